Context: an optimization exercise on an open-source flow, tuned for small area, a short achievable clock period and few clock cycles per item. The choices shown serve that exercise and are no tape-out recipe.
Where RTL was checked, it was by simulation tests only, not by an equivalence proof against the original.
Runs are listed by start time; runs that overlapped did not see each other's results, and the first one shown may already differ from the original design.
Not every run is shown, and edits may drop behaviour that the tests do not exercise.
Function not checked in runs 8 to 10, 12 and 25: the RTL went through the layout flow alone.
Power figures rest on the tool's default switching activity, not on a simulated workload.

`flow/run.sh`:
```
#!/bin/bash
# synth_recipe.tcl (not shown) runs the flow's synth.tcl, then flattens the netlist and writes it again
# the make line also repeats each setting of config.mk as NAME=value (left out here)
make -C /OpenROAD-flow-scripts/flow DESIGN_CONFIG=/design/flow/config.mk WORK_HOME=/design/flow/orfs CLKGATE_MAP_FILE= SYNTH_SCRIPT=/design/flow/synth_recipe.tcl finish
```
`flow/config.mk`:
```
export PLATFORM = sky130hd
export DESIGN_NAME = wm_block_blender
export DESIGN_NICKNAME = wm_block_blender
export VERILOG_FILES = /design/flow/design.v
export SDC_FILE = /design/flow/constraint.sdc
export NUM_CORES = 4
export LEC_CHECK = 0
export CAP_MARGIN = 20
export CORE_MARGIN = 2
export CORE_UTILIZATION = 40
export SLEW_MARGIN = 20
```
`flow/constraint.sdc`:
```
create_clock -name core_clock -period 13.0 [get_ports {clk}]
set_input_delay 2.6000 -clock core_clock [delete_from_list [all_inputs] [get_ports {clk}]]
set_output_delay 2.6000 -clock core_clock [all_outputs]
set_load 0.01 [all_outputs]
```
`flow/design.v`:
```
`default_nettype none
module wm_block_blender #(
    parameter  int DATA_W = 8,
    parameter  int MAX_M  = 8,
    localparam int IDX_W  = $clog2(MAX_M * MAX_M)
) (
    input  wire logic              clk,
    input  wire logic              rst,
    input  wire logic [IDX_W-1:0]  cfg_m,
    input  wire logic [DATA_W:0]   cfg_bthr,
    input  wire logic [7:0]        cfg_amin,
    input  wire logic [7:0]        cfg_amax,
    input  wire logic [7:0]        cfg_bmin,
    input  wire logic [7:0]        cfg_bmax,
    input  wire logic              s_valid,
    output logic                   s_ready,
    input  wire logic [DATA_W-1:0] s_data,
    output logic                   m_valid,
    input  wire logic              m_ready,
    output logic [DATA_W-1:0]      m_data,
    output logic                   m_last,
    output logic                   busy,
    output logic                   err
);
    localparam int N_MAX  = MAX_M * MAX_M;
    localparam int ACC_W  = 2 * $clog2(MAX_M) + DATA_W + 2;
    localparam int CNT_W  = $clog2(ACC_W + 1);
    localparam int PROD_W = DATA_W + 10;
    localparam int BL_W   = DATA_W + 9;
    localparam logic [DATA_W-1:0] WHITE = '1;
    localparam logic [DATA_W:0]   MID   = {2'b01, {(DATA_W-1){1'b0}}};
    typedef enum logic [2:0] {IDLE, LOAD_P, LOAD_W, DIV, COEF, OUT} state_t;
    state_t state, state_nx;
    logic [DATA_W-1:0] p_mem [N_MAX];
    logic [DATA_W-1:0] w_mem [N_MAX];
    logic [IDX_W-1:0]  m_reg, idx, col, row;
    logic [IDX_W:0]    n_reg;
    logic [DATA_W:0]   bthr;
    logic [7:0]        amin, amax, bmin, bmax, ak, bk;
    logic [ACC_W-1:0]  sum_p, sum_g, quo_p, quo_g, rem_p, rem_g;
    logic [CNT_W-1:0]  div_cnt;
    logic              armed, err_q;
    logic              xfer_in, xfer_out, cfg_bad, last_idx;
    logic [IDX_W:0]    n_cfg;
    logic [DATA_W:0]   grad;
    logic [ACC_W:0]    trial_p, trial_g, div_x;
    logic              ge_p, ge_g;
    logic [DATA_W:0]   uk, dev;
    logic [PROD_W-1:0] a_prod, b_prod;
    logic [BL_W-1:0]   blend, blend_sh;
    function automatic logic [DATA_W-1:0] absdiff(input logic [DATA_W-1:0] a,
                                                  input logic [DATA_W-1:0] b);
        absdiff = (a > b) ? (a - b) : (b - a);
    endfunction
    always_comb begin
        xfer_in  = s_valid && s_ready;
        xfer_out = m_valid && m_ready;
        n_cfg    = (IDX_W+1)'({1'b0, cfg_m} * {1'b0, cfg_m});
        cfg_bad  = (cfg_m == '0) || (cfg_m > IDX_W'(MAX_M)) ||
                   (cfg_amin > cfg_amax) || (cfg_bmin > cfg_bmax);
        last_idx = ({1'b0, idx} == (n_reg - (IDX_W+1)'(1)));
    end
    always_comb begin
        grad = '0;
        if (col != '0)
            grad = grad + {1'b0, absdiff(s_data, p_mem[idx - IDX_W'(1)])};
        if (row != '0)
            grad = grad + {1'b0, absdiff(s_data, p_mem[idx - m_reg])};
    end
    always_comb begin
        div_x   = (ACC_W+1)'(n_reg);
        trial_p = {rem_p, quo_p[ACC_W-1]};
        trial_g = {rem_g, quo_g[ACC_W-1]};
        ge_p    = (trial_p >= div_x);
        ge_g    = (trial_g >= div_x);
    end
    always_comb begin
        uk     = {1'b0, quo_p[DATA_W-1:0]};
        dev    = (uk >= MID) ? (uk - MID) : (MID - uk);
        a_prod = PROD_W'(amax - amin) * PROD_W'(MID - dev);
        b_prod = PROD_W'(bmax - bmin) * PROD_W'(dev);
    end
    always_comb begin
        blend    = BL_W'(ak) * BL_W'(p_mem[idx]) + BL_W'(bk) * BL_W'(w_mem[idx]);
        blend_sh = blend >> 7;
        m_valid = (state == OUT);
        m_last  = (state == OUT) && last_idx;
        m_data  = '0;
        if (state == OUT)
            m_data = (blend_sh > BL_W'(WHITE)) ? WHITE : blend_sh[DATA_W-1:0];
        s_ready = armed && ((state == IDLE) || (state == LOAD_P) || (state == LOAD_W));
        busy        = (state != IDLE);
        err         = err_q;
    end
    always_ff @(posedge clk or negedge rst) begin
        if (!rst) state <= IDLE;
        else      state <= state_nx;
    end
    always_comb begin
        state_nx = state;
        case (state)
            IDLE:    if (xfer_in && !cfg_bad)
                         state_nx = (n_cfg == (IDX_W+1)'(1)) ? LOAD_W : LOAD_P;
            LOAD_P:  if (xfer_in && last_idx) state_nx = LOAD_W;
            LOAD_W:  if (xfer_in && last_idx) state_nx = DIV;
            DIV:     if (div_cnt == CNT_W'(ACC_W - 1)) state_nx = COEF;
            COEF:    state_nx = OUT;
            OUT:     if (xfer_out && last_idx) state_nx = IDLE;
            default: state_nx = IDLE;
        endcase
    end
    always_ff @(posedge clk) begin
        if (state == IDLE && xfer_in && !cfg_bad) p_mem[0]   <= s_data;
        if (state == LOAD_P && xfer_in)           p_mem[idx] <= s_data;
        if (state == LOAD_W && xfer_in)           w_mem[idx] <= s_data;
    end
    always_ff @(posedge clk or negedge rst) begin
        if (!rst) begin
            armed <= 1'b0;  err_q <= 1'b0;
            m_reg <= '0;    n_reg <= '0;    bthr <= '0;
            amin  <= '0;    amax  <= '0;    bmin <= '0;  bmax <= '0;
            idx   <= '0;    col   <= '0;    row  <= '0;
            sum_p <= '0;    sum_g <= '0;
            quo_p <= '0;    quo_g <= '0;    rem_p <= '0; rem_g <= '0;
            div_cnt <= '0;  ak <= '0;       bk <= '0;
        end else begin
            armed <= 1'b1;
            err_q <= 1'b0;
            case (state)
                IDLE: if (xfer_in) begin
                    m_reg <= cfg_m;    n_reg <= n_cfg;    bthr <= cfg_bthr;
                    amin  <= cfg_amin; amax  <= cfg_amax;
                    bmin  <= cfg_bmin; bmax  <= cfg_bmax;
                    if (cfg_bad) begin
                        err_q <= 1'b1;
                    end else begin
                        sum_p <= ACC_W'(s_data);
                        sum_g <= '0;
                        idx   <= (n_cfg == (IDX_W+1)'(1)) ? '0 : IDX_W'(1);
                        col   <= IDX_W'(1);
                        row   <= '0;
                    end
                end
                LOAD_P: if (xfer_in) begin
                    sum_p <= sum_p + ACC_W'(s_data);
                    sum_g <= sum_g + ACC_W'(grad);
                    idx   <= last_idx ? '0 : idx + IDX_W'(1);
                    if (col == m_reg - IDX_W'(1)) begin
                        col <= '0;
                        row <= row + IDX_W'(1);
                    end else begin
                        col <= col + IDX_W'(1);
                    end
                end
                LOAD_W: if (xfer_in) begin
                    if (last_idx) begin
                        idx     <= '0;
                        quo_p   <= sum_p;  quo_g <= sum_g;
                        rem_p   <= '0;     rem_g <= '0;
                        div_cnt <= '0;
                    end else begin
                        idx <= idx + IDX_W'(1);
                    end
                end
                DIV: begin
                    rem_p   <= ge_p ? ACC_W'(trial_p - div_x) : ACC_W'(trial_p);
                    rem_g   <= ge_g ? ACC_W'(trial_g - div_x) : ACC_W'(trial_g);
                    quo_p   <= {quo_p[ACC_W-2:0], ge_p};
                    quo_g   <= {quo_g[ACC_W-2:0], ge_g};
                    div_cnt <= div_cnt + CNT_W'(1);
                end
                COEF: begin
                    if (quo_g >= ACC_W'(bthr)) begin
                        ak <= amax;
                        bk <= bmin;
                    end else begin
                        ak <= 8'(PROD_W'(amin) + (a_prod >> (DATA_W - 1)));
                        bk <= 8'(PROD_W'(bmin) + (b_prod >> (DATA_W - 1)));
                    end
                end
                OUT: if (xfer_out) idx <= last_idx ? '0 : idx + IDX_W'(1);
                default: ;
            endcase
        end
    end
endmodule
`default_nettype wire
```
==> results.json, run 1 <==
{
  "startpoint_type": "flop",
  "vias": 47095,
  "async_flop_share": 0.158,
  "dieArea_um2": 175000,
  "place.gp.congestion": 0.926,
  "synth-edff-count": 1024,
  "endpoint_kind": "primary output",
  "die_y_um": 419,
  "antenna_found_initial": 18,
  "hold_path.class": "reg -> reg",
  "max_stage_delay_ps": 790,
  "synth_area_um2": 68800,
  "fmax_mhz": 78.9,
  "grtUsageTotal": 0.247,
  "nFillCells": 15178,
  "numClockSinks": 1216,
  "cts_buffers": 134,
  "cp_max_fo": 34,
  "reg_top3": "p_mem x512, w_mem x512",
  "drt-wirelength-per-cell_um": 28.5,
  "finalClockSkew_ps": 64.1,
  "worst-setup-path-type": "reg -> out",
  "synthCells": 5153,
  "cts_hold_buf": 0,
  "drc": 0,
  "tightest_slew_ps": 1250,
  "root_buffer": "clkbuf_16",
  "ctsLongestPathBuffers": 3,
  "hold_viol": 0,
  "dr.pass1.iters": 9,
  "ys_seq_area_frac": 0.517,
  "drtIter0Drc": 6305,
  "synth-main-ff-cell": "edfxtp_1",
  "period_needed_ps": 12670,
  "core_area_um2": 171000,
  "yosysTopAreaCellShare": 0.447,
  "seq_area_um2": 35600,
  "num-nets-final": 5762,
  "outcome": "timing/DRC/antenna clean",
  "num_rows": 152,
  "die_w_um": 419,
  "grt_max_degree": 97,
  "synth_seq_cells": 1216,
  "portBuffers": 71,
  "multi_input_area_um2": 30800,
  "area.growth.synth_to_final_pct": 12.3,
  "clk_pin_slew_worst_paths_ps": 60,
  "syn_area_per_cell_um2": 13.4,
  "gr-total-overflow": 0,
  "grt_pass1_wl_mm": 320,
  "utilization": 0.451,
  "finalSetupViolCount": 0,
  "rsz0062_at_grt": "false",
  "tritoncts": "built",
  "antenna_left": 0,
  "netlist-cell-type-count": 88,
  "cp_slowest_cell": "nor4_1",
  "insertion_delay_ps": 800,
  "final_max_slew_viol_count": 0,
  "final_layout_size_suffix_gt1_frac": 0.149,
  "arrival_ps": 10070,
  "pin_count": 72,
  "slew_headroom": 0.165,
  "cp.required_ps": 10400,
  "grt_pass1_vias": 47093,
  "cap_violations": 0,
  "final.setup.tns_ps": 0,
  "initial_core_util": 0.402,
  "hpwl_mm": 147,
  "drt_wl_total_mm": 217,
  "yosysTopAreaCell": "edfxtp_1",
  "post-route-period-util": 0.975,
  "yosysWarnings": 1,
  "vias_per_cell": 6.17,
  "cpMostUsedCell": "fa_1",
  "synthTopCellsByArea": "edfxtp_1 (45%), mux4_2 (11%), dfrtp_1 (7.0%)",
  "htreeDepth": 4
}
[cell families after synthesis]
group / share of synthesized area
simple gates: 0.0719
buf+inv: 0.0396
compound gates: 0.112
flops: 0.517
xor+xnor: 0.0230
other cells: 0.000109
mux: 0.125
fa+ha+maj: 0.112
[metrics by stage]
step           setup WS [ps]  std cells  hold slack [ps]  instance area, um2
5_1_grt                 39.2       7634              522               77200
2_1_floorplan           2830       5158              437               68800
3_5_place_dp             876       7388              459               72700
3_3_place_gp             959       7386              464               72600
4_1_cts                 17.9       7628              475               77200
6_report                 328       7639              476               77300
[worst max-delay path, delay by kind of cell (launching register included)]
family	cells	cell delay (ps)
fa+ha+maj	7	3260
compound gates	9	2130
simple gates	6	2020
buf+inv	6	1190
flops	1	670
[layer usage]
metal	global-route usage	part of all wire
met5	0	0.00040
met4	0.102	0.044
met3	0.0660	0.11
met2	0.375	0.45
met1	0.335	0.39
[cell usage after synthesis, drive strengths merged (7+ instances only)]
master and number:
nand4 33, o21ai 224, nor2 319, a41oi 28, a22o 75, a21boi 9, fa 219, a22oi 316
or2 9, o211ai 10, mux4 347, dfrtp 192, o22ai 25, xor2 53, a31oi 80, o21bai 15
nand2b 49, nor2b 95, inv 407, mux2i 59, clkbuf 183, nor3 40, o21a 18, a21oi 132
nand2 307, edfxtp 1024, and2 39, and3 26, o31ai 7, a221oi 82, or4 17, a21o 38
nand3 46, xnor2 117, buf 107, ha 267, nor4 26, mux2 15, or3 13
[cells in the final DEF (no fill, tap or decap), drive strengths merged, types with 75 or more instances in the layout]
cell,Yosys,routed
a22oi,316,316
o21ai,224,224
a21oi,132,132
clkbuf,183,162
a22o,75,75
nand2,307,307
fa,219,219
a221oi,82,82
inv,407,411
nor2b,95,95
mux4,347,347
edfxtp,1024,1024
xnor2,117,117
nor2,319,319
dfrtp,192,192
a31oi,80,80
buf,107,150
ha,267,267
[timing repair]
action                     CTS  global route
hold endpoints to repair     0             0
setup endpoints to repair    0             8
resized for setup            0             2
setup buffers                0             1
[layout make-up]
cell class              count  share of cell area
well taps                2310              0.0374
flip-flops and latches   1216               0.460
multi-input cells        3245               0.399
diodes                      8            0.000259
clock inverters            79              0.0128
repair buffers            213              0.0254
clock buffers             161              0.0452
inverters                 407              0.0198
[path summary, 6_finish.rpt]
path	startpoint	to	slack, ps	cells past startpoint
setup / recovery	idx[1]	m_data[7]	330	28
hold / removal	row[5]	row[5]	480	1
setup reg to reg	idx[0]	sum_g[12]	2790	31
hold reg to reg	row[5]	row[5]	480	1
max in group asynchronous	rst	idx[2]	8900	3
min in group asynchronous	rst	bthr[2]	1840	1
Testbench counts, summed over its fixed seeds: cycles 27,132, items 7,956.
Power of run 1 is left out: the tool's default activity adds up to more than one toggle a clock period on the data nets, which glitch-free logic cannot reach.
==> run 2: changes to the inputs <==
==> flow/design.v (replaced) <==
`default_nettype none
module wm_block_blender #(
    parameter  int DATA_W = 8,
    parameter  int MAX_M  = 8,
    localparam int IDX_W  = $clog2(MAX_M * MAX_M)
) (
    input  wire logic              clk,
    input  wire logic              rst,
    input  wire logic [IDX_W-1:0]  cfg_m,
    input  wire logic [DATA_W:0]   cfg_bthr,
    input  wire logic [7:0]        cfg_amin,
    input  wire logic [7:0]        cfg_amax,
    input  wire logic [7:0]        cfg_bmin,
    input  wire logic [7:0]        cfg_bmax,
    input  wire logic              s_valid,
    output logic                   s_ready,
    input  wire logic [DATA_W-1:0] s_data,
    output logic                   m_valid,
    input  wire logic              m_ready,
    output logic [DATA_W-1:0]      m_data,
    output logic                   m_last,
    output logic                   busy,
    output logic                   err
);
    localparam int GAP = 5;
    logic       rdy_q;
    logic       st_first, st_w, st_last, st_rownz;
    logic [5:0] st_k;
    logic [2:0] st_col;
    logic [5:0] ac;                  
    logic [2:0] cnt;                 
    logic [2:0] nopen;               
    logic       err_q, busy_q;
    logic [2:0] mm1;                 
    logic [5:0] nm1;                 
    logic [8:0] bthr;
    logic [7:0] amin, amax, bmin, bmax;
    logic       xfer, bad, xfer_p, xfer_w, first_ok;
    logic [5:0] cfg_nm1;
    always_comb begin
        xfer = s_valid && rdy_q;
        bad  = (cfg_m == 6'd0) || (cfg_m > 6'd8) ||
               (cfg_amin > cfg_amax) || (cfg_bmin > cfg_bmax);
        first_ok = st_first && !bad;
        xfer_p = xfer && (st_first ? !bad : !st_w);
        xfer_w = xfer && !st_first && st_w;
        case (cfg_m[2:0])
            3'd1:    cfg_nm1 = 6'd0;
            3'd2:    cfg_nm1 = 6'd3;
            3'd3:    cfg_nm1 = 6'd8;
            3'd4:    cfg_nm1 = 6'd15;
            3'd5:    cfg_nm1 = 6'd24;
            3'd6:    cfg_nm1 = 6'd35;
            3'd7:    cfg_nm1 = 6'd48;
            default: cfg_nm1 = 6'd63;
        endcase
    end
    logic [511:0] ring;
    logic         a_p, a_first, a_last, a_colnz, a_rownz;
    logic [7:0]   a_d;
    logic [7:0]   tap_up, tap_p;
    always_comb begin
        case (mm1)
            3'd0: tap_up = ring[7:0];
            3'd1: tap_up = ring[15:8];
            3'd2: tap_up = ring[23:16];
            3'd3: tap_up = ring[31:24];
            3'd4: tap_up = ring[39:32];
            3'd5: tap_up = ring[47:40];
            3'd6: tap_up = ring[55:48];
            default: tap_up = ring[63:56];
        endcase
        case (mm1)
            3'd0: tap_p = ring[8*((1  + GAP - 2) % 64) +: 8];
            3'd1: tap_p = ring[8*((4  + GAP - 2) % 64) +: 8];
            3'd2: tap_p = ring[8*((9  + GAP - 2) % 64) +: 8];
            3'd3: tap_p = ring[8*((16 + GAP - 2) % 64) +: 8];
            3'd4: tap_p = ring[8*((25 + GAP - 2) % 64) +: 8];
            3'd5: tap_p = ring[8*((36 + GAP - 2) % 64) +: 8];
            3'd6: tap_p = ring[8*((49 + GAP - 2) % 64) +: 8];
            default: tap_p = ring[8*((64 + GAP - 2) % 64) +: 8];
        endcase
    end
    always_ff @(posedge clk) begin
        ring <= {ring[503:0], a_p ? a_d : ring[511:504]};
        a_d  <= s_data;
    end
    logic [8:0]  g_sum;
    logic [7:0]  d_left, d_up;
    logic        g_v, g_first;
    logic [8:0]  g_q;
    logic [13:0] sp;
    logic [16:0] dg;
    logic        ge;
    function automatic logic [7:0] absdiff(input logic [7:0] x, input logic [7:0] y);
        logic [8:0] t;
        t = {1'b0, x} - {1'b0, y};
        absdiff = t[8] ? (8'd0 - t[7:0]) : t[7:0];
    endfunction
    always_comb begin
        d_left = a_colnz ? absdiff(a_d, ring[7:0]) : 8'd0;
        d_up   = a_rownz ? absdiff(a_d, tap_up)    : 8'd0;
        g_sum  = {1'b0, d_left} + {1'b0, d_up};
        ge     = !dg[16];
    end
    always_ff @(posedge clk) begin
        if (a_p) sp <= (a_first ? 14'd0 : sp) + {6'd0, a_d};
        g_q <= g_sum;
        if (g_v) dg <= (g_first ? 17'd0 : dg) + {8'd0, g_q} - {8'd0, bthr};
    end
    logic        q1, q2;
    logic [7:0]  uk, uq, dev, devq;
    logic [11:0] x9;
    logic [25:0] p9;
    logic [29:0] p25;
    logic [29:0] p49;
    always_comb begin
        x9  = (mm1 == 3'd5) ? sp[13:2] : sp[11:0];
        p9  = {14'd0, x9} * 26'd1821;
        p25 = {16'd0, sp} * 30'd5243;
        p49 = {16'd0, sp} * 30'd2675;
        case (mm1)
            3'd0: uk = sp[7:0];
            3'd1: uk = sp[9:2];
            3'd2: uk = p9[21:14];
            3'd3: uk = sp[11:4];
            3'd4: uk = p25[24:17];
            3'd5: uk = p9[21:14];
            3'd6: uk = p49[24:17];
            default: uk = sp[13:6];
        endcase
        dev = ge ? 8'd0 : (uq[7] ? {1'b0, uq[6:0]} : (8'd128 - uq));
    end
    logic [7:0]  x1, x2, y1, y2;
    logic        o_pix, o_last, o_ka;
    logic [16:0] s_sum, b_q;
    logic        b_pix, b_last, b_ka, b_kb;
    logic [7:0]  b_sat;
    always_comb begin
        s_sum = ({9'd0, x1} * {9'd0, y1}) + ({9'd0, x2} * {9'd0, y2});
        b_sat = (b_q[16:15] != 2'b00) ? 8'hFF : b_q[14:7];
    end
    always_ff @(posedge clk) begin
        if (q2) begin
            x1 <= amax - amin;
            x2 <= amin;
            y1 <= 8'd128 - dev;
            y2 <= 8'd128;
            devq <= dev;
        end else if (o_ka) begin
            x1 <= bmax - bmin;
            x2 <= bmin;
            y1 <= devq;
            y2 <= 8'd128;
        end else begin
            if (b_ka) x1 <= b_q[14:7];
            if (b_kb) x2 <= b_q[14:7];
            y1 <= tap_p;
            y2 <= s_data;
        end
        b_q <= s_sum;
        if (q1) uq <= uk;
    end
    logic [8:0] fb0, fb1, fb2;
    logic [1:0] fh, ft, fc;
    logic       oxfer, out_free, buf_pop, buf_push;
    logic [8:0] fb_head, b_item;
    logic [2:0] cnt_nx;
    logic [2:0] nopen_nx;
    logic [5:0] ac_nx;
    logic       first_nx, w_nx;
    always_comb begin
        oxfer    = m_valid && m_ready;
        out_free = !m_valid || m_ready;
        b_item   = {b_last, b_sat};
        case (fh)
            2'd0:    fb_head = fb0;
            2'd1:    fb_head = fb1;
            default: fb_head = fb2;
        endcase
        buf_pop  = out_free && (fc != 2'd0);
        buf_push = b_pix && !(out_free && (fc == 2'd0));
    end
    always_ff @(posedge clk) begin
        if (out_free) {m_last, m_data} <= (fc != 2'd0) ? fb_head : b_item;
        if (buf_push) begin
            case (ft)
                2'd0:    fb0 <= b_item;
                2'd1:    fb1 <= b_item;
                default: fb2 <= b_item;
            endcase
        end
    end
    always_comb begin
        cnt_nx   = cnt + {2'd0, xfer_w} - {2'd0, oxfer};
        nopen_nx = nopen + {2'd0, xfer && first_ok} - {2'd0, oxfer && m_last};
        first_nx = st_first;
        w_nx     = st_w;
        ac_nx    = ac + 6'd1;
        if (xfer) begin
            ac_nx = 6'd0;
            if (st_first) begin
                if (!bad) begin
                    first_nx = 1'b0;
                    w_nx     = (cfg_nm1 == 6'd0);
                    if (cfg_nm1 == 6'd0) ac_nx = 6'(64 - GAP);
                end
            end else if (!st_w) begin
                if (st_last) begin
                    w_nx  = 1'b1;
                    ac_nx = 6'(64 - GAP);
                end
            end else if (st_last) begin
                first_nx = 1'b1;
            end
        end
    end
    always_ff @(posedge clk or negedge rst) begin
        if (!rst) begin
            rdy_q <= 1'b0;
            st_first <= 1'b1; st_w <= 1'b0; st_last <= 1'b0; st_rownz <= 1'b0;
            st_k <= '0; st_col <= '0; ac <= '0;
            cnt <= '0; nopen <= '0; err_q <= 1'b0; busy_q <= 1'b0;
            a_p <= 1'b0; a_first <= 1'b0; a_last <= 1'b0; a_colnz <= 1'b0; a_rownz <= 1'b0;
            g_v <= 1'b0; g_first <= 1'b0;
            q1 <= 1'b0; q2 <= 1'b0;
            o_pix <= 1'b0; o_last <= 1'b0; o_ka <= 1'b0;
            b_pix <= 1'b0; b_last <= 1'b0; b_ka <= 1'b0; b_kb <= 1'b0;
            m_valid <= 1'b0;
            fh <= '0; ft <= '0; fc <= '0;
        end else begin
            rdy_q    <= first_nx || ((ac_nx == 6'd0) && (!w_nx || (cnt_nx <= 3'd3)));
            st_first <= first_nx;
            st_w     <= w_nx;
            ac       <= ac_nx;
            cnt      <= cnt_nx;
            nopen    <= nopen_nx;
            busy_q   <= (nopen_nx != 3'd0);
            err_q    <= xfer && st_first && bad;
            if (xfer) begin
                if (st_first) begin
                    st_k     <= 6'd1;
                    st_last  <= (cfg_nm1 == 6'd0) || (cfg_nm1 == 6'd1);
                    st_col   <= (cfg_m[2:0] == 3'd1) ? 3'd0 : 3'd1;
                    st_rownz <= 1'b0;
                    if (cfg_nm1 == 6'd0) st_k <= 6'd0;
                end else if (!st_w && st_last) begin
                    st_k    <= 6'd0;
                    st_last <= (nm1 == 6'd0);
                end else begin
                    st_k    <= st_k + 6'd1;
                    st_last <= ((st_k + 6'd1) == nm1);
                    if (st_col == mm1) begin
                        st_col   <= 3'd0;
                        st_rownz <= 1'b1;
                    end else begin
                        st_col <= st_col + 3'd1;
                    end
                end
            end
            a_p     <= xfer_p;
            a_first <= st_first;
            a_last  <= st_first ? (cfg_nm1 == 6'd0) : st_last;
            a_colnz <= !st_first && (st_col != 3'd0);
            a_rownz <= !st_first && st_rownz;
            g_v     <= a_p;
            g_first <= a_first;
            q1      <= a_p && a_last;
            q2      <= q1;
            o_pix  <= xfer_w;
            o_last <= st_last;
            o_ka   <= q2;
            b_pix  <= o_pix;
            b_last <= o_last;
            b_ka   <= o_ka;
            b_kb   <= b_ka;
            if (out_free) m_valid <= (fc != 2'd0) || b_pix;
            if (buf_pop)  fh <= (fh == 2'd2) ? 2'd0 : fh + 2'd1;
            if (buf_push) ft <= (ft == 2'd2) ? 2'd0 : ft + 2'd1;
            fc <= fc + {1'b0, buf_push} - {1'b0, buf_pop};
        end
    end
    always_ff @(posedge clk) begin
        if (xfer && st_first) begin
            mm1   <= cfg_m[2:0] - 3'd1;
            nm1   <= cfg_nm1;
            bthr  <= cfg_bthr;
            amin  <= cfg_amin;
            amax  <= cfg_amax;
            bmin  <= cfg_bmin;
            bmax  <= cfg_bmax;
        end
    end
    always_comb begin
        s_ready = rdy_q;
        busy    = busy_q;
        err     = err_q;
    end
endmodule
`default_nettype wire
==> results.json, run 2 <==
{
  "reg_top3": "ring x512, dg x17, sp x14",
  "area.growth.synth_to_final_pct": 12.9,
  "cts_resized": 0,
  "tightest_slew_ps": 978,
  "layout.cells.most_common": "dfxtp_1",
  "synthTopCellsByArea": "dfxtp_1 (31%), fa_1 (14%), ha_1 (13%)",
  "grtUsageTotal": 0.165,
  "hold_path_startpoint": "ring[139]",
  "drt-wirelength-per-cell_um": 16.7,
  "mostFrequentLayoutCells": "dfxtp_1 (555), inv_1 (526), ha_1 (382), fa_1 (253), nand2_1 (157)",
  "largest_register": "ring",
  "synth-main-ff-cell": "dfxtp_1",
  "finalSetupViolCount": 0,
  "post-route-period-util": 0.513,
  "arrival_ps": 7170,
  "pin_count": 72,
  "cp.required_ps": 13490,
  "startpoint_type": "flop",
  "core_area_um2": 89700,
  "synthAdderAreaFrac": 0.272,
  "clk_pin_slew_worst_paths_ps": 70,
  "synth-edff-count": 148,
  "period_needed_ps": 6670,
  "synthXorXnorAreaFrac": 0.0303,
  "htreeDepth": 3,
  "antenna_left": 0,
  "syn_area_per_cell_um2": 11.6,
  "netlist-cell-type-count": 78,
  "synth_comb_area_leader": "adder cells",
  "rsz0062_at_grt": "false",
  "grt_pass1_wl_mm": 120,
  "final_layout_size_suffix_gt1_frac": 0.0576,
  "root_buffer": "clkbuf_16",
  "r2r_slack_ps": 6330,
  "grt_max_degree": 60,
  "portBuffers": 71,
  "synth_common_cells": "dfxtp_1 (555), inv_1 (526), ha_1 (382)",
  "final.setup.tns_ps": 0,
  "yosysTopAreaCell": "dfxtp_1",
  "drt_wl_total_mm": 74.2,
  "async_flop_share": 0.0676,
  "synth.area.mux_share": 0.0262,
  "ys_seq_area_frac": 0.466,
  "dieArea_um2": 92800,
  "grt_pass1_vias": 21272,
  "cts_buffers": 72,
  "outcome": "timing/DRC/antenna clean",
  "synth_seq_cells": 754,
  "cts_setup_buffers": 0,
  "vias": 21076,
  "cap_violations": 0,
  "drtIter0Drc": 1122,
  "synthCells": 3116,
  "antennaDiodeCount": 0,
  "drc": 0,
  "yosysWarnings": 1,
  "die_w_um": 305,
  "largest_register_ffs": 512,
  "cts_hold_buf": 0,
  "endpoint_kind": "flop",
  "hold_viol": 0,
  "vias_per_cell": 4.73,
  "nFillCells": 8315,
  "fmax_mhz": 150,
  "dr.pass1.iters": 5,
  "numClockSinks": 754,
  "synth-compound-area-share": 0.0662,
  "final_max_slew_viol_count": 0,
  "finalClockSkew_ps": 30.6,
  "antenna_found_initial": 2,
  "gr-total-overflow": 0,
  "hpwl_mm": 56.6,
  "tritoncts": "built",
  "place.gp.congestion": 0.882,
  "worst-setup-path-type": "reg -> reg",
  "synth-simple-area-share": 0.0791,
  "insertion_delay_ps": 640,
  "rr_startpoint": "mm1[0]",
  "post-synth-top-count-cell": "dfxtp_1",
  "yosysTopAreaCellShare": 0.307,
  "startpoint": "mm1[0]",
  "slew_headroom": 0.348,
  "cp_max_fo": 55,
  "ctsLongestPathBuffers": 3,
  "num-nets-final": 3916,
  "die_y_um": 305,
  "synth_area_um2": 36200,
  "hold_path.class": "reg -> reg",
  "num_rows": 110,
  "initial_core_util": 0.403
}
-- run 2: worst paths after layout --
kind	end	cells after the start
worst max-delay path	uq[5]	24
worst min-delay path	ring[147]	0
worst max register to register	uq[5]	24
worst min register to register	ring[147]	0
max in group asynchronous	q2	2
min in group asynchronous	g_v	2
-- run 2: logic make-up after synthesis --
group	count (synthesis)
AO/OA/AOI/OAI	382
flip-flops	754
buffers and inverters	576
multiplexers	69
AND/OR/NAND/NOR	575
adder cells (fa/ha/maj)	635
XOR/XNOR	125
-- run 2: through the flow --
step | hold slack, ps | util | instance area (um2) | setup WS (ps) | std cells
floorplan | 310 | - | 36200 | 6140 | 3116
finish | 310 | 0.455 | 40800 | 6330 | 4456
global route | 313 | 0.455 | 40800 | 5860 | 4456
detailed placement | 312 | 0.426 | 38200 | 6360 | 4324
CTS | 301 | 0.455 | 40800 | 6330 | 4456
global placement | 310 | 0.426 | 38200 | 6450 | 4324
-- run 2: cell type report --
cell class	count	area (um2)	area share
clock inverter	39	567	0.0139
sequential	754	16800	0.412
inverter	526	1970	0.0484
clock buffer	93	2020	0.0494
timing repair buffer	82	788	0.0193
tap	1176	1470	0.0361
multi-input combinational	1786	17200	0.420
-- run 2: metal layers --
metal  vias up  share of wire  GRT usage
met2       364           0.44      0.254
met3        94          0.046     0.0275
met4         2          0.020     0.0428
met1     10208           0.49      0.241
li1      10408              -          -
met5         -        0.00015          0
-- run 2: worst max-delay path: stages, from the launching register on --
cell,delay (ps)
edfxtp_1,320
buf_4,610
nand3b_4,380
a21oi_1,600
xor2_1,140
ha_1,220
o21bai_1,160
ha_1,340
inv_1,60
fa_1,480
inv_1,50
fa_1,480
inv_1,50
fa_1,470
inv_1,40
ha_1,330
nand4_1,150
a21oi_1,90
a2111oi_4,340
a21oi_2,130
nor3_2,350
o21ai_1,150
a221oi_1,280
o21ai_0,120
a21oi_1,130
Testbench counts for the RTL of run 2, summed over its fixed seeds: cycles 16,896, items 7,956.
Power of run 2 is not shown: the default activity estimate is doubtful for this run.
==> run 3: changes to the inputs <==
--- a/flow/design.v
+++ b/flow/design.v
@@ -24,3 +24,3 @@
 );
-    localparam int GAP = 5;
+    localparam int GAP = 8;
     logic       rdy_q;
@@ -35,2 +35,3 @@
     logic [5:0] nm1;                 
+    logic [6:0] nsq;                 
     logic [8:0] bthr;
@@ -107,2 +108,3 @@
         if (a_p) sp <= (a_first ? 14'd0 : sp) + {6'd0, a_d};
+        else if (dv != 4'd0) sp <= sp_s2;
         g_q <= g_sum;
@@ -110,23 +112,17 @@
     end
-    logic        q1, q2;
-    logic [7:0]  uk, uq, dev, devq;
-    logic [11:0] x9;
-    logic [25:0] p9;
-    logic [29:0] p25;
-    logic [29:0] p49;
-    always_comb begin
-        x9  = (mm1 == 3'd5) ? sp[13:2] : sp[11:0];
-        p9  = {14'd0, x9} * 26'd1821;
-        p25 = {16'd0, sp} * 30'd5243;
-        p49 = {16'd0, sp} * 30'd2675;
-        case (mm1)
-            3'd0: uk = sp[7:0];
-            3'd1: uk = sp[9:2];
-            3'd2: uk = p9[21:14];
-            3'd3: uk = sp[11:4];
-            3'd4: uk = p25[24:17];
-            3'd5: uk = p9[21:14];
-            3'd6: uk = p49[24:17];
-            default: uk = sp[13:6];
-        endcase
+    logic [3:0]  dv;
+    logic        q2;
+    logic [7:0]  uq, dev, devq;
+    logic [13:0] sp_s1, sp_s2;
+    function automatic logic [13:0] divstep(input logic [13:0] x, input logic [6:0] n);
+        logic [6:0] t;
+        logic [7:0] d;
+        t = {x[13:8], x[7]};
+        d = {1'b0, t} - {1'b0, n};
+        divstep = {d[7] ? t[5:0] : d[5:0], x[6:0], !d[7]};
+    endfunction
+    always_comb begin
+        sp_s1 = divstep(sp, nsq);
+        sp_s2 = divstep(sp_s1, nsq);
+        uq    = sp[7:0];
         dev = ge ? 8'd0 : (uq[7] ? {1'b0, uq[6:0]} : (8'd128 - uq));
@@ -161,3 +157,2 @@
         b_q <= s_sum;
-        if (q1) uq <= uk;
     end
@@ -225,3 +220,3 @@
             g_v <= 1'b0; g_first <= 1'b0;
-            q1 <= 1'b0; q2 <= 1'b0;
+            dv <= '0; q2 <= 1'b0;
             o_pix <= 1'b0; o_last <= 1'b0; o_ka <= 1'b0;
@@ -267,4 +262,4 @@
             g_first <= a_first;
-            q1      <= a_p && a_last;
-            q2      <= q1;
+            dv      <= {dv[2:0], a_p && a_last};
+            q2      <= dv[3];
             o_pix  <= xfer_w;
@@ -286,2 +281,3 @@
             nm1   <= cfg_nm1;
+            nsq   <= {1'b0, cfg_nm1} + 7'd1;
             bthr  <= cfg_bthr;
==> results.json, run 3 <==
{
  "outcome": "timing/DRC/antenna clean",
  "synth_seq_cells": 755,
  "dieArea_um2": 74700,
  "post-route-period-util": 0.475,
  "synthCells": 2393,
  "yosysTopAreaCellShare": 0.383,
  "hold_path.class": "reg -> reg",
  "power_density_nw_per_um2": 185,
  "ys_seq_area_frac": 0.581,
  "num-nets-final": 2857,
  "rr_endpoint": "b_q[16]",
  "grt_pass1_vias": 17446,
  "startpoint": "cfg_amax[1]",
  "numClockSinks": 755,
  "max_stage_delay_ps": 850,
  "largest_register_ffs": 512,
  "async_flop_share": 0.0715,
  "ctsLongestPathBuffers": 3,
  "rsz0062_at_grt": "false",
  "grtUsageTotal": 0.153,
  "initial_core_util": 0.405,
  "cap_violations": 0,
  "hold_viol": 0,
  "clk_pin_slew_worst_paths_ps": 60,
  "r2r_slack_ps": 7060,
  "post-synth-top-count-cell": "dfxtp_1",
  "root_buffer": "clkbuf_16",
  "tightest_slew_ps": 1030,
  "area.growth.synth_to_final_pct": 14.9,
  "arrival_ps": 6650,
  "worstRegToRegCells": 19,
  "gr-total-overflow": 0,
  "yosysWarnings": 1,
  "synth_area_um2": 29000,
  "drt_wl_total_mm": 55.9,
  "crit_end": "busy_q",
  "final_layout_size_suffix_gt1_frac": 0.0732,
  "netlist-cell-type-count": 66,
  "dr.pass1.iters": 5,
  "portBuffers": 71,
  "max-vdd-ir-drop_mv": 0.0976,
  "htreeDepth": 3,
  "drtIter0Drc": 824,
  "drc": 0,
  "utilization": 0.465,
  "worst-setup-path-type": "in -> reg",
  "cp_max_fo": 6,
  "drt-wirelength-per-cell_um": 15.9,
  "fmax_mhz": 162,
  "grt_max_degree": 61,
  "tritoncts": "built",
  "synthTopCellsByArea": "dfxtp_1 (38%), edfxtp_1 (15%), fa_1 (7.8%)",
  "leakage_nw": 14.1,
  "num_rows": 98,
  "rr_startpoint": "x2[3]",
  "synth_common_cells": "dfxtp_1 (555), inv_1 (269), ha_1 (176)",
  "largest_register": "ring",
  "insertion_delay_ps": 620,
  "die_w_um": 273,
  "antenna_left": 0,
  "mostFrequentLayoutCells": "dfxtp_1 (555), inv_1 (269), ha_1 (176), edfxtp_1 (146), nand2_1 (134)",
  "final.setup.tns_ps": 0,
  "antenna_found_initial": 1,
  "final_max_slew_viol_count": 0,
  "synth-main-ff-cell": "dfxtp_1",
  "grt_pass1_wl_mm": 91.2,
  "finalSetupViolCount": 0,
  "yosysTopAreaCell": "dfxtp_1",
  "layout.cells.most_common": "dfxtp_1",
  "slew_headroom": 0.295,
  "vias": 16873,
  "core_area_um2": 71600,
  "cts_resized": 0,
  "syn_area_per_cell_um2": 12.1,
  "hpwl_mm": 40.1,
  "reg_top3": "ring x512, dg x17, sp x14",
  "finalClockSkew_ps": 21.5,
  "cp.required_ps": 13480,
  "cts_hold_buf": 0,
  "pin_count": 72,
  "cp_slowest_cell": "nor4b_1",
  "cts_buffers": 73,
  "die_y_um": 273,
  "place.gp.congestion": 0.869,
  "startpoint_type": "input pin",
  "vias_per_cell": 4.79,
  "period_needed_ps": 6170,
  "cp_cell_sequence": "clkdlybuf4s50_1 > inv_1 > ha_1 > nor2b_1 > o21ai_0 > a21oi_1 > o31ai_1 > nor4b_1 > nand2_1 > ha_1 > inv_1 > ha_1 > inv_1 > fa_1 > xnor2_1 > xnor2_1 > or3_1",
  "synth-edff-count": 146,
  "endpoint_kind": "flop",
  "cts_setup_buffers": 0
}
## run 3: cell types whose count changed in the layout (fill, tap and decap cells not counted), sizes merged, moves of 15 or more
cell	delta
ha	-206
fa	-140
mux2	+17
inv	-260
o21ai	-36
o21a	+15
nand2	-23
nor2	-21
## run 3: cell type report
type,count,area [um2]
clock inverter,27,323
timing repair buffer,84,803
clock buffer,107,2160
antenna,1,2.50
fill,6422,38300
sequential,755,16800
inverter,269,1010
tap,950,1190
multi-input combinational,1326,11000
## run 3: layer usage
layer | wire length [um] | track usage
met5 | 0 | 0
met4 | 2040 | 0.0679
met3 | 2230 | 0.0242
met2 | 25700 | 0.247
met1 | 25900 | 0.204
## run 3: cell families after synthesis
group           after synthesis  share of synthesized area
flops                       755                      0.581
simple gates                530                     0.0917
compound gates              333                     0.0720
buf+inv                     312                     0.0405
fa+ha+maj                   289                      0.154
xor+xnor                    102                     0.0308
mux                          72                     0.0302
## run 3: metrics by stage
step	cells	hold slack [ps]	total power [mW]	area (um2)	worst slack (ps)
after floorplan	2393	310	3.73	29000	6900
after global placement	3384	310	4.06	30800	6320
after detailed placement	3384	312	4.09	30800	6180
after CTS	3518	308	6.24	33300	6830
after global routing	3519	316	6.52	33300	6400
final	3519	311	6.16	33300	6830
## run 3: worst min-delay path by stage
stage / from / to / slack, ps / cells past startpoint
6_report: ring[215] / ring[223] / 310 / 0
4_1_cts: ring[215] / ring[223] / 310 / 0
2_1_floorplan: ring[92] / ring[100] / 310 / 0
5_1_grt: ring[163] / ring[171] / 320 / 0
3_5_place_dp: ring[129] / ring[137] / 310 / 0
3_3_place_gp: ring[347] / ring[355] / 310 / 0
## run 3: worst max-delay path: cells and delay by family
kind,cells,cell delay (ps)
compound gates,3,620
buf+inv,4,640
fa+ha+maj,4,1090
xor+xnor,2,290
simple gates,4,1420
## run 3: report_power, final
part | leakage [nW] | internal, mW | total [mW] | switching, mW
clock | 1.20 | 1.23 | 2.12 | 0.890
combinational | 6.43 | 0.580 | 1.25 | 0.671
sequential | 6.51 | 2.65 | 2.79 | 0.139
Testbench counts for the RTL of run 3, summed over its fixed seeds: cycles 17,472, items 7,956.
==> run 4: changes to the inputs <==
--- a/flow/design.v
+++ b/flow/design.v
@@ -114,3 +114,3 @@
     logic        q2;
-    logic [7:0]  uq, dev, devq;
+    logic [7:0]  uq, dev;
     logic [13:0] sp_s1, sp_s2;
@@ -131,7 +131,350 @@
     logic        o_pix, o_last, o_ka;
-    logic [16:0] s_sum, b_q;
+    logic [16:0] csa_r0, csa_r1, b_r0, b_r1, b_q;
     logic        b_pix, b_last, b_ka, b_kb;
     logic [7:0]  b_sat;
+    logic cs1, cs2, cs3, cs4, cs5, cs6, cs7, cs8, cs9, cs10, cs11, cs12, cs13, cs14, cs15, cs16, cs17, cs18, cs19, cs20, cs21, cs22, cs23, cs24, cs25, cs26, cs27, cs28, cs29, cs30, cs31, cs32, cs33, cs34, cs35, cs36, cs37, cs38, cs39, cs40, cs41, cs42, cs43, cs44, cs45, cs46, cs47, cs48, cs49, cs50, cs51, cs52, cs53, cs54, cs55, cs56, cs57, cs58, cs59, cs60, cs61, cs62, cs63, cs64, cs65, cs66, cs67, cs68, cs69, cs70, cs71, cs72, cs73, cs74, cs75, cs76, cs77, cs78, cs79, cs80, cs81, cs82, cs83, cs84, cs85, cs86, cs87, cs88, cs89, cs90, cs91, cs92, cs93, cs94, cs95, cs96, cs97, cs98, cs99, cs100, cs101, cs102, cs103, cs104, cs105, cs106, cs107, cs108, cs109, cs110, cs111, cs112, cs113, cs114, cs115, cs116, cs117, cs118, cs119, cs120, cs121, cs122, cs123, cs124, cs125, cs126, cs127, cs128, cs129, cs130, cs131, cs132, cs133, cs134, cs135, cs136, cs137, cs138, cs139, cs140, cs141, cs142, cs143, cs144, cs145, cs146, cs147, cs148, cs149, cs150, cs151, cs152, cs153, cs154, cs155, cs156, cs157, cs158, cs159, cs160, cs161, cs162, cs163, cs164, cs165, cs166, cs167, cs168, cs169, cs170, cs171, cs172, cs173, cs174, cs175, cs176, cs177, cs178, cs179, cs180, cs181, cs182, cs183, cs184, cs185, cs186, cs187, cs188, cs189, cs190, cs191, cs192, cs193, cs194, cs195, cs196, cs197, cs198, cs199, cs200, cs201, cs202, cs203, cs204, cs205, cs206, cs207, cs208, cs209, cs210, cs211, cs212, cs213, cs214, cs215, cs216, cs217, cs218, cs219, cs220, cs221, cs222, cs223, cs224, cs225, cs226, cs227, cs228, cs229, cs230, cs231, cs232, cs233, cs234, cs235, cs236, cs237, cs238, cs239, cs240, cs241, cs242, cs243, cs244, cs245, cs246, cs247, cs248, cs249, cs250, cs251, cs252, cs253, cs254, cs255, cs256, cs257, cs258, cs259, cs260, cs261, cs262, cs263, cs264, cs265, cs266, cs267, cs268, cs269, cs270, cs271, cs272, cs273, cs274, cs275, cs276, cs277, cs278, cs279, cs280, cs281, cs282, cs283, cs284, cs285, cs286, cs287, cs288, cs289, cs290, cs291, cs292, cs293, cs294, cs295, cs296, cs297, cs298, cs299, cs300, cs301, cs302, cs303, cs304, cs305, cs306, cs307, cs308, cs309, cs310, cs311, cs312, cs313, cs314, cs315, cs316, cs317, cs318, cs319, cs320, cs321, cs322, cs323, cs324, cs325, cs326, cs327, cs328, cs329, cs330, cs331, cs332, cs333, cs334, cs335, cs336, cs337, cs338;
     always_comb begin
-        s_sum = ({9'd0, x1} * {9'd0, y1}) + ({9'd0, x2} * {9'd0, y2});
+        cs1 = x1[0] & y1[0];
+        cs2 = x2[0] & y2[0];
+        cs3 = x1[0] & y1[1];
+        cs4 = x1[1] & y1[0];
+        cs5 = x2[0] & y2[1];
+        cs6 = x2[1] & y2[0];
+        cs7 = x1[0] & y1[2];
+        cs8 = x1[1] & y1[1];
+        cs9 = x1[2] & y1[0];
+        cs10 = x2[0] & y2[2];
+        cs11 = x2[1] & y2[1];
+        cs12 = x2[2] & y2[0];
+        cs13 = x1[0] & y1[3];
+        cs14 = x1[1] & y1[2];
+        cs15 = x1[2] & y1[1];
+        cs16 = x1[3] & y1[0];
+        cs17 = x2[0] & y2[3];
+        cs18 = x2[1] & y2[2];
+        cs19 = x2[2] & y2[1];
+        cs20 = x2[3] & y2[0];
+        cs21 = x1[0] & y1[4];
+        cs22 = x1[1] & y1[3];
+        cs23 = x1[2] & y1[2];
+        cs24 = x1[3] & y1[1];
+        cs25 = x1[4] & y1[0];
+        cs26 = x2[0] & y2[4];
+        cs27 = x2[1] & y2[3];
+        cs28 = x2[2] & y2[2];
+        cs29 = x2[3] & y2[1];
+        cs30 = x2[4] & y2[0];
+        cs31 = x1[0] & y1[5];
+        cs32 = x1[1] & y1[4];
+        cs33 = x1[2] & y1[3];
+        cs34 = x1[3] & y1[2];
+        cs35 = x1[4] & y1[1];
+        cs36 = x1[5] & y1[0];
+        cs37 = x2[0] & y2[5];
+        cs38 = x2[1] & y2[4];
+        cs39 = x2[2] & y2[3];
+        cs40 = x2[3] & y2[2];
+        cs41 = x2[4] & y2[1];
+        cs42 = x2[5] & y2[0];
+        cs43 = x1[0] & y1[6];
+        cs44 = x1[1] & y1[5];
+        cs45 = x1[2] & y1[4];
+        cs46 = x1[3] & y1[3];
+        cs47 = x1[4] & y1[2];
+        cs48 = x1[5] & y1[1];
+        cs49 = x1[6] & y1[0];
+        cs50 = x2[0] & y2[6];
+        cs51 = x2[1] & y2[5];
+        cs52 = x2[2] & y2[4];
+        cs53 = x2[3] & y2[3];
+        cs54 = x2[4] & y2[2];
+        cs55 = x2[5] & y2[1];
+        cs56 = x2[6] & y2[0];
+        cs57 = x1[0] & y1[7];
+        cs58 = x1[1] & y1[6];
+        cs59 = x1[2] & y1[5];
+        cs60 = x1[3] & y1[4];
+        cs61 = x1[4] & y1[3];
+        cs62 = x1[5] & y1[2];
+        cs63 = x1[6] & y1[1];
+        cs64 = x1[7] & y1[0];
+        cs65 = x2[0] & y2[7];
+        cs66 = x2[1] & y2[6];
+        cs67 = x2[2] & y2[5];
+        cs68 = x2[3] & y2[4];
+        cs69 = x2[4] & y2[3];
+        cs70 = x2[5] & y2[2];
+        cs71 = x2[6] & y2[1];
+        cs72 = x2[7] & y2[0];
+        cs73 = x1[1] & y1[7];
+        cs74 = x1[2] & y1[6];
+        cs75 = x1[3] & y1[5];
+        cs76 = x1[4] & y1[4];
+        cs77 = x1[5] & y1[3];
+        cs78 = x1[6] & y1[2];
+        cs79 = x1[7] & y1[1];
+        cs80 = x2[1] & y2[7];
+        cs81 = x2[2] & y2[6];
+        cs82 = x2[3] & y2[5];
+        cs83 = x2[4] & y2[4];
+        cs84 = x2[5] & y2[3];
+        cs85 = x2[6] & y2[2];
+        cs86 = x2[7] & y2[1];
+        cs87 = x1[2] & y1[7];
+        cs88 = x1[3] & y1[6];
+        cs89 = x1[4] & y1[5];
+        cs90 = x1[5] & y1[4];
+        cs91 = x1[6] & y1[3];
+        cs92 = x1[7] & y1[2];
+        cs93 = x2[2] & y2[7];
+        cs94 = x2[3] & y2[6];
+        cs95 = x2[4] & y2[5];
+        cs96 = x2[5] & y2[4];
+        cs97 = x2[6] & y2[3];
+        cs98 = x2[7] & y2[2];
+        cs99 = x1[3] & y1[7];
+        cs100 = x1[4] & y1[6];
+        cs101 = x1[5] & y1[5];
+        cs102 = x1[6] & y1[4];
+        cs103 = x1[7] & y1[3];
+        cs104 = x2[3] & y2[7];
+        cs105 = x2[4] & y2[6];
+        cs106 = x2[5] & y2[5];
+        cs107 = x2[6] & y2[4];
+        cs108 = x2[7] & y2[3];
+        cs109 = x1[4] & y1[7];
+        cs110 = x1[5] & y1[6];
+        cs111 = x1[6] & y1[5];
+        cs112 = x1[7] & y1[4];
+        cs113 = x2[4] & y2[7];
+        cs114 = x2[5] & y2[6];
+        cs115 = x2[6] & y2[5];
+        cs116 = x2[7] & y2[4];
+        cs117 = x1[5] & y1[7];
+        cs118 = x1[6] & y1[6];
+        cs119 = x1[7] & y1[5];
+        cs120 = x2[5] & y2[7];
+        cs121 = x2[6] & y2[6];
+        cs122 = x2[7] & y2[5];
+        cs123 = x1[6] & y1[7];
+        cs124 = x1[7] & y1[6];
+        cs125 = x2[6] & y2[7];
+        cs126 = x2[7] & y2[6];
+        cs127 = x1[7] & y1[7];
+        cs128 = x2[7] & y2[7];
+        cs129 = cs43 ^ cs44;
+        cs130 = cs43 & cs44;
+        cs131 = cs57 ^ cs58 ^ cs59;
+        cs132 = (cs57 & cs58) | (cs57 & cs59) | (cs58 & cs59);
+        cs133 = cs60 ^ cs61 ^ cs62;
+        cs134 = (cs60 & cs61) | (cs60 & cs62) | (cs61 & cs62);
+        cs135 = cs73 ^ cs74 ^ cs75;
+        cs136 = (cs73 & cs74) | (cs73 & cs75) | (cs74 & cs75);
+        cs137 = cs76 ^ cs77;
+        cs138 = cs76 & cs77;
+        cs139 = cs87 ^ cs88;
+        cs140 = cs87 & cs88;
+        cs141 = cs21 ^ cs22;
+        cs142 = cs21 & cs22;
+        cs143 = cs31 ^ cs32 ^ cs33;
+        cs144 = (cs31 & cs32) | (cs31 & cs33) | (cs32 & cs33);
+        cs145 = cs34 ^ cs35 ^ cs36;
+        cs146 = (cs34 & cs35) | (cs34 & cs36) | (cs35 & cs36);
+        cs147 = cs129 ^ cs45 ^ cs46;
+        cs148 = (cs129 & cs45) | (cs129 & cs46) | (cs45 & cs46);
+        cs149 = cs47 ^ cs48 ^ cs49;
+        cs150 = (cs47 & cs48) | (cs47 & cs49) | (cs48 & cs49);
+        cs151 = cs50 ^ cs51 ^ cs52;
+        cs152 = (cs50 & cs51) | (cs50 & cs52) | (cs51 & cs52);
+        cs153 = cs130 ^ cs131 ^ cs133;
+        cs154 = (cs130 & cs131) | (cs130 & cs133) | (cs131 & cs133);
+        cs155 = cs63 ^ cs64 ^ cs65;
+        cs156 = (cs63 & cs64) | (cs63 & cs65) | (cs64 & cs65);
+        cs157 = cs66 ^ cs67 ^ cs68;
+        cs158 = (cs66 & cs67) | (cs66 & cs68) | (cs67 & cs68);
+        cs159 = cs69 ^ cs70;
+        cs160 = cs69 & cs70;
+        cs161 = cs132 ^ cs134 ^ cs135;
+        cs162 = (cs132 & cs134) | (cs132 & cs135) | (cs134 & cs135);
+        cs163 = cs137 ^ cs78 ^ cs79;
+        cs164 = (cs137 & cs78) | (cs137 & cs79) | (cs78 & cs79);
+        cs165 = cs80 ^ cs81 ^ cs82;
+        cs166 = (cs80 & cs81) | (cs80 & cs82) | (cs81 & cs82);
+        cs167 = cs83 ^ cs84 ^ cs85;
+        cs168 = (cs83 & cs84) | (cs83 & cs85) | (cs84 & cs85);
+        cs169 = cs136 ^ cs138 ^ cs139;
+        cs170 = (cs136 & cs138) | (cs136 & cs139) | (cs138 & cs139);
+        cs171 = cs89 ^ cs90 ^ cs91;
+        cs172 = (cs89 & cs90) | (cs89 & cs91) | (cs90 & cs91);
+        cs173 = cs92 ^ cs93 ^ cs94;
+        cs174 = (cs92 & cs93) | (cs92 & cs94) | (cs93 & cs94);
+        cs175 = cs95 ^ cs96 ^ cs97;
+        cs176 = (cs95 & cs96) | (cs95 & cs97) | (cs96 & cs97);
+        cs177 = cs140 ^ cs99 ^ cs100;
+        cs178 = (cs140 & cs99) | (cs140 & cs100) | (cs99 & cs100);
+        cs179 = cs101 ^ cs102 ^ cs103;
+        cs180 = (cs101 & cs102) | (cs101 & cs103) | (cs102 & cs103);
+        cs181 = cs104 ^ cs105 ^ cs106;
+        cs182 = (cs104 & cs105) | (cs104 & cs106) | (cs105 & cs106);
+        cs183 = cs109 ^ cs110 ^ cs111;
+        cs184 = (cs109 & cs110) | (cs109 & cs111) | (cs110 & cs111);
+        cs185 = cs13 ^ cs14 ^ cs15;
+        cs186 = (cs13 & cs14) | (cs13 & cs15) | (cs14 & cs15);
+        cs187 = cs141 ^ cs23 ^ cs24;
+        cs188 = (cs141 & cs23) | (cs141 & cs24) | (cs23 & cs24);
+        cs189 = cs25 ^ cs26 ^ cs27;
+        cs190 = (cs25 & cs26) | (cs25 & cs27) | (cs26 & cs27);
+        cs191 = cs142 ^ cs143 ^ cs145;
+        cs192 = (cs142 & cs143) | (cs142 & cs145) | (cs143 & cs145);
+        cs193 = cs37 ^ cs38 ^ cs39;
+        cs194 = (cs37 & cs38) | (cs37 & cs39) | (cs38 & cs39);
+        cs195 = cs40 ^ cs41;
+        cs196 = cs40 & cs41;
+        cs197 = cs144 ^ cs146 ^ cs147;
+        cs198 = (cs144 & cs146) | (cs144 & cs147) | (cs146 & cs147);
+        cs199 = cs149 ^ cs151 ^ cs53;
+        cs200 = (cs149 & cs151) | (cs149 & cs53) | (cs151 & cs53);
+        cs201 = cs54 ^ cs55 ^ cs56;
+        cs202 = (cs54 & cs55) | (cs54 & cs56) | (cs55 & cs56);
+        cs203 = cs148 ^ cs150 ^ cs152;
+        cs204 = (cs148 & cs150) | (cs148 & cs152) | (cs150 & cs152);
+        cs205 = cs153 ^ cs155 ^ cs157;
+        cs206 = (cs153 & cs155) | (cs153 & cs157) | (cs155 & cs157);
+        cs207 = cs159 ^ cs71 ^ cs72;
+        cs208 = (cs159 & cs71) | (cs159 & cs72) | (cs71 & cs72);
+        cs209 = cs154 ^ cs156 ^ cs158;
+        cs210 = (cs154 & cs156) | (cs154 & cs158) | (cs156 & cs158);
+        cs211 = cs160 ^ cs161 ^ cs163;
+        cs212 = (cs160 & cs161) | (cs160 & cs163) | (cs161 & cs163);
+        cs213 = cs165 ^ cs167 ^ cs86;
+        cs214 = (cs165 & cs167) | (cs165 & cs86) | (cs167 & cs86);
+        cs215 = cs162 ^ cs164 ^ cs166;
+        cs216 = (cs162 & cs164) | (cs162 & cs166) | (cs164 & cs166);
+        cs217 = cs168 ^ cs169 ^ cs171;
+        cs218 = (cs168 & cs169) | (cs168 & cs171) | (cs169 & cs171);
+        cs219 = cs173 ^ cs175 ^ cs98;
+        cs220 = (cs173 & cs175) | (cs173 & cs98) | (cs175 & cs98);
+        cs221 = cs170 ^ cs172 ^ cs174;
+        cs222 = (cs170 & cs172) | (cs170 & cs174) | (cs172 & cs174);
+        cs223 = cs176 ^ cs177 ^ cs179;
+        cs224 = (cs176 & cs177) | (cs176 & cs179) | (cs177 & cs179);
+        cs225 = cs181 ^ cs107 ^ cs108;
+        cs226 = (cs181 & cs107) | (cs181 & cs108) | (cs107 & cs108);
+        cs227 = cs178 ^ cs180 ^ cs182;
+        cs228 = (cs178 & cs180) | (cs178 & cs182) | (cs180 & cs182);
+        cs229 = cs183 ^ cs112 ^ cs113;
+        cs230 = (cs183 & cs112) | (cs183 & cs113) | (cs112 & cs113);
+        cs231 = cs114 ^ cs115 ^ cs116;
+        cs232 = (cs114 & cs115) | (cs114 & cs116) | (cs115 & cs116);
+        cs233 = cs184 ^ cs117 ^ cs118;
+        cs234 = (cs184 & cs117) | (cs184 & cs118) | (cs117 & cs118);
+        cs235 = cs119 ^ cs120 ^ cs121;
+        cs236 = (cs119 & cs120) | (cs119 & cs121) | (cs120 & cs121);
+        cs237 = cs7 ^ cs8 ^ cs9;
+        cs238 = (cs7 & cs8) | (cs7 & cs9) | (cs8 & cs9);
+        cs239 = cs185 ^ cs16 ^ cs17;
+        cs240 = (cs185 & cs16) | (cs185 & cs17) | (cs16 & cs17);
+        cs241 = cs18 ^ cs19;
+        cs242 = cs18 & cs19;
+        cs243 = cs186 ^ cs187 ^ cs189;
+        cs244 = (cs186 & cs187) | (cs186 & cs189) | (cs187 & cs189);
+        cs245 = cs28 ^ cs29 ^ cs30;
+        cs246 = (cs28 & cs29) | (cs28 & cs30) | (cs29 & cs30);
+        cs247 = cs188 ^ cs190 ^ cs191;
+        cs248 = (cs188 & cs190) | (cs188 & cs191) | (cs190 & cs191);
+        cs249 = cs193 ^ cs195 ^ cs42;
+        cs250 = (cs193 & cs195) | (cs193 & cs42) | (cs195 & cs42);
+        cs251 = cs192 ^ cs194 ^ cs196;
+        cs252 = (cs192 & cs194) | (cs192 & cs196) | (cs194 & cs196);
+        cs253 = cs197 ^ cs199 ^ cs201;
+        cs254 = (cs197 & cs199) | (cs197 & cs201) | (cs199 & cs201);
+        cs255 = cs198 ^ cs200 ^ cs202;
+        cs256 = (cs198 & cs200) | (cs198 & cs202) | (cs200 & cs202);
+        cs257 = cs203 ^ cs205 ^ cs207;
+        cs258 = (cs203 & cs205) | (cs203 & cs207) | (cs205 & cs207);
+        cs259 = cs204 ^ cs206 ^ cs208;
+        cs260 = (cs204 & cs206) | (cs204 & cs208) | (cs206 & cs208);
+        cs261 = cs209 ^ cs211 ^ cs213;
+        cs262 = (cs209 & cs211) | (cs209 & cs213) | (cs211 & cs213);
+        cs263 = cs210 ^ cs212 ^ cs214;
+        cs264 = (cs210 & cs212) | (cs210 & cs214) | (cs212 & cs214);
+        cs265 = cs215 ^ cs217 ^ cs219;
+        cs266 = (cs215 & cs217) | (cs215 & cs219) | (cs217 & cs219);
+        cs267 = cs216 ^ cs218 ^ cs220;
+        cs268 = (cs216 & cs218) | (cs216 & cs220) | (cs218 & cs220);
+        cs269 = cs221 ^ cs223 ^ cs225;
+        cs270 = (cs221 & cs223) | (cs221 & cs225) | (cs223 & cs225);
+        cs271 = cs222 ^ cs224 ^ cs226;
+        cs272 = (cs222 & cs224) | (cs222 & cs226) | (cs224 & cs226);
+        cs273 = cs227 ^ cs229 ^ cs231;
+        cs274 = (cs227 & cs229) | (cs227 & cs231) | (cs229 & cs231);
+        cs275 = cs228 ^ cs230 ^ cs232;
+        cs276 = (cs228 & cs230) | (cs228 & cs232) | (cs230 & cs232);
+        cs277 = cs233 ^ cs235 ^ cs122;
+        cs278 = (cs233 & cs235) | (cs233 & cs122) | (cs235 & cs122);
+        cs279 = cs234 ^ cs236 ^ cs123;
+        cs280 = (cs234 & cs236) | (cs234 & cs123) | (cs236 & cs123);
+        cs281 = cs124 ^ cs125 ^ cs126;
+        cs282 = (cs124 & cs125) | (cs124 & cs126) | (cs125 & cs126);
+        cs283 = cs3 ^ cs4;
+        cs284 = cs3 & cs4;
+        cs285 = cs237 ^ cs10 ^ cs11;
+        cs286 = (cs237 & cs10) | (cs237 & cs11) | (cs10 & cs11);
+        cs287 = cs238 ^ cs239 ^ cs241;
+        cs288 = (cs238 & cs239) | (cs238 & cs241) | (cs239 & cs241);
+        cs289 = cs240 ^ cs242 ^ cs243;
+        cs290 = (cs240 & cs242) | (cs240 & cs243) | (cs242 & cs243);
+        cs291 = cs244 ^ cs246 ^ cs247;
+        cs292 = (cs244 & cs246) | (cs244 & cs247) | (cs246 & cs247);
+        cs293 = cs248 ^ cs250 ^ cs251;
+        cs294 = (cs248 & cs250) | (cs248 & cs251) | (cs250 & cs251);
+        cs295 = cs252 ^ cs254 ^ cs255;
+        cs296 = (cs252 & cs254) | (cs252 & cs255) | (cs254 & cs255);
+        cs297 = cs256 ^ cs258 ^ cs259;
+        cs298 = (cs256 & cs258) | (cs256 & cs259) | (cs258 & cs259);
+        cs299 = cs260 ^ cs262 ^ cs263;
+        cs300 = (cs260 & cs262) | (cs260 & cs263) | (cs262 & cs263);
+        cs301 = cs264 ^ cs266 ^ cs267;
+        cs302 = (cs264 & cs266) | (cs264 & cs267) | (cs266 & cs267);
+        cs303 = cs268 ^ cs270 ^ cs271;
+        cs304 = (cs268 & cs270) | (cs268 & cs271) | (cs270 & cs271);
+        cs305 = cs272 ^ cs274 ^ cs275;
+        cs306 = (cs272 & cs274) | (cs272 & cs275) | (cs274 & cs275);
+        cs307 = cs276 ^ cs278 ^ cs279;
+        cs308 = (cs276 & cs278) | (cs276 & cs279) | (cs278 & cs279);
+        cs309 = cs280 ^ cs282 ^ cs127;
+        cs310 = (cs280 & cs282) | (cs280 & cs127) | (cs282 & cs127);
+        cs311 = cs283 ^ cs5;
+        cs312 = cs283 & cs5;
+        cs313 = cs284 ^ cs285 ^ cs12;
+        cs314 = (cs284 & cs285) | (cs284 & cs12) | (cs285 & cs12);
+        cs315 = cs286 ^ cs287 ^ cs20;
+        cs316 = (cs286 & cs287) | (cs286 & cs20) | (cs287 & cs20);
+        cs317 = cs288 ^ cs289 ^ cs245;
+        cs318 = (cs288 & cs289) | (cs288 & cs245) | (cs289 & cs245);
+        cs319 = cs290 ^ cs291 ^ cs249;
+        cs320 = (cs290 & cs291) | (cs290 & cs249) | (cs291 & cs249);
+        cs321 = cs292 ^ cs293 ^ cs253;
+        cs322 = (cs292 & cs293) | (cs292 & cs253) | (cs293 & cs253);
+        cs323 = cs294 ^ cs295 ^ cs257;
+        cs324 = (cs294 & cs295) | (cs294 & cs257) | (cs295 & cs257);
+        cs325 = cs296 ^ cs297 ^ cs261;
+        cs326 = (cs296 & cs297) | (cs296 & cs261) | (cs297 & cs261);
+        cs327 = cs298 ^ cs299 ^ cs265;
+        cs328 = (cs298 & cs299) | (cs298 & cs265) | (cs299 & cs265);
+        cs329 = cs300 ^ cs301 ^ cs269;
+        cs330 = (cs300 & cs301) | (cs300 & cs269) | (cs301 & cs269);
+        cs331 = cs302 ^ cs303 ^ cs273;
+        cs332 = (cs302 & cs303) | (cs302 & cs273) | (cs303 & cs273);
+        cs333 = cs304 ^ cs305 ^ cs277;
+        cs334 = (cs304 & cs305) | (cs304 & cs277) | (cs305 & cs277);
+        cs335 = cs306 ^ cs307 ^ cs281;
+        cs336 = (cs306 & cs307) | (cs306 & cs281) | (cs307 & cs281);
+        cs337 = cs308 ^ cs309 ^ cs128;
+        cs338 = (cs308 & cs309) | (cs308 & cs128) | (cs309 & cs128);
+        csa_r0 = {1'b0, cs338, cs336, cs334, cs332, cs330, cs328, cs326, cs324, cs322, cs320, cs318, cs316, cs314, cs312, cs311, cs1};
+        csa_r1 = {1'b0, cs310, cs337, cs335, cs333, cs331, cs329, cs327, cs325, cs323, cs321, cs319, cs317, cs315, cs313, cs6, cs2};
+    end
+    always_comb begin
+        b_q   = b_r0 + b_r1;
         b_sat = (b_q[16:15] != 2'b00) ? 8'hFF : b_q[14:7];
@@ -144,3 +487,2 @@
             y2 <= 8'd128;
-            devq <= dev;
         end else if (o_ka) begin
@@ -148,3 +490,3 @@
             x2 <= bmin;
-            y1 <= devq;
+            y1 <= dev;
             y2 <= 8'd128;
@@ -156,3 +498,4 @@
         end
-        b_q <= s_sum;
+        b_r0 <= csa_r0;
+        b_r1 <= csa_r1;
     end
==> results.json, run 4 <==
{
  "slew_headroom": 0.334,
  "htreeDepth": 3,
  "cp_slowest_cell": "clkdlybuf4s50_1",
  "insertion_delay_ps": 630,
  "largest_register": "ring",
  "cts_resized": 0,
  "syn_area_per_cell_um2": 12.1,
  "root_buffer": "clkbuf_16",
  "synth-main-ff-cell": "dfxtp_1",
  "die_y_um": 274,
  "hold_viol": 0,
  "yosysTopAreaCell": "dfxtp_1",
  "power_density_nw_per_um2": 184,
  "cp.required_ps": 13490,
  "leakage_nw": 14.2,
  "drt-wirelength-per-cell_um": 16.1,
  "outcome": "timing/DRC/antenna clean",
  "synthTopCellsByArea": "dfxtp_1 (40%), edfxtp_1 (14%), fa_1 (7.8%)",
  "synth_area_um2": 29200,
  "layout.cells.most_common": "dfxtp_1",
  "finalSetupViolCount": 0,
  "dieArea_um2": 75100,
  "grt_pass1_vias": 17809,
  "swShare": 0.276,
  "setup_ws_ps": 7350,
  "yosysWarnings": 1,
  "max-vdd-ir-drop_mv": 0.105,
  "antennaDiodeCount": 0,
  "largest_register_ffs": 512,
  "drtIter0Drc": 823,
  "num-nets-final": 2828,
  "synth-edff-count": 138,
  "dr.pass1.iters": 6,
  "grtUsageTotal": 0.154,
  "initial_core_util": 0.402,
  "clk_pin_slew_worst_paths_ps": 60,
  "period_needed_ps": 5650,
  "power.total_mw": 6.19,
  "grt_pass1_wl_mm": 92.3,
  "cp_max_fo": 5,
  "antenna_found_initial": 0,
  "finalClockSkew_ps": 49.6,
  "num_rows": 99,
  "cap_violations": 0,
  "arrival_ps": 6150,
  "portBuffers": 71,
  "startpoint": "cfg_m[1]",
  "vias_per_cell": 4.82,
  "mostFrequentLayoutCells": "dfxtp_1 (577), inv_1 (235), ha_1 (138), edfxtp_1 (138), nand2_1 (136)",
  "startpoint_type": "input pin",
  "nFillCells": 6524,
  "grt_max_degree": 59,
  "final_layout_size_suffix_gt1_frac": 0.0815,
  "final.setup.tns_ps": 0,
  "post-synth-top-count-cell": "dfxtp_1",
  "pin_count": 72,
  "numClockSinks": 769,
  "fmax_mhz": 177,
  "final_max_slew_viol_count": 0,
  "gr-total-overflow": 0,
  "rsz0062_at_grt": "false",
  "tritoncts": "built",
  "p_int_mw": 4.48,
  "ctsLongestPathBuffers": 3,
  "cts_setup_buffers": 0,
  "hold_path_startpoint": "ring[483]",
  "synth_seq_cells": 769,
  "synth_common_cells": "dfxtp_1 (577), inv_1 (235), edfxtp_1 (138), ha_1 (138), nand2_1 (136)",
  "hold_path.class": "reg -> reg",
  "hpwl_mm": 41.3,
  "async_flop_share": 0.0702,
  "ys_seq_area_frac": 0.584,
  "drt_wl_total_mm": 56.8,
  "core_area_um2": 72600,
  "yosysTopAreaCellShare": 0.396,
  "drc": 0,
  "worst-setup-path-type": "in -> reg",
  "tightest_slew_ps": 996,
  "rr_startpoint": "mm1[1]",
  "vias": 17041,
  "clkPwrFrac": 0.363,
  "endpoint_kind": "flop",
  "max_stage_delay_ps": 480,
  "die_w_um": 274,
  "p_sw_mw": 1.71,
  "cp_cell_sequence": "clkdlybuf4s50_1 > inv_1 > ha_1 > nand2b_1 > xnor2_1 > nor4_1 > o211a_1 > and2_1 > nand2_1 > ha_1 > inv_1 > ha_1 > inv_1 > fa_1 > xnor2_1 > xnor2_1 > or3_1",
  "netlist-cell-type-count": 86,
  "reg_top3": "ring x512, dg x17",
  "cts_hold_buf": 0,
  "post-place-ws_ps": 6740,
  "power_frac_comb": 0.187,
  "area.growth.synth_to_final_pct": 15.4,
  "utilization": 0.464,
  "r2r_slack_ps": 7760,
  "post-route-period-util": 0.435,
  "antenna_left": 0,
  "place.gp.congestion": 0.879,
  "synthCells": 2403,
  "p_seq_frac": 0.449,
  "cts_buffers": 76
}
[run 4: logic make-up after synthesis]
family | after synthesis | synth area share
simple gates | 542 | 0.0947
buf+inv | 282 | 0.0366
mux | 73 | 0.0300
compound gates | 395 | 0.0904
xor+xnor | 91 | 0.0273
flops | 769 | 0.584
fa+ha+maj | 251 | 0.137
[run 4: power by group through the flow]
| stage | Sequential, mW | Clock (mW) | Combinational [mW] |
|---|---|---|---|
| floorplan | 2.80 | 0 | 0.853 |
| CTS | 2.79 | 2.32 | 1.17 |
| global placement | 2.83 | 0 | 1.13 |
| finish | 2.78 | 2.25 | 1.16 |
| detailed placement | 2.83 | 0 | 1.16 |
| global route | 2.80 | 2.42 | 1.31 |
[run 4: final cells by class]
cell class	count	area [um2]	share of cell area
Inverter	237	890	0.0264
Multi-Input combinational cell	1352	11100	0.329
Clock buffer	98	2170	0.0643
Tap cell	959	1200	0.0356
Timing Repair Buffer	82	788	0.0234
Clock inverter	40	512	0.0152
Sequential cell	769	17000	0.506
[run 4: worst paths after layout]
kind,to,cells past startpoint
worst max-delay path,busy_q,17
worst min-delay path,ring[491],0
worst max register to register,g_q[8],21
worst min register to register,ring[491],0
max in group asynchronous,st_col[0],2
min in group asynchronous,fh[1],2
[run 4: critical path: cells and delay by family]
family / cells / cell delay [ps]
simple gates: 5 / 1010
fa+ha+maj: 4 / 1040
compound gates: 1 / 300
buf+inv: 4 / 720
xor+xnor: 3 / 450
[run 4: stage by stage]
stage | area [um2] | hold WS [ps] | cells
floorplan | 29200 | 310 | 2403
CTS | 33700 | 301 | 3537
global route | 33700 | 311 | 3537
finish | 33700 | 308 | 3537
detailed placement | 31000 | 312 | 3399
global placement | 31000 | 310 | 3399
[run 4: layer usage]
| layer | track usage | vias to the layer above | share of wire |
|---|---|---|---|
| li1 | - | 8369 | - |
| met1 | 0.202 | 8268 | 0.46 |
| met2 | 0.257 | 305 | 0.48 |
| met3 | 0.0237 | 99 | 0.037 |
| met4 | 0.0578 | 0 | 0.029 |
| met5 | 0 | - | 0 |
Testbench counts for the RTL of run 4, summed over its fixed seeds: cycles 17,472, items 7,956.
==> run 5: changes to the inputs <==
--- a/flow/design.v
+++ b/flow/design.v
@@ -34,7 +34,7 @@
     logic [2:0] mm1;                 
+    logic [8:0] bthr;
+    logic [7:0] bmin, bmax;
     logic [5:0] nm1;                 
     logic [6:0] nsq;                 
-    logic [8:0] bthr;
-    logic [7:0] amin, amax, bmin, bmax;
-    logic       xfer, bad, xfer_p, xfer_w, first_ok;
+    logic       xfer, bad, xfer_p, xfer_w, first_ok, cap;
     logic [5:0] cfg_nm1;
@@ -45,2 +45,3 @@
         first_ok = st_first && !bad;
+        cap    = xfer && st_first;
         xfer_p = xfer && (st_first ? !bad : !st_w);
@@ -57,2 +58,13 @@
         endcase
+        case (mm1)
+            3'd0:    nm1 = 6'd0;
+            3'd1:    nm1 = 6'd3;
+            3'd2:    nm1 = 6'd8;
+            3'd3:    nm1 = 6'd15;
+            3'd4:    nm1 = 6'd24;
+            3'd5:    nm1 = 6'd35;
+            3'd6:    nm1 = 6'd48;
+            default: nm1 = 6'd63;
+        endcase
+        nsq = {1'b0, nm1} + 7'd1;
     end
@@ -61,13 +73,13 @@
     logic [7:0]   a_d;
-    logic [7:0]   tap_up, tap_p;
+    logic [7:0]   tap_up, tap_p, upq;
     always_comb begin
         case (mm1)
-            3'd0: tap_up = ring[7:0];
-            3'd1: tap_up = ring[15:8];
-            3'd2: tap_up = ring[23:16];
-            3'd3: tap_up = ring[31:24];
-            3'd4: tap_up = ring[39:32];
-            3'd5: tap_up = ring[47:40];
-            3'd6: tap_up = ring[55:48];
-            default: tap_up = ring[63:56];
+            3'd0: tap_up = ring[511:504];
+            3'd1: tap_up = ring[7:0];
+            3'd2: tap_up = ring[15:8];
+            3'd3: tap_up = ring[23:16];
+            3'd4: tap_up = ring[31:24];
+            3'd5: tap_up = ring[39:32];
+            3'd6: tap_up = ring[47:40];
+            default: tap_up = ring[55:48];
         endcase
@@ -87,2 +99,3 @@
         a_d  <= s_data;
+        upq  <= tap_up;
     end
@@ -102,3 +115,3 @@
         d_left = a_colnz ? absdiff(a_d, ring[7:0]) : 8'd0;
-        d_up   = a_rownz ? absdiff(a_d, tap_up)    : 8'd0;
+        d_up   = a_rownz ? absdiff(a_d, upq)       : 8'd0;
         g_sum  = {1'b0, d_left} + {1'b0, d_up};
@@ -106,11 +119,5 @@
     end
-    always_ff @(posedge clk) begin
-        if (a_p) sp <= (a_first ? 14'd0 : sp) + {6'd0, a_d};
-        else if (dv != 4'd0) sp <= sp_s2;
-        g_q <= g_sum;
-        if (g_v) dg <= (g_first ? 17'd0 : dg) + {8'd0, g_q} - {8'd0, bthr};
-    end
     logic [3:0]  dv;
     logic        q2;
-    logic [7:0]  uq, dev;
+    logic [7:0]  uq, dev, cdev;
     logic [13:0] sp_s1, sp_s2;
@@ -127,3 +134,10 @@
         uq    = sp[7:0];
-        dev = ge ? 8'd0 : (uq[7] ? {1'b0, uq[6:0]} : (8'd128 - uq));
+        dev   = ge ? 8'd0   : (uq[7] ? {1'b0, uq[6:0]} : (8'd128 - uq));
+        cdev  = ge ? 8'd128 : (uq[7] ? (8'd0 - uq) : uq);
+    end
+    always_ff @(posedge clk) begin
+        if (a_p) sp <= (a_first ? 14'd0 : sp) + {6'd0, a_d};
+        else if (dv != 4'd0) sp <= sp_s2;
+        g_q <= g_sum;
+        if (g_v) dg <= (g_first ? 17'd0 : dg) + {8'd0, g_q} - {8'd0, bthr};
     end
@@ -482,12 +496,8 @@
     always_ff @(posedge clk) begin
-        if (q2) begin
-            x1 <= amax - amin;
-            x2 <= amin;
-            y1 <= 8'd128 - dev;
-            y2 <= 8'd128;
+        if (cap) begin
+            x1 <= cfg_amax;
+            x2 <= cfg_amin;
         end else if (o_ka) begin
-            x1 <= bmax - bmin;
-            x2 <= bmin;
-            y1 <= dev;
-            y2 <= 8'd128;
+            x1 <= bmin;
+            x2 <= bmax;
         end else begin
@@ -495,2 +505,7 @@
             if (b_kb) x2 <= b_q[14:7];
+        end
+        if (q2 || o_ka) begin
+            y1 <= cdev;
+            y2 <= dev;
+        end else begin
             y1 <= tap_p;
@@ -531,5 +546,27 @@
     end
+    logic       inc_open, dec_open, busy_nx, rdy_nx, rdy0, rdy1;
+    logic [2:0] cnt_p1, cnt_m1, nopen_p1, nopen_m1;
     always_comb begin
-        cnt_nx   = cnt + {2'd0, xfer_w} - {2'd0, oxfer};
-        nopen_nx = nopen + {2'd0, xfer && first_ok} - {2'd0, oxfer && m_last};
+        cnt_p1   = cnt + 3'd1;
+        cnt_m1   = cnt - 3'd1;
+        nopen_p1 = nopen + 3'd1;
+        nopen_m1 = nopen - 3'd1;
+        inc_open = xfer && first_ok;
+        dec_open = oxfer && m_last;
+        case ({xfer_w, oxfer})
+            2'b10:   cnt_nx = cnt_p1;
+            2'b01:   cnt_nx = cnt_m1;
+            default: cnt_nx = cnt;
+        endcase
+        case ({inc_open, dec_open})
+            2'b10:   nopen_nx = nopen_p1;
+            2'b01:   nopen_nx = nopen_m1;
+            default: nopen_nx = nopen;
+        endcase
+        busy_nx = inc_open || (dec_open ? (nopen > 3'd1) : (nopen != 3'd0));
+        rdy0 = st_first || ((ac == 6'd63) && (!st_w || oxfer || (cnt <= 3'd3)));
+        rdy1 = st_first ? (cfg_m[2:0] != 3'd1)
+             : (!st_w ? !st_last
+                      : (st_last || (oxfer ? (cnt <= 3'd3) : (cnt <= 3'd2))));
+        rdy_nx = xfer ? rdy1 : rdy0;
         first_nx = st_first;
@@ -558,10 +595,7 @@
             rdy_q <= 1'b0;
-            st_first <= 1'b1; st_w <= 1'b0; st_last <= 1'b0; st_rownz <= 1'b0;
-            st_k <= '0; st_col <= '0; ac <= '0;
+            st_first <= 1'b1;
             cnt <= '0; nopen <= '0; err_q <= 1'b0; busy_q <= 1'b0;
-            a_p <= 1'b0; a_first <= 1'b0; a_last <= 1'b0; a_colnz <= 1'b0; a_rownz <= 1'b0;
-            g_v <= 1'b0; g_first <= 1'b0;
-            dv <= '0; q2 <= 1'b0;
-            o_pix <= 1'b0; o_last <= 1'b0; o_ka <= 1'b0;
-            b_pix <= 1'b0; b_last <= 1'b0; b_ka <= 1'b0; b_kb <= 1'b0;
+            a_p <= 1'b0; g_v <= 1'b0; dv <= '0; q2 <= 1'b0;
+            o_pix <= 1'b0; o_ka <= 1'b0;
+            b_pix <= 1'b0; b_ka <= 1'b0; b_kb <= 1'b0;
             m_valid <= 1'b0;
@@ -569,47 +603,17 @@
         end else begin
-            rdy_q    <= first_nx || ((ac_nx == 6'd0) && (!w_nx || (cnt_nx <= 3'd3)));
+            rdy_q    <= rdy_nx;
             st_first <= first_nx;
-            st_w     <= w_nx;
-            ac       <= ac_nx;
             cnt      <= cnt_nx;
             nopen    <= nopen_nx;
-            busy_q   <= (nopen_nx != 3'd0);
+            busy_q   <= busy_nx;
             err_q    <= xfer && st_first && bad;
-            if (xfer) begin
-                if (st_first) begin
-                    st_k     <= 6'd1;
-                    st_last  <= (cfg_nm1 == 6'd0) || (cfg_nm1 == 6'd1);
-                    st_col   <= (cfg_m[2:0] == 3'd1) ? 3'd0 : 3'd1;
-                    st_rownz <= 1'b0;
-                    if (cfg_nm1 == 6'd0) st_k <= 6'd0;
-                end else if (!st_w && st_last) begin
-                    st_k    <= 6'd0;
-                    st_last <= (nm1 == 6'd0);
-                end else begin
-                    st_k    <= st_k + 6'd1;
-                    st_last <= ((st_k + 6'd1) == nm1);
-                    if (st_col == mm1) begin
-                        st_col   <= 3'd0;
-                        st_rownz <= 1'b1;
-                    end else begin
-                        st_col <= st_col + 3'd1;
-                    end
-                end
-            end
-            a_p     <= xfer_p;
-            a_first <= st_first;
-            a_last  <= st_first ? (cfg_nm1 == 6'd0) : st_last;
-            a_colnz <= !st_first && (st_col != 3'd0);
-            a_rownz <= !st_first && st_rownz;
-            g_v     <= a_p;
-            g_first <= a_first;
-            dv      <= {dv[2:0], a_p && a_last};
-            q2      <= dv[3];
-            o_pix  <= xfer_w;
-            o_last <= st_last;
-            o_ka   <= q2;
-            b_pix  <= o_pix;
-            b_last <= o_last;
-            b_ka   <= o_ka;
-            b_kb   <= b_ka;
+            a_p      <= xfer_p;
+            g_v      <= a_p;
+            dv       <= {dv[2:0], a_p && a_last};
+            q2       <= dv[3];
+            o_pix    <= xfer_w;
+            o_ka     <= q2;
+            b_pix    <= o_pix;
+            b_ka     <= o_ka;
+            b_kb     <= b_ka;
             if (out_free) m_valid <= (fc != 2'd0) || b_pix;
@@ -621,11 +625,37 @@
     always_ff @(posedge clk) begin
-        if (xfer && st_first) begin
-            mm1   <= cfg_m[2:0] - 3'd1;
-            nm1   <= cfg_nm1;
-            nsq   <= {1'b0, cfg_nm1} + 7'd1;
-            bthr  <= cfg_bthr;
-            amin  <= cfg_amin;
-            amax  <= cfg_amax;
-            bmin  <= cfg_bmin;
-            bmax  <= cfg_bmax;
+        st_w <= w_nx;
+        ac   <= ac_nx;
+        if (xfer) begin
+            if (st_first) begin
+                st_k     <= 6'd1;
+                st_last  <= (cfg_nm1 == 6'd0) || (cfg_nm1 == 6'd1);
+                st_col   <= (cfg_m[2:0] == 3'd1) ? 3'd0 : 3'd1;
+                st_rownz <= 1'b0;
+                if (cfg_nm1 == 6'd0) st_k <= 6'd0;
+            end else if (!st_w && st_last) begin
+                st_k    <= 6'd0;
+                st_last <= (nm1 == 6'd0);
+            end else begin
+                st_k    <= st_k + 6'd1;
+                st_last <= ((st_k + 6'd1) == nm1);
+                if (st_col == mm1) begin
+                    st_col   <= 3'd0;
+                    st_rownz <= 1'b1;
+                end else begin
+                    st_col <= st_col + 3'd1;
+                end
+            end
+        end
+        a_first <= st_first;
+        a_last  <= st_first ? (cfg_nm1 == 6'd0) : st_last;
+        a_colnz <= !st_first && (st_col != 3'd0);
+        a_rownz <= !st_first && st_rownz;
+        g_first <= a_first;
+        o_last  <= st_last;
+        b_last  <= o_last;
+        if (cap) begin
+            mm1  <= cfg_m[2:0] - 3'd1;
+            bthr <= cfg_bthr;
+            bmin <= cfg_bmin;
+            bmax <= cfg_bmax;
         end
==> results.json, run 5 <==
{
  "synth_common_cells": "dfxtp_1 (598), inv_1 (221), nand2_1 (130)",
  "grt_pass1_vias": 16302,
  "outcome": "timing/DRC/antenna clean",
  "multi_input_area_um2": 9820,
  "yosysWarnings": 1,
  "initial_core_util": 0.405,
  "antenna_left": 0,
  "startpoint_type": "flop",
  "hold_path.class": "reg -> reg",
  "syn_area_per_cell_um2": 12.3,
  "clk_pin_slew_worst_paths_ps": 60,
  "leakage_nw": 13.3,
  "ctsLongestPathBuffers": 3,
  "hold_viol": 0,
  "reg_top3": "ring x512, dg x17",
  "largest_register": "ring",
  "die_y_um": 265,
  "largest_register_ffs": 512,
  "layout.cells.most_common": "dfxtp_1",
  "mostFrequentLayoutCells": "dfxtp_1 (598), inv_1 (220), nand2_1 (130), and2_1 (123), edfxtp_1 (123)",
  "synth-main-ff-cell": "dfxtp_1",
  "antennaDiodeCount": 0,
  "synth_seq_cells": 750,
  "dieArea_um2": 70200,
  "grt_max_degree": 54,
  "endpoint_kind": "flop",
  "cp.required_ps": 13360,
  "async_flop_share": 0.0387,
  "arrival_ps": 6000,
  "portBuffers": 71,
  "nFillCells": 5932,
  "cp_max_fo": 40,
  "dr.pass1.iters": 4,
  "numClockSinks": 750,
  "area.growth.synth_to_final_pct": 16.1,
  "final.setup.tns_ps": 0,
  "tritoncts": "built",
  "power_density_nw_per_um2": 260,
  "drt_wl_total_mm": 52.9,
  "pin_count": 72,
  "place_inst": 3122,
  "whs_ps": 310,
  "tightest_slew_ps": 1030,
  "rsz0062_at_grt": "false",
  "post-synth-top-count-cell": "dfxtp_1",
  "cts_hold_buf": 0,
  "gr-total-overflow": 0,
  "ys_seq_area_frac": 0.602,
  "slew_headroom": 0.309,
  "synth-edff-count": 123,
  "vias": 15389,
  "cts_buffers": 77,
  "insertion_delay_ps": 640,
  "synthTopCellsByArea": "dfxtp_1 (44%), edfxtp_1 (14%), fa_1 (8.1%)",
  "root_buffer": "clkbuf_16",
  "hpwl_mm": 38.1,
  "fin_cells": 3264,
  "final_max_slew_viol_count": 0,
  "htreeDepth": 3,
  "placed_area_um2": 28900,
  "cts_setup_buffers": 0,
  "num_rows": 95,
  "vias_per_cell": 4.71,
  "cts_resized": 0,
  "drc": 0,
  "drt-wirelength-per-cell_um": 16.2,
  "die_w_um": 265,
  "synth_area_um2": 27200,
  "core_area_um2": 67300,
  "drtIter0Drc": 747,
  "max-vdd-ir-drop_mv": 0.137,
  "yosysTopAreaCell": "dfxtp_1",
  "seq_area_um2": 16400,
  "fmax_mhz": 177,
  "period_needed_ps": 5640,
  "num-nets-final": 2614,
  "finalSetupViolCount": 0,
  "worst-setup-path-type": "reg -> reg",
  "synthCells": 2215,
  "post-route-period-util": 0.434,
  "finalClockSkew_ps": 36.2,
  "final_layout_size_suffix_gt1_frac": 0.0782,
  "place.gp.congestion": 0.852,
  "grt_pass1_wl_mm": 85.9,
  "netlist-cell-type-count": 68,
  "antenna_found_initial": 0,
  "stdcell_area_um2": 31600,
  "cap_violations": 0,
  "grtUsageTotal": 0.155,
  "yosysTopAreaCellShare": 0.440
}
[run 5: cell types whose count changed after synthesis, sizes merged, moves of 13 or more]
cell,change
a21o,-13
edfxtp,-15
dfxtp,+21
o21ai,-25
dfrtp,-25
ha,-21
inv,-14
nor2,-13
o21a,-19
[run 5: logic make-up after synthesis]
group	after synthesis	share of synthesized area
flip-flops	750	0.602
AND/OR/NAND/NOR	501	0.0939
multiplexers	61	0.0254
XOR/XNOR	104	0.0335
adder cells (fa/ha/maj)	230	0.136
buffers and inverters	268	0.0376
AO/OA/AOI/OAI	301	0.0715
[run 5: critical path, cell delays in order, from the launching register on]
cell and delay [ps]:
edfxtp_1 330, buf_4 440, and2_1 680, ha_1 290, xor2_1 170, xnor2_1 180, ha_1 310, o21ai_0 100
o21bai_1 110, maj3_4 390, o21ai_2 290, o21ai_0 200, ha_1 230, or3_1 350, o311ai_2 270, a31oi_2 160
maj3_4 380, nand2_1 120, o32ai_1 90, o31a_1 280
[run 5: power breakdown]
group | total [mW] | internal (mW) | switching [mW] | leakage [nW]
clock network | 2.28 | 1.33 | 0.947 | 1.30
registers | 3.19 | 2.88 | 0.306 | 6.38
logic | 2.77 | 1.19 | 1.58 | 5.62
total | 8.23 | 5.40 | 2.83 | 13.3
[run 5: metal layers]
layer  GRT usage  share of wire
met5           0              0
met4      0.0478          0.022
met3      0.0270          0.034
met2       0.267           0.49
met1       0.197           0.46
[run 5: worst paths after layout]
| path | start | end | slack (ps) | cells after the start |
|---|---|---|---|---|
| worst min-delay path | ring[228] | ring[236] | 310 | 0 |
| worst max register to register | mm1[1] | sp[12] | 7360 | 19 |
| worst min register to register | ring[228] | ring[236] | 310 | 0 |
| worst max-delay path | mm1[1] | sp[12] | 7360 | 19 |
| min in group asynchronous | rst | busy_q | 2040 | 1 |
| max in group asynchronous | rst | cnt[1] | 10460 | 1 |
[run 5: cell type report]
type / count / area share
clock buffers: 100 / 0.0662
clock inverters: 42 / 0.0195
inverters: 222 / 0.0264
multi-input cells: 1197 / 0.311
flip-flops and latches: 750 / 0.518
well taps: 873 / 0.0345
repair buffers: 80 / 0.0245
[run 5: through the flow]
stage / setup WS [ps] / power [mW] / utilization
finish: 7360 / 8.23 / 0.470
floorplan: 7810 / 5.22 / -
global route: 6970 / 8.88 / 0.470
global placement: 7100 / 5.95 / 0.430
CTS: 7370 / 8.35 / 0.470
detailed placement: 7060 / 6.04 / 0.430
Testbench counts for the RTL of run 5, summed over its fixed seeds: cycles 17,472, items 7,956.
==> run 6: changes to the inputs <==
==> flow/flow/run.sh (new file) <==
#!/bin/bash
# Own flow: the standard ORFS flow (standard.sh) with two changes in how
# the layout is made; the clock, its period and the I/O constraints are
# unchanged:
#  * timing repair is asked to leave extra setup slack (SETUP_SLACK_MARGIN),
#  * the port buffers are sky130_fd_sc_hd__buf_4 cells.
set -euo pipefail
export SETUP_SLACK_MARGIN=9.3
export BUFFER_PORTS_ARGS="-buffer_cell sky130_fd_sc_hd__buf_4"
bash standard.sh > standard.log 2>&1
==> flow/standard.sh (new file) <==
#!/bin/bash
# synth_recipe.tcl (not shown) runs the flow's synth.tcl, then flattens the netlist and writes it again
# the make line also repeats each setting of config.mk as NAME=value (left out here)
make -C /OpenROAD-flow-scripts/flow DESIGN_CONFIG=/design/flow/config.mk WORK_HOME=/design/flow/orfs CLKGATE_MAP_FILE= SYNTH_SCRIPT=/design/flow/synth_recipe.tcl "${@:-finish}"
removed: flow/run.sh
==> results.json, run 6 <==
{
  "hold_path.class": "reg -> reg",
  "clkPwrFrac": 0.263,
  "ys_seq_area_frac": 0.602,
  "post-route-period-util": 0.330,
  "cap_violations": 0,
  "nFillCells": 5823,
  "die_y_um": 265,
  "layout.cells.most_common": "dfxtp_1",
  "synth-edff-count": 123,
  "yosysTopAreaCellShare": 0.440,
  "power_density_nw_per_um2": 264,
  "htreeDepth": 3,
  "portBuffers": 71,
  "rsz0062_at_grt": "true",
  "worst-setup-path-type": "reg -> reg",
  "hold_path_startpoint": "ring[466]",
  "vias_per_cell": 4.78,
  "max-vdd-ir-drop_mv": 0.123,
  "synth-main-ff-cell": "dfxtp_1",
  "grt_max_degree": 57,
  "hold_viol": 0,
  "pin_count": 72,
  "num-nets-final": 2669,
  "gr-total-overflow": 0,
  "root_buffer": "clkbuf_16",
  "final_max_slew_viol_count": 0,
  "dr.pass1.iters": 5,
  "largest_register_ffs": 512,
  "numClockSinks": 750,
  "drt-wirelength-per-cell_um": 16.5,
  "largest_register": "ring",
  "initial_core_util": 0.405,
  "outcome": "timing/DRC/antenna clean",
  "antenna_left": 0,
  "clk_pin_slew_worst_paths_ps": 70,
  "core_area_um2": 67300,
  "insertion_delay_ps": 630,
  "reg_top3": "ring x512, dg x17",
  "antenna_found_initial": 2,
  "grt_pass1_vias": 16579,
  "grtUsageTotal": 0.158,
  "place_inst": 3119,
  "multi_input_area_um2": 10400,
  "startpoint_type": "flop",
  "period_needed_ps": 4290,
  "post-place-ws_ps": 7760,
  "cts_buffers": 74,
  "p_int_mw": 5.68,
  "leakage_nw": 13.8,
  "fmax_mhz": 233,
  "cp_top_family": "adder cells",
  "post-synth-top-count-cell": "dfxtp_1",
  "final.setup.tns_ps": 0,
  "syn_area_per_cell_um2": 12.3,
  "tritoncts": "built",
  "r2r_slack_ps": 8710,
  "setup_ws_ps": 8710,
  "swShare": 0.343,
  "p_seq_frac": 0.368,
  "cp.required_ps": 13340,
  "path_buf_inv": 1,
  "num_rows": 95,
  "synth_area_um2": 27200,
  "arrival_ps": 4630,
  "rr_startpoint": "mm1[1]",
  "p_sw_mw": 2.96,
  "cp_max_fo": 6,
  "yosysTopAreaCell": "dfxtp_1",
  "drt_wl_total_mm": 54.5,
  "power_frac_comb": 0.369,
  "dieArea_um2": 70200,
  "seq_area_um2": 16400,
  "slew_headroom": 0.361,
  "finalClockSkew_ps": 37.3,
  "tightest_slew_ps": 958,
  "async_flop_share": 0.0387,
  "cp_cell_sequence": "buf_12 > and2_4 > ha_4 > xor2_1 > xnor2_1 > ha_1 > o21ai_1 > o21bai_1 > maj3_4 > o21ai_4 > o21ai_4 > ha_4 > or3_4 > o311ai_4 > a31oi_2 > maj3_4 > a21oi_4 > or3_1 > a31oi_1",
  "synth_seq_cells": 750,
  "cts_hold_buf": 0,
  "yosysWarnings": 1,
  "synth_common_cells": "dfxtp_1 (598), inv_1 (221), nand2_1 (130)",
  "synthTopCellsByArea": "dfxtp_1 (44%), edfxtp_1 (14%), fa_1 (8.1%)",
  "endpoint_kind": "flop",
  "place.gp.congestion": 0.852,
  "final_layout_size_suffix_gt1_frac": 0.174,
  "hpwl_mm": 37.9,
  "startpoint": "mm1[1]",
  "max_stage_delay_ps": 430,
  "netlist-cell-type-count": 68,
  "finalSetupViolCount": 0,
  "grt_pass1_wl_mm": 87.9,
  "drc": 0,
  "die_w_um": 265,
  "vias": 15816,
  "ctsLongestPathBuffers": 3,
  "cp_slowest_cell": "edfxtp_1",
  "area.growth.synth_to_final_pct": 20.0,
  "mostFrequentLayoutCells": "dfxtp_1 (593), inv_1 (209), edfxtp_1 (123), nand2_1 (121), and2_1 (114)",
  "drtIter0Drc": 714,
  "fin_cells": 3312,
  "synthCells": 2215
}
## run 6: cell counts after synthesis
Identical to the previous run, type by type.
## run 6: logic make-up after synthesis
| family | count (synthesis) | synth area share |
|---|---|---|
| and+or+nand+nor | 501 | 0.0939 |
| adders and majority gates | 230 | 0.136 |
| xor gates and xnor gates | 104 | 0.0335 |
| AOI/OAI and AO/OA | 301 | 0.0715 |
| DFF | 750 | 0.602 |
| muxes | 61 | 0.0254 |
| buffers and inverters | 268 | 0.0376 |
## run 6: area by class of cell
cell class,instances,share of cell area
multi-input cells,1197,0.318
diodes,1,0.0000766
inverters,222,0.0261
flip-flops and latches,750,0.502
clock buffers,94,0.0631
clock inverters,37,0.0178
repair buffers,138,0.0392
well taps,873,0.0334
## run 6: timing repair
action	CTS	global route
gates resized for setup	72	68
pin swaps	42	53
setup buffers	39	18
setup endpoints to repair	66	48
gates cloned	4	0
## run 6: per-stage QoR
| stage | power (mW) | instance area (um2) | hold slack (ps) | util |
|---|---|---|---|---|
| floorplan | 5.31 | 27600 | 310 | - |
| global placement | 6.02 | 29000 | 310 | 0.431 |
| detailed placement | 6.11 | 29000 | 312 | 0.431 |
| CTS | 8.62 | 32300 | 304 | 0.480 |
| global route | 9.29 | 32700 | 308 | 0.486 |
| finish | 8.64 | 32700 | 299 | 0.486 |
## run 6: power by group through the flow
stage	registers (mW)	logic (mW)	clock network, mW
after global routing	3.22	3.65	2.42
after global placement	3.23	2.79	0
after floorplan	3.09	2.23	0
final	3.18	3.19	2.27
after detailed placement	3.24	2.87	0
after CTS	3.19	3.11	2.32
## run 6: routing by layer
layer	vias to the layer above	wire [um]	global-route usage
li1	7672	-	-
met1	7774	24300	0.202
met2	257	26800	0.271
met3	113	1880	0.0268
met4	0	1580	0.0534
met5	-	0	0
## run 6: worst register-to-register path: stages, from the launching register on
cell      delay [ps]
edfxtp_1         430
buf_12           160
and2_4           160
ha_4             150
xor2_1           140
xnor2_1          220
ha_1             280
o21ai_1           80
o21bai_1          80
maj3_4           350
o21ai_4          230
o21ai_4           90
ha_4             160
or3_4            340
o311ai_4         230
a31oi_2          140
maj3_4           380
a21oi_4          200
or3_1            140
a31oi_1           70
## run 6: path summary, 6_finish.rpt
kind / cells past startpoint / end
max: 19 / sp[8]
min: 0 / ring[474]
max reg2reg: 19 / sp[8]
min reg2reg: 0 / ring[474]
max in group asynchronous: 1 / st_first
min in group asynchronous: 1 / fh[1]
==> run 7: changes to the inputs <==
--- a/flow/config.mk
+++ b/flow/config.mk
@@ -10,2 +10,3 @@
 export CORE_UTILIZATION = 40
+export CTS_BUF_LIST = sky130_fd_sc_hd__clkbuf_8 sky130_fd_sc_hd__clkbuf_4
 export SLEW_MARGIN = 20
==> results.json, run 7 <==
{
  "num_rows": 95,
  "startpoint_type": "flop",
  "rr_startpoint": "mm1[1]",
  "use_met3": 0.0302,
  "worstRegToRegCells": 19,
  "synth-edff-count": 123,
  "cts_buffers": 115,
  "grt_max_degree": 57,
  "synth-main-ff-cell": "dfxtp_1",
  "largest_register_ffs": 512,
  "gr-total-overflow": 0,
  "synth_common_cells": "dfxtp_1 (598), inv_1 (221), nand2_1 (130)",
  "mostFrequentLayoutCells": "dfxtp_1 (592), inv_1 (209), clkbuf_8 (144), edfxtp_1 (123), nand2_1 (120)",
  "p_seq_frac": 0.375,
  "antenna_found_initial": 2,
  "leakage_nw": 14.0,
  "drt_wl_total_mm": 55.1,
  "cap_violations": 0,
  "dr.pass1.iters": 5,
  "area.growth.synth_to_final_pct": 20.2,
  "netlist-cell-type-count": 68,
  "tightest_slew_ps": 940,
  "clk_pin_slew_worst_paths_ps": 60,
  "post-synth-top-count-cell": "dfxtp_1",
  "drtIter0Drc": 892,
  "post-place-ws_ps": 7760,
  "yosysTopAreaCell": "dfxtp_1",
  "insertion_delay_ps": 740,
  "fmax_mhz": 232,
  "synth_seq_cells": 750,
  "grtUsageTotal": 0.160,
  "synth_area_um2": 27200,
  "endpoint_kind": "flop",
  "startpoint": "mm1[1]",
  "place.gp.congestion": 0.852,
  "min_to": "ring[425]",
  "clkPwrFrac": 0.250,
  "grt_use_met1": 0.201,
  "final.setup.tns_ps": 0,
  "die_w_um": 265,
  "root_buffer": "clkbuf_8",
  "p_int_mw": 5.52,
  "dieArea_um2": 70200,
  "synthTopCellsByArea": "dfxtp_1 (44%), edfxtp_1 (14%), fa_1 (8.1%)",
  "syn_area_per_cell_um2": 12.3,
  "hold_path_startpoint": "ring[417]",
  "drc": 0,
  "antenna_left": 0,
  "rr_endpoint": "sp[8]",
  "synthCells": 2215,
  "holdPathStages": 0,
  "hold_viol": 0,
  "grt.busiest_layer": "met2",
  "yosysWarnings": 1,
  "async_flop_share": 0.0387,
  "finalSetupViolCount": 0,
  "final_max_slew_viol_count": 0,
  "tritoncts": "built",
  "worst-setup-path-type": "reg -> reg",
  "cts_hold_buf": 0,
  "cp.required_ps": 13430,
  "rsz0062_at_grt": "true",
  "vias_per_cell": 4.70,
  "portBuffers": 71,
  "num-nets-final": 2711,
  "finalClockSkew_ps": 40.8,
  "grt_pass1_vias": 16938,
  "core_area_um2": 67300,
  "final_layout_size_suffix_gt1_frac": 0.208,
  "grt_pass1_wl_mm": 89.1,
  "numClockSinks": 750,
  "yosysTopAreaCellShare": 0.440,
  "setup_ws_ps": 8690,
  "slew_headroom": 0.371,
  "met2_usage": 0.274,
  "period_needed_ps": 4310,
  "power_frac_comb": 0.376,
  "hold_path.class": "reg -> reg",
  "cp_max_fo": 6,
  "drt-wirelength-per-cell_um": 16.2,
  "post-route-period-util": 0.331,
  "outcome": "timing/DRC/antenna clean",
  "p_sw_mw": 2.97,
  "ctsLongestPathBuffers": 3,
  "swShare": 0.349,
  "power_density_nw_per_um2": 259,
  "max-vdd-ir-drop_mv": 0.130,
  "initial_core_util": 0.405,
  "htreeDepth": 3,
  "largest_register": "ring",
  "arrival_ps": 4740,
  "layout.cells.most_common": "dfxtp_1",
  "pin_count": 72,
  "die_y_um": 265,
  "hpwl_mm": 37.9,
  "reg_top3": "ring x512, dg x17",
  "ys_seq_area_frac": 0.602,
  "vias": 15971,
  "r2r_slack_ps": 8690
}
-- run 7: critical path: stages (launching register included) --
cell and delay, ps:
edfxtp_1 430, buf_12 160, and2_4 160, ha_4 150, xor2_1 140, xnor2_1 220, ha_1 280, o21ai_1 80
o21bai_1 80, maj3_4 350, o21ai_4 230, o21ai_4 90, ha_4 160, or3_4 340, o311ai_4 220, a31oi_2 140
maj3_4 370, a21oi_4 200, or3_1 140, a31oi_1 70
-- run 7: per-stage QoR --
step,instance area [um2],hold slack [ps],utilization,power (mW),instances
final,32700,295,0.486,8.49,3398
after CTS,32300,286,0.480,8.48,3377
after global routing,32700,308,0.486,9.16,3398
after detailed placement,29000,312,0.431,6.11,3119
after global placement,29000,310,0.431,6.02,3119
after floorplan,27600,310,-,5.31,2215
-- run 7: final cells by class --
class	instances	area (um2)
inverters	222	853
multi-input cells	1197	10400
diodes	2	5.00
clock inverters	35	382
flip-flops and latches	750	16400
clock buffers	180	2250
repair buffers	139	1290
fillers	5868	34600
well taps	873	1090
-- run 7: cells by family after synthesis --
family / count (synthesis) / synth area share
buffers and inverters: 268 / 0.0376
flip-flops: 750 / 0.602
adder cells (fa/ha/maj): 230 / 0.136
AND/OR/NAND/NOR: 501 / 0.0939
AO/OA/AOI/OAI: 301 / 0.0715
XOR/XNOR: 104 / 0.0335
multiplexers: 61 / 0.0254
-- run 7: power groups by stage --
stage | clock [mW] | sequential, mW | combinational, mW
CTS | 2.18 | 3.19 | 3.11
global route | 2.29 | 3.23 | 3.64
global placement | 0 | 3.23 | 2.79
detailed placement | 0 | 3.24 | 2.87
floorplan | 0 | 3.09 | 2.23
finish | 2.12 | 3.18 | 3.19
-- run 7: how the worst max path moves through the flow --
stage,end,slack [ps]
after floorplan,nopen[2],8350
after global placement,sp[8],7890
after detailed placement,sp[8],7760
after CTS,sp[8],8670
after global routing,sp[11],8490
final,sp[8],8690
-- run 7: what timing repair did --
item / CTS / global route
setup buffers: 39 / 19
resized for setup: 69 / 77
cloned: 4 / 0
endpoints found under the setup margin: 43 / 48
pin swaps: 37 / 60
-- run 7: metal layers --
metal	part of all wire	up-vias
met5	0	-
met4	0.023	0
met3	0.038	83
met2	0.50	263
met1	0.44	7839
li1	-	7786
==> run 8: changes to the inputs <==
--- a/flow/design.v
+++ b/flow/design.v
@@ -38,8 +38,28 @@
     logic [6:0] nsq;                 
+    logic [7:0] n3;                  
     logic       xfer, bad, xfer_p, xfer_w, first_ok, cap;
     logic [5:0] cfg_nm1;
+    logic [6:0] cfg_nsq;
+    logic [7:0] cfg_n3;
+    function automatic logic gt8(input logic [7:0] a, input logic [7:0] b);
+        logic [7:0] g, e;
+        logic [3:0] g1, e1;
+        logic [1:0] g2, e2;
+        g = a & ~b;
+        e = ~(a ^ b);
+        for (int i = 0; i < 4; i++) begin
+            g1[i] = g[2*i+1] | (e[2*i+1] & g[2*i]);
+            e1[i] = e[2*i+1] & e[2*i];
+        end
+        for (int i = 0; i < 2; i++) begin
+            g2[i] = g1[2*i+1] | (e1[2*i+1] & g1[2*i]);
+            e2[i] = e1[2*i+1] & e1[2*i];
+        end
+        gt8 = g2[1] | (e2[1] & g2[0]);
+    endfunction
     always_comb begin
         xfer = s_valid && rdy_q;
-        bad  = (cfg_m == 6'd0) || (cfg_m > 6'd8) ||
-               (cfg_amin > cfg_amax) || (cfg_bmin > cfg_bmax);
+        bad  = (cfg_m == 6'd0) || (cfg_m[5:3] != 3'd0 && cfg_m[2:0] != 3'd0) ||
+               (cfg_m[5:4] != 2'd0) ||
+               gt8(cfg_amin, cfg_amax) || gt8(cfg_bmin, cfg_bmax);
         first_ok = st_first && !bad;
@@ -58,2 +78,12 @@
         endcase
+        case (cfg_m[2:0])
+            3'd1:    begin cfg_nsq = 7'd1;  cfg_n3 = 8'd3;   end
+            3'd2:    begin cfg_nsq = 7'd4;  cfg_n3 = 8'd12;  end
+            3'd3:    begin cfg_nsq = 7'd9;  cfg_n3 = 8'd27;  end
+            3'd4:    begin cfg_nsq = 7'd16; cfg_n3 = 8'd48;  end
+            3'd5:    begin cfg_nsq = 7'd25; cfg_n3 = 8'd75;  end
+            3'd6:    begin cfg_nsq = 7'd36; cfg_n3 = 8'd108; end
+            3'd7:    begin cfg_nsq = 7'd49; cfg_n3 = 8'd147; end
+            default: begin cfg_nsq = 7'd64; cfg_n3 = 8'd192; end
+        endcase
         case (mm1)
@@ -68,3 +98,2 @@
         endcase
-        nsq = {1'b0, nm1} + 7'd1;
     end
@@ -122,13 +151,19 @@
     logic [7:0]  uq, dev, cdev;
-    logic [13:0] sp_s1, sp_s2;
-    function automatic logic [13:0] divstep(input logic [13:0] x, input logic [6:0] n);
-        logic [6:0] t;
-        logic [7:0] d;
-        t = {x[13:8], x[7]};
-        d = {1'b0, t} - {1'b0, n};
-        divstep = {d[7] ? t[5:0] : d[5:0], x[6:0], !d[7]};
-    endfunction
+    logic [13:0] sp_s2;
+    logic [7:0] dt;
+    logic [8:0] dd1, dd2, dd3;
+    logic [1:0] dq;
+    logic [5:0] dr;
+    always_comb begin
+        dt  = {sp[13:8], sp[7:6]};
+        dd1 = {1'b0, dt} - {2'b0, nsq};
+        dd2 = {1'b0, dt} - {1'b0, nsq, 1'b0};
+        dd3 = {1'b0, dt} - {1'b0, n3};
+        if (!dd3[8])      begin dq = 2'd3; dr = dd3[5:0]; end
+        else if (!dd2[8]) begin dq = 2'd2; dr = dd2[5:0]; end
+        else if (!dd1[8]) begin dq = 2'd1; dr = dd1[5:0]; end
+        else              begin dq = 2'd0; dr = dt[5:0];  end
+        sp_s2 = {dr, sp[5:0], dq};
+    end
     always_comb begin
-        sp_s1 = divstep(sp, nsq);
-        sp_s2 = divstep(sp_s1, nsq);
         uq    = sp[7:0];
@@ -547,3 +582,3 @@
     logic       inc_open, dec_open, busy_nx, rdy_nx, rdy0, rdy1;
-    logic [2:0] cnt_p1, cnt_m1, nopen_p1, nopen_m1;
+    logic [2:0] cnt_p1, cnt_m1, nopen_p1, nopen_m1, nopen_ok;
     always_comb begin
@@ -553,3 +588,3 @@
         nopen_m1 = nopen - 3'd1;
-        inc_open = xfer && first_ok;
+        inc_open = cap;
         dec_open = oxfer && m_last;
@@ -560,3 +595,4 @@
         endcase
-        case ({inc_open, dec_open})
+        nopen_ok = err_q ? nopen_m1 : nopen;
+        case ({inc_open, dec_open || err_q})
             2'b10:   nopen_nx = nopen_p1;
@@ -565,3 +601,5 @@
         endcase
-        busy_nx = inc_open || (dec_open ? (nopen > 3'd1) : (nopen != 3'd0));
+        if (inc_open && err_q && dec_open) nopen_nx = nopen_m1;
+        if (!inc_open && err_q && dec_open) nopen_nx = nopen - 3'd2;
+        busy_nx = (inc_open && !bad) || (dec_open ? (nopen_ok > 3'd1) : (nopen_ok != 3'd0));
         rdy0 = st_first || ((ac == 6'd63) && (!st_w || oxfer || (cnt <= 3'd3)));
@@ -657,2 +695,4 @@
             mm1  <= cfg_m[2:0] - 3'd1;
+            nsq  <= cfg_nsq;
+            n3   <= cfg_n3;
             bthr <= cfg_bthr;
--- a/flow/config.mk
+++ b/flow/config.mk
@@ -10,3 +10,2 @@
 export CORE_UTILIZATION = 40
-export CTS_BUF_LIST = sky130_fd_sc_hd__clkbuf_8 sky130_fd_sc_hd__clkbuf_4
 export SLEW_MARGIN = 20
==> results.json, run 8 <==
{
  "outcome": "timing/DRC/antenna clean",
  "synth-edff-count": 134,
  "fmax_mhz": 249,
  "htreeDepth": 3,
  "initial_core_util": 0.406,
  "dieArea_um2": 71900,
  "cp_max_fo": 3,
  "netlist-cell-type-count": 70,
  "num-nets-final": 2724,
  "finalClockSkew_ps": 21.4,
  "drt_wl_total_mm": 59.5,
  "hold_path.class": "reg -> reg",
  "cts_hold_buf": 0,
  "synth-simple-area-share": 0.0890,
  "root_buffer": "clkbuf_16",
  "leakage_nw": 13.7,
  "power_density_nw_per_um2": 239,
  "antenna_found_initial": 0,
  "hold_viol": 0,
  "cts_buffers": 76,
  "layout.cells.most_common": "dfxtp_1",
  "synthTopCellsByArea": "dfxtp_1 (43%), edfxtp_1 (14%), fa_1 (8.0%)",
  "post-place-ws_ps": 7890,
  "finalSetupViolCount": 0,
  "synthXorXnorAreaFrac": 0.0260,
  "gr-total-overflow": 0,
  "insertion_delay_ps": 610,
  "drc": 0,
  "nFillCells": 6065,
  "place.gp.congestion": 0.887,
  "synth-compound-area-share": 0.0825,
  "setup_ws_ps": 8990,
  "synthCells": 2269,
  "ctsLongestPathBuffers": 3,
  "yosysWarnings": 1,
  "syn_area_per_cell_um2": 12.3,
  "drtIter0Drc": 957,
  "grt_pass1_vias": 16984,
  "synth_area_um2": 27900,
  "seq_area_um2": 16700,
  "whs_ps": 309,
  "cap_violations": 0,
  "vias": 16643,
  "dr.pass1.iters": 5,
  "grt_max_degree": 58,
  "synth-main-ff-cell": "dfxtp_1",
  "ys_seq_area_frac": 0.599,
  "async_flop_share": 0.0381,
  "antennaDiodeCount": 0,
  "numClockSinks": 761,
  "mostFrequentLayoutCells": "dfxtp_1 (592), inv_1 (196), nand2_1 (146), edfxtp_1 (134), ha_1 (116)",
  "period_needed_ps": 4010,
  "synthAdderAreaFrac": 0.136,
  "reg_top3": "ring x512, dg x17",
  "rsz0062_at_grt": "true",
  "cp.required_ps": 13320,
  "final.setup.tns_ps": 0,
  "startpoint_type": "input pin",
  "synth_common_cells": "dfxtp_1 (598), inv_1 (209), nand2_1 (150)",
  "tritoncts": "built",
  "core_area_um2": 68800,
  "largest_register": "ring",
  "antenna_left": 0,
  "drt-wirelength-per-cell_um": 17.4,
  "largest_register_ffs": 512,
  "multi_input_area_um2": 10700,
  "grtUsageTotal": 0.166,
  "synth_seq_cells": 761,
  "post-route-period-util": 0.308,
  "arrival_ps": 4330,
  "max-vdd-ir-drop_mv": 0.127,
  "slew_headroom": 0.281,
  "worst-setup-path-type": "in -> reg",
  "vias_per_cell": 4.87,
  "endpoint_kind": "flop",
  "final_max_slew_viol_count": 0,
  "pin_count": 72,
  "post-synth-top-count-cell": "dfxtp_1",
  "tightest_slew_ps": 1080,
  "synth_comb_area_leader": "adder cells",
  "grt_pass1_wl_mm": 92.8,
  "hpwl_mm": 41.3,
  "die_y_um": 268,
  "clk_pin_slew_worst_paths_ps": 60,
  "area.growth.synth_to_final_pct": 18.5,
  "final_layout_size_suffix_gt1_frac": 0.159,
  "synth.area.mux_share": 0.0325,
  "num_rows": 96,
  "die_w_um": 268,
  "portBuffers": 71,
  "power.total_mw": 7.90,
  "yosysTopAreaCell": "dfxtp_1",
  "yosysTopAreaCellShare": 0.429
}
==> run 8: changes by cell type after synthesis, moves of 9 or more <==
cell      delta
a221oi_1     -9
o21a_1      +15
nand2_1     +20
xor2_1       -9
xnor2_1     -12
inv_1       -12
o211ai_1     +9
and2_1      -38
edfxtp_1    +11
a21o_1      +11
mux2i_1      +9
ha_1         +9
==> run 8: what timing repair did <==
action,CTS,global route
setup buffers,31,17
cloned,0,2
pin swaps,38,40
setup endpoints to repair,64,59
gates resized for setup,66,53
==> run 8: layout make-up <==
type,instances,area share
Inverter,213,0.0266
Tap cell,931,0.0352
Clock buffer,109,0.0661
Sequential cell,761,0.506
Timing Repair Buffer,123,0.0317
Clock inverter,30,0.00988
Multi-Input combinational cell,1252,0.324
Timing Repair inverter,1,0.000341
==> run 8: path summary, 6_finish.rpt <==
| check | cells past startpoint | end | slack [ps] | startpoint |
|---|---|---|---|---|
| max | 10 | st_w | 8990 | cfg_amax[7] |
| min | 0 | ring[508] | 310 | ring[500] |
| max reg2reg | 9 | b_r1[9] | 9220 | x1[3] |
| min reg2reg | 0 | ring[508] | 310 | ring[500] |
| max in group asynchronous | 1 | rdy_q | 10690 | rst |
| min in group asynchronous | 1 | m_valid | 1950 | rst |
==> run 8: per-layer routing <==
layer	vias to the layer above	part of all wire	global-route usage
met5	-	0	0
met3	112	0.048	0.0290
met4	0	0.031	0.0622
li1	7967	-	-
met1	8203	0.46	0.225
met2	361	0.46	0.266
==> run 8: cells by family after synthesis <==
group                    Yosys count
XOR/XNOR                          83
AND/OR/NAND/NOR                  503
flip-flops                       761
multiplexers                      75
buffers and inverters            257
adder cells (fa/ha/maj)          237
AO/OA/AOI/OAI                    353
==> run 8: critical path: stages <==
cell and delay (ps):
buf_12 90, inv_12 30, ha_4 130, or4_4 480, a221oi_2 190, o21ai_1 120, a311oi_2 190, buf_4 190
nand3_4 120, a21oi_4 180
==> run 8: power by group <==
group | switching (mW) | leakage (nW) | internal [mW]
combinational | 1.47 | 6.04 | 1.12
sequential | 0.286 | 6.47 | 2.86
clock | 0.912 | 1.23 | 1.25
total | 2.67 | 13.7 | 5.23
==> run 8: per-stage QoR <==
step | utilization | cell area (um2) | cells
after CTS | 0.475 | 32700 | 3401
after global routing | 0.480 | 33100 | 3420
after global placement | 0.432 | 29700 | 3231
after floorplan | - | 28200 | 2269
after detailed placement | 0.432 | 29700 | 3231
final | 0.480 | 33100 | 3420
==> run 9: changes to the inputs <==
--- a/flow/design.v
+++ b/flow/design.v
@@ -24,3 +24,3 @@
 );
-    localparam int GAP = 8;
+    localparam int GAP = 5;
     logic       rdy_q;
@@ -148,3 +148,3 @@
     end
-    logic [3:0]  dv;
+    logic [1:0]  dv;
     logic        q2;
@@ -152,17 +152,16 @@
     logic [13:0] sp_s2;
-    logic [7:0] dt;
-    logic [8:0] dd1, dd2, dd3;
-    logic [1:0] dq;
-    logic [5:0] dr;
-    always_comb begin
-        dt  = {sp[13:8], sp[7:6]};
-        dd1 = {1'b0, dt} - {2'b0, nsq};
-        dd2 = {1'b0, dt} - {1'b0, nsq, 1'b0};
-        dd3 = {1'b0, dt} - {1'b0, n3};
-        if (!dd3[8])      begin dq = 2'd3; dr = dd3[5:0]; end
-        else if (!dd2[8]) begin dq = 2'd2; dr = dd2[5:0]; end
-        else if (!dd1[8]) begin dq = 2'd1; dr = dd1[5:0]; end
-        else              begin dq = 2'd0; dr = dt[5:0];  end
-        sp_s2 = {dr, sp[5:0], dq};
-    end
+    function automatic logic [13:0] div4(input logic [13:0] x, input logic [6:0] n,
+                                         input logic [7:0] n3);
+        logic [7:0] t;
+        logic [8:0] d1, d2, d3;
+        t  = {x[13:8], x[7:6]};
+        d1 = {1'b0, t} - {2'b0, n};
+        d2 = {1'b0, t} - {1'b0, n, 1'b0};
+        d3 = {1'b0, t} - {1'b0, n3};
+        if (!d3[8])      div4 = {d3[5:0], x[5:0], 2'd3};
+        else if (!d2[8]) div4 = {d2[5:0], x[5:0], 2'd2};
+        else if (!d1[8]) div4 = {d1[5:0], x[5:0], 2'd1};
+        else             div4 = {t[5:0],  x[5:0], 2'd0};
+    endfunction
+    always_comb sp_s2 = div4(div4(sp, nsq, n3), nsq, n3);
     always_comb begin
@@ -173,4 +172,4 @@
     always_ff @(posedge clk) begin
-        if (a_p) sp <= (a_first ? 14'd0 : sp) + {6'd0, a_d};
-        else if (dv != 4'd0) sp <= sp_s2;
+        if (xfer && (st_first || !st_w)) sp <= (st_first ? 14'd0 : sp) + {6'd0, s_data};
+        else if (dv != 2'd0) sp <= sp_s2;
         g_q <= g_sum;
@@ -649,4 +648,4 @@
             g_v      <= a_p;
-            dv       <= {dv[2:0], a_p && a_last};
-            q2       <= dv[3];
+            dv       <= {dv[0], xfer && (st_first ? (!bad && cfg_nm1 == 6'd0) : (!st_w && st_last))};
+            q2       <= dv[1];
             o_pix    <= xfer_w;
==> results.json, run 9 <==
{
  "startpoint_type": "input pin",
  "synth-edff-count": 134,
  "root_buffer": "clkbuf_16",
  "drt_wl_total_mm": 62.7,
  "final_layout_size_suffix_gt1_frac": 0.188,
  "mostFrequentLayoutCells": "dfxtp_1 (592), inv_1 (199), edfxtp_1 (134), nand2_1 (131), buf_4 (131)",
  "finalSetupViolCount": 0,
  "hold_path_startpoint": "ring[295]",
  "grt_pass1_wl_mm": 98.2,
  "core_area_um2": 71400,
  "hold_path.class": "reg -> reg",
  "place.gp.congestion": 0.872,
  "insertion_delay_ps": 640,
  "final_max_slew_viol_count": 0,
  "drc": 0,
  "grtUsageTotal": 0.169,
  "setup_ws_ps": 8820,
  "grt_pass1_vias": 18005,
  "synth-compound-area-share": 0.0937,
  "finalClockSkew_ps": 66.6,
  "min_to": "ring[303]",
  "tightest_slew_ps": 948,
  "initial_core_util": 0.403,
  "synth.area.mux_share": 0.0235,
  "synth_comb_area_leader": "adder cells",
  "synth_area_um2": 28800,
  "final.setup.tns_ps": 0,
  "antenna_left": 0,
  "dieArea_um2": 74000,
  "whs_ps": 287,
  "post-synth-top-count-cell": "dfxtp_1",
  "drtIter0Drc": 815,
  "layout.cells.most_common": "dfxtp_1",
  "worstRegToRegCells": 16,
  "cts_hold_buf": 0,
  "num-nets-final": 2908,
  "ctsLongestPathBuffers": 3,
  "fin_cells": 3600,
  "synth_seq_cells": 758,
  "netlist-cell-type-count": 86,
  "cts_buffers": 74,
  "yosysWarnings": 1,
  "r2r_slack_ps": 9030,
  "synth-simple-area-share": 0.0965,
  "arrival_ps": 4580,
  "dr.pass1.iters": 5,
  "gr-total-overflow": 0,
  "synthXorXnorAreaFrac": 0.0299,
  "grt_max_degree": 70,
  "largest_register": "ring",
  "holdPathStages": 0,
  "largest_register_ffs": 512,
  "endpoint_kind": "flop",
  "synth-main-ff-cell": "dfxtp_1",
  "pin_count": 72,
  "portBuffers": 71,
  "antenna_found_initial": 2,
  "hpwl_mm": 44.0,
  "yosysTopAreaCellShare": 0.416,
  "outcome": "timing/DRC/antenna clean",
  "post-place-ws_ps": 8080,
  "drt-wirelength-per-cell_um": 17.4,
  "synthAdderAreaFrac": 0.142,
  "syn_area_per_cell_um2": 12.0,
  "synthCells": 2399,
  "htreeDepth": 3,
  "die_w_um": 272,
  "vias": 17590,
  "cap_violations": 0,
  "rsz0062_at_grt": "true",
  "rr_startpoint": "sp[9]",
  "cp_max_fo": 2,
  "die_y_um": 272,
  "yosysTopAreaCell": "dfxtp_1",
  "async_flop_share": 0.0356,
  "area.growth.synth_to_final_pct": 19.8,
  "reg_top3": "ring x512, dg x17",
  "numClockSinks": 758,
  "tritoncts": "built",
  "hold_viol": 0,
  "clk_pin_slew_worst_paths_ps": 60,
  "num_rows": 98,
  "fmax_mhz": 239,
  "ys_seq_area_frac": 0.579,
  "rr_endpoint": "sp[12]",
  "synthTopCellsByArea": "dfxtp_1 (42%), edfxtp_1 (14%), fa_1 (7.8%)",
  "vias_per_cell": 4.89,
  "period_needed_ps": 4180,
  "nFillCells": 6278,
  "cp.required_ps": 13400,
  "slew_headroom": 0.368,
  "place_inst": 3385,
  "post-route-period-util": 0.322,
  "synth_common_cells": "dfxtp_1 (597), inv_1 (227), ha_1 (146)",
  "worst-setup-path-type": "in -> reg"
}
==> run 9: cell count changes after synthesis, sizes merged, moves of 9 or more <==
cell | before | now
a21boi | 3 | 13
and2 | 85 | 107
ha | 126 | 146
inv | 209 | 228
mux2i | 41 | 31
nor2 | 101 | 110
o21ai | 76 | 109
o22ai | 3 | 15
xnor2 | 54 | 70
==> run 9: logic make-up (layout without fill, tap and decap cells) <==
logic type | after synthesis | after routing
flip-flops | 758 | 758
AND/OR/NAND/NOR | 547 | 547
AO/OA/AOI/OAI | 407 | 407
buffers and inverters | 273 | 523
adder cells (fa/ha/maj) | 258 | 258
XOR/XNOR | 98 | 98
multiplexers | 58 | 58
other | 0 | 1
==> run 9: through the flow <==
stage                     area [um2]  utilization
after floorplan                29100            -
after global placement         30700        0.430
after detailed placement       30700        0.430
after CTS                      34000        0.476
after global routing           34400        0.483
final                          34400        0.483
==> run 9: layout make-up <==
type,count,area [um2],area share
Antenna cell,1,2.50,0.0000727
Clock buffer,107,2160,0.0626
Clock inverter,27,410,0.0119
Inverter,228,881,0.0256
Multi-Input combinational cell,1368,11800,0.343
Sequential cell,758,16700,0.484
Tap cell,950,1190,0.0345
Timing Repair Buffer,161,1340,0.0389
==> run 9: repair_timing <==
| item | CTS | global route |
|---|---|---|
| setup buffers | 61 | 19 |
| pin swaps | 35 | 49 |
| setup endpoints to repair | 79 | 89 |
| gates resized for setup | 87 | 99 |
==> run 9: per-layer routing <==
metal	share of wire	GRT usage
met1	0.46	0.228
met3	0.054	0.0383
met2	0.46	0.271
met4	0.028	0.0564
met5	0.00016	0
==> run 9: critical path, stage by stage <==
cell,delay (ps)
buf_8,80
ha_4,130
inv_2,40
fa_2,340
nor2b_2,130
o21ai_2,70
a21o_1,210
a2111oi_4,310
xnor2_1,180
o32ai_1,110
a31oi_1,160
a21bo_1,210
==> run 9: how the worst max path moves through the flow <==
stage               from  endpoint  slack (ps)
2_1_floorplan  s_data[0]    sp[12]        8390
3_3_place_gp   s_data[0]    sp[12]        8100
3_5_place_dp   s_data[0]    sp[12]        8080
4_1_cts        s_data[0]    sp[12]        8860
5_1_grt        s_data[0]    sp[12]        8750
6_report       s_data[0]    sp[12]        8820
Power of run 9 is not shown: the default activity estimate is doubtful for this run.
==> run 10: changes to the inputs <==
--- a/flow/design.v
+++ b/flow/design.v
@@ -66,3 +66,3 @@
         cap    = xfer && st_first;
-        xfer_p = xfer && (st_first ? !bad : !st_w);
+        xfer_p = xfer && (st_first || !st_w);
         xfer_w = xfer && !st_first && st_w;
@@ -614,7 +614,5 @@
             if (st_first) begin
-                if (!bad) begin
-                    first_nx = 1'b0;
-                    w_nx     = (cfg_nm1 == 6'd0);
-                    if (cfg_nm1 == 6'd0) ac_nx = 6'(64 - GAP);
-                end
+                first_nx = bad;
+                w_nx     = (cfg_nm1 == 6'd0);
+                if (cfg_nm1 == 6'd0) ac_nx = 6'(64 - GAP);
             end else if (!st_w) begin
--- a/flow/config.mk
+++ b/flow/config.mk
@@ -10,2 +10,4 @@
 export CORE_UTILIZATION = 40
+export CTS_CLUSTER_DIAMETER = 100
+export CTS_CLUSTER_SIZE = 28
 export SLEW_MARGIN = 20
==> results.json, run 10 <==
{
  "grt_use_met1": 0.217,
  "place_inst": 3356,
  "mostFrequentLayoutCells": "dfxtp_1 (591), inv_1 (208), buf_4 (146), nand2_1 (141), edfxtp_1 (134)",
  "yosysTopAreaCell": "dfxtp_1",
  "clk_pin_slew_worst_paths_ps": 100,
  "arrival_ps": 4500,
  "yosysWarnings": 1,
  "htreeDepth": 2,
  "startpoint_type": "flop",
  "drt-wirelength-per-cell_um": 17.3,
  "cts_buffers": 37,
  "met2_usage": 0.282,
  "die_w_um": 272,
  "die_y_um": 272,
  "initial_core_util": 0.403,
  "finalClockSkew_ps": 24.9,
  "cp.required_ps": 13370,
  "area.growth.synth_to_final_pct": 16.2,
  "post-route-period-util": 0.318,
  "post-synth-top-count-cell": "dfxtp_1",
  "max_stage_delay_ps": 430,
  "netlist-cell-type-count": 82,
  "grt.busiest_layer": "met2",
  "vias_per_cell": 4.93,
  "cts_hold_buf": 0,
  "hold_viol": 0,
  "multi_input_area_um2": 12000,
  "pin_count": 72,
  "tightest_slew_ps": 1000,
  "syn_area_per_cell_um2": 12.1,
  "fmax_mhz": 242,
  "portBuffers": 71,
  "cpMostUsedCell": "ha_4",
  "synth_area_um2": 28700,
  "numClockSinks": 758,
  "largest_register_ffs": 512,
  "tritoncts": "built",
  "synth-main-ff-cell": "dfxtp_1",
  "cp_max_fo": 4,
  "async_flop_share": 0.0356,
  "place.gp.congestion": 0.873,
  "nFillCells": 6301,
  "final_max_slew_viol_count": 0,
  "worstRegToRegCells": 18,
  "dr.pass1.iters": 7,
  "slew_headroom": 0.330,
  "antenna_found_initial": 2,
  "grt_pass1_vias": 17840,
  "rsz0062_at_grt": "true",
  "startpoint": "sp[6]",
  "drt_wl_total_mm": 60.6,
  "num-nets-final": 2857,
  "yosysTopAreaCellShare": 0.417,
  "hpwl_mm": 43.2,
  "use_met3": 0.0258,
  "gr-total-overflow": 0,
  "num_rows": 98,
  "ctsLongestPathBuffers": 3,
  "grt_pass1_wl_mm": 96.9,
  "fin_cells": 3510,
  "holdPathStages": 0,
  "synthCells": 2373,
  "vias": 17294,
  "hold_path_startpoint": "ring[292]",
  "grt_max_degree": 66,
  "grtUsageTotal": 0.165,
  "final_layout_size_suffix_gt1_frac": 0.180,
  "synth_seq_cells": 758,
  "finalSetupViolCount": 0,
  "ys_seq_area_frac": 0.581,
  "largest_register": "ring",
  "cp_cell_sequence": "inv_2 > ha_4 > ha_4 > and2b_2 > o31ai_4 > a22oi_2 > buf_4 > mux2_4 > o211ai_1 > o31ai_4 > ha_4 > a21o_1 > a221o_1 > a21o_1 > a31oi_4 > buf_4 > nor3_2 > a211o_1",
  "hold_path.class": "reg -> reg",
  "cap_violations": 0,
  "layout.cells.most_common": "dfxtp_1",
  "outcome": "timing/DRC/antenna clean",
  "drtIter0Drc": 960,
  "final.setup.tns_ps": 0,
  "insertion_delay_ps": 610,
  "endpoint_kind": "flop",
  "seq_area_um2": 16700,
  "root_buffer": "clkbuf_16",
  "synth-edff-count": 134,
  "drc": 0,
  "antenna_left": 0,
  "reg_top3": "ring x512, dg x17",
  "cp_slowest_cell": "edfxtp_1",
  "rr_startpoint": "sp[6]",
  "dieArea_um2": 73900,
  "core_area_um2": 71200,
  "worst-setup-path-type": "reg -> reg",
  "synth_common_cells": "dfxtp_1 (597), inv_1 (229), nand2_1 (148)",
  "period_needed_ps": 4130,
  "synthTopCellsByArea": "dfxtp_1 (42%), edfxtp_1 (14%), fa_1 (7.8%)"
}
==> run 10: cell count changes after synthesis, sizes merged, moves of 10 or more <==
| cell | change |
|---|---|
| a21o | -11 |
| nor2 | -18 |
| o21a | +10 |
| and2 | -11 |
| a21oi | -11 |
| mux4 | +10 |
==> run 10: worst max-delay path, delay by kind of cell, from the launching register on <==
kind / cells / cell delay (ps)
mux: 1 / 290
flops: 1 / 430
compound gates: 9 / 1890
fa+ha+maj: 3 / 580
buf+inv: 3 / 430
simple gates: 2 / 280
==> run 10: cell type report <==
cell class | count | share of cell area
sequential | 758 | 0.500
multi-input combinational | 1339 | 0.359
timing repair buffer | 172 | 0.0418
tap | 950 | 0.0356
clock buffer | 42 | 0.0283
inverter | 232 | 0.0272
clock inverter | 15 | 0.00803
antenna | 2 | 0.000150
==> run 10: cells by family after synthesis <==
kind of cell | share of synthesized area
AOI/OAI and AO/OA | 0.0875
and+or+nand+nor | 0.0950
adders and majority gates | 0.142
muxes | 0.0311
DFF | 0.581
xor gates and xnor gates | 0.0275
buffers and inverters | 0.0366
==> run 10: routing by layer <==
layer	wire length [um]	share of wire
met4	1680	0.028
met1	27600	0.46
met2	28900	0.48
met3	2390	0.039
met5	23	0.00038
==> run 10: timing repair <==
| action | in CTS | in global routing |
|---|---|---|
| cloned | 1 | 0 |
| setup buffers | 70 | 24 |
| setup endpoints to repair | 64 | 47 |
| pin swaps | 72 | 67 |
| gates resized for setup | 123 | 71 |
==> run 10: stage by stage <==
| stage | setup slack [ps] | area, um2 | hold WS [ps] | utilization |
|---|---|---|---|---|
| 3_3_place_gp | 8220 | 30600 | 310 | 0.430 |
| 4_1_cts | 8970 | 32900 | 311 | 0.462 |
| 5_1_grt | 8740 | 33300 | 311 | 0.468 |
| 6_report | 8870 | 33300 | 306 | 0.468 |
| 3_5_place_dp | 8050 | 30600 | 312 | 0.430 |
| 2_1_floorplan | 8540 | 29100 | 310 | - |
==> run 10: worst paths after layout <==
| check | endpoint | slack (ps) |
|---|---|---|
| max in group asynchronous | st_first | 10750 |
| max reg2reg | sp[9] | 8870 |
| min reg2reg | ring[300] | 310 |
| max | sp[9] | 8870 |
| min | ring[300] | 310 |
| min in group asynchronous | fc[0] | 1910 |
Power of run 10 is not shown: the default activity estimate is doubtful for this run.
==> run 11: changes to the inputs <==
--- a/flow/design.v
+++ b/flow/design.v
@@ -171,4 +171,35 @@
     end
+    function automatic logic [8:0] add8(input logic [7:0] a, input logic [7:0] b);
+        logic [7:0] g, p, gg, pp, gn, pn;
+        g = a & b;
+        p = a ^ b;
+        gg = g;
+        pp = p;
+        for (int k = 1; k < 8; k = k * 2) begin
+            for (int i = 0; i < 8; i++) begin
+                if (i >= k) begin
+                    gn[i] = gg[i] | (pp[i] & gg[i-k]);
+                    pn[i] = pp[i] & pp[i-k];
+                end else begin
+                    gn[i] = gg[i];
+                    pn[i] = pp[i];
+                end
+            end
+            gg = gn;
+            pp = pn;
+        end
+        add8 = {gg[7], p ^ {gg[6:0], 1'b0}};
+    endfunction
+    logic [13:0] sp_acc;
+    logic [5:0]  sp_hi1;
+    logic [8:0]  sp_lo;
+    always_comb begin
+        sp_hi1 = sp[13:8] + 6'd1;
+        sp_lo  = add8(st_first ? 8'd0 : sp[7:0], s_data);
+        if (st_first)      sp_acc = {6'd0, s_data};
+        else if (sp_lo[8]) sp_acc = {sp_hi1, sp_lo[7:0]};
+        else               sp_acc = {sp[13:8], sp_lo[7:0]};
+    end
     always_ff @(posedge clk) begin
-        if (xfer && (st_first || !st_w)) sp <= (st_first ? 14'd0 : sp) + {6'd0, s_data};
+        if (xfer && (st_first || !st_w)) sp <= sp_acc;
         else if (dv != 2'd0) sp <= sp_s2;
--- a/flow/config.mk
+++ b/flow/config.mk
@@ -10,4 +10,2 @@
 export CORE_UTILIZATION = 40
-export CTS_CLUSTER_DIAMETER = 100
-export CTS_CLUSTER_SIZE = 28
 export SLEW_MARGIN = 20
==> results.json, run 11 <==
{
  "outcome": "timing/DRC/antenna clean",
  "vias": 17363,
  "layout.cells.most_common": "dfxtp_1",
  "core_area_um2": 70300,
  "p_seq_frac": 0.343,
  "power_density_nw_per_um2": 249,
  "synthCells": 2384,
  "final_max_slew_viol_count": 0,
  "synth-compound-area-share": 0.0834,
  "grt_use_met1": 0.229,
  "htreeDepth": 3,
  "fmax_mhz": 252,
  "place.gp.congestion": 0.874,
  "synthAdderAreaFrac": 0.143,
  "numClockSinks": 758,
  "cp.required_ps": 13390,
  "drtIter0Drc": 1008,
  "startpoint_type": "flop",
  "hpwl_mm": 42.0,
  "p_int_mw": 5.65,
  "period_needed_ps": 3960,
  "yosysTopAreaCell": "dfxtp_1",
  "worst-setup-path-type": "reg -> reg",
  "post-route-period-util": 0.305,
  "yosysWarnings": 1,
  "arrival_ps": 4350,
  "p_sw_mw": 2.96,
  "synth_seq_cells": 758,
  "largest_register_ffs": 512,
  "finalClockSkew_ps": 43.2,
  "area.growth.synth_to_final_pct": 21.1,
  "syn_area_per_cell_um2": 12.0,
  "synth-main-ff-cell": "dfxtp_1",
  "utilization": 0.491,
  "synth-simple-area-share": 0.0918,
  "use_met3": 0.0286,
  "grt_pass1_vias": 18170,
  "synth_area_um2": 28500,
  "drc": 0,
  "pin_count": 72,
  "cp_max_fo": 9,
  "num_rows": 97,
  "synth.area.mux_share": 0.0270,
  "ys_seq_area_frac": 0.584,
  "cap_violations": 0,
  "final_layout_size_suffix_gt1_frac": 0.189,
  "hold_viol": 0,
  "insertion_delay_ps": 640,
  "finalSetupViolCount": 0,
  "antenna_left": 0,
  "met2_usage": 0.275,
  "async_flop_share": 0.0356,
  "dieArea_um2": 73400,
  "synth-edff-count": 134,
  "die_y_um": 271,
  "gr-total-overflow": 0,
  "seq_area_um2": 16700,
  "die_w_um": 271,
  "grt_pass1_wl_mm": 98.2,
  "tritoncts": "built",
  "slew_headroom": 0.287,
  "ctsLongestPathBuffers": 3,
  "initial_core_util": 0.406,
  "mostFrequentLayoutCells": "dfxtp_1 (593), inv_1 (213), buf_4 (146), nand2_1 (143), edfxtp_1 (134)",
  "grt_max_degree": 58,
  "synth_comb_area_leader": "adder cells",
  "antennaDiodeCount": 0,
  "synth_common_cells": "dfxtp_1 (597), inv_1 (233), nand2_1 (150)",
  "synthXorXnorAreaFrac": 0.0329,
  "antenna_found_initial": 0,
  "nFillCells": 6070,
  "endpoint_kind": "flop",
  "hold_path.class": "reg -> reg",
  "portBuffers": 71,
  "whs_ps": 310,
  "largest_register": "ring",
  "dr.pass1.iters": 5,
  "vias_per_cell": 4.84,
  "num-nets-final": 2905,
  "final.setup.tns_ps": 0,
  "netlist-cell-type-count": 69,
  "drt-wirelength-per-cell_um": 17.1,
  "drt_wl_total_mm": 61.5,
  "clk_pin_slew_worst_paths_ps": 70,
  "swShare": 0.344,
  "power_frac_comb": 0.397,
  "grtUsageTotal": 0.169,
  "yosysTopAreaCellShare": 0.419,
  "multi_input_area_um2": 11700,
  "synthTopCellsByArea": "dfxtp_1 (42%), edfxtp_1 (14%), fa_1 (7.9%)",
  "reg_top3": "ring x512, dg x17",
  "rsz0062_at_grt": "true",
  "max-vdd-ir-drop_mv": 0.198,
  "root_buffer": "clkbuf_16",
  "leakage_nw": 14.5,
  "clkPwrFrac": 0.261,
  "tightest_slew_ps": 1070,
  "post-synth-top-count-cell": "dfxtp_1",
  "cts_buffers": 75,
  "grt.busiest_layer": "met2"
}
-- run 11: cell count changes after synthesis, moves of 10 or more --
cell / change
nor2_1: +23
a21oi_1: +18
o21a_1: -18
xnor2_1: +14
and3_1: -10
mux4_2: -10
-- run 11: what timing repair did --
| action | 4_1_cts | 5_1_grt |
|---|---|---|
| pin swaps | 45 | 77 |
| cloned | 1 | 0 |
| endpoints found under the setup margin | 103 | 113 |
| setup buffers | 69 | 25 |
| endpoints found under the hold margin | 0 | 0 |
| gates resized for setup | 108 | 95 |
| hold buffers | 0 | 0 |
-- run 11: layout make-up --
type | instances | area share
inverter | 233 | 0.0265
clock buffer | 110 | 0.0638
multi-input combinational | 1345 | 0.339
timing repair buffer | 174 | 0.0415
tap | 940 | 0.0341
sequential | 758 | 0.483
clock inverter | 26 | 0.0122
-- run 11: worst max-delay path: stages (launching register included) --
cell and delay, ps:
edfxtp_1 570, ha_4 370, o21a_1 190, o31ai_4 100, buf_4 140, a22o_4 240
buf_4 140, buf_4 120, a21o_1 170, a211oi_2 360, ha_1 300, a31oi_1 60
nand2_1 90, o21ai_2 80, a31oi_4 330, mux2i_1 130, a221o_1 320
-- run 11: path summary, 6_finish.rpt --
kind / startpoint / end / slack [ps] / cells past startpoint
worst min register to register: ring[386] / ring[394] / 310 / 0
max in group asynchronous: rst / fh[1] / 10730 / 1
worst min-delay path: ring[386] / ring[394] / 310 / 0
min in group asynchronous: rst / b_ka / 1910 / 1
worst max register to register: sp[9] / sp[12] / 9040 / 16
worst max-delay path: sp[9] / sp[12] / 9040 / 16
-- run 11: cells by family after synthesis --
| kind of cell | after synthesis |
|---|---|
| AOI/OAI and AO/OA | 380 |
| xor gates and xnor gates | 107 |
| adders and majority gates | 259 |
| buffers and inverters | 282 |
| DFF | 758 |
| muxes | 67 |
| and+or+nand+nor | 531 |
-- run 11: power by group through the flow --
stage | combinational, mW | clock, mW | sequential [mW]
after floorplan | 2.06 | 0 | 2.91
after global placement | 2.72 | 0 | 3.01
after detailed placement | 2.80 | 0 | 3.02
after CTS | 3.21 | 2.31 | 2.95
after global routing | 3.81 | 2.41 | 2.98
final | 3.41 | 2.24 | 2.95
-- run 11: stage by stage --
stage	power (mW)	area, um2	cells	setup WS, ps
after floorplan	4.97	28900	2384	8580
after global placement	5.73	30400	3355	8000
after detailed placement	5.82	30400	3355	7870
after CTS	8.47	34000	3561	9080
after global routing	9.19	34500	3586	8910
final	8.61	34500	3586	9040
-- run 11: routing by layer --
metal,up-vias,part of all wire
li1,8376,-
met1,8576,0.47
met2,318,0.47
met3,93,0.042
met4,0,0.022
met5,-,0
Testbench counts for the RTL of run 11, summed over its fixed seeds: cycles 16,896, items 7,956.
==> run 12: changes to the inputs <==
==> flow/design.v: back to that of run 8 <==
--- a/flow/config.mk
+++ b/flow/config.mk
@@ -10,2 +10,4 @@
 export CORE_UTILIZATION = 40
+export CTS_CLUSTER_DIAMETER = 100
+export CTS_CLUSTER_SIZE = 28
 export SLEW_MARGIN = 20
==> results.json, run 12 <==
{
  "die_w_um": 268,
  "die_y_um": 268,
  "place.gp.congestion": 0.887,
  "layout.cells.most_common": "dfxtp_1",
  "post-place-ws_ps": 7890,
  "leakage_nw": 13.0,
  "worstRegToRegCells": 9,
  "hpwl_mm": 41.3,
  "final.setup.tns_ps": 0,
  "yosysTopAreaCellShare": 0.429,
  "cp_slowest_cell": "or4_4",
  "ctsLongestPathBuffers": 3,
  "pin_count": 72,
  "yosysTopAreaCell": "dfxtp_1",
  "drt-wirelength-per-cell_um": 17.5,
  "cap_violations": 0,
  "mostFrequentLayoutCells": "dfxtp_1 (595), inv_1 (194), nand2_1 (145), edfxtp_1 (134), ha_1 (116)",
  "crit_end": "ac[4]",
  "setup_ws_ps": 8980,
  "startpoint": "cfg_amax[7]",
  "grt_max_degree": 58,
  "netlist-cell-type-count": 70,
  "tightest_slew_ps": 1100,
  "largest_register_ffs": 512,
  "power_density_nw_per_um2": 222,
  "syn_area_per_cell_um2": 12.3,
  "fmax_mhz": 249,
  "core_area_um2": 68800,
  "antenna_found_initial": 2,
  "startpoint_type": "input pin",
  "cp.required_ps": 13530,
  "synth-main-ff-cell": "dfxtp_1",
  "hold_path.class": "reg -> reg",
  "rr_startpoint": "x1[1]",
  "max_stage_delay_ps": 480,
  "yosysWarnings": 1,
  "arrival_ps": 4550,
  "rr_endpoint": "b_r1[8]",
  "grt_pass1_wl_mm": 90.5,
  "synth-edff-count": 134,
  "post-route-period-util": 0.309,
  "vias_per_cell": 4.87,
  "num-nets-final": 2687,
  "final_max_slew_viol_count": 0,
  "cp_cell_sequence": "buf_12 > inv_12 > ha_4 > or4_4 > a221oi_2 > o21ai_1 > a311oi_2 > buf_4 > nand3_4 > o21a_1 > a21oi_2",
  "grt_pass1_vias": 16443,
  "portBuffers": 71,
  "synth_area_um2": 27900,
  "power.total_mw": 7.01,
  "reg_top3": "ring x512, dg x17",
  "async_flop_share": 0.0381,
  "insertion_delay_ps": 600,
  "synth_seq_cells": 761,
  "cts_buffers": 35,
  "clk_pin_slew_worst_paths_ps": 100,
  "antenna_left": 0,
  "rsz0062_at_grt": "true",
  "max-vdd-ir-drop_mv": 0.130,
  "drc": 0,
  "outcome": "timing/DRC/antenna clean",
  "largest_register": "ring",
  "hold_viol": 0,
  "htreeDepth": 2,
  "root_buffer": "clkbuf_16",
  "finalClockSkew_ps": 35.9,
  "tritoncts": "built",
  "synthTopCellsByArea": "dfxtp_1 (43%), edfxtp_1 (14%), fa_1 (8.0%)",
  "initial_core_util": 0.406,
  "synth_common_cells": "dfxtp_1 (598), inv_1 (209), nand2_1 (150)",
  "synthCells": 2269,
  "ys_seq_area_frac": 0.599,
  "gr-total-overflow": 0,
  "finalSetupViolCount": 0,
  "grtUsageTotal": 0.161,
  "r2r_slack_ps": 9220,
  "final_layout_size_suffix_gt1_frac": 0.136,
  "drt_wl_total_mm": 58.3,
  "worst-setup-path-type": "in -> reg",
  "endpoint_kind": "flop",
  "dieArea_um2": 71900,
  "vias": 16247,
  "post-synth-top-count-cell": "dfxtp_1",
  "slew_headroom": 0.267,
  "numClockSinks": 761,
  "period_needed_ps": 4020,
  "area.growth.synth_to_final_pct": 13.4,
  "drtIter0Drc": 916,
  "num_rows": 96,
  "cp_max_fo": 3,
  "dr.pass1.iters": 7,
  "cts_hold_buf": 0
}
[run 12: metrics by stage]
step	hold slack (ps)	instance area, um2	std cells	util
floorplan	310	28200	2269	-
global placement	310	29700	3231	0.432
detailed placement	312	29700	3231	0.432
CTS	308	31300	3315	0.454
global route	312	31600	3337	0.460
finish	309	31600	3338	0.460
[run 12: metal layers]
layer,track usage,share of wire
met1,0.223,0.47
met2,0.260,0.46
met3,0.0224,0.042
met4,0.0539,0.028
met5,0,0
[run 12: layout make-up]
| cell class | instances | area [um2] |
|---|---|---|
| multi-input combinational | 1252 | 10700 |
| clock inverter | 11 | 136 |
| tap | 931 | 1160 |
| antenna | 1 | 2.50 |
| timing repair inverter | 1 | 11.3 |
| clock buffer | 41 | 920 |
| timing repair buffer | 127 | 1080 |
| inverter | 213 | 881 |
| fill | 6165 | 37200 |
| sequential | 761 | 16700 |
[run 12: worst min-delay path by stage]
stage | start | end | cells past startpoint
CTS | ring[269] | ring[277] | 0
finish | ring[203] | ring[211] | 0
detailed placement | ring[107] | ring[115] | 0
global placement | ring[317] | ring[325] | 0
global route | ring[269] | ring[277] | 0
floorplan | o_last | b_last | 0
[run 12: what timing repair did]
action	in CTS	in global routing
setup buffers	32	20
gates resized for setup	67	53
gates cloned	0	2
setup endpoints to repair	64	61
pin swaps	43	44
[run 12: worst max-delay path: cells and delay by family]
kind | cells | cell delay [ps]
buffers and inverters | 3 | 310
adder cells (fa/ha/maj) | 1 | 130
AO/OA/AOI/OAI | 5 | 900
AND/OR/NAND/NOR | 2 | 590
[run 12: logic make-up (layout without fill, tap and decap cells)]
| group | Yosys count | count (layout) | share of synthesized area |
|---|---|---|---|
| AO/OA/AOI/OAI | 353 | 353 | 0.0825 |
| XOR/XNOR | 83 | 83 | 0.0260 |
| adder cells (fa/ha/maj) | 237 | 237 | 0.136 |
| buffers and inverters | 257 | 393 | 0.0348 |
| flip-flops | 761 | 761 | 0.599 |
| multiplexers | 75 | 75 | 0.0325 |
| other | 0 | 1 | 0 |
| AND/OR/NAND/NOR | 503 | 504 | 0.0890 |
[run 12: report_power, final]
group,internal [mW],switching (mW)
combinational,1.13,1.47
sequential,2.85,0.285
clock,0.533,0.745
total,4.51,2.50
==> run 13: changes to the inputs <==
==> flow/design.v: back to that of run 11 <==
==> results.json, run 13 <==
{
  "arrival_ps": 4450,
  "final.setup.tns_ps": 0,
  "antennaDiodeCount": 0,
  "r2r_slack_ps": 9020,
  "cp_cell_sequence": "inv_2 > ha_4 > ha_4 > and2b_1 > o31ai_2 > a22o_4 > mux2i_1 > o21ai_1 > mux2i_2 > ha_1 > inv_2 > nor2_4 > o21ai_2 > a21oi_2 > or3_4 > buf_4 > mux2_4 > o21ai_1 > a32o_1",
  "hpwl_mm": 42.0,
  "tritoncts": "built",
  "placed_area_um2": 30400,
  "portBuffers": 71,
  "post-route-period-util": 0.306,
  "final_max_slew_viol_count": 0,
  "area.growth.synth_to_final_pct": 15.6,
  "synthCells": 2384,
  "die_w_um": 271,
  "setup_ws_ps": 9020,
  "insertion_delay_ps": 610,
  "core_area_um2": 70300,
  "seq_area_um2": 16700,
  "syn_area_per_cell_um2": 12.0,
  "num_rows": 97,
  "grtUsageTotal": 0.164,
  "yosysTopAreaCell": "dfxtp_1",
  "htreeDepth": 2,
  "synth-main-ff-cell": "dfxtp_1",
  "grt_pass1_vias": 17716,
  "max_stage_delay_ps": 430,
  "cts_buffers": 34,
  "endpoint_kind": "flop",
  "async_flop_share": 0.0356,
  "max-vdd-ir-drop_mv": 0.192,
  "power.total_mw": 7.63,
  "nFillCells": 6226,
  "power_density_nw_per_um2": 231,
  "dr.pass1.iters": 7,
  "post-place-ws_ps": 7870,
  "antenna_left": 0,
  "drtIter0Drc": 1046,
  "startpoint_type": "flop",
  "synth-edff-count": 134,
  "cp_max_fo": 5,
  "netlist-cell-type-count": 69,
  "fmax_mhz": 251,
  "initial_core_util": 0.406,
  "rsz0062_at_grt": "true",
  "grt_pass1_wl_mm": 95.9,
  "post-synth-top-count-cell": "dfxtp_1",
  "cp.required_ps": 13470,
  "antenna_found_initial": 0,
  "gr-total-overflow": 0,
  "worst-setup-path-type": "reg -> reg",
  "ctsLongestPathBuffers": 3,
  "rr_startpoint": "sp[6]",
  "yosysWarnings": 1,
  "largest_register_ffs": 512,
  "synth_common_cells": "dfxtp_1 (597), inv_1 (233), nand2_1 (150)",
  "finalSetupViolCount": 0,
  "hold_viol": 0,
  "grt_max_degree": 58,
  "hold_path.class": "reg -> reg",
  "worstRegToRegCells": 19,
  "drt_wl_total_mm": 60.2,
  "tightest_slew_ps": 1070,
  "largest_register": "ring",
  "stdcell_area_um2": 33000,
  "place.gp.congestion": 0.874,
  "die_y_um": 271,
  "whs_ps": 306,
  "cap_violations": 0,
  "finalClockSkew_ps": 35.5,
  "multi_input_area_um2": 11800,
  "num-nets-final": 2864,
  "cp_slowest_cell": "edfxtp_1",
  "synthTopCellsByArea": "dfxtp_1 (42%), edfxtp_1 (14%), fa_1 (7.9%)",
  "pin_count": 72,
  "numClockSinks": 758,
  "clk_pin_slew_worst_paths_ps": 110,
  "synth_area_um2": 28500,
  "final_layout_size_suffix_gt1_frac": 0.171,
  "startpoint": "sp[6]",
  "period_needed_ps": 3980,
  "vias": 17044,
  "layout.cells.most_common": "dfxtp_1",
  "drt-wirelength-per-cell_um": 17.2,
  "rr_endpoint": "sp[9]",
  "outcome": "timing/DRC/antenna clean",
  "yosysTopAreaCellShare": 0.419,
  "slew_headroom": 0.282,
  "drc": 0,
  "root_buffer": "clkbuf_16",
  "leakage_nw": 13.7,
  "crit_end": "sp[9]",
  "reg_top3": "ring x512, dg x17",
  "dieArea_um2": 73400,
  "ys_seq_area_frac": 0.584,
  "vias_per_cell": 4.87,
  "synth_seq_cells": 758,
  "mostFrequentLayoutCells": "dfxtp_1 (594), inv_1 (212), buf_4 (151), nand2_1 (142), edfxtp_1 (134)"
}
==> run 13: cell count changes after synthesis, moves of 8 or more <==
cell,previous run,this run
o21ai_0,74,110
inv_1,209,233
xnor2_1,54,78
ha_1,126,147
and2_1,85,104
nor2_1,101,114
o21a_1,21,10
a211oi_1,20,11
o21bai_1,7,15
==> run 13: cell type report <==
type | instances | area share
sequential | 758 | 0.506
multi-input combinational | 1344 | 0.357
timing repair buffer | 175 | 0.0435
tap | 940 | 0.0357
inverter | 233 | 0.0278
clock buffer | 42 | 0.0270
clock inverter | 10 | 0.00364
==> run 13: power by group <==
part	switching, mW	internal (mW)	leakage [nW]
Combinational	1.84	1.60	6.70
Sequential	0.204	2.74	6.53
Clock	0.726	0.509	0.494
Total	2.77	4.86	13.7
==> run 13: timing repair <==
| action | 4_1_cts | 5_1_grt |
|---|---|---|
| setup endpoints to repair | 105 | 73 |
| hold buffers | 0 | 0 |
| resized for setup | 112 | 96 |
| pin swaps | 68 | 77 |
| setup buffers | 78 | 17 |
==> run 13: how the worst min path moves through the flow <==
| stage | start | to | slack (ps) | cells past startpoint |
|---|---|---|---|---|
| 2_1_floorplan | o_last | b_last | 310 | 0 |
| 3_3_place_gp | ring[434] | ring[442] | 310 | 0 |
| 3_5_place_dp | ring[284] | ring[292] | 310 | 0 |
| 4_1_cts | ring[492] | ring[500] | 310 | 0 |
| 5_1_grt | ring[492] | ring[500] | 320 | 0 |
| 6_report | ring[492] | ring[500] | 310 | 0 |
==> run 13: kinds of logic after synthesis <==
group | after synthesis | share of synthesized area
AO/OA/AOI/OAI | 380 | 0.0834
buffers and inverters | 282 | 0.0375
multiplexers | 67 | 0.0270
flip-flops | 758 | 0.584
AND/OR/NAND/NOR | 531 | 0.0918
adder cells (fa/ha/maj) | 259 | 0.143
XOR/XNOR | 107 | 0.0329
==> run 13: critical path, delay by kind of cell, from the launching register on <==
family	cells	cell delay (ps)
buf+inv	3	350
fa+ha+maj	3	620
flops	1	430
mux	3	780
simple gates	3	600
compound gates	7	1060
==> run 13: per-stage QoR <==
step / utilization / std cells
2_1_floorplan: - / 2384
3_3_place_gp: 0.432 / 3355
3_5_place_dp: 0.432 / 3355
4_1_cts: 0.462 / 3485
5_1_grt: 0.469 / 3502
6_report: 0.469 / 3502
==> run 13: routing by layer <==
layer	track usage	wire length [um]	vias to the layer above
li1	-	-	8239
met1	0.227	28500	8436
met2	0.271	28400	293
met3	0.0224	2170	76
met4	0.0430	1090	0
met5	0	0	-
Testbench counts for the RTL of run 13, summed over its fixed seeds: cycles 16,896, items 7,956.
==> run 14: changes to the inputs <==
--- a/flow/flow/run.sh
+++ b/flow/flow/run.sh
@@ -7,3 +7,3 @@
 set -euo pipefail
-export SETUP_SLACK_MARGIN=9.3
+export SETUP_SLACK_MARGIN=9.0
 export BUFFER_PORTS_ARGS="-buffer_cell sky130_fd_sc_hd__buf_4"
--- a/flow/config.mk
+++ b/flow/config.mk
@@ -9,3 +9,3 @@
 export CORE_MARGIN = 2
-export CORE_UTILIZATION = 40
+export CORE_UTILIZATION = 55
 export CTS_CLUSTER_DIAMETER = 100
@@ -13 +13,2 @@
 export SLEW_MARGIN = 20
+export TNS_END_PERCENT = 10
==> results.json, run 14 <==
{
  "endpoint_kind": "flop",
  "final_layout_size_suffix_gt1_frac": 0.122,
  "synth_seq_cells": 758,
  "die_y_um": 232,
  "ctsLongestPathBuffers": 3,
  "post-route-period-util": 0.312,
  "root_buffer": "clkbuf_16",
  "hold_viol": 0,
  "cp.required_ps": 13320,
  "num-nets-final": 2827,
  "initial_core_util": 0.556,
  "cts_buffers": 35,
  "fmax_mhz": 247,
  "yosysTopAreaCellShare": 0.419,
  "utilization": 0.620,
  "place.gp.congestion": 0.861,
  "synth-main-ff-cell": "dfxtp_1",
  "portBuffers": 71,
  "ys_seq_area_frac": 0.584,
  "worst-setup-path-type": "reg -> reg",
  "drt_wl_total_mm": 58.5,
  "grtUsageTotal": 0.222,
  "cp_slowest_cell": "edfxtp_1",
  "htreeDepth": 2,
  "max_stage_delay_ps": 510,
  "power_density_nw_per_um2": 230,
  "outcome": "timing/DRC/antenna clean",
  "reg_top3": "ring x512, dg x17",
  "drc": 0,
  "post-synth-top-count-cell": "dfxtp_1",
  "stdcell_area_um2": 31800,
  "fin_cells": 3206,
  "largest_register": "ring",
  "power.total_mw": 7.30,
  "tritoncts": "built",
  "yosysTopAreaCell": "dfxtp_1",
  "insertion_delay_ps": 590,
  "rsz0062_at_grt": "true",
  "placed_area_um2": 29800,
  "yosysWarnings": 1,
  "clk_pin_slew_worst_paths_ps": 110,
  "cp_max_fo": 6,
  "mostFrequentLayoutCells": "dfxtp_1 (595), inv_1 (223), nand2_1 (147), ha_1 (134), edfxtp_1 (134)",
  "grt_pass1_wl_mm": 92.0,
  "die_w_um": 232,
  "area.growth.synth_to_final_pct": 11.6,
  "synth_common_cells": "dfxtp_1 (597), inv_1 (233), nand2_1 (150)",
  "finalSetupViolCount": 0,
  "final.setup.tns_ps": 0,
  "arrival_ps": 4370,
  "grt_max_degree": 58,
  "cap_violations": 0,
  "drt-wirelength-per-cell_um": 18.2,
  "vias_per_cell": 5.22,
  "leakage_nw": 13.5,
  "tightest_slew_ps": 1010,
  "num_rows": 83,
  "dieArea_um2": 53700,
  "final_max_slew_viol_count": 0,
  "post-place-ws_ps": 7450,
  "netlist-cell-type-count": 69,
  "cp_cell_sequence": "buf_6 > ha_4 > o21a_1 > o31ai_4 > a22o_4 > buf_6 > mux2_4 > o211ai_1 > o31ai_4 > ha_1 > o21ai_1 > a21oi_1 > or3_4 > buf_4 > mux2i_1 > o21ai_0 > a22oi_1",
  "vias": 16725,
  "hold_path.class": "reg -> reg",
  "hpwl_mm": 42.0,
  "dr.pass1.iters": 5,
  "gr-total-overflow": 0,
  "place_inst": 3097,
  "max-vdd-ir-drop_mv": 0.134,
  "startpoint_type": "flop",
  "core_area_um2": 51300,
  "setup_ws_ps": 8950,
  "largest_register_ffs": 512,
  "synthCells": 2384,
  "pin_count": 72,
  "synth-edff-count": 134,
  "async_flop_share": 0.0356,
  "finalClockSkew_ps": 28.4,
  "layout.cells.most_common": "dfxtp_1",
  "nFillCells": 4176,
  "period_needed_ps": 4050,
  "slew_headroom": 0.325,
  "whs_ps": 295,
  "synthTopCellsByArea": "dfxtp_1 (42%), edfxtp_1 (14%), fa_1 (7.9%)",
  "antenna_found_initial": 3,
  "antenna_left": 0,
  "numClockSinks": 758,
  "grt_pass1_vias": 16795,
  "synth_area_um2": 28500,
  "syn_area_per_cell_um2": 12.0,
  "drtIter0Drc": 1039
}
## run 14: changes by cell type in the layout (fill, tap and decap cells not counted), sizes merged
cell,change
inv,-4
clkbuf,+3
clkinvlp,+2
diode,+1
a31oi,+1
buf,-39
## run 14: where the power goes
| part | internal [mW] | switching, mW | leakage, nW |
|---|---|---|---|
| sequential | 2.75 | 0.207 | 6.53 |
| combinational | 1.42 | 1.67 | 6.40 |
| clock | 0.543 | 0.726 | 0.521 |
| total | 4.70 | 2.60 | 13.5 |
## run 14: timing repair
item                                    4_1_cts  5_1_grt
resized for setup                            53       68
hold buffers                                  0        0
cloned                                        1        0
pin swaps                                    16       26
endpoints found under the setup margin       85       90
setup buffers                                31       23
## run 14: final timing paths
path | end | cells after the start | slack [ps] | startpoint
worst max register to register | sp[10] | 17 | 8950 | sp[10]
min in group asynchronous | nopen[0] | 1 | 1930 | rst
max in group asynchronous | st_first | 1 | 10730 | rst
worst min register to register | g_first | 0 | 300 | a_first
worst min-delay path | g_first | 0 | 300 | a_first
worst max-delay path | sp[10] | 17 | 8950 | sp[10]
## run 14: logic make-up after synthesis
kind of cell | share of synthesized area
and+or+nand+nor | 0.0918
buffers and inverters | 0.0375
DFF | 0.584
xor gates and xnor gates | 0.0329
AOI/OAI and AO/OA | 0.0834
adders and majority gates | 0.143
muxes | 0.0270
## run 14: cell type report
type | count | area [um2] | area share
Sequential cell | 758 | 16700 | 0.524
Multi-Input combinational cell | 1345 | 11300 | 0.354
Clock buffer | 45 | 956 | 0.0300
Antenna cell | 1 | 2.50 | 0.0000787
Timing Repair Buffer | 136 | 1070 | 0.0336
Tap cell | 680 | 851 | 0.0267
Inverter | 233 | 893 | 0.0281
Clock inverter | 8 | 130 | 0.00409
## run 14: critical path: cells and delay by family (launching register included)
family / cells / cell delay (ps)
buf+inv: 3 / 460
mux: 2 / 400
fa+ha+maj: 2 / 550
flops: 1 / 510
compound gates: 9 / 1460
simple gates: 1 / 400
## run 14: metal layers
| metal | wire, um | vias to the layer above | track usage |
|---|---|---|---|
| met5 | 0 | - | 0 |
| met4 | 1490 | 0 | 0.0575 |
| met3 | 2460 | 73 | 0.0343 |
| met2 | 27800 | 270 | 0.368 |
| met1 | 26800 | 8200 | 0.304 |
| li1 | - | 8182 | - |
==> run 15: changes to the inputs <==
--- a/flow/flow/run.sh
+++ b/flow/flow/run.sh
@@ -7,3 +7,3 @@
 set -euo pipefail
-export SETUP_SLACK_MARGIN=9.0
+export SETUP_SLACK_MARGIN=9.4
 export BUFFER_PORTS_ARGS="-buffer_cell sky130_fd_sc_hd__buf_4"
--- a/flow/config.mk
+++ b/flow/config.mk
@@ -9,3 +9,3 @@
 export CORE_MARGIN = 2
-export CORE_UTILIZATION = 55
+export CORE_UTILIZATION = 60
 export CTS_CLUSTER_DIAMETER = 100
==> results.json, run 15 <==
{
  "dieArea_um2": 49300,
  "place_inst": 3023,
  "die_y_um": 222,
  "leakage_nw": 13.5,
  "worstRegToRegCells": 17,
  "grtUsageTotal": 0.234,
  "pin_count": 72,
  "period_needed_ps": 4150,
  "async_flop_share": 0.0356,
  "endpoint_kind": "flop",
  "arrival_ps": 4490,
  "worst-setup-path-type": "reg -> reg",
  "reg_top3": "ring x512, dg x17",
  "synth-edff-count": 134,
  "cp_cell_sequence": "inv_2 > ha_4 > ha_4 > and2b_2 > o31ai_4 > a22o_2 > buf_6 > mux2_4 > o211ai_1 > o31ai_4 > ha_1 > o21ai_1 > a21oi_1 > or3_4 > mux2i_1 > mux2i_1 > a221o_1",
  "num-nets-final": 2834,
  "finalClockSkew_ps": 19.0,
  "drt_wl_total_mm": 57.3,
  "synth_area_um2": 28500,
  "hold_path_startpoint": "ring[389]",
  "max_stage_delay_ps": 450,
  "layout.cells.most_common": "dfxtp_1",
  "die_w_um": 222,
  "grt_pass1_wl_mm": 91.2,
  "fmax_mhz": 241,
  "initial_core_util": 0.610,
  "insertion_delay_ps": 600,
  "largest_register_ffs": 512,
  "finalSetupViolCount": 0,
  "root_buffer": "clkbuf_16",
  "setup_ws_ps": 8850,
  "post-synth-top-count-cell": "dfxtp_1",
  "rsz0062_at_grt": "true",
  "htreeDepth": 2,
  "synthCells": 2384,
  "tritoncts": "built",
  "yosysWarnings": 1,
  "drt-wirelength-per-cell_um": 18.2,
  "startpoint_type": "flop",
  "hpwl_mm": 39.9,
  "final.setup.tns_ps": 0,
  "min_to": "ring[397]",
  "vias": 16852,
  "synth-main-ff-cell": "dfxtp_1",
  "cp.required_ps": 13340,
  "utilization": 0.681,
  "syn_area_per_cell_um2": 12.0,
  "drc": 0,
  "yosysTopAreaCellShare": 0.419,
  "final_layout_size_suffix_gt1_frac": 0.131,
  "drtIter0Drc": 1013,
  "placed_area_um2": 29700,
  "rr_endpoint": "sp[12]",
  "largest_register": "ring",
  "stdcell_area_um2": 31800,
  "num_rows": 79,
  "startpoint": "sp[6]",
  "power_density_nw_per_um2": 231,
  "area.growth.synth_to_final_pct": 11.7,
  "grt_max_degree": 63,
  "cts_buffers": 34,
  "vias_per_cell": 5.37,
  "grt_pass1_vias": 16856,
  "tightest_slew_ps": 954,
  "post-place-ws_ps": 7410,
  "power.total_mw": 7.36,
  "slew_headroom": 0.361,
  "gr-total-overflow": 0,
  "synth_seq_cells": 758,
  "synth_common_cells": "dfxtp_1 (597), inv_1 (233), nand2_1 (150)",
  "final_max_slew_viol_count": 0,
  "dr.pass1.iters": 5,
  "rr_startpoint": "sp[6]",
  "cts_hold_buf": 0,
  "cp_slowest_cell": "or3_4",
  "r2r_slack_ps": 8850,
  "yosysTopAreaCell": "dfxtp_1",
  "max-vdd-ir-drop_mv": 0.184,
  "antenna_found_initial": 2,
  "ys_seq_area_frac": 0.584,
  "core_area_um2": 46800,
  "numClockSinks": 758,
  "post-route-period-util": 0.319,
  "netlist-cell-type-count": 69,
  "whs_ps": 309,
  "hold_path.class": "reg -> reg",
  "synthTopCellsByArea": "dfxtp_1 (42%), edfxtp_1 (14%), fa_1 (7.9%)",
  "clk_pin_slew_worst_paths_ps": 110,
  "cap_violations": 0,
  "mostFrequentLayoutCells": "dfxtp_1 (594), inv_1 (219), nand2_1 (146), buf_4 (135), edfxtp_1 (134)",
  "ctsLongestPathBuffers": 3,
  "portBuffers": 71,
  "hold_viol": 0,
  "cp_max_fo": 6,
  "fin_cells": 3139,
  "holdPathStages": 0,
  "place.gp.congestion": 0.883,
  "antenna_left": 0,
  "outcome": "timing/DRC/antenna clean"
}
## run 15: cell counts after synthesis
Identical to the previous run, type by type.
## run 15: layout make-up
type,count,area [um2]
flip-flops and latches,758,16700
repair buffers,145,1120
well taps,607,759
fillers,3449,14900
clock buffers,44,898
diodes,1,2.50
multi-input cells,1344,11300
clock inverters,7,149
inverters,233,892
## run 15: timing repair
| item | in CTS | in global routing |
|---|---|---|
| resized for setup | 83 | 59 |
| pin swaps | 23 | 40 |
| setup buffers | 45 | 19 |
| endpoints found under the setup margin | 153 | 131 |
## run 15: how the worst max path moves through the flow
stage	to	slack [ps]
2_1_floorplan	sp[10]	8580
3_3_place_gp	sp[12]	7520
3_5_place_dp	sp[13]	7410
4_1_cts	err_q	8950
5_1_grt	sp[12]	8740
6_report	sp[12]	8850
## run 15: cell families after synthesis
group                      synth area share
AOI/OAI and AO/OA                    0.0834
xor gates and xnor gates             0.0329
adders and majority gates             0.143
buffers and inverters                0.0375
DFF                                   0.584
muxes                                0.0270
and+or+nand+nor                      0.0918
## run 15: layer usage
layer / GRT usage / wire length (um) / vias up
li1: - / - / 8177
met1: 0.328 / 26200 / 8228
met2: 0.383 / 27000 / 355
met3: 0.0351 / 2530 / 92
met4: 0.0667 / 1530 / 0
met5: 0 / 0 / -
## run 15: worst max-delay path, delay by kind of cell (launching register included)
| family | cells | cell delay, ps |
|---|---|---|
| AOI/OAI and AO/OA | 7 | 1340 |
| muxes | 3 | 610 |
| adders and majority gates | 3 | 580 |
| DFF | 1 | 440 |
| buffers and inverters | 2 | 240 |
| and+or+nand+nor | 2 | 690 |
## run 15: report_power, final
part | leakage (nW) | internal [mW] | switching, mW
Clock | 0.500 | 0.515 | 0.725
Combinational | 6.43 | 1.44 | 1.73
Sequential | 6.53 | 2.75 | 0.203
==> run 16: changes to the inputs <==
--- a/flow/flow/run.sh
+++ b/flow/flow/run.sh
@@ -7,3 +7,3 @@
 set -euo pipefail
-export SETUP_SLACK_MARGIN=9.4
+export SETUP_SLACK_MARGIN=9.2
 export BUFFER_PORTS_ARGS="-buffer_cell sky130_fd_sc_hd__buf_4"
--- a/flow/config.mk
+++ b/flow/config.mk
@@ -9,3 +9,3 @@
 export CORE_MARGIN = 2
-export CORE_UTILIZATION = 60
+export CORE_UTILIZATION = 50
 export CTS_CLUSTER_DIAMETER = 100
==> results.json, run 16 <==
{
  "grt.busiest_layer": "met2",
  "post-route-period-util": 0.305,
  "initial_core_util": 0.506,
  "hold_viol": 0,
  "antennaDiodeCount": 0,
  "layout.cells.most_common": "dfxtp_1",
  "yosysTopAreaCellShare": 0.419,
  "netlist-cell-type-count": 69,
  "grt_max_degree": 58,
  "worst-setup-path-type": "in -> reg",
  "post-synth-top-count-cell": "dfxtp_1",
  "num-nets-final": 2860,
  "grt_pass1_wl_mm": 93.6,
  "synth_area_um2": 28500,
  "htreeDepth": 2,
  "cts_buffers": 34,
  "root_buffer": "clkbuf_16",
  "synth-main-ff-cell": "dfxtp_1",
  "synth_seq_cells": 758,
  "core_area_um2": 56400,
  "drt-wirelength-per-cell_um": 17.9,
  "startpoint_type": "input pin",
  "dieArea_um2": 58900,
  "r2r_slack_ps": 9060,
  "yosysWarnings": 1,
  "area.growth.synth_to_final_pct": 13.0,
  "drc": 0,
  "async_flop_share": 0.0356,
  "cp_slowest_cell": "fa_2",
  "cp_cell_sequence": "buf_12 > ha_4 > inv_2 > fa_2 > nor2b_1 > o21ai_1 > nand2b_1 > a21oi_1 > o21bai_1 > a21oi_1 > nor2b_1 > o41a_1 > buf_6",
  "whs_ps": 314,
  "use_met3": 0.0262,
  "insertion_delay_ps": 590,
  "period_needed_ps": 3960,
  "drt_wl_total_mm": 59.1,
  "reg_top3": "ring x512, dg x17",
  "tritoncts": "built",
  "die_w_um": 243,
  "cp_top_family": "compound AO/OA/AOI/OAI gates",
  "leakage_nw": 13.6,
  "numClockSinks": 758,
  "portBuffers": 71,
  "dr.pass1.iters": 5,
  "synthTopCellsByArea": "dfxtp_1 (42%), edfxtp_1 (14%), fa_1 (7.9%)",
  "grt_use_met1": 0.281,
  "cp.required_ps": 13330,
  "utilization": 0.571,
  "slew_headroom": 0.296,
  "tightest_slew_ps": 1060,
  "synth_common_cells": "dfxtp_1 (597), inv_1 (233), nand2_1 (150)",
  "num_rows": 87,
  "antenna_left": 0,
  "hold_path.class": "reg -> reg",
  "arrival_ps": 4290,
  "max-vdd-ir-drop_mv": 0.172,
  "final_max_slew_viol_count": 0,
  "cp_max_fo": 4,
  "drtIter0Drc": 1021,
  "power_density_nw_per_um2": 232,
  "mostFrequentLayoutCells": "dfxtp_1 (596), inv_1 (223), buf_4 (161), nand2_1 (147), edfxtp_1 (134)",
  "rsz0062_at_grt": "true",
  "vias": 17074,
  "max_stage_delay_ps": 340,
  "grtUsageTotal": 0.200,
  "endpoint_kind": "flop",
  "gr-total-overflow": 0,
  "cap_violations": 0,
  "ys_seq_area_frac": 0.584,
  "synth-edff-count": 134,
  "finalClockSkew_ps": 20.0,
  "syn_area_per_cell_um2": 12.0,
  "stdcell_area_um2": 32200,
  "largest_register": "ring",
  "final.setup.tns_ps": 0,
  "vias_per_cell": 5.16,
  "finalSetupViolCount": 0,
  "placed_area_um2": 29900,
  "ctsLongestPathBuffers": 3,
  "grt_pass1_vias": 17039,
  "largest_register_ffs": 512,
  "hpwl_mm": 41.0,
  "place.gp.congestion": 0.862,
  "yosysTopAreaCell": "dfxtp_1",
  "clk_pin_slew_worst_paths_ps": 110,
  "die_y_um": 243,
  "met2_usage": 0.330,
  "cts_hold_buf": 0,
  "pin_count": 72,
  "antenna_found_initial": 0,
  "final_layout_size_suffix_gt1_frac": 0.136,
  "fmax_mhz": 253,
  "path_buf_inv": 3,
  "outcome": "timing/DRC/antenna clean",
  "synthCells": 2384
}
-- run 16: cell counts after synthesis --
Identical to the previous run, type by type.
-- run 16: worst paths after layout --
kind                            startpoint  endpoint  cells past startpoint
worst max-delay path             s_data[0]    sp[10]                     13
worst min-delay path               a_first   g_first                      0
worst max register to register       sp[9]    sp[12]                     16
worst min register to register     a_first   g_first                      0
max in group asynchronous              rst  st_first                      1
min in group asynchronous              rst     fh[1]                      1
-- run 16: where the power goes --
part	switching (mW)	internal [mW]	total (mW)
registers	0.206	2.74	2.95
logic	1.76	1.51	3.27
clock network	0.722	0.520	1.24
-- run 16: layout make-up --
type                            instances  area, um2
Clock buffer                           42        912
Tap cell                              756        946
Fill cell                            4828      24200
Sequential cell                       758      16700
Multi-Input combinational cell       1344      11400
Inverter                              233        890
Timing Repair Buffer                  171       1330
Clock inverter                          7        118
-- run 16: kinds of logic after synthesis --
kind of cell,after synthesis,synth area share
fa+ha+maj,259,0.143
buf+inv,282,0.0375
flops,758,0.584
xor+xnor,107,0.0329
mux,67,0.0270
simple gates,531,0.0918
compound gates,380,0.0834
-- run 16: routing by layer --
layer  part of all wire  routed length (um)
met1               0.47               27600
met2               0.47               27800
met3              0.042                2510
met4              0.022                1280
met5                  0                   0
-- run 16: what timing repair did --
item,4_1_cts,5_1_grt
pin swaps,19,34
gates resized for setup,65,71
setup buffers,45,42
cloned,1,0
endpoints found under the setup margin,116,124
-- run 16: stage by stage --
step | worst slack, ps | power, mW | instances
detailed placement | 7300 | 5.66 | 3174
global placement | 7430 | 5.61 | 3174
CTS | 8940 | 7.16 | 3269
floorplan | 8580 | 4.91 | 2384
global route | 8870 | 8.02 | 3311
finish | 9040 | 7.46 | 3311
==> run 17: changes to the inputs <==
--- a/flow/flow/run.sh
+++ b/flow/flow/run.sh
@@ -7,3 +7,3 @@
 set -euo pipefail
-export SETUP_SLACK_MARGIN=9.2
+export SETUP_SLACK_MARGIN=9.0
 export BUFFER_PORTS_ARGS="-buffer_cell sky130_fd_sc_hd__buf_4"
--- a/flow/config.mk
+++ b/flow/config.mk
@@ -9,5 +9,6 @@
 export CORE_MARGIN = 2
-export CORE_UTILIZATION = 50
+export CORE_UTILIZATION = 55
 export CTS_CLUSTER_DIAMETER = 100
 export CTS_CLUSTER_SIZE = 28
+export GPL_TIMING_DRIVEN = 1
 export SLEW_MARGIN = 20
==> results.json, run 17 <==
{
  "outcome": "timing/DRC/antenna clean",
  "post-synth-top-count-cell": "dfxtp_1",
  "initial_core_util": 0.556,
  "utilization": 0.620,
  "p_sw_mw": 2.60,
  "yosysTopAreaCellShare": 0.419,
  "syn_area_per_cell_um2": 12.0,
  "antenna_left": 0,
  "hold_viol": 0,
  "slew_headroom": 0.325,
  "gr-total-overflow": 0,
  "grt_pass1_vias": 16795,
  "area.growth.synth_to_final_pct": 11.6,
  "tritoncts": "built",
  "power_frac_comb": 0.422,
  "dr.pass1.iters": 5,
  "synth_area_um2": 28500,
  "place_inst": 3097,
  "vias_per_cell": 5.22,
  "largest_register_ffs": 512,
  "pin_count": 72,
  "drt-wirelength-per-cell_um": 18.2,
  "cp.required_ps": 13320,
  "nFillCells": 4176,
  "ctsLongestPathBuffers": 3,
  "finalClockSkew_ps": 28.4,
  "cp_max_fo": 6,
  "leakage_nw": 13.5,
  "largest_register": "ring",
  "die_w_um": 232,
  "grt_use_met1": 0.304,
  "mostFrequentLayoutCells": "dfxtp_1 (595), inv_1 (223), nand2_1 (147), ha_1 (134), edfxtp_1 (134)",
  "synth_common_cells": "dfxtp_1 (597), inv_1 (233), nand2_1 (150)",
  "grt.busiest_layer": "met2",
  "hold_path.class": "reg -> reg",
  "p_seq_frac": 0.404,
  "yosysTopAreaCell": "dfxtp_1",
  "synthTopCellsByArea": "dfxtp_1 (42%), edfxtp_1 (14%), fa_1 (7.9%)",
  "insertion_delay_ps": 590,
  "drc": 0,
  "max-vdd-ir-drop_mv": 0.134,
  "tightest_slew_ps": 1010,
  "fin_cells": 3206,
  "swShare": 0.356,
  "ys_seq_area_frac": 0.584,
  "startpoint_type": "flop",
  "post-route-period-util": 0.312,
  "grt_pass1_wl_mm": 92.0,
  "final.setup.tns_ps": 0,
  "met2_usage": 0.368,
  "clkPwrFrac": 0.174,
  "finalSetupViolCount": 0,
  "async_flop_share": 0.0356,
  "root_buffer": "clkbuf_16",
  "antenna_found_initial": 3,
  "power_density_nw_per_um2": 230,
  "synth-main-ff-cell": "dfxtp_1",
  "synth_seq_cells": 758,
  "synthCells": 2384,
  "num-nets-final": 2827,
  "worst-setup-path-type": "reg -> reg",
  "endpoint_kind": "flop",
  "rsz0062_at_grt": "true",
  "hpwl_mm": 42.0,
  "cts_hold_buf": 0,
  "p_int_mw": 4.70,
  "reg_top3": "ring x512, dg x17",
  "place.gp.congestion": 0.861,
  "fmax_mhz": 247,
  "synth-edff-count": 134,
  "portBuffers": 71,
  "clk_pin_slew_worst_paths_ps": 110,
  "dieArea_um2": 53700,
  "cts_buffers": 35,
  "multi_input_area_um2": 11300,
  "die_y_um": 232,
  "arrival_ps": 4370,
  "vias": 16725,
  "netlist-cell-type-count": 69,
  "htreeDepth": 2,
  "seq_area_um2": 16700,
  "num_rows": 83,
  "cap_violations": 0,
  "numClockSinks": 758,
  "drt_wl_total_mm": 58.5,
  "core_area_um2": 51300,
  "period_needed_ps": 4050,
  "use_met3": 0.0343,
  "final_max_slew_viol_count": 0,
  "layout.cells.most_common": "dfxtp_1",
  "grtUsageTotal": 0.222,
  "final_layout_size_suffix_gt1_frac": 0.122,
  "drtIter0Drc": 1039,
  "grt_max_degree": 58,
  "yosysWarnings": 1
}
[run 17: cells by family after synthesis]
kind of cell,count (synthesis),share of synthesized area
AO/OA/AOI/OAI,380,0.0834
XOR/XNOR,107,0.0329
adder cells (fa/ha/maj),259,0.143
buffers and inverters,282,0.0375
flip-flops,758,0.584
multiplexers,67,0.0270
AND/OR/NAND/NOR,531,0.0918
[run 17: area by class of cell]
type                            count  area share
Timing Repair Buffer              136      0.0336
Tap cell                          680      0.0267
Sequential cell                   758       0.524
Inverter                          233      0.0281
Antenna cell                        1   0.0000787
Multi-Input combinational cell   1345       0.354
Clock buffer                       45      0.0300
Clock inverter                      8     0.00409
[run 17: metrics by stage]
stage	cell area (um2)	hold slack, ps	total power [mW]	setup slack (ps)
3_5_place_dp	29800	312	5.61	7450
5_1_grt	31800	298	7.87	8790
3_3_place_gp	29800	310	5.56	7590
2_1_floorplan	28500	310	4.91	8580
4_1_cts	31300	294	7.09	8910
6_report	31800	295	7.30	8950
[run 17: worst paths after layout]
kind	start	to	slack, ps	cells past startpoint
max	sp[10]	sp[10]	8950	17
min	a_first	g_first	300	0
max reg2reg	sp[10]	sp[10]	8950	17
min reg2reg	a_first	g_first	300	0
max in group asynchronous	rst	st_first	10730	1
min in group asynchronous	rst	nopen[0]	1930	1
[run 17: timing repair]
item / CTS / global route
resized for setup: 53 / 68
endpoints found under the setup margin: 85 / 90
pin swaps: 16 / 26
setup buffers: 31 / 23
gates cloned: 1 / 0
[run 17: critical path: stages (launching register included)]
cell      delay [ps]
edfxtp_1         510
buf_6            170
ha_4             260
o21a_1           190
o31ai_4          100
a22o_4           250
buf_6            130
mux2_4           290
o211ai_1         270
o31ai_4          170
ha_1             290
o21ai_1           80
a21oi_1           60
or3_4            400
buf_4            160
mux2i_1          110
o21ai_0          200
a22oi_1          140
[run 17: power by group through the flow]
stage / Combinational, mW / Sequential (mW) / Clock (mW)
after CTS: 2.83 / 2.96 / 1.31
after detailed placement: 2.59 / 3.02 / 0
after global placement: 2.55 / 3.01 / 0
after global routing: 3.51 / 2.98 / 1.39
after floorplan: 2.00 / 2.91 / 0
final: 3.08 / 2.95 / 1.27
[run 17: metal layers]
layer	vias to the layer above	wire (um)	part of all wire
li1	8182	-	-
met1	8200	26800	0.46
met2	270	27800	0.47
met3	73	2460	0.042
met4	0	1490	0.025
met5	-	0	0
==> run 18: changes to the inputs <==
--- a/flow/design.v
+++ b/flow/design.v
@@ -26,5 +26,4 @@
     logic       rdy_q;
-    logic       st_first, st_w, st_last, st_rownz;
-    logic [5:0] st_k;
-    logic [2:0] st_col;
+    logic       st_first, st_w, st_last;
+    logic [2:0] st_col, st_row;      
     logic [5:0] ac;                  
@@ -36,3 +35,2 @@
     logic [7:0] bmin, bmax;
-    logic [5:0] nm1;                 
     logic [6:0] nsq;                 
@@ -40,3 +38,3 @@
     logic       xfer, bad, xfer_p, xfer_w, first_ok, cap;
-    logic [5:0] cfg_nm1;
+    logic       cfg_one;             
     logic [6:0] cfg_nsq;
@@ -61,2 +59,3 @@
         xfer = s_valid && rdy_q;
+        cfg_one = (cfg_m[2:0] == 3'd1);
         bad  = (cfg_m == 6'd0) || (cfg_m[5:3] != 3'd0 && cfg_m[2:0] != 3'd0) ||
@@ -69,12 +68,2 @@
         case (cfg_m[2:0])
-            3'd1:    cfg_nm1 = 6'd0;
-            3'd2:    cfg_nm1 = 6'd3;
-            3'd3:    cfg_nm1 = 6'd8;
-            3'd4:    cfg_nm1 = 6'd15;
-            3'd5:    cfg_nm1 = 6'd24;
-            3'd6:    cfg_nm1 = 6'd35;
-            3'd7:    cfg_nm1 = 6'd48;
-            default: cfg_nm1 = 6'd63;
-        endcase
-        case (cfg_m[2:0])
             3'd1:    begin cfg_nsq = 7'd1;  cfg_n3 = 8'd3;   end
@@ -88,15 +77,5 @@
         endcase
-        case (mm1)
-            3'd0:    nm1 = 6'd0;
-            3'd1:    nm1 = 6'd3;
-            3'd2:    nm1 = 6'd8;
-            3'd3:    nm1 = 6'd15;
-            3'd4:    nm1 = 6'd24;
-            3'd5:    nm1 = 6'd35;
-            3'd6:    nm1 = 6'd48;
-            default: nm1 = 6'd63;
-        endcase
     end
     logic [511:0] ring;
-    logic         a_p, a_first, a_last, a_colnz, a_rownz;
+    logic         a_p, a_first, a_colnz, a_rownz;
     logic [7:0]   a_d;
@@ -646,4 +625,4 @@
                 first_nx = bad;
-                w_nx     = (cfg_nm1 == 6'd0);
-                if (cfg_nm1 == 6'd0) ac_nx = 6'(64 - GAP);
+                w_nx     = cfg_one;
+                if (cfg_one) ac_nx = 6'(64 - GAP);
             end else if (!st_w) begin
@@ -677,3 +656,3 @@
             g_v      <= a_p;
-            dv       <= {dv[0], xfer && (st_first ? (!bad && cfg_nm1 == 6'd0) : (!st_w && st_last))};
+            dv       <= {dv[0], xfer && (st_first ? (!bad && cfg_one) : (!st_w && st_last))};
             q2       <= dv[1];
@@ -695,16 +674,13 @@
             if (st_first) begin
-                st_k     <= 6'd1;
-                st_last  <= (cfg_nm1 == 6'd0) || (cfg_nm1 == 6'd1);
-                st_col   <= (cfg_m[2:0] == 3'd1) ? 3'd0 : 3'd1;
-                st_rownz <= 1'b0;
-                if (cfg_nm1 == 6'd0) st_k <= 6'd0;
+                st_col  <= (cfg_m[2:0] == 3'd1) ? 3'd0 : 3'd1;
+                st_row  <= 3'd0;
+                st_last <= (cfg_m[2:0] == 3'd1);
             end else if (!st_w && st_last) begin
-                st_k    <= 6'd0;
-                st_last <= (nm1 == 6'd0);
+                st_col  <= 3'd0;
+                st_row  <= 3'd0;
+                st_last <= 1'b0;             
             end else begin
-                st_k    <= st_k + 6'd1;
-                st_last <= ((st_k + 6'd1) == nm1);
                 if (st_col == mm1) begin
-                    st_col   <= 3'd0;
-                    st_rownz <= 1'b1;
+                    st_col <= 3'd0;
+                    st_row <= st_row + 3'd1;
                 end else begin
@@ -712,2 +688,3 @@
                 end
+                st_last <= (st_col != mm1) && (st_col + 3'd1 == mm1) && (st_row == mm1);
             end
@@ -715,5 +692,4 @@
         a_first <= st_first;
-        a_last  <= st_first ? (cfg_nm1 == 6'd0) : st_last;
         a_colnz <= !st_first && (st_col != 3'd0);
-        a_rownz <= !st_first && st_rownz;
+        a_rownz <= !st_first && (st_row != 3'd0);
         g_first <= a_first;
--- a/flow/flow/run.sh
+++ b/flow/flow/run.sh
@@ -7,3 +7,3 @@
 set -euo pipefail
-export SETUP_SLACK_MARGIN=9.0
+export SETUP_SLACK_MARGIN=9.2
 export BUFFER_PORTS_ARGS="-buffer_cell sky130_fd_sc_hd__buf_4"
--- a/flow/config.mk
+++ b/flow/config.mk
@@ -9,6 +9,5 @@
 export CORE_MARGIN = 2
-export CORE_UTILIZATION = 55
+export CORE_UTILIZATION = 50
 export CTS_CLUSTER_DIAMETER = 100
 export CTS_CLUSTER_SIZE = 28
-export GPL_TIMING_DRIVEN = 1
 export SLEW_MARGIN = 20
==> results.json, run 18 <==
{
  "area.growth.synth_to_final_pct": 11.5,
  "endpoint_kind": "flop",
  "drc": 0,
  "cp.required_ps": 13420,
  "reg_top3": "ring x512, dg x17",
  "nFillCells": 4860,
  "min_to": "ring[93]",
  "core_area_um2": 56300,
  "rr_startpoint": "n3[1]",
  "period_needed_ps": 3960,
  "hpwl_mm": 41.5,
  "initial_core_util": 0.505,
  "cp_max_fo": 6,
  "hold_viol": 0,
  "cts_buffers": 31,
  "grt_pass1_wl_mm": 93.0,
  "post-synth-top-count-cell": "dfxtp_1",
  "r2r_slack_ps": 9060,
  "grtUsageTotal": 0.197,
  "tritoncts": "built",
  "die_w_um": 242,
  "largest_register_ffs": 512,
  "insertion_delay_ps": 650,
  "worst-setup-path-type": "in -> reg",
  "portBuffers": 71,
  "antenna_left": 0,
  "grt_max_degree": 57,
  "synthCells": 2388,
  "worstRegToRegCells": 14,
  "num_rows": 87,
  "vias_per_cell": 5.12,
  "final_layout_size_suffix_gt1_frac": 0.127,
  "fmax_mhz": 253,
  "gr-total-overflow": 0,
  "grt_pass1_vias": 16942,
  "hold_path.class": "reg -> reg",
  "netlist-cell-type-count": 80,
  "largest_register": "ring",
  "outcome": "timing/DRC/antenna clean",
  "num-nets-final": 2839,
  "ys_seq_area_frac": 0.582,
  "yosysWarnings": 1,
  "htreeDepth": 1,
  "cap_violations": 0,
  "synth_seq_cells": 754,
  "syn_area_per_cell_um2": 11.9,
  "synthTopCellsByArea": "dfxtp_1 (42%), edfxtp_1 (14%), fa_1 (7.9%)",
  "seq_area_um2": 16500,
  "post-route-period-util": 0.304,
  "synth-main-ff-cell": "dfxtp_1",
  "die_y_um": 242,
  "yosysTopAreaCellShare": 0.421,
  "pin_count": 72,
  "antenna_found_initial": 0,
  "drt_wl_total_mm": 57.6,
  "place.gp.congestion": 0.883,
  "antennaDiodeCount": 0,
  "tightest_slew_ps": 951,
  "drtIter0Drc": 1191,
  "clk_pin_slew_worst_paths_ps": 110,
  "ctsLongestPathBuffers": 3,
  "finalClockSkew_ps": 23.7,
  "utilization": 0.563,
  "stdcell_area_um2": 31700,
  "rsz0062_at_grt": "true",
  "multi_input_area_um2": 11300,
  "root_buffer": "clkbuf_16",
  "dieArea_um2": 58700,
  "synth-edff-count": 130,
  "mostFrequentLayoutCells": "dfxtp_1 (596), inv_1 (232), nand2_1 (169), buf_4 (138), ha_1 (133)",
  "finalSetupViolCount": 0,
  "final_max_slew_viol_count": 0,
  "hold_path_startpoint": "ring[85]",
  "slew_headroom": 0.366,
  "holdPathStages": 0,
  "arrival_ps": 4380,
  "rr_endpoint": "sp[8]",
  "startpoint_type": "input pin",
  "cts_hold_buf": 0,
  "numClockSinks": 754,
  "drt-wirelength-per-cell_um": 17.5,
  "layout.cells.most_common": "dfxtp_1",
  "dr.pass1.iters": 5,
  "synth_common_cells": "dfxtp_1 (597), inv_1 (243), nand2_1 (172)",
  "yosysTopAreaCell": "dfxtp_1",
  "placed_area_um2": 29800,
  "synth_area_um2": 28400,
  "final.setup.tns_ps": 0,
  "vias": 16856,
  "async_flop_share": 0.0358
}
-- run 18: changes by cell type after synthesis, moves of 8 or more --
cell and change:
inv_1 +10, nor3_1 +9, nor2b_1 -8, a211oi_1 +8
xnor2_1 -14, a21o_1 -8, nand3_1 -8, o21a_1 +10
nand2_1 +22, nor2_1 -18
-- run 18: what timing repair did --
| action | 4_1_cts | 5_1_grt |
|---|---|---|
| pin swaps | 33 | 31 |
| setup buffers | 54 | 10 |
| setup endpoints to repair | 120 | 78 |
| cloned | 1 | 0 |
| resized for setup | 82 | 42 |
-- run 18: cells by family after synthesis --
kind of cell    count (synthesis)  share of synthesized area
compound gates                397                     0.0899
xor+xnor                       87                     0.0268
fa+ha+maj                     260                      0.144
buf+inv                       290                     0.0384
flops                         754                      0.582
mux                            65                     0.0259
simple gates                  535                     0.0928
-- run 18: layout make-up --
class,instances,share of cell area
inverters,245,0.0295
clock inverters,4,0.00162
clock buffers,42,0.0265
multi-input cells,1345,0.356
flip-flops and latches,754,0.522
repair buffers,143,0.0347
well taps,756,0.0299
-- run 18: critical path, stage by stage --
cell      delay [ps]
buf_8            100
ha_4             150
inv_2             50
fa_2             190
nor2b_2           50
o21ai_1          110
nand2b_1         110
a21oi_2          180
o21bai_2         100
a21oi_2          120
nor2b_1           60
o41a_1           410
buf_6            150
-- run 18: metrics by stage --
step / hold WS, ps / setup WS, ps / instances
5_1_grt: 319 / 8970 / 3289
6_report: 310 / 9040 / 3289
3_5_place_dp: 312 / 7580 / 3178
4_1_cts: 307 / 9120 / 3279
3_3_place_gp: 310 / 7720 / 3178
2_1_floorplan: 310 / 8560 / 2388
-- run 18: worst max-delay path by stage --
stage | from | endpoint | slack [ps] | cells after the start
floorplan | s_data[0] | sp[10] | 8560 | 11
global placement | sp[7] | sp[12] | 7720 | 17
detailed placement | s_valid | sp[11] | 7580 | 7
CTS | m_valid | m_valid | 9120 | 1
global route | s_data[0] | sp[8] | 8970 | 13
finish | s_data[0] | sp[8] | 9040 | 13
-- run 18: per-layer routing --
layer | vias to the layer above | part of all wire | track usage
met1 | 8224 | 0.47 | 0.277
li1 | 8239 | - | -
met4 | 0 | 0.024 | 0.0468
met5 | - | 0 | 0
met3 | 77 | 0.031 | 0.0189
met2 | 316 | 0.47 | 0.330
Testbench counts for the RTL of run 18, summed over its fixed seeds: cycles 16,896, items 7,956.
Power of run 18 is not shown: the default activity estimate is doubtful for this run.
==> run 19: changes to the inputs <==
--- a/flow/config.mk
+++ b/flow/config.mk
@@ -7,2 +7,3 @@
 export LEC_CHECK = 0
+export ABC_AREA = 1
 export CAP_MARGIN = 20
==> results.json, run 19 <==
{
  "whs_ps": 319,
  "final_layout_size_suffix_gt1_frac": 0.0788,
  "cts_buffers": 34,
  "cp.required_ps": 13470,
  "cpMostUsedCell": "fa_1",
  "worst-setup-path-type": "reg -> reg",
  "vias": 17668,
  "grt_pass1_vias": 17396,
  "post-route-period-util": 0.307,
  "drc": 0,
  "min_to": "ring[231]",
  "hold_path_startpoint": "ring[223]",
  "largest_register_ffs": 512,
  "grt_max_degree": 47,
  "mostFrequentLayoutCells": "dfxtp_1 (597), nand2_1 (485), inv_1 (450), ha_1 (143), edfxtp_1 (130)",
  "clk_pin_slew_worst_paths_ps": 110,
  "place.gp.congestion": 0.897,
  "hold_path.class": "reg -> reg",
  "worstRegToRegCells": 10,
  "rr_startpoint": "x1[3]",
  "rsz0062_at_grt": "true",
  "largest_register": "ring",
  "syn_area_per_cell_um2": 10.5,
  "finalClockSkew_ps": 18.8,
  "arrival_ps": 4450,
  "drt_wl_total_mm": 58.7,
  "drt-wirelength-per-cell_um": 16.5,
  "tritoncts": "built",
  "core_area_um2": 56400,
  "dr.pass1.iters": 5,
  "ctsLongestPathBuffers": 3,
  "synth_area_um2": 28500,
  "cp_max_fo": 8,
  "fmax_mhz": 251,
  "finalSetupViolCount": 0,
  "rr_endpoint": "b_r1[8]",
  "netlist-cell-type-count": 61,
  "synth-edff-count": 130,
  "startpoint_type": "flop",
  "antenna_left": 0,
  "antennaDiodeCount": 0,
  "initial_core_util": 0.506,
  "num-nets-final": 3099,
  "die_y_um": 243,
  "cp_num_cells": 10,
  "grt_pass1_wl_mm": 93.5,
  "antenna_found_initial": 2,
  "ys_seq_area_frac": 0.579,
  "max_stage_delay_ps": 600,
  "synth-main-ff-cell": "dfxtp_1",
  "num_rows": 87,
  "yosysWarnings": 1,
  "numClockSinks": 754,
  "final.setup.tns_ps": 0,
  "hold_viol": 0,
  "outcome": "timing/DRC/antenna clean",
  "period_needed_ps": 3980,
  "portBuffers": 71,
  "dieArea_um2": 59000,
  "gr-total-overflow": 0,
  "cap_violations": 0,
  "final_max_slew_viol_count": 0,
  "drtIter0Drc": 1100,
  "synth_common_cells": "dfxtp_1 (597), nand2_1 (488), inv_1 (457)",
  "area.growth.synth_to_final_pct": 9.09,
  "synthTopCellsByArea": "dfxtp_1 (42%), edfxtp_1 (14%), fa_1 (7.9%)",
  "hpwl_mm": 43.1,
  "vias_per_cell": 4.98,
  "synth_seq_cells": 754,
  "yosysTopAreaCellShare": 0.419,
  "post-synth-top-count-cell": "dfxtp_1",
  "holdPathStages": 0,
  "endpoint_kind": "flop",
  "insertion_delay_ps": 580,
  "path_buf_inv": 3,
  "grtUsageTotal": 0.199,
  "htreeDepth": 2,
  "tightest_slew_ps": 879,
  "cp_cell_sequence": "nand2_1 > fa_1 > inv_1 > fa_1 > fa_1 > inv_1 > fa_1 > fa_1 > inv_1 > fa_1",
  "root_buffer": "clkbuf_16",
  "die_w_um": 243,
  "slew_headroom": 0.412,
  "cp_top_family": "adder cells",
  "cp_slowest_cell": "edfxtp_1",
  "reg_top3": "ring x512, dg x17",
  "pin_count": 72,
  "cts_hold_buf": 0,
  "async_flop_share": 0.0358,
  "r2r_slack_ps": 9020,
  "synthCells": 2707,
  "layout.cells.most_common": "dfxtp_1",
  "yosysTopAreaCell": "dfxtp_1"
}
run 19: cell types whose count changed after synthesis, moves of 41 or more:
cell,delta
nand2_1,+316
inv_1,+214
and2_1,-100
nand3_1,+52
nand2b_1,-41
run 19: per-stage QoR:
| step | setup WS [ps] | cells | util | cell area [um2] |
|---|---|---|---|---|
| 2_1_floorplan | 8590 | 2707 | - | 28600 |
| 3_3_place_gp | 8320 | 3482 | 0.530 | 29900 |
| 3_5_place_dp | 8300 | 3482 | 0.530 | 29900 |
| 4_1_cts | 9000 | 3535 | 0.549 | 31000 |
| 5_1_grt | 8920 | 3547 | 0.552 | 31100 |
| 6_report | 9020 | 3547 | 0.552 | 31100 |
run 19: layer usage:
metal  wire (um)  global-route usage  vias up
met4        1220              0.0520        4
met3        2880              0.0322       73
li1            -                   -     8704
met1       27400               0.277     8531
met5          28                   0        -
met2       27100               0.326      356
run 19: timing repair:
action / CTS / global route
setup buffers: 6 / 12
setup endpoints to repair: 59 / 69
pin swaps: 2 / 12
gates cloned: 0 / 0
resized for setup: 10 / 22
run 19: logic make-up (layout without fill, tap and decap cells):
family / after synthesis / count (layout) / share of synthesized area
compound gates: 344 / 344 / 0.0723
xor+xnor: 82 / 82 / 0.0252
fa+ha+maj: 260 / 260 / 0.143
buf+inv: 521 / 605 / 0.0694
flops: 754 / 754 / 0.579
mux: 5 / 5 / 0.00197
simple gates: 741 / 741 / 0.108
run 19: cell type report:
class	instances	area, um2
Timing Repair Buffer	97	736
Clock buffer	39	871
Multi-Input combinational cell	1432	10200
Clock inverter	8	111
Tap cell	756	946
Sequential cell	754	16500
Fill cell	4996	25300
Inverter	461	1740
run 19: worst max-delay path by stage:
stage	startpoint	to	slack, ps
2_1_floorplan	s_valid	nopen[2]	8590
3_3_place_gp	s_data[0]	sp[11]	8320
3_5_place_dp	s_data[0]	sp[12]	8300
4_1_cts	x1[4]	b_r1[8]	9000
5_1_grt	s_data[0]	sp[12]	8920
6_report	x1[3]	b_r1[8]	9020
run 19: worst register-to-register path, delay by kind of cell, from the launching register on:
family        cells  cell delay (ps)
fa+ha+maj         6             2960
buf+inv           3              160
flops             1              600
simple gates      1              140
Power of run 19 is not shown: the default activity estimate is doubtful for this run.
==> run 20: changes to the inputs <==
--- a/flow/flow/run.sh
+++ b/flow/flow/run.sh
@@ -7,3 +7,3 @@
 set -euo pipefail
-export SETUP_SLACK_MARGIN=9.2
+export SETUP_SLACK_MARGIN=9.8
 export BUFFER_PORTS_ARGS="-buffer_cell sky130_fd_sc_hd__buf_4"
==> results.json, run 20 <==
{
  "vias_per_cell": 4.99,
  "numClockSinks": 754,
  "final.setup.tns_ps": 0,
  "drt-wirelength-per-cell_um": 16.8,
  "place.gp.congestion": 0.897,
  "final_layout_size_suffix_gt1_frac": 0.152,
  "startpoint_type": "input pin",
  "grt_pass1_vias": 17876,
  "post-route-period-util": 0.294,
  "arrival_ps": 4110,
  "cap_violations": 0,
  "portBuffers": 71,
  "grt_pass1_wl_mm": 96.3,
  "synthTopCellsByArea": "dfxtp_1 (42%), edfxtp_1 (14%), fa_1 (7.9%)",
  "worst-setup-path-type": "in -> reg",
  "finalClockSkew_ps": 21.1,
  "drt_wl_total_mm": 60.8,
  "cp_top_family": "adder cells",
  "dr.pass1.iters": 6,
  "grt_max_degree": 47,
  "rr_endpoint": "b_r1[9]",
  "path_buf_inv": 3,
  "initial_core_util": 0.506,
  "synth_seq_cells": 754,
  "htreeDepth": 2,
  "yosysTopAreaCellShare": 0.419,
  "rr_startpoint": "x1[1]",
  "tightest_slew_ps": 807,
  "core_area_um2": 56400,
  "drtIter0Drc": 1120,
  "min_to": "ring[231]",
  "stdcell_area_um2": 32400,
  "async_flop_share": 0.0358,
  "outcome": "timing/DRC/antenna clean",
  "die_y_um": 243,
  "nFillCells": 4897,
  "yosysTopAreaCell": "dfxtp_1",
  "cp_slowest_cell": "fa_2",
  "num-nets-final": 3166,
  "largest_register_ffs": 512,
  "post-synth-top-count-cell": "dfxtp_1",
  "hpwl_mm": 43.1,
  "fin_cells": 3614,
  "max_stage_delay_ps": 360,
  "syn_area_per_cell_um2": 10.5,
  "grtUsageTotal": 0.205,
  "placed_area_um2": 29900,
  "synth_area_um2": 28500,
  "endpoint_kind": "flop",
  "root_buffer": "clkbuf_16",
  "r2r_slack_ps": 9190,
  "layout.cells.most_common": "dfxtp_1",
  "cp_max_fo": 6,
  "fmax_mhz": 262,
  "clk_pin_slew_worst_paths_ps": 110,
  "antenna_found_initial": 2,
  "gr-total-overflow": 0,
  "finalSetupViolCount": 0,
  "yosysWarnings": 1,
  "worstRegToRegCells": 10,
  "ctsLongestPathBuffers": 3,
  "cp_cell_sequence": "buf_8 > ha_4 > inv_2 > fa_2 > nor2_4 > a211oi_2 > nor2_1 > o21ai_1 > nand2_1 > nand2_1 > a21boi_2 > o31ai_2 > inv_2",
  "vias": 18025,
  "hold_path.class": "reg -> reg",
  "synth_common_cells": "dfxtp_1 (597), nand2_1 (488), inv_1 (457)",
  "area.growth.synth_to_final_pct": 13.5,
  "slew_headroom": 0.461,
  "rsz0062_at_grt": "true",
  "mostFrequentLayoutCells": "dfxtp_1 (592), nand2_1 (470), inv_1 (417), buf_4 (145), edfxtp_1 (130)",
  "tritoncts": "built",
  "hold_path_startpoint": "ring[223]",
  "dieArea_um2": 59000,
  "synth-edff-count": 130,
  "cp.required_ps": 13290,
  "pin_count": 72,
  "place_inst": 3482,
  "netlist-cell-type-count": 61,
  "drc": 0,
  "final_max_slew_viol_count": 0,
  "antenna_left": 0,
  "reg_top3": "ring x512, dg x17",
  "synth-main-ff-cell": "dfxtp_1",
  "ys_seq_area_frac": 0.579,
  "die_w_um": 243,
  "cts_buffers": 34,
  "holdPathStages": 0,
  "period_needed_ps": 3820,
  "num_rows": 87,
  "largest_register": "ring",
  "hold_viol": 0,
  "insertion_delay_ps": 580,
  "synthCells": 2707,
  "antennaDiodeCount": 0
}
==> run 20: cell counts after synthesis <==
No cell type changed its count.
==> run 20: worst reg2reg max path, delay by kind of cell (launching register included) <==
family,cells,cell delay (ps)
adder cells (fa/ha/maj),6,2880
flip-flops,1,550
AND/OR/NAND/NOR,1,140
buffers and inverters,3,130
==> run 20: timing repair <==
action,4_1_cts,5_1_grt
hold buffers,0,0
setup endpoints to repair,187,201
setup buffers,63,21
pin swaps,47,67
resized for setup,122,111
gates cloned,1,0
==> run 20: layer usage <==
metal	vias up	wire, um	track usage
li1	8848	-	-
met1	8716	28100	0.283
met2	375	28500	0.338
met3	82	2990	0.0321
met4	4	1250	0.0545
met5	-	32	0
==> run 20: logic make-up (layout without fill, tap and decap cells) <==
kind of cell / after synthesis / in the layout / share of synthesized area
and+or+nand+nor: 741 / 742 / 0.108
buffers and inverters: 521 / 671 / 0.0694
adders and majority gates: 260 / 260 / 0.143
muxes: 5 / 5 / 0.00197
DFF: 754 / 754 / 0.579
AOI/OAI and AO/OA: 344 / 344 / 0.0723
xor gates and xnor gates: 82 / 82 / 0.0252
==> run 20: per-stage QoR <==
| step | util | hold slack (ps) | worst slack, ps |
|---|---|---|---|
| global route | 0.574 | 327 | 9060 |
| global placement | 0.530 | 310 | 8320 |
| finish | 0.574 | 318 | 9180 |
| floorplan | - | 310 | 8590 |
| detailed placement | 0.530 | 312 | 8300 |
| CTS | 0.565 | 326 | 9160 |
==> run 20: worst max-delay path by stage <==
stage	slack [ps]	depth (start not counted)	startpoint	to
after global routing	9060	13	s_data[0]	sp[12]
after detailed placement	8300	13	s_data[0]	sp[12]
after CTS	9160	13	s_data[0]	sp[11]
after global placement	8320	13	s_data[0]	sp[11]
after floorplan	8590	10	s_valid	nopen[2]
final	9180	13	s_data[0]	sp[11]
==> run 20: final cells by class <==
class	instances	area [um2]	share of cell area
inverter	461	1750	0.0542
timing repair buffer	163	1310	0.0404
tap	756	946	0.0292
clock buffer	39	871	0.0269
sequential	754	16500	0.511
multi-input combinational	1433	10900	0.335
clock inverter	8	111	0.00344
Power of run 20 is not shown: the default activity estimate is doubtful for this run.
==> run 21: changes to the inputs <==
==> flow/flow/run.sh (replaced) <==
#!/bin/bash
# Own flow: the standard ORFS flow (standard.sh) with two changes in how
# the layout is made; the clock, its period and the I/O constraints are
# unchanged:
#  * timing repair is asked to leave extra setup slack (SETUP_SLACK_MARGIN),
#  * the port buffers are sky130_fd_sc_hd__buf_2 cells.
set -euo pipefail
export SETUP_SLACK_MARGIN=9.5
export BUFFER_PORTS_ARGS="-buffer_cell sky130_fd_sc_hd__buf_2"
bash standard.sh > standard.log 2>&1
==> results.json, run 21 <==
{
  "dr.pass1.iters": 5,
  "met2_length_mm": 27.7,
  "worst-setup-path-type": "in -> reg",
  "holdPathStages": 0,
  "tightest_slew_ps": 855,
  "num_rows": 87,
  "slew_headroom": 0.429,
  "reg_top3": "ring x512, dg x17",
  "nFillCells": 4988,
  "yosysWarnings": 1,
  "cpMostUsedCell": "ha_1",
  "cts_buffers": 34,
  "root_buffer": "clkbuf_16",
  "wl_met1_mm": 27.7,
  "yosysTopAreaCellShare": 0.419,
  "tritoncts": "built",
  "drtIter0Drc": 1202,
  "grtUsageTotal": 0.206,
  "netlist-cell-type-count": 61,
  "final.setup.tns_ps": 0,
  "vias": 17784,
  "endpoint_kind": "flop",
  "final_layout_size_suffix_gt1_frac": 0.117,
  "fmax_mhz": 263,
  "die_y_um": 243,
  "cp_max_fo": 4,
  "synthCells": 2707,
  "finalSetupViolCount": 0,
  "startpoint_type": "input pin",
  "wl_met3_mm": 3.26,
  "place.gp.congestion": 0.926,
  "drt_wl_total_mm": 60.5,
  "max_stage_delay_ps": 420,
  "numClockSinks": 754,
  "initial_core_util": 0.506,
  "clk_pin_slew_worst_paths_ps": 110,
  "synth-compound-area-share": 0.0723,
  "synth_area_um2": 28500,
  "cts_hold_buf": 0,
  "mostFrequentLayoutCells": "dfxtp_1 (592), nand2_1 (480), inv_1 (438), ha_1 (134), edfxtp_1 (130)",
  "cp_cell_sequence": "buf_2 > inv_1 > ha_1 > ha_1 > nor2_1 > a21oi_1 > nand4_1 > a311oi_4 > nand2_1 > o21ai_0",
  "cap_violations": 0,
  "arrival_ps": 4300,
  "post-synth-top-count-cell": "dfxtp_1",
  "drt-wirelength-per-cell_um": 16.8,
  "final_max_slew_viol_count": 0,
  "outcome": "timing/DRC/antenna clean",
  "core_area_um2": 56400,
  "largest_register": "ring",
  "dieArea_um2": 59000,
  "synth_comb_area_leader": "adder cells",
  "antenna_left": 0,
  "portBuffers": 71,
  "min_to": "ring[407]",
  "drc": 0,
  "pin_count": 72,
  "layout.cells.most_common": "dfxtp_1",
  "hold_path.class": "reg -> reg",
  "rr_endpoint": "b_r1[9]",
  "finalClockSkew_ps": 32.1,
  "cp.required_ps": 13500,
  "grt_pass1_vias": 17838,
  "yosysTopAreaCell": "dfxtp_1",
  "area.growth.synth_to_final_pct": 10.8,
  "synth-main-ff-cell": "dfxtp_1",
  "synth.area.mux_share": 0.00197,
  "ys_seq_area_frac": 0.579,
  "synth-edff-count": 130,
  "vias_per_cell": 4.96,
  "cp_slowest_cell": "a311oi_4",
  "post-route-period-util": 0.293,
  "largest_register_ffs": 512,
  "grt_max_degree": 47,
  "synthXorXnorAreaFrac": 0.0252,
  "insertion_delay_ps": 600,
  "async_flop_share": 0.0358,
  "period_needed_ps": 3800,
  "num-nets-final": 3141,
  "rsz0062_at_grt": "true",
  "gr-total-overflow": 0,
  "grt_pass1_wl_mm": 96.0,
  "ctsLongestPathBuffers": 3,
  "stdcell_area_um2": 31600,
  "r2r_slack_ps": 9220,
  "antennaDiodeCount": 0,
  "synth_seq_cells": 754,
  "synth_common_cells": "dfxtp_1 (597), nand2_1 (488), inv_1 (457)",
  "synthAdderAreaFrac": 0.143,
  "hpwl_mm": 43.3,
  "placed_area_um2": 29700,
  "hold_path_startpoint": "ring[399]",
  "hold_viol": 0,
  "rr_startpoint": "x1[2]",
  "die_w_um": 243,
  "maxUsedRoutingLayer": "met5",
  "synthTopCellsByArea": "dfxtp_1 (42%), edfxtp_1 (14%), fa_1 (7.9%)",
  "synth-simple-area-share": 0.108,
  "syn_area_per_cell_um2": 10.5,
  "htreeDepth": 2,
  "antenna_found_initial": 5,
  "worstRegToRegCells": 10
}
-- run 21: cell counts after synthesis --
Identical to the previous run, type by type.
-- run 21: final cells by class --
class,count,area [um2],share of cell area
clock inverters,10,118,0.00372
flip-flops and latches,754,16500,0.523
repair buffers,139,898,0.0284
multi-input cells,1432,10500,0.332
clock buffers,37,862,0.0273
inverters,461,1740,0.0551
well taps,756,946,0.0299
-- run 21: stage by stage --
| stage | setup WS (ps) | hold WS (ps) | utilization | cells |
|---|---|---|---|---|
| after global routing | 9100 | 329 | 0.561 | 3589 |
| after global placement | 8310 | 310 | 0.527 | 3482 |
| after floorplan | 8590 | 310 | - | 2707 |
| final | 9200 | 318 | 0.561 | 3589 |
| after detailed placement | 8300 | 312 | 0.527 | 3482 |
| after CTS | 9170 | 323 | 0.555 | 3572 |
-- run 21: worst max-delay path, delay by kind of cell --
family                     cells  cell delay [ps]
AOI/OAI and AO/OA              3              630
adders and majority gates      2              550
buffers and inverters          2              210
and+or+nand+nor                3              310
-- run 21: worst max-delay path by stage --
stage	start	to	cells past startpoint
global route	s_data[2]	sp[7]	13
CTS	s_data[0]	sp[11]	13
floorplan	s_valid	nopen[2]	10
detailed placement	s_data[0]	sp[11]	13
finish	cfg_m[0]	busy_q	10
global placement	s_data[0]	sp[11]	13
-- run 21: layer usage --
metal | track usage | vias to the layer above
li1 | - | 8791
met1 | 0.280 | 8472
met2 | 0.334 | 403
met3 | 0.0362 | 108
met4 | 0.0660 | 10
met5 | 0 | -
-- run 21: what timing repair did --
item,in CTS,in global routing
setup buffers,43,17
endpoints found under the setup margin,99,108
pin swaps,26,38
cloned,0,0
hold endpoints to repair,0,0
gates resized for setup,73,54
-- run 21: cell families after synthesis --
family          count (synthesis)
flops                         754
simple gates                  741
xor+xnor                       82
buf+inv                       521
fa+ha+maj                     260
mux                             5
compound gates                344
Power of run 21 is not shown: the default activity estimate is doubtful for this run.
==> run 22: changes to the inputs <==
==> flow/flow/run.sh (replaced) <==
#!/bin/bash
# Own flow: the standard ORFS flow (standard.sh) with two changes in how
# the layout is made; the clock, its period and the I/O constraints are
# unchanged:
#  * timing repair is asked to leave extra setup slack (SETUP_SLACK_MARGIN),
#  * the port buffers are sky130_fd_sc_hd__buf_4 cells.
set -euo pipefail
export SETUP_SLACK_MARGIN=9.5
export BUFFER_PORTS_ARGS="-buffer_cell sky130_fd_sc_hd__buf_4"
bash standard.sh > standard.log 2>&1
==> results.json, run 22 <==
{
  "antennaDiodeCount": 0,
  "synth-simple-area-share": 0.108,
  "period_needed_ps": 3800,
  "ys_seq_area_frac": 0.579,
  "synth-compound-area-share": 0.0723,
  "synthTopCellsByArea": "dfxtp_1 (42%), edfxtp_1 (14%), fa_1 (7.9%)",
  "nFillCells": 4946,
  "fmax_mhz": 263,
  "grt_pass1_wl_mm": 95.0,
  "vias": 17882,
  "synth_comb_area_leader": "adder cells",
  "synth_area_um2": 28500,
  "layout.cells.most_common": "dfxtp_1",
  "cap_violations": 0,
  "yosysWarnings": 1,
  "final_layout_size_suffix_gt1_frac": 0.115,
  "num-nets-final": 3141,
  "cp.required_ps": 13290,
  "netlist-cell-type-count": 61,
  "antenna_left": 0,
  "async_flop_share": 0.0358,
  "synthXorXnorAreaFrac": 0.0252,
  "reg_top3": "ring x512, dg x17",
  "worst-setup-path-type": "in -> reg",
  "grt_max_degree": 47,
  "numClockSinks": 754,
  "slew_headroom": 0.464,
  "outcome": "timing/DRC/antenna clean",
  "yosysTopAreaCellShare": 0.419,
  "yosysTopAreaCell": "dfxtp_1",
  "synth-edff-count": 130,
  "post-synth-top-count-cell": "dfxtp_1",
  "drt_wl_total_mm": 59.9,
  "dr.pass1.iters": 5,
  "tritoncts": "built",
  "area.growth.synth_to_final_pct": 11.4,
  "portBuffers": 71,
  "die_w_um": 243,
  "core_area_um2": 56400,
  "startpoint_type": "input pin",
  "hold_path.class": "reg -> reg",
  "largest_register_ffs": 512,
  "cts_buffers": 34,
  "drc": 0,
  "initial_core_util": 0.506,
  "finalSetupViolCount": 0,
  "num_rows": 87,
  "cp_max_fo": 6,
  "antenna_found_initial": 2,
  "syn_area_per_cell_um2": 10.5,
  "final.setup.tns_ps": 0,
  "drtIter0Drc": 1118,
  "ctsLongestPathBuffers": 3,
  "tightest_slew_ps": 801,
  "pin_count": 72,
  "insertion_delay_ps": 580,
  "post-route-period-util": 0.292,
  "hpwl_mm": 43.1,
  "largest_register": "ring",
  "synth_common_cells": "dfxtp_1 (597), nand2_1 (488), inv_1 (457)",
  "grtUsageTotal": 0.202,
  "drt-wirelength-per-cell_um": 16.7,
  "place.gp.congestion": 0.897,
  "gr-total-overflow": 0,
  "finalClockSkew_ps": 22.0,
  "die_y_um": 243,
  "grt_pass1_vias": 17660,
  "synth.area.mux_share": 0.00197,
  "final_max_slew_viol_count": 0,
  "dieArea_um2": 59000,
  "synth-main-ff-cell": "dfxtp_1",
  "rsz0062_at_grt": "true",
  "vias_per_cell": 4.98,
  "mostFrequentLayoutCells": "dfxtp_1 (593), nand2_1 (482), inv_1 (441), ha_1 (136)",
  "synth_seq_cells": 754,
  "htreeDepth": 2,
  "clk_pin_slew_worst_paths_ps": 110,
  "root_buffer": "clkbuf_16",
  "synthCells": 2707,
  "arrival_ps": 4090,
  "endpoint_kind": "flop",
  "synthAdderAreaFrac": 0.143,
  "hold_viol": 0
}
==> run 22: cell counts after synthesis <==
No cell type changed its count.
==> run 22: layout make-up <==
class / instances / area (um2) / share of cell area
tap: 756 / 946 / 0.0297
inverter: 461 / 1740 / 0.0547
multi-input combinational: 1432 / 10500 / 0.330
clock buffer: 39 / 871 / 0.0274
clock inverter: 8 / 111 / 0.00350
timing repair buffer: 139 / 1100 / 0.0345
sequential: 754 / 16500 / 0.520
==> run 22: repair_timing <==
action / in CTS / in global routing
hold buffers: 0 / 0
setup endpoints to repair: 95 / 115
gates resized for setup: 70 / 49
hold endpoints to repair: 0 / 0
pin swaps: 28 / 30
setup buffers: 42 / 18
==> run 22: final timing paths <==
kind                                   to  cells past startpoint  slack [ps]       from
worst max-delay path               sp[11]                     13        9200  s_data[0]
worst min-delay path            ring[231]                      0         320  ring[223]
worst max register to register    b_r1[9]                     11        9210      x1[3]
worst min register to register  ring[231]                      0         320  ring[223]
max in group asynchronous        st_first                      1       10710        rst
min in group asynchronous         m_valid                      1        1940        rst
==> run 22: per-layer routing <==
metal / up-vias / part of all wire / track usage / wire (um)
li1: 8781 / - / - / -
met1: 8625 / 0.46 / 0.281 / 27800
met2: 390 / 0.46 / 0.332 / 27800
met3: 82 / 0.051 / 0.0320 / 3060
met4: 4 / 0.021 / 0.0523 / 1260
met5: - / 0.00047 / 0 / 28
==> run 22: cell families (layout without fill, tap and decap cells) <==
logic type	Yosys count	after routing
compound gates	344	344
flops	754	754
xor+xnor	82	82
simple gates	741	741
mux	5	5
fa+ha+maj	260	260
buf+inv	521	647
==> run 22: critical path, stage by stage <==
cell and delay [ps]:
buf_8 80, ha_4 150, inv_2 40, fa_2 360
nor2_4 100, a211oi_2 50, nor2_1 100, o21ai_1 70
nand2_1 90, nand2_1 80, a21boi_2 160, o31ai_2 80
inv_2 150
==> run 22: metrics by stage <==
| stage | instance area (um2) | setup WS (ps) | utilization | hold WS (ps) | instances |
|---|---|---|---|---|---|
| after detailed placement | 29900 | 8300 | 0.530 | 312 | 3482 |
| after CTS | 31500 | 9160 | 0.559 | 326 | 3571 |
| final | 31800 | 9200 | 0.564 | 318 | 3589 |
| after floorplan | 28600 | 8590 | - | 310 | 2707 |
| after global routing | 31800 | 9080 | 0.564 | 327 | 3589 |
| after global placement | 29900 | 8320 | 0.530 | 310 | 3482 |
Power of run 22 is not shown: the default activity estimate is doubtful for this run.
==> run 23: changes to the inputs <==
==> flow/flow/run.sh (replaced) <==
#!/bin/bash
# Own flow: the standard ORFS flow (standard.sh) with two changes in how
# the layout is made; the clock, its period and the I/O constraints are
# unchanged:
#  * timing repair is asked to leave extra setup slack (SETUP_SLACK_MARGIN),
#  * the port buffers are sky130_fd_sc_hd__buf_2 cells.
set -euo pipefail
export SETUP_SLACK_MARGIN=9.6
export BUFFER_PORTS_ARGS="-buffer_cell sky130_fd_sc_hd__buf_2"
bash standard.sh > standard.log 2>&1
--- a/flow/config.mk
+++ b/flow/config.mk
@@ -10,3 +10,3 @@
 export CORE_MARGIN = 2
-export CORE_UTILIZATION = 50
+export CORE_UTILIZATION = 45
 export CTS_CLUSTER_DIAMETER = 100
==> results.json, run 23 <==
{
  "initial_core_util": 0.454,
  "dr.pass1.iters": 5,
  "numClockSinks": 754,
  "wl_met1_mm": 27.2,
  "final_layout_size_suffix_gt1_frac": 0.131,
  "tightest_slew_ps": 881,
  "maxUsedRoutingLayer": "met5",
  "vias": 18060,
  "largest_register_ffs": 512,
  "yosysTopAreaCellShare": 0.419,
  "finalClockSkew_ps": 35.1,
  "ys_seq_area_frac": 0.579,
  "final_max_slew_viol_count": 0,
  "gr-total-overflow": 0,
  "min_to": "g_first",
  "rsz0062_at_grt": "true",
  "antennaDiodeCount": 0,
  "pin_count": 72,
  "largest_register": "ring",
  "layout.cells.most_common": "dfxtp_1",
  "ctsLongestPathBuffers": 3,
  "wl_met3_mm": 3.73,
  "vias_per_cell": 4.89,
  "holdPathStages": 0,
  "tritoncts": "built",
  "cp_cell_sequence": "buf_2 > ha_4 > a21oi_1 > nand2_1 > nand2_1 > nand2_1 > a21oi_2 > inv_1 > a21oi_1 > o21ai_0 > xor2_1 > o21ai_0 > o21ai_0",
  "die_y_um": 256,
  "synth-main-ff-cell": "dfxtp_1",
  "synth_area_um2": 28500,
  "die_w_um": 256,
  "met2_length_mm": 28.0,
  "async_flop_share": 0.0358,
  "finalSetupViolCount": 0,
  "startpoint_type": "input pin",
  "grtUsageTotal": 0.185,
  "cp_top_family": "compound AO/OA/AOI/OAI gates",
  "antenna_left": 0,
  "period_needed_ps": 3820,
  "hold_path.class": "reg -> reg",
  "synth-edff-count": 130,
  "clk_pin_slew_worst_paths_ps": 110,
  "drt-wirelength-per-cell_um": 16.5,
  "synthCells": 2707,
  "arrival_ps": 4160,
  "drc": 0,
  "antenna_found_initial": 5,
  "rr_endpoint": "b_r1[8]",
  "grt_pass1_vias": 17959,
  "place.gp.congestion": 0.905,
  "cts_hold_buf": 0,
  "insertion_delay_ps": 600,
  "worstRegToRegCells": 10,
  "dieArea_um2": 65400,
  "max_stage_delay_ps": 260,
  "yosysWarnings": 1,
  "syn_area_per_cell_um2": 10.5,
  "synthTopCellsByArea": "dfxtp_1 (42%), edfxtp_1 (14%), fa_1 (7.9%)",
  "drtIter0Drc": 1332,
  "rr_startpoint": "x1[3]",
  "cap_violations": 0,
  "post-synth-top-count-cell": "dfxtp_1",
  "drt_wl_total_mm": 60.8,
  "mostFrequentLayoutCells": "dfxtp_1 (592), nand2_1 (467), inv_1 (434), edfxtp_1 (130), ha_1 (128)",
  "netlist-cell-type-count": 61,
  "hpwl_mm": 43.2,
  "portBuffers": 71,
  "grt_max_degree": 47,
  "num-nets-final": 3157,
  "cts_buffers": 35,
  "outcome": "timing/DRC/antenna clean",
  "synth_seq_cells": 754,
  "cp_max_fo": 4,
  "final.setup.tns_ps": 0,
  "worst-setup-path-type": "in -> reg",
  "post-route-period-util": 0.294,
  "num_rows": 92,
  "endpoint_kind": "flop",
  "cp.required_ps": 13340,
  "area.growth.synth_to_final_pct": 12.5,
  "fmax_mhz": 262,
  "r2r_slack_ps": 9190,
  "hold_viol": 0,
  "core_area_um2": 62900,
  "slew_headroom": 0.411,
  "reg_top3": "ring x512, dg x17",
  "hold_path_startpoint": "a_first",
  "root_buffer": "clkbuf_16",
  "yosysTopAreaCell": "dfxtp_1",
  "path_buf_inv": 2,
  "cp_slowest_cell": "ha_4",
  "synth_common_cells": "dfxtp_1 (597), nand2_1 (488), inv_1 (457)",
  "grt_pass1_wl_mm": 95.9,
  "htreeDepth": 2
}
## run 23: area by class of cell
cell class                      count  area (um2)
Clock buffer                       39         912
Clock inverter                     11         150
Fill cell                        5622       30700
Inverter                          461        1750
Multi-Input combinational cell   1432       10700
Sequential cell                   754       16500
Tap cell                          846        1060
Timing Repair Buffer              154        1040
## run 23: worst max-delay path by stage
stage,startpoint,endpoint,slack (ps),cells past startpoint
2_1_floorplan,s_valid,nopen[2],8590,10
3_3_place_gp,s_data[0],sp[11],8250,13
3_5_place_dp,s_data[0],sp[11],8260,13
4_1_cts,s_data[0],sp[10],9160,13
5_1_grt,a_d[0],g_q[7],9080,24
6_report,s_data[2],sp[7],9180,13
## run 23: cell families (layout without fill, tap and decap cells)
kind of cell | after synthesis | count (layout) | share of synthesized area
AOI/OAI and AO/OA | 344 | 344 | 0.0723
adders and majority gates | 260 | 260 | 0.143
buffers and inverters | 521 | 665 | 0.0694
and+or+nand+nor | 741 | 741 | 0.108
xor gates and xnor gates | 82 | 82 | 0.0252
muxes | 5 | 5 | 0.00197
DFF | 754 | 754 | 0.579
## run 23: metal layers
metal | vias to the layer above | global-route usage
li1 | 8818 | -
met1 | 8613 | 0.247
met2 | 507 | 0.302
met3 | 112 | 0.0345
met4 | 10 | 0.0625
met5 | - | 0
## run 23: per-stage QoR
stage / instance area (um2) / cells / utilization / hold WS, ps / worst slack [ps]
after floorplan: 28600 / 2707 / - / 310 / 8590
after global placement: 29800 / 3573 / 0.475 / 310 / 8250
after detailed placement: 29800 / 3573 / 0.475 / 312 / 8260
after CTS: 31800 / 3676 / 0.505 / 312 / 9160
after global routing: 32100 / 3697 / 0.511 / 315 / 9080
final: 32100 / 3697 / 0.511 / 308 / 9180
## run 23: repair_timing
action,CTS,global route
endpoints found under the setup margin,119,128
resized for setup,105,57
pin swaps,53,35
setup buffers,53,21
Power of run 23 is not shown: the default activity estimate is doubtful for this run.
==> run 24: changes to the inputs <==
==> flow/flow/run.sh (replaced) <==
#!/bin/bash
# Own flow: the standard ORFS flow (standard.sh) with two changes in how
# the layout is made; the clock, its period and the I/O constraints are
# unchanged:
#  * timing repair is asked to leave extra setup slack (SETUP_SLACK_MARGIN),
#  * the port buffers are sky130_fd_sc_hd__buf_4 cells.
set -euo pipefail
export SETUP_SLACK_MARGIN=9.5
export BUFFER_PORTS_ARGS="-buffer_cell sky130_fd_sc_hd__buf_4"
bash standard.sh > standard.log 2>&1
--- a/flow/config.mk
+++ b/flow/config.mk
@@ -10,5 +10,5 @@
 export CORE_MARGIN = 2
-export CORE_UTILIZATION = 45
-export CTS_CLUSTER_DIAMETER = 100
-export CTS_CLUSTER_SIZE = 28
+export CORE_UTILIZATION = 50
+export CTS_CLUSTER_DIAMETER = 80
+export CTS_CLUSTER_SIZE = 24
 export SLEW_MARGIN = 20
==> results.json, run 24 <==
{
  "synth_common_cells": "dfxtp_1 (597), nand2_1 (488), inv_1 (457)",
  "final.setup.tns_ps": 0,
  "hold_viol": 0,
  "gr-total-overflow": 0,
  "yosysTopAreaCellShare": 0.419,
  "largest_register": "ring",
  "final_layout_size_suffix_gt1_frac": 0.118,
  "die_w_um": 243,
  "min_to": "ring[481]",
  "cap_violations": 0,
  "grt_pass1_wl_mm": 95.6,
  "post-route-period-util": 0.292,
  "drt-wirelength-per-cell_um": 16.7,
  "place.gp.congestion": 0.897,
  "grt_pass1_vias": 17843,
  "synth_area_um2": 28500,
  "whs_ps": 316,
  "mostFrequentLayoutCells": "dfxtp_1 (593), nand2_1 (482), inv_1 (441), ha_1 (135), buf_4 (131)",
  "core_area_um2": 56400,
  "hold_path.class": "reg -> reg",
  "arrival_ps": 4270,
  "worstRegToRegCells": 11,
  "ys_seq_area_frac": 0.579,
  "num-nets-final": 3148,
  "tritoncts": "built",
  "netlist-cell-type-count": 61,
  "holdPathStages": 0,
  "async_flop_share": 0.0358,
  "period_needed_ps": 3800,
  "slew_headroom": 0.458,
  "largest_register_ffs": 512,
  "hpwl_mm": 43.1,
  "outcome": "timing/DRC/antenna clean",
  "antenna_found_initial": 2,
  "grt_max_degree": 47,
  "cts_buffers": 40,
  "post-synth-top-count-cell": "dfxtp_1",
  "ctsLongestPathBuffers": 3,
  "dieArea_um2": 59000,
  "fmax_mhz": 263,
  "final_max_slew_viol_count": 0,
  "numClockSinks": 754,
  "vias": 17917,
  "drt_wl_total_mm": 60.3,
  "yosysWarnings": 1,
  "clk_pin_slew_worst_paths_ps": 90,
  "initial_core_util": 0.506,
  "die_y_um": 243,
  "root_buffer": "clkbuf_16",
  "synth-main-ff-cell": "dfxtp_1",
  "num_rows": 87,
  "cp_max_fo": 3,
  "synthCells": 2707,
  "antennaDiodeCount": 0,
  "cp.required_ps": 13470,
  "pin_count": 72,
  "startpoint_type": "flop",
  "dr.pass1.iters": 5,
  "htreeDepth": 2,
  "finalSetupViolCount": 0,
  "endpoint_kind": "flop",
  "r2r_slack_ps": 9200,
  "drtIter0Drc": 1089,
  "synth-edff-count": 130,
  "rr_startpoint": "x1[3]",
  "synthTopCellsByArea": "dfxtp_1 (42%), edfxtp_1 (14%), fa_1 (7.9%)",
  "yosysTopAreaCell": "dfxtp_1",
  "rr_endpoint": "b_r1[9]",
  "finalClockSkew_ps": 24.1,
  "antenna_left": 0,
  "hold_path_startpoint": "ring[473]",
  "reg_top3": "ring x512, dg x17",
  "insertion_delay_ps": 600,
  "layout.cells.most_common": "dfxtp_1",
  "drc": 0,
  "synth_seq_cells": 754,
  "syn_area_per_cell_um2": 10.5,
  "worst-setup-path-type": "reg -> reg",
  "grtUsageTotal": 0.204,
  "vias_per_cell": 4.98,
  "rsz0062_at_grt": "true",
  "area.growth.synth_to_final_pct": 12.4,
  "portBuffers": 71,
  "tightest_slew_ps": 811
}
run 24: cell counts after synthesis:
No cell type changed its count.
run 24: worst max-delay path by stage:
stage               from        to  slack (ps)  depth (start not counted)
2_1_floorplan    s_valid  nopen[2]        8590                         10
3_3_place_gp   s_data[0]    sp[11]        8320                         13
3_5_place_dp   s_data[0]    sp[12]        8300                         13
4_1_cts        s_data[0]    sp[12]        9170                         13
5_1_grt           a_d[0]    g_q[7]        9090                         25
6_report           x1[3]   b_r1[9]        9200                         11
run 24: repair_timing:
item | 4_1_cts | 5_1_grt
endpoints found under the setup margin | 95 | 115
pin swaps | 26 | 30
setup buffers | 43 | 18
hold buffers | 0 | 0
resized for setup | 71 | 48
run 24: layout make-up:
| cell class | instances | area, um2 |
|---|---|---|
| Clock buffer | 44 | 1030 |
| Inverter | 461 | 1740 |
| Fill cell | 4927 | 24300 |
| Clock inverter | 13 | 200 |
| Tap cell | 756 | 946 |
| Timing Repair Buffer | 140 | 1110 |
| Multi-Input combinational cell | 1432 | 10500 |
| Sequential cell | 754 | 16500 |
run 24: cells by family after synthesis:
group	count (synthesis)	share of synthesized area
compound gates	344	0.0723
xor+xnor	82	0.0252
fa+ha+maj	260	0.143
buf+inv	521	0.0694
flops	754	0.579
mux	5	0.00197
simple gates	741	0.108
run 24: worst max-delay path, cell delays in order, from the launching register on:
cell,delay [ps]
edfxtp_1,510
buf_6,170
nand2_1,50
inv_1,50
fa_2,510
inv_1,50
fa_1,500
fa_1,440
fa_2,360
fa_1,520
inv_2,40
fa_1,460
run 24: routing by layer:
| layer | track usage | part of all wire | up-vias |
|---|---|---|---|
| li1 | - | - | 8807 |
| met1 | 0.281 | 0.46 | 8610 |
| met2 | 0.336 | 0.47 | 414 |
| met3 | 0.0313 | 0.053 | 82 |
| met4 | 0.0561 | 0.023 | 4 |
| met5 | 0 | 0.00040 | - |
run 24: per-stage QoR:
stage | cells | utilization | worst slack (ps) | cell area (um2)
finish | 3600 | 0.569 | 9200 | 32100
global route | 3600 | 0.569 | 9090 | 32100
CTS | 3582 | 0.563 | 9170 | 31800
detailed placement | 3482 | 0.530 | 8300 | 29900
global placement | 3482 | 0.530 | 8320 | 29900
floorplan | 2707 | - | 8590 | 28600
Power of run 24 is not shown: the default activity estimate is doubtful for this run.
==> run 25: changes to the inputs <==
--- a/flow/design.v
+++ b/flow/design.v
@@ -24,3 +24,4 @@
 );
-    localparam int GAP = 5;
+    localparam int GAP_D = 5;
+    localparam int GAP_S = 4;
     logic       rdy_q;
@@ -33,2 +34,3 @@
     logic [2:0] mm1;                 
+    logic       pw2;                 
     logic [8:0] bthr;
@@ -94,10 +96,10 @@
         case (mm1)
-            3'd0: tap_p = ring[8*((1  + GAP - 2) % 64) +: 8];
-            3'd1: tap_p = ring[8*((4  + GAP - 2) % 64) +: 8];
-            3'd2: tap_p = ring[8*((9  + GAP - 2) % 64) +: 8];
-            3'd3: tap_p = ring[8*((16 + GAP - 2) % 64) +: 8];
-            3'd4: tap_p = ring[8*((25 + GAP - 2) % 64) +: 8];
-            3'd5: tap_p = ring[8*((36 + GAP - 2) % 64) +: 8];
-            3'd6: tap_p = ring[8*((49 + GAP - 2) % 64) +: 8];
-            default: tap_p = ring[8*((64 + GAP - 2) % 64) +: 8];
+            3'd0: tap_p = ring[8*((1  + GAP_S - 2) % 64) +: 8];
+            3'd1: tap_p = ring[8*((4  + GAP_S - 2) % 64) +: 8];
+            3'd2: tap_p = ring[8*((9  + GAP_D - 2) % 64) +: 8];
+            3'd3: tap_p = ring[8*((16 + GAP_S - 2) % 64) +: 8];
+            3'd4: tap_p = ring[8*((25 + GAP_D - 2) % 64) +: 8];
+            3'd5: tap_p = ring[8*((36 + GAP_D - 2) % 64) +: 8];
+            3'd6: tap_p = ring[8*((49 + GAP_D - 2) % 64) +: 8];
+            default: tap_p = ring[8*((64 + GAP_S - 2) % 64) +: 8];
         endcase
@@ -111,4 +113,2 @@
     logic [7:0]  d_left, d_up;
-    logic        g_v, g_first;
-    logic [8:0]  g_q;
     logic [13:0] sp;
@@ -128,3 +128,3 @@
     logic [1:0]  dv;
-    logic        q2;
+    logic        qs, q2;
     logic [7:0]  uq, dev, cdev;
@@ -146,3 +146,9 @@
     always_comb begin
-        uq    = sp[7:0];
+        case (mm1)
+            3'd0:    uq = sp[7:0];
+            3'd1:    uq = sp[9:2];
+            3'd3:    uq = sp[11:4];
+            3'd7:    uq = sp[13:6];
+            default: uq = sp[7:0];    
+        endcase
         dev   = ge ? 8'd0   : (uq[7] ? {1'b0, uq[6:0]} : (8'd128 - uq));
@@ -184,4 +190,3 @@
         else if (dv != 2'd0) sp <= sp_s2;
-        g_q <= g_sum;
-        if (g_v) dg <= (g_first ? 17'd0 : dg) + {8'd0, g_q} - {8'd0, bthr};
+        if (a_p) dg <= (a_first ? 17'd0 : dg) + {8'd0, g_sum} - {8'd0, bthr};
     end
@@ -626,3 +631,3 @@
                 w_nx     = cfg_one;
-                if (cfg_one) ac_nx = 6'(64 - GAP);
+                if (cfg_one) ac_nx = 6'(64 - GAP_S);
             end else if (!st_w) begin
@@ -630,3 +635,3 @@
                     w_nx  = 1'b1;
-                    ac_nx = 6'(64 - GAP);
+                    ac_nx = pw2 ? 6'(64 - GAP_S) : 6'(64 - GAP_D);
                 end
@@ -642,3 +647,3 @@
             cnt <= '0; nopen <= '0; err_q <= 1'b0; busy_q <= 1'b0;
-            a_p <= 1'b0; g_v <= 1'b0; dv <= '0; q2 <= 1'b0;
+            a_p <= 1'b0; dv <= '0; qs <= 1'b0; q2 <= 1'b0;
             o_pix <= 1'b0; o_ka <= 1'b0;
@@ -655,5 +660,5 @@
             a_p      <= xfer_p;
-            g_v      <= a_p;
-            dv       <= {dv[0], xfer && (st_first ? (!bad && cfg_one) : (!st_w && st_last))};
-            q2       <= dv[1];
+            dv       <= {dv[0], xfer && !st_first && !st_w && st_last && !pw2};
+            qs       <= xfer && (st_first ? (!bad && cfg_one) : (!st_w && st_last && pw2));
+            q2       <= dv[1] || qs;
             o_pix    <= xfer_w;
@@ -694,3 +699,2 @@
         a_rownz <= !st_first && (st_row != 3'd0);
-        g_first <= a_first;
         o_last  <= st_last;
@@ -699,2 +703,4 @@
             mm1  <= cfg_m[2:0] - 3'd1;
+            pw2  <= (cfg_m[2:0] == 3'd1) || (cfg_m[2:0] == 3'd2) ||
+                    (cfg_m[2:0] == 3'd4) || (cfg_m[2:0] == 3'd0);
             nsq  <= cfg_nsq;
--- a/flow/config.mk
+++ b/flow/config.mk
@@ -11,4 +11,4 @@
 export CORE_UTILIZATION = 50
-export CTS_CLUSTER_DIAMETER = 80
-export CTS_CLUSTER_SIZE = 24
+export CTS_CLUSTER_DIAMETER = 100
+export CTS_CLUSTER_SIZE = 28
 export SLEW_MARGIN = 20
==> results.json, run 25 <==
{
  "startpoint_type": "flop",
  "yosysWarnings": 1,
  "largest_register": "ring",
  "vias": 18076,
  "power_density_nw_per_um2": 243,
  "ctsLongestPathBuffers": 3,
  "numClockSinks": 745,
  "outcome": "timing/DRC/antenna clean",
  "max_stage_delay_ps": 550,
  "synthCells": 2732,
  "drt-wirelength-per-cell_um": 17.0,
  "portBuffers": 71,
  "synth_area_um2": 28600,
  "cp_top_family": "adder cells",
  "drc": 0,
  "synth_comb_area_leader": "adder cells",
  "synth.area.mux_share": 0.00157,
  "finalSetupViolCount": 0,
  "grt_max_degree": 43,
  "clk_pin_slew_worst_paths_ps": 110,
  "cap_violations": 0,
  "tightest_slew_ps": 971,
  "slew_headroom": 0.350,
  "synth-main-ff-cell": "dfxtp_1",
  "yosysTopAreaCell": "dfxtp_1",
  "max-vdd-ir-drop_mv": 0.135,
  "grt_pass1_wl_mm": 96.0,
  "gr-total-overflow": 0,
  "tritoncts": "built",
  "hold_path.class": "reg -> reg",
  "drtIter0Drc": 1008,
  "setup_ws_ps": 8070,
  "num-nets-final": 3182,
  "cp_slowest_cell": "fa_1",
  "synth_common_cells": "dfxtp_1 (587), inv_1 (479), nand2_1 (475)",
  "root_buffer": "clkbuf_16",
  "die_w_um": 243,
  "syn_area_per_cell_um2": 10.5,
  "utilization": 0.573,
  "whs_ps": 321,
  "post-route-period-util": 0.380,
  "drt_wl_total_mm": 61.8,
  "post-synth-top-count-cell": "dfxtp_1",
  "core_area_um2": 56500,
  "grt_pass1_vias": 17977,
  "synth_seq_cells": 745,
  "final_max_slew_viol_count": 0,
  "initial_core_util": 0.507,
  "cp_max_fo": 5,
  "leakage_nw": 15.1,
  "final_layout_size_suffix_gt1_frac": 0.138,
  "final.setup.tns_ps": 0,
  "place_inst": 3507,
  "synthXorXnorAreaFrac": 0.0204,
  "synthAdderAreaFrac": 0.147,
  "die_y_um": 243,
  "dieArea_um2": 59200,
  "ys_seq_area_frac": 0.571,
  "antenna_left": 0,
  "mostFrequentLayoutCells": "dfxtp_1 (585), inv_1 (457), nand2_1 (441), buf_4 (140), edfxtp_1 (131)",
  "cts_buffers": 34,
  "vias_per_cell": 4.99,
  "largest_register_ffs": 512,
  "fmax_mhz": 203,
  "place.gp.congestion": 0.883,
  "path_buf_inv": 5,
  "pin_count": 72,
  "synth-edff-count": 131,
  "htreeDepth": 2,
  "synth-simple-area-share": 0.107,
  "seq_area_um2": 16400,
  "worst-setup-path-type": "reg -> reg",
  "finalClockSkew_ps": 24.6,
  "yosysTopAreaCellShare": 0.410,
  "num_rows": 87,
  "hold_viol": 0,
  "rsz0062_at_grt": "true",
  "synth-compound-area-share": 0.0798,
  "async_flop_share": 0.0362,
  "dr.pass1.iters": 7,
  "synthTopCellsByArea": "dfxtp_1 (41%), edfxtp_1 (14%), fa_1 (8.2%)",
  "arrival_ps": 5300,
  "reg_top3": "ring x512, dg x17",
  "cp.required_ps": 13360,
  "nFillCells": 4829,
  "endpoint_kind": "flop",
  "area.growth.synth_to_final_pct": 13.1,
  "insertion_delay_ps": 600,
  "hpwl_mm": 45.2,
  "netlist-cell-type-count": 66,
  "layout.cells.most_common": "dfxtp_1",
  "multi_input_area_um2": 11000,
  "grtUsageTotal": 0.206,
  "fin_cells": 3625,
  "post-place-ws_ps": 7680,
  "antennaDiodeCount": 0,
  "antenna_found_initial": 4,
  "period_needed_ps": 4930
}
[run 25: changes by cell type after synthesis, sizes merged, moves of 12 or more]
cell / change
a21oi: -13
inv: +30
nand2: -20
nand3: +13
nor2: +12
o21ai: -12
xor2: -17
[run 25: repair_timing]
| item | 4_1_cts | 5_1_grt |
|---|---|---|
| hold buffers | 0 | 0 |
| pin swaps | 18 | 76 |
| setup endpoints to repair | 100 | 123 |
| gates resized for setup | 34 | 158 |
| setup buffers | 13 | 57 |
| hold endpoints to repair | 0 | 0 |
[run 25: power breakdown]
group / switching, mW / internal [mW] / leakage, nW
combinational: 2.14 / 1.52 / 8.14
clock: 0.713 / 0.523 / 0.496
sequential: 0.227 / 2.76 / 6.43
[run 25: worst paths after layout]
check | start | endpoint | slack (ps) | depth (start not counted)
max | a_d[0] | dg[13] | 8070 | 29
min | ring[498] | ring[506] | 320 | 0
max reg2reg | a_d[0] | dg[13] | 8070 | 29
min reg2reg | ring[498] | ring[506] | 320 | 0
max in group asynchronous | rst | st_first | 10760 | 1
min in group asynchronous | rst | o_pix | 1920 | 1
[run 25: metal layers]
| layer | global-route usage | up-vias | share of wire |
|---|---|---|---|
| met5 | 0 | - | 0.00083 |
| met4 | 0.0684 | 8 | 0.031 |
| met3 | 0.0362 | 108 | 0.052 |
| met2 | 0.340 | 407 | 0.47 |
| met1 | 0.275 | 8643 | 0.45 |
| li1 | - | 8910 | - |
[run 25: final cells by class]
class	count	area share
clock buffers	38	0.0267
clock inverters	10	0.00564
inverters	491	0.0576
multi-input cells	1436	0.340
flip-flops and latches	745	0.505
well taps	756	0.0292
repair buffers	149	0.0356
[run 25: stage by stage]
step                      power, mW  area [um2]
final                          7.88       32400
after global routing           8.51       32400
after CTS                      7.32       31300
after detailed placement       6.05       30000
after global placement         5.97       30000
after floorplan                5.15       28700
[run 25: logic make-up (layout without fill, tap and decap cells)]
logic type               Yosys count  count (layout)
buffers and inverters            551             688
AND/OR/NAND/NOR                  738             738
AO/OA/AOI/OAI                    362             362
adder cells (fa/ha/maj)          266             266
multiplexers                       4               4
flip-flops                       745             745
XOR/XNOR                          66              66
==> run 26: changes to the inputs <==
--- a/flow/design.v
+++ b/flow/design.v
@@ -114,3 +114,5 @@
     logic [13:0] sp;
-    logic [16:0] dg;
+    logic [16:0] dg, dg_d;
+    logic        g_v, g_first;
+    logic [8:0]  g_q;
     logic        ge;
@@ -125,3 +127,4 @@
         g_sum  = {1'b0, d_left} + {1'b0, d_up};
-        ge     = !dg[16];
+        dg_d   = g_v ? (g_first ? 17'd0 : dg) + {8'd0, g_q} - {8'd0, bthr} : dg;
+        ge     = !dg_d[16];
     end
@@ -190,3 +193,4 @@
         else if (dv != 2'd0) sp <= sp_s2;
-        if (a_p) dg <= (a_first ? 17'd0 : dg) + {8'd0, g_sum} - {8'd0, bthr};
+        g_q <= g_sum;
+        dg  <= dg_d;
     end
@@ -647,3 +651,3 @@
             cnt <= '0; nopen <= '0; err_q <= 1'b0; busy_q <= 1'b0;
-            a_p <= 1'b0; dv <= '0; qs <= 1'b0; q2 <= 1'b0;
+            a_p <= 1'b0; g_v <= 1'b0; dv <= '0; qs <= 1'b0; q2 <= 1'b0;
             o_pix <= 1'b0; o_ka <= 1'b0;
@@ -660,2 +664,3 @@
             a_p      <= xfer_p;
+            g_v      <= a_p;
             dv       <= {dv[0], xfer && !st_first && !st_w && st_last && !pw2};
@@ -697,2 +702,3 @@
         a_first <= st_first;
+        g_first <= a_first;
         a_colnz <= !st_first && (st_col != 3'd0);
==> results.json, run 26 <==
{
  "area.growth.synth_to_final_pct": 11.5,
  "utilization": 0.566,
  "drt_wl_total_mm": 60.6,
  "grt_pass1_vias": 18176,
  "hold_path.class": "reg -> reg",
  "largest_register_ffs": 512,
  "finalClockSkew_ps": 26.3,
  "yosysTopAreaCell": "dfxtp_1",
  "gr-total-overflow": 0,
  "p_seq_frac": 0.414,
  "startpoint_type": "flop",
  "endpoint_kind": "primary output",
  "grtUsageTotal": 0.203,
  "dr.pass1.iters": 7,
  "numClockSinks": 756,
  "cts_buffers": 35,
  "cp.required_ps": 10400,
  "synth_common_cells": "dfxtp_1 (598), nand2_1 (502), inv_1 (448)",
  "htreeDepth": 2,
  "hold_viol": 0,
  "antenna_found_initial": 2,
  "layout.cells.most_common": "dfxtp_1",
  "root_buffer": "clkbuf_16",
  "die_y_um": 244,
  "yosysTopAreaCellShare": 0.415,
  "initial_core_util": 0.508,
  "leakage_nw": 14.7,
  "die_w_um": 244,
  "max_stage_delay_ps": 450,
  "ctsLongestPathBuffers": 3,
  "synth-edff-count": 130,
  "cp_cell_sequence": "buf_4",
  "outcome": "timing/DRC/antenna clean",
  "final_max_slew_viol_count": 0,
  "startpoint": "m_last",
  "tightest_slew_ps": 956,
  "synth_area_um2": 28800,
  "hpwl_mm": 43.8,
  "vias": 18189,
  "path_buf_inv": 1,
  "rsz0062_at_grt": "true",
  "drc": 0,
  "slew_headroom": 0.360,
  "antenna_left": 0,
  "place.gp.congestion": 0.894,
  "async_flop_share": 0.0370,
  "post-synth-top-count-cell": "dfxtp_1",
  "final_layout_size_suffix_gt1_frac": 0.117,
  "clk_pin_slew_worst_paths_ps": 110,
  "fmax_mhz": 263,
  "dieArea_um2": 59600,
  "worst-setup-path-type": "reg -> out",
  "num_rows": 87,
  "tritoncts": "built",
  "drtIter0Drc": 1270,
  "grt_max_degree": 43,
  "cap_violations": 0,
  "clkPwrFrac": 0.178,
  "cp_slowest_cell": "edfxtp_1",
  "finalSetupViolCount": 0,
  "drt-wirelength-per-cell_um": 16.7,
  "core_area_um2": 56700,
  "p_int_mw": 4.43,
  "synth-main-ff-cell": "dfxtp_1",
  "power_frac_comb": 0.408,
  "period_needed_ps": 3810,
  "largest_register": "ring",
  "reg_top3": "ring x512, dg x17",
  "grt_pass1_wl_mm": 96.1,
  "swShare": 0.377,
  "portBuffers": 71,
  "max-vdd-ir-drop_mv": 0.135,
  "final.setup.tns_ps": 0,
  "cp_top_family": "flip-flops",
  "ys_seq_area_frac": 0.575,
  "synthTopCellsByArea": "dfxtp_1 (42%), edfxtp_1 (14%), fa_1 (7.8%)",
  "power_density_nw_per_um2": 222,
  "num-nets-final": 3171,
  "cp_max_fo": 2,
  "syn_area_per_cell_um2": 10.5,
  "arrival_ps": 1210,
  "mostFrequentLayoutCells": "dfxtp_1 (594), nand2_1 (491), inv_1 (430), ha_1 (131)",
  "synthCells": 2747,
  "rr_startpoint": "x1[5]",
  "p_sw_mw": 2.69,
  "insertion_delay_ps": 600,
  "pin_count": 72,
  "hold_path_startpoint": "ring[297]",
  "post-route-period-util": 0.293,
  "synth_seq_cells": 756,
  "yosysWarnings": 1,
  "r2r_slack_ps": 9240,
  "netlist-cell-type-count": 64,
  "vias_per_cell": 5.02
}
## run 26: changes by cell type after synthesis, moves of 9 or more
cell | previous run | this run
inv_1 | 479 | 448
nand2_1 | 475 | 502
nand3_1 | 86 | 71
o21ai_1 | 1 | 15
xor2_1 | 33 | 46
dfxtp_1 | 587 | 598
o221ai_1 | 12 | 3
## run 26: power by group through the flow
| stage | Clock, mW | Combinational, mW | Sequential, mW |
|---|---|---|---|
| after floorplan | 0 | 2.01 | 2.89 |
| after global placement | 0 | 2.56 | 3.02 |
| after detailed placement | 0 | 2.65 | 3.02 |
| after CTS | 1.30 | 2.86 | 2.96 |
| after global routing | 1.38 | 3.32 | 2.98 |
| final | 1.26 | 2.90 | 2.95 |
## run 26: stage by stage
stage | cells | power [mW] | setup WS (ps) | hold WS (ps) | area [um2]
2_1_floorplan | 2747 | 4.90 | 8520 | 310 | 28900
3_3_place_gp | 3514 | 5.58 | 8230 | 310 | 30100
3_5_place_dp | 3514 | 5.67 | 8210 | 312 | 30100
4_1_cts | 3600 | 7.12 | 9070 | 323 | 31700
5_1_grt | 3625 | 7.68 | 9100 | 327 | 32100
6_report | 3625 | 7.12 | 9190 | 317 | 32100
## run 26: final timing paths
| path | end | depth (start not counted) |
|---|---|---|
| max in group asynchronous | st_first | 1 |
| setup / recovery | m_last | 1 |
| setup reg to reg | b_r1[8] | 10 |
| hold / removal | ring[305] | 0 |
| hold reg to reg | ring[305] | 0 |
| min in group asynchronous | err_q | 1 |
## run 26: worst reg2reg max path: stages, from the launching register on
cell and delay, ps:
edfxtp_1 550, nand2_1 130, fa_1 530, inv_2 40
fa_1 490, fa_2 540, inv_1 50, fa_2 330
fa_1 500, inv_1 50, fa_1 440
## run 26: logic make-up (layout without fill, tap and decap cells)
kind of cell / count (synthesis) / count (layout) / synth area share
AND/OR/NAND/NOR: 752 / 752 / 0.107
multiplexers: 8 / 8 / 0.00308
buffers and inverters: 526 / 647 / 0.0702
XOR/XNOR: 76 / 76 / 0.0231
adder cells (fa/ha/maj): 260 / 260 / 0.142
AO/OA/AOI/OAI: 369 / 369 / 0.0793
flip-flops: 756 / 756 / 0.575
other: 0 / 1 / 0
## run 26: metal layers
layer	part of all wire	global-route usage	vias to the layer above
met5	0.00028	0	-
met2	0.48	0.352	396
met4	0.029	0.0601	2
met1	0.45	0.269	8767
met3	0.041	0.0235	105
li1	-	-	8919
## run 26: final cells by class
class,instances,area (um2)
Tap cell,756,946
Multi-Input combinational cell,1465,10800
Timing Repair Buffer,133,1030
Sequential cell,756,16600
Clock inverter,10,154
Inverter,461,1750
Fill cell,4883,24600
Antenna cell,1,2.50
Clock buffer,43,907
## run 26: what timing repair did
action                     in CTS  in global routing
setup buffers                  33                 24
pin swaps                      16                 35
setup endpoints to repair     108                148
hold buffers                    0                  0
resized for setup              63                 61
Testbench counts for the RTL of run 26, summed over its fixed seeds: cycles 16,752, items 7,956.
==> run 27: changes to the inputs <==
--- a/flow/design.v
+++ b/flow/design.v
@@ -24,3 +24,3 @@
 );
-    localparam int GAP_D = 5;
+    localparam int GAP_D = 7;
     localparam int GAP_S = 4;
@@ -130,3 +130,3 @@
     end
-    logic [1:0]  dv;
+    logic [3:0]  dv;
     logic        qs, q2;
@@ -147,3 +147,3 @@
     endfunction
-    always_comb sp_s2 = div4(div4(sp, nsq, n3), nsq, n3);
+    always_comb sp_s2 = div4(sp, nsq, n3);
     always_comb begin
@@ -192,3 +192,3 @@
         if (xfer && (st_first || !st_w)) sp <= sp_acc;
-        else if (dv != 2'd0) sp <= sp_s2;
+        else if (dv != 4'd0) sp <= sp_s2;
         g_q <= g_sum;
@@ -665,5 +665,5 @@
             g_v      <= a_p;
-            dv       <= {dv[0], xfer && !st_first && !st_w && st_last && !pw2};
+            dv       <= {dv[2:0], xfer && !st_first && !st_w && st_last && !pw2};
             qs       <= xfer && (st_first ? (!bad && cfg_one) : (!st_w && st_last && pw2));
-            q2       <= dv[1] || qs;
+            q2       <= dv[3] || qs;
             o_pix    <= xfer_w;
==> results.json, run 27 <==
{
  "outcome": "timing/DRC/antenna clean",
  "largest_register": "ring",
  "ys_seq_area_frac": 0.587,
  "cap_violations": 0,
  "pin_count": 72,
  "finalSetupViolCount": 0,
  "vias": 17963,
  "synth-edff-count": 130,
  "hold_viol": 0,
  "core_area_um2": 56200,
  "max-vdd-ir-drop_mv": 0.134,
  "vias_per_cell": 5.00,
  "place.gp.congestion": 0.906,
  "power_density_nw_per_um2": 202,
  "leakage_nw": 14.3,
  "dr.pass1.iters": 5,
  "period_needed_ps": 3810,
  "yosysTopAreaCellShare": 0.422,
  "synth_area_um2": 28300,
  "drc": 0,
  "worst-setup-path-type": "in -> reg",
  "yosysWarnings": 1,
  "post-synth-top-count-cell": "dfxtp_1",
  "num-nets-final": 3121,
  "cp.required_ps": 13310,
  "gr-total-overflow": 0,
  "reg_top3": "ring x512, dg x17",
  "antenna_left": 0,
  "cp_max_fo": 6,
  "layout.cells.most_common": "dfxtp_1",
  "dieArea_um2": 58600,
  "antenna_found_initial": 2,
  "yosysTopAreaCell": "dfxtp_1",
  "die_w_um": 242,
  "arrival_ps": 4120,
  "finalClockSkew_ps": 31.1,
  "grt_pass1_wl_mm": 97.7,
  "drt_wl_total_mm": 61.1,
  "rsz0062_at_grt": "true",
  "cts_buffers": 35,
  "final_layout_size_suffix_gt1_frac": 0.0762,
  "ctsLongestPathBuffers": 3,
  "synthCells": 2750,
  "synthTopCellsByArea": "dfxtp_1 (42%), edfxtp_1 (14%), fa_1 (7.8%)",
  "num_rows": 87,
  "final.setup.tns_ps": 0,
  "grt_pass1_vias": 18186,
  "portBuffers": 71,
  "htreeDepth": 2,
  "async_flop_share": 0.0396,
  "mostFrequentLayoutCells": "dfxtp_1 (597), nand2_1 (588), inv_1 (399), nor2_1 (150), edfxtp_1 (130)",
  "endpoint_kind": "flop",
  "syn_area_per_cell_um2": 10.3,
  "power.total_mw": 6.28,
  "grt_max_degree": 37,
  "grtUsageTotal": 0.210,
  "netlist-cell-type-count": 46,
  "antennaDiodeCount": 0,
  "die_y_um": 242,
  "hold_path.class": "reg -> reg",
  "synth_common_cells": "dfxtp_1 (598), nand2_1 (592), inv_1 (407)",
  "numClockSinks": 758,
  "area.growth.synth_to_final_pct": 9.41,
  "utilization": 0.552,
  "drtIter0Drc": 1113,
  "post-route-period-util": 0.293,
  "r2r_slack_ps": 9210,
  "insertion_delay_ps": 600,
  "hpwl_mm": 44.2,
  "tritoncts": "built",
  "slew_headroom": 0.371,
  "final_max_slew_viol_count": 0,
  "synth_seq_cells": 758,
  "initial_core_util": 0.505,
  "drt-wirelength-per-cell_um": 17.0,
  "largest_register_ffs": 512,
  "root_buffer": "clkbuf_16",
  "clk_pin_slew_worst_paths_ps": 100,
  "synth-main-ff-cell": "dfxtp_1",
  "startpoint_type": "input pin",
  "fmax_mhz": 262,
  "tightest_slew_ps": 937
}
-- run 27: cell types whose count changed after synthesis, sizes merged, moves of 17 or more --
cell,delta
nor2,+40
nand3,+44
ha,-20
nand2,+84
a21oi,-26
o21ai,-25
nand4,+17
inv,-43
-- run 27: cell families after synthesis --
| group | share of synthesized area |
|---|---|
| AOI/OAI and AO/OA | 0.0590 |
| xor gates and xnor gates | 0.0192 |
| adders and majority gates | 0.135 |
| buffers and inverters | 0.0637 |
| DFF | 0.587 |
| muxes | 0.00238 |
| and+or+nand+nor | 0.134 |
-- run 27: path summary, 6_finish.rpt --
kind,cells after the start,end,startpoint
max reg2reg,11,b_r1[8],x1[3]
min reg2reg,0,ring[194],ring[186]
min,0,ring[194],ring[186]
max,14,sp[13],s_data[0]
max in group asynchronous,1,st_first,rst
min in group asynchronous,1,fh[1],rst
-- run 27: per-layer routing --
layer  share of wire  GRT usage
met5         0.00015          0
met4           0.026     0.0597
met3           0.048     0.0332
met2            0.47      0.355
met1            0.46      0.282
-- run 27: repair_timing --
| item | 4_1_cts | 5_1_grt |
|---|---|---|
| pin swaps | 14 | 11 |
| resized for setup | 21 | 16 |
| cloned | 2 | 1 |
| setup endpoints to repair | 156 | 138 |
| setup buffers | 16 | 1 |
| hold buffers | 0 | 0 |
-- run 27: where the power goes --
| group | total [mW] | internal, mW | switching (mW) |
|---|---|---|---|
| Combinational | 2.08 | 0.786 | 1.30 |
| Sequential | 2.93 | 2.73 | 0.197 |
| Clock | 1.27 | 0.539 | 0.726 |
-- run 27: layout make-up --
type	count	area, um2
Timing Repair inverter	2	12.5
Clock buffer	42	945
Tap cell	756	946
Clock inverter	8	126
Multi-Input combinational cell	1515	10100
Fill cell	4976	25200
Inverter	419	1590
Timing Repair Buffer	92	714
Sequential cell	758	16600
-- run 27: metrics by stage --
stage	hold WS, ps	cells	setup slack [ps]	cell area, um2
floorplan	310	2750	8860	28400
global placement	310	3522	8070	29700
detailed placement	312	3522	7990	29700
CTS	309	3590	9200	31000
global route	312	3592	9090	31000
finish	306	3592	9190	31000
-- run 27: critical path, cell delays in order --
cell and delay, ps:
buf_12 90, ha_4 130, inv_2 30, fa_2 340, nand3b_1 170, nand2_1 90
nand2_1 70, nand2_1 70, a21oi_2 60, nor2_1 100, o21ai_1 90, nand2_1 80
nand2_1 60, inv_2 130
Testbench counts for the RTL of run 27, summed over its fixed seeds: cycles 16,848, items 7,956.
==> run 28: changes to the inputs <==
--- a/flow/design.v
+++ b/flow/design.v
@@ -24,3 +24,3 @@
 );
-    localparam int GAP_D = 7;
+    localparam int GAP_D = 11;
     localparam int GAP_S = 4;
@@ -38,3 +38,2 @@
     logic [6:0] nsq;                 
-    logic [7:0] n3;                  
     logic       xfer, bad, xfer_p, xfer_w, first_ok, cap;
@@ -42,3 +41,2 @@
     logic [6:0] cfg_nsq;
-    logic [7:0] cfg_n3;
     function automatic logic gt8(input logic [7:0] a, input logic [7:0] b);
@@ -70,10 +68,10 @@
         case (cfg_m[2:0])
-            3'd1:    begin cfg_nsq = 7'd1;  cfg_n3 = 8'd3;   end
-            3'd2:    begin cfg_nsq = 7'd4;  cfg_n3 = 8'd12;  end
-            3'd3:    begin cfg_nsq = 7'd9;  cfg_n3 = 8'd27;  end
-            3'd4:    begin cfg_nsq = 7'd16; cfg_n3 = 8'd48;  end
-            3'd5:    begin cfg_nsq = 7'd25; cfg_n3 = 8'd75;  end
-            3'd6:    begin cfg_nsq = 7'd36; cfg_n3 = 8'd108; end
-            3'd7:    begin cfg_nsq = 7'd49; cfg_n3 = 8'd147; end
-            default: begin cfg_nsq = 7'd64; cfg_n3 = 8'd192; end
+            3'd1:    cfg_nsq = 7'd1;
+            3'd2:    cfg_nsq = 7'd4;
+            3'd3:    cfg_nsq = 7'd9;
+            3'd4:    cfg_nsq = 7'd16;
+            3'd5:    cfg_nsq = 7'd25;
+            3'd6:    cfg_nsq = 7'd36;
+            3'd7:    cfg_nsq = 7'd49;
+            default: cfg_nsq = 7'd64;
         endcase
@@ -130,3 +128,3 @@
     end
-    logic [3:0]  dv;
+    logic [7:0]  dv;
     logic        qs, q2;
@@ -134,16 +132,10 @@
     logic [13:0] sp_s2;
-    function automatic logic [13:0] div4(input logic [13:0] x, input logic [6:0] n,
-                                         input logic [7:0] n3);
-        logic [7:0] t;
-        logic [8:0] d1, d2, d3;
-        t  = {x[13:8], x[7:6]};
-        d1 = {1'b0, t} - {2'b0, n};
-        d2 = {1'b0, t} - {1'b0, n, 1'b0};
-        d3 = {1'b0, t} - {1'b0, n3};
-        if (!d3[8])      div4 = {d3[5:0], x[5:0], 2'd3};
-        else if (!d2[8]) div4 = {d2[5:0], x[5:0], 2'd2};
-        else if (!d1[8]) div4 = {d1[5:0], x[5:0], 2'd1};
-        else             div4 = {t[5:0],  x[5:0], 2'd0};
+    function automatic logic [13:0] div2(input logic [13:0] x, input logic [6:0] n);
+        logic [6:0] t;
+        logic [7:0] d;
+        t = {x[13:8], x[7]};
+        d = {1'b0, t} - {1'b0, n};
+        div2 = d[7] ? {t[5:0], x[6:0], 1'b0} : {d[5:0], x[6:0], 1'b1};
     endfunction
-    always_comb sp_s2 = div4(sp, nsq, n3);
+    always_comb sp_s2 = div2(sp, nsq);
     always_comb begin
@@ -192,3 +184,3 @@
         if (xfer && (st_first || !st_w)) sp <= sp_acc;
-        else if (dv != 4'd0) sp <= sp_s2;
+        else if (dv != 8'd0) sp <= sp_s2;
         g_q <= g_sum;
@@ -665,5 +657,5 @@
             g_v      <= a_p;
-            dv       <= {dv[2:0], xfer && !st_first && !st_w && st_last && !pw2};
+            dv       <= {dv[6:0], xfer && !st_first && !st_w && st_last && !pw2};
             qs       <= xfer && (st_first ? (!bad && cfg_one) : (!st_w && st_last && pw2));
-            q2       <= dv[3] || qs;
+            q2       <= dv[7] || qs;
             o_pix    <= xfer_w;
@@ -712,3 +704,2 @@
             nsq  <= cfg_nsq;
-            n3   <= cfg_n3;
             bthr <= cfg_bthr;
==> results.json, run 28 <==
{
  "synthXorXnorAreaFrac": 0.0182,
  "cap_violations": 0,
  "num_rows": 86,
  "synthCells": 2664,
  "cp_num_cells": 1,
  "max_stage_delay_ps": 470,
  "fmax_mhz": 261,
  "synth.area.mux_share": 0.00242,
  "tightest_slew_ps": 871,
  "final_max_slew_viol_count": 0,
  "die_y_um": 240,
  "synth-simple-area-share": 0.132,
  "synth-compound-area-share": 0.0572,
  "htreeDepth": 2,
  "endpoint_kind": "primary output",
  "nFillCells": 4899,
  "reg_top3": "ring x512, dg x17",
  "async_flop_share": 0.0449,
  "numClockSinks": 757,
  "final.setup.tns_ps": 0,
  "vias_per_cell": 4.94,
  "dr.pass1.iters": 5,
  "hold_viol": 0,
  "cts_buffers": 35,
  "synth-edff-count": 125,
  "synth-main-ff-cell": "dfxtp_1",
  "drt_wl_total_mm": 56.2,
  "synth_common_cells": "dfxtp_1 (598), nand2_1 (545), inv_1 (406)",
  "root_buffer": "clkbuf_16",
  "antenna_left": 0,
  "drtIter0Drc": 902,
  "place.gp.congestion": 0.886,
  "path_buf_inv": 1,
  "finalClockSkew_ps": 44.3,
  "gr-total-overflow": 0,
  "pin_count": 72,
  "cp_top_family": "flip-flops",
  "final_layout_size_suffix_gt1_frac": 0.0799,
  "synth_comb_area_leader": "simple AND/OR/NAND/NOR gates",
  "initial_core_util": 0.506,
  "insertion_delay_ps": 610,
  "grt_pass1_wl_mm": 90.3,
  "yosysTopAreaCellShare": 0.429,
  "tritoncts": "built",
  "post-synth-top-count-cell": "dfxtp_1",
  "arrival_ps": 1240,
  "cp_cell_sequence": "buf_6",
  "vias": 17242,
  "ys_seq_area_frac": 0.594,
  "synthAdderAreaFrac": 0.131,
  "outcome": "timing/DRC/antenna clean",
  "worstRegToRegCells": 11,
  "cp_max_fo": 2,
  "slew_headroom": 0.417,
  "area.growth.synth_to_final_pct": 9.09,
  "largest_register": "ring",
  "clk_pin_slew_worst_paths_ps": 110,
  "hpwl_mm": 40.9,
  "yosysWarnings": 1,
  "die_w_um": 240,
  "synth_area_um2": 27900,
  "synth_seq_cells": 757,
  "antenna_found_initial": 3,
  "mostFrequentLayoutCells": "dfxtp_1 (595), nand2_1 (541), inv_1 (396), nor2_1 (157), edfxtp_1 (125)",
  "dieArea_um2": 57700,
  "synthTopCellsByArea": "dfxtp_1 (43%), edfxtp_1 (13%), fa_1 (7.9%)",
  "grt_pass1_vias": 17222,
  "largest_register_ffs": 512,
  "portBuffers": 71,
  "cp.required_ps": 10400,
  "netlist-cell-type-count": 59,
  "antennaDiodeCount": 0,
  "grt_max_degree": 41,
  "grtUsageTotal": 0.201,
  "drc": 0,
  "hold_path.class": "reg -> reg",
  "post-route-period-util": 0.295,
  "period_needed_ps": 3840,
  "core_area_um2": 55100,
  "holdPathStages": 0,
  "worst-setup-path-type": "reg -> out",
  "drt-wirelength-per-cell_um": 16.1,
  "cp_slowest_cell": "edfxtp_1",
  "cts_hold_buf": 0,
  "syn_area_per_cell_um2": 10.5,
  "finalSetupViolCount": 0,
  "rsz0062_at_grt": "true",
  "ctsLongestPathBuffers": 3,
  "num-nets-final": 3013,
  "yosysTopAreaCell": "dfxtp_1",
  "startpoint_type": "flop",
  "layout.cells.most_common": "dfxtp_1"
}
-- run 28: metrics by stage --
step | cells | area (um2) | worst slack (ps) | util | hold WS, ps
floorplan | 2664 | 27900 | 8680 | - | 310
finish | 3489 | 30400 | 9160 | 0.552 | 304
global route | 3489 | 30400 | 9100 | 0.552 | 316
global placement | 3427 | 29200 | 8420 | 0.530 | 310
detailed placement | 3427 | 29200 | 8420 | 0.530 | 312
CTS | 3485 | 30300 | 9120 | 0.551 | 312
-- run 28: repair_timing --
action	4_1_cts	5_1_grt
endpoints found under the setup margin	82	112
setup buffers	9	4
pin swaps	8	24
gates resized for setup	18	23
-- run 28: final cells by class --
| class | instances | area, um2 | share of cell area |
|---|---|---|---|
| clock inverter | 10 | 134 | 0.00440 |
| sequential | 757 | 16600 | 0.545 |
| inverter | 412 | 1560 | 0.0512 |
| multi-input combinational | 1433 | 9600 | 0.316 |
| tap | 748 | 936 | 0.0308 |
| timing repair buffer | 90 | 694 | 0.0228 |
| clock buffer | 39 | 922 | 0.0303 |
-- run 28: final timing paths --
| kind | start | to | slack (ps) |
|---|---|---|---|
| min in group asynchronous | rst | cnt[1] | 1950 |
| worst min register to register | ring[382] | ring[390] | 300 |
| max in group asynchronous | rst | st_first | 10670 |
| worst max register to register | x1[3] | b_r1[9] | 9190 |
| worst max-delay path | m_last | m_last | 9160 |
| worst min-delay path | ring[382] | ring[390] | 300 |
-- run 28: kinds of logic (layout without fill, tap and decap cells) --
kind of cell	Yosys count	count (layout)
simple gates	884	884
flops	757	757
buf+inv	474	551
compound gates	260	260
fa+ha+maj	225	225
xor+xnor	58	58
mux	6	6
-- run 28: worst register-to-register path: stages (launching register included) --
cell,delay (ps)
edfxtp_1,530
buf_6,180
nand2_2,60
inv_2,40
fa_2,520
inv_2,40
fa_2,570
fa_2,440
fa_2,370
fa_1,500
inv_2,40
fa_1,410
-- run 28: per-layer routing --
metal / GRT usage / share of wire / vias to the layer above / wire length, um
li1: - / - / 8526 / -
met3: 0.0271 / 0.046 / 90 / 2560
met4: 0.0666 / 0.028 / 2 / 1550
met2: 0.333 / 0.46 / 362 / 25900
met1: 0.274 / 0.47 / 8262 / 26200
met5: 0 / 0.00023 / - / 13
Testbench counts for the RTL of run 28, summed over its fixed seeds: cycles 17,040, items 7,956.
Power of run 28 is not shown: the default activity estimate is doubtful for this run.
==> run 29: changes to the inputs <==
--- a/flow/design.v
+++ b/flow/design.v
@@ -40,3 +40,2 @@
     logic       cfg_one;             
-    logic [6:0] cfg_nsq;
     function automatic logic gt8(input logic [7:0] a, input logic [7:0] b);
@@ -67,11 +66,8 @@
         xfer_w = xfer && !st_first && st_w;
-        case (cfg_m[2:0])
-            3'd1:    cfg_nsq = 7'd1;
-            3'd2:    cfg_nsq = 7'd4;
-            3'd3:    cfg_nsq = 7'd9;
-            3'd4:    cfg_nsq = 7'd16;
-            3'd5:    cfg_nsq = 7'd25;
-            3'd6:    cfg_nsq = 7'd36;
-            3'd7:    cfg_nsq = 7'd49;
-            default: cfg_nsq = 7'd64;
+        case (mm1)
+            3'd2:    nsq = 7'd9;
+            3'd4:    nsq = 7'd25;
+            3'd5:    nsq = 7'd36;
+            3'd6:    nsq = 7'd49;
+            default: nsq = 7'd64;        
         endcase
@@ -703,3 +699,2 @@
                     (cfg_m[2:0] == 3'd4) || (cfg_m[2:0] == 3'd0);
-            nsq  <= cfg_nsq;
             bthr <= cfg_bthr;
==> results.json, run 29 <==
{
  "grt_max_degree": 38,
  "grtUsageTotal": 0.198,
  "path_buf_inv": 1,
  "post-synth-top-count-cell": "dfxtp_1",
  "root_buffer": "clkbuf_16",
  "synth_common_cells": "dfxtp_1 (598), nand2_1 (561), inv_1 (393)",
  "num_rows": 86,
  "finalClockSkew_ps": 27.4,
  "numClockSinks": 751,
  "antenna_found_initial": 0,
  "hpwl_mm": 40.5,
  "period_needed_ps": 3840,
  "yosysWarnings": 1,
  "synth_area_um2": 27600,
  "dr.pass1.iters": 5,
  "area.growth.synth_to_final_pct": 9.60,
  "synthCells": 2637,
  "die_y_um": 239,
  "drt-wirelength-per-cell_um": 16.2,
  "hold_path.class": "reg -> reg",
  "die_w_um": 239,
  "dieArea_um2": 57000,
  "hold_viol": 0,
  "insertion_delay_ps": 590,
  "mostFrequentLayoutCells": "dfxtp_1 (595), nand2_1 (556), inv_1 (377), nor2_1 (142), edfxtp_1 (119)",
  "rsz0062_at_grt": "true",
  "synth_seq_cells": 751,
  "drt_wl_total_mm": 55.7,
  "netlist-cell-type-count": 51,
  "post-route-period-util": 0.295,
  "clk_pin_slew_worst_paths_ps": 110,
  "synth-main-ff-cell": "dfxtp_1",
  "yosysTopAreaCellShare": 0.435,
  "cp_cell_sequence": "buf_6",
  "gr-total-overflow": 0,
  "cp_max_fo": 2,
  "arrival_ps": 1240,
  "hold_path_startpoint": "ring[333]",
  "min_to": "ring[341]",
  "final_max_slew_viol_count": 0,
  "ys_seq_area_frac": 0.595,
  "pin_count": 72,
  "reg_top3": "ring x512, dg x17",
  "nFillCells": 4844,
  "max_stage_delay_ps": 480,
  "startpoint_type": "flop",
  "grt_pass1_wl_mm": 88.2,
  "drtIter0Drc": 939,
  "layout.cells.most_common": "dfxtp_1",
  "drc": 0,
  "largest_register_ffs": 512,
  "synthTopCellsByArea": "dfxtp_1 (43%), edfxtp_1 (13%), fa_1 (8.0%)",
  "htreeDepth": 2,
  "endpoint_kind": "primary output",
  "cts_buffers": 35,
  "finalSetupViolCount": 0,
  "cts_hold_buf": 0,
  "r2r_slack_ps": 9230,
  "grt_pass1_vias": 16776,
  "outcome": "timing/DRC/antenna clean",
  "cp.required_ps": 10400,
  "cap_violations": 0,
  "num-nets-final": 3000,
  "rr_startpoint": "x1[3]",
  "cp_slowest_cell": "edfxtp_1",
  "met2_length_mm": 24.9,
  "final.setup.tns_ps": 0,
  "wl_met1_mm": 26.5,
  "final_layout_size_suffix_gt1_frac": 0.0875,
  "async_flop_share": 0.0453,
  "fmax_mhz": 260,
  "core_area_um2": 54800,
  "slew_headroom": 0.373,
  "largest_register": "ring",
  "vias_per_cell": 5.01,
  "cp_top_family": "flip-flops",
  "tightest_slew_ps": 937,
  "place.gp.congestion": 0.875,
  "yosysTopAreaCell": "dfxtp_1",
  "initial_core_util": 0.503,
  "rr_endpoint": "b_r1[9]",
  "worstRegToRegCells": 10,
  "syn_area_per_cell_um2": 10.4,
  "holdPathStages": 0,
  "vias": 17211,
  "wl_met3_mm": 2.87,
  "synth-edff-count": 119,
  "tritoncts": "built",
  "worst-setup-path-type": "reg -> out",
  "ctsLongestPathBuffers": 3,
  "maxUsedRoutingLayer": "met4",
  "portBuffers": 71,
  "antenna_left": 0
}
-- run 29: worst max path at each step --
stage / depth (start not counted) / from / to
CTS: 1 / m_last / m_last
detailed placement: 6 / m_ready / fb0[5]
finish: 1 / m_last / m_last
floorplan: 11 / s_valid / nopen[1]
global route: 12 / x1[3] / b_r1[9]
global placement: 6 / m_ready / fb1[4]
-- run 29: layout make-up --
cell class,instances,area (um2),area share
Sequential cell,751,16400,0.543
Multi-Input combinational cell,1429,9550,0.316
Inverter,399,1500,0.0498
Clock buffer,38,908,0.0301
Tap cell,704,881,0.0292
Timing Repair Buffer,102,795,0.0263
Clock inverter,11,151,0.00501
Antenna cell,1,2.50,0.0000829
-- run 29: layer usage --
layer,vias to the layer above,global-route usage
li1,8476,-
met1,8247,0.281
met2,399,0.311
met3,89,0.0282
met4,0,0.0659
met5,-,0
-- run 29: kinds of logic after synthesis --
kind of cell / synth area share
mux: 0.00163
xor+xnor: 0.0181
flops: 0.595
compound gates: 0.0584
buf+inv: 0.0635
simple gates: 0.132
fa+ha+maj: 0.131
-- run 29: what timing repair did --
action	4_1_cts	5_1_grt
gates cloned	0	2
resized for setup	15	38
setup endpoints to repair	116	149
setup buffers	12	13
pin swaps	9	21
-- run 29: worst register-to-register path, cell delays in order, from the launching register on --
cell and delay (ps):
edfxtp_1 530, nand2_1 120, inv_2 40, fa_2 560
inv_2 40, fa_2 600, fa_2 430, fa_2 350
fa_1 500, inv_2 40, fa_1 420
-- run 29: metrics by stage --
stage	util	hold slack (ps)	instance area, um2	std cells	setup slack (ps)
finish	0.551	316	30200	3435	9160
global route	0.551	321	30200	3434	9120
CTS	0.548	323	30000	3419	9120
detailed placement	0.526	312	28800	3358	8220
global placement	0.525	310	28800	3358	8130
floorplan	-	310	27600	2637	8690
Testbench counts for the RTL of run 29, summed over its fixed seeds: cycles 17,040, items 7,956.
Power of run 29 is not shown: the default activity estimate is doubtful for this run.
==> run 30: changes to the inputs <==
--- a/flow/design.v
+++ b/flow/design.v
@@ -40,2 +40,3 @@
     logic       cfg_one;             
+    logic [6:0] cfg_nsq;
     function automatic logic gt8(input logic [7:0] a, input logic [7:0] b);
@@ -66,8 +67,11 @@
         xfer_w = xfer && !st_first && st_w;
-        case (mm1)
-            3'd2:    nsq = 7'd9;
-            3'd4:    nsq = 7'd25;
-            3'd5:    nsq = 7'd36;
-            3'd6:    nsq = 7'd49;
-            default: nsq = 7'd64;        
+        case (cfg_m[2:0])
+            3'd1:    cfg_nsq = 7'd1;
+            3'd2:    cfg_nsq = 7'd4;
+            3'd3:    cfg_nsq = 7'd9;
+            3'd4:    cfg_nsq = 7'd16;
+            3'd5:    cfg_nsq = 7'd25;
+            3'd6:    cfg_nsq = 7'd36;
+            3'd7:    cfg_nsq = 7'd49;
+            default: cfg_nsq = 7'd64;
         endcase
@@ -699,2 +703,3 @@
                     (cfg_m[2:0] == 3'd4) || (cfg_m[2:0] == 3'd0);
+            nsq  <= cfg_nsq;
             bthr <= cfg_bthr;
--- a/flow/config.mk
+++ b/flow/config.mk
@@ -14,2 +14,2 @@
 export SLEW_MARGIN = 20
-export TNS_END_PERCENT = 10
+export TNS_END_PERCENT = 0
==> results.json, run 30 <==
{
  "synth-compound-area-share": 0.0572,
  "arrival_ps": 4130,
  "antenna_found_initial": 1,
  "pin_count": 72,
  "grt_pass1_vias": 17260,
  "cpMostUsedCell": "nand2_1",
  "portBuffers": 71,
  "cp.required_ps": 13290,
  "synth-edff-count": 125,
  "synth-main-ff-cell": "dfxtp_1",
  "hold_path.class": "reg -> reg",
  "worstRegToRegCells": 10,
  "hold_viol": 0,
  "ctsLongestPathBuffers": 3,
  "outcome": "timing/DRC/antenna clean",
  "antenna_left": 0,
  "path_buf_inv": 3,
  "post-route-period-util": 0.295,
  "drtIter0Drc": 875,
  "seq_area_um2": 16600,
  "synth_area_um2": 27900,
  "finalClockSkew_ps": 31.6,
  "ys_seq_area_frac": 0.594,
  "largest_register_ffs": 512,
  "insertion_delay_ps": 600,
  "slew_headroom": 0.411,
  "layout.cells.most_common": "dfxtp_1",
  "nFillCells": 4882,
  "netlist-cell-type-count": 59,
  "grt_max_degree": 41,
  "dieArea_um2": 57700,
  "post-synth-top-count-cell": "dfxtp_1",
  "rr_startpoint": "x1[2]",
  "vias_per_cell": 4.94,
  "drc": 0,
  "rr_endpoint": "b_r1[10]",
  "num-nets-final": 3011,
  "cp_cell_sequence": "buf_6 > ha_4 > inv_2 > fa_2 > nand3b_1 > nand2_1 > nand2_1 > nand2_1 > a21oi_2 > nor2_1 > o21ai_1 > nand2_1 > nand2_1 > inv_2",
  "cp_max_fo": 6,
  "cap_violations": 0,
  "synth-simple-area-share": 0.132,
  "synthTopCellsByArea": "dfxtp_1 (43%), edfxtp_1 (13%), fa_1 (7.9%)",
  "mostFrequentLayoutCells": "dfxtp_1 (595), nand2_1 (543), inv_1 (399), nor2_1 (155), edfxtp_1 (125)",
  "synth.area.mux_share": 0.00242,
  "htreeDepth": 2,
  "synthAdderAreaFrac": 0.131,
  "crit_end": "sp[11]",
  "startpoint": "s_data[0]",
  "die_y_um": 240,
  "root_buffer": "clkbuf_16",
  "initial_core_util": 0.506,
  "vias": 17227,
  "multi_input_area_um2": 9580,
  "finalSetupViolCount": 0,
  "syn_area_per_cell_um2": 10.5,
  "yosysTopAreaCellShare": 0.429,
  "synth_common_cells": "dfxtp_1 (598), nand2_1 (545), inv_1 (406)",
  "clk_pin_slew_worst_paths_ps": 100,
  "die_w_um": 240,
  "cp_num_cells": 14,
  "drt-wirelength-per-cell_um": 16.1,
  "tritoncts": "built",
  "worst-setup-path-type": "in -> reg",
  "tightest_slew_ps": 880,
  "period_needed_ps": 3840,
  "cp_slowest_cell": "fa_2",
  "drt_wl_total_mm": 56.3,
  "synth_comb_area_leader": "simple AND/OR/NAND/NOR gates",
  "grtUsageTotal": 0.202,
  "cp_top_family": "simple AND/OR/NAND/NOR gates",
  "gr-total-overflow": 0,
  "max_stage_delay_ps": 360,
  "async_flop_share": 0.0449,
  "rsz0062_at_grt": "true",
  "reg_top3": "ring x512, dg x17",
  "dr.pass1.iters": 5,
  "startpoint_type": "input pin",
  "synth_seq_cells": 757,
  "hpwl_mm": 41.4,
  "num_rows": 86,
  "final_max_slew_viol_count": 0,
  "synthCells": 2664,
  "grt_pass1_wl_mm": 90.9,
  "yosysWarnings": 1,
  "place.gp.congestion": 0.869,
  "final_layout_size_suffix_gt1_frac": 0.0752,
  "core_area_um2": 55100,
  "synthXorXnorAreaFrac": 0.0182,
  "endpoint_kind": "flop",
  "fmax_mhz": 261,
  "yosysTopAreaCell": "dfxtp_1",
  "largest_register": "ring",
  "numClockSinks": 757,
  "antennaDiodeCount": 0,
  "r2r_slack_ps": 9240,
  "cts_buffers": 35,
  "area.growth.synth_to_final_pct": 9.02,
  "final.setup.tns_ps": 0
}
[run 30: cell types whose count changed in the layout (fill, tap and decap cells not counted), sizes merged, moves of 5 or more]
cell / change
nand2: -15
buf: -14
inv: +9
nand3: +8
edfxtp: +6
xor2: +5
[run 30: cell families (layout without fill, tap and decap cells)]
family	count (synthesis)	in the layout
AOI/OAI and AO/OA	260	260
muxes	6	6
xor gates and xnor gates	58	58
buffers and inverters	474	549
and+or+nand+nor	884	884
DFF	757	757
adders and majority gates	225	225
[run 30: metal layers]
| metal | GRT usage | vias up | routed length, um |
|---|---|---|---|
| met5 | 0 | - | 0 |
| met4 | 0.0775 | 0 | 2100 |
| met3 | 0.0276 | 120 | 2690 |
| met2 | 0.332 | 387 | 25700 |
| met1 | 0.273 | 8202 | 25800 |
| li1 | - | 8518 | - |
[run 30: repair_timing]
| item | CTS | global route |
|---|---|---|
| resized for setup | 5 | 23 |
| pin swaps | 0 | 25 |
| gates cloned | 0 | 0 |
| endpoints found under the setup margin | 86 | 117 |
| setup buffers | 5 | 5 |
| hold buffers | 0 | 0 |
[run 30: metrics by stage]
| stage | instance area, um2 | setup WS, ps | hold WS, ps | cells | utilization |
|---|---|---|---|---|---|
| global placement | 29200 | 8410 | 309 | 3428 | 0.530 |
| floorplan | 27900 | 8680 | 310 | 2664 | - |
| CTS | 30300 | 9120 | 313 | 3482 | 0.550 |
| detailed placement | 29200 | 8410 | 312 | 3428 | 0.530 |
| finish | 30400 | 9160 | 313 | 3487 | 0.552 |
| global route | 30400 | 9090 | 308 | 3487 | 0.552 |
[run 30: how the worst min path moves through the flow]
stage,cells after the start,startpoint,endpoint
final,0,ring[256],ring[264]
after global placement,0,ring[142],ring[150]
after CTS,0,ring[256],ring[264]
after floorplan,0,o_last,b_last
after global routing,0,ring[256],ring[264]
after detailed placement,0,ring[185],ring[193]
[run 30: final cells by class]
type	count	share of cell area
well taps	748	0.0308
clock inverters	12	0.00679
repair buffers	88	0.0221
inverters	412	0.0512
multi-input cells	1433	0.315
flip-flops and latches	757	0.545
clock buffers	37	0.0290
Testbench counts for the RTL of run 30, summed over its fixed seeds: cycles 17,040, items 7,956.
Power of run 30 is not shown: the default activity estimate is doubtful for this run.
==> run 31: changes to the inputs <==
--- a/flow/config.mk
+++ b/flow/config.mk
@@ -10,3 +10,3 @@
 export CORE_MARGIN = 2
-export CORE_UTILIZATION = 50
+export CORE_UTILIZATION = 55
 export CTS_CLUSTER_DIAMETER = 100
@@ -14,2 +14,2 @@
 export SLEW_MARGIN = 20
-export TNS_END_PERCENT = 0
+export TNS_END_PERCENT = 5
==> results.json, run 31 <==
{
  "final_layout_size_suffix_gt1_frac": 0.0742,
  "reg_top3": "ring x512, dg x17",
  "grtUsageTotal": 0.222,
  "synthCells": 2664,
  "initial_core_util": 0.557,
  "yosysWarnings": 1,
  "synth_common_cells": "dfxtp_1 (598), nand2_1 (545), inv_1 (406)",
  "synth-edff-count": 125,
  "die_w_um": 229,
  "tritoncts": "built",
  "grt_pass1_vias": 17351,
  "antenna_found_initial": 1,
  "seq_area_um2": 16600,
  "synth_seq_cells": 757,
  "largest_register_ffs": 512,
  "fin_cells": 3408,
  "utilization": 0.604,
  "pin_count": 72,
  "syn_area_per_cell_um2": 10.5,
  "multi_input_area_um2": 9590,
  "netlist-cell-type-count": 59,
  "r2r_slack_ps": 9150,
  "drt-wirelength-per-cell_um": 16.7,
  "drt_wl_total_mm": 57.0,
  "antennaDiodeCount": 0,
  "rr_startpoint": "x1[3]",
  "post-route-period-util": 0.297,
  "arrival_ps": 1260,
  "cap_violations": 0,
  "yosysTopAreaCellShare": 0.429,
  "gr-total-overflow": 0,
  "hold_path_startpoint": "ring[389]",
  "vias_per_cell": 5.08,
  "rr_endpoint": "b_r1[9]",
  "hpwl_mm": 41.5,
  "final_max_slew_viol_count": 0,
  "post-synth-top-count-cell": "dfxtp_1",
  "cp_num_cells": 1,
  "final.setup.tns_ps": 0,
  "finalClockSkew_ps": 28.1,
  "holdPathStages": 0,
  "numClockSinks": 757,
  "nFillCells": 4385,
  "cp_slowest_cell": "edfxtp_1",
  "dieArea_um2": 52500,
  "mostFrequentLayoutCells": "dfxtp_1 (595), nand2_1 (543), inv_1 (398), nor2_1 (154), edfxtp_1 (125)",
  "finalSetupViolCount": 0,
  "yosysTopAreaCell": "dfxtp_1",
  "path_buf_inv": 1,
  "ctsLongestPathBuffers": 3,
  "die_y_um": 229,
  "place.gp.congestion": 0.878,
  "synthTopCellsByArea": "dfxtp_1 (43%), edfxtp_1 (13%), fa_1 (7.9%)",
  "root_buffer": "clkbuf_16",
  "hold_path.class": "reg -> reg",
  "cp_max_fo": 2,
  "dr.pass1.iters": 7,
  "insertion_delay_ps": 580,
  "slew_headroom": 0.354,
  "grt_max_degree": 41,
  "layout.cells.most_common": "dfxtp_1",
  "antenna_left": 0,
  "htreeDepth": 2,
  "synth_area_um2": 27900,
  "cp_cell_sequence": "buf_6",
  "synth-main-ff-cell": "dfxtp_1",
  "portBuffers": 71,
  "cp.required_ps": 10400,
  "async_flop_share": 0.0449,
  "grt_pass1_wl_mm": 91.7,
  "drtIter0Drc": 1093,
  "startpoint_type": "flop",
  "core_area_um2": 50100,
  "clk_pin_slew_worst_paths_ps": 110,
  "drc": 0,
  "max_stage_delay_ps": 500,
  "tightest_slew_ps": 965,
  "worst-setup-path-type": "reg -> out",
  "place_inst": 3350,
  "area.growth.synth_to_final_pct": 8.43,
  "hold_viol": 0,
  "cts_buffers": 34,
  "cp_top_family": "flip-flops",
  "endpoint_kind": "primary output",
  "worstRegToRegCells": 11,
  "num-nets-final": 3010,
  "period_needed_ps": 3860,
  "min_to": "ring[397]",
  "num_rows": 82,
  "cts_hold_buf": 0,
  "outcome": "timing/DRC/antenna clean",
  "ys_seq_area_frac": 0.594,
  "largest_register": "ring",
  "fmax_mhz": 259,
  "vias": 17305,
  "rsz0062_at_grt": "true"
}
==> run 31: cells by family (layout without fill, tap and decap cells) <==
kind of cell / count (synthesis) / in the layout / share of synthesized area
AO/OA/AOI/OAI: 260 / 260 / 0.0572
buffers and inverters: 474 / 545 / 0.0655
adder cells (fa/ha/maj): 225 / 225 / 0.131
multiplexers: 6 / 6 / 0.00242
flip-flops: 757 / 757 / 0.594
XOR/XNOR: 58 / 58 / 0.0182
AND/OR/NAND/NOR: 884 / 885 / 0.132
==> run 31: repair_timing <==
item / CTS / global route
pin swaps: 1 / 16
setup buffers: 5 / 6
endpoints found under the setup margin: 86 / 111
gates resized for setup: 10 / 21
gates cloned: 1 / 0
==> run 31: per-stage QoR <==
| step | setup slack, ps | hold WS (ps) | instance area [um2] |
|---|---|---|---|
| global placement | 8300 | 310 | 29100 |
| floorplan | 8680 | 310 | 27900 |
| detailed placement | 8260 | 312 | 29100 |
| finish | 9140 | 311 | 30200 |
| CTS | 9100 | 310 | 30200 |
| global route | 9010 | 323 | 30200 |
==> run 31: cell type report <==
| cell class | instances | share of cell area |
|---|---|---|
| Inverter | 412 | 0.0514 |
| Timing Repair Buffer | 87 | 0.0221 |
| Clock inverter | 8 | 0.00414 |
| Clock buffer | 38 | 0.0293 |
| Tap cell | 672 | 0.0278 |
| Sequential cell | 757 | 0.548 |
| Multi-Input combinational cell | 1434 | 0.317 |
==> run 31: routing by layer <==
layer,up-vias,global-route usage,part of all wire
met5,-,0,0
met4,0,0.0739,0.030
met3,83,0.0315,0.046
met2,362,0.369,0.47
met1,8346,0.300,0.46
li1,8514,-,-
==> run 31: worst max path at each step <==
stage                          from       end
final                        m_last    m_last
after global routing      s_data[0]     sp[9]
after CTS                    m_last    m_last
after detailed placement    m_ready    fb1[6]
after global placement      m_ready    fb1[6]
after floorplan             s_valid  nopen[1]
Power of run 31 is not shown: the default activity estimate is doubtful for this run.

==> separate check: timing with driven ports <==
No port has a modelled driver above. Below, the same layouts with a new extraction and two added sets of constraints. Step 1 sets driving cells, clkbuf_16 on the clock port and buf_2 on the other inputs (assumed; they add their load-dependent delay and slew). Step 2 adds t to the input delays and takes it off the output delays; t is the mean of the earliest and latest rising clock arrival at the registers after step 1. Input paths then give back, and output paths get back, about the clock's delay inside the block. Slacks: ideal / step 1 / step 2; pairs: ideal / step 1.
| run | shift t [ns] | slack for setup (ns) | latest minus earliest clock arrival (ns) |
|---|---|---|---|
| run 1 | 0.849 | 0.328 / 0.242 / 1.091 | 0.070 / 0.070 |
| run 2 | 0.682 | 6.326 / 6.326 / 6.326 | 0.039 / 0.039 |
| run 3 | 0.666 | 6.826 / 6.859 / 6.193 | 0.022 / 0.022 |
| run 4 | 0.670 | 7.345 / 7.383 / 6.713 | 0.061 / 0.061 |
| run 5 | 0.681 | 7.358 / 7.358 / 7.102 | 0.047 / 0.047 |
| run 6 | 0.672 | 8.710 / 8.710 / 8.154 | 0.040 / 0.040 |
| run 7 | 0.774 | 8.694 / 8.694 / 8.166 | 0.045 / 0.045 |
| run 8 | 0.661 | 8.990 / 8.965 / 8.304 | 0.029 / 0.029 |
| run 9 | 0.674 | 8.820 / 8.811 / 8.137 | 0.079 / 0.080 |
| run 10 | 0.657 | 8.872 / 8.804 / 8.148 | 0.033 / 0.033 |
| run 11 | 0.678 | 9.035 / 9.035 / 8.421 | 0.048 / 0.049 |
| run 12 | 0.641 | 8.980 / 8.956 / 8.315 | 0.040 / 0.041 |
| run 13 | 0.651 | 9.018 / 9.018 / 8.422 | 0.040 / 0.039 |
| run 14 | 0.641 | 8.950 / 8.911 / 8.270 | 0.037 / 0.037 |
| run 15 | 0.647 | 8.851 / 8.845 / 8.198 | 0.027 / 0.026 |
| run 16 | 0.640 | 9.040 / 9.026 / 8.386 | 0.026 / 0.026 |
| run 17 | 0.641 | 8.950 / 8.911 / 8.270 | 0.037 / 0.037 |
| run 18 | 0.697 | 9.044 / 9.036 / 8.339 | 0.034 / 0.034 |
| run 19 | 0.629 | 9.015 / 9.003 / 8.373 | 0.023 / 0.023 |
| run 20 | 0.633 | 9.182 / 9.104 / 8.470 | 0.025 / 0.025 |
| run 21 | 0.640 | 9.197 / 9.123 / 8.483 | 0.034 / 0.034 |
| run 22 | 0.629 | 9.198 / 9.104 / 8.475 | 0.025 / 0.025 |
| run 23 | 0.646 | 9.182 / 9.126 / 8.529 | 0.035 / 0.036 |
| run 24 | 0.645 | 9.199 / 9.129 / 8.485 | 0.024 / 0.025 |
| run 25 | 0.650 | 8.066 / 8.066 / 8.066 | 0.028 / 0.028 |
| run 26 | 0.646 | 9.192 / 9.133 / 8.557 | 0.027 / 0.028 |
| run 27 | 0.637 | 9.189 / 9.160 / 8.523 | 0.036 / 0.037 |
| run 28 | 0.641 | 9.164 / 9.109 / 8.604 | 0.046 / 0.047 |
| run 29 | 0.641 | 9.161 / 9.101 / 8.498 | 0.033 / 0.033 |
| run 30 | 0.639 | 9.165 / 9.118 / 8.511 | 0.032 / 0.032 |
| run 31 | 0.633 | 9.144 / 9.085 / 8.507 | 0.040 / 0.039 |
After both steps every run listed still meets setup and hold. For run 10, which loses most, drivers alone change the setup slack by -0.068 ns; drivers and shift together by -0.724 ns.
